What follows belongs to an exercise in optimizing a design on an open flow for small area, a short achievable clock period and few clock cycles per item; a production flow would make more cautious choices.
At most, simulation tests tie the RTL to the original design; equivalence was not proved.
Runs are listed by start time; runs that overlapped did not see each other's results, and the first one shown may already differ from the original design.
Not every run is shown, and edits may drop behaviour that the tests do not exercise.
Only the layout flow was run in runs 1, 7 and 17 to 21; the RTL was not checked for function there.

$ cat flow/config.mk
export PLATFORM = sky130hd
export DESIGN_NAME = gemv_stream_engine
export DESIGN_NICKNAME = gemv_stream_engine
export VERILOG_FILES = /design/flow/design.v
export SDC_FILE = /design/flow/constraint.sdc
export NUM_CORES = 4
export LEC_CHECK = 0
export ABC_AREA = 1
export CAP_MARGIN = 20
export CORE_MARGIN = 2
export CORE_UTILIZATION = 40
export SLEW_MARGIN = 20
$ cat flow/constraint.sdc
create_clock -name core_clock -period 9.0 [get_ports {clk}]
set_input_delay 1.8000 -clock core_clock [delete_from_list [all_inputs] [get_ports {clk}]]
set_output_delay 1.8000 -clock core_clock [all_outputs]
set_load 0.01 [all_outputs]
$ cat flow/design.v
package gemv_pkg;
  localparam int unsigned SZ_DEF     = 3;
  localparam int unsigned DW_DEF     = 16;
  localparam int unsigned N_ROWS_DEF = 3;
  typedef enum logic [1:0] {
    IDLE  = 2'd0,
    RUN   = 2'd1,
    DRAIN = 2'd2,
    DONE  = 2'd3
  } state_t;
  function automatic integer gemv_aw(input integer sz, input integer dw);
    gemv_aw = 2 * dw + $clog2(sz) + 1;
  endfunction
  function automatic logic signed [63:0] sat_to_dw(input logic signed [63:0] v,
                                                   input integer              dw);
    logic signed [63:0] hi;
    logic signed [63:0] lo;
    hi = (64'sd1 <<< (dw - 1)) - 64'sd1;
    lo = -(64'sd1 <<< (dw - 1));
    if (v > hi) begin
      sat_to_dw = hi;
    end else if (v < lo) begin
      sat_to_dw = lo;
    end else begin
      sat_to_dw = v;
    end
  endfunction
endpackage
module gemv_dot_pipe (
  input  logic [47:0] w_i,
  input  logic [47:0] row_i,
  input  logic [34:0] acc_add_i,
  output logic [34:0] s_o,
  output logic [34:0] c_o
);
  logic one_0_0;
  logic two_0_0;
  logic neg_0_0;
  logic pp_0_0_0;
  logic pp_0_0_1;
  logic pp_0_0_2;
  logic pp_0_0_3;
  logic pp_0_0_4;
  logic pp_0_0_5;
  logic pp_0_0_6;
  logic pp_0_0_7;
  logic pp_0_0_8;
  logic pp_0_0_9;
  logic pp_0_0_10;
  logic pp_0_0_11;
  logic pp_0_0_12;
  logic pp_0_0_13;
  logic pp_0_0_14;
  logic pp_0_0_15;
  logic pp_0_0_16;
  logic one_0_1;
  logic two_0_1;
  logic neg_0_1;
  logic pp_0_1_0;
  logic pp_0_1_1;
  logic pp_0_1_2;
  logic pp_0_1_3;
  logic pp_0_1_4;
  logic pp_0_1_5;
  logic pp_0_1_6;
  logic pp_0_1_7;
  logic pp_0_1_8;
  logic pp_0_1_9;
  logic pp_0_1_10;
  logic pp_0_1_11;
  logic pp_0_1_12;
  logic pp_0_1_13;
  logic pp_0_1_14;
  logic pp_0_1_15;
  logic pp_0_1_16;
  logic one_0_2;
  logic two_0_2;
  logic neg_0_2;
  logic pp_0_2_0;
  logic pp_0_2_1;
  logic pp_0_2_2;
  logic pp_0_2_3;
  logic pp_0_2_4;
  logic pp_0_2_5;
  logic pp_0_2_6;
  logic pp_0_2_7;
  logic pp_0_2_8;
  logic pp_0_2_9;
  logic pp_0_2_10;
  logic pp_0_2_11;
  logic pp_0_2_12;
  logic pp_0_2_13;
  logic pp_0_2_14;
  logic pp_0_2_15;
  logic pp_0_2_16;
  logic one_0_3;
  logic two_0_3;
  logic neg_0_3;
  logic pp_0_3_0;
  logic pp_0_3_1;
  logic pp_0_3_2;
  logic pp_0_3_3;
  logic pp_0_3_4;
  logic pp_0_3_5;
  logic pp_0_3_6;
  logic pp_0_3_7;
  logic pp_0_3_8;
  logic pp_0_3_9;
  logic pp_0_3_10;
  logic pp_0_3_11;
  logic pp_0_3_12;
  logic pp_0_3_13;
  logic pp_0_3_14;
  logic pp_0_3_15;
  logic pp_0_3_16;
  logic one_0_4;
  logic two_0_4;
  logic neg_0_4;
  logic pp_0_4_0;
  logic pp_0_4_1;
  logic pp_0_4_2;
  logic pp_0_4_3;
  logic pp_0_4_4;
  logic pp_0_4_5;
  logic pp_0_4_6;
  logic pp_0_4_7;
  logic pp_0_4_8;
  logic pp_0_4_9;
  logic pp_0_4_10;
  logic pp_0_4_11;
  logic pp_0_4_12;
  logic pp_0_4_13;
  logic pp_0_4_14;
  logic pp_0_4_15;
  logic pp_0_4_16;
  logic one_0_5;
  logic two_0_5;
  logic neg_0_5;
  logic pp_0_5_0;
  logic pp_0_5_1;
  logic pp_0_5_2;
  logic pp_0_5_3;
  logic pp_0_5_4;
  logic pp_0_5_5;
  logic pp_0_5_6;
  logic pp_0_5_7;
  logic pp_0_5_8;
  logic pp_0_5_9;
  logic pp_0_5_10;
  logic pp_0_5_11;
  logic pp_0_5_12;
  logic pp_0_5_13;
  logic pp_0_5_14;
  logic pp_0_5_15;
  logic pp_0_5_16;
  logic one_0_6;
  logic two_0_6;
  logic neg_0_6;
  logic pp_0_6_0;
  logic pp_0_6_1;
  logic pp_0_6_2;
  logic pp_0_6_3;
  logic pp_0_6_4;
  logic pp_0_6_5;
  logic pp_0_6_6;
  logic pp_0_6_7;
  logic pp_0_6_8;
  logic pp_0_6_9;
  logic pp_0_6_10;
  logic pp_0_6_11;
  logic pp_0_6_12;
  logic pp_0_6_13;
  logic pp_0_6_14;
  logic pp_0_6_15;
  logic pp_0_6_16;
  logic one_0_7;
  logic two_0_7;
  logic neg_0_7;
  logic pp_0_7_0;
  logic pp_0_7_1;
  logic pp_0_7_2;
  logic pp_0_7_3;
  logic pp_0_7_4;
  logic pp_0_7_5;
  logic pp_0_7_6;
  logic pp_0_7_7;
  logic pp_0_7_8;
  logic pp_0_7_9;
  logic pp_0_7_10;
  logic pp_0_7_11;
  logic pp_0_7_12;
  logic pp_0_7_13;
  logic pp_0_7_14;
  logic pp_0_7_15;
  logic pp_0_7_16;
  logic one_1_0;
  logic two_1_0;
  logic neg_1_0;
  logic pp_1_0_0;
  logic pp_1_0_1;
  logic pp_1_0_2;
  logic pp_1_0_3;
  logic pp_1_0_4;
  logic pp_1_0_5;
  logic pp_1_0_6;
  logic pp_1_0_7;
  logic pp_1_0_8;
  logic pp_1_0_9;
  logic pp_1_0_10;
  logic pp_1_0_11;
  logic pp_1_0_12;
  logic pp_1_0_13;
  logic pp_1_0_14;
  logic pp_1_0_15;
  logic pp_1_0_16;
  logic one_1_1;
  logic two_1_1;
  logic neg_1_1;
  logic pp_1_1_0;
  logic pp_1_1_1;
  logic pp_1_1_2;
  logic pp_1_1_3;
  logic pp_1_1_4;
  logic pp_1_1_5;
  logic pp_1_1_6;
  logic pp_1_1_7;
  logic pp_1_1_8;
  logic pp_1_1_9;
  logic pp_1_1_10;
  logic pp_1_1_11;
  logic pp_1_1_12;
  logic pp_1_1_13;
  logic pp_1_1_14;
  logic pp_1_1_15;
  logic pp_1_1_16;
  logic one_1_2;
  logic two_1_2;
  logic neg_1_2;
  logic pp_1_2_0;
  logic pp_1_2_1;
  logic pp_1_2_2;
  logic pp_1_2_3;
  logic pp_1_2_4;
  logic pp_1_2_5;
  logic pp_1_2_6;
  logic pp_1_2_7;
  logic pp_1_2_8;
  logic pp_1_2_9;
  logic pp_1_2_10;
  logic pp_1_2_11;
  logic pp_1_2_12;
  logic pp_1_2_13;
  logic pp_1_2_14;
  logic pp_1_2_15;
  logic pp_1_2_16;
  logic one_1_3;
  logic two_1_3;
  logic neg_1_3;
  logic pp_1_3_0;
  logic pp_1_3_1;
  logic pp_1_3_2;
  logic pp_1_3_3;
  logic pp_1_3_4;
  logic pp_1_3_5;
  logic pp_1_3_6;
  logic pp_1_3_7;
  logic pp_1_3_8;
  logic pp_1_3_9;
  logic pp_1_3_10;
  logic pp_1_3_11;
  logic pp_1_3_12;
  logic pp_1_3_13;
  logic pp_1_3_14;
  logic pp_1_3_15;
  logic pp_1_3_16;
  logic one_1_4;
  logic two_1_4;
  logic neg_1_4;
  logic pp_1_4_0;
  logic pp_1_4_1;
  logic pp_1_4_2;
  logic pp_1_4_3;
  logic pp_1_4_4;
  logic pp_1_4_5;
  logic pp_1_4_6;
  logic pp_1_4_7;
  logic pp_1_4_8;
  logic pp_1_4_9;
  logic pp_1_4_10;
  logic pp_1_4_11;
  logic pp_1_4_12;
  logic pp_1_4_13;
  logic pp_1_4_14;
  logic pp_1_4_15;
  logic pp_1_4_16;
  logic one_1_5;
  logic two_1_5;
  logic neg_1_5;
  logic pp_1_5_0;
  logic pp_1_5_1;
  logic pp_1_5_2;
  logic pp_1_5_3;
  logic pp_1_5_4;
  logic pp_1_5_5;
  logic pp_1_5_6;
  logic pp_1_5_7;
  logic pp_1_5_8;
  logic pp_1_5_9;
  logic pp_1_5_10;
  logic pp_1_5_11;
  logic pp_1_5_12;
  logic pp_1_5_13;
  logic pp_1_5_14;
  logic pp_1_5_15;
  logic pp_1_5_16;
  logic one_1_6;
  logic two_1_6;
  logic neg_1_6;
  logic pp_1_6_0;
  logic pp_1_6_1;
  logic pp_1_6_2;
  logic pp_1_6_3;
  logic pp_1_6_4;
  logic pp_1_6_5;
  logic pp_1_6_6;
  logic pp_1_6_7;
  logic pp_1_6_8;
  logic pp_1_6_9;
  logic pp_1_6_10;
  logic pp_1_6_11;
  logic pp_1_6_12;
  logic pp_1_6_13;
  logic pp_1_6_14;
  logic pp_1_6_15;
  logic pp_1_6_16;
  logic one_1_7;
  logic two_1_7;
  logic neg_1_7;
  logic pp_1_7_0;
  logic pp_1_7_1;
  logic pp_1_7_2;
  logic pp_1_7_3;
  logic pp_1_7_4;
  logic pp_1_7_5;
  logic pp_1_7_6;
  logic pp_1_7_7;
  logic pp_1_7_8;
  logic pp_1_7_9;
  logic pp_1_7_10;
  logic pp_1_7_11;
  logic pp_1_7_12;
  logic pp_1_7_13;
  logic pp_1_7_14;
  logic pp_1_7_15;
  logic pp_1_7_16;
  logic one_2_0;
  logic two_2_0;
  logic neg_2_0;
  logic pp_2_0_0;
  logic pp_2_0_1;
  logic pp_2_0_2;
  logic pp_2_0_3;
  logic pp_2_0_4;
  logic pp_2_0_5;
  logic pp_2_0_6;
  logic pp_2_0_7;
  logic pp_2_0_8;
  logic pp_2_0_9;
  logic pp_2_0_10;
  logic pp_2_0_11;
  logic pp_2_0_12;
  logic pp_2_0_13;
  logic pp_2_0_14;
  logic pp_2_0_15;
  logic pp_2_0_16;
  logic one_2_1;
  logic two_2_1;
  logic neg_2_1;
  logic pp_2_1_0;
  logic pp_2_1_1;
  logic pp_2_1_2;
  logic pp_2_1_3;
  logic pp_2_1_4;
  logic pp_2_1_5;
  logic pp_2_1_6;
  logic pp_2_1_7;
  logic pp_2_1_8;
  logic pp_2_1_9;
  logic pp_2_1_10;
  logic pp_2_1_11;
  logic pp_2_1_12;
  logic pp_2_1_13;
  logic pp_2_1_14;
  logic pp_2_1_15;
  logic pp_2_1_16;
  logic one_2_2;
  logic two_2_2;
  logic neg_2_2;
  logic pp_2_2_0;
  logic pp_2_2_1;
  logic pp_2_2_2;
  logic pp_2_2_3;
  logic pp_2_2_4;
  logic pp_2_2_5;
  logic pp_2_2_6;
  logic pp_2_2_7;
  logic pp_2_2_8;
  logic pp_2_2_9;
  logic pp_2_2_10;
  logic pp_2_2_11;
  logic pp_2_2_12;
  logic pp_2_2_13;
  logic pp_2_2_14;
  logic pp_2_2_15;
  logic pp_2_2_16;
  logic one_2_3;
  logic two_2_3;
  logic neg_2_3;
  logic pp_2_3_0;
  logic pp_2_3_1;
  logic pp_2_3_2;
  logic pp_2_3_3;
  logic pp_2_3_4;
  logic pp_2_3_5;
  logic pp_2_3_6;
  logic pp_2_3_7;
  logic pp_2_3_8;
  logic pp_2_3_9;
  logic pp_2_3_10;
  logic pp_2_3_11;
  logic pp_2_3_12;
  logic pp_2_3_13;
  logic pp_2_3_14;
  logic pp_2_3_15;
  logic pp_2_3_16;
  logic one_2_4;
  logic two_2_4;
  logic neg_2_4;
  logic pp_2_4_0;
  logic pp_2_4_1;
  logic pp_2_4_2;
  logic pp_2_4_3;
  logic pp_2_4_4;
  logic pp_2_4_5;
  logic pp_2_4_6;
  logic pp_2_4_7;
  logic pp_2_4_8;
  logic pp_2_4_9;
  logic pp_2_4_10;
  logic pp_2_4_11;
  logic pp_2_4_12;
  logic pp_2_4_13;
  logic pp_2_4_14;
  logic pp_2_4_15;
  logic pp_2_4_16;
  logic one_2_5;
  logic two_2_5;
  logic neg_2_5;
  logic pp_2_5_0;
  logic pp_2_5_1;
  logic pp_2_5_2;
  logic pp_2_5_3;
  logic pp_2_5_4;
  logic pp_2_5_5;
  logic pp_2_5_6;
  logic pp_2_5_7;
  logic pp_2_5_8;
  logic pp_2_5_9;
  logic pp_2_5_10;
  logic pp_2_5_11;
  logic pp_2_5_12;
  logic pp_2_5_13;
  logic pp_2_5_14;
  logic pp_2_5_15;
  logic pp_2_5_16;
  logic one_2_6;
  logic two_2_6;
  logic neg_2_6;
  logic pp_2_6_0;
  logic pp_2_6_1;
  logic pp_2_6_2;
  logic pp_2_6_3;
  logic pp_2_6_4;
  logic pp_2_6_5;
  logic pp_2_6_6;
  logic pp_2_6_7;
  logic pp_2_6_8;
  logic pp_2_6_9;
  logic pp_2_6_10;
  logic pp_2_6_11;
  logic pp_2_6_12;
  logic pp_2_6_13;
  logic pp_2_6_14;
  logic pp_2_6_15;
  logic pp_2_6_16;
  logic one_2_7;
  logic two_2_7;
  logic neg_2_7;
  logic pp_2_7_0;
  logic pp_2_7_1;
  logic pp_2_7_2;
  logic pp_2_7_3;
  logic pp_2_7_4;
  logic pp_2_7_5;
  logic pp_2_7_6;
  logic pp_2_7_7;
  logic pp_2_7_8;
  logic pp_2_7_9;
  logic pp_2_7_10;
  logic pp_2_7_11;
  logic pp_2_7_12;
  logic pp_2_7_13;
  logic pp_2_7_14;
  logic pp_2_7_15;
  logic pp_2_7_16;
  logic s1;
  logic c2;
  logic s3;
  logic c4;
  logic s5;
  logic c6;
  logic s7;
  logic c8;
  logic s9;
  logic c10;
  logic s11;
  logic c12;
  logic s13;
  logic c14;
  logic s15;
  logic c16;
  logic s17;
  logic c18;
  logic s19;
  logic c20;
  logic s21;
  logic c22;
  logic s23;
  logic c24;
  logic s25;
  logic c26;
  logic s27;
  logic c28;
  logic s29;
  logic c30;
  logic s31;
  logic c32;
  logic s33;
  logic c34;
  logic s35;
  logic c36;
  logic s37;
  logic c38;
  logic s39;
  logic c40;
  logic s41;
  logic c42;
  logic s43;
  logic c44;
  logic s45;
  logic c46;
  logic s47;
  logic c48;
  logic s49;
  logic c50;
  logic s51;
  logic c52;
  logic s53;
  logic c54;
  logic s55;
  logic c56;
  logic s57;
  logic c58;
  logic s59;
  logic c60;
  logic s61;
  logic c62;
  logic s63;
  logic c64;
  logic s65;
  logic c66;
  logic s67;
  logic c68;
  logic s69;
  logic c70;
  logic s71;
  logic c72;
  logic s73;
  logic c74;
  logic s75;
  logic c76;
  logic s77;
  logic c78;
  logic s79;
  logic c80;
  logic s81;
  logic c82;
  logic s83;
  logic c84;
  logic s85;
  logic c86;
  logic s87;
  logic c88;
  logic s89;
  logic c90;
  logic s91;
  logic c92;
  logic s93;
  logic c94;
  logic s95;
  logic c96;
  logic s97;
  logic c98;
  logic s99;
  logic c100;
  logic s101;
  logic c102;
  logic s103;
  logic c104;
  logic s105;
  logic c106;
  logic s107;
  logic c108;
  logic s109;
  logic c110;
  logic s111;
  logic c112;
  logic s113;
  logic c114;
  logic s115;
  logic c116;
  logic s117;
  logic c118;
  logic s119;
  logic c120;
  logic s121;
  logic c122;
  logic s123;
  logic c124;
  logic s125;
  logic c126;
  logic s127;
  logic c128;
  logic s129;
  logic c130;
  logic s131;
  logic c132;
  logic s133;
  logic c134;
  logic s135;
  logic c136;
  logic s137;
  logic c138;
  logic s139;
  logic c140;
  logic s141;
  logic c142;
  logic s143;
  logic c144;
  logic s145;
  logic c146;
  logic s147;
  logic c148;
  logic s149;
  logic c150;
  logic s151;
  logic c152;
  logic s153;
  logic c154;
  logic s155;
  logic c156;
  logic s157;
  logic c158;
  logic s159;
  logic c160;
  logic s161;
  logic c162;
  logic s163;
  logic c164;
  logic s165;
  logic c166;
  logic s167;
  logic c168;
  logic s169;
  logic c170;
  logic s171;
  logic c172;
  logic s173;
  logic c174;
  logic s175;
  logic c176;
  logic s177;
  logic c178;
  logic s179;
  logic c180;
  logic s181;
  logic c182;
  logic s183;
  logic c184;
  logic s185;
  logic c186;
  logic s187;
  logic c188;
  logic s189;
  logic c190;
  logic s191;
  logic c192;
  logic s193;
  logic c194;
  logic s195;
  logic c196;
  logic s197;
  logic c198;
  logic s199;
  logic c200;
  logic s201;
  logic c202;
  logic s203;
  logic c204;
  logic s205;
  logic c206;
  logic s207;
  logic c208;
  logic s209;
  logic c210;
  logic s211;
  logic c212;
  logic s213;
  logic c214;
  logic s215;
  logic c216;
  logic s217;
  logic c218;
  logic s219;
  logic c220;
  logic s221;
  logic c222;
  logic s223;
  logic c224;
  logic s225;
  logic c226;
  logic s227;
  logic c228;
  logic s229;
  logic c230;
  logic s231;
  logic c232;
  logic s233;
  logic c234;
  logic s235;
  logic c236;
  logic s237;
  logic c238;
  logic s239;
  logic c240;
  logic s241;
  logic c242;
  logic s243;
  logic c244;
  logic s245;
  logic c246;
  logic s247;
  logic c248;
  logic s249;
  logic c250;
  logic s251;
  logic c252;
  logic s253;
  logic c254;
  logic s255;
  logic c256;
  logic s257;
  logic c258;
  logic s259;
  logic c260;
  logic s261;
  logic c262;
  logic s263;
  logic c264;
  logic s265;
  logic c266;
  logic s267;
  logic c268;
  logic s269;
  logic c270;
  logic s271;
  logic c272;
  logic s273;
  logic c274;
  logic s275;
  logic c276;
  logic s277;
  logic c278;
  logic s279;
  logic c280;
  logic s281;
  logic c282;
  logic s283;
  logic c284;
  logic s285;
  logic c286;
  logic s287;
  logic c288;
  logic s289;
  logic c290;
  logic s291;
  logic c292;
  logic s293;
  logic c294;
  logic s295;
  logic c296;
  logic s297;
  logic c298;
  logic s299;
  logic c300;
  logic s301;
  logic c302;
  logic s303;
  logic c304;
  logic s305;
  logic c306;
  logic s307;
  logic c308;
  logic s309;
  logic c310;
  logic s311;
  logic c312;
  logic s313;
  logic c314;
  logic s315;
  logic c316;
  logic s317;
  logic c318;
  logic s319;
  logic c320;
  logic s321;
  logic c322;
  logic s323;
  logic c324;
  logic s325;
  logic c326;
  logic s327;
  logic c328;
  logic s329;
  logic c330;
  logic s331;
  logic c332;
  logic s333;
  logic c334;
  logic s335;
  logic c336;
  logic s337;
  logic c338;
  logic s339;
  logic c340;
  logic s341;
  logic c342;
  logic s343;
  logic c344;
  logic s345;
  logic c346;
  logic s347;
  logic c348;
  logic s349;
  logic c350;
  logic s351;
  logic c352;
  logic s353;
  logic c354;
  logic s355;
  logic c356;
  logic s357;
  logic c358;
  logic s359;
  logic c360;
  logic s361;
  logic c362;
  logic s363;
  logic c364;
  logic s365;
  logic c366;
  logic s367;
  logic c368;
  logic s369;
  logic c370;
  logic s371;
  logic c372;
  logic s373;
  logic c374;
  logic s375;
  logic c376;
  logic s377;
  logic c378;
  logic s379;
  logic c380;
  logic s381;
  logic c382;
  logic s383;
  logic c384;
  logic s385;
  logic c386;
  logic s387;
  logic c388;
  logic s389;
  logic c390;
  logic s391;
  logic c392;
  logic s393;
  logic c394;
  logic s395;
  logic c396;
  logic s397;
  logic c398;
  logic s399;
  logic c400;
  logic s401;
  logic c402;
  logic s403;
  logic c404;
  logic s405;
  logic c406;
  logic s407;
  logic c408;
  logic s409;
  logic c410;
  logic s411;
  logic c412;
  logic s413;
  logic c414;
  logic s415;
  logic c416;
  logic s417;
  logic c418;
  logic s419;
  logic c420;
  logic s421;
  logic c422;
  logic s423;
  logic c424;
  logic s425;
  logic c426;
  logic s427;
  logic c428;
  logic s429;
  logic c430;
  logic s431;
  logic c432;
  logic s433;
  logic c434;
  logic s435;
  logic c436;
  logic s437;
  logic c438;
  logic s439;
  logic c440;
  logic s441;
  logic c442;
  logic s443;
  logic c444;
  logic s445;
  logic c446;
  logic s447;
  logic c448;
  logic s449;
  logic c450;
  logic s451;
  logic c452;
  logic s453;
  logic c454;
  logic s455;
  logic c456;
  logic s457;
  logic c458;
  logic s459;
  logic c460;
  logic s461;
  logic c462;
  logic s463;
  logic c464;
  logic s465;
  logic c466;
  logic s467;
  logic c468;
  logic s469;
  logic c470;
  logic s471;
  logic c472;
  logic s473;
  logic c474;
  logic s475;
  logic c476;
  logic s477;
  logic c478;
  logic s479;
  logic c480;
  logic s481;
  logic c482;
  logic s483;
  logic c484;
  logic s485;
  logic c486;
  logic s487;
  logic c488;
  logic s489;
  logic c490;
  logic s491;
  logic c492;
  logic s493;
  logic c494;
  logic s495;
  logic c496;
  logic s497;
  logic c498;
  logic s499;
  logic c500;
  logic s501;
  logic c502;
  logic s503;
  logic c504;
  logic s505;
  logic c506;
  logic s507;
  logic c508;
  logic s509;
  logic c510;
  logic s511;
  logic c512;
  logic s513;
  logic c514;
  logic s515;
  logic c516;
  logic s517;
  logic c518;
  logic s519;
  logic c520;
  logic s521;
  logic c522;
  logic s523;
  logic c524;
  logic s525;
  logic c526;
  logic s527;
  logic c528;
  logic s529;
  logic c530;
  logic s531;
  logic c532;
  logic s533;
  logic c534;
  logic s535;
  logic c536;
  logic s537;
  logic c538;
  logic s539;
  logic c540;
  logic s541;
  logic c542;
  logic s543;
  logic c544;
  logic s545;
  logic c546;
  logic s547;
  logic c548;
  logic s549;
  logic c550;
  logic s551;
  logic c552;
  logic s553;
  logic c554;
  logic s555;
  logic c556;
  logic s557;
  logic c558;
  logic s559;
  logic c560;
  logic s561;
  logic c562;
  logic s563;
  logic c564;
  logic s565;
  logic c566;
  logic s567;
  logic c568;
  logic s569;
  logic c570;
  logic s571;
  logic c572;
  logic s573;
  logic c574;
  logic s575;
  logic c576;
  logic s577;
  logic c578;
  logic s579;
  logic c580;
  logic s581;
  logic c582;
  logic s583;
  logic c584;
  logic s585;
  logic c586;
  logic s587;
  logic c588;
  logic s589;
  logic c590;
  logic s591;
  logic c592;
  logic s593;
  logic c594;
  logic s595;
  logic c596;
  logic s597;
  logic c598;
  logic s599;
  logic c600;
  logic s601;
  logic c602;
  logic s603;
  logic c604;
  logic s605;
  logic c606;
  logic s607;
  logic c608;
  logic s609;
  logic c610;
  logic s611;
  logic c612;
  logic s613;
  logic c614;
  logic s615;
  logic c616;
  logic s617;
  logic c618;
  logic s619;
  logic c620;
  logic s621;
  logic c622;
  logic s623;
  logic c624;
  logic s625;
  logic c626;
  logic s627;
  logic c628;
  logic s629;
  logic c630;
  logic s631;
  logic c632;
  logic s633;
  logic c634;
  logic s635;
  logic c636;
  logic s637;
  logic c638;
  logic s639;
  logic c640;
  logic s641;
  logic c642;
  logic s643;
  logic c644;
  logic s645;
  logic c646;
  logic s647;
  logic c648;
  logic s649;
  logic c650;
  logic s651;
  logic c652;
  logic s653;
  logic c654;
  logic s655;
  logic c656;
  logic s657;
  logic c658;
  logic s659;
  logic c660;
  logic s661;
  logic c662;
  logic s663;
  logic c664;
  logic s665;
  logic c666;
  logic s667;
  logic c668;
  logic s669;
  logic c670;
  logic s671;
  logic c672;
  logic s673;
  logic c674;
  logic s675;
  logic c676;
  logic s677;
  logic c678;
  logic s679;
  logic c680;
  logic s681;
  logic c682;
  logic s683;
  logic c684;
  logic s685;
  logic c686;
  logic s687;
  logic c688;
  logic s689;
  logic c690;
  logic s691;
  logic c692;
  logic s693;
  logic c694;
  logic s695;
  logic c696;
  logic s697;
  logic c698;
  logic s699;
  logic c700;
  logic s701;
  logic c702;
  logic s703;
  logic c704;
  logic s705;
  logic c706;
  logic s707;
  logic c708;
  logic s709;
  logic c710;
  logic s711;
  logic c712;
  logic s713;
  logic c714;
  logic s715;
  logic c716;
  logic s717;
  logic c718;
  logic s719;
  logic c720;
  logic s721;
  logic c722;
  logic s723;
  logic c724;
  logic s725;
  logic c726;
  logic s727;
  logic c728;
  logic s729;
  logic c730;
  logic s731;
  logic c732;
  logic s733;
  logic c734;
  logic s735;
  logic c736;
  logic s737;
  logic c738;
  logic s739;
  logic c740;
  logic s741;
  logic c742;
  logic s743;
  logic c744;
  logic s745;
  logic c746;
  logic s747;
  logic c748;
  logic s749;
  logic c750;
  logic s751;
  logic c752;
  logic s753;
  logic c754;
  logic s755;
  logic c756;
  logic s757;
  logic c758;
  logic s759;
  logic c760;
  logic s761;
  logic c762;
  logic s763;
  logic c764;
  logic s765;
  logic c766;
  logic s767;
  logic c768;
  logic s769;
  logic c770;
  logic s771;
  logic c772;
  logic s773;
  logic c774;
  logic s775;
  logic c776;
  logic s777;
  logic c778;
  logic s779;
  logic c780;
  logic s781;
  logic c782;
  logic s783;
  logic c784;
  logic s785;
  logic c786;
  logic s787;
  logic c788;
  logic s789;
  logic c790;
  logic s791;
  logic c792;
  logic s793;
  logic c794;
  logic s795;
  logic c796;
  logic s797;
  logic c798;
  logic s799;
  logic c800;
  logic s801;
  logic c802;
  logic s803;
  logic c804;
  logic s805;
  logic c806;
  logic s807;
  logic c808;
  logic s809;
  logic c810;
  logic s811;
  logic c812;
  logic s813;
  logic c814;
  logic s815;
  logic c816;
  logic s817;
  logic c818;
  logic s819;
  logic c820;
  logic s821;
  logic c822;
  logic s823;
  logic c824;
  logic s825;
  logic c826;
  logic s827;
  logic c828;
  logic s829;
  logic c830;
  logic s831;
  logic c832;
  logic s833;
  logic c834;
  logic s835;
  logic c836;
  logic s837;
  logic c838;
  logic s839;
  logic c840;
  logic s841;
  assign one_0_0 = w_i[0] ^ 1'b0;
  assign two_0_0 = (w_i[1] & ~w_i[0] & ~1'b0) | (~w_i[1] & w_i[0] & 1'b0);
  assign neg_0_0 = w_i[1];
  assign pp_0_0_0 = ((row_i[0] & one_0_0)) ^ neg_0_0;
  assign pp_0_0_1 = ((row_i[1] & one_0_0) | (row_i[0] & two_0_0)) ^ neg_0_0;
  assign pp_0_0_2 = ((row_i[2] & one_0_0) | (row_i[1] & two_0_0)) ^ neg_0_0;
  assign pp_0_0_3 = ((row_i[3] & one_0_0) | (row_i[2] & two_0_0)) ^ neg_0_0;
  assign pp_0_0_4 = ((row_i[4] & one_0_0) | (row_i[3] & two_0_0)) ^ neg_0_0;
  assign pp_0_0_5 = ((row_i[5] & one_0_0) | (row_i[4] & two_0_0)) ^ neg_0_0;
  assign pp_0_0_6 = ((row_i[6] & one_0_0) | (row_i[5] & two_0_0)) ^ neg_0_0;
  assign pp_0_0_7 = ((row_i[7] & one_0_0) | (row_i[6] & two_0_0)) ^ neg_0_0;
  assign pp_0_0_8 = ((row_i[8] & one_0_0) | (row_i[7] & two_0_0)) ^ neg_0_0;
  assign pp_0_0_9 = ((row_i[9] & one_0_0) | (row_i[8] & two_0_0)) ^ neg_0_0;
  assign pp_0_0_10 = ((row_i[10] & one_0_0) | (row_i[9] & two_0_0)) ^ neg_0_0;
  assign pp_0_0_11 = ((row_i[11] & one_0_0) | (row_i[10] & two_0_0)) ^ neg_0_0;
  assign pp_0_0_12 = ((row_i[12] & one_0_0) | (row_i[11] & two_0_0)) ^ neg_0_0;
  assign pp_0_0_13 = ((row_i[13] & one_0_0) | (row_i[12] & two_0_0)) ^ neg_0_0;
  assign pp_0_0_14 = ((row_i[14] & one_0_0) | (row_i[13] & two_0_0)) ^ neg_0_0;
  assign pp_0_0_15 = ((row_i[15] & one_0_0) | (row_i[14] & two_0_0)) ^ neg_0_0;
  assign pp_0_0_16 = ~(((row_i[15] & one_0_0) | (row_i[15] & two_0_0)) ^ neg_0_0);
  assign one_0_1 = w_i[2] ^ w_i[1];
  assign two_0_1 = (w_i[3] & ~w_i[2] & ~w_i[1]) | (~w_i[3] & w_i[2] & w_i[1]);
  assign neg_0_1 = w_i[3];
  assign pp_0_1_0 = ((row_i[0] & one_0_1)) ^ neg_0_1;
  assign pp_0_1_1 = ((row_i[1] & one_0_1) | (row_i[0] & two_0_1)) ^ neg_0_1;
  assign pp_0_1_2 = ((row_i[2] & one_0_1) | (row_i[1] & two_0_1)) ^ neg_0_1;
  assign pp_0_1_3 = ((row_i[3] & one_0_1) | (row_i[2] & two_0_1)) ^ neg_0_1;
  assign pp_0_1_4 = ((row_i[4] & one_0_1) | (row_i[3] & two_0_1)) ^ neg_0_1;
  assign pp_0_1_5 = ((row_i[5] & one_0_1) | (row_i[4] & two_0_1)) ^ neg_0_1;
  assign pp_0_1_6 = ((row_i[6] & one_0_1) | (row_i[5] & two_0_1)) ^ neg_0_1;
  assign pp_0_1_7 = ((row_i[7] & one_0_1) | (row_i[6] & two_0_1)) ^ neg_0_1;
  assign pp_0_1_8 = ((row_i[8] & one_0_1) | (row_i[7] & two_0_1)) ^ neg_0_1;
  assign pp_0_1_9 = ((row_i[9] & one_0_1) | (row_i[8] & two_0_1)) ^ neg_0_1;
  assign pp_0_1_10 = ((row_i[10] & one_0_1) | (row_i[9] & two_0_1)) ^ neg_0_1;
  assign pp_0_1_11 = ((row_i[11] & one_0_1) | (row_i[10] & two_0_1)) ^ neg_0_1;
  assign pp_0_1_12 = ((row_i[12] & one_0_1) | (row_i[11] & two_0_1)) ^ neg_0_1;
  assign pp_0_1_13 = ((row_i[13] & one_0_1) | (row_i[12] & two_0_1)) ^ neg_0_1;
  assign pp_0_1_14 = ((row_i[14] & one_0_1) | (row_i[13] & two_0_1)) ^ neg_0_1;
  assign pp_0_1_15 = ((row_i[15] & one_0_1) | (row_i[14] & two_0_1)) ^ neg_0_1;
  assign pp_0_1_16 = ~(((row_i[15] & one_0_1) | (row_i[15] & two_0_1)) ^ neg_0_1);
  assign one_0_2 = w_i[4] ^ w_i[3];
  assign two_0_2 = (w_i[5] & ~w_i[4] & ~w_i[3]) | (~w_i[5] & w_i[4] & w_i[3]);
  assign neg_0_2 = w_i[5];
  assign pp_0_2_0 = ((row_i[0] & one_0_2)) ^ neg_0_2;
  assign pp_0_2_1 = ((row_i[1] & one_0_2) | (row_i[0] & two_0_2)) ^ neg_0_2;
  assign pp_0_2_2 = ((row_i[2] & one_0_2) | (row_i[1] & two_0_2)) ^ neg_0_2;
  assign pp_0_2_3 = ((row_i[3] & one_0_2) | (row_i[2] & two_0_2)) ^ neg_0_2;
  assign pp_0_2_4 = ((row_i[4] & one_0_2) | (row_i[3] & two_0_2)) ^ neg_0_2;
  assign pp_0_2_5 = ((row_i[5] & one_0_2) | (row_i[4] & two_0_2)) ^ neg_0_2;
  assign pp_0_2_6 = ((row_i[6] & one_0_2) | (row_i[5] & two_0_2)) ^ neg_0_2;
  assign pp_0_2_7 = ((row_i[7] & one_0_2) | (row_i[6] & two_0_2)) ^ neg_0_2;
  assign pp_0_2_8 = ((row_i[8] & one_0_2) | (row_i[7] & two_0_2)) ^ neg_0_2;
  assign pp_0_2_9 = ((row_i[9] & one_0_2) | (row_i[8] & two_0_2)) ^ neg_0_2;
  assign pp_0_2_10 = ((row_i[10] & one_0_2) | (row_i[9] & two_0_2)) ^ neg_0_2;
  assign pp_0_2_11 = ((row_i[11] & one_0_2) | (row_i[10] & two_0_2)) ^ neg_0_2;
  assign pp_0_2_12 = ((row_i[12] & one_0_2) | (row_i[11] & two_0_2)) ^ neg_0_2;
  assign pp_0_2_13 = ((row_i[13] & one_0_2) | (row_i[12] & two_0_2)) ^ neg_0_2;
  assign pp_0_2_14 = ((row_i[14] & one_0_2) | (row_i[13] & two_0_2)) ^ neg_0_2;
  assign pp_0_2_15 = ((row_i[15] & one_0_2) | (row_i[14] & two_0_2)) ^ neg_0_2;
  assign pp_0_2_16 = ~(((row_i[15] & one_0_2) | (row_i[15] & two_0_2)) ^ neg_0_2);
  assign one_0_3 = w_i[6] ^ w_i[5];
  assign two_0_3 = (w_i[7] & ~w_i[6] & ~w_i[5]) | (~w_i[7] & w_i[6] & w_i[5]);
  assign neg_0_3 = w_i[7];
  assign pp_0_3_0 = ((row_i[0] & one_0_3)) ^ neg_0_3;
  assign pp_0_3_1 = ((row_i[1] & one_0_3) | (row_i[0] & two_0_3)) ^ neg_0_3;
  assign pp_0_3_2 = ((row_i[2] & one_0_3) | (row_i[1] & two_0_3)) ^ neg_0_3;
  assign pp_0_3_3 = ((row_i[3] & one_0_3) | (row_i[2] & two_0_3)) ^ neg_0_3;
  assign pp_0_3_4 = ((row_i[4] & one_0_3) | (row_i[3] & two_0_3)) ^ neg_0_3;
  assign pp_0_3_5 = ((row_i[5] & one_0_3) | (row_i[4] & two_0_3)) ^ neg_0_3;
  assign pp_0_3_6 = ((row_i[6] & one_0_3) | (row_i[5] & two_0_3)) ^ neg_0_3;
  assign pp_0_3_7 = ((row_i[7] & one_0_3) | (row_i[6] & two_0_3)) ^ neg_0_3;
  assign pp_0_3_8 = ((row_i[8] & one_0_3) | (row_i[7] & two_0_3)) ^ neg_0_3;
  assign pp_0_3_9 = ((row_i[9] & one_0_3) | (row_i[8] & two_0_3)) ^ neg_0_3;
  assign pp_0_3_10 = ((row_i[10] & one_0_3) | (row_i[9] & two_0_3)) ^ neg_0_3;
  assign pp_0_3_11 = ((row_i[11] & one_0_3) | (row_i[10] & two_0_3)) ^ neg_0_3;
  assign pp_0_3_12 = ((row_i[12] & one_0_3) | (row_i[11] & two_0_3)) ^ neg_0_3;
  assign pp_0_3_13 = ((row_i[13] & one_0_3) | (row_i[12] & two_0_3)) ^ neg_0_3;
  assign pp_0_3_14 = ((row_i[14] & one_0_3) | (row_i[13] & two_0_3)) ^ neg_0_3;
  assign pp_0_3_15 = ((row_i[15] & one_0_3) | (row_i[14] & two_0_3)) ^ neg_0_3;
  assign pp_0_3_16 = ~(((row_i[15] & one_0_3) | (row_i[15] & two_0_3)) ^ neg_0_3);
  assign one_0_4 = w_i[8] ^ w_i[7];
  assign two_0_4 = (w_i[9] & ~w_i[8] & ~w_i[7]) | (~w_i[9] & w_i[8] & w_i[7]);
  assign neg_0_4 = w_i[9];
  assign pp_0_4_0 = ((row_i[0] & one_0_4)) ^ neg_0_4;
  assign pp_0_4_1 = ((row_i[1] & one_0_4) | (row_i[0] & two_0_4)) ^ neg_0_4;
  assign pp_0_4_2 = ((row_i[2] & one_0_4) | (row_i[1] & two_0_4)) ^ neg_0_4;
  assign pp_0_4_3 = ((row_i[3] & one_0_4) | (row_i[2] & two_0_4)) ^ neg_0_4;
  assign pp_0_4_4 = ((row_i[4] & one_0_4) | (row_i[3] & two_0_4)) ^ neg_0_4;
  assign pp_0_4_5 = ((row_i[5] & one_0_4) | (row_i[4] & two_0_4)) ^ neg_0_4;
  assign pp_0_4_6 = ((row_i[6] & one_0_4) | (row_i[5] & two_0_4)) ^ neg_0_4;
  assign pp_0_4_7 = ((row_i[7] & one_0_4) | (row_i[6] & two_0_4)) ^ neg_0_4;
  assign pp_0_4_8 = ((row_i[8] & one_0_4) | (row_i[7] & two_0_4)) ^ neg_0_4;
  assign pp_0_4_9 = ((row_i[9] & one_0_4) | (row_i[8] & two_0_4)) ^ neg_0_4;
  assign pp_0_4_10 = ((row_i[10] & one_0_4) | (row_i[9] & two_0_4)) ^ neg_0_4;
  assign pp_0_4_11 = ((row_i[11] & one_0_4) | (row_i[10] & two_0_4)) ^ neg_0_4;
  assign pp_0_4_12 = ((row_i[12] & one_0_4) | (row_i[11] & two_0_4)) ^ neg_0_4;
  assign pp_0_4_13 = ((row_i[13] & one_0_4) | (row_i[12] & two_0_4)) ^ neg_0_4;
  assign pp_0_4_14 = ((row_i[14] & one_0_4) | (row_i[13] & two_0_4)) ^ neg_0_4;
  assign pp_0_4_15 = ((row_i[15] & one_0_4) | (row_i[14] & two_0_4)) ^ neg_0_4;
  assign pp_0_4_16 = ~(((row_i[15] & one_0_4) | (row_i[15] & two_0_4)) ^ neg_0_4);
  assign one_0_5 = w_i[10] ^ w_i[9];
  assign two_0_5 = (w_i[11] & ~w_i[10] & ~w_i[9]) | (~w_i[11] & w_i[10] & w_i[9]);
  assign neg_0_5 = w_i[11];
  assign pp_0_5_0 = ((row_i[0] & one_0_5)) ^ neg_0_5;
  assign pp_0_5_1 = ((row_i[1] & one_0_5) | (row_i[0] & two_0_5)) ^ neg_0_5;
  assign pp_0_5_2 = ((row_i[2] & one_0_5) | (row_i[1] & two_0_5)) ^ neg_0_5;
  assign pp_0_5_3 = ((row_i[3] & one_0_5) | (row_i[2] & two_0_5)) ^ neg_0_5;
  assign pp_0_5_4 = ((row_i[4] & one_0_5) | (row_i[3] & two_0_5)) ^ neg_0_5;
  assign pp_0_5_5 = ((row_i[5] & one_0_5) | (row_i[4] & two_0_5)) ^ neg_0_5;
  assign pp_0_5_6 = ((row_i[6] & one_0_5) | (row_i[5] & two_0_5)) ^ neg_0_5;
  assign pp_0_5_7 = ((row_i[7] & one_0_5) | (row_i[6] & two_0_5)) ^ neg_0_5;
  assign pp_0_5_8 = ((row_i[8] & one_0_5) | (row_i[7] & two_0_5)) ^ neg_0_5;
  assign pp_0_5_9 = ((row_i[9] & one_0_5) | (row_i[8] & two_0_5)) ^ neg_0_5;
  assign pp_0_5_10 = ((row_i[10] & one_0_5) | (row_i[9] & two_0_5)) ^ neg_0_5;
  assign pp_0_5_11 = ((row_i[11] & one_0_5) | (row_i[10] & two_0_5)) ^ neg_0_5;
  assign pp_0_5_12 = ((row_i[12] & one_0_5) | (row_i[11] & two_0_5)) ^ neg_0_5;
  assign pp_0_5_13 = ((row_i[13] & one_0_5) | (row_i[12] & two_0_5)) ^ neg_0_5;
  assign pp_0_5_14 = ((row_i[14] & one_0_5) | (row_i[13] & two_0_5)) ^ neg_0_5;
  assign pp_0_5_15 = ((row_i[15] & one_0_5) | (row_i[14] & two_0_5)) ^ neg_0_5;
  assign pp_0_5_16 = ~(((row_i[15] & one_0_5) | (row_i[15] & two_0_5)) ^ neg_0_5);
  assign one_0_6 = w_i[12] ^ w_i[11];
  assign two_0_6 = (w_i[13] & ~w_i[12] & ~w_i[11]) | (~w_i[13] & w_i[12] & w_i[11]);
  assign neg_0_6 = w_i[13];
  assign pp_0_6_0 = ((row_i[0] & one_0_6)) ^ neg_0_6;
  assign pp_0_6_1 = ((row_i[1] & one_0_6) | (row_i[0] & two_0_6)) ^ neg_0_6;
  assign pp_0_6_2 = ((row_i[2] & one_0_6) | (row_i[1] & two_0_6)) ^ neg_0_6;
  assign pp_0_6_3 = ((row_i[3] & one_0_6) | (row_i[2] & two_0_6)) ^ neg_0_6;
  assign pp_0_6_4 = ((row_i[4] & one_0_6) | (row_i[3] & two_0_6)) ^ neg_0_6;
  assign pp_0_6_5 = ((row_i[5] & one_0_6) | (row_i[4] & two_0_6)) ^ neg_0_6;
  assign pp_0_6_6 = ((row_i[6] & one_0_6) | (row_i[5] & two_0_6)) ^ neg_0_6;
  assign pp_0_6_7 = ((row_i[7] & one_0_6) | (row_i[6] & two_0_6)) ^ neg_0_6;
  assign pp_0_6_8 = ((row_i[8] & one_0_6) | (row_i[7] & two_0_6)) ^ neg_0_6;
  assign pp_0_6_9 = ((row_i[9] & one_0_6) | (row_i[8] & two_0_6)) ^ neg_0_6;
  assign pp_0_6_10 = ((row_i[10] & one_0_6) | (row_i[9] & two_0_6)) ^ neg_0_6;
  assign pp_0_6_11 = ((row_i[11] & one_0_6) | (row_i[10] & two_0_6)) ^ neg_0_6;
  assign pp_0_6_12 = ((row_i[12] & one_0_6) | (row_i[11] & two_0_6)) ^ neg_0_6;
  assign pp_0_6_13 = ((row_i[13] & one_0_6) | (row_i[12] & two_0_6)) ^ neg_0_6;
  assign pp_0_6_14 = ((row_i[14] & one_0_6) | (row_i[13] & two_0_6)) ^ neg_0_6;
  assign pp_0_6_15 = ((row_i[15] & one_0_6) | (row_i[14] & two_0_6)) ^ neg_0_6;
  assign pp_0_6_16 = ~(((row_i[15] & one_0_6) | (row_i[15] & two_0_6)) ^ neg_0_6);
  assign one_0_7 = w_i[14] ^ w_i[13];
  assign two_0_7 = (w_i[15] & ~w_i[14] & ~w_i[13]) | (~w_i[15] & w_i[14] & w_i[13]);
  assign neg_0_7 = w_i[15];
  assign pp_0_7_0 = ((row_i[0] & one_0_7)) ^ neg_0_7;
  assign pp_0_7_1 = ((row_i[1] & one_0_7) | (row_i[0] & two_0_7)) ^ neg_0_7;
  assign pp_0_7_2 = ((row_i[2] & one_0_7) | (row_i[1] & two_0_7)) ^ neg_0_7;
  assign pp_0_7_3 = ((row_i[3] & one_0_7) | (row_i[2] & two_0_7)) ^ neg_0_7;
  assign pp_0_7_4 = ((row_i[4] & one_0_7) | (row_i[3] & two_0_7)) ^ neg_0_7;
  assign pp_0_7_5 = ((row_i[5] & one_0_7) | (row_i[4] & two_0_7)) ^ neg_0_7;
  assign pp_0_7_6 = ((row_i[6] & one_0_7) | (row_i[5] & two_0_7)) ^ neg_0_7;
  assign pp_0_7_7 = ((row_i[7] & one_0_7) | (row_i[6] & two_0_7)) ^ neg_0_7;
  assign pp_0_7_8 = ((row_i[8] & one_0_7) | (row_i[7] & two_0_7)) ^ neg_0_7;
  assign pp_0_7_9 = ((row_i[9] & one_0_7) | (row_i[8] & two_0_7)) ^ neg_0_7;
  assign pp_0_7_10 = ((row_i[10] & one_0_7) | (row_i[9] & two_0_7)) ^ neg_0_7;
  assign pp_0_7_11 = ((row_i[11] & one_0_7) | (row_i[10] & two_0_7)) ^ neg_0_7;
  assign pp_0_7_12 = ((row_i[12] & one_0_7) | (row_i[11] & two_0_7)) ^ neg_0_7;
  assign pp_0_7_13 = ((row_i[13] & one_0_7) | (row_i[12] & two_0_7)) ^ neg_0_7;
  assign pp_0_7_14 = ((row_i[14] & one_0_7) | (row_i[13] & two_0_7)) ^ neg_0_7;
  assign pp_0_7_15 = ((row_i[15] & one_0_7) | (row_i[14] & two_0_7)) ^ neg_0_7;
  assign pp_0_7_16 = ~(((row_i[15] & one_0_7) | (row_i[15] & two_0_7)) ^ neg_0_7);
  assign one_1_0 = w_i[16] ^ 1'b0;
  assign two_1_0 = (w_i[17] & ~w_i[16] & ~1'b0) | (~w_i[17] & w_i[16] & 1'b0);
  assign neg_1_0 = w_i[17];
  assign pp_1_0_0 = ((row_i[16] & one_1_0)) ^ neg_1_0;
  assign pp_1_0_1 = ((row_i[17] & one_1_0) | (row_i[16] & two_1_0)) ^ neg_1_0;
  assign pp_1_0_2 = ((row_i[18] & one_1_0) | (row_i[17] & two_1_0)) ^ neg_1_0;
  assign pp_1_0_3 = ((row_i[19] & one_1_0) | (row_i[18] & two_1_0)) ^ neg_1_0;
  assign pp_1_0_4 = ((row_i[20] & one_1_0) | (row_i[19] & two_1_0)) ^ neg_1_0;
  assign pp_1_0_5 = ((row_i[21] & one_1_0) | (row_i[20] & two_1_0)) ^ neg_1_0;
  assign pp_1_0_6 = ((row_i[22] & one_1_0) | (row_i[21] & two_1_0)) ^ neg_1_0;
  assign pp_1_0_7 = ((row_i[23] & one_1_0) | (row_i[22] & two_1_0)) ^ neg_1_0;
  assign pp_1_0_8 = ((row_i[24] & one_1_0) | (row_i[23] & two_1_0)) ^ neg_1_0;
  assign pp_1_0_9 = ((row_i[25] & one_1_0) | (row_i[24] & two_1_0)) ^ neg_1_0;
  assign pp_1_0_10 = ((row_i[26] & one_1_0) | (row_i[25] & two_1_0)) ^ neg_1_0;
  assign pp_1_0_11 = ((row_i[27] & one_1_0) | (row_i[26] & two_1_0)) ^ neg_1_0;
  assign pp_1_0_12 = ((row_i[28] & one_1_0) | (row_i[27] & two_1_0)) ^ neg_1_0;
  assign pp_1_0_13 = ((row_i[29] & one_1_0) | (row_i[28] & two_1_0)) ^ neg_1_0;
  assign pp_1_0_14 = ((row_i[30] & one_1_0) | (row_i[29] & two_1_0)) ^ neg_1_0;
  assign pp_1_0_15 = ((row_i[31] & one_1_0) | (row_i[30] & two_1_0)) ^ neg_1_0;
  assign pp_1_0_16 = ~(((row_i[31] & one_1_0) | (row_i[31] & two_1_0)) ^ neg_1_0);
  assign one_1_1 = w_i[18] ^ w_i[17];
  assign two_1_1 = (w_i[19] & ~w_i[18] & ~w_i[17]) | (~w_i[19] & w_i[18] & w_i[17]);
  assign neg_1_1 = w_i[19];
  assign pp_1_1_0 = ((row_i[16] & one_1_1)) ^ neg_1_1;
  assign pp_1_1_1 = ((row_i[17] & one_1_1) | (row_i[16] & two_1_1)) ^ neg_1_1;
  assign pp_1_1_2 = ((row_i[18] & one_1_1) | (row_i[17] & two_1_1)) ^ neg_1_1;
  assign pp_1_1_3 = ((row_i[19] & one_1_1) | (row_i[18] & two_1_1)) ^ neg_1_1;
  assign pp_1_1_4 = ((row_i[20] & one_1_1) | (row_i[19] & two_1_1)) ^ neg_1_1;
  assign pp_1_1_5 = ((row_i[21] & one_1_1) | (row_i[20] & two_1_1)) ^ neg_1_1;
  assign pp_1_1_6 = ((row_i[22] & one_1_1) | (row_i[21] & two_1_1)) ^ neg_1_1;
  assign pp_1_1_7 = ((row_i[23] & one_1_1) | (row_i[22] & two_1_1)) ^ neg_1_1;
  assign pp_1_1_8 = ((row_i[24] & one_1_1) | (row_i[23] & two_1_1)) ^ neg_1_1;
  assign pp_1_1_9 = ((row_i[25] & one_1_1) | (row_i[24] & two_1_1)) ^ neg_1_1;
  assign pp_1_1_10 = ((row_i[26] & one_1_1) | (row_i[25] & two_1_1)) ^ neg_1_1;
  assign pp_1_1_11 = ((row_i[27] & one_1_1) | (row_i[26] & two_1_1)) ^ neg_1_1;
  assign pp_1_1_12 = ((row_i[28] & one_1_1) | (row_i[27] & two_1_1)) ^ neg_1_1;
  assign pp_1_1_13 = ((row_i[29] & one_1_1) | (row_i[28] & two_1_1)) ^ neg_1_1;
  assign pp_1_1_14 = ((row_i[30] & one_1_1) | (row_i[29] & two_1_1)) ^ neg_1_1;
  assign pp_1_1_15 = ((row_i[31] & one_1_1) | (row_i[30] & two_1_1)) ^ neg_1_1;
  assign pp_1_1_16 = ~(((row_i[31] & one_1_1) | (row_i[31] & two_1_1)) ^ neg_1_1);
  assign one_1_2 = w_i[20] ^ w_i[19];
  assign two_1_2 = (w_i[21] & ~w_i[20] & ~w_i[19]) | (~w_i[21] & w_i[20] & w_i[19]);
  assign neg_1_2 = w_i[21];
  assign pp_1_2_0 = ((row_i[16] & one_1_2)) ^ neg_1_2;
  assign pp_1_2_1 = ((row_i[17] & one_1_2) | (row_i[16] & two_1_2)) ^ neg_1_2;
  assign pp_1_2_2 = ((row_i[18] & one_1_2) | (row_i[17] & two_1_2)) ^ neg_1_2;
  assign pp_1_2_3 = ((row_i[19] & one_1_2) | (row_i[18] & two_1_2)) ^ neg_1_2;
  assign pp_1_2_4 = ((row_i[20] & one_1_2) | (row_i[19] & two_1_2)) ^ neg_1_2;
  assign pp_1_2_5 = ((row_i[21] & one_1_2) | (row_i[20] & two_1_2)) ^ neg_1_2;
  assign pp_1_2_6 = ((row_i[22] & one_1_2) | (row_i[21] & two_1_2)) ^ neg_1_2;
  assign pp_1_2_7 = ((row_i[23] & one_1_2) | (row_i[22] & two_1_2)) ^ neg_1_2;
  assign pp_1_2_8 = ((row_i[24] & one_1_2) | (row_i[23] & two_1_2)) ^ neg_1_2;
  assign pp_1_2_9 = ((row_i[25] & one_1_2) | (row_i[24] & two_1_2)) ^ neg_1_2;
  assign pp_1_2_10 = ((row_i[26] & one_1_2) | (row_i[25] & two_1_2)) ^ neg_1_2;
  assign pp_1_2_11 = ((row_i[27] & one_1_2) | (row_i[26] & two_1_2)) ^ neg_1_2;
  assign pp_1_2_12 = ((row_i[28] & one_1_2) | (row_i[27] & two_1_2)) ^ neg_1_2;
  assign pp_1_2_13 = ((row_i[29] & one_1_2) | (row_i[28] & two_1_2)) ^ neg_1_2;
  assign pp_1_2_14 = ((row_i[30] & one_1_2) | (row_i[29] & two_1_2)) ^ neg_1_2;
  assign pp_1_2_15 = ((row_i[31] & one_1_2) | (row_i[30] & two_1_2)) ^ neg_1_2;
  assign pp_1_2_16 = ~(((row_i[31] & one_1_2) | (row_i[31] & two_1_2)) ^ neg_1_2);
  assign one_1_3 = w_i[22] ^ w_i[21];
  assign two_1_3 = (w_i[23] & ~w_i[22] & ~w_i[21]) | (~w_i[23] & w_i[22] & w_i[21]);
  assign neg_1_3 = w_i[23];
  assign pp_1_3_0 = ((row_i[16] & one_1_3)) ^ neg_1_3;
  assign pp_1_3_1 = ((row_i[17] & one_1_3) | (row_i[16] & two_1_3)) ^ neg_1_3;
  assign pp_1_3_2 = ((row_i[18] & one_1_3) | (row_i[17] & two_1_3)) ^ neg_1_3;
  assign pp_1_3_3 = ((row_i[19] & one_1_3) | (row_i[18] & two_1_3)) ^ neg_1_3;
  assign pp_1_3_4 = ((row_i[20] & one_1_3) | (row_i[19] & two_1_3)) ^ neg_1_3;
  assign pp_1_3_5 = ((row_i[21] & one_1_3) | (row_i[20] & two_1_3)) ^ neg_1_3;
  assign pp_1_3_6 = ((row_i[22] & one_1_3) | (row_i[21] & two_1_3)) ^ neg_1_3;
  assign pp_1_3_7 = ((row_i[23] & one_1_3) | (row_i[22] & two_1_3)) ^ neg_1_3;
  assign pp_1_3_8 = ((row_i[24] & one_1_3) | (row_i[23] & two_1_3)) ^ neg_1_3;
  assign pp_1_3_9 = ((row_i[25] & one_1_3) | (row_i[24] & two_1_3)) ^ neg_1_3;
  assign pp_1_3_10 = ((row_i[26] & one_1_3) | (row_i[25] & two_1_3)) ^ neg_1_3;
  assign pp_1_3_11 = ((row_i[27] & one_1_3) | (row_i[26] & two_1_3)) ^ neg_1_3;
  assign pp_1_3_12 = ((row_i[28] & one_1_3) | (row_i[27] & two_1_3)) ^ neg_1_3;
  assign pp_1_3_13 = ((row_i[29] & one_1_3) | (row_i[28] & two_1_3)) ^ neg_1_3;
  assign pp_1_3_14 = ((row_i[30] & one_1_3) | (row_i[29] & two_1_3)) ^ neg_1_3;
  assign pp_1_3_15 = ((row_i[31] & one_1_3) | (row_i[30] & two_1_3)) ^ neg_1_3;
  assign pp_1_3_16 = ~(((row_i[31] & one_1_3) | (row_i[31] & two_1_3)) ^ neg_1_3);
  assign one_1_4 = w_i[24] ^ w_i[23];
  assign two_1_4 = (w_i[25] & ~w_i[24] & ~w_i[23]) | (~w_i[25] & w_i[24] & w_i[23]);
  assign neg_1_4 = w_i[25];
  assign pp_1_4_0 = ((row_i[16] & one_1_4)) ^ neg_1_4;
  assign pp_1_4_1 = ((row_i[17] & one_1_4) | (row_i[16] & two_1_4)) ^ neg_1_4;
  assign pp_1_4_2 = ((row_i[18] & one_1_4) | (row_i[17] & two_1_4)) ^ neg_1_4;
  assign pp_1_4_3 = ((row_i[19] & one_1_4) | (row_i[18] & two_1_4)) ^ neg_1_4;
  assign pp_1_4_4 = ((row_i[20] & one_1_4) | (row_i[19] & two_1_4)) ^ neg_1_4;
  assign pp_1_4_5 = ((row_i[21] & one_1_4) | (row_i[20] & two_1_4)) ^ neg_1_4;
  assign pp_1_4_6 = ((row_i[22] & one_1_4) | (row_i[21] & two_1_4)) ^ neg_1_4;
  assign pp_1_4_7 = ((row_i[23] & one_1_4) | (row_i[22] & two_1_4)) ^ neg_1_4;
  assign pp_1_4_8 = ((row_i[24] & one_1_4) | (row_i[23] & two_1_4)) ^ neg_1_4;
  assign pp_1_4_9 = ((row_i[25] & one_1_4) | (row_i[24] & two_1_4)) ^ neg_1_4;
  assign pp_1_4_10 = ((row_i[26] & one_1_4) | (row_i[25] & two_1_4)) ^ neg_1_4;
  assign pp_1_4_11 = ((row_i[27] & one_1_4) | (row_i[26] & two_1_4)) ^ neg_1_4;
  assign pp_1_4_12 = ((row_i[28] & one_1_4) | (row_i[27] & two_1_4)) ^ neg_1_4;
  assign pp_1_4_13 = ((row_i[29] & one_1_4) | (row_i[28] & two_1_4)) ^ neg_1_4;
  assign pp_1_4_14 = ((row_i[30] & one_1_4) | (row_i[29] & two_1_4)) ^ neg_1_4;
  assign pp_1_4_15 = ((row_i[31] & one_1_4) | (row_i[30] & two_1_4)) ^ neg_1_4;
  assign pp_1_4_16 = ~(((row_i[31] & one_1_4) | (row_i[31] & two_1_4)) ^ neg_1_4);
  assign one_1_5 = w_i[26] ^ w_i[25];
  assign two_1_5 = (w_i[27] & ~w_i[26] & ~w_i[25]) | (~w_i[27] & w_i[26] & w_i[25]);
  assign neg_1_5 = w_i[27];
  assign pp_1_5_0 = ((row_i[16] & one_1_5)) ^ neg_1_5;
  assign pp_1_5_1 = ((row_i[17] & one_1_5) | (row_i[16] & two_1_5)) ^ neg_1_5;
  assign pp_1_5_2 = ((row_i[18] & one_1_5) | (row_i[17] & two_1_5)) ^ neg_1_5;
  assign pp_1_5_3 = ((row_i[19] & one_1_5) | (row_i[18] & two_1_5)) ^ neg_1_5;
  assign pp_1_5_4 = ((row_i[20] & one_1_5) | (row_i[19] & two_1_5)) ^ neg_1_5;
  assign pp_1_5_5 = ((row_i[21] & one_1_5) | (row_i[20] & two_1_5)) ^ neg_1_5;
  assign pp_1_5_6 = ((row_i[22] & one_1_5) | (row_i[21] & two_1_5)) ^ neg_1_5;
  assign pp_1_5_7 = ((row_i[23] & one_1_5) | (row_i[22] & two_1_5)) ^ neg_1_5;
  assign pp_1_5_8 = ((row_i[24] & one_1_5) | (row_i[23] & two_1_5)) ^ neg_1_5;
  assign pp_1_5_9 = ((row_i[25] & one_1_5) | (row_i[24] & two_1_5)) ^ neg_1_5;
  assign pp_1_5_10 = ((row_i[26] & one_1_5) | (row_i[25] & two_1_5)) ^ neg_1_5;
  assign pp_1_5_11 = ((row_i[27] & one_1_5) | (row_i[26] & two_1_5)) ^ neg_1_5;
  assign pp_1_5_12 = ((row_i[28] & one_1_5) | (row_i[27] & two_1_5)) ^ neg_1_5;
  assign pp_1_5_13 = ((row_i[29] & one_1_5) | (row_i[28] & two_1_5)) ^ neg_1_5;
  assign pp_1_5_14 = ((row_i[30] & one_1_5) | (row_i[29] & two_1_5)) ^ neg_1_5;
  assign pp_1_5_15 = ((row_i[31] & one_1_5) | (row_i[30] & two_1_5)) ^ neg_1_5;
  assign pp_1_5_16 = ~(((row_i[31] & one_1_5) | (row_i[31] & two_1_5)) ^ neg_1_5);
  assign one_1_6 = w_i[28] ^ w_i[27];
  assign two_1_6 = (w_i[29] & ~w_i[28] & ~w_i[27]) | (~w_i[29] & w_i[28] & w_i[27]);
  assign neg_1_6 = w_i[29];
  assign pp_1_6_0 = ((row_i[16] & one_1_6)) ^ neg_1_6;
  assign pp_1_6_1 = ((row_i[17] & one_1_6) | (row_i[16] & two_1_6)) ^ neg_1_6;
  assign pp_1_6_2 = ((row_i[18] & one_1_6) | (row_i[17] & two_1_6)) ^ neg_1_6;
  assign pp_1_6_3 = ((row_i[19] & one_1_6) | (row_i[18] & two_1_6)) ^ neg_1_6;
  assign pp_1_6_4 = ((row_i[20] & one_1_6) | (row_i[19] & two_1_6)) ^ neg_1_6;
  assign pp_1_6_5 = ((row_i[21] & one_1_6) | (row_i[20] & two_1_6)) ^ neg_1_6;
  assign pp_1_6_6 = ((row_i[22] & one_1_6) | (row_i[21] & two_1_6)) ^ neg_1_6;
  assign pp_1_6_7 = ((row_i[23] & one_1_6) | (row_i[22] & two_1_6)) ^ neg_1_6;
  assign pp_1_6_8 = ((row_i[24] & one_1_6) | (row_i[23] & two_1_6)) ^ neg_1_6;
  assign pp_1_6_9 = ((row_i[25] & one_1_6) | (row_i[24] & two_1_6)) ^ neg_1_6;
  assign pp_1_6_10 = ((row_i[26] & one_1_6) | (row_i[25] & two_1_6)) ^ neg_1_6;
  assign pp_1_6_11 = ((row_i[27] & one_1_6) | (row_i[26] & two_1_6)) ^ neg_1_6;
  assign pp_1_6_12 = ((row_i[28] & one_1_6) | (row_i[27] & two_1_6)) ^ neg_1_6;
  assign pp_1_6_13 = ((row_i[29] & one_1_6) | (row_i[28] & two_1_6)) ^ neg_1_6;
  assign pp_1_6_14 = ((row_i[30] & one_1_6) | (row_i[29] & two_1_6)) ^ neg_1_6;
  assign pp_1_6_15 = ((row_i[31] & one_1_6) | (row_i[30] & two_1_6)) ^ neg_1_6;
  assign pp_1_6_16 = ~(((row_i[31] & one_1_6) | (row_i[31] & two_1_6)) ^ neg_1_6);
  assign one_1_7 = w_i[30] ^ w_i[29];
  assign two_1_7 = (w_i[31] & ~w_i[30] & ~w_i[29]) | (~w_i[31] & w_i[30] & w_i[29]);
  assign neg_1_7 = w_i[31];
  assign pp_1_7_0 = ((row_i[16] & one_1_7)) ^ neg_1_7;
  assign pp_1_7_1 = ((row_i[17] & one_1_7) | (row_i[16] & two_1_7)) ^ neg_1_7;
  assign pp_1_7_2 = ((row_i[18] & one_1_7) | (row_i[17] & two_1_7)) ^ neg_1_7;
  assign pp_1_7_3 = ((row_i[19] & one_1_7) | (row_i[18] & two_1_7)) ^ neg_1_7;
  assign pp_1_7_4 = ((row_i[20] & one_1_7) | (row_i[19] & two_1_7)) ^ neg_1_7;
  assign pp_1_7_5 = ((row_i[21] & one_1_7) | (row_i[20] & two_1_7)) ^ neg_1_7;
  assign pp_1_7_6 = ((row_i[22] & one_1_7) | (row_i[21] & two_1_7)) ^ neg_1_7;
  assign pp_1_7_7 = ((row_i[23] & one_1_7) | (row_i[22] & two_1_7)) ^ neg_1_7;
  assign pp_1_7_8 = ((row_i[24] & one_1_7) | (row_i[23] & two_1_7)) ^ neg_1_7;
  assign pp_1_7_9 = ((row_i[25] & one_1_7) | (row_i[24] & two_1_7)) ^ neg_1_7;
  assign pp_1_7_10 = ((row_i[26] & one_1_7) | (row_i[25] & two_1_7)) ^ neg_1_7;
  assign pp_1_7_11 = ((row_i[27] & one_1_7) | (row_i[26] & two_1_7)) ^ neg_1_7;
  assign pp_1_7_12 = ((row_i[28] & one_1_7) | (row_i[27] & two_1_7)) ^ neg_1_7;
  assign pp_1_7_13 = ((row_i[29] & one_1_7) | (row_i[28] & two_1_7)) ^ neg_1_7;
  assign pp_1_7_14 = ((row_i[30] & one_1_7) | (row_i[29] & two_1_7)) ^ neg_1_7;
  assign pp_1_7_15 = ((row_i[31] & one_1_7) | (row_i[30] & two_1_7)) ^ neg_1_7;
  assign pp_1_7_16 = ~(((row_i[31] & one_1_7) | (row_i[31] & two_1_7)) ^ neg_1_7);
  assign one_2_0 = w_i[32] ^ 1'b0;
  assign two_2_0 = (w_i[33] & ~w_i[32] & ~1'b0) | (~w_i[33] & w_i[32] & 1'b0);
  assign neg_2_0 = w_i[33];
  assign pp_2_0_0 = ((row_i[32] & one_2_0)) ^ neg_2_0;
  assign pp_2_0_1 = ((row_i[33] & one_2_0) | (row_i[32] & two_2_0)) ^ neg_2_0;
  assign pp_2_0_2 = ((row_i[34] & one_2_0) | (row_i[33] & two_2_0)) ^ neg_2_0;
  assign pp_2_0_3 = ((row_i[35] & one_2_0) | (row_i[34] & two_2_0)) ^ neg_2_0;
  assign pp_2_0_4 = ((row_i[36] & one_2_0) | (row_i[35] & two_2_0)) ^ neg_2_0;
  assign pp_2_0_5 = ((row_i[37] & one_2_0) | (row_i[36] & two_2_0)) ^ neg_2_0;
  assign pp_2_0_6 = ((row_i[38] & one_2_0) | (row_i[37] & two_2_0)) ^ neg_2_0;
  assign pp_2_0_7 = ((row_i[39] & one_2_0) | (row_i[38] & two_2_0)) ^ neg_2_0;
  assign pp_2_0_8 = ((row_i[40] & one_2_0) | (row_i[39] & two_2_0)) ^ neg_2_0;
  assign pp_2_0_9 = ((row_i[41] & one_2_0) | (row_i[40] & two_2_0)) ^ neg_2_0;
  assign pp_2_0_10 = ((row_i[42] & one_2_0) | (row_i[41] & two_2_0)) ^ neg_2_0;
  assign pp_2_0_11 = ((row_i[43] & one_2_0) | (row_i[42] & two_2_0)) ^ neg_2_0;
  assign pp_2_0_12 = ((row_i[44] & one_2_0) | (row_i[43] & two_2_0)) ^ neg_2_0;
  assign pp_2_0_13 = ((row_i[45] & one_2_0) | (row_i[44] & two_2_0)) ^ neg_2_0;
  assign pp_2_0_14 = ((row_i[46] & one_2_0) | (row_i[45] & two_2_0)) ^ neg_2_0;
  assign pp_2_0_15 = ((row_i[47] & one_2_0) | (row_i[46] & two_2_0)) ^ neg_2_0;
  assign pp_2_0_16 = ~(((row_i[47] & one_2_0) | (row_i[47] & two_2_0)) ^ neg_2_0);
  assign one_2_1 = w_i[34] ^ w_i[33];
  assign two_2_1 = (w_i[35] & ~w_i[34] & ~w_i[33]) | (~w_i[35] & w_i[34] & w_i[33]);
  assign neg_2_1 = w_i[35];
  assign pp_2_1_0 = ((row_i[32] & one_2_1)) ^ neg_2_1;
  assign pp_2_1_1 = ((row_i[33] & one_2_1) | (row_i[32] & two_2_1)) ^ neg_2_1;
  assign pp_2_1_2 = ((row_i[34] & one_2_1) | (row_i[33] & two_2_1)) ^ neg_2_1;
  assign pp_2_1_3 = ((row_i[35] & one_2_1) | (row_i[34] & two_2_1)) ^ neg_2_1;
  assign pp_2_1_4 = ((row_i[36] & one_2_1) | (row_i[35] & two_2_1)) ^ neg_2_1;
  assign pp_2_1_5 = ((row_i[37] & one_2_1) | (row_i[36] & two_2_1)) ^ neg_2_1;
  assign pp_2_1_6 = ((row_i[38] & one_2_1) | (row_i[37] & two_2_1)) ^ neg_2_1;
  assign pp_2_1_7 = ((row_i[39] & one_2_1) | (row_i[38] & two_2_1)) ^ neg_2_1;
  assign pp_2_1_8 = ((row_i[40] & one_2_1) | (row_i[39] & two_2_1)) ^ neg_2_1;
  assign pp_2_1_9 = ((row_i[41] & one_2_1) | (row_i[40] & two_2_1)) ^ neg_2_1;
  assign pp_2_1_10 = ((row_i[42] & one_2_1) | (row_i[41] & two_2_1)) ^ neg_2_1;
  assign pp_2_1_11 = ((row_i[43] & one_2_1) | (row_i[42] & two_2_1)) ^ neg_2_1;
  assign pp_2_1_12 = ((row_i[44] & one_2_1) | (row_i[43] & two_2_1)) ^ neg_2_1;
  assign pp_2_1_13 = ((row_i[45] & one_2_1) | (row_i[44] & two_2_1)) ^ neg_2_1;
  assign pp_2_1_14 = ((row_i[46] & one_2_1) | (row_i[45] & two_2_1)) ^ neg_2_1;
  assign pp_2_1_15 = ((row_i[47] & one_2_1) | (row_i[46] & two_2_1)) ^ neg_2_1;
  assign pp_2_1_16 = ~(((row_i[47] & one_2_1) | (row_i[47] & two_2_1)) ^ neg_2_1);
  assign one_2_2 = w_i[36] ^ w_i[35];
  assign two_2_2 = (w_i[37] & ~w_i[36] & ~w_i[35]) | (~w_i[37] & w_i[36] & w_i[35]);
  assign neg_2_2 = w_i[37];
  assign pp_2_2_0 = ((row_i[32] & one_2_2)) ^ neg_2_2;
  assign pp_2_2_1 = ((row_i[33] & one_2_2) | (row_i[32] & two_2_2)) ^ neg_2_2;
  assign pp_2_2_2 = ((row_i[34] & one_2_2) | (row_i[33] & two_2_2)) ^ neg_2_2;
  assign pp_2_2_3 = ((row_i[35] & one_2_2) | (row_i[34] & two_2_2)) ^ neg_2_2;
  assign pp_2_2_4 = ((row_i[36] & one_2_2) | (row_i[35] & two_2_2)) ^ neg_2_2;
  assign pp_2_2_5 = ((row_i[37] & one_2_2) | (row_i[36] & two_2_2)) ^ neg_2_2;
  assign pp_2_2_6 = ((row_i[38] & one_2_2) | (row_i[37] & two_2_2)) ^ neg_2_2;
  assign pp_2_2_7 = ((row_i[39] & one_2_2) | (row_i[38] & two_2_2)) ^ neg_2_2;
  assign pp_2_2_8 = ((row_i[40] & one_2_2) | (row_i[39] & two_2_2)) ^ neg_2_2;
  assign pp_2_2_9 = ((row_i[41] & one_2_2) | (row_i[40] & two_2_2)) ^ neg_2_2;
  assign pp_2_2_10 = ((row_i[42] & one_2_2) | (row_i[41] & two_2_2)) ^ neg_2_2;
  assign pp_2_2_11 = ((row_i[43] & one_2_2) | (row_i[42] & two_2_2)) ^ neg_2_2;
  assign pp_2_2_12 = ((row_i[44] & one_2_2) | (row_i[43] & two_2_2)) ^ neg_2_2;
  assign pp_2_2_13 = ((row_i[45] & one_2_2) | (row_i[44] & two_2_2)) ^ neg_2_2;
  assign pp_2_2_14 = ((row_i[46] & one_2_2) | (row_i[45] & two_2_2)) ^ neg_2_2;
  assign pp_2_2_15 = ((row_i[47] & one_2_2) | (row_i[46] & two_2_2)) ^ neg_2_2;
  assign pp_2_2_16 = ~(((row_i[47] & one_2_2) | (row_i[47] & two_2_2)) ^ neg_2_2);
  assign one_2_3 = w_i[38] ^ w_i[37];
  assign two_2_3 = (w_i[39] & ~w_i[38] & ~w_i[37]) | (~w_i[39] & w_i[38] & w_i[37]);
  assign neg_2_3 = w_i[39];
  assign pp_2_3_0 = ((row_i[32] & one_2_3)) ^ neg_2_3;
  assign pp_2_3_1 = ((row_i[33] & one_2_3) | (row_i[32] & two_2_3)) ^ neg_2_3;
  assign pp_2_3_2 = ((row_i[34] & one_2_3) | (row_i[33] & two_2_3)) ^ neg_2_3;
  assign pp_2_3_3 = ((row_i[35] & one_2_3) | (row_i[34] & two_2_3)) ^ neg_2_3;
  assign pp_2_3_4 = ((row_i[36] & one_2_3) | (row_i[35] & two_2_3)) ^ neg_2_3;
  assign pp_2_3_5 = ((row_i[37] & one_2_3) | (row_i[36] & two_2_3)) ^ neg_2_3;
  assign pp_2_3_6 = ((row_i[38] & one_2_3) | (row_i[37] & two_2_3)) ^ neg_2_3;
  assign pp_2_3_7 = ((row_i[39] & one_2_3) | (row_i[38] & two_2_3)) ^ neg_2_3;
  assign pp_2_3_8 = ((row_i[40] & one_2_3) | (row_i[39] & two_2_3)) ^ neg_2_3;
  assign pp_2_3_9 = ((row_i[41] & one_2_3) | (row_i[40] & two_2_3)) ^ neg_2_3;
  assign pp_2_3_10 = ((row_i[42] & one_2_3) | (row_i[41] & two_2_3)) ^ neg_2_3;
  assign pp_2_3_11 = ((row_i[43] & one_2_3) | (row_i[42] & two_2_3)) ^ neg_2_3;
  assign pp_2_3_12 = ((row_i[44] & one_2_3) | (row_i[43] & two_2_3)) ^ neg_2_3;
  assign pp_2_3_13 = ((row_i[45] & one_2_3) | (row_i[44] & two_2_3)) ^ neg_2_3;
  assign pp_2_3_14 = ((row_i[46] & one_2_3) | (row_i[45] & two_2_3)) ^ neg_2_3;
  assign pp_2_3_15 = ((row_i[47] & one_2_3) | (row_i[46] & two_2_3)) ^ neg_2_3;
  assign pp_2_3_16 = ~(((row_i[47] & one_2_3) | (row_i[47] & two_2_3)) ^ neg_2_3);
  assign one_2_4 = w_i[40] ^ w_i[39];
  assign two_2_4 = (w_i[41] & ~w_i[40] & ~w_i[39]) | (~w_i[41] & w_i[40] & w_i[39]);
  assign neg_2_4 = w_i[41];
  assign pp_2_4_0 = ((row_i[32] & one_2_4)) ^ neg_2_4;
  assign pp_2_4_1 = ((row_i[33] & one_2_4) | (row_i[32] & two_2_4)) ^ neg_2_4;
  assign pp_2_4_2 = ((row_i[34] & one_2_4) | (row_i[33] & two_2_4)) ^ neg_2_4;
  assign pp_2_4_3 = ((row_i[35] & one_2_4) | (row_i[34] & two_2_4)) ^ neg_2_4;
  assign pp_2_4_4 = ((row_i[36] & one_2_4) | (row_i[35] & two_2_4)) ^ neg_2_4;
  assign pp_2_4_5 = ((row_i[37] & one_2_4) | (row_i[36] & two_2_4)) ^ neg_2_4;
  assign pp_2_4_6 = ((row_i[38] & one_2_4) | (row_i[37] & two_2_4)) ^ neg_2_4;
  assign pp_2_4_7 = ((row_i[39] & one_2_4) | (row_i[38] & two_2_4)) ^ neg_2_4;
  assign pp_2_4_8 = ((row_i[40] & one_2_4) | (row_i[39] & two_2_4)) ^ neg_2_4;
  assign pp_2_4_9 = ((row_i[41] & one_2_4) | (row_i[40] & two_2_4)) ^ neg_2_4;
  assign pp_2_4_10 = ((row_i[42] & one_2_4) | (row_i[41] & two_2_4)) ^ neg_2_4;
  assign pp_2_4_11 = ((row_i[43] & one_2_4) | (row_i[42] & two_2_4)) ^ neg_2_4;
  assign pp_2_4_12 = ((row_i[44] & one_2_4) | (row_i[43] & two_2_4)) ^ neg_2_4;
  assign pp_2_4_13 = ((row_i[45] & one_2_4) | (row_i[44] & two_2_4)) ^ neg_2_4;
  assign pp_2_4_14 = ((row_i[46] & one_2_4) | (row_i[45] & two_2_4)) ^ neg_2_4;
  assign pp_2_4_15 = ((row_i[47] & one_2_4) | (row_i[46] & two_2_4)) ^ neg_2_4;
  assign pp_2_4_16 = ~(((row_i[47] & one_2_4) | (row_i[47] & two_2_4)) ^ neg_2_4);
  assign one_2_5 = w_i[42] ^ w_i[41];
  assign two_2_5 = (w_i[43] & ~w_i[42] & ~w_i[41]) | (~w_i[43] & w_i[42] & w_i[41]);
  assign neg_2_5 = w_i[43];
  assign pp_2_5_0 = ((row_i[32] & one_2_5)) ^ neg_2_5;
  assign pp_2_5_1 = ((row_i[33] & one_2_5) | (row_i[32] & two_2_5)) ^ neg_2_5;
  assign pp_2_5_2 = ((row_i[34] & one_2_5) | (row_i[33] & two_2_5)) ^ neg_2_5;
  assign pp_2_5_3 = ((row_i[35] & one_2_5) | (row_i[34] & two_2_5)) ^ neg_2_5;
  assign pp_2_5_4 = ((row_i[36] & one_2_5) | (row_i[35] & two_2_5)) ^ neg_2_5;
  assign pp_2_5_5 = ((row_i[37] & one_2_5) | (row_i[36] & two_2_5)) ^ neg_2_5;
  assign pp_2_5_6 = ((row_i[38] & one_2_5) | (row_i[37] & two_2_5)) ^ neg_2_5;
  assign pp_2_5_7 = ((row_i[39] & one_2_5) | (row_i[38] & two_2_5)) ^ neg_2_5;
  assign pp_2_5_8 = ((row_i[40] & one_2_5) | (row_i[39] & two_2_5)) ^ neg_2_5;
  assign pp_2_5_9 = ((row_i[41] & one_2_5) | (row_i[40] & two_2_5)) ^ neg_2_5;
  assign pp_2_5_10 = ((row_i[42] & one_2_5) | (row_i[41] & two_2_5)) ^ neg_2_5;
  assign pp_2_5_11 = ((row_i[43] & one_2_5) | (row_i[42] & two_2_5)) ^ neg_2_5;
  assign pp_2_5_12 = ((row_i[44] & one_2_5) | (row_i[43] & two_2_5)) ^ neg_2_5;
  assign pp_2_5_13 = ((row_i[45] & one_2_5) | (row_i[44] & two_2_5)) ^ neg_2_5;
  assign pp_2_5_14 = ((row_i[46] & one_2_5) | (row_i[45] & two_2_5)) ^ neg_2_5;
  assign pp_2_5_15 = ((row_i[47] & one_2_5) | (row_i[46] & two_2_5)) ^ neg_2_5;
  assign pp_2_5_16 = ~(((row_i[47] & one_2_5) | (row_i[47] & two_2_5)) ^ neg_2_5);
  assign one_2_6 = w_i[44] ^ w_i[43];
  assign two_2_6 = (w_i[45] & ~w_i[44] & ~w_i[43]) | (~w_i[45] & w_i[44] & w_i[43]);
  assign neg_2_6 = w_i[45];
  assign pp_2_6_0 = ((row_i[32] & one_2_6)) ^ neg_2_6;
  assign pp_2_6_1 = ((row_i[33] & one_2_6) | (row_i[32] & two_2_6)) ^ neg_2_6;
  assign pp_2_6_2 = ((row_i[34] & one_2_6) | (row_i[33] & two_2_6)) ^ neg_2_6;
  assign pp_2_6_3 = ((row_i[35] & one_2_6) | (row_i[34] & two_2_6)) ^ neg_2_6;
  assign pp_2_6_4 = ((row_i[36] & one_2_6) | (row_i[35] & two_2_6)) ^ neg_2_6;
  assign pp_2_6_5 = ((row_i[37] & one_2_6) | (row_i[36] & two_2_6)) ^ neg_2_6;
  assign pp_2_6_6 = ((row_i[38] & one_2_6) | (row_i[37] & two_2_6)) ^ neg_2_6;
  assign pp_2_6_7 = ((row_i[39] & one_2_6) | (row_i[38] & two_2_6)) ^ neg_2_6;
  assign pp_2_6_8 = ((row_i[40] & one_2_6) | (row_i[39] & two_2_6)) ^ neg_2_6;
  assign pp_2_6_9 = ((row_i[41] & one_2_6) | (row_i[40] & two_2_6)) ^ neg_2_6;
  assign pp_2_6_10 = ((row_i[42] & one_2_6) | (row_i[41] & two_2_6)) ^ neg_2_6;
  assign pp_2_6_11 = ((row_i[43] & one_2_6) | (row_i[42] & two_2_6)) ^ neg_2_6;
  assign pp_2_6_12 = ((row_i[44] & one_2_6) | (row_i[43] & two_2_6)) ^ neg_2_6;
  assign pp_2_6_13 = ((row_i[45] & one_2_6) | (row_i[44] & two_2_6)) ^ neg_2_6;
  assign pp_2_6_14 = ((row_i[46] & one_2_6) | (row_i[45] & two_2_6)) ^ neg_2_6;
  assign pp_2_6_15 = ((row_i[47] & one_2_6) | (row_i[46] & two_2_6)) ^ neg_2_6;
  assign pp_2_6_16 = ~(((row_i[47] & one_2_6) | (row_i[47] & two_2_6)) ^ neg_2_6);
  assign one_2_7 = w_i[46] ^ w_i[45];
  assign two_2_7 = (w_i[47] & ~w_i[46] & ~w_i[45]) | (~w_i[47] & w_i[46] & w_i[45]);
  assign neg_2_7 = w_i[47];
  assign pp_2_7_0 = ((row_i[32] & one_2_7)) ^ neg_2_7;
  assign pp_2_7_1 = ((row_i[33] & one_2_7) | (row_i[32] & two_2_7)) ^ neg_2_7;
  assign pp_2_7_2 = ((row_i[34] & one_2_7) | (row_i[33] & two_2_7)) ^ neg_2_7;
  assign pp_2_7_3 = ((row_i[35] & one_2_7) | (row_i[34] & two_2_7)) ^ neg_2_7;
  assign pp_2_7_4 = ((row_i[36] & one_2_7) | (row_i[35] & two_2_7)) ^ neg_2_7;
  assign pp_2_7_5 = ((row_i[37] & one_2_7) | (row_i[36] & two_2_7)) ^ neg_2_7;
  assign pp_2_7_6 = ((row_i[38] & one_2_7) | (row_i[37] & two_2_7)) ^ neg_2_7;
  assign pp_2_7_7 = ((row_i[39] & one_2_7) | (row_i[38] & two_2_7)) ^ neg_2_7;
  assign pp_2_7_8 = ((row_i[40] & one_2_7) | (row_i[39] & two_2_7)) ^ neg_2_7;
  assign pp_2_7_9 = ((row_i[41] & one_2_7) | (row_i[40] & two_2_7)) ^ neg_2_7;
  assign pp_2_7_10 = ((row_i[42] & one_2_7) | (row_i[41] & two_2_7)) ^ neg_2_7;
  assign pp_2_7_11 = ((row_i[43] & one_2_7) | (row_i[42] & two_2_7)) ^ neg_2_7;
  assign pp_2_7_12 = ((row_i[44] & one_2_7) | (row_i[43] & two_2_7)) ^ neg_2_7;
  assign pp_2_7_13 = ((row_i[45] & one_2_7) | (row_i[44] & two_2_7)) ^ neg_2_7;
  assign pp_2_7_14 = ((row_i[46] & one_2_7) | (row_i[45] & two_2_7)) ^ neg_2_7;
  assign pp_2_7_15 = ((row_i[47] & one_2_7) | (row_i[46] & two_2_7)) ^ neg_2_7;
  assign pp_2_7_16 = ~(((row_i[47] & one_2_7) | (row_i[47] & two_2_7)) ^ neg_2_7);
  assign s1 = acc_add_i[10] ^ neg_0_5 ^ neg_1_5;
  assign c2 = (acc_add_i[10] & neg_0_5) | (neg_1_5 & (acc_add_i[10] ^ neg_0_5));
  assign s3 = neg_2_5 ^ pp_0_0_10;
  assign c4 = neg_2_5 & pp_0_0_10;
  assign s5 = acc_add_i[11] ^ pp_0_0_11 ^ pp_0_1_9;
  assign c6 = (acc_add_i[11] & pp_0_0_11) | (pp_0_1_9 & (acc_add_i[11] ^ pp_0_0_11));
  assign s7 = acc_add_i[12] ^ neg_0_6 ^ neg_1_6;
  assign c8 = (acc_add_i[12] & neg_0_6) | (neg_1_6 & (acc_add_i[12] ^ neg_0_6));
  assign s9 = neg_2_6 ^ pp_0_0_12 ^ pp_0_1_10;
  assign c10 = (neg_2_6 & pp_0_0_12) | (pp_0_1_10 & (neg_2_6 ^ pp_0_0_12));
  assign s11 = pp_0_2_8 ^ pp_0_3_6 ^ pp_0_4_4;
  assign c12 = (pp_0_2_8 & pp_0_3_6) | (pp_0_4_4 & (pp_0_2_8 ^ pp_0_3_6));
  assign s13 = pp_0_5_2 ^ pp_0_6_0;
  assign c14 = pp_0_5_2 & pp_0_6_0;
  assign s15 = acc_add_i[13] ^ pp_0_0_13 ^ pp_0_1_11;
  assign c16 = (acc_add_i[13] & pp_0_0_13) | (pp_0_1_11 & (acc_add_i[13] ^ pp_0_0_13));
  assign s17 = pp_0_2_9 ^ pp_0_3_7 ^ pp_0_4_5;
  assign c18 = (pp_0_2_9 & pp_0_3_7) | (pp_0_4_5 & (pp_0_2_9 ^ pp_0_3_7));
  assign s19 = pp_0_5_3 ^ pp_0_6_1 ^ pp_1_0_13;
  assign c20 = (pp_0_5_3 & pp_0_6_1) | (pp_1_0_13 & (pp_0_5_3 ^ pp_0_6_1));
  assign s21 = pp_1_1_11 ^ pp_1_2_9;
  assign c22 = pp_1_1_11 & pp_1_2_9;
  assign s23 = acc_add_i[14] ^ neg_0_7 ^ neg_1_7;
  assign c24 = (acc_add_i[14] & neg_0_7) | (neg_1_7 & (acc_add_i[14] ^ neg_0_7));
  assign s25 = neg_2_7 ^ pp_0_0_14 ^ pp_0_1_12;
  assign c26 = (neg_2_7 & pp_0_0_14) | (pp_0_1_12 & (neg_2_7 ^ pp_0_0_14));
  assign s27 = pp_0_2_10 ^ pp_0_3_8 ^ pp_0_4_6;
  assign c28 = (pp_0_2_10 & pp_0_3_8) | (pp_0_4_6 & (pp_0_2_10 ^ pp_0_3_8));
  assign s29 = pp_0_5_4 ^ pp_0_6_2 ^ pp_0_7_0;
  assign c30 = (pp_0_5_4 & pp_0_6_2) | (pp_0_7_0 & (pp_0_5_4 ^ pp_0_6_2));
  assign s31 = pp_1_0_14 ^ pp_1_1_12 ^ pp_1_2_10;
  assign c32 = (pp_1_0_14 & pp_1_1_12) | (pp_1_2_10 & (pp_1_0_14 ^ pp_1_1_12));
  assign s33 = pp_1_3_8 ^ pp_1_4_6 ^ pp_1_5_4;
  assign c34 = (pp_1_3_8 & pp_1_4_6) | (pp_1_5_4 & (pp_1_3_8 ^ pp_1_4_6));
  assign s35 = pp_1_6_2 ^ pp_1_7_0;
  assign c36 = pp_1_6_2 & pp_1_7_0;
  assign s37 = acc_add_i[15] ^ pp_0_0_15 ^ pp_0_1_13;
  assign c38 = (acc_add_i[15] & pp_0_0_15) | (pp_0_1_13 & (acc_add_i[15] ^ pp_0_0_15));
  assign s39 = pp_0_2_11 ^ pp_0_3_9 ^ pp_0_4_7;
  assign c40 = (pp_0_2_11 & pp_0_3_9) | (pp_0_4_7 & (pp_0_2_11 ^ pp_0_3_9));
  assign s41 = pp_0_5_5 ^ pp_0_6_3 ^ pp_0_7_1;
  assign c42 = (pp_0_5_5 & pp_0_6_3) | (pp_0_7_1 & (pp_0_5_5 ^ pp_0_6_3));
  assign s43 = pp_1_0_15 ^ pp_1_1_13 ^ pp_1_2_11;
  assign c44 = (pp_1_0_15 & pp_1_1_13) | (pp_1_2_11 & (pp_1_0_15 ^ pp_1_1_13));
  assign s45 = pp_1_3_9 ^ pp_1_4_7 ^ pp_1_5_5;
  assign c46 = (pp_1_3_9 & pp_1_4_7) | (pp_1_5_5 & (pp_1_3_9 ^ pp_1_4_7));
  assign s47 = pp_1_6_3 ^ pp_1_7_1 ^ pp_2_0_15;
  assign c48 = (pp_1_6_3 & pp_1_7_1) | (pp_2_0_15 & (pp_1_6_3 ^ pp_1_7_1));
  assign s49 = pp_2_1_13 ^ pp_2_2_11;
  assign c50 = pp_2_1_13 & pp_2_2_11;
  assign s51 = 1'b1 ^ acc_add_i[16] ^ pp_0_0_16;
  assign c52 = (1'b1 & acc_add_i[16]) | (pp_0_0_16 & (1'b1 ^ acc_add_i[16]));
  assign s53 = pp_0_1_14 ^ pp_0_2_12 ^ pp_0_3_10;
  assign c54 = (pp_0_1_14 & pp_0_2_12) | (pp_0_3_10 & (pp_0_1_14 ^ pp_0_2_12));
  assign s55 = pp_0_4_8 ^ pp_0_5_6 ^ pp_0_6_4;
  assign c56 = (pp_0_4_8 & pp_0_5_6) | (pp_0_6_4 & (pp_0_4_8 ^ pp_0_5_6));
  assign s57 = pp_0_7_2 ^ pp_1_0_16 ^ pp_1_1_14;
  assign c58 = (pp_0_7_2 & pp_1_0_16) | (pp_1_1_14 & (pp_0_7_2 ^ pp_1_0_16));
  assign s59 = pp_1_2_12 ^ pp_1_3_10 ^ pp_1_4_8;
  assign c60 = (pp_1_2_12 & pp_1_3_10) | (pp_1_4_8 & (pp_1_2_12 ^ pp_1_3_10));
  assign s61 = pp_1_5_6 ^ pp_1_6_4 ^ pp_1_7_2;
  assign c62 = (pp_1_5_6 & pp_1_6_4) | (pp_1_7_2 & (pp_1_5_6 ^ pp_1_6_4));
  assign s63 = pp_2_0_16 ^ pp_2_1_14 ^ pp_2_2_12;
  assign c64 = (pp_2_0_16 & pp_2_1_14) | (pp_2_2_12 & (pp_2_0_16 ^ pp_2_1_14));
  assign s65 = acc_add_i[17] ^ pp_0_1_15 ^ pp_0_2_13;
  assign c66 = (acc_add_i[17] & pp_0_1_15) | (pp_0_2_13 & (acc_add_i[17] ^ pp_0_1_15));
  assign s67 = pp_0_3_11 ^ pp_0_4_9 ^ pp_0_5_7;
  assign c68 = (pp_0_3_11 & pp_0_4_9) | (pp_0_5_7 & (pp_0_3_11 ^ pp_0_4_9));
  assign s69 = pp_0_6_5 ^ pp_0_7_3 ^ pp_1_1_15;
  assign c70 = (pp_0_6_5 & pp_0_7_3) | (pp_1_1_15 & (pp_0_6_5 ^ pp_0_7_3));
  assign s71 = pp_1_2_13 ^ pp_1_3_11 ^ pp_1_4_9;
  assign c72 = (pp_1_2_13 & pp_1_3_11) | (pp_1_4_9 & (pp_1_2_13 ^ pp_1_3_11));
  assign s73 = pp_1_5_7 ^ pp_1_6_5 ^ pp_1_7_3;
  assign c74 = (pp_1_5_7 & pp_1_6_5) | (pp_1_7_3 & (pp_1_5_7 ^ pp_1_6_5));
  assign s75 = acc_add_i[18] ^ pp_0_1_16 ^ pp_0_2_14;
  assign c76 = (acc_add_i[18] & pp_0_1_16) | (pp_0_2_14 & (acc_add_i[18] ^ pp_0_1_16));
  assign s77 = pp_0_3_12 ^ pp_0_4_10 ^ pp_0_5_8;
  assign c78 = (pp_0_3_12 & pp_0_4_10) | (pp_0_5_8 & (pp_0_3_12 ^ pp_0_4_10));
  assign s79 = pp_0_6_6 ^ pp_0_7_4 ^ pp_1_1_16;
  assign c80 = (pp_0_6_6 & pp_0_7_4) | (pp_1_1_16 & (pp_0_6_6 ^ pp_0_7_4));
  assign s81 = pp_1_2_14 ^ pp_1_3_12 ^ pp_1_4_10;
  assign c82 = (pp_1_2_14 & pp_1_3_12) | (pp_1_4_10 & (pp_1_2_14 ^ pp_1_3_12));
  assign s83 = acc_add_i[19] ^ pp_0_2_15 ^ pp_0_3_13;
  assign c84 = (acc_add_i[19] & pp_0_2_15) | (pp_0_3_13 & (acc_add_i[19] ^ pp_0_2_15));
  assign s85 = pp_0_4_11 ^ pp_0_5_9 ^ pp_0_6_7;
  assign c86 = (pp_0_4_11 & pp_0_5_9) | (pp_0_6_7 & (pp_0_4_11 ^ pp_0_5_9));
  assign s87 = acc_add_i[20] ^ pp_0_2_16 ^ pp_0_3_14;
  assign c88 = (acc_add_i[20] & pp_0_2_16) | (pp_0_3_14 & (acc_add_i[20] ^ pp_0_2_16));
  assign s89 = acc_add_i[6] ^ neg_0_3 ^ neg_1_3;
  assign c90 = (acc_add_i[6] & neg_0_3) | (neg_1_3 & (acc_add_i[6] ^ neg_0_3));
  assign s91 = neg_2_3 ^ pp_0_0_6;
  assign c92 = neg_2_3 & pp_0_0_6;
  assign s93 = acc_add_i[7] ^ pp_0_0_7 ^ pp_0_1_5;
  assign c94 = (acc_add_i[7] & pp_0_0_7) | (pp_0_1_5 & (acc_add_i[7] ^ pp_0_0_7));
  assign s95 = acc_add_i[8] ^ neg_0_4 ^ neg_1_4;
  assign c96 = (acc_add_i[8] & neg_0_4) | (neg_1_4 & (acc_add_i[8] ^ neg_0_4));
  assign s97 = neg_2_4 ^ pp_0_0_8 ^ pp_0_1_6;
  assign c98 = (neg_2_4 & pp_0_0_8) | (pp_0_1_6 & (neg_2_4 ^ pp_0_0_8));
  assign s99 = pp_0_2_4 ^ pp_0_3_2 ^ pp_0_4_0;
  assign c100 = (pp_0_2_4 & pp_0_3_2) | (pp_0_4_0 & (pp_0_2_4 ^ pp_0_3_2));
  assign s101 = pp_1_0_8 ^ pp_1_1_6;
  assign c102 = pp_1_0_8 & pp_1_1_6;
  assign s103 = acc_add_i[9] ^ pp_0_0_9 ^ pp_0_1_7;
  assign c104 = (acc_add_i[9] & pp_0_0_9) | (pp_0_1_7 & (acc_add_i[9] ^ pp_0_0_9));
  assign s105 = pp_0_2_5 ^ pp_0_3_3 ^ pp_0_4_1;
  assign c106 = (pp_0_2_5 & pp_0_3_3) | (pp_0_4_1 & (pp_0_2_5 ^ pp_0_3_3));
  assign s107 = pp_1_0_9 ^ pp_1_1_7 ^ pp_1_2_5;
  assign c108 = (pp_1_0_9 & pp_1_1_7) | (pp_1_2_5 & (pp_1_0_9 ^ pp_1_1_7));
  assign s109 = pp_1_3_3 ^ pp_1_4_1;
  assign c110 = pp_1_3_3 & pp_1_4_1;
  assign s111 = s1 ^ pp_0_1_8 ^ pp_0_2_6;
  assign c112 = (s1 & pp_0_1_8) | (pp_0_2_6 & (s1 ^ pp_0_1_8));
  assign s113 = pp_0_3_4 ^ pp_0_4_2 ^ pp_0_5_0;
  assign c114 = (pp_0_3_4 & pp_0_4_2) | (pp_0_5_0 & (pp_0_3_4 ^ pp_0_4_2));
  assign s115 = pp_1_0_10 ^ pp_1_1_8 ^ pp_1_2_6;
  assign c116 = (pp_1_0_10 & pp_1_1_8) | (pp_1_2_6 & (pp_1_0_10 ^ pp_1_1_8));
  assign s117 = pp_1_3_4 ^ pp_1_4_2 ^ pp_1_5_0;
  assign c118 = (pp_1_3_4 & pp_1_4_2) | (pp_1_5_0 & (pp_1_3_4 ^ pp_1_4_2));
  assign s119 = pp_2_0_10 ^ pp_2_1_8 ^ pp_2_2_6;
  assign c120 = (pp_2_0_10 & pp_2_1_8) | (pp_2_2_6 & (pp_2_0_10 ^ pp_2_1_8));
  assign s121 = c2 ^ pp_0_2_7 ^ pp_0_3_5;
  assign c122 = (c2 & pp_0_2_7) | (pp_0_3_5 & (c2 ^ pp_0_2_7));
  assign s123 = pp_0_4_3 ^ pp_0_5_1 ^ pp_1_0_11;
  assign c124 = (pp_0_4_3 & pp_0_5_1) | (pp_1_0_11 & (pp_0_4_3 ^ pp_0_5_1));
  assign s125 = pp_1_1_9 ^ pp_1_2_7 ^ pp_1_3_5;
  assign c126 = (pp_1_1_9 & pp_1_2_7) | (pp_1_3_5 & (pp_1_1_9 ^ pp_1_2_7));
  assign s127 = pp_1_4_3 ^ pp_1_5_1 ^ pp_2_0_11;
  assign c128 = (pp_1_4_3 & pp_1_5_1) | (pp_2_0_11 & (pp_1_4_3 ^ pp_1_5_1));
  assign s129 = pp_2_1_9 ^ pp_2_2_7 ^ pp_2_3_5;
  assign c130 = (pp_2_1_9 & pp_2_2_7) | (pp_2_3_5 & (pp_2_1_9 ^ pp_2_2_7));
  assign s131 = pp_2_4_3 ^ pp_2_5_1;
  assign c132 = pp_2_4_3 & pp_2_5_1;
  assign s133 = s7 ^ pp_1_0_12 ^ pp_1_1_10;
  assign c134 = (s7 & pp_1_0_12) | (pp_1_1_10 & (s7 ^ pp_1_0_12));
  assign s135 = pp_1_2_8 ^ pp_1_3_6 ^ pp_1_4_4;
  assign c136 = (pp_1_2_8 & pp_1_3_6) | (pp_1_4_4 & (pp_1_2_8 ^ pp_1_3_6));
  assign s137 = pp_1_5_2 ^ pp_1_6_0 ^ pp_2_0_12;
  assign c138 = (pp_1_5_2 & pp_1_6_0) | (pp_2_0_12 & (pp_1_5_2 ^ pp_1_6_0));
  assign s139 = pp_2_1_10 ^ pp_2_2_8 ^ pp_2_3_6;
  assign c140 = (pp_2_1_10 & pp_2_2_8) | (pp_2_3_6 & (pp_2_1_10 ^ pp_2_2_8));
  assign s141 = pp_2_4_4 ^ pp_2_5_2 ^ pp_2_6_0;
  assign c142 = (pp_2_4_4 & pp_2_5_2) | (pp_2_6_0 & (pp_2_4_4 ^ pp_2_5_2));
  assign s143 = s13 ^ c6 ^ s9;
  assign c144 = (s13 & c6) | (s9 & (s13 ^ c6));
  assign s145 = c8 ^ pp_1_3_7 ^ pp_1_4_5;
  assign c146 = (c8 & pp_1_3_7) | (pp_1_4_5 & (c8 ^ pp_1_3_7));
  assign s147 = pp_1_5_3 ^ pp_1_6_1 ^ pp_2_0_13;
  assign c148 = (pp_1_5_3 & pp_1_6_1) | (pp_2_0_13 & (pp_1_5_3 ^ pp_1_6_1));
  assign s149 = pp_2_1_11 ^ pp_2_2_9 ^ pp_2_3_7;
  assign c150 = (pp_2_1_11 & pp_2_2_9) | (pp_2_3_7 & (pp_2_1_11 ^ pp_2_2_9));
  assign s151 = pp_2_4_5 ^ pp_2_5_3 ^ pp_2_6_1;
  assign c152 = (pp_2_4_5 & pp_2_5_3) | (pp_2_6_1 & (pp_2_4_5 ^ pp_2_5_3));
  assign s153 = c14 ^ s21 ^ c10;
  assign c154 = (c14 & s21) | (c10 & (c14 ^ s21));
  assign s155 = c12 ^ s15 ^ s17;
  assign c156 = (c12 & s15) | (s17 & (c12 ^ s15));
  assign s157 = s23 ^ pp_2_0_14 ^ pp_2_1_12;
  assign c158 = (s23 & pp_2_0_14) | (pp_2_1_12 & (s23 ^ pp_2_0_14));
  assign s159 = pp_2_2_10 ^ pp_2_3_8 ^ pp_2_4_6;
  assign c160 = (pp_2_2_10 & pp_2_3_8) | (pp_2_4_6 & (pp_2_2_10 ^ pp_2_3_8));
  assign s161 = pp_2_5_4 ^ pp_2_6_2 ^ pp_2_7_0;
  assign c162 = (pp_2_5_4 & pp_2_6_2) | (pp_2_7_0 & (pp_2_5_4 ^ pp_2_6_2));
  assign s163 = c22 ^ s35 ^ c16;
  assign c164 = (c22 & s35) | (c16 & (c22 ^ s35));
  assign s165 = c18 ^ c20 ^ s25;
  assign c166 = (c18 & c20) | (s25 & (c18 ^ c20));
  assign s167 = s27 ^ s29 ^ s31;
  assign c168 = (s27 & s29) | (s31 & (s27 ^ s29));
  assign s169 = c24 ^ pp_2_3_9 ^ pp_2_4_7;
  assign c170 = (c24 & pp_2_3_9) | (pp_2_4_7 & (c24 ^ pp_2_3_9));
  assign s171 = pp_2_5_5 ^ pp_2_6_3 ^ pp_2_7_1;
  assign c172 = (pp_2_5_5 & pp_2_6_3) | (pp_2_7_1 & (pp_2_5_5 ^ pp_2_6_3));
  assign s173 = c36 ^ s49 ^ c26;
  assign c174 = (c36 & s49) | (c26 & (c36 ^ s49));
  assign s175 = c28 ^ c30 ^ c32;
  assign c176 = (c28 & c30) | (c32 & (c28 ^ c30));
  assign s177 = c34 ^ s37 ^ s39;
  assign c178 = (c34 & s37) | (s39 & (c34 ^ s37));
  assign s179 = s41 ^ s43 ^ s45;
  assign c180 = (s41 & s43) | (s45 & (s41 ^ s43));
  assign s181 = pp_2_3_10 ^ pp_2_4_8 ^ pp_2_5_6;
  assign c182 = (pp_2_3_10 & pp_2_4_8) | (pp_2_5_6 & (pp_2_3_10 ^ pp_2_4_8));
  assign s183 = pp_2_6_4 ^ pp_2_7_2 ^ c50;
  assign c184 = (pp_2_6_4 & pp_2_7_2) | (c50 & (pp_2_6_4 ^ pp_2_7_2));
  assign s185 = c38 ^ c40 ^ c42;
  assign c186 = (c38 & c40) | (c42 & (c38 ^ c40));
  assign s187 = c44 ^ c46 ^ c48;
  assign c188 = (c44 & c46) | (c48 & (c44 ^ c46));
  assign s189 = s51 ^ s53 ^ s55;
  assign c190 = (s51 & s53) | (s55 & (s51 ^ s53));
  assign s191 = s57 ^ s59 ^ s61;
  assign c192 = (s57 & s59) | (s61 & (s57 ^ s59));
  assign s193 = pp_2_1_15 ^ pp_2_2_13 ^ pp_2_3_11;
  assign c194 = (pp_2_1_15 & pp_2_2_13) | (pp_2_3_11 & (pp_2_1_15 ^ pp_2_2_13));
  assign s195 = pp_2_4_9 ^ pp_2_5_7 ^ pp_2_6_5;
  assign c196 = (pp_2_4_9 & pp_2_5_7) | (pp_2_6_5 & (pp_2_4_9 ^ pp_2_5_7));
  assign s197 = pp_2_7_3 ^ c52 ^ c54;
  assign c198 = (pp_2_7_3 & c52) | (c54 & (pp_2_7_3 ^ c52));
  assign s199 = c56 ^ c58 ^ c60;
  assign c200 = (c56 & c58) | (c60 & (c56 ^ c58));
  assign s201 = c62 ^ c64 ^ s65;
  assign c202 = (c62 & c64) | (s65 & (c62 ^ c64));
  assign s203 = s67 ^ s69 ^ s71;
  assign c204 = (s67 & s69) | (s71 & (s67 ^ s69));
  assign s205 = pp_1_5_8 ^ pp_1_6_6 ^ pp_1_7_4;
  assign c206 = (pp_1_5_8 & pp_1_6_6) | (pp_1_7_4 & (pp_1_5_8 ^ pp_1_6_6));
  assign s207 = pp_2_1_16 ^ pp_2_2_14 ^ pp_2_3_12;
  assign c208 = (pp_2_1_16 & pp_2_2_14) | (pp_2_3_12 & (pp_2_1_16 ^ pp_2_2_14));
  assign s209 = pp_2_4_10 ^ pp_2_5_8 ^ pp_2_6_6;
  assign c210 = (pp_2_4_10 & pp_2_5_8) | (pp_2_6_6 & (pp_2_4_10 ^ pp_2_5_8));
  assign s211 = pp_2_7_4 ^ c66 ^ c68;
  assign c212 = (pp_2_7_4 & c66) | (c68 & (pp_2_7_4 ^ c66));
  assign s213 = c70 ^ c72 ^ c74;
  assign c214 = (c70 & c72) | (c74 & (c70 ^ c72));
  assign s215 = s75 ^ s77 ^ s79;
  assign c216 = (s75 & s77) | (s79 & (s75 ^ s77));
  assign s217 = pp_0_7_5 ^ pp_1_2_15 ^ pp_1_3_13;
  assign c218 = (pp_0_7_5 & pp_1_2_15) | (pp_1_3_13 & (pp_0_7_5 ^ pp_1_2_15));
  assign s219 = pp_1_4_11 ^ pp_1_5_9 ^ pp_1_6_7;
  assign c220 = (pp_1_4_11 & pp_1_5_9) | (pp_1_6_7 & (pp_1_4_11 ^ pp_1_5_9));
  assign s221 = pp_1_7_5 ^ pp_2_2_15 ^ pp_2_3_13;
  assign c222 = (pp_1_7_5 & pp_2_2_15) | (pp_2_3_13 & (pp_1_7_5 ^ pp_2_2_15));
  assign s223 = pp_2_4_11 ^ pp_2_5_9 ^ pp_2_6_7;
  assign c224 = (pp_2_4_11 & pp_2_5_9) | (pp_2_6_7 & (pp_2_4_11 ^ pp_2_5_9));
  assign s225 = pp_2_7_5 ^ c76 ^ c78;
  assign c226 = (pp_2_7_5 & c76) | (c78 & (pp_2_7_5 ^ c76));
  assign s227 = c80 ^ c82 ^ s83;
  assign c228 = (c80 & c82) | (s83 & (c80 ^ c82));
  assign s229 = pp_0_4_12 ^ pp_0_5_10 ^ pp_0_6_8;
  assign c230 = (pp_0_4_12 & pp_0_5_10) | (pp_0_6_8 & (pp_0_4_12 ^ pp_0_5_10));
  assign s231 = pp_0_7_6 ^ pp_1_2_16 ^ pp_1_3_14;
  assign c232 = (pp_0_7_6 & pp_1_2_16) | (pp_1_3_14 & (pp_0_7_6 ^ pp_1_2_16));
  assign s233 = pp_1_4_12 ^ pp_1_5_10 ^ pp_1_6_8;
  assign c234 = (pp_1_4_12 & pp_1_5_10) | (pp_1_6_8 & (pp_1_4_12 ^ pp_1_5_10));
  assign s235 = pp_1_7_6 ^ pp_2_2_16 ^ pp_2_3_14;
  assign c236 = (pp_1_7_6 & pp_2_2_16) | (pp_2_3_14 & (pp_1_7_6 ^ pp_2_2_16));
  assign s237 = pp_2_4_12 ^ pp_2_5_10 ^ pp_2_6_8;
  assign c238 = (pp_2_4_12 & pp_2_5_10) | (pp_2_6_8 & (pp_2_4_12 ^ pp_2_5_10));
  assign s239 = pp_2_7_6 ^ c84 ^ c86;
  assign c240 = (pp_2_7_6 & c84) | (c86 & (pp_2_7_6 ^ c84));
  assign s241 = acc_add_i[21] ^ pp_0_3_15 ^ pp_0_4_13;
  assign c242 = (acc_add_i[21] & pp_0_3_15) | (pp_0_4_13 & (acc_add_i[21] ^ pp_0_3_15));
  assign s243 = pp_0_5_11 ^ pp_0_6_9 ^ pp_0_7_7;
  assign c244 = (pp_0_5_11 & pp_0_6_9) | (pp_0_7_7 & (pp_0_5_11 ^ pp_0_6_9));
  assign s245 = pp_1_3_15 ^ pp_1_4_13 ^ pp_1_5_11;
  assign c246 = (pp_1_3_15 & pp_1_4_13) | (pp_1_5_11 & (pp_1_3_15 ^ pp_1_4_13));
  assign s247 = pp_1_6_9 ^ pp_1_7_7 ^ pp_2_3_15;
  assign c248 = (pp_1_6_9 & pp_1_7_7) | (pp_2_3_15 & (pp_1_6_9 ^ pp_1_7_7));
  assign s249 = pp_2_4_13 ^ pp_2_5_11 ^ pp_2_6_9;
  assign c250 = (pp_2_4_13 & pp_2_5_11) | (pp_2_6_9 & (pp_2_4_13 ^ pp_2_5_11));
  assign s251 = acc_add_i[22] ^ pp_0_3_16 ^ pp_0_4_14;
  assign c252 = (acc_add_i[22] & pp_0_3_16) | (pp_0_4_14 & (acc_add_i[22] ^ pp_0_3_16));
  assign s253 = pp_0_5_12 ^ pp_0_6_10 ^ pp_0_7_8;
  assign c254 = (pp_0_5_12 & pp_0_6_10) | (pp_0_7_8 & (pp_0_5_12 ^ pp_0_6_10));
  assign s255 = pp_1_3_16 ^ pp_1_4_14 ^ pp_1_5_12;
  assign c256 = (pp_1_3_16 & pp_1_4_14) | (pp_1_5_12 & (pp_1_3_16 ^ pp_1_4_14));
  assign s257 = pp_1_6_10 ^ pp_1_7_8 ^ pp_2_3_16;
  assign c258 = (pp_1_6_10 & pp_1_7_8) | (pp_2_3_16 & (pp_1_6_10 ^ pp_1_7_8));
  assign s259 = acc_add_i[23] ^ pp_0_4_15 ^ pp_0_5_13;
  assign c260 = (acc_add_i[23] & pp_0_4_15) | (pp_0_5_13 & (acc_add_i[23] ^ pp_0_4_15));
  assign s261 = pp_0_6_11 ^ pp_0_7_9 ^ pp_1_4_15;
  assign c262 = (pp_0_6_11 & pp_0_7_9) | (pp_1_4_15 & (pp_0_6_11 ^ pp_0_7_9));
  assign s263 = acc_add_i[24] ^ pp_0_4_16 ^ pp_0_5_14;
  assign c264 = (acc_add_i[24] & pp_0_4_16) | (pp_0_5_14 & (acc_add_i[24] ^ pp_0_4_16));
  assign s265 = acc_add_i[2] ^ neg_0_1;
  assign c266 = acc_add_i[2] & neg_0_1;
  assign s267 = acc_add_i[4] ^ neg_0_2 ^ neg_1_2;
  assign c268 = (acc_add_i[4] & neg_0_2) | (neg_1_2 & (acc_add_i[4] ^ neg_0_2));
  assign s269 = neg_2_2 ^ pp_0_0_4 ^ pp_0_1_2;
  assign c270 = (neg_2_2 & pp_0_0_4) | (pp_0_1_2 & (neg_2_2 ^ pp_0_0_4));
  assign s271 = acc_add_i[5] ^ pp_0_0_5 ^ pp_0_1_3;
  assign c272 = (acc_add_i[5] & pp_0_0_5) | (pp_0_1_3 & (acc_add_i[5] ^ pp_0_0_5));
  assign s273 = pp_0_2_1 ^ pp_1_0_5;
  assign c274 = pp_0_2_1 & pp_1_0_5;
  assign s275 = s89 ^ pp_0_1_4 ^ pp_0_2_2;
  assign c276 = (s89 & pp_0_1_4) | (pp_0_2_2 & (s89 ^ pp_0_1_4));
  assign s277 = pp_0_3_0 ^ pp_1_0_6 ^ pp_1_1_4;
  assign c278 = (pp_0_3_0 & pp_1_0_6) | (pp_1_1_4 & (pp_0_3_0 ^ pp_1_0_6));
  assign s279 = pp_1_2_2 ^ pp_1_3_0 ^ pp_2_0_6;
  assign c280 = (pp_1_2_2 & pp_1_3_0) | (pp_2_0_6 & (pp_1_2_2 ^ pp_1_3_0));
  assign s281 = c90 ^ pp_0_2_3 ^ pp_0_3_1;
  assign c282 = (c90 & pp_0_2_3) | (pp_0_3_1 & (c90 ^ pp_0_2_3));
  assign s283 = pp_1_0_7 ^ pp_1_1_5 ^ pp_1_2_3;
  assign c284 = (pp_1_0_7 & pp_1_1_5) | (pp_1_2_3 & (pp_1_0_7 ^ pp_1_1_5));
  assign s285 = pp_1_3_1 ^ pp_2_0_7 ^ pp_2_1_5;
  assign c286 = (pp_1_3_1 & pp_2_0_7) | (pp_2_1_5 & (pp_1_3_1 ^ pp_2_0_7));
  assign s287 = pp_2_2_3 ^ pp_2_3_1;
  assign c288 = pp_2_2_3 & pp_2_3_1;
  assign s289 = s95 ^ pp_1_2_4 ^ pp_1_3_2;
  assign c290 = (s95 & pp_1_2_4) | (pp_1_3_2 & (s95 ^ pp_1_2_4));
  assign s291 = pp_1_4_0 ^ pp_2_0_8 ^ pp_2_1_6;
  assign c292 = (pp_1_4_0 & pp_2_0_8) | (pp_2_1_6 & (pp_1_4_0 ^ pp_2_0_8));
  assign s293 = pp_2_2_4 ^ pp_2_3_2 ^ pp_2_4_0;
  assign c294 = (pp_2_2_4 & pp_2_3_2) | (pp_2_4_0 & (pp_2_2_4 ^ pp_2_3_2));
  assign s295 = s101 ^ c94 ^ s97;
  assign c296 = (s101 & c94) | (s97 & (s101 ^ c94));
  assign s297 = c96 ^ pp_2_0_9 ^ pp_2_1_7;
  assign c298 = (c96 & pp_2_0_9) | (pp_2_1_7 & (c96 ^ pp_2_0_9));
  assign s299 = pp_2_2_5 ^ pp_2_3_3 ^ pp_2_4_1;
  assign c300 = (pp_2_2_5 & pp_2_3_3) | (pp_2_4_1 & (pp_2_2_5 ^ pp_2_3_3));
  assign s301 = c102 ^ s109 ^ c98;
  assign c302 = (c102 & s109) | (c98 & (c102 ^ s109));
  assign s303 = c100 ^ s103 ^ s105;
  assign c304 = (c100 & s103) | (s105 & (c100 ^ s103));
  assign s305 = pp_2_3_4 ^ pp_2_4_2 ^ pp_2_5_0;
  assign c306 = (pp_2_3_4 & pp_2_4_2) | (pp_2_5_0 & (pp_2_3_4 ^ pp_2_4_2));
  assign s307 = c110 ^ s3 ^ c104;
  assign c308 = (c110 & s3) | (c104 & (c110 ^ s3));
  assign s309 = c106 ^ c108 ^ s111;
  assign c310 = (c106 & c108) | (s111 & (c106 ^ c108));
  assign s311 = s113 ^ s115 ^ s117;
  assign c312 = (s113 & s115) | (s117 & (s113 ^ s115));
  assign s313 = c4 ^ s131 ^ c112;
  assign c314 = (c4 & s131) | (c112 & (c4 ^ s131));
  assign s315 = c114 ^ c116 ^ c118;
  assign c316 = (c114 & c116) | (c118 & (c114 ^ c116));
  assign s317 = c120 ^ s5 ^ s121;
  assign c318 = (c120 & s5) | (s121 & (c120 ^ s5));
  assign s319 = s123 ^ s125 ^ s127;
  assign c320 = (s123 & s125) | (s127 & (s123 ^ s125));
  assign s321 = c132 ^ c122 ^ c124;
  assign c322 = (c132 & c122) | (c124 & (c132 ^ c122));
  assign s323 = c126 ^ c128 ^ c130;
  assign c324 = (c126 & c128) | (c130 & (c126 ^ c128));
  assign s325 = s11 ^ s133 ^ s135;
  assign c326 = (s11 & s133) | (s135 & (s11 ^ s133));
  assign s327 = s137 ^ s139 ^ s141;
  assign c328 = (s137 & s139) | (s141 & (s137 ^ s139));
  assign s329 = c134 ^ c136 ^ c138;
  assign c330 = (c134 & c136) | (c138 & (c134 ^ c136));
  assign s331 = c140 ^ c142 ^ s19;
  assign c332 = (c140 & c142) | (s19 & (c140 ^ c142));
  assign s333 = s145 ^ s147 ^ s149;
  assign c334 = (s145 & s147) | (s149 & (s145 ^ s147));
  assign s335 = s151 ^ s153 ^ c144;
  assign c336 = (s151 & s153) | (c144 & (s151 ^ s153));
  assign s337 = c146 ^ c148 ^ c150;
  assign c338 = (c146 & c148) | (c150 & (c146 ^ c148));
  assign s339 = c152 ^ s33 ^ s157;
  assign c340 = (c152 & s33) | (s157 & (c152 ^ s33));
  assign s341 = s159 ^ s161 ^ c154;
  assign c342 = (s159 & s161) | (c154 & (s159 ^ s161));
  assign s343 = s163 ^ c156 ^ s165;
  assign c344 = (s163 & c156) | (s165 & (s163 ^ c156));
  assign s345 = c158 ^ c160 ^ c162;
  assign c346 = (c158 & c160) | (c162 & (c158 ^ c160));
  assign s347 = s47 ^ s169 ^ s171;
  assign c348 = (s47 & s169) | (s171 & (s47 ^ s169));
  assign s349 = c164 ^ s173 ^ s175;
  assign c350 = (c164 & s173) | (s175 & (c164 ^ s173));
  assign s351 = c166 ^ c168 ^ s177;
  assign c352 = (c166 & c168) | (s177 & (c166 ^ c168));
  assign s353 = c170 ^ c172 ^ s63;
  assign c354 = (c170 & c172) | (s63 & (c170 ^ c172));
  assign s355 = s181 ^ s183 ^ c174;
  assign c356 = (s181 & s183) | (c174 & (s181 ^ s183));
  assign s357 = c176 ^ s185 ^ s187;
  assign c358 = (c176 & s185) | (s187 & (c176 ^ s185));
  assign s359 = c178 ^ c180 ^ s189;
  assign c360 = (c178 & c180) | (s189 & (c178 ^ c180));
  assign s361 = c182 ^ s73 ^ s193;
  assign c362 = (c182 & s73) | (s193 & (c182 ^ s73));
  assign s363 = s195 ^ c184 ^ c186;
  assign c364 = (s195 & c184) | (c186 & (s195 ^ c184));
  assign s365 = c188 ^ s197 ^ s199;
  assign c366 = (c188 & s197) | (s199 & (c188 ^ s197));
  assign s367 = c190 ^ c192 ^ s201;
  assign c368 = (c190 & c192) | (s201 & (c190 ^ c192));
  assign s369 = c194 ^ c196 ^ s81;
  assign c370 = (c194 & c196) | (s81 & (c194 ^ c196));
  assign s371 = s205 ^ s207 ^ s209;
  assign c372 = (s205 & s207) | (s209 & (s205 ^ s207));
  assign s373 = c198 ^ c200 ^ s211;
  assign c374 = (c198 & c200) | (s211 & (c198 ^ c200));
  assign s375 = s213 ^ c202 ^ c204;
  assign c376 = (s213 & c202) | (c204 & (s213 ^ c202));
  assign s377 = c206 ^ c208 ^ c210;
  assign c378 = (c206 & c208) | (c210 & (c206 ^ c208));
  assign s379 = s85 ^ s217 ^ s219;
  assign c380 = (s85 & s217) | (s219 & (s85 ^ s217));
  assign s381 = s221 ^ s223 ^ c212;
  assign c382 = (s221 & s223) | (c212 & (s221 ^ s223));
  assign s383 = c214 ^ s225 ^ c216;
  assign c384 = (c214 & s225) | (c216 & (c214 ^ s225));
  assign s385 = c218 ^ c220 ^ c222;
  assign c386 = (c218 & c220) | (c222 & (c218 ^ c220));
  assign s387 = c224 ^ s87 ^ s229;
  assign c388 = (c224 & s87) | (s229 & (c224 ^ s87));
  assign s389 = s231 ^ s233 ^ s235;
  assign c390 = (s231 & s233) | (s235 & (s231 ^ s233));
  assign s391 = s237 ^ c226 ^ s239;
  assign c392 = (s237 & c226) | (s239 & (s237 ^ c226));
  assign s393 = pp_2_7_7 ^ c88 ^ c230;
  assign c394 = (pp_2_7_7 & c88) | (c230 & (pp_2_7_7 ^ c88));
  assign s395 = c232 ^ c234 ^ c236;
  assign c396 = (c232 & c234) | (c236 & (c232 ^ c234));
  assign s397 = c238 ^ s241 ^ s243;
  assign c398 = (c238 & s241) | (s243 & (c238 ^ s241));
  assign s399 = s245 ^ s247 ^ s249;
  assign c400 = (s245 & s247) | (s249 & (s245 ^ s247));
  assign s401 = pp_2_4_14 ^ pp_2_5_12 ^ pp_2_6_10;
  assign c402 = (pp_2_4_14 & pp_2_5_12) | (pp_2_6_10 & (pp_2_4_14 ^ pp_2_5_12));
  assign s403 = pp_2_7_8 ^ c242 ^ c244;
  assign c404 = (pp_2_7_8 & c242) | (c244 & (pp_2_7_8 ^ c242));
  assign s405 = c246 ^ c248 ^ c250;
  assign c406 = (c246 & c248) | (c250 & (c246 ^ c248));
  assign s407 = s251 ^ s253 ^ s255;
  assign c408 = (s251 & s253) | (s255 & (s251 ^ s253));
  assign s409 = pp_1_5_13 ^ pp_1_6_11 ^ pp_1_7_9;
  assign c410 = (pp_1_5_13 & pp_1_6_11) | (pp_1_7_9 & (pp_1_5_13 ^ pp_1_6_11));
  assign s411 = pp_2_4_15 ^ pp_2_5_13 ^ pp_2_6_11;
  assign c412 = (pp_2_4_15 & pp_2_5_13) | (pp_2_6_11 & (pp_2_4_15 ^ pp_2_5_13));
  assign s413 = pp_2_7_9 ^ c252 ^ c254;
  assign c414 = (pp_2_7_9 & c252) | (c254 & (pp_2_7_9 ^ c252));
  assign s415 = c256 ^ c258 ^ s259;
  assign c416 = (c256 & c258) | (s259 & (c256 ^ c258));
  assign s417 = pp_0_6_12 ^ pp_0_7_10 ^ pp_1_4_16;
  assign c418 = (pp_0_6_12 & pp_0_7_10) | (pp_1_4_16 & (pp_0_6_12 ^ pp_0_7_10));
  assign s419 = pp_1_5_14 ^ pp_1_6_12 ^ pp_1_7_10;
  assign c420 = (pp_1_5_14 & pp_1_6_12) | (pp_1_7_10 & (pp_1_5_14 ^ pp_1_6_12));
  assign s421 = pp_2_4_16 ^ pp_2_5_14 ^ pp_2_6_12;
  assign c422 = (pp_2_4_16 & pp_2_5_14) | (pp_2_6_12 & (pp_2_4_16 ^ pp_2_5_14));
  assign s423 = pp_2_7_10 ^ c260 ^ c262;
  assign c424 = (pp_2_7_10 & c260) | (c262 & (pp_2_7_10 ^ c260));
  assign s425 = acc_add_i[25] ^ pp_0_5_15 ^ pp_0_6_13;
  assign c426 = (acc_add_i[25] & pp_0_5_15) | (pp_0_6_13 & (acc_add_i[25] ^ pp_0_5_15));
  assign s427 = pp_0_7_11 ^ pp_1_5_15 ^ pp_1_6_13;
  assign c428 = (pp_0_7_11 & pp_1_5_15) | (pp_1_6_13 & (pp_0_7_11 ^ pp_1_5_15));
  assign s429 = pp_1_7_11 ^ pp_2_5_15 ^ pp_2_6_13;
  assign c430 = (pp_1_7_11 & pp_2_5_15) | (pp_2_6_13 & (pp_1_7_11 ^ pp_2_5_15));
  assign s431 = acc_add_i[26] ^ pp_0_5_16 ^ pp_0_6_14;
  assign c432 = (acc_add_i[26] & pp_0_5_16) | (pp_0_6_14 & (acc_add_i[26] ^ pp_0_5_16));
  assign s433 = pp_0_7_12 ^ pp_1_5_16 ^ pp_1_6_14;
  assign c434 = (pp_0_7_12 & pp_1_5_16) | (pp_1_6_14 & (pp_0_7_12 ^ pp_1_5_16));
  assign s435 = acc_add_i[0] ^ neg_0_0;
  assign c436 = acc_add_i[0] & neg_0_0;
  assign s437 = neg_1_1 ^ neg_2_1 ^ s265;
  assign c438 = (neg_1_1 & neg_2_1) | (s265 & (neg_1_1 ^ neg_2_1));
  assign s439 = pp_0_0_2 ^ pp_0_1_0;
  assign c440 = pp_0_0_2 & pp_0_1_0;
  assign s441 = acc_add_i[3] ^ c266 ^ pp_0_0_3;
  assign c442 = (acc_add_i[3] & c266) | (pp_0_0_3 & (acc_add_i[3] ^ c266));
  assign s443 = pp_0_1_1 ^ pp_1_0_3 ^ pp_1_1_1;
  assign c444 = (pp_0_1_1 & pp_1_0_3) | (pp_1_1_1 & (pp_0_1_1 ^ pp_1_0_3));
  assign s445 = s267 ^ pp_0_2_0 ^ pp_1_0_4;
  assign c446 = (s267 & pp_0_2_0) | (pp_1_0_4 & (s267 ^ pp_0_2_0));
  assign s447 = pp_1_1_2 ^ pp_1_2_0 ^ pp_2_0_4;
  assign c448 = (pp_1_1_2 & pp_1_2_0) | (pp_2_0_4 & (pp_1_1_2 ^ pp_1_2_0));
  assign s449 = pp_2_1_2 ^ pp_2_2_0;
  assign c450 = pp_2_1_2 & pp_2_2_0;
  assign s451 = c268 ^ pp_1_1_3 ^ pp_1_2_1;
  assign c452 = (c268 & pp_1_1_3) | (pp_1_2_1 & (c268 ^ pp_1_1_3));
  assign s453 = pp_2_0_5 ^ pp_2_1_3 ^ pp_2_2_1;
  assign c454 = (pp_2_0_5 & pp_2_1_3) | (pp_2_2_1 & (pp_2_0_5 ^ pp_2_1_3));
  assign s455 = s273 ^ c270 ^ s271;
  assign c456 = (s273 & c270) | (s271 & (s273 ^ c270));
  assign s457 = pp_2_1_4 ^ pp_2_2_2 ^ pp_2_3_0;
  assign c458 = (pp_2_1_4 & pp_2_2_2) | (pp_2_3_0 & (pp_2_1_4 ^ pp_2_2_2));
  assign s459 = c274 ^ s91 ^ c272;
  assign c460 = (c274 & s91) | (c272 & (c274 ^ s91));
  assign s461 = s275 ^ s277 ^ s279;
  assign c462 = (s275 & s277) | (s279 & (s275 ^ s277));
  assign s463 = c92 ^ s287 ^ c276;
  assign c464 = (c92 & s287) | (c276 & (c92 ^ s287));
  assign s465 = c278 ^ c280 ^ s93;
  assign c466 = (c278 & c280) | (s93 & (c278 ^ c280));
  assign s467 = s281 ^ s283 ^ s285;
  assign c468 = (s281 & s283) | (s285 & (s281 ^ s283));
  assign s469 = c288 ^ c282 ^ c284;
  assign c470 = (c288 & c282) | (c284 & (c288 ^ c282));
  assign s471 = c286 ^ s99 ^ s289;
  assign c472 = (c286 & s99) | (s289 & (c286 ^ s99));
  assign s473 = s291 ^ s293 ^ s295;
  assign c474 = (s291 & s293) | (s295 & (s291 ^ s293));
  assign s475 = c290 ^ c292 ^ c294;
  assign c476 = (c290 & c292) | (c294 & (c290 ^ c292));
  assign s477 = s107 ^ s297 ^ s299;
  assign c478 = (s107 & s297) | (s299 & (s107 ^ s297));
  assign s479 = s301 ^ c296 ^ s303;
  assign c480 = (s301 & c296) | (s303 & (s301 ^ c296));
  assign s481 = c298 ^ c300 ^ s119;
  assign c482 = (c298 & c300) | (s119 & (c298 ^ c300));
  assign s483 = s305 ^ c302 ^ s307;
  assign c484 = (s305 & c302) | (s307 & (s305 ^ c302));
  assign s485 = c304 ^ s309 ^ s311;
  assign c486 = (c304 & s309) | (s311 & (c304 ^ s309));
  assign s487 = c306 ^ s129 ^ c308;
  assign c488 = (c306 & s129) | (c308 & (c306 ^ s129));
  assign s489 = s313 ^ s315 ^ c310;
  assign c490 = (s313 & s315) | (c310 & (s313 ^ s315));
  assign s491 = c312 ^ s317 ^ s319;
  assign c492 = (c312 & s317) | (s319 & (c312 ^ s317));
  assign s493 = c314 ^ c316 ^ s321;
  assign c494 = (c314 & c316) | (s321 & (c314 ^ c316));
  assign s495 = s323 ^ c318 ^ c320;
  assign c496 = (s323 & c318) | (c320 & (s323 ^ c318));
  assign s497 = s143 ^ s325 ^ s327;
  assign c498 = (s143 & s325) | (s327 & (s143 ^ s325));
  assign s499 = c322 ^ c324 ^ s329;
  assign c500 = (c322 & c324) | (s329 & (c322 ^ c324));
  assign s501 = c326 ^ c328 ^ s155;
  assign c502 = (c326 & c328) | (s155 & (c326 ^ c328));
  assign s503 = s331 ^ s333 ^ s335;
  assign c504 = (s331 & s333) | (s335 & (s331 ^ s333));
  assign s505 = c330 ^ s337 ^ c332;
  assign c506 = (c330 & s337) | (c332 & (c330 ^ s337));
  assign s507 = c334 ^ s167 ^ s339;
  assign c508 = (c334 & s167) | (s339 & (c334 ^ s167));
  assign s509 = s341 ^ c336 ^ s343;
  assign c510 = (s341 & c336) | (s343 & (s341 ^ c336));
  assign s511 = c338 ^ s345 ^ c340;
  assign c512 = (c338 & s345) | (c340 & (c338 ^ s345));
  assign s513 = s179 ^ s347 ^ c342;
  assign c514 = (s179 & s347) | (c342 & (s179 ^ s347));
  assign s515 = s349 ^ c344 ^ s351;
  assign c516 = (s349 & c344) | (s351 & (s349 ^ c344));
  assign s517 = c346 ^ c348 ^ s191;
  assign c518 = (c346 & c348) | (s191 & (c346 ^ c348));
  assign s519 = s353 ^ s355 ^ c350;
  assign c520 = (s353 & s355) | (c350 & (s353 ^ s355));
  assign s521 = s357 ^ c352 ^ s359;
  assign c522 = (s357 & c352) | (s359 & (s357 ^ c352));
  assign s523 = c354 ^ s203 ^ s361;
  assign c524 = (c354 & s203) | (s361 & (c354 ^ s203));
  assign s525 = c356 ^ s363 ^ c358;
  assign c526 = (c356 & s363) | (c358 & (c356 ^ s363));
  assign s527 = s365 ^ c360 ^ s367;
  assign c528 = (s365 & c360) | (s367 & (s365 ^ c360));
  assign s529 = c362 ^ s215 ^ s369;
  assign c530 = (c362 & s215) | (s369 & (c362 ^ s215));
  assign s531 = s371 ^ c364 ^ c366;
  assign c532 = (s371 & c364) | (c366 & (s371 ^ c364));
  assign s533 = s373 ^ s375 ^ c368;
  assign c534 = (s373 & s375) | (c368 & (s373 ^ s375));
  assign s535 = s377 ^ c370 ^ c372;
  assign c536 = (s377 & c370) | (c372 & (s377 ^ c370));
  assign s537 = s227 ^ s379 ^ s381;
  assign c538 = (s227 & s379) | (s381 & (s227 ^ s379));
  assign s539 = c374 ^ c376 ^ s383;
  assign c540 = (c374 & c376) | (s383 & (c374 ^ c376));
  assign s541 = c378 ^ c228 ^ s385;
  assign c542 = (c378 & c228) | (s385 & (c378 ^ c228));
  assign s543 = c380 ^ s387 ^ s389;
  assign c544 = (c380 & s387) | (s389 & (c380 ^ s387));
  assign s545 = c382 ^ c384 ^ s391;
  assign c546 = (c382 & c384) | (s391 & (c382 ^ c384));
  assign s547 = c240 ^ c386 ^ s393;
  assign c548 = (c240 & c386) | (s393 & (c240 ^ c386));
  assign s549 = s395 ^ c388 ^ c390;
  assign c550 = (s395 & c388) | (c390 & (s395 ^ c388));
  assign s551 = s397 ^ s399 ^ c392;
  assign c552 = (s397 & s399) | (c392 & (s397 ^ s399));
  assign s553 = s257 ^ s401 ^ c394;
  assign c554 = (s257 & s401) | (c394 & (s257 ^ s401));
  assign s555 = c396 ^ s403 ^ s405;
  assign c556 = (c396 & s403) | (s405 & (c396 ^ s403));
  assign s557 = c398 ^ c400 ^ s407;
  assign c558 = (c398 & c400) | (s407 & (c398 ^ c400));
  assign s559 = c402 ^ s261 ^ s409;
  assign c560 = (c402 & s261) | (s409 & (c402 ^ s261));
  assign s561 = s411 ^ c404 ^ c406;
  assign c562 = (s411 & c404) | (c406 & (s411 ^ c404));
  assign s563 = s413 ^ c408 ^ s415;
  assign c564 = (s413 & c408) | (s415 & (s413 ^ c408));
  assign s565 = c410 ^ c412 ^ s263;
  assign c566 = (c410 & c412) | (s263 & (c410 ^ c412));
  assign s567 = s417 ^ s419 ^ s421;
  assign c568 = (s417 & s419) | (s421 & (s417 ^ s419));
  assign s569 = c414 ^ s423 ^ c416;
  assign c570 = (c414 & s423) | (c416 & (c414 ^ s423));
  assign s571 = pp_2_7_11 ^ c264 ^ c418;
  assign c572 = (pp_2_7_11 & c264) | (c418 & (pp_2_7_11 ^ c264));
  assign s573 = c420 ^ c422 ^ s425;
  assign c574 = (c420 & c422) | (s425 & (c420 ^ c422));
  assign s575 = s427 ^ s429 ^ c424;
  assign c576 = (s427 & s429) | (c424 & (s427 ^ s429));
  assign s577 = pp_1_7_12 ^ pp_2_5_16 ^ pp_2_6_14;
  assign c578 = (pp_1_7_12 & pp_2_5_16) | (pp_2_6_14 & (pp_1_7_12 ^ pp_2_5_16));
  assign s579 = pp_2_7_12 ^ c426 ^ c428;
  assign c580 = (pp_2_7_12 & c426) | (c428 & (pp_2_7_12 ^ c426));
  assign s581 = c430 ^ s431 ^ s433;
  assign c582 = (c430 & s431) | (s433 & (c430 ^ s431));
  assign s583 = acc_add_i[27] ^ pp_0_6_15 ^ pp_0_7_13;
  assign c584 = (acc_add_i[27] & pp_0_6_15) | (pp_0_7_13 & (acc_add_i[27] ^ pp_0_6_15));
  assign s585 = pp_1_6_15 ^ pp_1_7_13 ^ pp_2_6_15;
  assign c586 = (pp_1_6_15 & pp_1_7_13) | (pp_2_6_15 & (pp_1_6_15 ^ pp_1_7_13));
  assign s587 = pp_2_7_13 ^ c432 ^ c434;
  assign c588 = (pp_2_7_13 & c432) | (c434 & (pp_2_7_13 ^ c432));
  assign s589 = acc_add_i[28] ^ pp_0_6_16 ^ pp_0_7_14;
  assign c590 = (acc_add_i[28] & pp_0_6_16) | (pp_0_7_14 & (acc_add_i[28] ^ pp_0_6_16));
  assign s591 = pp_1_6_16 ^ pp_1_7_14 ^ pp_2_6_16;
  assign c592 = (pp_1_6_16 & pp_1_7_14) | (pp_2_6_16 & (pp_1_6_16 ^ pp_1_7_14));
  assign s593 = neg_1_0 ^ neg_2_0 ^ s435;
  assign c594 = (neg_1_0 & neg_2_0) | (s435 & (neg_1_0 ^ neg_2_0));
  assign s595 = acc_add_i[1] ^ c436 ^ pp_0_0_1;
  assign c596 = (acc_add_i[1] & c436) | (pp_0_0_1 & (acc_add_i[1] ^ c436));
  assign s597 = s437 ^ pp_1_0_2 ^ pp_1_1_0;
  assign c598 = (s437 & pp_1_0_2) | (pp_1_1_0 & (s437 ^ pp_1_0_2));
  assign s599 = pp_2_0_2 ^ pp_2_1_0;
  assign c600 = pp_2_0_2 & pp_2_1_0;
  assign s601 = c438 ^ pp_2_0_3 ^ pp_2_1_1;
  assign c602 = (c438 & pp_2_0_3) | (pp_2_1_1 & (c438 ^ pp_2_0_3));
  assign s603 = c440 ^ s441 ^ s443;
  assign c604 = (c440 & s441) | (s443 & (c440 ^ s441));
  assign s605 = s449 ^ c442 ^ c444;
  assign c606 = (s449 & c442) | (c444 & (s449 ^ c442));
  assign s607 = s269 ^ s445 ^ s447;
  assign c608 = (s269 & s445) | (s447 & (s269 ^ s445));
  assign s609 = c450 ^ c446 ^ c448;
  assign c610 = (c450 & c446) | (c448 & (c450 ^ c446));
  assign s611 = s451 ^ s453 ^ s455;
  assign c612 = (s451 & s453) | (s455 & (s451 ^ s453));
  assign s613 = c452 ^ c454 ^ s457;
  assign c614 = (c452 & c454) | (s457 & (c452 ^ c454));
  assign s615 = s459 ^ c456 ^ s461;
  assign c616 = (s459 & c456) | (s461 & (s459 ^ c456));
  assign s617 = c458 ^ c460 ^ s463;
  assign c618 = (c458 & c460) | (s463 & (c458 ^ c460));
  assign s619 = c462 ^ s465 ^ s467;
  assign c620 = (c462 & s465) | (s467 & (c462 ^ s465));
  assign s621 = c464 ^ s469 ^ c466;
  assign c622 = (c464 & s469) | (c466 & (c464 ^ s469));
  assign s623 = c468 ^ s471 ^ s473;
  assign c624 = (c468 & s471) | (s473 & (c468 ^ s471));
  assign s625 = c470 ^ s475 ^ c472;
  assign c626 = (c470 & s475) | (c472 & (c470 ^ s475));
  assign s627 = s477 ^ c474 ^ s479;
  assign c628 = (s477 & c474) | (s479 & (s477 ^ c474));
  assign s629 = c476 ^ c478 ^ s481;
  assign c630 = (c476 & c478) | (s481 & (c476 ^ c478));
  assign s631 = s483 ^ c480 ^ s485;
  assign c632 = (s483 & c480) | (s485 & (s483 ^ c480));
  assign s633 = c482 ^ s487 ^ c484;
  assign c634 = (c482 & s487) | (c484 & (c482 ^ s487));
  assign s635 = s489 ^ c486 ^ s491;
  assign c636 = (s489 & c486) | (s491 & (s489 ^ c486));
  assign s637 = c488 ^ c490 ^ s493;
  assign c638 = (c488 & c490) | (s493 & (c488 ^ c490));
  assign s639 = s495 ^ c492 ^ s497;
  assign c640 = (s495 & c492) | (s497 & (s495 ^ c492));
  assign s641 = c494 ^ c496 ^ s499;
  assign c642 = (c494 & c496) | (s499 & (c494 ^ c496));
  assign s643 = c498 ^ s501 ^ s503;
  assign c644 = (c498 & s501) | (s503 & (c498 ^ s501));
  assign s645 = c500 ^ s505 ^ c502;
  assign c646 = (c500 & s505) | (c502 & (c500 ^ s505));
  assign s647 = s507 ^ c504 ^ s509;
  assign c648 = (s507 & c504) | (s509 & (s507 ^ c504));
  assign s649 = c506 ^ s511 ^ c508;
  assign c650 = (c506 & s511) | (c508 & (c506 ^ s511));
  assign s651 = s513 ^ c510 ^ s515;
  assign c652 = (s513 & c510) | (s515 & (s513 ^ c510));
  assign s653 = c512 ^ s517 ^ c514;
  assign c654 = (c512 & s517) | (c514 & (c512 ^ s517));
  assign s655 = s519 ^ c516 ^ s521;
  assign c656 = (s519 & c516) | (s521 & (s519 ^ c516));
  assign s657 = c518 ^ s523 ^ c520;
  assign c658 = (c518 & s523) | (c520 & (c518 ^ s523));
  assign s659 = s525 ^ c522 ^ s527;
  assign c660 = (s525 & c522) | (s527 & (s525 ^ c522));
  assign s661 = c524 ^ s529 ^ c526;
  assign c662 = (c524 & s529) | (c526 & (c524 ^ s529));
  assign s663 = s531 ^ s533 ^ c528;
  assign c664 = (s531 & s533) | (c528 & (s531 ^ s533));
  assign s665 = s535 ^ c530 ^ c532;
  assign c666 = (s535 & c530) | (c532 & (s535 ^ c530));
  assign s667 = s537 ^ c534 ^ s539;
  assign c668 = (s537 & c534) | (s539 & (s537 ^ c534));
  assign s669 = c536 ^ s541 ^ s543;
  assign c670 = (c536 & s541) | (s543 & (c536 ^ s541));
  assign s671 = c538 ^ c540 ^ s545;
  assign c672 = (c538 & c540) | (s545 & (c538 ^ c540));
  assign s673 = c542 ^ s547 ^ s549;
  assign c674 = (c542 & s547) | (s549 & (c542 ^ s547));
  assign s675 = c544 ^ s551 ^ c546;
  assign c676 = (c544 & s551) | (c546 & (c544 ^ s551));
  assign s677 = s553 ^ c548 ^ c550;
  assign c678 = (s553 & c548) | (c550 & (s553 ^ c548));
  assign s679 = s555 ^ s557 ^ c552;
  assign c680 = (s555 & s557) | (c552 & (s555 ^ s557));
  assign s681 = s559 ^ c554 ^ s561;
  assign c682 = (s559 & c554) | (s561 & (s559 ^ c554));
  assign s683 = c556 ^ c558 ^ s563;
  assign c684 = (c556 & c558) | (s563 & (c556 ^ c558));
  assign s685 = c560 ^ s565 ^ s567;
  assign c686 = (c560 & s565) | (s567 & (c560 ^ s565));
  assign s687 = c562 ^ s569 ^ c564;
  assign c688 = (c562 & s569) | (c564 & (c562 ^ s569));
  assign s689 = s571 ^ c566 ^ c568;
  assign c690 = (s571 & c566) | (c568 & (s571 ^ c566));
  assign s691 = s573 ^ s575 ^ c570;
  assign c692 = (s573 & s575) | (c570 & (s573 ^ s575));
  assign s693 = s577 ^ c572 ^ s579;
  assign c694 = (s577 & c572) | (s579 & (s577 ^ c572));
  assign s695 = c574 ^ s581 ^ c576;
  assign c696 = (c574 & s581) | (c576 & (c574 ^ s581));
  assign s697 = c578 ^ s583 ^ s585;
  assign c698 = (c578 & s583) | (s585 & (c578 ^ s583));
  assign s699 = c580 ^ s587 ^ c582;
  assign c700 = (c580 & s587) | (c582 & (c580 ^ s587));
  assign s701 = pp_2_7_14 ^ c584 ^ c586;
  assign c702 = (pp_2_7_14 & c584) | (c586 & (pp_2_7_14 ^ c584));
  assign s703 = s589 ^ s591 ^ c588;
  assign c704 = (s589 & s591) | (c588 & (s589 ^ s591));
  assign s705 = acc_add_i[29] ^ pp_0_7_15 ^ pp_1_7_15;
  assign c706 = (acc_add_i[29] & pp_0_7_15) | (pp_1_7_15 & (acc_add_i[29] ^ pp_0_7_15));
  assign s707 = pp_2_7_15 ^ c590 ^ c592;
  assign c708 = (pp_2_7_15 & c590) | (c592 & (pp_2_7_15 ^ c590));
  assign s709 = acc_add_i[30] ^ pp_0_7_16 ^ pp_1_7_16;
  assign c710 = (acc_add_i[30] & pp_0_7_16) | (pp_1_7_16 & (acc_add_i[30] ^ pp_0_7_16));
  assign s711 = s593 ^ pp_0_0_0;
  assign c712 = s593 & pp_0_0_0;
  assign s713 = c594 ^ pp_1_0_1 ^ pp_2_0_1;
  assign c714 = (c594 & pp_1_0_1) | (pp_2_0_1 & (c594 ^ pp_1_0_1));
  assign s715 = s439 ^ s599 ^ c596;
  assign c716 = (s439 & s599) | (c596 & (s439 ^ s599));
  assign s717 = c600 ^ c598 ^ s601;
  assign c718 = (c600 & c598) | (s601 & (c600 ^ c598));
  assign s719 = c602 ^ s605 ^ c604;
  assign c720 = (c602 & s605) | (c604 & (c602 ^ s605));
  assign s721 = c606 ^ s609 ^ c608;
  assign c722 = (c606 & s609) | (c608 & (c606 ^ s609));
  assign s723 = c610 ^ s613 ^ c612;
  assign c724 = (c610 & s613) | (c612 & (c610 ^ s613));
  assign s725 = c614 ^ s617 ^ c616;
  assign c726 = (c614 & s617) | (c616 & (c614 ^ s617));
  assign s727 = c618 ^ s621 ^ c620;
  assign c728 = (c618 & s621) | (c620 & (c618 ^ s621));
  assign s729 = c622 ^ s625 ^ c624;
  assign c730 = (c622 & s625) | (c624 & (c622 ^ s625));
  assign s731 = c626 ^ s629 ^ c628;
  assign c732 = (c626 & s629) | (c628 & (c626 ^ s629));
  assign s733 = c630 ^ s633 ^ c632;
  assign c734 = (c630 & s633) | (c632 & (c630 ^ s633));
  assign s735 = c634 ^ s637 ^ c636;
  assign c736 = (c634 & s637) | (c636 & (c634 ^ s637));
  assign s737 = c638 ^ s641 ^ c640;
  assign c738 = (c638 & s641) | (c640 & (c638 ^ s641));
  assign s739 = c642 ^ s645 ^ c644;
  assign c740 = (c642 & s645) | (c644 & (c642 ^ s645));
  assign s741 = c646 ^ s649 ^ c648;
  assign c742 = (c646 & s649) | (c648 & (c646 ^ s649));
  assign s743 = c650 ^ s653 ^ c652;
  assign c744 = (c650 & s653) | (c652 & (c650 ^ s653));
  assign s745 = c654 ^ s657 ^ c656;
  assign c746 = (c654 & s657) | (c656 & (c654 ^ s657));
  assign s747 = c658 ^ s661 ^ s663;
  assign c748 = (c658 & s661) | (s663 & (c658 ^ s661));
  assign s749 = c662 ^ s665 ^ c664;
  assign c750 = (c662 & s665) | (c664 & (c662 ^ s665));
  assign s751 = s669 ^ c666 ^ c668;
  assign c752 = (s669 & c666) | (c668 & (s669 ^ c666));
  assign s753 = s673 ^ c670 ^ s675;
  assign c754 = (s673 & c670) | (s675 & (s673 ^ c670));
  assign s755 = s677 ^ c674 ^ s679;
  assign c756 = (s677 & c674) | (s679 & (s677 ^ c674));
  assign s757 = c678 ^ s681 ^ s683;
  assign c758 = (c678 & s681) | (s683 & (c678 ^ s681));
  assign s759 = s685 ^ c682 ^ s687;
  assign c760 = (s685 & c682) | (s687 & (s685 ^ c682));
  assign s761 = s689 ^ c686 ^ s691;
  assign c762 = (s689 & c686) | (s691 & (s689 ^ c686));
  assign s763 = c690 ^ s693 ^ s695;
  assign c764 = (c690 & s693) | (s695 & (c690 ^ s693));
  assign s765 = s697 ^ c694 ^ s699;
  assign c766 = (s697 & c694) | (s699 & (s697 ^ c694));
  assign s767 = s701 ^ c698 ^ s703;
  assign c768 = (s701 & c698) | (s703 & (s701 ^ c698));
  assign s769 = s705 ^ c702 ^ s707;
  assign c770 = (s705 & c702) | (s707 & (s705 ^ c702));
  assign s771 = pp_2_7_16 ^ c706 ^ s709;
  assign c772 = (pp_2_7_16 & c706) | (s709 & (pp_2_7_16 ^ c706));
  assign s773 = pp_1_0_0 ^ pp_2_0_0;
  assign c774 = pp_1_0_0 & pp_2_0_0;
  assign s775 = c712 ^ s595 ^ s713;
  assign c776 = (c712 & s595) | (s713 & (c712 ^ s595));
  assign s777 = c714 ^ s597 ^ s715;
  assign c778 = (c714 & s597) | (s715 & (c714 ^ s597));
  assign s779 = c716 ^ s603 ^ s717;
  assign c780 = (c716 & s603) | (s717 & (c716 ^ s603));
  assign s781 = c718 ^ s607 ^ s719;
  assign c782 = (c718 & s607) | (s719 & (c718 ^ s607));
  assign s783 = c720 ^ s721 ^ s611;
  assign c784 = (c720 & s721) | (s611 & (c720 ^ s721));
  assign s785 = c722 ^ s615 ^ s723;
  assign c786 = (c722 & s615) | (s723 & (c722 ^ s615));
  assign s787 = s619 ^ c724 ^ s725;
  assign c788 = (s619 & c724) | (s725 & (s619 ^ c724));
  assign s789 = c726 ^ s727 ^ s623;
  assign c790 = (c726 & s727) | (s623 & (c726 ^ s727));
  assign s791 = c728 ^ s627 ^ s729;
  assign c792 = (c728 & s627) | (s729 & (c728 ^ s627));
  assign s793 = s631 ^ c730 ^ s731;
  assign c794 = (s631 & c730) | (s731 & (s631 ^ c730));
  assign s795 = s635 ^ c732 ^ s733;
  assign c796 = (s635 & c732) | (s733 & (s635 ^ c732));
  assign s797 = s639 ^ c734 ^ s735;
  assign c798 = (s639 & c734) | (s735 & (s639 ^ c734));
  assign s799 = c736 ^ s643 ^ s737;
  assign c800 = (c736 & s643) | (s737 & (c736 ^ s643));
  assign s801 = c738 ^ s647 ^ s739;
  assign c802 = (c738 & s647) | (s739 & (c738 ^ s647));
  assign s803 = s651 ^ c740 ^ s741;
  assign c804 = (s651 & c740) | (s741 & (s651 ^ c740));
  assign s805 = s655 ^ c742 ^ s743;
  assign c806 = (s655 & c742) | (s743 & (s655 ^ c742));
  assign s807 = s659 ^ c744 ^ s745;
  assign c808 = (s659 & c744) | (s745 & (s659 ^ c744));
  assign s809 = c660 ^ c746 ^ s747;
  assign c810 = (c660 & c746) | (s747 & (c660 ^ c746));
  assign s811 = s667 ^ s749 ^ c748;
  assign c812 = (s667 & s749) | (c748 & (s667 ^ s749));
  assign s813 = s671 ^ c750 ^ s751;
  assign c814 = (s671 & c750) | (s751 & (s671 ^ c750));
  assign s815 = c672 ^ c752 ^ s753;
  assign c816 = (c672 & c752) | (s753 & (c672 ^ c752));
  assign s817 = c676 ^ s755 ^ c754;
  assign c818 = (c676 & s755) | (c754 & (c676 ^ s755));
  assign s819 = c680 ^ s757 ^ c756;
  assign c820 = (c680 & s757) | (c756 & (c680 ^ s757));
  assign s821 = c684 ^ s759 ^ c758;
  assign c822 = (c684 & s759) | (c758 & (c684 ^ s759));
  assign s823 = c688 ^ s761 ^ c760;
  assign c824 = (c688 & s761) | (c760 & (c688 ^ s761));
  assign s825 = c692 ^ s763 ^ c762;
  assign c826 = (c692 & s763) | (c762 & (c692 ^ s763));
  assign s827 = c696 ^ s765 ^ c764;
  assign c828 = (c696 & s765) | (c764 & (c696 ^ s765));
  assign s829 = c700 ^ s767 ^ c766;
  assign c830 = (c700 & s767) | (c766 & (c700 ^ s767));
  assign s831 = c704 ^ s769 ^ c768;
  assign c832 = (c704 & s769) | (c768 & (c704 ^ s769));
  assign s833 = c708 ^ s771 ^ c770;
  assign c834 = (c708 & s771) | (c770 & (c708 ^ s771));
  assign s835 = acc_add_i[31] ^ c710 ^ c772;
  assign c836 = (acc_add_i[31] & c710) | (c772 & (acc_add_i[31] ^ c710));
  assign s837 = 1'b1 ^ acc_add_i[32];
  assign c838 = 1'b1 & acc_add_i[32];
  assign s839 = 1'b1 ^ acc_add_i[33];
  assign c840 = 1'b1 & acc_add_i[33];
  assign s841 = 1'b1 ^ acc_add_i[34];
  assign s_o = {c840, c838, s837, s835, s833, s831, s829, s827, s825, s823, s821, s819, s817, c814, c812, s811, c808, c806, c804, c802, c800, c798, c796, c794, c792, c790, c788, c786, c784, c782, c780, c778, c776, c774, s711};
  assign c_o = {s841, s839, c836, c834, c832, c830, c828, c826, c824, c822, c820, c818, c816, s815, s813, c810, s809, s807, s805, s803, s801, s799, s797, s795, s793, s791, s789, s787, s785, s783, s781, s779, s777, s775, s773};
endmodule
module gemv_stream_engine
#(
  parameter int unsigned SZ     = gemv_pkg::SZ_DEF,
  parameter int unsigned DW     = gemv_pkg::DW_DEF,
  parameter int unsigned N_ROWS = gemv_pkg::N_ROWS_DEF,
  parameter int unsigned AW     = gemv_pkg::gemv_aw(SZ, DW),
  localparam int unsigned IW    = (N_ROWS > 1) ? $clog2(N_ROWS) : 1
) (
  input  logic             clk,
  input  logic             rst_n,
  input  logic             start_i,
  input  logic             accum_i,
  input  logic [SZ*DW-1:0] w_i,
  input  logic             a_valid_i,
  output logic             a_ready_o,
  input  logic [SZ*DW-1:0] a_row_i,
  output logic             o_valid_o,
  input  logic             o_ready_i,
  output logic [DW-1:0]    o_data_o,
  output logic [IW-1:0]    o_idx_o,
  output logic             busy_o,
  output logic             done_o,
  output logic             ovf_o
);
  localparam int unsigned CW = $clog2(N_ROWS) + 1;
  logic             busy_q;
  logic [CW-1:0]    in_cnt_q;      
  logic             pend_q;        
  logic             accum_q;
  logic             ovf_q;
  logic             vld_m_q;       
  logic             vld_a_q;
  logic             vld_b_q;
  logic [SZ*DW-1:0] w_q;
  logic [AW-1:0]    mid_s_q;
  logic [AW-1:0]    mid_c_q;
  logic [AW-1:0]    acc_a_q;
  logic [AW-1:0]    acc_b_q;
  logic             start_c;
  logic             accept_c;
  logic             out_hs_c;
  logic             last_c;
  logic [AW-1:0]    acc_add_c;
  logic [AW-1:0]    s_c;
  logic [AW-1:0]    c_c;
  logic [AW-1:0]    v_c;
  logic signed [63:0] res_wide_c;
  logic signed [63:0] sat_c;
  logic             clamp_c;
  assign start_c   = start_i && !busy_q;
  assign out_hs_c  = pend_q && o_ready_i;
  assign a_ready_o = busy_q && (in_cnt_q != CW'(N_ROWS)) && (!pend_q || o_ready_i);
  assign accept_c  = a_valid_i && a_ready_o;
  assign last_c    = out_hs_c && (in_cnt_q == CW'(N_ROWS));
  assign acc_add_c = (accum_q && vld_b_q) ? acc_b_q : '0;
  gemv_dot_pipe u_dot (
    .w_i       (w_q),
    .row_i     (a_row_i),
    .acc_add_i (acc_add_c),
    .s_o       (s_c),
    .c_o       (c_c)
  );
  assign v_c        = mid_s_q + mid_c_q;
  assign res_wide_c = 64'($signed(v_c));
  assign sat_c      = gemv_pkg::sat_to_dw(res_wide_c, DW);
  assign clamp_c    = (sat_c != res_wide_c);
  assign busy_o    = busy_q;
  assign o_valid_o = pend_q;
  assign o_data_o  = DW'(sat_c);
  assign o_idx_o   = IW'(in_cnt_q - CW'(1));
  assign done_o    = last_c;
  assign ovf_o     = ovf_q || (pend_q && clamp_c);
  always_ff @(posedge clk or negedge rst_n) begin
    if (!rst_n) begin
      busy_q   <= 1'b0;
      in_cnt_q <= '0;
      pend_q   <= 1'b0;
      accum_q  <= 1'b0;
      ovf_q    <= 1'b0;
      vld_m_q  <= 1'b0;
      vld_a_q  <= 1'b0;
      vld_b_q  <= 1'b0;
    end else begin
      if (start_c) begin
        busy_q   <= 1'b1;
        in_cnt_q <= '0;
        accum_q  <= accum_i;
        ovf_q    <= 1'b0;
      end else begin
        if (last_c) begin
          busy_q <= 1'b0;
        end
        if (accept_c) begin
          in_cnt_q <= in_cnt_q + CW'(1);
        end
        if (out_hs_c && clamp_c) begin
          ovf_q <= 1'b1;
        end
      end
      if (accept_c) begin
        pend_q  <= 1'b1;
        vld_m_q <= 1'b1;
        vld_a_q <= vld_m_q;
        vld_b_q <= vld_a_q;
      end else if (out_hs_c) begin
        pend_q <= 1'b0;
      end
    end
  end
  always_ff @(posedge clk) begin
    if (start_c) begin
      w_q <= w_i;
    end
    if (accept_c) begin
      mid_s_q <= s_c;
      mid_c_q <= c_c;
      acc_a_q <= v_c;
      acc_b_q <= acc_a_q;
    end
  end
endmodule
$ cat flow/run.sh
#!/bin/bash
# synth_recipe.tcl (not shown) runs the flow's synth.tcl, then flattens the netlist and writes it again
# the make line also repeats each setting of config.mk as NAME=value (left out here)
make -C /OpenROAD-flow-scripts/flow DESIGN_CONFIG=/design/flow/config.mk WORK_HOME=/design/flow/orfs CLKGATE_MAP_FILE= SYNTH_SCRIPT=/design/flow/synth_recipe.tcl finish
==> results.sh, run 1 <==
export IMPL_dp_hpwl_um=77860
export IMPL_m1WireLength_um=40310
export IMPL_yosysTopAreaCellShare_pct=30.59
export IMPL_synth_top_cell_by_area="fa_1"
export IMPL_setup_viol=0
export IMPL_slowest_stage="ha_1"
export IMPL_multi_input_area_um2=17870
export IMPL_synthFlopType="edfxtp_1"
export IMPL_track_usage_pct=28.33
export IMPL_die_h_um=259.8
export IMPL_fin_skew_ns=0.02357
export IMPL_wl_per_cell_um=25.05
export IMPL_cts_setup_buffers=0
export IMPL_synth_commonest_cells="463 x inv_1, 450 x nand2_1, 400 x fa_1"
export IMPL_cp_end_kind="output pin"
export IMPL_clk_latency_ns=0.50
export IMPL_drive_above_1_share_pct=5.433
export IMPL_final_max_slew_violation_count=0
export IMPL_finalHoldViolations=0
export IMPL_start_kind="flop"
export IMPL_worstPathCellList="ha_1, inv_1, fa_1, inv_1, nand2_1, nand2_1, nand3_1, nand2_1, nand2_1, nand2_1, nand2_1, nand3_1, nand2_1, nor2_1, nand3_1, nor2_1, nand4_1, ha_1, nand2_1, nand3_2, nand2_1, nand2_1, clkdlybuf4s50_1"
export IMPL_core_area_um2=64580
export IMPL_yosysMostFrequentCell="inv_1"
export IMPL_cts_tree="built"
export IMPL_drcViolationCount=0
export IMPL_via_per_inst=5.500
export IMPL_pin_count=125
export IMPL_portBuffers=124
export IMPL_met3WireLength_um=8145
export IMPL_drt_first_pass_iters=5
export IMPL_syn_to_final_growth_pct=10.17
export IMPL_clock_sinks=198
export IMPL_hold_path_class="flop to flop"
export IMPL_crit_family="simple AND/OR/NAND/NOR gates"
export IMPL_cts_hold_buf=0
export IMPL_gp_congestion=1.007
export IMPL_wl_um=93800
export IMPL_syn_inst=2847
export IMPL_max_freq_mhz=144.6
export IMPL_critPathMaxFanout=15
export IMPL_crit_arrival_ns=5.12
export IMPL_grt_pass1_vias=21040
export IMPL_clkTransAtPathRegs_ns=0.10
export IMPL_vias=20600
export IMPL_worstSetupPathType="flop to output pin"
export IMPL_synth_edf_count=188
export IMPL_h_tree_depth=4
export IMPL_synth_fp_nets=3405
export IMPL_grt_pass1_wl_um=139100
export IMPL_die_width_um=259.8
export IMPL_max_cap_violations=0
export IMPL_gr_total_overflow=0
export IMPL_rows=93
export IMPL_ys_ff_latch=198
export IMPL_period_needed_ns=6.915
export IMPL_postRouteAntennaNets=0
export IMPL_fin_nets=3435
export IMPL_initial_core_util_pct=40.54
export IMPL_netlist_area_um2=26180
export IMPL_yosysSeqAreaShare_pct=22.52
export IMPL_top_layer="met4"
export IMPL_finalSetupTns_ns=0
export IMPL_antenna_found_initial=0
export IMPL_drtIter0Drc=1924
export IMPL_ctsResizeCount=0
export IMPL_worst_path_largest_cell_delay_ns=0.73
export IMPL_crit_path_frequent_cell="nand2_1"
export IMPL_r2r_slack_ns=2.75
export IMPL_grt_max_degree=86
export IMPL_worst_path_buf_inv=3
export IMPL_yosys_warnings=1
export IMPL_fill_cells=6241
export IMPL_finalCritPeriodShare_pct=76.84
export IMPL_cts_buffers=17
export IMPL_synthTopCellsByArea="fa_1 31%, edfxtp_1 22%, xor2_1 12%, o22ai_1 7.6%, inv_1 6.6%"
export IMPL_ff_latch_area_um2=5896
export IMPL_diodes=0
export IMPL_rsz0062_at_grt="no"
export IMPL_crit_required_ns=7.20
export IMPL_synth_async_sr_flop_share_pct=5.051
export IMPL_wl_met2_um=41650
export IMPL_synth_cell_types=42
export IMPL_ctsRootBufferMaster="clkbuf_16"
export IMPL_syn_area_per_cell_um2=9.196
export IMPL_slew_limit_headroom_pct=23.99
export IMPL_cts_buffer_depth=2
export IMPL_tightest_slew_ns=1.140
export IMPL_outcome="timing/DRC/antenna clean"
export IMPL_die_area_um2=67520
-- path summary, 6_finish.rpt --
check	cells after the start	from	endpoint
setup / recovery	23	mid_s_q[0]	ovf_o
hold / removal	0	acc_a_q[17]	acc_b_q[17]
setup reg to reg	13	w_q[3]	mid_c_q[18]
hold reg to reg	0	acc_a_q[17]	acc_b_q[17]
max in group asynchronous	1	rst_n	vld_b_q
min in group asynchronous	1	rst_n	busy_q
-- kinds of logic (layout without fill, tap and decap cells) --
group,Yosys count,count (layout),share of synthesized area (%)
and+or+nand+nor,697,697,11.17
buffers and inverters,639,682,9.257
AOI/OAI and AO/OA,480,480,11.15
adders and majority gates,456,456,33.26
xor gates and xnor gates,377,377,12.64
DFF,198,198,22.52
-- area by class of cell --
class	count	share of cell area (%)
Timing Repair Buffer	158	5.188
Multi-Input combinational cell	2010	61.97
Tap cell	855	3.709
Sequential cell	198	20.44
Clock inverter	15	0.7982
Inverter	492	6.420
Clock buffer	17	1.475
-- cells in the final DEF, fill, tap and decap left out, types with 31 or more instances in the layout --
cell,count
a21oi_1,31
o21ai_0,71
inv_1,461
buf_4,34
nand3_1,58
edfxtp_1,188
clkdlybuf4s50_1,124
nand2_1,450
o22ai_1,316
ha_1,56
fa_1,400
nor2_1,111
xor2_1,372
-- flip-flops by register name, summed over array words and instances (netlist names), 3 cells and up --
name,flops
w_q,48
in_cnt_q,3
acc_b_q,35
mid_c_q,35
acc_a_q,35
mid_s_q,35
-- stage by stage --
| stage | util [%] | area (um2) | hold slack [ns] | setup WS (ns) | instances |
|---|---|---|---|---|---|
| 6_report | 44.66 | 28840 | 0.4230 | 2.085 | 3745 |
| 5_1_grt | 44.66 | 28840 | 0.4312 | 1.702 | 3745 |
| 4_1_cts | 44.66 | 28840 | 0.4261 | 1.988 | 3745 |
| 3_5_place_dp | 43.65 | 28190 | 0.4045 | 1.822 | 3713 |
| 3_3_place_gp | 43.63 | 28180 | 0.4019 | 1.886 | 3713 |
| 2_1_floorplan | - | 26180 | 0.4003 | 2.849 | 2847 |
-- worst reg2reg max path: cells and delay by family (launching register included) --
family | cells | cell delay [ns]
xor gates and xnor gates | 1 | 0.25
DFF | 1 | 0.78
AOI/OAI and AO/OA | 2 | 0.46
buffers and inverters | 3 | 1.06
adders and majority gates | 7 | 3.43
-- per-layer routing --
layer  up-vias  track usage, %
met2       943           43.88
li1       9214               -
met3       143           6.871
met5         -               0
met4         0           10.74
met1     10300           38.40
Power of run 1 is left out: the tool's default activity adds up to more than one toggle a clock period on the data nets, which glitch-free logic cannot reach.
==> inputs of run 2 (changes only) <==
--- a/flow/design.v
+++ b/flow/design.v
@@ -2,12 +2,7 @@
   localparam int unsigned SZ_DEF     = 3;
   localparam int unsigned DW_DEF     = 16;
   localparam int unsigned N_ROWS_DEF = 3;
-  typedef enum logic [1:0] {
-    IDLE  = 2'd0,
-    RUN   = 2'd1,
-    DRAIN = 2'd2,
-    DONE  = 2'd3
-  } state_t;
+  localparam int unsigned MID_W      = 70;
   function automatic integer gemv_aw(input integer sz, input integer dw);
     gemv_aw = 2 * dw + $clog2(sz) + 1;
   endfunction
@@ -30,8 +25,7 @@
   input  logic [47:0] w_i,
   input  logic [47:0] row_i,
   input  logic [34:0] acc_add_i,
-  output logic [34:0] s_o,
-  output logic [34:0] c_o
+  output logic [69:0] cs_o
 );
   logic one_0_0;
   logic two_0_0;
@@ -2675,8 +2669,86 @@
   assign s839 = 1'b1 ^ acc_add_i[33];
   assign c840 = 1'b1 & acc_add_i[33];
   assign s841 = 1'b1 ^ acc_add_i[34];
-  assign s_o = {c840, c838, s837, s835, s833, s831, s829, s827, s825, s823, s821, s819, s817, c814, c812, s811, c808, c806, c804, c802, c800, c798, c796, c794, c792, c790, c788, c786, c784, c782, c780, c778, c776, c774, s711};
-  assign c_o = {s841, s839, c836, c834, c832, c830, c828, c826, c824, c822, c820, c818, c816, s815, s813, c810, s809, s807, s805, s803, s801, s799, s797, s795, s793, s791, s789, s787, s785, s783, s781, s779, s777, s775, s773};
+  assign cs_o[0] = s711;
+  assign cs_o[1] = s773;
+  assign cs_o[2] = c774;
+  assign cs_o[3] = s775;
+  assign cs_o[4] = c776;
+  assign cs_o[5] = s777;
+  assign cs_o[6] = c778;
+  assign cs_o[7] = s779;
+  assign cs_o[8] = c780;
+  assign cs_o[9] = s781;
+  assign cs_o[10] = c782;
+  assign cs_o[11] = s783;
+  assign cs_o[12] = c784;
+  assign cs_o[13] = s785;
+  assign cs_o[14] = c786;
+  assign cs_o[15] = s787;
+  assign cs_o[16] = c788;
+  assign cs_o[17] = s789;
+  assign cs_o[18] = c790;
+  assign cs_o[19] = s791;
+  assign cs_o[20] = c792;
+  assign cs_o[21] = s793;
+  assign cs_o[22] = c794;
+  assign cs_o[23] = s795;
+  assign cs_o[24] = c796;
+  assign cs_o[25] = s797;
+  assign cs_o[26] = c798;
+  assign cs_o[27] = s799;
+  assign cs_o[28] = c800;
+  assign cs_o[29] = s801;
+  assign cs_o[30] = c802;
+  assign cs_o[31] = s803;
+  assign cs_o[32] = c804;
+  assign cs_o[33] = s805;
+  assign cs_o[34] = c806;
+  assign cs_o[35] = s807;
+  assign cs_o[36] = c808;
+  assign cs_o[37] = s809;
+  assign cs_o[38] = s811;
+  assign cs_o[39] = c810;
+  assign cs_o[40] = c812;
+  assign cs_o[41] = s813;
+  assign cs_o[42] = c814;
+  assign cs_o[43] = s815;
+  assign cs_o[44] = s817;
+  assign cs_o[45] = c816;
+  assign cs_o[46] = s819;
+  assign cs_o[47] = c818;
+  assign cs_o[48] = s821;
+  assign cs_o[49] = c820;
+  assign cs_o[50] = s823;
+  assign cs_o[51] = c822;
+  assign cs_o[52] = s825;
+  assign cs_o[53] = c824;
+  assign cs_o[54] = s827;
+  assign cs_o[55] = c826;
+  assign cs_o[56] = s829;
+  assign cs_o[57] = c828;
+  assign cs_o[58] = s831;
+  assign cs_o[59] = c830;
+  assign cs_o[60] = s833;
+  assign cs_o[61] = c832;
+  assign cs_o[62] = s835;
+  assign cs_o[63] = c834;
+  assign cs_o[64] = s837;
+  assign cs_o[65] = c836;
+  assign cs_o[66] = c838;
+  assign cs_o[67] = s839;
+  assign cs_o[68] = c840;
+  assign cs_o[69] = s841;
+endmodule
+module gemv_dot_fin (
+  input  logic [69:0] cs_i,
+  output logic [34:0] v_o
+);
+  logic [34:0] row0;
+  logic [34:0] row1;
+  assign row0 = {cs_i[68], cs_i[66], cs_i[64], cs_i[62], cs_i[60], cs_i[58], cs_i[56], cs_i[54], cs_i[52], cs_i[50], cs_i[48], cs_i[46], cs_i[44], cs_i[42], cs_i[40], cs_i[38], cs_i[36], cs_i[34], cs_i[32], cs_i[30], cs_i[28], cs_i[26], cs_i[24], cs_i[22], cs_i[20], cs_i[18], cs_i[16], cs_i[14], cs_i[12], cs_i[10], cs_i[8], cs_i[6], cs_i[4], cs_i[2], cs_i[0]};
+  assign row1 = {cs_i[69], cs_i[67], cs_i[65], cs_i[63], cs_i[61], cs_i[59], cs_i[57], cs_i[55], cs_i[53], cs_i[51], cs_i[49], cs_i[47], cs_i[45], cs_i[43], cs_i[41], cs_i[39], cs_i[37], cs_i[35], cs_i[33], cs_i[31], cs_i[29], cs_i[27], cs_i[25], cs_i[23], cs_i[21], cs_i[19], cs_i[17], cs_i[15], cs_i[13], cs_i[11], cs_i[9], cs_i[7], cs_i[5], cs_i[3], cs_i[1]};
+  assign v_o = row0 + row1;
 endmodule
 module gemv_stream_engine
 #(
@@ -2712,8 +2784,7 @@
   logic             vld_a_q;
   logic             vld_b_q;
   logic [SZ*DW-1:0] w_q;
-  logic [AW-1:0]    mid_s_q;
-  logic [AW-1:0]    mid_c_q;
+  logic [gemv_pkg::MID_W-1:0] mid_q;
   logic [AW-1:0]    acc_a_q;
   logic [AW-1:0]    acc_b_q;
   logic             start_c;
@@ -2721,8 +2792,7 @@
   logic             out_hs_c;
   logic             last_c;
   logic [AW-1:0]    acc_add_c;
-  logic [AW-1:0]    s_c;
-  logic [AW-1:0]    c_c;
+  logic [gemv_pkg::MID_W-1:0] cs_c;
   logic [AW-1:0]    v_c;
   logic signed [63:0] res_wide_c;
   logic signed [63:0] sat_c;
@@ -2737,10 +2807,12 @@
     .w_i       (w_q),
     .row_i     (a_row_i),
     .acc_add_i (acc_add_c),
-    .s_o       (s_c),
-    .c_o       (c_c)
+    .cs_o      (cs_c)
+  );
+  gemv_dot_fin u_fin (
+    .cs_i (mid_q),
+    .v_o  (v_c)
   );
-  assign v_c        = mid_s_q + mid_c_q;
   assign res_wide_c = 64'($signed(v_c));
   assign sat_c      = gemv_pkg::sat_to_dw(res_wide_c, DW);
   assign clamp_c    = (sat_c != res_wide_c);
@@ -2792,8 +2864,7 @@
       w_q <= w_i;
     end
     if (accept_c) begin
-      mid_s_q <= s_c;
-      mid_c_q <= c_c;
+      mid_q   <= cs_c;
       acc_a_q <= v_c;
       acc_b_q <= acc_a_q;
     end
--- a/flow/config.mk
+++ b/flow/config.mk
@@ -9,4 +9,5 @@
 export CAP_MARGIN = 20
 export CORE_MARGIN = 2
 export CORE_UTILIZATION = 40
+export SETUP_SLACK_MARGIN = 3.5
 export SLEW_MARGIN = 20
==> run 2 against run 1 <==
  * Routed wire length rose by 11%
  * Still clean
  * Hold slack lost 0.014 ns
  * Critical endpoint is now mid_q[35]
  * Register-to-register slack better by 0.56 ns
  * Global-route usage increased by 3.0 points
  * Cell count increased by 4.8%
  * First-iteration DRC count is 7.6% higher
  * Setup slack improved by 1.2 ns
  * Design area up 13%
  * Sequential share of layout area decreased by 2.3 points
  * Sequential cell count unchanged
==> results.sh, run 2 <==
export IMPL_final_max_slew_violation_count=0
export IMPL_synthSimpleGateAreaFrac_pct=10.66
export IMPL_synthXorXnorAreaFrac_pct=12.71
export IMPL_die_h_um=259.5
export IMPL_wl_per_cell_um=26.56
export IMPL_clock_sinks=198
export IMPL_max_freq_mhz=173.5
export IMPL_grt_pass1_wl_um=151600
export IMPL_yosysMostFrequentCell="inv_1"
export IMPL_tightest_slew_ns=1.092
export IMPL_worst_path_largest_cell_delay_ns=0.58
export IMPL_syn_area_per_cell_um2=9.220
export IMPL_postRouteAntennaNets=0
export IMPL_final_cell_mix="401 x inv_1, 393 x nand2_1, 320 x xor2_1, 309 x fa_1, 227 x o22ai_1"
export IMPL_vias=21910
export IMPL_cts_tree="built"
export IMPL_initial_core_util_pct=40.51
export IMPL_synth_commonest_cells="478 x inv_1, 430 x nand2_1, 400 x fa_1"
export IMPL_yosysSeqAreaShare_pct=22.58
export IMPL_final_common_cell="inv_1"
export IMPL_clkTransAtPathRegs_ns=0.08
export IMPL_finalCritPeriodShare_pct=64.03
export IMPL_drt_first_pass_iters=6
export IMPL_syn_inst=2832
export IMPL_synthTopCellsByArea="fa_1 31%, edfxtp_1 22%, xor2_1 12%, o22ai_1 7.6%, inv_1 6.9%"
export IMPL_core_area_um2=64460
export IMPL_setup_slack_ns=3.237
export IMPL_drive_above_1_share_pct=26.27
export IMPL_muxShareOfSynthArea_pct=0
export IMPL_finalSetupTns_ns=0
export IMPL_gr_total_overflow=0
export IMPL_synth_comb_area_leader="adder cells"
export IMPL_period_needed_ns=5.763
export IMPL_pin_count=125
export IMPL_rsz0062_at_grt="yes"
export IMPL_start_kind="primary input"
export IMPL_syn_to_final_growth_pct=24.63
export IMPL_synthFlopType="edfxtp_1"
export IMPL_crit_path_frequent_cell="fa_2"
export IMPL_hold_path_class="flop to flop"
export IMPL_drtIter0Drc=2071
export IMPL_worstPathCellList="buf_8, clkinvlp_4, o22ai_2, xor2_1, fa_2, fa_2, fa_2, fa_1, inv_1, fa_2, inv_2, fa_1, inv_1, fa_1"
export IMPL_hold_depth=0
export IMPL_fin_nets=3613
export IMPL_rows=93
export IMPL_cts_buffers=17
export IMPL_grt_max_degree=70
export IMPL_setup_viol=0
export IMPL_ys_ff_latch=198
export IMPL_worst_path_stages=14
export IMPL_die_area_um2=67340
export IMPL_regMostFlops="mid_q"
export IMPL_diodes=0
export IMPL_slew_limit_headroom_pct=26.45
export IMPL_track_usage_pct=31.36
export IMPL_gp_congestion=0.9883
export IMPL_grt_pass1_vias=22500
export IMPL_cts_buffer_depth=2
export IMPL_critPathMaxFanout=7
export IMPL_largest_reg_flops=70
export IMPL_crit_required_ns=9.26
export IMPL_synth_fa_ha_area_share_pct=33.35
export IMPL_placed_cells=3696
export IMPL_synth_top_cell_by_area="fa_1"
export IMPL_synth_edf_count=188
export IMPL_synth_async_sr_flop_share_pct=5.051
export IMPL_finalHoldViolations=0
export IMPL_instances_no_fill=3923
export IMPL_via_per_inst=5.586
export IMPL_slowest_stage="fa_2"
export IMPL_worstSetupPathType="primary input to flop"
export IMPL_crit_family="adder cells"
export IMPL_fin_skew_ns=0.02598
export IMPL_cts_hold_buf=0
export IMPL_worst_path_buf_inv=5
export IMPL_portBuffers=124
export IMPL_yosys_warnings=1
export IMPL_stdcell_area_um2=32540
export IMPL_dp_hpwl_um=80850
export IMPL_worst_r2r_cell_count=14
export IMPL_synth_cell_types=46
export IMPL_netlist_area_um2=26110
export IMPL_antenna_found_initial=0
export IMPL_wl_um=104200
export IMPL_die_width_um=259.5
export IMPL_synth_fp_nets=3390
export IMPL_yosysTopAreaCellShare_pct=30.67
export IMPL_pre_cts_slack_ns=1.847
export IMPL_synth_compound_area_share_pct=11.26
export IMPL_top_regs="mid_q x70, w_q x48"
export IMPL_outcome="timing/DRC/antenna clean"
export IMPL_drcViolationCount=0
export IMPL_max_cap_violations=0
export IMPL_clk_latency_ns=0.53
export IMPL_ctsRootBufferMaster="clkbuf_16"
export IMPL_h_tree_depth=4
export IMPL_cp_end_kind="flop"
export IMPL_place_area_um2=28290
export IMPL_crit_arrival_ns=6.03
## run 2: layout make-up
cell class,count,area [um2]
fill,5924,31920
multi-input combinational,1983,19740
sequential,198,5896
timing repair buffer,345,3090
inverter,504,2101
tap,855,1070
clock buffer,18,429.2
clock inverter,14,170.2
timing repair inverter,6,42.54
## run 2: worst paths after layout
kind                                to   startpoint  slack (ns)
setup / recovery             mid_q[35]   a_row_i[4]        3.24
hold / removal             acc_b_q[16]  acc_a_q[16]        0.41
setup reg to reg             mid_q[37]      w_q[11]        3.31
hold reg to reg            acc_b_q[16]  acc_a_q[16]        0.41
max in group asynchronous      vld_m_q        rst_n        7.11
min in group asynchronous       busy_q        rst_n        1.58
## run 2: kinds of logic (layout without fill, tap and decap cells)
| kind of cell | Yosys count | count (layout) |
|---|---|---|
| AOI/OAI and AO/OA | 485 | 485 |
| xor gates and xnor gates | 378 | 378 |
| adders and majority gates | 456 | 456 |
| buffers and inverters | 651 | 887 |
| DFF | 198 | 198 |
| and+or+nand+nor | 664 | 664 |
## run 2: repair_timing
item / in CTS / in global routing
endpoints found under the setup margin: 60 / 52
setup buffers: 153 / 35
gates resized for setup: 573 / 181
cloned: 6 / 1
pin swaps: 133 / 73
## run 2: layer usage
layer | up-vias | global-route usage, % | routed length (um)
met5 | - | 0 | 0
met4 | 0 | 12.42 | 4990
met3 | 218 | 5.497 | 8302
met2 | 1132 | 50.45 | 48040
met1 | 11040 | 42.12 | 42850
li1 | 9528 | - | -
## run 2: metrics by stage
step | utilization, % | hold slack, ns
6_report | 50.48 | 0.4091
4_1_cts | 49.00 | 0.4195
5_1_grt | 50.48 | 0.4267
3_5_place_dp | 43.89 | 0.4054
2_1_floorplan | - | 0.4003
3_3_place_gp | 43.89 | 0.4012
## run 2: worst reg2reg max path, stage by stage, from the launching register on
cell and delay (ns):
edfxtp_1 0.60, inv_2 0.55, nand2_1 0.12, o21ai_1 0.10, buf_4 0.29, o22ai_2 0.13
xor2_2 0.18, fa_2 0.44, fa_1 0.47, fa_1 0.50, fa_1 0.60, fa_1 0.45
fa_1 0.48, inv_2 0.08, fa_2 0.43
Testbench counts for the RTL of run 2, summed over its fixed seeds: cycles 16,000, items 9,600.
Power of run 2 is left out for the same reason.
==> inputs of run 3 (changes only) <==
--- a/flow/config.mk
+++ b/flow/config.mk
@@ -9,5 +9,5 @@
 export CAP_MARGIN = 20
 export CORE_MARGIN = 2
 export CORE_UTILIZATION = 40
-export SETUP_SLACK_MARGIN = 3.5
+export SETUP_SLACK_MARGIN = 2.5
 export SLEW_MARGIN = 20
==> run 3 against run 2 <==
  * Still clean
  * Non-clock buffer count fell by 159
  * Die area stayed put
  * Clock skew rose by 0.0046 ns
  * Largest cell class unchanged
  * Highest routed layer unchanged
==> results.sh, run 3 <==
export IMPL_outcome="timing/DRC/antenna clean"
export IMPL_crit_required_ns=9.24
export IMPL_largest_reg_flops=70
export IMPL_yosys_warnings=1
export IMPL_wl_um=99170
export IMPL_wl_per_cell_um=26.39
export IMPL_regMostFlops="mid_q"
export IMPL_max_freq_mhz=155.4
export IMPL_drive_above_1_share_pct=6.442
export IMPL_slew_limit_headroom_pct=21.83
export IMPL_ys_ff_latch=198
export IMPL_initial_core_util_pct=40.51
export IMPL_die_h_um=259.5
export IMPL_dp_hpwl_um=79770
export IMPL_synth_cell_types=46
export IMPL_drt_first_pass_iters=12
export IMPL_top_regs="mid_q x70, w_q x48"
export IMPL_h_tree_depth=4
export IMPL_period_needed_ns=6.434
export IMPL_postRouteAntennaNets=0
export IMPL_hold_path_class="flop to flop"
export IMPL_finalHoldViolations=0
export IMPL_synth_top_cell_by_area="fa_1"
export IMPL_clock_sinks=198
export IMPL_vias=21130
export IMPL_fin_skew_ns=0.03056
export IMPL_netlist_area_um2=26110
export IMPL_antenna_found_initial=0
export IMPL_cts_hold_buf=0
export IMPL_cts_buffer_depth=2
export IMPL_yosysMostFrequentCell="inv_1"
export IMPL_clkTransAtPathRegs_ns=0.08
export IMPL_via_per_inst=5.622
export IMPL_ctsRootBufferMaster="clkbuf_16"
export IMPL_finalSetupTns_ns=0
export IMPL_grt_max_degree=76
export IMPL_final_common_cell="inv_1"
export IMPL_critPathMaxFanout=10
export IMPL_yosysSeqAreaShare_pct=22.58
export IMPL_synthFlopType="edfxtp_1"
export IMPL_syn_inst=2832
export IMPL_start_kind="primary input"
export IMPL_synth_async_sr_flop_share_pct=5.051
export IMPL_grt_pass1_wl_um=145400
export IMPL_portBuffers=124
export IMPL_synth_edf_count=188
export IMPL_worstSetupPathType="primary input to flop"
export IMPL_die_area_um2=67340
export IMPL_fin_nets=3448
export IMPL_diodes=0
export IMPL_rsz0062_at_grt="yes"
export IMPL_final_cell_mix="465 x inv_1, 430 x nand2_1, 400 x fa_1, 372 x xor2_1, 316 x o22ai_1"
export IMPL_max_cap_violations=0
export IMPL_cts_buffers=17
export IMPL_drcViolationCount=0
export IMPL_cts_tree="built"
export IMPL_gp_congestion=0.9915
export IMPL_setup_viol=0
export IMPL_synth_fp_nets=3390
export IMPL_clk_latency_ns=0.52
export IMPL_synth_commonest_cells="478 x inv_1, 430 x nand2_1, 400 x fa_1"
export IMPL_tightest_slew_ns=1.165
export IMPL_gr_total_overflow=0
export IMPL_cp_end_kind="flop"
export IMPL_die_width_um=259.5
export IMPL_finalCritPeriodShare_pct=71.49
export IMPL_syn_to_final_growth_pct=11.42
export IMPL_track_usage_pct=29.93
export IMPL_syn_area_per_cell_um2=9.220
export IMPL_synthTopCellsByArea="fa_1 31%, edfxtp_1 22%, xor2_1 12%, o22ai_1 7.6%, inv_1 6.9%"
export IMPL_yosysTopAreaCellShare_pct=30.67
export IMPL_drtIter0Drc=2760
export IMPL_pin_count=125
export IMPL_crit_arrival_ns=6.68
export IMPL_grt_pass1_vias=21490
export IMPL_rows=93
export IMPL_core_area_um2=64460
export IMPL_final_max_slew_violation_count=0
==> run 3: cell count changes in the layout (fill, tap and decap cells not counted), moves of 64 or more <==
cell and change:
buf_4 -117, fa_1 +91, fa_2 -91, inv_1 +64, o22ai_1 +89, o22ai_2 -70
==> run 3: final cells by class <==
class	count	area [um2]
Fill cell	6192	35370
Clock buffer	17	425.4
Sequential cell	198	5896
Multi-Input combinational cell	1983	17790
Tap cell	855	1070
Timing Repair Buffer	186	1785
Inverter	504	1951
Clock inverter	15	175.2
==> run 3: timing repair <==
action,CTS,global route
gates resized for setup,5,18
pin swaps,0,1
setup buffers,0,33
endpoints found under the setup margin,15,18
==> run 3: worst paths after layout <==
kind	depth (start not counted)	from	to	slack, ns
setup / recovery	14	a_row_i[10]	mid_q[33]	2.57
hold / removal	0	acc_a_q[25]	acc_b_q[25]	0.42
setup reg to reg	12	w_q[37]	mid_q[37]	2.69
hold reg to reg	0	acc_a_q[25]	acc_b_q[25]	0.42
max in group asynchronous	1	rst_n	vld_b_q	7.06
min in group asynchronous	1	rst_n	vld_a_q	1.62
==> run 3: cell families (layout without fill, tap and decap cells) <==
kind of cell / Yosys count / in the layout / share of synthesized area, %
compound gates: 485 / 485 / 11.26
xor+xnor: 378 / 378 / 12.71
fa+ha+maj: 456 / 456 / 33.35
buf+inv: 651 / 722 / 9.445
flops: 198 / 198 / 22.58
simple gates: 664 / 664 / 10.66
==> run 3: metrics by stage <==
stage | utilization, % | worst slack [ns] | area [um2] | cells | hold slack, ns
global placement | 43.56 | 1.845 | 28080 | 3693 | 0.4011
finish | 45.13 | 2.566 | 29090 | 3758 | 0.4222
detailed placement | 43.57 | 1.810 | 28090 | 3693 | 0.4051
CTS | 44.52 | 2.504 | 28700 | 3725 | 0.4193
floorplan | - | 2.849 | 26110 | 2832 | 0.4003
global route | 45.13 | 2.479 | 29090 | 3758 | 0.4243
==> run 3: per-layer routing <==
metal | vias to the layer above | share of wire, % | GRT usage [%]
met5 | - | 0 | 0
met4 | 0 | 3.9 | 10.87
li1 | 9208 | - | -
met1 | 10560 | 42 | 41.27
met2 | 1167 | 45 | 46.41
met3 | 190 | 9.3 | 6.444
==> run 3: worst max-delay path: stages <==
cell and delay [ns]:
clkdlybuf4s50_1 0.64, clkinvlp_4 0.34, o22ai_1 0.23, xor2_1 0.26
fa_1 0.51, fa_1 0.53, fa_1 0.44, fa_1 0.49
inv_1 0.05, fa_1 0.36, inv_1 0.08, fa_1 0.42
inv_1 0.10, fa_1 0.41
Power of run 3 is left out for the same reason.
==> inputs of run 4 (changes only) <==
==> flow/flow/run.sh (new file) <==
#!/bin/bash
# The standard layout, with the port buffers made from buf_4 cells instead of
# the buffer_ports default (a slow delay cell the resizer cannot swap out).
set -euo pipefail
export BUFFER_PORTS_ARGS="-buffer_cell sky130_fd_sc_hd__buf_4"
bash standard.sh finish > standard.log 2>&1
==> flow/standard.sh (new file) <==
#!/bin/bash
# synth_recipe.tcl (not shown) runs the flow's synth.tcl, then flattens the netlist and writes it again
# the make line also repeats each setting of config.mk as NAME=value (left out here)
make -C /OpenROAD-flow-scripts/flow DESIGN_CONFIG=/design/flow/config.mk WORK_HOME=/design/flow/orfs CLKGATE_MAP_FILE= SYNTH_SCRIPT=/design/flow/synth_recipe.tcl "${@:-finish}"
removed: flow/run.sh
==> run 4 against run 3 <==
  * Still clean on timing, DRC and antenna
  * Routed wire length is 0.23% higher
  * Clock skew hardly changed
  * First-iteration DRC count is 12% lower
  * Cell count is 0.93% lower
  * Synthesized area stayed put
  * Critical path type is now flop to flop
==> results.sh, run 4 <==
export IMPL_die_h_um=259.5
export IMPL_fin_nets=3413
export IMPL_dp_hpwl_um=81230
export IMPL_drcViolationCount=0
export IMPL_crit_required_ns=9.26
export IMPL_worstHoldEndpoint="acc_b_q[23]"
export IMPL_max_cap_violations=0
export IMPL_finalHoldViolations=0
export IMPL_wl_um=99400
export IMPL_drtIter0Drc=2439
export IMPL_yosysSeqAreaShare_pct=22.58
export IMPL_yosys_warnings=1
export IMPL_gr_total_overflow=0
export IMPL_synth_commonest_cells="478 x inv_1, 430 x nand2_1, 400 x fa_1"
export IMPL_hold_depth=0
export IMPL_ys_ff_latch=198
export IMPL_tightest_slew_ns=1.178
export IMPL_drive_above_1_share_pct=9.066
export IMPL_ctsRootBufferMaster="clkbuf_16"
export IMPL_synth_fp_nets=3390
export IMPL_worstSetupPathType="flop to flop"
export IMPL_yosysMostFrequentCell="inv_1"
export IMPL_gp_congestion=0.9718
export IMPL_postRouteAntennaNets=0
export IMPL_core_area_um2=64460
export IMPL_cts_buffers=17
export IMPL_vias=21100
export IMPL_track_usage_pct=29.97
export IMPL_finalSetupTns_ns=0
export IMPL_grt_max_degree=75
export IMPL_clkTransAtPathRegs_ns=0.09
export IMPL_grt_pass1_wl_um=144300
export IMPL_h_tree_depth=4
export IMPL_pin_count=125
export IMPL_top_regs="mid_q x70, w_q x48"
export IMPL_synth_top_cell_by_area="fa_1"
export IMPL_final_common_cell="inv_1"
export IMPL_synth_cell_types=46
export IMPL_max_freq_mhz=161.0
export IMPL_initial_core_util_pct=40.51
export IMPL_syn_to_final_growth_pct=8.654
export IMPL_start_kind="flop"
export IMPL_critPathMaxFanout=15
export IMPL_clock_sinks=198
export IMPL_die_area_um2=67340
export IMPL_cts_setup_buffers=0
export IMPL_synth_async_sr_flop_share_pct=5.051
export IMPL_diodes=0
export IMPL_hold_path_class="flop to flop"
export IMPL_cts_tree="built"
export IMPL_finalCritPeriodShare_pct=69.01
export IMPL_netlist_area_um2=26110
export IMPL_drt_first_pass_iters=9
export IMPL_largest_reg_flops=70
export IMPL_final_max_slew_violation_count=0
export IMPL_final_cell_mix="476 x inv_1, 430 x nand2_1, 400 x fa_1, 372 x xor2_1, 316 x o22ai_1"
export IMPL_synth_edf_count=188
export IMPL_stdcell_area_um2=28370
export IMPL_clk_latency_ns=0.53
export IMPL_setup_viol=0
export IMPL_rows=93
export IMPL_portBuffers=124
export IMPL_syn_area_per_cell_um2=9.220
export IMPL_crit_arrival_ns=6.47
export IMPL_synthFlopType="edfxtp_1"
export IMPL_via_per_inst=5.667
export IMPL_cp_end_kind="flop"
export IMPL_worst_r2r_cell_count=14
export IMPL_hold_path_startpoint="acc_a_q[23]"
export IMPL_slew_limit_headroom_pct=20.96
export IMPL_cts_buffer_depth=2
export IMPL_place_area_um2=27750
export IMPL_die_width_um=259.5
export IMPL_fin_skew_ns=0.03078
export IMPL_rr_endpoint="mid_q[31]"
export IMPL_synthTopCellsByArea="fa_1 31%, edfxtp_1 22%, xor2_1 12%, o22ai_1 7.6%, inv_1 6.9%"
export IMPL_grt_pass1_vias=21240
export IMPL_rsz0062_at_grt="no"
export IMPL_yosysTopAreaCellShare_pct=30.67
export IMPL_syn_inst=2832
export IMPL_regMostFlops="mid_q"
export IMPL_antenna_found_initial=1
export IMPL_wl_per_cell_um=26.70
export IMPL_r2r_slack_ns=2.79
export IMPL_period_needed_ns=6.211
export IMPL_outcome="timing/DRC/antenna clean"
export IMPL_r2r_start="w_q[3]"
run 4: layer usage:
layer | up-vias | routed length [um] | global-route usage [%]
met2 | 1144 | 45410 | 47.51
met4 | 0 | 3617 | 9.626
li1 | 9151 | - | -
met5 | - | 0 | 0
met3 | 176 | 9044 | 6.259
met1 | 10630 | 41330 | 41.10
run 4: kinds of logic (layout without fill, tap and decap cells):
group / Yosys count / count (layout) / synth area share (%)
flops: 198 / 198 / 22.58
xor+xnor: 378 / 378 / 12.71
simple gates: 664 / 664 / 10.66
compound gates: 485 / 485 / 11.26
fa+ha+maj: 456 / 456 / 33.35
buf+inv: 651 / 687 / 9.445
run 4: cell type report:
type                    instances  area (um2)
fillers                      6381       36090
multi-input cells            1983       17770
flip-flops and latches        198        5896
inverters                     504        1901
repair buffers                151        1134
well taps                     855        1070
clock buffers                  18       429.2
clock inverters                14       175.2
run 4: worst max-delay path: stages (launching register included):
cell and delay, ns:
edfxtp_1 0.87, clkinvlp_4 0.67, o21ai_1 0.27, buf_4 0.27, o22ai_1 0.11, xor2_1 0.40, fa_1 0.50, inv_1 0.08
fa_1 0.44, fa_1 0.52, fa_1 0.44, fa_1 0.39, fa_1 0.51, inv_1 0.05, fa_1 0.42
run 4: timing repair:
action                                  in CTS  in global routing
endpoints found under the setup margin       0                  7
gates resized for setup                      0                  3
hold buffers                                 0                  0
run 4: per-stage QoR:
stage          instances  util (%)  hold WS [ns]  setup slack, ns
6_report            3723     44.01        0.4166            2.789
5_1_grt             3723     44.01        0.4254            2.641
4_1_cts             3722     43.98        0.4155            2.657
3_5_place_dp        3690     43.04        0.4045            2.454
3_3_place_gp        3690     43.03        0.4026            2.467
2_1_floorplan       2832         -        0.4003            2.849
run 4: worst max path at each step:
stage	cells after the start	startpoint	end	slack [ns]
6_report	14	w_q[3]	mid_q[31]	2.79
5_1_grt	15	w_q[3]	mid_q[31]	2.64
4_1_cts	14	w_q[3]	mid_q[31]	2.66
3_5_place_dp	12	a_row_i[8]	mid_q[37]	2.45
3_3_place_gp	12	a_row_i[8]	mid_q[37]	2.47
2_1_floorplan	12	a_row_i[4]	mid_q[37]	2.85
Power of run 4 is left out for the same reason.
==> inputs of run 5 (changes only) <==
==> flow/flow/run.sh (replaced) <==
#!/bin/bash
# The standard layout with two changes:
#  - the port buffers are buf_4 cells instead of the buffer_ports default (a
#    slow delay cell that the resizer cannot swap out);
#  - after the standard synthesis, inverter pairs around full adders are
#    removed by flipping the adders' polarity (flow/invpush.py); registers
#    and everything else are left as the standard synthesis made them.
set -euo pipefail
export BUFFER_PORTS_ARGS="-buffer_cell sky130_fd_sc_hd__buf_4"
bash standard.sh synth > standard_synth.log 2>&1
NET=orfs/results/sky130hd/gemv_stream_engine/base/1_2_yosys.v
cp $NET yosys_netlist_orig.v
python3 flow/invpush.py yosys_netlist_orig.v $NET > invpush.log 2>&1
bash standard.sh finish > standard_finish.log 2>&1
==> flow/flow/invpush.py (new file) <==
#!/usr/bin/env python3
"""Remove inverters around full adders in a flat Yosys netlist.

A full adder is self-dual: FA(~a, ~b, ~c) = (~cout, ~sum). Flipping the
polarity of a full adder therefore lets it absorb inverters on its inputs and
on the loads of its outputs, at the price of new inverters where a signal of
the other polarity is not already at hand. Flips that lower the number of
inverters are applied greedily until none is left. Registers are untouched.

usage: invpush.py IN.v OUT.v
"""
import re, sys
from collections import defaultdict

src = open(sys.argv[1]).read()
m = re.search(r'^module .*?;\n', src, re.M | re.S)
head_end = m.end()
endm = src.rindex('endmodule')
body = src[head_end:endm]

cell_re = re.compile(r'^  (sky130_fd_sc_hd__\w+) (\\\S+ |\S+) \((.*?)\n  \);\n', re.M | re.S)
pin_re = re.compile(r'\.(\w+)\(((?:\\\S+ )|[^()]*)\)')

cells = {}      # name -> [type, {pin: net}]
order = []
first = None
other = []      # non-cell text chunks, kept in place before the cells
pos = 0
for cm in cell_re.finditer(body):
    if first is None:
        first = cm.start()
    typ, name, pins = cm.group(1), cm.group(2), cm.group(3)
    conns = {}
    for p, n in pin_re.findall(pins):
        conns[p] = n.strip()
    cells[name] = [typ, conns]
    order.append(name)
    assert first == cm.start() or not body[pos:cm.start()].strip(), body[pos:cm.start()][:200]
    pos = cm.end()
pre = body[:first]
post = body[pos:]
assert not cell_re.search(post)
assert 'assign' not in pre + post, 'assign statements not handled'

ports = set()
for pm in re.finditer(r'^\s*(input|output|inout)\s+(\[(\d+):(\d+)\]\s+)?(\S+);', pre, re.M):
    nm = pm.group(5)
    if pm.group(2):
        hi, lo = int(pm.group(3)), int(pm.group(4))
        for b in range(min(hi, lo), max(hi, lo) + 1):
            ports.add(f'{nm}[{b}]')
    ports.add(nm)

OUTP = {'X', 'Y', 'Q', 'Q_N', 'SUM', 'COUT', 'HI', 'LO'}


def is_inv(t):
    return re.match(r'sky130_fd_sc_hd__(clk)?inv_\d+$', t) is not None


def is_fa(t):
    return re.match(r'sky130_fd_sc_hd__fa_\d+$', t) is not None


drv = {}
loads = defaultdict(list)


def index():
    drv.clear()
    loads.clear()
    for name, (typ, conns) in cells.items():
        for p, n in conns.items():
            if p in OUTP:
                drv[n] = (name, p)
            else:
                loads[n].append((name, p))


def inv_of(n):
    """An existing inverter whose input is net n."""
    for c, p in loads[n]:
        if is_inv(cells[c][0]):
            return c
    return None


def removable_inv_load(c, o):
    typ, conns = cells[c]
    return is_inv(typ) and conns['Y'] not in ports


def delta(f):
    typ, conns = cells[f]
    d = 0
    for p in ('A', 'B', 'CIN'):
        n = conns[p]
        if n in drv and is_inv(cells[drv[n][0]][0]):
            if n not in ports and len(loads[n]) == 1:
                d -= 1
        elif not inv_of(n):
            d += 1
    for p in ('SUM', 'COUT'):
        o = conns[p]
        ld = loads[o]
        invs = [c for c, _ in ld if removable_inv_load(c, o)]
        d -= len(invs)
        if len(ld) > len(invs) or o in ports:
            d += 1
    return d


uid = [0]
new_wires = []


def fresh():
    uid[0] += 1
    n = f'_ip{uid[0]}_'
    new_wires.append(n)
    return n


def add_inv(a, y):
    uid[0] += 1
    name = f'_ipinv{uid[0]}_'
    cells[name] = ['sky130_fd_sc_hd__inv_1', {'A': a, 'Y': y}]
    order.append(name)
    return name


def rename_net(old, new):
    for c, p in list(loads[old]):
        cells[c][1][p] = new


def flip(f):
    typ, conns = cells[f]
    for p in ('A', 'B', 'CIN'):
        n = conns[p]
        if n in drv and is_inv(cells[drv[n][0]][0]):
            i = drv[n][0]
            conns[p] = cells[i][1]['A']
            if n not in ports and len(loads[n]) == 1:
                del cells[i]
                order.remove(i)
        else:
            j = inv_of(n)
            if j:
                conns[p] = cells[j][1]['Y']
            else:
                y = fresh()
                add_inv(n, y)
                conns[p] = y
        index()
    for p in ('SUM', 'COUT'):
        o = conns[p]
        ld = list(loads[o])
        onew = fresh()
        conns[p] = onew
        rest = False
        for c, q in ld:
            if removable_inv_load(c, o):
                t = cells[c][1]['Y']
                del cells[c]
                order.remove(c)
                index()
                rename_net(t, onew)
            else:
                rest = True
        if rest or o in ports:
            add_inv(onew, o)
        index()


index()
n0 = sum(1 for t, _ in cells.values() if is_inv(t))
changed = True
while changed:
    changed = False
    for f in list(order):
        if f in cells and is_fa(cells[f][0]) and delta(f) < 0:
            flip(f)
            changed = True
n1 = sum(1 for t, _ in cells.values() if is_inv(t))
print(f'invpush: inverters {n0} -> {n1}', file=sys.stderr)

out = [src[:head_end], pre]
for w in new_wires:
    out.append(f'  wire {w};\n')
for name in order:
    typ, conns = cells[name]
    pins = ',\n'.join(f'    .{p}({n if not n.startswith(chr(92)) else n + " "})' for p, n in conns.items())
    out.append(f'  {typ} {name} (\n{pins}\n  );\n')
out.append(post)
out.append(src[endm:])
open(sys.argv[2], 'w').write(''.join(out))
==> run 5 against run 4 <==
  * Setup slack worse by 0.072 ns
  * Register-to-register slack worse by 0.07 ns
  * Via count shrank 4.3%
  * Fmax down 1.1%
  * Synthesized area is 1.4% lower
  * Synthesized cell count down 3.3%
  * Critical path type unchanged
  * Count of clock-buffer cells in the layout unchanged
  * Cell count fell by 2.4%
  * Clock skew is 0.0047 ns lower
  * Die area down 1.3%
==> results.sh, run 5 <==
export IMPL_gp_congestion=1.012
export IMPL_pre_cts_slack_ns=2.355
export IMPL_wl_um=92290
export IMPL_critPathLaunch="w_q[3]"
export IMPL_final_cell_mix="430 x nand2_1, 400 x fa_1, 382 x inv_1, 372 x xor2_1, 316 x o22ai_1"
export IMPL_via_per_inst=5.557
export IMPL_final_common_cell="nand2_1"
export IMPL_gr_total_overflow=0
export IMPL_clk_latency_ns=0.50
export IMPL_setup_slack_ns=2.718
export IMPL_die_area_um2=66440
export IMPL_finalSetupTns_ns=0
export IMPL_syn_to_final_growth_pct=8.865
export IMPL_diodes=0
export IMPL_period_needed_ns=6.282
export IMPL_rr_endpoint="mid_q[37]"
export IMPL_tightest_slew_ns=1.017
export IMPL_synth_fp_nets=3296
export IMPL_vias=20190
export IMPL_critPathMaxFanout=15
export IMPL_syn_area_per_cell_um2=9.408
export IMPL_cts_buffers=17
export IMPL_wl_per_cell_um=25.40
export IMPL_max_freq_mhz=159.2
export IMPL_crit_required_ns=9.26
export IMPL_dp_hpwl_um=75800
export IMPL_start_kind="flop"
export IMPL_worst_r2r_cell_count=13
export IMPL_initial_core_util_pct=40.18
export IMPL_cp_end_kind="flop"
export IMPL_critPathCapture="mid_q[37]"
export IMPL_core_area_um2=64120
export IMPL_finalCritPeriodShare_pct=69.80
export IMPL_crit_arrival_ns=6.54
export IMPL_grt_max_degree=77
export IMPL_outcome="timing/DRC/antenna clean"
export IMPL_setup_viol=0
export IMPL_top_regs="mid_q x70, w_q x48"
export IMPL_drt_first_pass_iters=7
export IMPL_largest_reg_flops=70
export IMPL_die_h_um=257.8
export IMPL_r2r_start="w_q[3]"
export IMPL_cts_hold_buf=0
export IMPL_postRouteAntennaNets=0
export IMPL_grt_pass1_vias=20660
export IMPL_rsz0062_at_grt="no"
export IMPL_fin_skew_ns=0.02612
export IMPL_cts_tree="built"
export IMPL_drcViolationCount=0
export IMPL_syn_inst=2738
export IMPL_drive_above_1_share_pct=9.431
export IMPL_rows=93
export IMPL_hold_path_class="flop to flop"
export IMPL_antenna_found_initial=0
export IMPL_cts_buffer_depth=2
export IMPL_track_usage_pct=28.35
export IMPL_worstSetupPathType="flop to flop"
export IMPL_portBuffers=124
export IMPL_hold_depth=0
export IMPL_yosys_warnings=1
export IMPL_clock_sinks=198
export IMPL_netlist_area_um2=25760
export IMPL_r2r_slack_ns=2.72
export IMPL_finalHoldViolations=0
export IMPL_clkTransAtPathRegs_ns=0.10
export IMPL_regMostFlops="mid_q"
export IMPL_pin_count=125
export IMPL_max_cap_violations=0
export IMPL_drtIter0Drc=1776
export IMPL_die_width_um=257.8
export IMPL_h_tree_depth=4
export IMPL_final_max_slew_violation_count=0
export IMPL_grt_pass1_wl_um=138600
export IMPL_ctsRootBufferMaster="clkbuf_16"
export IMPL_slew_limit_headroom_pct=32.21
export IMPL_fin_nets=3323
run 5: through the flow:
step / util (%) / std cells / instance area, um2 / hold slack, ns
final: 43.74 / 3633 / 28040 / 0.4135
after global routing: 43.74 / 3633 / 28040 / 0.4221
after CTS: 43.73 / 3633 / 28040 / 0.4182
after detailed placement: 42.79 / 3601 / 27430 / 0.4045
after global placement: 42.77 / 3601 / 27420 / 0.4014
after floorplan: - / 2738 / 25760 / 0.4003
run 5: layout make-up:
type / instances / area, um2
tap: 855 / 1070
sequential: 198 / 5896
multi-input combinational: 1983 / 17760
clock buffer: 18 / 429.2
timing repair buffer: 155 / 1164
inverter: 410 / 1544
fill: 6189 / 36070
clock inverter: 14 / 176.4
run 5: worst min path at each step:
stage / startpoint / end
after CTS: acc_a_q[0] / acc_b_q[0]
after floorplan: acc_a_q[0] / acc_b_q[0]
after global placement: acc_a_q[3] / acc_b_q[3]
after global routing: acc_a_q[17] / acc_b_q[17]
final: acc_a_q[17] / acc_b_q[17]
after detailed placement: acc_a_q[1] / acc_b_q[1]
run 5: critical path, cell delays in order (launching register included):
cell      delay, ns
edfxtp_1       0.79
clkinv_1       0.80
o21ai_1        0.32
buf_4          0.28
o22ai_1        0.12
xor2_1         0.20
fa_1           0.47
fa_1           0.55
fa_1           0.44
fa_1           0.61
fa_1           0.45
fa_1           0.47
fa_1           0.49
inv_1          0.04
run 5: per-layer routing:
layer  wire length [um]  up-vias  global-route usage, %
met5                  0        -                      0
met4               2472        0                  7.466
met3               7566      135                  6.095
met2              41010      959                  43.53
met1              41230    10120                  40.69
li1                   -     8977                      -
run 5: repair_timing:
item,CTS,global route
resized for setup,0,1
setup buffers,0,0
setup endpoints to repair,0,7
Power of run 5 is left out for the same reason.
--- run 6: outline of the changes from run 5 ---
flow/design.v: 2872 -> 3613 lines; modules unchanged: 0
  gemv_dot_pipe: edited, 2719 -> 2613 lines, not shown
  gemv_dot_fin: edited, 10 -> 859 lines, shown in part
  gemv_stream_engine: edited, 120 -> 118 lines
  code outside the modules changed too, not shown
==> module gemv_dot_fin, changes in run 6, first 59 of 867 lines <==
@@ -1,10 +1,859 @@
 module gemv_dot_fin (
-  input  logic [69:0] cs_i,
-  output logic [34:0] v_o
+  input  logic [101:0] cs_i,
+  output logic [34:0] v_o,
+  output logic [15:0] sat_o,
+  output logic clamp_o
 );
-  logic [34:0] row0;
-  logic [34:0] row1;
-  assign row0 = {cs_i[68], cs_i[66], cs_i[64], cs_i[62], cs_i[60], cs_i[58], cs_i[56], cs_i[54], cs_i[52], cs_i[50], cs_i[48], cs_i[46], cs_i[44], cs_i[42], cs_i[40], cs_i[38], cs_i[36], cs_i[34], cs_i[32], cs_i[30], cs_i[28], cs_i[26], cs_i[24], cs_i[22], cs_i[20], cs_i[18], cs_i[16], cs_i[14], cs_i[12], cs_i[10], cs_i[8], cs_i[6], cs_i[4], cs_i[2], cs_i[0]};
-  assign row1 = {cs_i[69], cs_i[67], cs_i[65], cs_i[63], cs_i[61], cs_i[59], cs_i[57], cs_i[55], cs_i[53], cs_i[51], cs_i[49], cs_i[47], cs_i[45], cs_i[43], cs_i[41], cs_i[39], cs_i[37], cs_i[35], cs_i[33], cs_i[31], cs_i[29], cs_i[27], cs_i[25], cs_i[23], cs_i[21], cs_i[19], cs_i[17], cs_i[15], cs_i[13], cs_i[11], cs_i[9], cs_i[7], cs_i[5], cs_i[3], cs_i[1]};
-  assign v_o = row0 + row1;
+  logic s773;
+  logic c774;
+  logic s775;
+  logic c776;
+  logic s777;
+  logic c778;
+  logic s779;
+  logic c780;
+  logic s781;
+  logic c782;
+  logic s783;
+  logic c784;
+  logic s785;
+  logic c786;
+  logic s787;
+  logic c788;
+  logic s789;
+  logic c790;
+  logic s791;
+  logic c792;
+  logic s793;
+  logic c794;
+  logic s795;
+  logic c796;
+  logic s797;
+  logic c798;
+  logic s799;
+  logic c800;
+  logic s801;
+  logic c802;
+  logic s803;
+  logic c804;
+  logic s805;
+  logic c806;
+  logic s807;
+  logic c808;
+  logic s809;
+  logic c810;
+  logic s811;
+  logic c812;
+  logic s813;
+  logic c814;
+  logic s815;
+  logic c816;
+  logic s817;
==> module gemv_stream_engine, changes in run 6 <==
@@ -42,8 +42,7 @@
   logic [AW-1:0]    acc_add_c;
   logic [gemv_pkg::MID_W-1:0] cs_c;
   logic [AW-1:0]    v_c;
-  logic signed [63:0] res_wide_c;
-  logic signed [63:0] sat_c;
+  logic [DW-1:0]    sat_c;
   logic             clamp_c;
   assign start_c   = start_i && !busy_q;
   assign out_hs_c  = pend_q && o_ready_i;
@@ -58,15 +57,14 @@
     .cs_o      (cs_c)
   );
   gemv_dot_fin u_fin (
-    .cs_i (mid_q),
-    .v_o  (v_c)
+    .cs_i    (mid_q),
+    .v_o     (v_c),
+    .sat_o   (sat_c),
+    .clamp_o (clamp_c)
   );
-  assign res_wide_c = 64'($signed(v_c));
-  assign sat_c      = gemv_pkg::sat_to_dw(res_wide_c, DW);
-  assign clamp_c    = (sat_c != res_wide_c);
   assign busy_o    = busy_q;
   assign o_valid_o = pend_q;
-  assign o_data_o  = DW'(sat_c);
+  assign o_data_o  = sat_c;
   assign o_idx_o   = IW'(in_cnt_q - CW'(1));
   assign done_o    = last_c;
   assign ovf_o     = ovf_q || (pend_q && clamp_c);
==> run 6 against run 5 <==
  * First-iteration DRC count grew 33%
  * Global-route usage shrank 0.16 points
  * Cell count shrank 5.8%
  * Sequential share of layout area grew 2.3 points
  * Setup slack gained 0.0081 ns
  * Fmax grew 0.13%
  * Clock skew shrank 0.013 ns
  * Core utilization grew 0.46 points
  * Largest cell class unchanged
==> results.sh, run 6 <==
export IMPL_die_area_um2=67960
export IMPL_postRouteAntennaNets=0
export IMPL_vias=19140
export IMPL_initial_core_util_pct=40.23
export IMPL_clkTransAtPathRegs_ns=0.06
export IMPL_final_cell_mix="425 x fa_1, 404 x xor2_1, 359 x inv_1, 358 x o22ai_1, 217 x edfxtp_1"
export IMPL_fin_nets=3148
export IMPL_syn_area_per_cell_um2=10.59
export IMPL_grt_pass1_vias=19790
export IMPL_finalSetupTns_ns=0
export IMPL_start_kind="flop"
export IMPL_rr_endpoint="mid_q[65]"
export IMPL_netlist_area_um2=26360
export IMPL_track_usage_pct=28.19
export IMPL_hold_path_class="flop to flop"
export IMPL_wl_um=94840
export IMPL_worstHoldEndpoint="acc_b_q[27]"
export IMPL_dp_hpwl_um=75530
export IMPL_clk_latency_ns=0.60
export IMPL_max_cap_violations=0
export IMPL_cts_hold_buf=0
export IMPL_cp_end_kind="output pin"
export IMPL_period_needed_ns=6.274
export IMPL_cts_tree="built"
export IMPL_tightest_slew_ns=1.185
export IMPL_cts_setup_buffers=0
export IMPL_drcViolationCount=0
export IMPL_ctsRootBufferMaster="clkbuf_16"
export IMPL_regMostFlops="mid_q"
export IMPL_die_h_um=260.7
export IMPL_finalHoldViolations=0
export IMPL_wl_per_cell_um=27.71
export IMPL_via_per_inst=5.594
export IMPL_crit_arrival_ns=4.47
export IMPL_r2r_start="w_q[39]"
export IMPL_h_tree_depth=1
export IMPL_syn_to_final_growth_pct=9.840
export IMPL_yosys_warnings=1
export IMPL_cts_buffer_depth=3
export IMPL_final_max_slew_violation_count=0
export IMPL_drt_first_pass_iters=5
export IMPL_grt_pass1_wl_um=137400
export IMPL_worst_r2r_cell_count=11
export IMPL_rsz0062_at_grt="no"
export IMPL_largest_reg_flops=99
export IMPL_final_common_cell="fa_1"
export IMPL_worstSetupPathType="flop to output pin"
export IMPL_holdWs_ns=0.4179
export IMPL_rows=94
export IMPL_portBuffers=124
export IMPL_synth_fp_nets=3103
export IMPL_grt_max_degree=98
export IMPL_clock_sinks=227
export IMPL_slew_limit_headroom_pct=20.50
export IMPL_max_freq_mhz=159.4
export IMPL_cts_buffers=29
export IMPL_drive_above_1_share_pct=10.25
export IMPL_outcome="timing/DRC/antenna clean"
export IMPL_finalCritPeriodShare_pct=69.71
export IMPL_gp_congestion=0.9720
export IMPL_crit_required_ns=7.20
export IMPL_setup_viol=0
export IMPL_critPathMaxFanout=16
export IMPL_die_width_um=260.7
export IMPL_drtIter0Drc=2368
export IMPL_syn_inst=2490
export IMPL_antenna_found_initial=1
export IMPL_gr_total_overflow=0
export IMPL_fin_skew_ns=0.01356
export IMPL_pin_count=125
export IMPL_core_area_um2=65510
export IMPL_hold_path_startpoint="acc_a_q[27]"
export IMPL_hold_depth=0
export IMPL_r2r_slack_ns=3.13
export IMPL_top_regs="mid_q x99, w_q x48"
export IMPL_fin_util_pct=44.19
## run 6: changes by cell type in the layout (fill, tap and decap cells not counted), sizes merged, moves of 7 or more
cell,delta
nor2,-31
o211ai,-11
o22ai,+42
xor2,+32
inv,-30
clkbuf,+15
nand3,-43
fa,+25
nand4,-7
edfxtp,+29
nand2,-223
a21oi,-11
ha,+30
o21ai,-50
## run 6: worst max-delay path, stage by stage, from the launching register on
cell,delay [ns]
edfxtp_1,0.40
fa_1,0.59
ha_1,0.28
fa_1,0.51
nand4_1,0.15
nor3_1,0.33
nand2_1,0.08
nor2_1,0.27
nand3_1,0.20
nand2_4,0.25
inv_4,0.13
nand3_4,0.26
o21ai_0,0.20
buf_4,0.19
## run 6: how the worst max path moves through the flow
stage / from / end / slack (ns) / cells past startpoint
after floorplan: o_ready_i / acc_a_q[0] / 2.87 / 4
after global placement: a_row_i[26] / mid_q[56] / 2.81 / 12
after detailed placement: a_row_i[2] / mid_q[56] / 2.81 / 12
after CTS: mid_q[78] / o_data_o[7] / 2.61 / 13
after global routing: mid_q[78] / o_data_o[7] / 2.53 / 13
final: mid_q[66] / o_data_o[7] / 2.73 / 13
## run 6: per-layer routing
layer	GRT usage, %	vias up	part of all wire (%)
li1	-	8236	-
met1	40.89	9865	44
met2	43.83	930	45
met3	4.992	110	8.0
met4	6.857	0	2.7
met5	0	-	0
## run 6: cell type report
cell class | instances | area, um2
Multi-Input combinational cell | 1738 | 17530
Clock buffer | 33 | 740.7
Clock inverter | 20 | 200.2
Antenna cell | 1 | 2.502
Fill cell | 6169 | 36560
Timing Repair Buffer | 159 | 1194
Inverter | 380 | 1434
Tap cell | 864 | 1081
Sequential cell | 227 | 6766
## run 6: metrics by stage
step | instance area (um2) | std cells | setup WS, ns
after floorplan | 26360 | 2490 | 2.866
after global placement | 27990 | 3367 | 2.806
after detailed placement | 28000 | 3368 | 2.813
after CTS | 28950 | 3421 | 2.607
after global routing | 28950 | 3421 | 2.526
final | 28950 | 3422 | 2.726
## run 6: repair_timing
action,4_1_cts,5_1_grt
gates resized for setup,1,0
setup endpoints to repair,1,1
pin swaps,0,1
Testbench counts for the RTL of run 6, summed over its fixed seeds: cycles 16,000, items 9,600.
Power of run 6 is left out for the same reason.
--- run 7: outline of the changes from run 6 ---
flow/design.v: 3613 -> 3581 lines; modules unchanged: 1
  gemv_dot_pipe: edited, 2613 -> 2719 lines, not shown
  gemv_dot_fin: edited, 859 -> 721 lines, shown in part
  code outside the modules changed too, not shown
==> module gemv_dot_fin, changes in run 7, first 92 of 366 lines <==
@@ -1,78 +1,9 @@
 module gemv_dot_fin (
-  input  logic [101:0] cs_i,
+  input  logic [69:0] cs_i,
   output logic [34:0] v_o,
   output logic [15:0] sat_o,
   output logic clamp_o
 );
-  logic s773;
-  logic c774;
-  logic s775;
-  logic c776;
-  logic s777;
-  logic c778;
-  logic s779;
-  logic c780;
-  logic s781;
-  logic c782;
-  logic s783;
-  logic c784;
-  logic s785;
-  logic c786;
-  logic s787;
-  logic c788;
-  logic s789;
-  logic c790;
-  logic s791;
-  logic c792;
-  logic s793;
-  logic c794;
-  logic s795;
-  logic c796;
-  logic s797;
-  logic c798;
-  logic s799;
-  logic c800;
-  logic s801;
-  logic c802;
-  logic s803;
-  logic c804;
-  logic s805;
-  logic c806;
-  logic s807;
-  logic c808;
-  logic s809;
-  logic c810;
-  logic s811;
-  logic c812;
-  logic s813;
-  logic c814;
-  logic s815;
-  logic c816;
-  logic s817;
-  logic c818;
-  logic s819;
-  logic c820;
-  logic s821;
-  logic c822;
-  logic s823;
-  logic c824;
-  logic s825;
-  logic c826;
-  logic s827;
-  logic c828;
-  logic s829;
-  logic c830;
-  logic s831;
-  logic c832;
-  logic s833;
-  logic c834;
-  logic s835;
-  logic c836;
-  logic s837;
-  logic c838;
-  logic s839;
-  logic c840;
-  logic s841;
   logic h0;
   logic g0;
   logic t0;
@@ -404,180 +335,111 @@
   logic bp32_12;
   logic bg34_12;
   logic bp34_12;
-  assign s773 = cs_i[0] ^ cs_i[1];
-  assign c774 = cs_i[0] & cs_i[1];
-  assign s775 = cs_i[3] ^ cs_i[4] ^ cs_i[5];
-  assign c776 = (cs_i[3] & cs_i[4]) | (cs_i[5] & (cs_i[3] ^ cs_i[4]));
-  assign s777 = cs_i[6] ^ cs_i[7] ^ cs_i[8];
-  assign c778 = (cs_i[6] & cs_i[7]) | (cs_i[8] & (cs_i[6] ^ cs_i[7]));
-  assign s779 = cs_i[9] ^ cs_i[10] ^ cs_i[11];
-  assign c780 = (cs_i[9] & cs_i[10]) | (cs_i[11] & (cs_i[9] ^ cs_i[10]));
--- a/flow/config.mk
+++ b/flow/config.mk
@@ -9,5 +9,5 @@
 export CAP_MARGIN = 20
 export CORE_MARGIN = 2
 export CORE_UTILIZATION = 40
-export SETUP_SLACK_MARGIN = 2.5
+export SETUP_SLACK_MARGIN = 3.0
 export SLEW_MARGIN = 20
==> run 7 against run 6 <==
  * Still clean on timing, DRC and antenna
  * Synthesized cell count decreased by 0.52%
  * Via count decreased by 0.37%
  * Routed wire length fell by 7.9%
  * Core utilization rose by 0.59 points
  * Critical path depth is 1 lower
  * Sequential cell count decreased by 29
  * Hold slack better by 0.0053 ns
  * Clock skew rose by 0.0030 ns
==> results.sh, run 7 <==
export IMPL_outcome="timing/DRC/antenna clean"
export IMPL_grt_pass1_wl_um=127800
export IMPL_crit_required_ns=9.26
export IMPL_grt_pass1_vias=19260
export IMPL_critPathLaunch="a_row_i[6]"
export IMPL_antenna_found_initial=1
export IMPL_finalHoldViolations=0
export IMPL_grt_max_degree=77
export IMPL_regMostFlops="mid_q"
export IMPL_drtIter0Drc=2094
export IMPL_die_width_um=256.2
export IMPL_cts_hold_buf=0
export IMPL_gp_congestion=0.9697
export IMPL_hold_depth=0
export IMPL_final_common_cell="fa_1"
export IMPL_ctsRootBufferMaster="clkbuf_16"
export IMPL_netlist_area_um2=25450
export IMPL_cp_end_kind="flop"
export IMPL_slew_limit_headroom_pct=33.68
export IMPL_vias=19070
export IMPL_syn_area_per_cell_um2=10.27
export IMPL_worst_r2r_cell_count=13
export IMPL_instances_no_fill=3414
export IMPL_setup_viol=0
export IMPL_finalSetupTns_ns=0
export IMPL_syn_to_final_growth_pct=10.82
export IMPL_diodes=0
export IMPL_dp_hpwl_um=69850
export IMPL_fin_nets=3168
export IMPL_worstSetupPathType="primary input to flop"
export IMPL_clkTransAtPathRegs_ns=0.08
export IMPL_worst_path_largest_cell_delay_ns=0.55
export IMPL_top_regs="mid_q x70, w_q x48"
export IMPL_die_h_um=256.2
export IMPL_initial_core_util_pct=40.41
export IMPL_max_cap_violations=0
export IMPL_yosys_warnings=1
export IMPL_rsz0062_at_grt="no"
export IMPL_clk_latency_ns=0.51
export IMPL_drcViolationCount=0
export IMPL_drt_first_pass_iters=8
export IMPL_pin_count=125
export IMPL_drive_above_1_share_pct=13.43
export IMPL_r2r_slack_ns=3.12
export IMPL_cts_tree="built"
export IMPL_worstPathCellList="buf_4, clkinvlp_4, o22ai_1, xor2_1, fa_1, fa_1, fa_1, fa_1, fa_1, fa_1, fa_1, inv_1"
export IMPL_cts_buffers=17
export IMPL_syn_inst=2477
export IMPL_tightest_slew_ns=0.9881
export IMPL_crit_arrival_ns=6.21
export IMPL_slowest_stage="fa_1"
export IMPL_finalCritPeriodShare_pct=66.03
export IMPL_core_area_um2=62970
export IMPL_via_per_inst=5.586
export IMPL_critPathMaxFanout=14
export IMPL_final_cell_mix="423 x fa_1, 396 x xor2_1, 315 x o22ai_1, 284 x inv_1, 248 x nand2_1"
export IMPL_track_usage_pct=26.78
export IMPL_final_max_slew_violation_count=0
export IMPL_h_tree_depth=4
export IMPL_rows=92
export IMPL_rr_endpoint="mid_q[37]"
export IMPL_postRouteAntennaNets=0
export IMPL_largest_reg_flops=70
export IMPL_hold_path_class="flop to flop"
export IMPL_start_kind="primary input"
export IMPL_gr_total_overflow=0
export IMPL_wl_per_cell_um=25.57
export IMPL_clock_sinks=198
export IMPL_r2r_start="w_q[13]"
export IMPL_portBuffers=124
export IMPL_wl_um=87310
export IMPL_cts_buffer_depth=2
export IMPL_max_freq_mhz=168.3
export IMPL_critPathCapture="mid_q[37]"
export IMPL_fin_skew_ns=0.01656
export IMPL_synth_fp_nets=3090
export IMPL_crit_path_frequent_cell="fa_1"
export IMPL_die_area_um2=65650
export IMPL_period_needed_ns=5.943
export IMPL_placed_cells=3326
[run 7: worst min path at each step]
stage	end	startpoint	slack, ns
2_1_floorplan	acc_b_q[0]	acc_a_q[0]	0.40
3_3_place_gp	acc_b_q[31]	acc_a_q[31]	0.40
3_5_place_dp	acc_b_q[16]	acc_a_q[16]	0.41
4_1_cts	acc_b_q[1]	acc_a_q[1]	0.42
5_1_grt	acc_b_q[17]	acc_a_q[17]	0.43
6_report	acc_b_q[30]	acc_a_q[30]	0.42
[run 7: repair_timing]
| action | CTS | global route |
|---|---|---|
| setup buffers | 0 | 56 |
| endpoints found under the setup margin | 4 | 7 |
| gates resized for setup | 14 | 30 |
[run 7: cell type report]
cell class | instances | area (um2)
fill | 5970 | 34770
multi-input combinational | 1785 | 17650
sequential | 198 | 5896
timing repair buffer | 205 | 1568
inverter | 348 | 1439
tap | 846 | 1059
clock buffer | 17 | 425.4
clock inverter | 15 | 166.4
[run 7: per-stage QoR]
step	hold WS [ns]	setup WS, ns	util, %	cell area (um2)
after floorplan	0.4003	2.980	-	25480
after global placement	0.4015	2.318	42.87	26990
after detailed placement	0.4052	2.263	42.89	27000
after CTS	0.4238	3.005	43.90	27640
after global routing	0.4252	2.969	44.79	28200
final	0.4232	3.057	44.79	28200
[run 7: per-layer routing]
metal	routed length [um]	up-vias	track usage [%]
met2	39650	979	40.97
met5	0	-	0
met1	37320	9708	38.01
met3	7181	146	4.784
li1	-	8237	-
met4	3164	0	10.07
[run 7: critical path: cells and delay by family]
kind	cells	cell delay, ns
fa+ha+maj	7	3.48
buf+inv	3	0.42
compound gates	1	0.27
xor+xnor	1	0.21
Power of run 7 is left out for the same reason.
==> inputs of run 8 (changes only) <==
==> flow/design.v: back to that of run 6 <==
==> run 8 against run 7 <==
  * Still clean on timing, DRC and antenna
  * Fmax up 2.9%
  * Synthesized cell count up 0.52%
  * Via count up 0.16%
  * Sequential cell count up 29
  * Global-route usage up 1.3 points
  * Clock skew up 0.010 ns
  * Design area up 2.8%
  * Routed wire length up 7.6%
  * Critical path type is now flop to output pin
  * Critical endpoint is now o_data_o[4]
==> results.sh, run 8 <==
export IMPL_r2r_start="w_q[25]"
export IMPL_crit_arrival_ns=3.98
export IMPL_cp_end_kind="output pin"
export IMPL_cts_buffer_depth=3
export IMPL_vias=19100
export IMPL_gr_total_overflow=0
export IMPL_worst_r2r_cell_count=13
export IMPL_period_needed_ns=5.776
export IMPL_clock_sinks=227
export IMPL_die_width_um=260.7
export IMPL_track_usage_pct=28.05
export IMPL_finalCritPeriodShare_pct=64.17
export IMPL_pin_count=125
export IMPL_ctsRootBufferMaster="clkbuf_16"
export IMPL_diodes=0
export IMPL_cts_tree="built"
export IMPL_worstSetupPathType="flop to output pin"
export IMPL_hold_path_class="flop to flop"
export IMPL_worstHoldEndpoint="acc_b_q[21]"
export IMPL_netlist_area_um2=26360
export IMPL_grt_pass1_vias=19790
export IMPL_final_cell_mix="425 x fa_1, 404 x xor2_1, 359 x inv_1, 358 x o22ai_1, 217 x edfxtp_1"
export IMPL_drcViolationCount=0
export IMPL_rsz0062_at_grt="no"
export IMPL_synth_fp_nets=3103
export IMPL_clk_latency_ns=0.61
export IMPL_yosys_warnings=1
export IMPL_worst_path_largest_cell_delay_ns=0.60
export IMPL_worstPathCellList="fa_1, ha_1, fa_1, nand2_1, a21oi_1, nand2_1, nor2_1, nand2_1, nor2_2, nand3_1, nand2_4, inv_4, nand3_4, buf_4, nand2_2, buf_4"
export IMPL_largest_reg_flops=99
export IMPL_ff_latch_area_um2=6766
export IMPL_outcome="timing/DRC/antenna clean"
export IMPL_core_area_um2=65510
export IMPL_portBuffers=124
export IMPL_rows=94
export IMPL_final_common_cell="fa_1"
export IMPL_die_h_um=260.7
export IMPL_slowest_stage="fa_1"
export IMPL_holdWs_ns=0.4188
export IMPL_fill_cells=6135
export IMPL_syn_inst=2490
export IMPL_grt_max_degree=73
export IMPL_antenna_found_initial=1
export IMPL_hold_depth=0
export IMPL_drive_above_1_share_pct=10.53
export IMPL_syn_to_final_growth_pct=9.959
export IMPL_finalSetupTns_ns=0
export IMPL_grt_pass1_wl_um=137000
export IMPL_hold_path_startpoint="acc_a_q[21]"
export IMPL_r2r_slack_ns=3.29
export IMPL_top_regs="mid_q x99, w_q x48"
export IMPL_drtIter0Drc=2253
export IMPL_tightest_slew_ns=0.9971
export IMPL_critPathMaxFanout=7
export IMPL_wl_um=93970
export IMPL_slew_limit_headroom_pct=33.53
export IMPL_regMostFlops="mid_q"
export IMPL_via_per_inst=5.570
export IMPL_start_kind="flop"
export IMPL_cts_buffers=28
export IMPL_drt_first_pass_iters=6
export IMPL_initial_core_util_pct=40.23
export IMPL_gp_congestion=1.032
export IMPL_final_max_slew_violation_count=0
export IMPL_syn_area_per_cell_um2=10.59
export IMPL_setup_viol=0
export IMPL_multi_input_area_um2=17560
export IMPL_die_area_um2=67960
export IMPL_dp_hpwl_um=74840
export IMPL_h_tree_depth=1
export IMPL_postRouteAntennaNets=0
export IMPL_clkTransAtPathRegs_ns=0.06
export IMPL_rr_endpoint="mid_q[56]"
export IMPL_critPathLaunch="mid_q[84]"
export IMPL_cts_hold_buf=0
export IMPL_max_freq_mhz=173.1
export IMPL_fin_skew_ns=0.02669
export IMPL_wl_per_cell_um=27.40
export IMPL_max_cap_violations=0
export IMPL_crit_required_ns=7.20
export IMPL_finalHoldViolations=0
export IMPL_fin_nets=3156
export IMPL_crit_path_frequent_cell="nand2_1"
-- run 8: worst max path at each step --
stage                               to  slack [ns]  cells past startpoint
after floorplan              mid_q[56]        3.24                     12
after global placement       mid_q[56]        2.85                     12
after detailed placement     mid_q[56]        2.86                     12
after CTS                  o_data_o[5]        3.12                     14
after global routing      o_data_o[13]        3.03                     16
final                      o_data_o[4]        3.22                     16
-- run 8: metal layers --
layer  track usage (%)  part of all wire (%)  vias to the layer above  wire length (um)
li1                  -                     -                     8262                 -
met1             40.75                    44                     9837             41350
met2             43.46                    45                      874             42160
met3             4.730                   7.9                      127              7467
met4             7.397                   3.2                        0              2997
met5                 0                     0                        -                 0
-- run 8: per-stage QoR --
step / instance area [um2] / std cells / utilization, % / setup slack (ns)
finish: 28980 / 3429 / 44.24 / 3.224
CTS: 28970 / 3428 / 44.22 / 3.121
detailed placement: 28010 / 3369 / 42.76 / 2.861
global placement: 28010 / 3369 / 42.75 / 2.854
global route: 28980 / 3429 / 44.24 / 3.029
floorplan: 26360 / 2490 / - / 3.244
-- run 8: what timing repair did --
item,CTS,global route
pin swaps,2,0
resized for setup,3,1
endpoints found under the setup margin,16,7
setup buffers,6,0
cloned,1,0
-- run 8: layout make-up --
| type | instances | share of cell area, % |
|---|---|---|
| multi-input combinational | 1739 | 60.59 |
| sequential | 227 | 23.35 |
| inverter | 380 | 4.943 |
| timing repair buffer | 167 | 4.369 |
| tap | 864 | 3.730 |
| clock buffer | 31 | 2.456 |
| clock inverter | 21 | 0.5612 |
-- run 8: critical path: cells and delay by family, from the launching register on --
kind                     cells  cell delay [ns]
AO/OA/AOI/OAI                1             0.13
adder cells (fa/ha/maj)      3             1.33
buffers and inverters        3             0.39
AND/OR/NAND/NOR              9             1.10
flip-flops                   1             0.40
Testbench counts for the RTL of run 8, summed over its fixed seeds: cycles 16,000, items 9,600.
Power of run 8 is left out for the same reason.
==> inputs of run 9 (changes only) <==
--- a/flow/config.mk
+++ b/flow/config.mk
@@ -9,5 +9,5 @@
 export CAP_MARGIN = 20
 export CORE_MARGIN = 2
 export CORE_UTILIZATION = 40
-export SETUP_SLACK_MARGIN = 3.0
+export SETUP_SLACK_MARGIN = 4.0
 export SLEW_MARGIN = 20
==> run 9 against run 8 <==
  * Synthesized area unchanged
  * Routed wire length up 3.3%
  * Hold slack got worse by 0.00098 ns
  * Highest routed layer unchanged
==> results.sh, run 9 <==
export IMPL_outcome="timing/DRC/antenna clean"
export IMPL_setup_viol=0
export IMPL_clock_sinks=227
export IMPL_critPathMaxFanout=7
export IMPL_max_cap_violations=0
export IMPL_pin_count=125
export IMPL_regMostFlops="mid_q"
export IMPL_core_area_um2=65510
export IMPL_largest_reg_flops=99
export IMPL_crit_required_ns=7.20
export IMPL_rsz0062_at_grt="yes"
export IMPL_die_width_um=260.7
export IMPL_dp_hpwl_um=72700
export IMPL_fin_util_pct=49.05
export IMPL_die_h_um=260.7
export IMPL_clkTransAtPathRegs_ns=0.06
export IMPL_worst_path_buf_inv=3
export IMPL_postRouteAntennaNets=0
export IMPL_finalCritPeriodShare_pct=61.06
export IMPL_worstPathCellList="fa_2, ha_4, fa_1, nand4_1, nor3_2, nand2_1, nor2_4, nand3_2, nand2_4, inv_8, nand3_4, buf_12, nand2_2, buf_6"
export IMPL_drt_first_pass_iters=8
export IMPL_vias=20190
export IMPL_final_common_cell="xor2_1"
export IMPL_period_needed_ns=5.495
export IMPL_multi_input_area_um2=18690
export IMPL_place_area_um2=28300
export IMPL_worst_path_largest_cell_delay_ns=0.55
export IMPL_clk_latency_ns=0.61
export IMPL_ff_latch_area_um2=6766
export IMPL_track_usage_pct=28.73
export IMPL_syn_area_per_cell_um2=10.59
export IMPL_cts_hold_buf=0
export IMPL_syn_to_final_growth_pct=21.92
export IMPL_fill_cells=5911
export IMPL_fin_nets=3348
export IMPL_cp_end_kind="output pin"
export IMPL_final_cell_mix="378 x xor2_1, 332 x fa_1, 302 x buf_4, 300 x o22ai_1, 295 x inv_1"
export IMPL_h_tree_depth=1
export IMPL_cts_buffers=29
export IMPL_yosys_warnings=1
export IMPL_worstSetupPathType="flop to output pin"
export IMPL_gr_total_overflow=0
export IMPL_slew_limit_headroom_pct=25.99
export IMPL_max_freq_mhz=182.0
export IMPL_via_per_inst=5.576
export IMPL_drcViolationCount=0
export IMPL_stdcell_area_um2=32140
export IMPL_grt_pass1_vias=20910
export IMPL_die_area_um2=67960
export IMPL_finalHoldViolations=0
export IMPL_crit_family="adder cells"
export IMPL_top_regs="mid_q x99, w_q x48"
export IMPL_final_max_slew_violation_count=0
export IMPL_fin_skew_ns=0.02306
export IMPL_antenna_found_initial=0
export IMPL_slowest_stage="fa_1"
export IMPL_start_kind="flop"
export IMPL_ctsRootBufferMaster="clkbuf_16"
export IMPL_wl_per_cell_um=26.81
export IMPL_crit_arrival_ns=3.70
export IMPL_synth_fp_nets=3103
export IMPL_cts_buffer_depth=3
export IMPL_diodes=0
export IMPL_finalSetupTns_ns=0
export IMPL_initial_core_util_pct=40.23
export IMPL_portBuffers=124
export IMPL_grt_max_degree=171
export IMPL_tightest_slew_ns=1.099
export IMPL_netlist_area_um2=26360
export IMPL_syn_inst=2490
export IMPL_grt_pass1_wl_um=140800
export IMPL_drtIter0Drc=2107
export IMPL_wl_um=97060
export IMPL_hold_path_class="flop to flop"
export IMPL_cts_tree="built"
export IMPL_gp_congestion=0.9705
export IMPL_drive_above_1_share_pct=27.49
export IMPL_rows=94
==> run 9: per-layer routing <==
metal	vias up	global-route usage [%]	part of all wire, %
met3	187	5.128	8.9
met4	0	11.05	4.6
met5	-	0	0
li1	8633	-	-
met1	10280	40.56	42
met2	1091	44.05	45
==> run 9: timing repair <==
| action | 4_1_cts | 5_1_grt |
|---|---|---|
| setup buffers | 158 | 44 |
| gates resized for setup | 147 | 149 |
| cloned | 3 | 0 |
| pin swaps | 56 | 81 |
| endpoints found under the setup margin | 56 | 40 |
==> run 9: final cells by class <==
cell class                      instances  share of cell area (%)
Inverter                              380                   5.139
Multi-Input combinational cell       1739                   58.16
Sequential cell                       227                   21.06
Timing Repair inverter                  2                 0.03893
Tap cell                              864                   3.364
Timing Repair Buffer                  356                   9.313
Clock inverter                         20                  0.6191
Clock buffer                           33                   2.305
==> run 9: final timing paths <==
kind                                    end  slack, ns  cells after the start         from
worst max-delay path            o_data_o[1]       3.50                     14    mid_q[78]
worst min-delay path            acc_b_q[29]       0.42                      0  acc_a_q[29]
worst max register to register    mid_q[56]       3.94                     13      w_q[11]
worst min register to register  acc_b_q[29]       0.42                      0  acc_a_q[29]
max in group asynchronous            busy_q       7.83                      1        rst_n
min in group asynchronous       in_cnt_q[2]       1.02                      1        rst_n
==> run 9: through the flow <==
stage | setup WS (ns) | hold WS (ns) | instances
global route | 3.336 | 0.4258 | 3621
CTS | 3.414 | 0.4177 | 3577
global placement | 3.020 | 0.4005 | 3363
finish | 3.505 | 0.4178 | 3621
floorplan | 3.578 | 0.4003 | 2490
detailed placement | 3.019 | 0.4045 | 3363
Power of run 9 is left out for the same reason.
==> inputs of run 10 (changes only) <==
--- a/flow/config.mk
+++ b/flow/config.mk
@@ -8,6 +8,6 @@
 export ABC_AREA = 1
 export CAP_MARGIN = 20
 export CORE_MARGIN = 2
-export CORE_UTILIZATION = 40
-export SETUP_SLACK_MARGIN = 4.0
+export CORE_UTILIZATION = 60
+export SETUP_SLACK_MARGIN = 3.5
 export SLEW_MARGIN = 20
==> run 10 against run 9 <==
  * Critical path depth is the same
  * Sequential cell count is the same
  * Largest cell class unchanged
  * Register-to-register slack lost 0.41 ns
  * Core utilization grew 18 points
  * Setup slack lost 0.094 ns
==> results.sh, run 10 <==
export IMPL_outcome="timing/DRC/antenna clean"
export IMPL_rr_endpoint="mid_q[56]"
export IMPL_finalCritPeriodShare_pct=62.10
export IMPL_final_cell_mix="411 x fa_1, 403 x xor2_1, 356 x o22ai_1, 345 x inv_1, 217 x edfxtp_1"
export IMPL_clkTransAtPathRegs_ns=0.06
export IMPL_largest_reg_flops=99
export IMPL_fin_util_pct=67.24
export IMPL_grt_pass1_vias=20270
export IMPL_slew_limit_headroom_pct=22.79
export IMPL_rsz0062_at_grt="yes"
export IMPL_period_needed_ns=5.589
export IMPL_netlist_area_um2=26360
export IMPL_regMostFlops="mid_q"
export IMPL_die_width_um=213.6
export IMPL_h_tree_depth=1
export IMPL_wl_per_cell_um=28.73
export IMPL_postRouteAntennaNets=0
export IMPL_hold_path_startpoint="acc_a_q[26]"
export IMPL_worst_r2r_cell_count=12
export IMPL_final_max_slew_violation_count=0
export IMPL_gr_total_overflow=0
export IMPL_syn_to_final_growth_pct=10.13
export IMPL_core_area_um2=43170
export IMPL_hold_path_class="flop to flop"
export IMPL_start_kind="flop"
export IMPL_syn_inst=2490
export IMPL_track_usage_pct=40.84
export IMPL_pin_count=125
export IMPL_finalSetupTns_ns=0
export IMPL_clk_latency_ns=0.61
export IMPL_antenna_found_initial=1
export IMPL_max_cap_violations=0
export IMPL_clock_sinks=227
export IMPL_crit_required_ns=7.20
export IMPL_worstHoldEndpoint="acc_b_q[26]"
export IMPL_hold_depth=0
export IMPL_drtIter0Drc=2795
export IMPL_portBuffers=124
export IMPL_vias=19860
export IMPL_gp_congestion=1.008
export IMPL_fill_cells=3354
export IMPL_final_common_cell="fa_1"
export IMPL_die_h_um=213.6
export IMPL_wl_um=90840
export IMPL_crit_arrival_ns=3.79
export IMPL_diodes=0
export IMPL_max_freq_mhz=178.9
export IMPL_initial_core_util_pct=61.05
export IMPL_critPathMaxFanout=7
export IMPL_rows=76
export IMPL_fin_skew_ns=0.04024
export IMPL_drcViolationCount=0
export IMPL_syn_area_per_cell_um2=10.59
export IMPL_via_per_inst=6.279
export IMPL_grt_pass1_wl_um=132300
export IMPL_drt_first_pass_iters=6
export IMPL_die_area_um2=45620
export IMPL_cts_buffer_depth=3
export IMPL_r2r_start="w_q[35]"
export IMPL_fin_nets=3169
export IMPL_drive_above_1_share_pct=12.88
export IMPL_finalHoldViolations=0
export IMPL_synth_fp_nets=3103
export IMPL_worstSetupPathType="flop to output pin"
export IMPL_setup_viol=0
export IMPL_dp_hpwl_um=69170
export IMPL_top_regs="mid_q x99, w_q x48"
export IMPL_cts_buffers=28
export IMPL_yosys_warnings=1
export IMPL_cts_tree="built"
export IMPL_r2r_slack_ns=3.53
export IMPL_cp_end_kind="output pin"
export IMPL_tightest_slew_ns=1.146
export IMPL_ctsRootBufferMaster="clkbuf_16"
export IMPL_grt_max_degree=170
## run 10: cell types whose count changed in the layout (fill, tap and decap cells not counted), moves of 13 or more
cell / before / now
buf_4: 302 / 175
buf_6: 40 / 2
clkinvlp_4: 61 / 14
fa_1: 332 / 411
fa_2: 93 / 14
inv_1: 295 / 345
nand2_1: 180 / 193
o22ai_1: 300 / 356
o22ai_2: 45 / 2
o22ai_4: 13 / 0
xor2_1: 378 / 403
xor2_2: 26 / 1
## run 10: worst max path at each step
stage	from	end	cells past startpoint
after floorplan	a_row_i[14]	mid_q[56]	11
after global placement	a_row_i[3]	mid_q[56]	12
after detailed placement	a_row_i[11]	mid_q[56]	12
after CTS	mid_q[92]	o_data_o[13]	16
after global routing	mid_q[12]	o_data_o[3]	18
final	mid_q[80]	o_data_o[3]	14
## run 10: repair_timing
item | CTS | global route
endpoints found under the hold margin | 0 | 0
pin swaps | 11 | 4
setup buffers | 7 | 17
resized for setup | 20 | 35
endpoints found under the setup margin | 23 | 28
cloned | 1 | 0
hold buffers | 0 | 0
## run 10: layout make-up
class                   count  area [um2]  share of cell area [%]
clock buffers              32       779.5                   2.685
clock inverters            19       182.7                  0.6293
multi-input cells        1739       17680                   60.92
well taps                 585       732.0                   2.522
repair buffers            180        1396                   4.811
inverters                 380        1488                   5.125
flip-flops and latches    227        6766                   23.31
## run 10: layer usage
metal  GRT usage (%)  up-vias  routed length, um
met5               0        -                  7
met2           61.49     1364              39810
met4           20.88        2               5748
met3           10.60      233              10710
li1                -     8279                  -
met1           55.16     9977              34560
## run 10: through the flow
| stage | setup slack (ns) | hold slack (ns) | std cells | area (um2) |
|---|---|---|---|---|
| floorplan | 3.503 | 0.4003 | 2490 | 26540 |
| finish | 3.411 | 0.4181 | 3162 | 29030 |
| global placement | 2.911 | 0.4011 | 3086 | 27670 |
| global route | 3.332 | 0.4213 | 3162 | 29030 |
| detailed placement | 2.902 | 0.4045 | 3086 | 27680 |
| CTS | 3.500 | 0.4196 | 3145 | 28790 |
## run 10: critical path: stages (launching register included)
cell and delay, ns:
edfxtp_1 0.40, fa_2 0.52, ha_2 0.21, fa_1 0.52, nand4_1 0.19, nor3_2 0.25
nand2_1 0.14, nor2_4 0.10, nand3_2 0.11, nand2_4 0.11, inv_8 0.07, nand3_4 0.21
buf_12 0.15, nand2_2 0.05, buf_4 0.14
Power of run 10 is left out for the same reason.
==> inputs of run 11 (changes only) <==
--- a/flow/config.mk
+++ b/flow/config.mk
@@ -8,6 +8,6 @@
 export ABC_AREA = 1
 export CAP_MARGIN = 20
 export CORE_MARGIN = 2
-export CORE_UTILIZATION = 60
+export CORE_UTILIZATION = 40
 export SETUP_SLACK_MARGIN = 3.5
 export SLEW_MARGIN = 20
==> run 11 against run 10 <==
  * Still clean on timing, DRC and antenna
  * Setup slack improved by 0.082 ns
  * Core utilization decreased by 22 points
  * Cell count increased by 9.1%
  * Critical path depth decreased by 2
  * Count of clock-buffer cells in the layout increased by 4
  * Sequential share of layout area decreased by 0.43 points
  * First-iteration DRC count decreased by 18%
  * Non-clock buffer count increased by 5
  * Via count decreased by 2.5%
  * Design area increased by 1.9%
  * Synthesized cell count unchanged
==> results.sh, run 11 <==
export IMPL_outcome="timing/DRC/antenna clean"
export IMPL_cts_hold_buf=0
export IMPL_syn_inst=2490
export IMPL_clkTransAtPathRegs_ns=0.05
export IMPL_rows=94
export IMPL_cts_buffer_depth=3
export IMPL_fin_skew_ns=0.01679
export IMPL_finalSetupTns_ns=0
export IMPL_max_freq_mhz=181.6
export IMPL_fin_nets=3177
export IMPL_drt_first_pass_iters=6
export IMPL_grt_pass1_wl_um=140000
export IMPL_syn_to_final_growth_pct=12.20
export IMPL_clock_sinks=227
export IMPL_dp_hpwl_um=75220
export IMPL_grt_pass1_vias=20020
export IMPL_start_kind="primary input"
export IMPL_crit_required_ns=9.33
export IMPL_clk_latency_ns=0.61
export IMPL_diodes=0
export IMPL_rsz0062_at_grt="yes"
export IMPL_top_regs="mid_q x99, w_q x48"
export IMPL_final_max_slew_violation_count=0
export IMPL_finalCritPeriodShare_pct=61.19
export IMPL_postRouteAntennaNets=0
export IMPL_gp_congestion=0.9950
export IMPL_portBuffers=124
export IMPL_die_area_um2=67960
export IMPL_yosys_warnings=1
export IMPL_largest_reg_flops=99
export IMPL_r2r_slack_ns=3.54
export IMPL_worstSetupPathType="primary input to flop"
export IMPL_cts_buffers=30
export IMPL_ff_latch_area_um2=6766
export IMPL_synth_fp_nets=3103
export IMPL_vias=19350
export IMPL_hold_depth=0
export IMPL_worstHoldEndpoint="acc_b_q[7]"
export IMPL_r2r_start="w_q[39]"
export IMPL_crit_arrival_ns=5.84
export IMPL_cp_end_kind="flop"
export IMPL_gr_total_overflow=0
export IMPL_period_needed_ns=5.507
export IMPL_critPathMaxFanout=16
export IMPL_via_per_inst=5.607
export IMPL_die_width_um=260.7
export IMPL_ctsRootBufferMaster="clkbuf_16"
export IMPL_fill_cells=6106
export IMPL_grt_max_degree=75
export IMPL_worst_r2r_cell_count=10
export IMPL_setup_slack_ns=3.493
export IMPL_wl_um=95830
export IMPL_finalHoldViolations=0
export IMPL_hold_path_class="flop to flop"
export IMPL_wl_per_cell_um=27.77
export IMPL_syn_area_per_cell_um2=10.59
export IMPL_drive_above_1_share_pct=13.53
export IMPL_final_common_cell="fa_1"
export IMPL_initial_core_util_pct=40.23
export IMPL_final_cell_mix="407 x fa_1, 404 x xor2_1, 357 x o22ai_1, 342 x inv_1, 217 x edfxtp_1"
export IMPL_antenna_found_initial=0
export IMPL_setup_viol=0
export IMPL_multi_input_area_um2=17760
export IMPL_hold_path_startpoint="acc_a_q[7]"
export IMPL_drtIter0Drc=2288
export IMPL_track_usage_pct=28.64
export IMPL_drcViolationCount=0
export IMPL_slew_limit_headroom_pct=31.71
export IMPL_max_cap_violations=0
export IMPL_pre_cts_slack_ns=2.843
export IMPL_regMostFlops="mid_q"
export IMPL_netlist_area_um2=26360
export IMPL_h_tree_depth=1
export IMPL_pin_count=125
export IMPL_rr_endpoint="mid_q[41]"
export IMPL_die_h_um=260.7
export IMPL_tightest_slew_ns=1.024
export IMPL_cts_tree="built"
export IMPL_core_area_um2=65510
==> run 11: final cells by class <==
| cell class | count | share of cell area [%] |
|---|---|---|
| inverters | 380 | 5.094 |
| multi-input cells | 1739 | 60.05 |
| repair inverters | 1 | 0.01692 |
| clock inverters | 19 | 0.8673 |
| well taps | 864 | 3.655 |
| clock buffers | 36 | 2.615 |
| flip-flops and latches | 227 | 22.88 |
| repair buffers | 185 | 4.823 |
==> run 11: repair_timing <==
| action | CTS | global route |
|---|---|---|
| gates resized for setup | 55 | 27 |
| endpoints found under the setup margin | 40 | 34 |
| pin swaps | 22 | 9 |
| gates cloned | 2 | 0 |
| setup buffers | 22 | 7 |
==> run 11: worst max-delay path, stage by stage <==
cell and delay [ns]:
buf_4 0.11, inv_1 0.54, o22ai_1 0.22, xor2_1 0.20, fa_2 0.39, fa_1 0.51, fa_1 0.55, inv_1 0.05
fa_1 0.47, fa_1 0.52, inv_1 0.05, fa_1 0.44
==> run 11: metal layers <==
| metal | vias to the layer above | track usage, % | part of all wire (%) |
|---|---|---|---|
| met3 | 131 | 4.701 | 7.7 |
| met4 | 0 | 8.095 | 3.3 |
| li1 | 8312 | - | - |
| met5 | - | 0 | 0 |
| met2 | 919 | 43.41 | 44 |
| met1 | 9988 | 42.30 | 45 |
==> run 11: worst max path at each step <==
stage	slack [ns]	startpoint	to
4_1_cts	3.50	mid_q[80]	o_data_o[0]
5_1_grt	3.40	mid_q[92]	o_data_o[5]
3_3_place_gp	2.83	a_row_i[11]	mid_q[56]
3_5_place_dp	2.84	a_row_i[10]	mid_q[56]
2_1_floorplan	3.50	a_row_i[14]	mid_q[56]
6_report	3.49	a_row_i[24]	mid_q[56]
==> run 11: through the flow <==
stage	util [%]	instance area, um2	cells	hold WS [ns]
after global routing	45.15	29570	3451	0.4230
after CTS	44.92	29430	3444	0.4190
after floorplan	-	26540	2490	0.4003
final	45.15	29570	3451	0.4187
after detailed placement	42.76	28010	3365	0.4045
after global placement	42.75	28010	3365	0.4012
Power of run 11 is left out for the same reason.
==> inputs of run 12 (changes only) <==
==> flow/flow/run.sh (replaced) <==
#!/bin/bash
# The standard layout with two changes:
#  - the port buffers are buf_2 cells instead of the buffer_ports default (a
#    slow delay cell that the resizer cannot swap out);
#  - after the standard synthesis, inverters around full and half adders are
#    removed by flipping full adders' polarity and rebuilding half adders that
#    take inverted inputs (flow/invpush2.py); registers and all other cells are
#    left as the standard synthesis made them.
set -euo pipefail
export BUFFER_PORTS_ARGS="-buffer_cell sky130_fd_sc_hd__buf_2"
bash standard.sh synth > standard_synth.log 2>&1
NET=orfs/results/sky130hd/gemv_stream_engine/base/1_2_yosys.v
cp $NET yosys_netlist_orig.v
python3 flow/invpush2.py yosys_netlist_orig.v $NET > invpush.log 2>&1
bash standard.sh finish > standard_finish.log 2>&1
==> flow/flow/invpush2.py (new file) <==
#!/usr/bin/env python3
"""Remove inverters around full and half adders in a flat Yosys netlist.

A full adder is self-dual: FA(~a, ~b, ~c) = (~cout, ~sum). So each full adder
may be flipped: it then takes its inputs inverted and gives its outputs
inverted. A half adder whose two inputs are both inverted can be rebuilt as
xor2 + nor2 of the inverted inputs (the same area): (~a ^ ~b, ~(~a | ~b)).
Every inverter tree hanging off a signal is collapsed into at most one
inverter, and the flips are chosen (greedy descent plus annealing) to need as
few inverters as possible. Registers, ports and all other cells are kept.

usage: invpush2.py IN.v OUT.v
"""
import re, sys, random, math
from collections import defaultdict

src = open(sys.argv[1]).read()
m = re.search(r'^module .*?;\n', src, re.M | re.S)
head_end = m.end()
endm = src.rindex('endmodule')
body = src[head_end:endm]

cell_re = re.compile(r'^  (sky130_fd_sc_hd__\w+) (\\\S+ |\S+) \((.*?)\n  \);\n', re.M | re.S)
pin_re = re.compile(r'\.(\w+)\(((?:\\\S+ )|[^()]*)\)')

cells = {}
order = []
first = None
pos = 0
for cm in cell_re.finditer(body):
    if first is None:
        first = cm.start()
    assert first == cm.start() or not body[pos:cm.start()].strip(), body[pos:cm.start()][:200]
    typ, name, pins = cm.group(1), cm.group(2), cm.group(3)
    cells[name] = [typ, {p: n.strip() for p, n in pin_re.findall(pins)}]
    order.append(name)
    pos = cm.end()
pre = body[:first]
post = body[pos:]
assert not post.strip() or 'sky130' not in post
assert 'assign' not in pre + post, 'assign statements not handled'

ports = set()
for pm in re.finditer(r'^\s*(input|output|inout)\s+(\[(\d+):(\d+)\]\s+)?(\S+);', pre, re.M):
    nm = pm.group(5)
    if pm.group(2):
        hi, lo = int(pm.group(3)), int(pm.group(4))
        for b in range(min(hi, lo), max(hi, lo) + 1):
            ports.add(f'{nm}[{b}]')
    ports.add(nm)

OUTP = {'X', 'Y', 'Q', 'Q_N', 'SUM', 'COUT', 'HI', 'LO'}
is_inv = lambda t: re.match(r'sky130_fd_sc_hd__(clk)?inv_\d+$', t) is not None
is_fa = lambda t: re.match(r'sky130_fd_sc_hd__fa_\d+$', t) is not None
is_ha = lambda t: re.match(r'sky130_fd_sc_hd__ha_\d+$', t) is not None

drv = {}
loads = defaultdict(list)
for name, (typ, conns) in cells.items():
    for p, n in conns.items():
        if p in OUTP:
            drv[n] = (name, p)
        else:
            loads[n].append((name, p))

# Trace every non-inverter input pin back through inverters to its source.
src_of = {}          # (cell, pin) -> (source net, parity)
tree = defaultdict(list)   # source net -> [(cell, pin, parity)]
tree_invs = defaultdict(set)
fixed = set()
for name, (typ, conns) in cells.items():
    if is_inv(typ):
        continue
    for p, n in conns.items():
        if p in OUTP:
            continue
        par = 0
        invs = []
        net = n
        while net in drv and is_inv(cells[drv[net][0]][0]):
            invs.append(drv[net][0])
            if net in ports:
                break
            net = cells[drv[net][0]][1]['A']
            par ^= 1
        src_of[(name, p)] = (net, par)
        tree[net].append((name, p, par))
        tree_invs[net].update(invs)
# inverter trees that reach a port, or a constant source, are left alone
for name, (typ, conns) in cells.items():
    if is_inv(typ):
        y = conns['Y']
        net = y
        while net in drv and is_inv(cells[drv[net][0]][0]):
            if net in ports:
                # find its source
                s = net
                while s in drv and is_inv(cells[drv[s][0]][0]):
                    s = cells[drv[s][0]][1]['A']
                fixed.add(s)
                break
            net = cells[drv[net][0]][1]['A']
for s in list(tree):
    if s.startswith(("1'", "0'")) or s not in drv and s not in ports:
        fixed.add(s)
    if s in drv and is_inv(cells[drv[s][0]][0]):
        fixed.add(s)
    if s in ports and s not in drv:
        pass  # primary input: fine as a source
# inverters whose output feeds nothing tracked (dangling) keep their trees fixed
for name, (typ, conns) in cells.items():
    if is_inv(typ) and not loads[conns['Y']] and conns['Y'] not in ports:
        s = conns['A']
        while s in drv and is_inv(cells[drv[s][0]][0]):
            s = cells[drv[s][0]][1]['A']
        fixed.add(s)

fas = [n for n in order if is_fa(cells[n][0])]
has = [n for n in order if is_ha(cells[n][0])]
flip = {n: 0 for n in fas + has}


fa_drv = {s: drv[s][0] for s in tree if s in drv and is_fa(cells[drv[s][0]][0])}


def avail(s):
    d = fa_drv.get(s)
    return flip[d] if d else 0


def need(c, par):
    return par ^ (flip[c] if c in flip else 0)


def cost_src(s):
    if s in fixed:
        return 0
    a = avail(s)
    return 1 if any(need(c, par) ^ a for c, p, par in tree[s]) else 0


# sources touched by each flippable cell
touch = defaultdict(set)
for s, lst in tree.items():
    for c, p, par in lst:
        if c in flip:
            touch[c].add(s)
    if s in drv and drv[s][0] in flip and is_fa(cells[drv[s][0]][0]):
        touch[drv[s][0]].add(s)
for h in has:   # a half adder only flips when both inputs share a source polarity change
    pass


def ha_ok(h):
    return True


def orig_cost():
    n = 0
    for s in tree:
        if s not in fixed:
            n += len(tree_invs[s])
    return n


def total():
    return sum(cost_src(s) for s in tree)


def delta(c):
    ss = touch[c]
    before = sum(cost_src(s) for s in ss)
    flip[c] ^= 1
    after = sum(cost_src(s) for s in ss)
    flip[c] ^= 1
    return after - before


n_before = orig_cost()
cur = total()
random.seed(int(__import__("os").environ.get("IP_SEED", "1")))
cands = fas + has
best = cur
best_flip = dict(flip)
T = 1.0
for it in range(int(__import__("os").environ.get("IP_IT", "60"))):
    improved = False
    for c in cands:
        d = delta(c)
        if d < 0 or (d == 0 and random.random() < 0.3) or (d > 0 and random.random() < math.exp(-d / T)):
            flip[c] ^= 1
            cur += d
            if d < 0:
                improved = True
            if cur < best:
                best = cur
                best_flip = dict(flip)
    T *= 0.85
flip.update(best_flip)
# final greedy descent
changed = True
while changed:
    changed = False
    for c in cands:
        if delta(c) < 0:
            flip[c] ^= 1
            changed = True
cur = total()
print(f'invpush2: inverters in movable trees {n_before} -> {cur}; '
      f'flipped FA {sum(flip[c] for c in fas)}, HA {sum(flip[c] for c in has)}', file=sys.stderr)

# Rebuild.
for s, invs in tree_invs.items():
    if s in fixed:
        continue
    for i in invs:
        if i in cells:
            del cells[i]
order = [n for n in order if n in cells]
uid = [0]
new_wires = []


def fresh(prefix):
    uid[0] += 1
    n = f'_{prefix}{uid[0]}_'
    return n


for s, lst in tree.items():
    if s in fixed:
        continue
    a = avail(s)
    inv_net = None
    for c, p, par in lst:
        if need(c, par) ^ a:
            if inv_net is None:
                inv_net = fresh('ipn')
                new_wires.append(inv_net)
                iname = fresh('ipinv')
                cells[iname] = ['sky130_fd_sc_hd__inv_1', {'A': s, 'Y': inv_net}]
                order.append(iname)
            cells[c][1][p] = inv_net
        else:
            cells[c][1][p] = s
# Half adders taking inverted inputs become xor2 + nor2.
for h in has:
    if flip[h]:
        typ, conns = cells[h]
        del cells[h]
        i = order.index(h)
        x = fresh('ipx')
        y = fresh('ipo')
        cells[x] = ['sky130_fd_sc_hd__xor2_1', {'A': conns['A'], 'B': conns['B'], 'X': conns['SUM']}]
        cells[y] = ['sky130_fd_sc_hd__nor2_1', {'A': conns['A'], 'B': conns['B'], 'Y': conns['COUT']}]
        order[i:i+1] = [x, y]

out = [src[:head_end], pre]
for w in new_wires:
    out.append(f'  wire {w};\n')
for name in order:
    typ, conns = cells[name]
    pins = ',\n'.join(f'    .{p}({n + " " if n.startswith(chr(92)) else n})' for p, n in conns.items())
    out.append(f'  {typ} {name} (\n{pins}\n  );\n')
out.append(post)
out.append(src[endm:])
open(sys.argv[2], 'w').write(''.join(out))
n_inv = sum(1 for t, _ in cells.values() if is_inv(t))
print(f'invpush2: inverter cells now {n_inv}', file=sys.stderr)
--- a/flow/config.mk
+++ b/flow/config.mk
@@ -9,5 +9,6 @@
 export CAP_MARGIN = 20
 export CORE_MARGIN = 2
 export CORE_UTILIZATION = 40
+export CTS_BUF_LIST = sky130_fd_sc_hd__clkbuf_4 sky130_fd_sc_hd__clkbuf_8
 export SETUP_SLACK_MARGIN = 3.5
 export SLEW_MARGIN = 20
removed: flow/flow/invpush.py
==> run 12 against run 11 <==
  * Setup slack worse by 0.19 ns
  * Routed wire length shrank 4.7%
  * Die area decreased by 2.0%
  * Global-route usage down 1.0 points
==> results.sh, run 12 <==
export IMPL_critPathMaxFanout=6
export IMPL_ctsRootBufferMaster="clkbuf_8"
export IMPL_cts_buffer_depth=3
export IMPL_largest_reg_flops=99
export IMPL_core_area_um2=64120
export IMPL_initial_core_util_pct=40.27
export IMPL_hold_path_class="flop to flop"
export IMPL_r2r_start="w_q[43]"
export IMPL_outcome="timing/DRC/antenna clean"
export IMPL_crit_arrival_ns=3.90
export IMPL_crit_family="adder cells"
export IMPL_clock_sinks=227
export IMPL_setup_viol=0
export IMPL_max_cap_violations=0
export IMPL_final_common_cell="fa_1"
export IMPL_die_area_um2=66600
export IMPL_drt_first_pass_iters=6
export IMPL_die_h_um=258.1
export IMPL_finalSetupTns_ns=0
export IMPL_critPathCapture="o_data_o[1]"
export IMPL_clkTransAtPathRegs_ns=0.06
export IMPL_gp_congestion=1.019
export IMPL_start_kind="flop"
export IMPL_instances_no_fill=3437
export IMPL_pin_count=125
export IMPL_rsz0062_at_grt="yes"
export IMPL_finalHoldViolations=0
export IMPL_syn_to_final_growth_pct=11.81
export IMPL_h_tree_depth=2
export IMPL_cp_end_kind="output pin"
export IMPL_netlist_area_um2=25820
export IMPL_syn_area_per_cell_um2=10.65
export IMPL_fin_skew_ns=0.05668
export IMPL_worstPathCellList="fa_2, ha_4, fa_1, nand2_1, a21oi_2, nand2_1, nor2_1, nand2_1, nor2_4, nand3_2, nand2_4, clkinvlp_4, nand3_4, buf_12, nand2_4, buf_6"
export IMPL_wl_per_cell_um=26.57
export IMPL_r2r_slack_ns=3.69
export IMPL_max_freq_mhz=175.6
export IMPL_period_needed_ns=5.695
export IMPL_syn_inst=2424
export IMPL_cts_buffers=43
export IMPL_worst_path_buf_inv=3
export IMPL_vias=19480
export IMPL_critPathLaunch="mid_q[90]"
export IMPL_worstSetupPathType="flop to output pin"
export IMPL_cts_tree="built"
export IMPL_grt_max_degree=87
export IMPL_rows=93
export IMPL_placed_cells=3290
export IMPL_worst_r2r_cell_count=10
export IMPL_grt_pass1_wl_um=133900
export IMPL_finalCritPeriodShare_pct=63.28
export IMPL_clk_latency_ns=0.65
export IMPL_regMostFlops="mid_q"
export IMPL_tightest_slew_ns=1.099
export IMPL_track_usage_pct=27.60
export IMPL_final_max_slew_violation_count=0
export IMPL_crit_path_frequent_cell="nand2_1"
export IMPL_wl_um=91330
export IMPL_drcViolationCount=0
export IMPL_fin_nets=3130
export IMPL_drive_above_1_share_pct=14.65
export IMPL_yosys_warnings=1
export IMPL_slowest_stage="fa_2"
export IMPL_die_width_um=258.1
export IMPL_crit_required_ns=7.20
export IMPL_grt_pass1_vias=19640
export IMPL_worst_path_stages=16
export IMPL_cts_hold_buf=0
export IMPL_worst_path_largest_cell_delay_ns=0.54
export IMPL_postRouteAntennaNets=0
export IMPL_portBuffers=124
export IMPL_holdWs_ns=0.4129
export IMPL_via_per_inst=5.666
export IMPL_rr_endpoint="mid_q[41]"
export IMPL_dp_hpwl_um=71750
export IMPL_drtIter0Drc=2376
export IMPL_top_regs="mid_q x99, w_q x48"
export IMPL_gr_total_overflow=0
export IMPL_slew_limit_headroom_pct=26.68
export IMPL_antenna_found_initial=2
export IMPL_synth_fp_nets=3002
export IMPL_final_cell_mix="416 x fa_1, 407 x xor2_1, 357 x o22ai_1, 288 x inv_1, 217 x edfxtp_1"
## run 12: stage by stage
| stage | util (%) | setup slack (ns) | cell area [um2] |
|---|---|---|---|
| after floorplan | - | 3.503 | 25890 |
| after global placement | 42.28 | 2.818 | 27110 |
| after detailed placement | 42.30 | 2.795 | 27120 |
| after CTS | 44.03 | 3.239 | 28230 |
| after global routing | 45.03 | 3.164 | 28870 |
| final | 45.03 | 3.305 | 28870 |
## run 12: cell type report
class,count,area [um2]
repair buffers,227,1519
flip-flops and latches,227,6766
clock buffers,48,629.4
well taps,855,1070
diodes,2,5.005
multi-input cells,1743,17450
clock inverters,25,193.9
inverters,310,1242
fillers,6014,35240
## run 12: worst reg2reg max path: stages (launching register included)
cell and delay, ns:
edfxtp_1 0.89, inv_1 0.58, o21ai_4 0.56, o22ai_1 0.15
xor2_1 0.20, fa_1 0.55, inv_1 0.06, fa_1 0.62
fa_1 0.48, fa_1 0.40, fa_1 0.50
## run 12: repair_timing
action                     CTS  global route
resized for setup           36            45
gates cloned                 1             0
setup endpoints to repair   41            31
pin swaps                   17             8
setup buffers               17            53
## run 12: worst min path at each step
stage               depth (start not counted)           to   startpoint
global placement                            0  acc_b_q[32]  acc_a_q[32]
CTS                                         0   acc_b_q[0]   acc_a_q[0]
global route                                0   acc_b_q[0]   acc_a_q[0]
detailed placement                          0  acc_b_q[23]  acc_a_q[23]
finish                                      0   acc_b_q[0]   acc_a_q[0]
floorplan                                   0   acc_b_q[0]   acc_a_q[0]
## run 12: layer usage
layer,global-route usage [%],vias up,part of all wire [%]
met5,0,-,0
met4,8.703,0,3.5
met3,4.073,146,8.2
met2,42.41,1047,45
met1,40.31,9987,43
li1,-,8295,-
Power of run 12 is left out for the same reason.
==> inputs of run 13 (changes only) <==
==> flow/flow/run.sh (replaced) <==
#!/bin/bash
# The standard layout with two changes:
#  - the port buffers are buf_4 cells instead of the buffer_ports default (a
#    slow delay cell that the resizer cannot swap out);
#  - after the standard synthesis, inverters around full and half adders are
#    removed by flipping full adders' polarity and rebuilding half adders that
#    take inverted inputs (flow/invpush2.py); registers and all other cells are
#    left as the standard synthesis made them.
set -euo pipefail
export BUFFER_PORTS_ARGS="-buffer_cell sky130_fd_sc_hd__buf_4"
bash standard.sh synth > standard_synth.log 2>&1
NET=orfs/results/sky130hd/gemv_stream_engine/base/1_2_yosys.v
cp $NET yosys_netlist_orig.v
python3 flow/invpush2.py yosys_netlist_orig.v $NET > invpush.log 2>&1
bash standard.sh finish > standard_finish.log 2>&1
--- a/flow/config.mk
+++ b/flow/config.mk
@@ -9,6 +9,5 @@
 export CAP_MARGIN = 20
 export CORE_MARGIN = 2
 export CORE_UTILIZATION = 40
-export CTS_BUF_LIST = sky130_fd_sc_hd__clkbuf_4 sky130_fd_sc_hd__clkbuf_8
 export SETUP_SLACK_MARGIN = 3.5
 export SLEW_MARGIN = 20
==> run 13 against run 12 <==
  * Fmax grew 2.2%
  * Die area stayed put
  * Design area is 0.37% higher
  * Synthesized area is the same
  * Sequential share of layout area fell by 0.087 points
  * Synthesized cell count is the same
  * Register-to-register slack worse by 0.05 ns
  * Largest cell class unchanged
  * Non-clock buffer count fell by 33
  * Critical path depth unchanged
  * Still clean on timing, DRC and antenna
  * Clock skew fell by 0.017 ns
  * Cell count shrank 1.7%
  * First-iteration DRC count rose by 9.0%
==> results.sh, run 13 <==
export IMPL_via_per_inst=5.653
export IMPL_crit_arrival_ns=3.77
export IMPL_syn_to_final_growth_pct=12.23
export IMPL_worstSetupPathType="flop to output pin"
export IMPL_dp_hpwl_um=71790
export IMPL_largest_reg_flops=99
export IMPL_clock_sinks=227
export IMPL_cts_buffer_depth=3
export IMPL_slew_limit_headroom_pct=32.16
export IMPL_ctsRootBufferMaster="clkbuf_16"
export IMPL_drtIter0Drc=2591
export IMPL_slowest_stage="fa_1"
export IMPL_worstPathCellList="fa_1, ha_2, fa_1, nand2_1, a21oi_1, nand2_1, nor2_1, nand2_1, nor2_4, nand3_4, nand2_4, clkinvlp_4, buf_6, nand3_4, nand2_2, buf_4"
export IMPL_setup_viol=0
export IMPL_crit_path_frequent_cell="nand2_1"
export IMPL_finalSetupTns_ns=0
export IMPL_netlist_area_um2=25820
export IMPL_drcViolationCount=0
export IMPL_die_area_um2=66600
export IMPL_syn_area_per_cell_um2=10.65
export IMPL_drive_above_1_share_pct=12.79
export IMPL_critPathMaxFanout=8
export IMPL_antenna_found_initial=0
export IMPL_die_h_um=258.1
export IMPL_regMostFlops="mid_q"
export IMPL_die_width_um=258.1
export IMPL_fin_nets=3082
export IMPL_rows=93
export IMPL_finalCritPeriodShare_pct=61.90
export IMPL_postRouteAntennaNets=0
export IMPL_grt_pass1_wl_um=133300
export IMPL_drt_first_pass_iters=6
export IMPL_cp_end_kind="output pin"
export IMPL_diodes=0
export IMPL_tightest_slew_ns=1.017
export IMPL_hold_path_class="flop to flop"
export IMPL_gp_congestion=0.9846
export IMPL_clk_latency_ns=0.61
export IMPL_final_common_cell="fa_1"
export IMPL_initial_core_util_pct=40.27
export IMPL_portBuffers=124
export IMPL_grt_max_degree=75
export IMPL_clkTransAtPathRegs_ns=0.06
export IMPL_core_area_um2=64120
export IMPL_final_cell_mix="415 x fa_1, 408 x xor2_1, 358 x o22ai_1, 292 x inv_1, 217 x edfxtp_1"
export IMPL_max_cap_violations=0
export IMPL_fin_skew_ns=0.03978
export IMPL_finalHoldViolations=0
export IMPL_worst_path_largest_cell_delay_ns=0.51
export IMPL_cts_buffers=28
export IMPL_yosys_warnings=1
export IMPL_cts_hold_buf=0
export IMPL_final_max_slew_violation_count=0
export IMPL_cts_tree="built"
export IMPL_syn_inst=2424
export IMPL_wl_per_cell_um=26.82
export IMPL_vias=19110
export IMPL_pin_count=125
export IMPL_crit_required_ns=7.20
export IMPL_start_kind="flop"
export IMPL_track_usage_pct=27.41
export IMPL_gr_total_overflow=0
export IMPL_outcome="timing/DRC/antenna clean"
export IMPL_fin_util_pct=45.20
export IMPL_max_freq_mhz=179.5
export IMPL_grt_pass1_vias=19560
export IMPL_h_tree_depth=1
export IMPL_wl_um=90670
export IMPL_period_needed_ns=5.571
export IMPL_rsz0062_at_grt="yes"
export IMPL_synth_fp_nets=3002
export IMPL_top_regs="mid_q x99, w_q x48"
## run 13: cell types whose count changed in the layout (fill, tap and decap cells not counted), sizes merged, moves of 2 or more
cell / delta
clkbuf: -16
diode: -2
inv: +5
buf: -32
clkinv: -11
clkinvlp: -2
## run 13: metal layers
metal	up-vias	track usage (%)	share of wire, %
met5	-	0	0
met4	0	8.943	4.1
met3	156	5.143	9.2
met2	993	41.91	44
met1	9765	39.36	43
li1	8192	-	-
## run 13: timing repair
action                     in CTS  in global routing
setup buffers                  18                 24
setup endpoints to repair      40                 40
pin swaps                      20                  8
gates resized for setup        40                 30
gates cloned                    1                  0
## run 13: path summary, 6_finish.rpt
| path | from | slack, ns | cells past startpoint | endpoint |
|---|---|---|---|---|
| setup / recovery | mid_q[91] | 3.43 | 16 | o_data_o[1] |
| setup reg to reg | w_q[3] | 3.64 | 11 | mid_q[56] |
| min in group asynchronous | rst_n | 1.04 | 1 | in_cnt_q[2] |
| hold reg to reg | acc_a_q[27] | 0.42 | 0 | acc_b_q[27] |
| hold / removal | acc_a_q[27] | 0.42 | 0 | acc_b_q[27] |
| max in group asynchronous | rst_n | 7.82 | 1 | busy_q |
## run 13: area by class of cell
type	count	area [um2]
Sequential cell	227	6766
Clock inverter	18	215.2
Multi-Input combinational cell	1743	17430
Inverter	310	1224
Clock buffer	33	740.7
Timing Repair Buffer	194	1535
Tap cell	855	1070
Fill cell	5991	35140
## run 13: worst max-delay path, delay by kind of cell (launching register included)
| kind | cells | cell delay (ns) |
|---|---|---|
| flops | 1 | 0.39 |
| simple gates | 9 | 1.06 |
| fa+ha+maj | 3 | 1.21 |
| buf+inv | 3 | 0.41 |
| compound gates | 1 | 0.12 |
## run 13: stage by stage
step	setup WS, ns	area (um2)	hold WS [ns]	instances
global route	3.312	28980	0.4221	3380
CTS	3.406	28640	0.4166	3355
global placement	2.887	27390	0.4010	3285
floorplan	3.503	25890	0.4003	2424
detailed placement	2.902	27390	0.4045	3285
finish	3.429	28980	0.4178	3380
Power of run 13 is left out for the same reason.
==> inputs of run 14 (changes only) <==
--- a/flow/flow/run.sh
+++ b/flow/flow/run.sh
@@ -5,11 +5,12 @@
 #  - after the standard synthesis, inverters around full and half adders are
 #    removed by flipping full adders' polarity and rebuilding half adders that
 #    take inverted inputs (flow/invpush2.py); registers and all other cells are
-#    left as the standard synthesis made them.
+#    left as the standard synthesis made them;
+#  - the resizer may swap cells for others of a different footprint.
 set -euo pipefail
 export BUFFER_PORTS_ARGS="-buffer_cell sky130_fd_sc_hd__buf_4"
 bash standard.sh synth > standard_synth.log 2>&1
 NET=orfs/results/sky130hd/gemv_stream_engine/base/1_2_yosys.v
 cp $NET yosys_netlist_orig.v
 python3 flow/invpush2.py yosys_netlist_orig.v $NET > invpush.log 2>&1
-bash standard.sh finish > standard_finish.log 2>&1
+bash standard.sh MATCH_CELL_FOOTPRINT=0 finish > standard_finish.log 2>&1
==> run 14 against run 13 <==
  * Cell count grew 0.62%
  * Routed wire length grew 0.74%
  * Synthesized cell count is the same
  * Critical endpoint is now o_data_o[10]
  * Highest routed layer unchanged
==> results.sh, run 14 <==
export IMPL_outcome="timing/DRC/antenna clean"
export IMPL_final_cell_mix="416 x fa_1, 408 x xor2_1, 358 x o22ai_1, 280 x inv_1, 217 x edfxtp_1"
export IMPL_gp_congestion=0.9849
export IMPL_cts_buffers=27
export IMPL_gr_usage_met3_pct=4.790
export IMPL_cts_tree="built"
export IMPL_synth_fp_nets=3002
export IMPL_clkTransAtPathRegs_ns=0.06
export IMPL_r2r_slack_ns=3.65
export IMPL_grt_use_met2_pct=42.67
export IMPL_placed_cells=3284
export IMPL_h_tree_depth=1
export IMPL_core_area_um2=64120
export IMPL_ctsRootBufferMaster="clkbuf_16"
export IMPL_worst_path_largest_cell_delay_ns=0.52
export IMPL_syn_area_per_cell_um2=10.65
export IMPL_hold_path_class="flop to flop"
export IMPL_initial_core_util_pct=40.27
export IMPL_vias=19310
export IMPL_gr_total_overflow=0
export IMPL_worstSetupPathType="flop to output pin"
export IMPL_cts_hold_buf=0
export IMPL_syn_to_final_growth_pct=12.90
export IMPL_slowest_stage="fa_1"
export IMPL_setup_viol=0
export IMPL_fin_skew_ns=0.01150
export IMPL_tightest_slew_ns=0.9199
export IMPL_grt_pass1_vias=19710
export IMPL_top_regs="mid_q x99, w_q x48"
export IMPL_place_area_um2=27410
export IMPL_drt_first_pass_iters=6
export IMPL_worstPathCellList="fa_1, ha_1, fa_1, nand4_1, nor3_2, nand2_1, nor2_4, nand3_2, nand2_4, clkinvlp_4, nand3_4, buf_8, o21ai_2, buf_4"
export IMPL_die_width_um=258.1
export IMPL_rows=93
export IMPL_postRouteAntennaNets=0
export IMPL_pin_count=125
export IMPL_crit_path_frequent_cell="fa_1"
export IMPL_diodes=0
export IMPL_worst_r2r_cell_count=13
export IMPL_antenna_found_initial=0
export IMPL_dp_hpwl_um=71810
export IMPL_portBuffers=124
export IMPL_wl_um=91340
export IMPL_cp_end_kind="output pin"
export IMPL_stdcell_area_um2=29150
export IMPL_start_kind="flop"
export IMPL_drcViolationCount=0
export IMPL_finalSetupTns_ns=0
export IMPL_critPathCapture="o_data_o[10]"
export IMPL_grt_pass1_wl_um=134000
export IMPL_yosys_warnings=1
export IMPL_slew_limit_headroom_pct=38.68
export IMPL_fin_nets=3108
export IMPL_r2r_start="w_q[9]"
export IMPL_die_area_um2=66600
export IMPL_cts_buffer_depth=3
export IMPL_critPathMaxFanout=5
export IMPL_rr_endpoint="mid_q[56]"
export IMPL_finalCritPeriodShare_pct=62.50
export IMPL_via_per_inst=5.677
export IMPL_crit_arrival_ns=3.82
export IMPL_final_common_cell="fa_1"
export IMPL_instances_no_fill=3401
export IMPL_period_needed_ns=5.625
export IMPL_max_freq_mhz=177.8
export IMPL_clk_latency_ns=0.57
export IMPL_wl_per_cell_um=26.86
export IMPL_syn_inst=2424
export IMPL_regMostFlops="mid_q"
export IMPL_clock_sinks=227
export IMPL_drive_above_1_share_pct=14.06
export IMPL_top_usage_layer="met2"
export IMPL_crit_required_ns=7.20
export IMPL_rsz0062_at_grt="yes"
export IMPL_max_cap_violations=0
export IMPL_finalHoldViolations=0
export IMPL_grt_use_met1_pct=39.61
export IMPL_netlist_area_um2=25820
export IMPL_die_h_um=258.1
export IMPL_largest_reg_flops=99
export IMPL_grt_max_degree=92
export IMPL_final_max_slew_violation_count=0
export IMPL_critPathLaunch="mid_q[62]"
export IMPL_track_usage_pct=27.48
export IMPL_drtIter0Drc=2447
export IMPL_fill_cells=6011
## run 14: worst min path at each step
stage                      from          end  slack (ns)  cells after the start
CTS                 acc_a_q[16]  acc_b_q[16]        0.42                      0
detailed placement  acc_a_q[16]  acc_b_q[16]        0.40                      0
global placement    acc_a_q[32]  acc_b_q[32]        0.40                      0
floorplan            acc_a_q[0]   acc_b_q[0]        0.40                      0
finish               acc_a_q[7]   acc_b_q[7]        0.42                      0
global route        acc_a_q[32]  acc_b_q[32]        0.42                      0
## run 14: per-layer routing
metal  up-vias  share of wire [%]  wire length (um)
li1       8224                  -                 -
met1      9880                 43             38820
met2      1067                 45             40990
met3       138                9.1              8271
met4         0                3.6              3255
met5         -                  0                 0
## run 14: final cells by class
cell class              instances  area, um2  area share, %
clock buffers                  29      683.2          2.343
inverters                     310       1269          4.352
multi-input cells            1742      17430          59.78
well taps                     855       1070          3.670
repair buffers                221       1758          6.030
flip-flops and latches        227       6766          23.21
clock inverters                16      175.2         0.6009
repair inverters                1      5.005        0.01717
## run 14: per-stage QoR
step	util (%)	setup WS, ns	hold WS, ns
after global placement	42.69	2.842	0.4009
after CTS	44.55	3.386	0.4190
after detailed placement	42.75	2.813	0.4045
final	45.47	3.375	0.4177
after global routing	45.47	3.240	0.4232
after floorplan	-	3.501	0.4003
## run 14: repair_timing
action                                  in CTS  in global routing
resized for setup                           31                 56
endpoints found under the setup margin      41                 35
gates cloned                                 0                  2
setup buffers                               24                 46
pin swaps                                   15                 13
## run 14: critical path: cells and delay by family (launching register included)
kind / cells / cell delay [ns]
flip-flops: 1 / 0.40
AND/OR/NAND/NOR: 7 / 1.06
buffers and inverters: 3 / 0.48
adder cells (fa/ha/maj): 3 / 1.25
AO/OA/AOI/OAI: 1 / 0.06
Power of run 14 is left out for the same reason.
==> inputs of run 15 (changes only) <==
==> flow/flow/run.sh (replaced) <==
#!/bin/bash
# The standard layout with two changes:
#  - the port buffers are buf_4 cells instead of the buffer_ports default (a
#    slow delay cell that the resizer cannot swap out);
#  - after the standard synthesis, inverters around full and half adders are
#    removed by flipping full adders' polarity and rebuilding half adders that
#    take inverted inputs (flow/invpush2.py); registers and all other cells are
#    left as the standard synthesis made them.
set -euo pipefail
export BUFFER_PORTS_ARGS="-buffer_cell sky130_fd_sc_hd__buf_4"
bash standard.sh synth > standard_synth.log 2>&1
NET=orfs/results/sky130hd/gemv_stream_engine/base/1_2_yosys.v
cp $NET yosys_netlist_orig.v
python3 flow/invpush2.py yosys_netlist_orig.v $NET > invpush.log 2>&1
bash standard.sh finish > standard_finish.log 2>&1
--- a/flow/config.mk
+++ b/flow/config.mk
@@ -9,5 +9,5 @@
 export CAP_MARGIN = 20
 export CORE_MARGIN = 2
 export CORE_UTILIZATION = 40
-export SETUP_SLACK_MARGIN = 3.5
+export SETUP_SLACK_MARGIN = 3.2
 export SLEW_MARGIN = 20
==> run 15 against run 14 <==
  * Still clean
  * Largest cell class unchanged
  * Synthesized cell count is the same
  * Hold slack got worse by 0.00089 ns
  * Register-to-register slack lost 0.28 ns
  * Critical path type is now primary input to flop
  * Critical endpoint is now mid_q[56]
  * Sequential share of layout area grew 0.36 points
  * Setup slack got worse by 0.070 ns
  * Design area fell by 1.5%
==> results.sh, run 15 <==
export IMPL_fin_nets=3058
export IMPL_dp_hpwl_um=73140
export IMPL_ff_latch_area_um2=6766
export IMPL_core_area_um2=64120
export IMPL_tightest_slew_ns=0.9827
export IMPL_worstSetupPathType="primary input to flop"
export IMPL_max_cap_violations=0
export IMPL_final_common_cell="fa_1"
export IMPL_cts_buffer_depth=3
export IMPL_fill_cells=5975
export IMPL_wl_um=93580
export IMPL_hold_path_class="flop to flop"
export IMPL_largest_reg_flops=99
export IMPL_clock_sinks=227
export IMPL_critPathMaxFanout=16
export IMPL_finalCritPeriodShare_pct=63.28
export IMPL_cts_buffers=28
export IMPL_hold_depth=0
export IMPL_vias=19110
export IMPL_crit_path_frequent_cell="fa_1"
export IMPL_syn_inst=2424
export IMPL_pin_count=125
export IMPL_r2r_slack_ns=3.37
export IMPL_ctsRootBufferMaster="clkbuf_16"
export IMPL_crit_arrival_ns=6.00
export IMPL_drcViolationCount=0
export IMPL_portBuffers=124
export IMPL_gr_usage_met3_pct=5.094
export IMPL_grt_max_degree=76
export IMPL_h_tree_depth=1
export IMPL_fin_skew_ns=0.04476
export IMPL_grt_use_met2_pct=43.62
export IMPL_track_usage_pct=28.25
export IMPL_start_kind="primary input"
export IMPL_die_width_um=258.1
export IMPL_yosys_warnings=1
export IMPL_outcome="timing/DRC/antenna clean"
export IMPL_cts_tree="built"
export IMPL_wl_per_cell_um=27.87
export IMPL_gp_congestion=0.9518
export IMPL_grt_pass1_wl_um=136600
export IMPL_gr_total_overflow=0
export IMPL_top_usage_layer="met2"
export IMPL_hold_path_startpoint="acc_a_q[27]"
export IMPL_worstHoldEndpoint="acc_b_q[27]"
export IMPL_multi_input_area_um2=17360
export IMPL_drt_first_pass_iters=9
export IMPL_r2r_start="w_q[35]"
export IMPL_via_per_inst=5.691
export IMPL_clk_latency_ns=0.61
export IMPL_crit_required_ns=9.31
export IMPL_finalHoldViolations=0
export IMPL_postRouteAntennaNets=0
export IMPL_diodes=0
export IMPL_worstPathCellList="buf_4, inv_1, o22ai_1, xor2_1, fa_1, fa_1, fa_1, fa_1, fa_1, fa_1"
export IMPL_final_cell_mix="419 x fa_1, 408 x xor2_1, 358 x o22ai_1, 306 x inv_1, 217 x edfxtp_1"
export IMPL_rr_endpoint="mid_q[56]"
export IMPL_rows=93
export IMPL_netlist_area_um2=25820
export IMPL_worst_path_largest_cell_delay_ns=0.61
export IMPL_period_needed_ns=5.695
export IMPL_initial_core_util_pct=40.27
export IMPL_synth_fp_nets=3002
export IMPL_syn_area_per_cell_um2=10.65
export IMPL_cp_end_kind="flop"
export IMPL_regMostFlops="mid_q"
export IMPL_setup_viol=0
export IMPL_finalSetupTns_ns=0
export IMPL_slowest_stage="fa_1"
export IMPL_grt_pass1_vias=19640
export IMPL_worst_r2r_cell_count=13
export IMPL_rsz0062_at_grt="no"
export IMPL_top_regs="mid_q x99, w_q x48"
export IMPL_drive_above_1_share_pct=11.23
export IMPL_clkTransAtPathRegs_ns=0.06
export IMPL_final_max_slew_violation_count=0
export IMPL_syn_to_final_growth_pct=11.17
export IMPL_die_h_um=258.1
export IMPL_antenna_found_initial=1
export IMPL_slew_limit_headroom_pct=34.04
export IMPL_max_freq_mhz=175.6
export IMPL_drtIter0Drc=2471
export IMPL_grt_use_met1_pct=39.98
export IMPL_die_area_um2=66600
## run 15: worst max-delay path, delay by kind of cell
| family | cells | cell delay (ns) |
|---|---|---|
| adder cells (fa/ha/maj) | 6 | 3.05 |
| buffers and inverters | 2 | 0.64 |
| XOR/XNOR | 1 | 0.30 |
| AO/OA/AOI/OAI | 1 | 0.21 |
## run 15: what timing repair did
item                                    in CTS  in global routing
gates cloned                                 1                  0
endpoints found under the setup margin      18                 25
hold buffers                                 0                  0
pin swaps                                    5                  6
setup buffers                                4                 12
gates resized for setup                      9                 18
## run 15: final cells by class
class	instances	area share, %
Multi-Input combinational cell	1743	60.47
Sequential cell	227	23.57
Timing Repair Buffer	170	4.459
Inverter	310	4.080
Tap cell	855	3.727
Clock buffer	29	2.528
Clock inverter	23	1.164
## run 15: worst max path at each step
stage / slack (ns) / from / to
after floorplan: 3.33 / a_row_i[4] / mid_q[56]
after CTS: 3.19 / mid_q[90] / o_data_o[2]
final: 3.31 / a_row_i[9] / mid_q[56]
after global routing: 3.17 / mid_q[84] / o_data_o[15]
after detailed placement: 2.80 / a_row_i[9] / mid_q[56]
after global placement: 2.79 / a_row_i[10] / mid_q[56]
## run 15: through the flow
step | instance area (um2) | utilization, % | hold slack, ns | instances | setup WS (ns)
finish | 28710 | 44.77 | 0.4168 | 3357 | 3.305
global route | 28710 | 44.77 | 0.4227 | 3357 | 3.173
CTS | 28550 | 44.53 | 0.4192 | 3345 | 3.186
detailed placement | 27420 | 42.77 | 0.4045 | 3288 | 2.795
global placement | 27410 | 42.76 | 0.4006 | 3288 | 2.791
floorplan | 25820 | - | 0.4003 | 2424 | 3.332
## run 15: metal layers
metal  wire (um)  share of wire, %
met2       42230                45
met4        3942               4.2
met1       39530                42
met5          13             0.014
met3        7855               8.4
Power of run 15 is left out for the same reason.
==> inputs of run 16 (changes only) <==
--- a/flow/config.mk
+++ b/flow/config.mk
@@ -9,5 +9,5 @@
 export CAP_MARGIN = 20
 export CORE_MARGIN = 2
 export CORE_UTILIZATION = 40
-export SETUP_SLACK_MARGIN = 3.2
+export SETUP_SLACK_MARGIN = 3.8
 export SLEW_MARGIN = 20
==> run 16 against run 15 <==
  * Non-clock buffer count increased by 153
  * Critical path depth rose by 4
  * Routed wire length rose by 0.72%
  * Cell count increased by 4.6%
  * Synthesized cell count is the same
  * Global-route usage shrank 0.14 points
  * Count of clock-buffer cells in the layout rose by 7
  * Setup slack better by 0.12 ns
  * Die area unchanged
  * Critical endpoint is now o_data_o[4]
==> results.sh, run 16 <==
export IMPL_die_area_um2=66600
export IMPL_h_tree_depth=1
export IMPL_start_kind="flop"
export IMPL_finalHoldViolations=0
export IMPL_drtIter0Drc=2369
export IMPL_syn_area_per_cell_um2=10.65
export IMPL_rsz0062_at_grt="yes"
export IMPL_worstSetupPathType="flop to output pin"
export IMPL_hold_path_class="flop to flop"
export IMPL_final_common_cell="xor2_1"
export IMPL_wl_um=94250
export IMPL_die_width_um=258.1
export IMPL_finalCritPeriodShare_pct=61.89
export IMPL_crit_required_ns=7.20
export IMPL_via_per_inst=5.625
export IMPL_cts_tree="built"
export IMPL_grt_pass1_vias=20020
export IMPL_outcome="timing/DRC/antenna clean"
export IMPL_largest_reg_flops=99
export IMPL_fin_nets=3214
export IMPL_dp_hpwl_um=71780
export IMPL_tightest_slew_ns=1.031
export IMPL_r2r_slack_ns=3.88
export IMPL_drive_above_1_share_pct=20.92
export IMPL_syn_to_final_growth_pct=18.31
export IMPL_grt_max_degree=92
export IMPL_netlist_area_um2=25820
export IMPL_rows=93
export IMPL_worstHoldEndpoint="acc_b_q[28]"
export IMPL_syn_inst=2424
export IMPL_pin_count=125
export IMPL_portBuffers=124
export IMPL_gr_total_overflow=0
export IMPL_cts_buffer_depth=3
export IMPL_setup_viol=0
export IMPL_synth_fp_nets=3002
export IMPL_fin_skew_ns=0.02734
export IMPL_clock_sinks=227
export IMPL_drt_first_pass_iters=6
export IMPL_period_needed_ns=5.570
export IMPL_diodes=0
export IMPL_fill_cells=5931
export IMPL_gp_congestion=0.9902
export IMPL_die_h_um=258.1
export IMPL_hold_depth=0
export IMPL_worst_path_largest_cell_delay_ns=0.53
export IMPL_initial_core_util_pct=40.27
export IMPL_clkTransAtPathRegs_ns=0.06
export IMPL_grt_pass1_wl_um=135800
export IMPL_final_cell_mix="406 x xor2_1, 392 x fa_1, 330 x o22ai_1, 292 x buf_4, 253 x inv_1"
export IMPL_top_regs="mid_q x99, w_q x48"
export IMPL_hold_path_startpoint="acc_a_q[28]"
export IMPL_track_usage_pct=28.12
export IMPL_worstPathCellList="fa_2, ha_1, fa_1, nand3b_1, nor3_2, nand2_1, nor2_4, nand3_4, nand2_8, clkinvlp_4, buf_12, nand3_4, nand2_2, buf_6"
export IMPL_crit_arrival_ns=3.77
export IMPL_finalSetupTns_ns=0
export IMPL_postRouteAntennaNets=0
export IMPL_r2r_start="w_q[0]"
export IMPL_max_cap_violations=0
export IMPL_antenna_found_initial=1
export IMPL_slew_limit_headroom_pct=31.24
export IMPL_worst_r2r_cell_count=10
export IMPL_slowest_stage="fa_2"
export IMPL_clk_latency_ns=0.61
export IMPL_regMostFlops="mid_q"
export IMPL_crit_path_frequent_cell="nand3_4"
export IMPL_max_freq_mhz=179.5
export IMPL_ctsRootBufferMaster="clkbuf_16"
export IMPL_cts_buffers=29
export IMPL_rr_endpoint="mid_q[50]"
export IMPL_drcViolationCount=0
export IMPL_core_area_um2=64120
export IMPL_vias=19760
export IMPL_critPathMaxFanout=8
export IMPL_cp_end_kind="output pin"
export IMPL_yosys_warnings=1
export IMPL_final_max_slew_violation_count=0
export IMPL_wl_per_cell_um=26.83
[run 16: cell count changes in the layout (fill, tap and decap cells not counted), moves of 6 or more]
cell	before	now
inv_1	306	253
buf_12	0	14
nand2_1	194	188
buf_6	1	16
o22ai_2	0	27
o22ai_1	358	330
fa_2	6	33
o21ai_2	3	9
clkbuf_1	0	7
fa_1	419	392
buf_4	169	292
clkinvlp_4	3	54
[run 16: cell type report]
cell class | count | area (um2) | area share, %
clock buffer | 36 | 752.0 | 2.461
clock inverter | 17 | 178.9 | 0.5857
inverter | 310 | 1351 | 4.423
multi-input combinational | 1743 | 17740 | 58.08
sequential | 227 | 6766 | 22.15
tap | 855 | 1070 | 3.502
timing repair buffer | 323 | 2678 | 8.765
timing repair inverter | 2 | 10.01 | 0.03277
[run 16: through the flow]
step | utilization, % | worst slack (ns) | cell area (um2) | hold slack (ns) | cells
finish | 47.65 | 3.430 | 30550 | 0.4013 | 3513
CTS | 46.17 | 3.366 | 29600 | 0.4023 | 3430
floorplan | - | 3.613 | 26400 | 0.4003 | 2424
global placement | 43.18 | 3.009 | 27680 | 0.4028 | 3286
detailed placement | 43.18 | 3.016 | 27680 | 0.4052 | 3286
global route | 47.65 | 3.287 | 30550 | 0.4219 | 3513
[run 16: worst max-delay path: cells and delay by family, from the launching register on]
| family | cells | cell delay, ns |
|---|---|---|
| flops | 1 | 0.40 |
| simple gates | 8 | 1.04 |
| buf+inv | 3 | 0.42 |
| fa+ha+maj | 3 | 1.28 |
[run 16: timing repair]
item                                    in CTS  in global routing
endpoints found under the setup margin      62                 37
pin swaps                                   20                 21
hold buffers                                 0                  0
cloned                                       2                  2
resized for setup                           64                 56
setup buffers                               89                 81
[run 16: worst max-delay path by stage]
stage / startpoint / to / slack (ns) / cells after the start
final: mid_q[48] / o_data_o[4] / 3.43 / 14
after global routing: mid_q[84] / o_data_o[3] / 3.29 / 16
after CTS: mid_q[86] / o_data_o[2] / 3.37 / 15
after detailed placement: a_row_i[15] / mid_q[56] / 3.02 / 11
after global placement: a_row_i[7] / mid_q[56] / 3.01 / 10
after floorplan: a_row_i[24] / mid_q[56] / 3.61 / 10
[run 16: routing by layer]
layer	track usage [%]	vias up	share of wire (%)
li1	-	8463	-
met1	40.17	10140	43
met2	43.15	996	45
met3	5.133	158	8.6
met4	9.602	2	4.2
met5	0	-	0.019
Power of run 16 is left out for the same reason.
==> inputs of run 17 (changes only) <==
--- a/flow/design.v
+++ b/flow/design.v
@@ -1795,20 +1795,20 @@
   assign c34 = (pp_1_3_8 & pp_1_4_6) | (pp_1_5_4 & (pp_1_3_8 ^ pp_1_4_6));
   assign s35 = pp_1_6_2 ^ pp_1_7_0;
   assign c36 = pp_1_6_2 & pp_1_7_0;
-  assign s37 = acc_add_i[15] ^ pp_0_0_15 ^ pp_0_1_13;
-  assign c38 = (acc_add_i[15] & pp_0_0_15) | (pp_0_1_13 & (acc_add_i[15] ^ pp_0_0_15));
-  assign s39 = pp_0_2_11 ^ pp_0_3_9 ^ pp_0_4_7;
-  assign c40 = (pp_0_2_11 & pp_0_3_9) | (pp_0_4_7 & (pp_0_2_11 ^ pp_0_3_9));
-  assign s41 = pp_0_5_5 ^ pp_0_6_3 ^ pp_0_7_1;
-  assign c42 = (pp_0_5_5 & pp_0_6_3) | (pp_0_7_1 & (pp_0_5_5 ^ pp_0_6_3));
-  assign s43 = pp_1_0_15 ^ pp_1_1_13 ^ pp_1_2_11;
-  assign c44 = (pp_1_0_15 & pp_1_1_13) | (pp_1_2_11 & (pp_1_0_15 ^ pp_1_1_13));
-  assign s45 = pp_1_3_9 ^ pp_1_4_7 ^ pp_1_5_5;
-  assign c46 = (pp_1_3_9 & pp_1_4_7) | (pp_1_5_5 & (pp_1_3_9 ^ pp_1_4_7));
-  assign s47 = pp_1_6_3 ^ pp_1_7_1 ^ pp_2_0_15;
-  assign c48 = (pp_1_6_3 & pp_1_7_1) | (pp_2_0_15 & (pp_1_6_3 ^ pp_1_7_1));
-  assign s49 = pp_2_1_13 ^ pp_2_2_11;
-  assign c50 = pp_2_1_13 & pp_2_2_11;
+  assign s37 = 1'b1 ^ acc_add_i[15] ^ pp_0_0_15;
+  assign c38 = (1'b1 & acc_add_i[15]) | (pp_0_0_15 & (1'b1 ^ acc_add_i[15]));
+  assign s39 = pp_0_1_13 ^ pp_0_2_11 ^ pp_0_3_9;
+  assign c40 = (pp_0_1_13 & pp_0_2_11) | (pp_0_3_9 & (pp_0_1_13 ^ pp_0_2_11));
+  assign s41 = pp_0_4_7 ^ pp_0_5_5 ^ pp_0_6_3;
+  assign c42 = (pp_0_4_7 & pp_0_5_5) | (pp_0_6_3 & (pp_0_4_7 ^ pp_0_5_5));
+  assign s43 = pp_0_7_1 ^ pp_1_0_15 ^ pp_1_1_13;
+  assign c44 = (pp_0_7_1 & pp_1_0_15) | (pp_1_1_13 & (pp_0_7_1 ^ pp_1_0_15));
+  assign s45 = pp_1_2_11 ^ pp_1_3_9 ^ pp_1_4_7;
+  assign c46 = (pp_1_2_11 & pp_1_3_9) | (pp_1_4_7 & (pp_1_2_11 ^ pp_1_3_9));
+  assign s47 = pp_1_5_5 ^ pp_1_6_3 ^ pp_1_7_1;
+  assign c48 = (pp_1_5_5 & pp_1_6_3) | (pp_1_7_1 & (pp_1_5_5 ^ pp_1_6_3));
+  assign s49 = pp_2_0_15 ^ pp_2_1_13 ^ pp_2_2_11;
+  assign c50 = (pp_2_0_15 & pp_2_1_13) | (pp_2_2_11 & (pp_2_0_15 ^ pp_2_1_13));
   assign s51 = 1'b1 ^ acc_add_i[16] ^ pp_0_0_16;
   assign c52 = (1'b1 & acc_add_i[16]) | (pp_0_0_16 & (1'b1 ^ acc_add_i[16]));
   assign s53 = pp_0_1_14 ^ pp_0_2_12 ^ pp_0_3_10;
@@ -1931,22 +1931,22 @@
   assign c170 = (c24 & pp_2_3_9) | (pp_2_4_7 & (c24 ^ pp_2_3_9));
   assign s171 = pp_2_5_5 ^ pp_2_6_3 ^ pp_2_7_1;
   assign c172 = (pp_2_5_5 & pp_2_6_3) | (pp_2_7_1 & (pp_2_5_5 ^ pp_2_6_3));
-  assign s173 = c36 ^ s49 ^ c26;
-  assign c174 = (c36 & s49) | (c26 & (c36 ^ s49));
-  assign s175 = c28 ^ c30 ^ c32;
-  assign c176 = (c28 & c30) | (c32 & (c28 ^ c30));
-  assign s177 = c34 ^ s37 ^ s39;
-  assign c178 = (c34 & s37) | (s39 & (c34 ^ s37));
-  assign s179 = s41 ^ s43 ^ s45;
-  assign c180 = (s41 & s43) | (s45 & (s41 ^ s43));
+  assign s173 = c36 ^ c26 ^ c28;
+  assign c174 = (c36 & c26) | (c28 & (c36 ^ c26));
+  assign s175 = c30 ^ c32 ^ c34;
+  assign c176 = (c30 & c32) | (c34 & (c30 ^ c32));
+  assign s177 = s37 ^ s39 ^ s41;
+  assign c178 = (s37 & s39) | (s41 & (s37 ^ s39));
+  assign s179 = s43 ^ s45 ^ s47;
+  assign c180 = (s43 & s45) | (s47 & (s43 ^ s45));
   assign s181 = pp_2_3_10 ^ pp_2_4_8 ^ pp_2_5_6;
   assign c182 = (pp_2_3_10 & pp_2_4_8) | (pp_2_5_6 & (pp_2_3_10 ^ pp_2_4_8));
-  assign s183 = pp_2_6_4 ^ pp_2_7_2 ^ c50;
-  assign c184 = (pp_2_6_4 & pp_2_7_2) | (c50 & (pp_2_6_4 ^ pp_2_7_2));
-  assign s185 = c38 ^ c40 ^ c42;
-  assign c186 = (c38 & c40) | (c42 & (c38 ^ c40));
-  assign s187 = c44 ^ c46 ^ c48;
-  assign c188 = (c44 & c46) | (c48 & (c44 ^ c46));
+  assign s183 = pp_2_6_4 ^ pp_2_7_2 ^ c38;
+  assign c184 = (pp_2_6_4 & pp_2_7_2) | (c38 & (pp_2_6_4 ^ pp_2_7_2));
+  assign s185 = c40 ^ c42 ^ c44;
+  assign c186 = (c40 & c42) | (c44 & (c40 ^ c42));
+  assign s187 = c46 ^ c48 ^ c50;
+  assign c188 = (c46 & c48) | (c50 & (c46 ^ c48));
   assign s189 = s51 ^ s53 ^ s55;
   assign c190 = (s51 & s53) | (s55 & (s51 ^ s53));
   assign s191 = s57 ^ s59 ^ s61;
@@ -2105,18 +2105,18 @@
   assign c344 = (s163 & c156) | (s165 & (s163 ^ c156));
   assign s345 = c158 ^ c160 ^ c162;
   assign c346 = (c158 & c160) | (c162 & (c158 ^ c160));
-  assign s347 = s47 ^ s169 ^ s171;
-  assign c348 = (s47 & s169) | (s171 & (s47 ^ s169));
+  assign s347 = s49 ^ s169 ^ s171;
+  assign c348 = (s49 & s169) | (s171 & (s49 ^ s169));
   assign s349 = c164 ^ s173 ^ s175;
   assign c350 = (c164 & s173) | (s175 & (c164 ^ s173));
   assign s351 = c166 ^ c168 ^ s177;
   assign c352 = (c166 & c168) | (s177 & (c166 ^ c168));
   assign s353 = c170 ^ c172 ^ s63;
   assign c354 = (c170 & c172) | (s63 & (c170 ^ c172));
-  assign s355 = s181 ^ s183 ^ c174;
-  assign c356 = (s181 & s183) | (c174 & (s181 ^ s183));
-  assign s357 = c176 ^ s185 ^ s187;
-  assign c358 = (c176 & s185) | (s187 & (c176 ^ s185));
+  assign s355 = s181 ^ c174 ^ c176;
+  assign c356 = (s181 & c174) | (c176 & (s181 ^ c174));
+  assign s357 = s183 ^ s185 ^ s187;
+  assign c358 = (s183 & s185) | (s187 & (s183 ^ s185));
   assign s359 = c178 ^ c180 ^ s189;
   assign c360 = (c178 & c180) | (s189 & (c178 ^ c180));
   assign s361 = c182 ^ s73 ^ s193;
@@ -2870,54 +2870,49 @@
   logic P8_14;
   logic G0_14;
   logic P0_14;
-  logic G14_15;
-  logic P14_15;
-  logic G12_15;
-  logic P12_15;
-  logic G8_15;
-  logic P8_15;
-  logic G0_15;
-  logic P0_15;
-  logic G16_17;
-  logic P16_17;
-  logic G18_19;
-  logic P18_19;
-  logic G16_19;
-  logic P16_19;
-  logic G20_21;
-  logic P20_21;
-  logic G22_23;
-  logic P22_23;
-  logic G20_23;
-  logic P20_23;
-  logic G16_23;
-  logic P16_23;
-  logic G24_25;
-  logic P24_25;
-  logic G26_27;
-  logic P26_27;
-  logic G24_27;
-  logic P24_27;
-  logic G28_29;
-  logic P28_29;
-  logic G30_31;
-  logic P30_31;
-  logic G28_31;
-  logic P28_31;
-  logic G24_31;
-  logic P24_31;
-  logic G16_31;
-  logic P16_31;
-  logic G0_31;
-  logic P0_31;
-  logic G32_33;
-  logic P32_33;
-  logic G0_33;
-  logic P0_33;
+  logic G15_16;
+  logic P15_16;
+  logic G17_18;
+  logic P17_18;
+  logic G15_18;
+  logic P15_18;
+  logic G19_20;
+  logic P19_20;
+  logic G21_22;
+  logic P21_22;
+  logic G19_22;
+  logic P19_22;
+  logic G15_22;
+  logic P15_22;
+  logic G23_24;
+  logic P23_24;
+  logic G25_26;
+  logic P25_26;
+  logic G23_26;
+  logic P23_26;
+  logic G27_28;
+  logic P27_28;
+  logic G29_30;
+  logic P29_30;
+  logic G27_30;
+  logic P27_30;
+  logic G23_30;
+  logic P23_30;
+  logic G15_30;
+  logic P15_30;
+  logic G31_32;
+  logic P31_32;
+  logic G31_33;
+  logic P31_33;
+  logic G15_33;
+  logic P15_33;
+  logic c34;
   logic [15:0] lo;
   logic sgn;
   logic all1;
   logic all0;
+  logic zlow;
+  logic c16;
   logic bg1_1;
   logic bp1_1;
   logic bg3_1;
@@ -3040,6 +3035,7 @@
   logic bp32_12;
   logic bg34_12;
   logic bp34_12;
+  logic [34:0] u_full;
   assign s773 = cs_i[0] ^ cs_i[1];
   assign c774 = cs_i[0] & cs_i[1];
   assign s775 = cs_i[3] ^ cs_i[4] ^ cs_i[5];
@@ -3270,50 +3266,43 @@
   assign P8_14 = P12_14 & P8_11;
   assign G0_14 = G8_14 | (P8_14 & G0_7);
   assign P0_14 = P8_14 & P0_7;
-  assign G14_15 = g15 | (t15 & g14);
-  assign P14_15 = t15 & t14;
-  assign G12_15 = G14_15 | (P14_15 & G12_13);
-  assign P12_15 = P14_15 & P12_13;
-  assign G8_15 = G12_15 | (P12_15 & G8_11);
-  assign P8_15 = P12_15 & P8_11;
-  assign G0_15 = G8_15 | (P8_15 & G0_7);
-  assign P0_15 = P8_15 & P0_7;
-  assign G16_17 = g17 | (t17 & g16);
-  assign P16_17 = t17 & t16;
-  assign G18_19 = g19 | (t19 & g18);
-  assign P18_19 = t19 & t18;
-  assign G16_19 = G18_19 | (P18_19 & G16_17);
-  assign P16_19 = P18_19 & P16_17;
-  assign G20_21 = g21 | (t21 & g20);
-  assign P20_21 = t21 & t20;
-  assign G22_23 = g23 | (t23 & g22);
-  assign P22_23 = t23 & t22;
-  assign G20_23 = G22_23 | (P22_23 & G20_21);
-  assign P20_23 = P22_23 & P20_21;
-  assign G16_23 = G20_23 | (P20_23 & G16_19);
-  assign P16_23 = P20_23 & P16_19;
-  assign G24_25 = g25 | (t25 & g24);
-  assign P24_25 = t25 & t24;
-  assign G26_27 = g27 | (t27 & g26);
-  assign P26_27 = t27 & t26;
-  assign G24_27 = G26_27 | (P26_27 & G24_25);
-  assign P24_27 = P26_27 & P24_25;
-  assign G28_29 = g29 | (t29 & g28);
-  assign P28_29 = t29 & t28;
-  assign G30_31 = g31 | (t31 & g30);
-  assign P30_31 = t31 & t30;
-  assign G28_31 = G30_31 | (P30_31 & G28_29);
-  assign P28_31 = P30_31 & P28_29;
-  assign G24_31 = G28_31 | (P28_31 & G24_27);
-  assign P24_31 = P28_31 & P24_27;
-  assign G16_31 = G24_31 | (P24_31 & G16_23);
-  assign P16_31 = P24_31 & P16_23;
-  assign G0_31 = G16_31 | (P16_31 & G0_15);
-  assign P0_31 = P16_31 & P0_15;
-  assign G32_33 = g33 | (t33 & g32);
-  assign P32_33 = t33 & t32;
-  assign G0_33 = G32_33 | (P32_33 & G0_31);
-  assign P0_33 = P32_33 & P0_31;
+  assign G15_16 = g16 | (t16 & g15);
+  assign P15_16 = t16 & t15;
+  assign G17_18 = g18 | (t18 & g17);
+  assign P17_18 = t18 & t17;
+  assign G15_18 = G17_18 | (P17_18 & G15_16);
+  assign P15_18 = P17_18 & P15_16;
+  assign G19_20 = g20 | (t20 & g19);
+  assign P19_20 = t20 & t19;
+  assign G21_22 = g22 | (t22 & g21);
+  assign P21_22 = t22 & t21;
+  assign G19_22 = G21_22 | (P21_22 & G19_20);
+  assign P19_22 = P21_22 & P19_20;
+  assign G15_22 = G19_22 | (P19_22 & G15_18);
+  assign P15_22 = P19_22 & P15_18;
+  assign G23_24 = g24 | (t24 & g23);
+  assign P23_24 = t24 & t23;
+  assign G25_26 = g26 | (t26 & g25);
+  assign P25_26 = t26 & t25;
+  assign G23_26 = G25_26 | (P25_26 & G23_24);
+  assign P23_26 = P25_26 & P23_24;
+  assign G27_28 = g28 | (t28 & g27);
+  assign P27_28 = t28 & t27;
+  assign G29_30 = g30 | (t30 & g29);
+  assign P29_30 = t30 & t29;
+  assign G27_30 = G29_30 | (P29_30 & G27_28);
+  assign P27_30 = P29_30 & P27_28;
+  assign G23_30 = G27_30 | (P27_30 & G23_26);
+  assign P23_30 = P27_30 & P23_26;
+  assign G15_30 = G23_30 | (P23_30 & G15_22);
+  assign P15_30 = P23_30 & P15_22;
+  assign G31_32 = g32 | (t32 & g31);
+  assign P31_32 = t32 & t31;
+  assign G31_33 = g33 | (t33 & G31_32);
+  assign P31_33 = t33 & P31_32;
+  assign G15_33 = G31_33 | (P31_33 & G15_30);
+  assign P15_33 = P31_33 & P15_30;
+  assign c34 = G15_33 | (P15_33 & G0_14);
   assign lo[0] = h0 ^ 1'b0;
   assign lo[1] = h1 ^ g0;
   assign lo[2] = h2 ^ G0_1;
@@ -3330,11 +3319,13 @@
   assign lo[13] = h13 ^ G0_12;
   assign lo[14] = h14 ^ G0_13;
   assign lo[15] = h15 ^ G0_14;
-  assign sgn = h34 ^ G0_33;
-  assign all1 = (G0_14 ^ h15) & (g15 ^ h16) & (g16 ^ h17) & (g17 ^ h18) & (g18 ^ h19) & (g19 ^ h20) & (g20 ^ h21) & (g21 ^ h22) & (g22 ^ h23) & (g23 ^ h24) & (g24 ^ h25) & (g25 ^ h26) & (g26 ^ h27) & (g27 ^ h28) & (g28 ^ h29) & (g29 ^ h30) & (g30 ^ h31) & (g31 ^ h32) & (g32 ^ h33) & (g33 ^ h34);
-  assign all0 = ~(G0_14 ^ h15) & ~(t15 ^ h16) & ~(t16 ^ h17) & ~(t17 ^ h18) & ~(t18 ^ h19) & ~(t19 ^ h20) & ~(t20 ^ h21) & ~(t21 ^ h22) & ~(t22 ^ h23) & ~(t23 ^ h24) & ~(t24 ^ h25) & ~(t25 ^ h26) & ~(t26 ^ h27) & ~(t27 ^ h28) & ~(t28 ^ h29) & ~(t29 ^ h30) & ~(t30 ^ h31) & ~(t31 ^ h32) & ~(t32 ^ h33) & ~(t33 ^ h34);
-  assign clamp_o = ~(all1 | all0);
-  assign sat_o = clamp_o ? {sgn, {15{~sgn}}} : lo;
+  assign c16 = lo[15] ? g15 : t15;
+  assign zlow = ~(c16 ^ h16) & ~(t16 ^ h17) & ~(t17 ^ h18) & ~(t18 ^ h19) & ~(t19 ^ h20) & ~(t20 ^ h21) & ~(t21 ^ h22) & ~(t22 ^ h23) & ~(t23 ^ h24) & ~(t24 ^ h25) & ~(t25 ^ h26) & ~(t26 ^ h27) & ~(t27 ^ h28) & ~(t28 ^ h29) & ~(t29 ^ h30) & ~(t30 ^ h31) & ~(t31 ^ h32) & ~(t32 ^ h33);
+  assign all0 = zlow & ~(t33 ^ h34);
+  assign all1 = 1'b0;
+  assign clamp_o = ~all0;
+  assign sgn = (h34 ^ c34) & ~(zlow & ~lo[15]);
+  assign sat_o = clamp_o ? {sgn, {15{~sgn}}} : {~lo[15], lo[14:0]};
   assign bg1_1 = g1 | (t1 & g0);
   assign bp1_1 = t1 & t0;
   assign bg3_1 = g3 | (t3 & g2);
@@ -3457,41 +3448,42 @@
   assign bp32_12 = t32 & bp31_5;
   assign bg34_12 = g34 | (t34 & bg33_11);
   assign bp34_12 = t34 & bp33_11;
-  assign v_o[0] = h0;
-  assign v_o[1] = h1 ^ g0;
-  assign v_o[2] = h2 ^ bg1_1;
-  assign v_o[3] = h3 ^ bg2_12;
-  assign v_o[4] = h4 ^ bg3_2;
-  assign v_o[5] = h5 ^ bg4_12;
-  assign v_o[6] = h6 ^ bg5_11;
-  assign v_o[7] = h7 ^ bg6_12;
-  assign v_o[8] = h8 ^ bg7_3;
-  assign v_o[9] = h9 ^ bg8_12;
-  assign v_o[10] = h10 ^ bg9_11;
-  assign v_o[11] = h11 ^ bg10_12;
-  assign v_o[12] = h12 ^ bg11_10;
-  assign v_o[13] = h13 ^ bg12_12;
-  assign v_o[14] = h14 ^ bg13_11;
-  assign v_o[15] = h15 ^ bg14_12;
-  assign v_o[16] = h16 ^ bg15_4;
-  assign v_o[17] = h17 ^ bg16_12;
-  assign v_o[18] = h18 ^ bg17_11;
-  assign v_o[19] = h19 ^ bg18_12;
-  assign v_o[20] = h20 ^ bg19_10;
-  assign v_o[21] = h21 ^ bg20_12;
-  assign v_o[22] = h22 ^ bg21_11;
-  assign v_o[23] = h23 ^ bg22_12;
-  assign v_o[24] = h24 ^ bg23_9;
-  assign v_o[25] = h25 ^ bg24_12;
-  assign v_o[26] = h26 ^ bg25_11;
-  assign v_o[27] = h27 ^ bg26_12;
-  assign v_o[28] = h28 ^ bg27_10;
-  assign v_o[29] = h29 ^ bg28_12;
-  assign v_o[30] = h30 ^ bg29_11;
-  assign v_o[31] = h31 ^ bg30_12;
-  assign v_o[32] = h32 ^ bg31_5;
-  assign v_o[33] = h33 ^ bg32_12;
-  assign v_o[34] = h34 ^ bg33_11;
+  assign u_full[0] = h0;
+  assign u_full[1] = h1 ^ g0;
+  assign u_full[2] = h2 ^ bg1_1;
+  assign u_full[3] = h3 ^ bg2_12;
+  assign u_full[4] = h4 ^ bg3_2;
+  assign u_full[5] = h5 ^ bg4_12;
+  assign u_full[6] = h6 ^ bg5_11;
+  assign u_full[7] = h7 ^ bg6_12;
+  assign u_full[8] = h8 ^ bg7_3;
+  assign u_full[9] = h9 ^ bg8_12;
+  assign u_full[10] = h10 ^ bg9_11;
+  assign u_full[11] = h11 ^ bg10_12;
+  assign u_full[12] = h12 ^ bg11_10;
+  assign u_full[13] = h13 ^ bg12_12;
+  assign u_full[14] = h14 ^ bg13_11;
+  assign u_full[15] = h15 ^ bg14_12;
+  assign u_full[16] = h16 ^ bg15_4;
+  assign u_full[17] = h17 ^ bg16_12;
+  assign u_full[18] = h18 ^ bg17_11;
+  assign u_full[19] = h19 ^ bg18_12;
+  assign u_full[20] = h20 ^ bg19_10;
+  assign u_full[21] = h21 ^ bg20_12;
+  assign u_full[22] = h22 ^ bg21_11;
+  assign u_full[23] = h23 ^ bg22_12;
+  assign u_full[24] = h24 ^ bg23_9;
+  assign u_full[25] = h25 ^ bg24_12;
+  assign u_full[26] = h26 ^ bg25_11;
+  assign u_full[27] = h27 ^ bg26_12;
+  assign u_full[28] = h28 ^ bg27_10;
+  assign u_full[29] = h29 ^ bg28_12;
+  assign u_full[30] = h30 ^ bg29_11;
+  assign u_full[31] = h31 ^ bg30_12;
+  assign u_full[32] = h32 ^ bg31_5;
+  assign u_full[33] = h33 ^ bg32_12;
+  assign u_full[34] = h34 ^ bg33_11;
+  assign v_o = u_full - 35'd32768;
 endmodule
 module gemv_stream_engine
 #(
--- a/flow/config.mk
+++ b/flow/config.mk
@@ -9,5 +9,5 @@
 export CAP_MARGIN = 20
 export CORE_MARGIN = 2
 export CORE_UTILIZATION = 40
-export SETUP_SLACK_MARGIN = 3.8
+export SETUP_SLACK_MARGIN = 3.5
 export SLEW_MARGIN = 20
==> run 17 against run 16 <==
  * Synthesized area up 1.2%
  * Critical path depth down 3
  * First-iteration DRC count up 9.5%
  * Hold slack better by 0.013 ns
  * Fmax up 2.2%
  * Design area down 4.1%
  * Die area up 1.2%
  * Via count up 0.20%
  * Synthesized cell count up 2.8%
  * Non-clock buffer count down 130
==> results.sh, run 17 <==
export IMPL_finalHoldViolations=0
export IMPL_cts_tree="built"
export IMPL_wl_per_cell_um=26.53
export IMPL_setup_viol=0
export IMPL_drive_above_1_share_pct=12.40
export IMPL_vias=19800
export IMPL_final_max_slew_violation_count=0
export IMPL_critPathMaxFanout=7
export IMPL_max_cap_violations=0
export IMPL_yosys_warnings=1
export IMPL_fin_skew_ns=0.02617
export IMPL_drcViolationCount=0
export IMPL_final_common_cell="xor2_1"
export IMPL_portBuffers=124
export IMPL_cts_buffers=28
export IMPL_critPathLaunch="mid_q[80]"
export IMPL_rows=93
export IMPL_core_area_um2=64580
export IMPL_syn_to_final_growth_pct=12.10
export IMPL_slew_limit_headroom_pct=36.63
export IMPL_fin_nets=3139
export IMPL_clock_sinks=227
export IMPL_die_width_um=259.6
export IMPL_cts_hold_buf=0
export IMPL_rsz0062_at_grt="no"
export IMPL_hold_path_class="flop to flop"
export IMPL_dp_hpwl_um=71840
export IMPL_postRouteAntennaNets=0
export IMPL_clk_latency_ns=0.61
export IMPL_netlist_area_um2=26130
export IMPL_regMostFlops="mid_q"
export IMPL_r2r_start="w_q[43]"
export IMPL_largest_reg_flops=99
export IMPL_tightest_slew_ns=0.9506
export IMPL_drtIter0Drc=2595
export IMPL_syn_area_per_cell_um2=10.49
export IMPL_fin_util_pct=45.36
export IMPL_gp_congestion=0.9792
export IMPL_crit_required_ns=7.20
export IMPL_grt_pass1_wl_um=134500
export IMPL_die_h_um=259.6
export IMPL_initial_core_util_pct=40.47
export IMPL_grt_max_degree=92
export IMPL_start_kind="flop"
export IMPL_max_freq_mhz=183.5
export IMPL_diodes=0
export IMPL_drt_first_pass_iters=6
export IMPL_finalSetupTns_ns=0
export IMPL_via_per_inst=5.751
export IMPL_cts_buffer_depth=3
export IMPL_die_area_um2=67390
export IMPL_synth_fp_nets=3063
export IMPL_cp_end_kind="output pin"
export IMPL_final_cell_mix="413 x xor2_1, 402 x fa_1, 357 x o22ai_1, 327 x inv_1, 217 x edfxtp_1"
export IMPL_finalCritPeriodShare_pct=60.54
export IMPL_syn_inst=2491
export IMPL_h_tree_depth=1
export IMPL_track_usage_pct=27.24
export IMPL_worstSetupPathType="flop to output pin"
export IMPL_clkTransAtPathRegs_ns=0.06
export IMPL_gr_total_overflow=0
export IMPL_ctsRootBufferMaster="clkbuf_16"
export IMPL_outcome="timing/DRC/antenna clean"
export IMPL_top_regs="mid_q x99, w_q x48"
export IMPL_pin_count=125
export IMPL_antenna_found_initial=1
export IMPL_hold_path_startpoint="acc_a_q[19]"
export IMPL_period_needed_ns=5.449
export IMPL_grt_pass1_vias=20150
export IMPL_wl_um=91330
export IMPL_crit_arrival_ns=3.65
[run 17: metal layers]
layer  global-route usage (%)  wire length (um)
met1                    40.72             39380
met2                    40.17             39000
met3                    4.786              9182
met4                    8.525              3767
met5                        0                 0
[run 17: timing repair]
| action | 4_1_cts | 5_1_grt |
|---|---|---|
| endpoints found under the setup margin | 18 | 25 |
| pin swaps | 1 | 20 |
| setup buffers | 5 | 27 |
| cloned | 0 | 2 |
| gates resized for setup | 8 | 41 |
[run 17: cell type report]
class	count	area [um2]
fill	6017	35290
clock buffer	33	719.4
multi-input combinational	1779	17700
clock inverter	18	229.0
timing repair buffer	193	1511
sequential	227	6766
tap	855	1070
inverter	338	1303
[run 17: worst max-delay path: stages (launching register included)]
cell and delay (ns):
edfxtp_1 0.39, fa_1 0.53, ha_1 0.33, xnor2_1 0.17
nor4_4 0.38, nand4_1 0.21, nor2_4 0.21, and3_4 0.33
clkbuf_16 0.20, nand3_2 0.07, nand2_1 0.11, buf_4 0.12
[run 17: final timing paths]
| check | endpoint | slack [ns] | cells after the start |
|---|---|---|---|
| min | acc_b_q[19] | 0.41 | 0 |
| min in group asynchronous | busy_q | 1.02 | 1 |
| max reg2reg | mid_q[56] | 3.66 | 11 |
| max in group asynchronous | in_cnt_q[2] | 7.84 | 1 |
| min reg2reg | acc_b_q[19] | 0.41 | 0 |
| max | o_data_o[10] | 3.55 | 11 |
[run 17: stage by stage]
step	std cells	hold WS, ns	worst slack, ns	cell area, um2
2_1_floorplan	2491	0.4003	3.500	26210
3_3_place_gp	3358	0.4013	3.039	27810
3_5_place_dp	3358	0.4045	2.954	27810
4_1_cts	3414	0.4187	3.505	28850
5_1_grt	3443	0.4240	3.484	29300
6_report	3443	0.4147	3.551	29300
Power of run 17 is left out for the same reason.
==> inputs of run 18 (changes only) <==
--- a/flow/config.mk
+++ b/flow/config.mk
@@ -9,5 +9,5 @@
 export CAP_MARGIN = 20
 export CORE_MARGIN = 2
 export CORE_UTILIZATION = 40
-export SETUP_SLACK_MARGIN = 3.5
+export SETUP_SLACK_MARGIN = 4.0
 export SLEW_MARGIN = 20
==> run 18 against run 17 <==
  * Design area is 11% higher
  * Fmax grew 2.1%
  * Synthesized area did not move
  * Count of clock-buffer cells in the layout grew 10
  * Die area unchanged
  * Hold slack got worse by 0.0059 ns
  * Global-route usage grew 0.57 points
  * Routed wire length up 3.9%
  * Critical path type unchanged
  * Critical endpoint is now o_data_o[9]
  * Largest cell class unchanged
==> results.sh, run 18 <==
export IMPL_vias=20810
export IMPL_worst_path_largest_cell_delay_ns=0.54
export IMPL_largest_reg_flops=99
export IMPL_cts_buffer_depth=3
export IMPL_place_area_um2=28000
export IMPL_slowest_stage="fa_2"
export IMPL_grt_pass1_vias=20800
export IMPL_grt_max_degree=164
export IMPL_gr_total_overflow=0
export IMPL_die_width_um=259.6
export IMPL_setup_viol=0
export IMPL_wl_per_cell_um=26.07
export IMPL_rows=93
export IMPL_initial_core_util_pct=40.47
export IMPL_ctsRootBufferMaster="clkbuf_16"
export IMPL_clk_latency_ns=0.60
export IMPL_crit_path_frequent_cell="nand2_2"
export IMPL_r2r_slack_ns=4.01
export IMPL_finalHoldViolations=0
export IMPL_postRouteAntennaNets=0
export IMPL_drive_above_1_share_pct=27.69
export IMPL_core_area_um2=64580
export IMPL_cts_buffers=29
export IMPL_dp_hpwl_um=70160
export IMPL_portBuffers=124
export IMPL_h_tree_depth=1
export IMPL_syn_inst=2491
export IMPL_hold_path_class="flop to flop"
export IMPL_outcome="timing/DRC/antenna clean"
export IMPL_final_cell_mix="389 x xor2_1, 344 x fa_1, 323 x buf_4, 311 x o22ai_1, 268 x inv_1"
export IMPL_rsz0062_at_grt="yes"
export IMPL_fin_skew_ns=0.01493
export IMPL_fin_nets=3334
export IMPL_drtIter0Drc=2749
export IMPL_syn_to_final_growth_pct=24.01
export IMPL_crit_arrival_ns=3.53
export IMPL_final_max_slew_violation_count=0
export IMPL_via_per_inst=5.720
export IMPL_slew_limit_headroom_pct=26.78
export IMPL_track_usage_pct=27.82
export IMPL_final_common_cell="xor2_1"
export IMPL_cp_end_kind="output pin"
export IMPL_stdcell_area_um2=32410
export IMPL_pin_count=125
export IMPL_tightest_slew_ns=1.098
export IMPL_finalSetupTns_ns=0
export IMPL_gp_congestion=0.9945
export IMPL_period_needed_ns=5.334
export IMPL_top_regs="mid_q x99, w_q x48"
export IMPL_max_freq_mhz=187.5
export IMPL_crit_required_ns=7.20
export IMPL_antenna_found_initial=1
export IMPL_cts_tree="built"
export IMPL_synth_fp_nets=3063
export IMPL_worstPathCellList="fa_2, ha_4, inv_2, nand2_2, nand2_2, nor4_4, nand4_1, nor2_4, and3_4, buf_12, nand3_2, nand2_2, buf_6"
export IMPL_start_kind="flop"
export IMPL_drt_first_pass_iters=7
export IMPL_clkTransAtPathRegs_ns=0.05
export IMPL_syn_area_per_cell_um2=10.49
export IMPL_wl_um=94880
export IMPL_finalCritPeriodShare_pct=59.27
export IMPL_worst_path_buf_inv=3
export IMPL_max_cap_violations=0
export IMPL_yosys_warnings=1
export IMPL_regMostFlops="mid_q"
export IMPL_grt_pass1_wl_um=137200
export IMPL_drcViolationCount=0
export IMPL_netlist_area_um2=26130
export IMPL_crit_family="simple AND/OR/NAND/NOR gates"
export IMPL_critPathMaxFanout=8
export IMPL_clock_sinks=227
export IMPL_die_area_um2=67390
export IMPL_diodes=0
export IMPL_worstSetupPathType="flop to output pin"
export IMPL_die_h_um=259.6
==> run 18: area by class of cell <==
cell class                 count  area [um2]
fill                        5782       32170
tap                          855        1070
timing repair buffer         381        3283
multi-input combinational   1780       18850
clock buffer                  43       828.3
inverter                     338        1485
sequential                   227        6766
clock inverter                10       93.84
timing repair inverter         5       32.53
==> run 18: metrics by stage <==
stage,hold WS [ns],cells,setup WS [ns],util [%]
after floorplan,0.4003,2491,3.625,-
after detailed placement,0.4045,3354,2.999,43.35
after CTS,0.4112,3551,3.707,47.77
after global routing,0.4141,3639,3.589,50.18
final,0.4087,3639,3.666,50.18
after global placement,0.4028,3353,3.018,43.31
==> run 18: timing repair <==
| item | CTS | global route |
|---|---|---|
| pin swaps | 72 | 85 |
| cloned | 3 | 5 |
| hold buffers | 0 | 0 |
| setup buffers | 141 | 83 |
| gates resized for setup | 156 | 183 |
| endpoints found under the setup margin | 56 | 51 |
==> run 18: worst register-to-register path: cells and delay by family (launching register included) <==
family / cells / cell delay, ns
XOR/XNOR: 1 / 0.18
buffers and inverters: 4 / 0.97
AO/OA/AOI/OAI: 2 / 0.40
adder cells (fa/ha/maj): 6 / 2.86
flip-flops: 1 / 0.34
==> run 18: worst paths after layout <==
check | start | endpoint | depth (start not counted)
max | mid_q[89] | o_data_o[9] | 13
min | acc_a_q[29] | acc_b_q[29] | 0
max reg2reg | w_q[5] | mid_q[56] | 13
min reg2reg | acc_a_q[29] | acc_b_q[29] | 0
max in group asynchronous | rst_n | accum_q | 1
min in group asynchronous | rst_n | ovf_q | 1
==> run 18: metal layers <==
layer	global-route usage [%]	vias to the layer above	part of all wire (%)
met5	0	-	0.017
met2	41.56	1374	43
li1	-	8770	-
met1	39.44	10420	40
met4	8.812	2	4.5
met3	7.398	248	12
Power of run 18 is left out for the same reason.
==> inputs of run 19 (changes only) <==
--- a/flow/config.mk
+++ b/flow/config.mk
@@ -9,5 +9,5 @@
 export CAP_MARGIN = 20
 export CORE_MARGIN = 2
 export CORE_UTILIZATION = 40
-export SETUP_SLACK_MARGIN = 4.0
+export SETUP_SLACK_MARGIN = 3.7
 export SLEW_MARGIN = 20
==> run 19 against run 18 <==
  * Non-clock buffer count down 142
  * Still clean on timing, DRC and antenna
  * Highest routed layer is now met4
  * Routed wire length down 4.0%
  * Die area unchanged
  * Critical path depth fell by 1
==> results.sh, run 19 <==
export IMPL_hold_path_startpoint="acc_a_q[29]"
export IMPL_rr_endpoint="mid_q[56]"
export IMPL_cp_end_kind="output pin"
export IMPL_worst_path_buf_inv=1
export IMPL_holdWs_ns=0.4189
export IMPL_syn_area_per_cell_um2=10.49
export IMPL_crit_path_frequent_cell="nand2_1"
export IMPL_crit_required_ns=7.20
export IMPL_final_max_slew_violation_count=0
export IMPL_grt_max_degree=171
export IMPL_drt_first_pass_iters=5
export IMPL_clk_latency_ns=0.62
export IMPL_regMostFlops="mid_q"
export IMPL_crit_family="simple AND/OR/NAND/NOR gates"
export IMPL_worst_r2r_cell_count=12
export IMPL_r2r_slack_ns=3.85
export IMPL_critPathMaxFanout=8
export IMPL_fin_skew_ns=0.02203
export IMPL_period_needed_ns=5.406
export IMPL_largest_reg_flops=99
export IMPL_vias=19740
export IMPL_ctsRootBufferMaster="clkbuf_16"
export IMPL_slowest_stage="fa_2"
export IMPL_synth_fp_nets=3063
export IMPL_final_common_cell="xor2_1"
export IMPL_drive_above_1_share_pct=16.18
export IMPL_max_freq_mhz=185.0
export IMPL_clock_sinks=227
export IMPL_finalCritPeriodShare_pct=60.06
export IMPL_r2r_start="w_q[9]"
export IMPL_worst_path_largest_cell_delay_ns=0.64
export IMPL_syn_inst=2491
export IMPL_drcViolationCount=0
export IMPL_ff_latch_area_um2=6766
export IMPL_hold_depth=0
export IMPL_hold_path_class="flop to flop"
export IMPL_critPathLaunch="mid_q[87]"
export IMPL_multi_input_area_um2=17860
export IMPL_worstPathCellList="fa_2, ha_4, nand2_1, nand2_1, nor4_4, nand4_1, nor2_4, nand4_1, nand2_4, nand2_8, nand2_1, buf_6"
export IMPL_die_area_um2=67390
export IMPL_rows=93
export IMPL_cts_hold_buf=0
export IMPL_die_h_um=259.6
export IMPL_core_area_um2=64580
export IMPL_worstSetupPathType="flop to output pin"
export IMPL_die_width_um=259.6
export IMPL_clkTransAtPathRegs_ns=0.06
export IMPL_diodes=0
export IMPL_finalHoldViolations=0
export IMPL_cts_buffer_depth=3
export IMPL_wl_um=91090
export IMPL_worstHoldEndpoint="acc_b_q[29]"
export IMPL_stdcell_area_um2=30090
export IMPL_via_per_inst=5.648
export IMPL_crit_arrival_ns=3.61
export IMPL_cts_buffers=30
export IMPL_dp_hpwl_um=71150
export IMPL_outcome="timing/DRC/antenna clean"
export IMPL_wl_per_cell_um=26.07
export IMPL_antenna_found_initial=0
export IMPL_fill_cells=6012
export IMPL_syn_to_final_growth_pct=15.15
export IMPL_fin_util_pct=46.60
export IMPL_setup_viol=0
export IMPL_grt_pass1_vias=19970
export IMPL_netlist_area_um2=26130
export IMPL_gp_congestion=0.9805
export IMPL_yosys_warnings=1
export IMPL_cts_tree="built"
export IMPL_fin_nets=3187
export IMPL_rsz0062_at_grt="yes"
export IMPL_top_regs="mid_q x99, w_q x48"
export IMPL_postRouteAntennaNets=0
export IMPL_h_tree_depth=1
export IMPL_start_kind="flop"
export IMPL_track_usage_pct=27.24
export IMPL_grt_pass1_wl_um=134000
export IMPL_finalSetupTns_ns=0
export IMPL_initial_core_util_pct=40.47
export IMPL_pin_count=125
export IMPL_slew_limit_headroom_pct=4.552
export IMPL_drtIter0Drc=2386
export IMPL_portBuffers=124
export IMPL_gr_total_overflow=0
export IMPL_max_cap_violations=0
export IMPL_tightest_slew_ns=1.432
export IMPL_final_cell_mix="411 x xor2_1, 394 x fa_1, 349 x o22ai_1, 298 x inv_1, 220 x buf_4"
export IMPL_place_area_um2=27930
[run 19: cell count changes in the layout (fill, tap and decap cells not counted), sizes merged]
cell,before,now
clkinv,4,9
bufinv,1,2
buf,380,239
clkinvlp,64,40
o21ai,56,55
clkbuf,44,40
inv,284,303
[run 19: what timing repair did]
item	in CTS	in global routing
cloned	1	0
pin swaps	34	16
gates resized for setup	47	40
hold endpoints to repair	0	0
setup endpoints to repair	50	35
setup buffers	20	63
[run 19: worst max-delay path by stage]
stage / end / slack (ns) / depth (start not counted)
floorplan: mid_q[56] / 3.60 / 10
global placement: mid_q[56] / 2.84 / 10
detailed placement: mid_q[56] / 2.86 / 10
CTS: o_data_o[0] / 3.56 / 17
global route: o_data_o[8] / 3.47 / 18
finish: o_data_o[2] / 3.59 / 12
[run 19: final cells by class]
| cell class | instances | share of cell area, % |
|---|---|---|
| clock buffers | 40 | 2.819 |
| clock inverters | 16 | 0.5862 |
| inverters | 338 | 4.690 |
| multi-input cells | 1779 | 59.35 |
| flip-flops and latches | 227 | 22.48 |
| well taps | 855 | 3.555 |
| repair buffers | 239 | 6.519 |
[run 19: per-layer routing]
layer	wire, um	track usage [%]	vias to the layer above
met4	2636	6.306	0
met3	9725	7.407	161
met2	39040	40.13	1016
met1	39680	39.91	10060
li1	-	-	8497
met5	0	0	-
[run 19: stage by stage]
stage               instances  setup slack (ns)
floorplan                2491             3.600
global placement         3354             2.841
detailed placement       3354             2.862
CTS                      3431             3.561
global route             3494             3.466
finish                   3494             3.594
Power of run 19 is left out for the same reason.
==> inputs of run 20 (changes only) <==
--- a/flow/flow/invpush2.py
+++ b/flow/flow/invpush2.py
@@ -227,6 +227,7 @@
     return n
 
 
+new_invs = []
 for s, lst in tree.items():
     if s in fixed:
         continue
@@ -239,6 +240,7 @@
                 new_wires.append(inv_net)
                 iname = fresh('ipinv')
                 cells[iname] = ['sky130_fd_sc_hd__inv_1', {'A': s, 'Y': inv_net}]
+                new_invs.append(iname)
                 order.append(iname)
             cells[c][1][p] = inv_net
         else:
@@ -255,6 +257,16 @@
         cells[y] = ['sky130_fd_sc_hd__nor2_1', {'A': conns['A'], 'B': conns['B'], 'Y': conns['COUT']}]
         order[i:i+1] = [x, y]
 
+# inv_2 has the area of inv_1: use it for every inverter that drives more than one pin
+nl = defaultdict(int)
+for name, (typ, conns) in cells.items():
+    for p, n in conns.items():
+        if p not in OUTP:
+            nl[n] += 1
+for name, (typ, conns) in cells.items():
+    if typ == 'sky130_fd_sc_hd__inv_1' and (nl[conns['Y']] > 1 or conns['Y'] in ports):
+        cells[name][0] = 'sky130_fd_sc_hd__inv_2'
+
 out = [src[:head_end], pre]
 for w in new_wires:
     out.append(f'  wire {w};\n')
--- a/flow/config.mk
+++ b/flow/config.mk
@@ -9,5 +9,5 @@
 export CAP_MARGIN = 20
 export CORE_MARGIN = 2
 export CORE_UTILIZATION = 40
-export SETUP_SLACK_MARGIN = 3.7
+export SETUP_SLACK_MARGIN = 3.5
 export SLEW_MARGIN = 20
==> run 20 against run 19 <==
  * Routed wire length is essentially flat
  * First-iteration DRC count shrank 6.7%
  * Clock skew is essentially flat
  * Synthesized cell count is the same
  * Hold slack lost 0.0096 ns
  * Critical path type unchanged
==> results.sh, run 20 <==
export IMPL_pin_count=125
export IMPL_clock_sinks=227
export IMPL_cts_buffers=30
export IMPL_cts_tree="built"
export IMPL_clk_latency_ns=0.62
export IMPL_period_needed_ns=5.472
export IMPL_cp_end_kind="output pin"
export IMPL_grt_pass1_vias=19630
export IMPL_drtIter0Drc=2226
export IMPL_rr_endpoint="mid_q[56]"
export IMPL_die_width_um=259.6
export IMPL_final_common_cell="xor2_1"
export IMPL_syn_to_final_growth_pct=11.92
export IMPL_crit_path_frequent_cell="nand2_4"
export IMPL_drive_above_1_share_pct=16.76
export IMPL_die_area_um2=67390
export IMPL_max_freq_mhz=182.7
export IMPL_syn_inst=2491
export IMPL_worstPathCellList="fa_2, nor2_1, nor2_1, nand2_2, nand2_4, nand2_4, nand2_4, nand2_8, nand2_8, nand2_4, nand3_4, nand2_2, nand2_4, and3_4, buf_12, buf_12, nand3_1, nand2_1, buf_4"
export IMPL_critPathMaxFanout=7
export IMPL_core_area_um2=64580
export IMPL_regMostFlops="mid_q"
export IMPL_start_kind="flop"
export IMPL_rows=93
export IMPL_final_cell_mix="413 x xor2_1, 406 x fa_1, 357 x o22ai_1, 217 x edfxtp_1, 201 x inv_1"
export IMPL_syn_area_per_cell_um2=10.49
export IMPL_finalSetupTns_ns=0
export IMPL_initial_core_util_pct=40.47
export IMPL_slew_limit_headroom_pct=28.53
export IMPL_top_regs="mid_q x99, w_q x48"
export IMPL_drt_first_pass_iters=5
export IMPL_fin_nets=3125
export IMPL_largest_reg_flops=99
export IMPL_ctsRootBufferMaster="clkbuf_16"
export IMPL_hold_path_class="flop to flop"
export IMPL_r2r_start="w_q[11]"
export IMPL_track_usage_pct=27.42
export IMPL_die_h_um=259.6
export IMPL_clkTransAtPathRegs_ns=0.06
export IMPL_finalHoldViolations=0
export IMPL_setup_viol=0
export IMPL_postRouteAntennaNets=0
export IMPL_synth_fp_nets=3063
export IMPL_critPathLaunch="mid_q[7]"
export IMPL_final_max_slew_violation_count=0
export IMPL_fin_skew_ns=0.02204
export IMPL_max_cap_violations=0
export IMPL_diodes=0
export IMPL_outcome="timing/DRC/antenna clean"
export IMPL_yosys_warnings=1
export IMPL_wl_per_cell_um=26.56
export IMPL_portBuffers=124
export IMPL_netlist_area_um2=26130
export IMPL_worst_r2r_cell_count=11
export IMPL_antenna_found_initial=0
export IMPL_gr_total_overflow=0
export IMPL_cts_buffer_depth=3
export IMPL_via_per_inst=5.672
export IMPL_gp_congestion=0.9818
export IMPL_crit_required_ns=7.20
export IMPL_vias=19470
export IMPL_drcViolationCount=0
export IMPL_critPathCapture="o_data_o[13]"
export IMPL_slowest_stage="fa_2"
export IMPL_worstSetupPathType="flop to output pin"
export IMPL_wl_um=91140
export IMPL_worst_path_largest_cell_delay_ns=0.62
export IMPL_h_tree_depth=1
export IMPL_crit_arrival_ns=3.67
export IMPL_fill_cells=6059
export IMPL_dp_hpwl_um=72410
export IMPL_r2r_slack_ns=3.63
export IMPL_grt_max_degree=97
export IMPL_tightest_slew_ns=1.065
export IMPL_finalCritPeriodShare_pct=60.80
export IMPL_grt_pass1_wl_um=134700
export IMPL_rsz0062_at_grt="yes"
[run 20: critical path, delay by kind of cell (launching register included)]
| family | cells | cell delay, ns |
|---|---|---|
| buffers and inverters | 3 | 0.36 |
| adder cells (fa/ha/maj) | 1 | 0.62 |
| flip-flops | 1 | 0.51 |
| AND/OR/NAND/NOR | 15 | 1.58 |
[run 20: worst min path at each step]
stage,startpoint,end,cells past startpoint
finish,acc_a_q[19],acc_b_q[19],0
global route,acc_a_q[6],acc_b_q[6],0
CTS,acc_a_q[3],acc_b_q[3],0
detailed placement,acc_a_q[19],acc_b_q[19],0
floorplan,acc_a_q[0],acc_b_q[0],0
global placement,acc_a_q[18],acc_b_q[18],0
[run 20: what timing repair did]
item,CTS,global route
hold buffers,0,0
cloned,2,0
resized for setup,24,22
setup endpoints to repair,17,31
setup buffers,8,14
pin swaps,17,21
[run 20: final cells by class]
cell class,count,area (um2),area share [%]
sequential,227,6766,23.13
tap,855,1070,3.657
inverter,338,1274,4.355
multi-input combinational,1779,17730,60.62
timing repair buffer,177,1419,4.851
clock buffer,39,784.5,2.682
clock inverter,17,206.4,0.7058
[run 20: through the flow]
step	hold WS (ns)	utilization (%)	worst slack (ns)	std cells	instance area [um2]
finish	0.4093	45.29	3.528	3432	29250
CTS	0.4184	44.93	3.491	3418	29020
global placement	0.4002	42.96	3.113	3350	27750
global route	0.4279	45.29	3.403	3432	29250
detailed placement	0.4045	43.00	3.116	3352	27770
floorplan	0.4003	-	3.505	2491	26180
[run 20: per-layer routing]
layer  GRT usage, %  part of all wire [%]
met5              0                     0
met2          40.76                    43
met3          3.840                   9.2
met1          41.87                    44
met4          7.312                   3.1
Power of run 20 is left out for the same reason.
--- run 21: outline of the changes from run 20 ---
flow/design.v: 3605 -> 3639 lines; modules unchanged: 1
  gemv_dot_pipe: edited, 2613 -> 2647 lines, not shown
  gemv_dot_fin: edited, 851 -> 851 lines, shown in part
  code outside the modules changed too, not shown
==> module gemv_dot_fin, changes in run 21, first 115 of 504 lines <==
@@ -1,78 +1,78 @@
 module gemv_dot_fin (
-  input  logic [101:0] cs_i,
+  input  logic [93:0] cs_i,
   output logic [34:0] v_o,
   output logic [15:0] sat_o,
   output logic clamp_o
 );
-  logic s773;
-  logic c774;
-  logic s775;
-  logic c776;
-  logic s777;
-  logic c778;
-  logic s779;
-  logic c780;
-  logic s781;
-  logic c782;
-  logic s783;
-  logic c784;
-  logic s785;
-  logic c786;
-  logic s787;
-  logic c788;
-  logic s789;
-  logic c790;
-  logic s791;
-  logic c792;
-  logic s793;
-  logic c794;
-  logic s795;
-  logic c796;
-  logic s797;
-  logic c798;
-  logic s799;
-  logic c800;
-  logic s801;
-  logic c802;
-  logic s803;
-  logic c804;
-  logic s805;
-  logic c806;
-  logic s807;
-  logic c808;
-  logic s809;
-  logic c810;
-  logic s811;
-  logic c812;
-  logic s813;
-  logic c814;
-  logic s815;
-  logic c816;
-  logic s817;
-  logic c818;
-  logic s819;
-  logic c820;
-  logic s821;
-  logic c822;
-  logic s823;
-  logic c824;
-  logic s825;
-  logic c826;
-  logic s827;
-  logic c828;
-  logic s829;
-  logic c830;
-  logic s831;
-  logic c832;
-  logic s833;
-  logic c834;
-  logic s835;
-  logic c836;
-  logic s837;
-  logic c838;
-  logic s839;
-  logic c840;
-  logic s841;
+  logic s794;
+  logic c795;
+  logic s796;
+  logic c797;
+  logic s798;
+  logic c799;
+  logic s800;
+  logic c801;
+  logic s802;
+  logic c803;
+  logic s804;
+  logic c805;
+  logic s806;
+  logic c807;
+  logic s808;
+  logic c809;
+  logic s810;
+  logic c811;
+  logic s812;
+  logic c813;
+  logic s814;
+  logic c815;
+  logic s816;
+  logic c817;
+  logic s818;
+  logic c819;
+  logic s820;
+  logic c821;
+  logic s822;
+  logic c823;
+  logic s824;
+  logic c825;
+  logic s826;
+  logic c827;
+  logic s828;
+  logic c829;
+  logic s830;
+  logic c831;
==> run 21 against run 20 <==
  * Still clean on timing, DRC and antenna
  * Routed wire length up 2.8%
  * Synthesized cell count barely moved
  * Design area fell by 0.14%
  * Synthesized area about the same
  * Critical path type unchanged
  * Highest routed layer unchanged
==> results.sh, run 21 <==
export IMPL_outcome="timing/DRC/antenna clean"
export IMPL_cts_hold_buf=0
export IMPL_setup_viol=0
export IMPL_finalHoldViolations=0
export IMPL_period_needed_ns=5.475
export IMPL_critPathMaxFanout=7
export IMPL_grt_max_degree=84
export IMPL_r2r_slack_ns=3.58
export IMPL_worstHoldEndpoint="acc_b_q[8]"
export IMPL_via_per_inst=5.705
export IMPL_grt_pass1_vias=20010
export IMPL_ctsRootBufferMaster="clkbuf_16"
export IMPL_fin_nets=3147
export IMPL_top_usage_layer="met2"
export IMPL_slowest_stage="fa_2"
export IMPL_h_tree_depth=1
export IMPL_yosys_warnings=1
export IMPL_slew_limit_headroom_pct=32.81
export IMPL_tightest_slew_ns=1.008
export IMPL_drcViolationCount=0
export IMPL_postRouteAntennaNets=0
export IMPL_crit_arrival_ns=3.68
export IMPL_finalCritPeriodShare_pct=60.84
export IMPL_max_cap_violations=0
export IMPL_netlist_area_um2=26120
export IMPL_drt_first_pass_iters=6
export IMPL_critPathLaunch="mid_q[63]"
export IMPL_largest_reg_flops=94
export IMPL_rows=93
export IMPL_worst_path_largest_cell_delay_ns=0.63
export IMPL_synth_fp_nets=3070
export IMPL_die_area_um2=67350
export IMPL_grt_pass1_wl_um=135500
export IMPL_grt_use_met2_pct=41.37
export IMPL_rsz0062_at_grt="yes"
export IMPL_worstSetupPathType="flop to output pin"
export IMPL_finalSetupTns_ns=0
export IMPL_clock_sinks=222
export IMPL_worstPathCellList="fa_2, ha_4, xor2_1, nand4_1, nor3_2, nand3_1, nor2_4, and3_4, buf_12, clkbuf_16, nand3_2, nand2_2, buf_4"
export IMPL_pin_count=125
export IMPL_final_common_cell="xor2_1"
export IMPL_final_max_slew_violation_count=0
export IMPL_fill_cells=6029
export IMPL_wl_per_cell_um=27.22
export IMPL_grt_use_met1_pct=39.17
export IMPL_syn_to_final_growth_pct=11.84
export IMPL_crit_required_ns=7.20
export IMPL_die_h_um=259.5
export IMPL_drtIter0Drc=2285
export IMPL_cts_tree="built"
export IMPL_worst_r2r_cell_count=10
export IMPL_hold_depth=0
export IMPL_antenna_found_initial=3
export IMPL_syn_inst=2490
export IMPL_gp_congestion=0.9677
export IMPL_track_usage_pct=27.71
export IMPL_max_freq_mhz=182.6
export IMPL_gr_total_overflow=0
export IMPL_dp_hpwl_um=72540
export IMPL_holdWs_ns=0.4175
export IMPL_instances_no_fill=3444
export IMPL_r2r_start="w_q[41]"
export IMPL_clkTransAtPathRegs_ns=0.06
export IMPL_core_area_um2=64460
export IMPL_top_regs="mid_q x94, w_q x48"
export IMPL_fin_skew_ns=0.02326
export IMPL_cts_buffers=28
export IMPL_gr_usage_met3_pct=5.282
export IMPL_rr_endpoint="mid_q[75]"
export IMPL_die_width_um=259.5
export IMPL_cp_end_kind="output pin"
export IMPL_vias=19650
export IMPL_clk_latency_ns=0.60
export IMPL_placed_cells=3357
export IMPL_wl_um=93740
export IMPL_final_cell_mix="427 x xor2_1, 399 x fa_1, 358 x o22ai_1, 212 x edfxtp_1, 198 x inv_1"
export IMPL_hold_path_startpoint="acc_a_q[8]"
export IMPL_initial_core_util_pct=40.51
export IMPL_syn_area_per_cell_um2=10.49
export IMPL_start_kind="flop"
export IMPL_drive_above_1_share_pct=17.78
export IMPL_cts_buffer_depth=3
export IMPL_portBuffers=124
export IMPL_hold_path_class="flop to flop"
export IMPL_regMostFlops="mid_q"
run 21: what timing repair did:
action / in CTS / in global routing
gates resized for setup: 10 / 50
pin swaps: 3 / 38
setup buffers: 13 / 20
gates cloned: 1 / 1
setup endpoints to repair: 26 / 27
run 21: worst max-delay path: cells and delay by family (launching register included):
family | cells | cell delay (ns)
adder cells (fa/ha/maj) | 2 | 0.85
AND/OR/NAND/NOR | 7 | 1.25
XOR/XNOR | 1 | 0.17
buffers and inverters | 3 | 0.40
flip-flops | 1 | 0.41
run 21: cell type report:
type	count	area (um2)	share of cell area (%)
sequential	222	6616	22.65
multi-input combinational	1784	17880	61.23
tap	855	1070	3.662
inverter	341	1285	4.399
timing repair buffer	190	1498	5.127
clock buffer	37	755.7	2.587
clock inverter	13	95.09	0.3256
antenna	2	5.005	0.01713
run 21: worst max path at each step:
stage / cells after the start / endpoint
3_3_place_gp: 12 / mid_q[56]
2_1_floorplan: 12 / mid_q[56]
6_report: 13 / o_data_o[1]
5_1_grt: 13 / o_data_o[6]
4_1_cts: 16 / o_data_o[7]
3_5_place_dp: 12 / mid_q[56]
run 21: metal layers:
layer	share of wire [%]	up-vias
li1	-	8408
met1	42	10080
met2	44	973
met3	8.5	190
met4	5.3	0
met5	0	-
run 21: per-stage QoR:
step | util, % | instance area [um2] | setup WS (ns)
after global placement | 43.08 | 27770 | 3.046
after global routing | 45.31 | 29210 | 3.445
after detailed placement | 43.09 | 27780 | 3.088
after floorplan | - | 26180 | 3.495
after CTS | 44.69 | 28810 | 3.503
final | 45.31 | 29210 | 3.525
Power of run 21 is left out for the same reason.
==> inputs of run 22 (changes only) <==
--- a/flow/design.v
+++ b/flow/design.v
@@ -25,6 +25,7 @@
   input  logic [47:0] w_i,
   input  logic [47:0] row_i,
   input  logic [34:0] acc_add_i,
+  input  logic acc_off_i,
   output logic [93:0] cs_o
 );
   logic one_0_0;
@@ -1816,8 +1817,8 @@
   assign c34 = (pp_1_3_8 & pp_1_4_6) | (pp_1_5_4 & (pp_1_3_8 ^ pp_1_4_6));
   assign s35 = pp_1_6_2 ^ pp_1_7_0;
   assign c36 = pp_1_6_2 & pp_1_7_0;
-  assign s37 = 1'b1 ^ acc_add_i[15] ^ pp_0_0_15;
-  assign c38 = (1'b1 & acc_add_i[15]) | (pp_0_0_15 & (1'b1 ^ acc_add_i[15]));
+  assign s37 = acc_add_i[15] ^ acc_off_i ^ pp_0_0_15;
+  assign c38 = (acc_add_i[15] & acc_off_i) | (pp_0_0_15 & (acc_add_i[15] ^ acc_off_i));
   assign s39 = pp_0_1_13 ^ pp_0_2_11 ^ pp_0_3_9;
   assign c40 = (pp_0_1_13 & pp_0_2_11) | (pp_0_3_9 & (pp_0_1_13 ^ pp_0_2_11));
   assign s41 = pp_0_4_7 ^ pp_0_5_5 ^ pp_0_6_3;
@@ -3517,7 +3518,7 @@
   assign u_full[32] = h32 ^ bg31_5;
   assign u_full[33] = h33 ^ bg32_12;
   assign u_full[34] = h34 ^ bg33_11;
-  assign v_o = u_full - 35'd32768;
+  assign v_o = u_full;
 endmodule
 module gemv_stream_engine
 #(
@@ -3560,6 +3561,7 @@
   logic             accept_c;
   logic             out_hs_c;
   logic             last_c;
+  logic             acc_on_c;
   logic [AW-1:0]    acc_add_c;
   logic [gemv_pkg::MID_W-1:0] cs_c;
   logic [AW-1:0]    v_c;
@@ -3570,11 +3572,13 @@
   assign a_ready_o = busy_q && (in_cnt_q != CW'(N_ROWS)) && (!pend_q || o_ready_i);
   assign accept_c  = a_valid_i && a_ready_o;
   assign last_c    = out_hs_c && (in_cnt_q == CW'(N_ROWS));
-  assign acc_add_c = (accum_q && vld_b_q) ? acc_b_q : '0;
+  assign acc_on_c  = accum_q && vld_b_q;
+  assign acc_add_c = acc_on_c ? acc_b_q : '0;
   gemv_dot_pipe u_dot (
     .w_i       (w_q),
     .row_i     (a_row_i),
     .acc_add_i (acc_add_c),
+    .acc_off_i (!acc_on_c),
     .cs_o      (cs_c)
   );
   gemv_dot_fin u_fin (
==> flow/flow/run.sh (replaced) <==
#!/bin/bash
# The standard layout with these changes:
#  - the port buffers start as buf_1 cells instead of the buffer_ports default
#    (a slow delay cell that the resizer cannot swap out), and the resizer may
#    swap any cell for one of another footprint, so it can upsize the port
#    buffers (and other cells) where timing needs it;
#  - after the standard synthesis, inverters around full and half adders are
#    removed by flipping full adders' polarity and rebuilding half adders that
#    take inverted inputs (flow/invpush2.py); registers and all other cells are
#    left as the standard synthesis made them.
set -euo pipefail
export BUFFER_PORTS_ARGS="-buffer_cell sky130_fd_sc_hd__buf_1"
bash standard.sh synth > standard_synth.log 2>&1
NET=orfs/results/sky130hd/gemv_stream_engine/base/1_2_yosys.v
cp $NET yosys_netlist_orig.v
python3 flow/invpush2.py yosys_netlist_orig.v $NET > invpush.log 2>&1
bash standard.sh MATCH_CELL_FOOTPRINT=0 finish > standard_finish.log 2>&1
==> run 22 against run 21 <==
  * Routed wire length shrank 5.7%
  * Still clean
  * Non-clock buffer count fell by 5
  * Setup slack better by 0.013 ns
  * Design area is 3.4% lower
  * Synthesized area is 2.0% lower
==> results.sh, run 22 <==
export IMPL_critPathMaxFanout=8
export IMPL_clock_sinks=222
export IMPL_cts_buffer_depth=3
export IMPL_cts_tree="built"
export IMPL_regMostFlops="mid_q"
export IMPL_antenna_found_initial=2
export IMPL_gp_congestion=0.9758
export IMPL_final_cell_mix="407 x fa_1, 396 x xor2_1, 358 x o22ai_1, 212 x edfxtp_1, 186 x inv_1"
export IMPL_setup_viol=0
export IMPL_portBuffers=124
export IMPL_core_area_um2=63200
export IMPL_crit_required_ns=7.20
export IMPL_fin_skew_ns=0.02208
export IMPL_outcome="timing/DRC/antenna clean"
export IMPL_final_common_cell="fa_1"
export IMPL_drt_first_pass_iters=5
export IMPL_syn_inst=2388
export IMPL_r2r_slack_ns=3.60
export IMPL_worstSetupPathType="flop to output pin"
export IMPL_via_per_inst=5.736
export IMPL_largest_reg_flops=94
export IMPL_finalSetupTns_ns=0
export IMPL_initial_core_util_pct=40.49
export IMPL_max_cap_violations=0
export IMPL_rsz0062_at_grt="yes"
export IMPL_die_h_um=256.9
export IMPL_fin_nets=3041
export IMPL_grt_pass1_vias=19520
export IMPL_cts_hold_buf=0
export IMPL_cts_buffers=28
export IMPL_netlist_area_um2=25590
export IMPL_period_needed_ns=5.463
export IMPL_pin_count=125
export IMPL_final_max_slew_violation_count=0
export IMPL_rows=92
export IMPL_hold_path_class="flop to flop"
export IMPL_cp_end_kind="output pin"
export IMPL_clk_latency_ns=0.61
export IMPL_finalCritPeriodShare_pct=60.70
export IMPL_track_usage_pct=26.69
export IMPL_start_kind="flop"
export IMPL_ctsRootBufferMaster="clkbuf_16"
export IMPL_slew_limit_headroom_pct=25.33
export IMPL_h_tree_depth=1
export IMPL_vias=19090
export IMPL_die_area_um2=66010
export IMPL_top_regs="mid_q x94, w_q x48"
export IMPL_yosys_warnings=1
export IMPL_postRouteAntennaNets=0
export IMPL_grt_max_degree=91
export IMPL_crit_arrival_ns=3.66
export IMPL_drtIter0Drc=2133
export IMPL_wl_um=88410
export IMPL_finalHoldViolations=0
export IMPL_grt_pass1_wl_um=130100
export IMPL_tightest_slew_ns=1.113
export IMPL_dp_hpwl_um=68760
export IMPL_synth_fp_nets=2969
export IMPL_syn_to_final_growth_pct=10.22
export IMPL_fill_cells=5883
export IMPL_drcViolationCount=0
export IMPL_clkTransAtPathRegs_ns=0.07
export IMPL_gr_total_overflow=0
export IMPL_max_freq_mhz=183.1
export IMPL_die_width_um=256.9
export IMPL_syn_area_per_cell_um2=10.71
export IMPL_drive_above_1_share_pct=12.25
export IMPL_wl_per_cell_um=26.56
-- run 22: cell types whose count changed in the layout (fill, tap and decap cells not counted), moves of 6 or more --
cell      change
xor2_1       -31
fa_2          -8
nor2_1       -12
buf_1       +106
inv_1        -12
clkbuf_2     +14
inv_2        -30
buf_4       -128
xnor2_1      +10
nand3_1       -6
fa_1          +8
-- run 22: path summary, 6_finish.rpt --
| kind | startpoint | endpoint | cells past startpoint |
|---|---|---|---|
| min in group asynchronous | rst_n | busy_q | 1 |
| max reg2reg | w_q[45] | mid_q[50] | 9 |
| min reg2reg | acc_a_q[33] | acc_b_q[33] | 0 |
| max in group asynchronous | rst_n | vld_b_q | 1 |
| max | mid_q[55] | o_data_o[7] | 13 |
| min | acc_a_q[33] | acc_b_q[33] | 0 |
-- run 22: layout make-up --
type,count,area (um2),share of cell area (%)
antenna,2,5.005,0.01775
tap,846,1059,3.753
inverter,299,1127,3.997
multi-input combinational,1724,17470,61.94
timing repair buffer,185,1010,3.580
clock buffer,32,715.7,2.538
sequential,222,6616,23.46
clock inverter,19,202.7,0.7187
-- run 22: per-layer routing --
layer  vias to the layer above  track usage (%)  part of all wire, %
li1                       8132                -                    -
met1                      9674            38.20                   41
met2                      1111            40.42                   44
met3                       177            6.383                   11
met4                         0            7.623                  3.9
met5                         -                0                    0
-- run 22: metrics by stage --
stage                     setup WS (ns)  area (um2)  utilization (%)  hold slack, ns  std cells
final                             3.537       28200            44.63          0.4086       3329
after global routing              3.393       28200            44.63          0.4233       3329
after CTS                         3.508       27750            43.92          0.4077       3297
after detailed placement          2.965       26740            42.31          0.4045       3242
after global placement            2.998       26730            42.30          0.4011       3242
after floorplan                   3.486       25610                -          0.4003       2388
-- run 22: timing repair --
action,in CTS,in global routing
setup endpoints to repair,35,32
pin swaps,2,19
setup buffers,4,29
cloned,0,1
resized for setup,14,55
-- run 22: worst max-delay path, stage by stage, from the launching register on --
cell and delay (ns):
edfxtp_1 0.46, fa_2 0.63, ha_4 0.20, xnor2_1 0.12
nor2_1 0.15, nand2_1 0.08, nor3_2 0.20, nand4_1 0.18
nor2_4 0.23, nand4_1 0.19, nand2_4 0.22, nand2_8 0.13
nand2_2 0.11, clkbuf_2 0.13
Testbench counts for the RTL of run 22, summed over its fixed seeds: cycles 16,000, items 9,600.
Power of run 22 is left out for the same reason.
==> inputs of run 23 (changes only) <==
==> flow/flow/run.sh (replaced) <==
#!/bin/bash
# The standard layout with two changes:
#  - the port buffers are buf_4 cells instead of the buffer_ports default (a
#    slow delay cell that the resizer cannot swap out);
#  - after the standard synthesis, inverters around full and half adders are
#    removed by flipping full adders' polarity and rebuilding half adders that
#    take inverted inputs (flow/invpush2.py); registers and all other cells are
#    left as the standard synthesis made them.
set -euo pipefail
export BUFFER_PORTS_ARGS="-buffer_cell sky130_fd_sc_hd__buf_4"
bash standard.sh synth > standard_synth.log 2>&1
NET=orfs/results/sky130hd/gemv_stream_engine/base/1_2_yosys.v
cp $NET yosys_netlist_orig.v
python3 flow/invpush2.py yosys_netlist_orig.v $NET > invpush.log 2>&1
bash standard.sh finish > standard_finish.log 2>&1
==> run 23 against run 22 <==
  * Still clean on timing, DRC and antenna
  * Register-to-register slack gained 0.08 ns
  * Fmax grew 1.5%
  * Cell count is essentially flat
  * Count of clock-buffer cells in the layout is the same
  * Global-route usage grew 0.24 points
  * Synthesized cell count is the same
  * Hold slack gained 0.0091 ns
  * Critical path depth grew 5
  * Sequential cell count is the same
  * Core utilization grew 0.42 points
  * Non-clock buffer count grew 1
==> results.sh, run 23 <==
export IMPL_antenna_found_initial=0
export IMPL_core_area_um2=63200
export IMPL_setup_viol=0
export IMPL_tightest_slew_ns=1.002
export IMPL_place_area_um2=27240
export IMPL_period_needed_ns=5.381
export IMPL_gp_congestion=0.9719
export IMPL_crit_arrival_ns=3.58
export IMPL_placed_cells=3247
export IMPL_top_regs="mid_q x94, w_q x48"
export IMPL_instances_no_fill=3327
export IMPL_syn_to_final_growth_pct=11.26
export IMPL_max_freq_mhz=185.8
export IMPL_syn_inst=2388
export IMPL_setup_slack_ns=3.619
export IMPL_crit_path_frequent_cell="nand2_4"
export IMPL_regMostFlops="mid_q"
export IMPL_clock_sinks=222
export IMPL_drcViolationCount=0
export IMPL_cts_tree="built"
export IMPL_worst_path_largest_cell_delay_ns=0.42
export IMPL_largest_reg_flops=94
export IMPL_wl_um=89090
export IMPL_wl_per_cell_um=26.78
export IMPL_crit_family="simple AND/OR/NAND/NOR gates"
export IMPL_fin_nets=3041
export IMPL_worstPathCellList="ha_1, ha_1, fa_2, nand2_1, nand2_4, nand2_4, nand2_4, nand2_8, nand2_4, nand2_2, nand3_2, nand2_2, nand2_2, nand4_1, nand2_4, nand2_8, nand2_1, buf_4"
export IMPL_dp_hpwl_um=69630
export IMPL_rsz0062_at_grt="yes"
export IMPL_drive_above_1_share_pct=16.09
export IMPL_yosys_warnings=1
export IMPL_clkTransAtPathRegs_ns=0.06
export IMPL_critPathMaxFanout=8
export IMPL_die_width_um=256.9
export IMPL_finalSetupTns_ns=0
export IMPL_stdcell_area_um2=28470
export IMPL_syn_area_per_cell_um2=10.71
export IMPL_worst_path_buf_inv=1
export IMPL_ctsRootBufferMaster="clkbuf_16"
export IMPL_fin_skew_ns=0.02491
export IMPL_cts_buffer_depth=3
export IMPL_clk_latency_ns=0.59
export IMPL_rows=92
export IMPL_h_tree_depth=1
export IMPL_cp_end_kind="output pin"
export IMPL_final_max_slew_violation_count=0
export IMPL_outcome="timing/DRC/antenna clean"
export IMPL_final_cell_mix="408 x fa_1, 396 x xor2_1, 358 x o22ai_1, 212 x edfxtp_1, 186 x inv_1"
export IMPL_gr_total_overflow=0
export IMPL_max_cap_violations=0
export IMPL_pin_count=125
export IMPL_via_per_inst=5.717
export IMPL_die_h_um=256.9
export IMPL_pre_cts_slack_ns=3.077
export IMPL_start_kind="flop"
export IMPL_slew_limit_headroom_pct=33.23
export IMPL_crit_required_ns=7.20
export IMPL_cts_buffers=27
export IMPL_grt_pass1_wl_um=130400
export IMPL_cts_hold_buf=0
export IMPL_synth_fp_nets=2969
export IMPL_finalCritPeriodShare_pct=59.79
export IMPL_fill_cells=5919
export IMPL_worstSetupPathType="flop to output pin"
export IMPL_finalHoldViolations=0
export IMPL_grt_max_degree=95
export IMPL_portBuffers=124
export IMPL_hold_path_class="flop to flop"
export IMPL_drtIter0Drc=2437
export IMPL_netlist_area_um2=25590
export IMPL_slowest_stage="fa_2"
export IMPL_r2r_slack_ns=3.68
export IMPL_initial_core_util_pct=40.49
export IMPL_track_usage_pct=26.93
export IMPL_vias=19020
export IMPL_final_common_cell="fa_1"
export IMPL_die_area_um2=66010
export IMPL_grt_pass1_vias=19050
export IMPL_postRouteAntennaNets=0
export IMPL_drt_first_pass_iters=7
## run 23: cell types whose count changed in the layout (fill, tap and decap cells not counted), moves of 2 or more
cell      before  now
clkinv_1       6    3
nand2_1      172  176
clkbuf_2      14    0
buf_1        106    0
nand2_2       10    7
buf_6          5    0
buf_4         56  183
clkinv_2       5    8
ha_4           3    0
ha_1          61   64
o21ai_1       15   18
nand2_4        7    5
o21ai_2        6    4
## run 23: area by class of cell
type | instances | area [um2] | area share [%]
Clock inverter | 17 | 145.1 | 0.5098
Multi-Input combinational cell | 1724 | 17390 | 61.08
Timing Repair Buffer | 186 | 1434 | 5.037
Inverter | 299 | 1127 | 3.960
Tap cell | 846 | 1059 | 3.718
Clock buffer | 32 | 694.4 | 2.439
Sequential cell | 222 | 6616 | 23.24
Antenna cell | 1 | 2.502 | 0.008790
## run 23: per-layer routing
metal  track usage, %  vias to the layer above  routed length [um]
li1                 -                     8109                   -
met1            39.75                     9722               38070
met2            41.06                     1048               39880
met3            5.053                      143                8709
met4            6.395                        0                2428
met5                0                        -                   0
## run 23: final timing paths
check,from,end,cells past startpoint
worst max-delay path,mid_q[1],o_data_o[2],18
worst min-delay path,acc_a_q[21],acc_b_q[21],0
worst max register to register,w_q[27],mid_q[56],10
worst min register to register,acc_a_q[21],acc_b_q[21],0
max in group asynchronous,rst_n,vld_b_q,1
min in group asynchronous,rst_n,busy_q,1
## run 23: repair_timing
action / CTS / global route
resized for setup: 10 / 17
setup endpoints to repair: 16 / 29
cloned: 1 / 0
setup buffers: 3 / 26
pin swaps: 1 / 11
## run 23: per-stage QoR
stage / util [%] / hold WS (ns)
finish: 45.05 / 0.4176
global route: 45.04 / 0.4217
CTS: 44.59 / 0.4160
detailed placement: 43.10 / 0.4045
global placement: 43.09 / 0.4000
floorplan: - / 0.4003
## run 23: worst register-to-register path, cell delays in order (launching register included)
cell      delay, ns
edfxtp_1       0.81
inv_2          0.27
o21ai_2        0.59
o22ai_1        0.17
xor2_1         0.20
fa_1           0.50
fa_1           0.48
fa_1           0.59
fa_1           0.45
fa_1           0.56
fa_1           0.42
Power of run 23 is left out for the same reason.
## Run 24: large edit since run 23, in outline
flow/design.v: 3643 -> 3670 lines; modules unchanged: 1
  gemv_dot_pipe: edited, 2648 -> 2723 lines, shown in part
  gemv_dot_fin: edited, 851 -> 803 lines, not shown
  code outside the modules changed too, not shown
==> module gemv_dot_pipe, changes in run 24, first 73 of 1870 lines <==
@@ -3,7 +3,7 @@
   input  logic [47:0] row_i,
   input  logic [34:0] acc_add_i,
   input  logic acc_off_i,
-  output logic [93:0] cs_o
+  output logic [76:0] cs_o
 );
   logic one_0_0;
   logic two_0_0;
@@ -1278,6 +1278,52 @@
   logic s791;
   logic c792;
   logic s793;
+  logic c794;
+  logic s795;
+  logic c796;
+  logic s797;
+  logic c798;
+  logic s799;
+  logic c800;
+  logic s801;
+  logic c802;
+  logic s803;
+  logic c804;
+  logic s805;
+  logic c806;
+  logic s807;
+  logic c808;
+  logic s809;
+  logic c810;
+  logic s811;
+  logic c812;
+  logic s813;
+  logic c814;
+  logic s815;
+  logic c816;
+  logic s817;
+  logic c818;
+  logic s819;
+  logic c820;
+  logic s821;
+  logic c822;
+  logic s823;
+  logic c824;
+  logic s825;
+  logic c826;
+  logic s827;
+  logic c828;
+  logic s829;
+  logic c830;
+  logic s831;
+  logic c832;
+  logic s833;
+  logic c834;
+  logic s835;
+  logic c836;
+  logic s837;
+  logic c838;
+  logic s839;
   assign one_0_0 = w_i[0] ^ 1'b0;
   assign two_0_0 = (w_i[1] & ~w_i[0] & ~1'b0) | (~w_i[1] & w_i[0] & 1'b0);
   assign neg_0_0 = w_i[1];
@@ -1758,891 +1804,920 @@
   assign pp_2_7_14 = ((row_i[46] & one_2_7) | (row_i[45] & two_2_7)) ^ neg_2_7;
   assign pp_2_7_15 = ((row_i[47] & one_2_7) | (row_i[46] & two_2_7)) ^ neg_2_7;
   assign pp_2_7_16 = ~(((row_i[47] & one_2_7) | (row_i[47] & two_2_7)) ^ neg_2_7);
-  assign s1 = acc_add_i[10] ^ neg_0_5 ^ neg_1_5;
-  assign c2 = (acc_add_i[10] & neg_0_5) | (neg_1_5 & (acc_add_i[10] ^ neg_0_5));
-  assign s3 = neg_2_5 ^ pp_0_0_10;
-  assign c4 = neg_2_5 & pp_0_0_10;
-  assign s5 = acc_add_i[11] ^ pp_0_0_11 ^ pp_0_1_9;
-  assign c6 = (acc_add_i[11] & pp_0_0_11) | (pp_0_1_9 & (acc_add_i[11] ^ pp_0_0_11));
-  assign s7 = acc_add_i[12] ^ neg_0_6 ^ neg_1_6;
new, not shown: flow/flow/ppflip.py
==> flow/flow/run.sh (replaced) <==
#!/bin/bash
# The standard layout with these changes:
#  - the port buffers are buf_4 cells instead of the buffer_ports default (a
#    slow delay cell that the resizer cannot swap out);
set -euo pipefail
export BUFFER_PORTS_ARGS="-buffer_cell sky130_fd_sc_hd__buf_4"
bash standard.sh synth > standard_synth.log 2>&1
NET=orfs/results/sky130hd/gemv_stream_engine/base/1_2_yosys.v
cp $NET yosys_netlist_orig.v
python3 flow/invpush2.py yosys_netlist_orig.v yosys_netlist_push.v > invpush.log 2>&1
python3 flow/ppflip.py yosys_netlist_push.v $NET > ppflip.log 2>&1
bash standard.sh finish > standard_finish.log 2>&1
==> run 24 against run 23 <==
  * Global-route usage up 0.59 points
  * Non-clock buffer count down 26
  * Die area down 0.25%
  * Sequential cell count down 17
  * Design area down 0.32%
  * Hold slack worse by 0.0013 ns
  * Core utilization down 0.061 points
  * Synthesized area down 0.25%
  * Routed wire length up 1.9%
  * Still clean
  * Setup slack worse by 0.056 ns
  * Via count about the same
  * Cell count up 0.24%
==> results.sh, run 24 <==
export IMPL_diodes=0
export IMPL_rsz0062_at_grt="no"
export IMPL_top_regs="mid_q x77, w_q x48"
export IMPL_period_needed_ns=5.437
export IMPL_placed_cells=3263
export IMPL_initial_core_util_pct=40.46
export IMPL_die_area_um2=65840
export IMPL_pin_count=125
export IMPL_wl_um=90770
export IMPL_tightest_slew_ns=0.9205
export IMPL_grt_max_degree=90
export IMPL_grt_pass1_wl_um=133100
export IMPL_worst_path_largest_cell_delay_ns=0.64
export IMPL_synth_fp_nets=2970
export IMPL_fill_cells=5993
export IMPL_drtIter0Drc=2547
export IMPL_finalSetupTns_ns=0
export IMPL_hold_path_class="flop to flop"
export IMPL_ctsRootBufferMaster="clkbuf_16"
export IMPL_max_cap_violations=0
export IMPL_dp_hpwl_um=71860
export IMPL_fin_nets=3047
export IMPL_drt_first_pass_iters=7
export IMPL_cts_buffers=27
export IMPL_cts_buffer_depth=3
export IMPL_crit_required_ns=7.20
export IMPL_yosys_warnings=1
export IMPL_start_kind="flop"
export IMPL_grt_pass1_vias=19470
export IMPL_regMostFlops="mid_q"
export IMPL_cts_tree="built"
export IMPL_gp_congestion=0.9589
export IMPL_die_width_um=256.6
export IMPL_cp_end_kind="output pin"
export IMPL_instances_no_fill=3335
export IMPL_postRouteAntennaNets=0
export IMPL_netlist_area_um2=25520
export IMPL_rows=92
export IMPL_critPathMaxFanout=8
export IMPL_slew_limit_headroom_pct=38.64
export IMPL_core_area_um2=63080
export IMPL_setup_viol=0
export IMPL_final_cell_mix="410 x fa_1, 327 x xnor2_1, 316 x a22oi_1, 195 x edfxtp_1, 192 x nand2_1"
export IMPL_drcViolationCount=0
export IMPL_outcome="timing/DRC/antenna clean"
export IMPL_via_per_inst=5.703
export IMPL_final_common_cell="fa_1"
export IMPL_final_max_slew_violation_count=0
export IMPL_max_freq_mhz=183.9
export IMPL_finalCritPeriodShare_pct=60.41
export IMPL_syn_area_per_cell_um2=10.67
export IMPL_antenna_found_initial=0
export IMPL_largest_reg_flops=77
export IMPL_clock_sinks=205
export IMPL_syn_to_final_growth_pct=11.19
export IMPL_gr_total_overflow=0
export IMPL_crit_arrival_ns=3.64
export IMPL_fin_skew_ns=0.02094
export IMPL_worstSetupPathType="flop to output pin"
export IMPL_h_tree_depth=1
export IMPL_clk_latency_ns=0.58
export IMPL_wl_per_cell_um=27.22
export IMPL_finalHoldViolations=0
export IMPL_syn_inst=2393
export IMPL_slowest_stage="fa_2"
export IMPL_drive_above_1_share_pct=16.47
export IMPL_vias=19020
export IMPL_worstPathCellList="fa_2, ha_4, xor2_2, nand4_1, nor3_2, nand3_1, nor2_4, and3_4, buf_12, nand3_2, nand2_1, buf_4"
export IMPL_portBuffers=124
export IMPL_clkTransAtPathRegs_ns=0.06
export IMPL_die_h_um=256.6
export IMPL_track_usage_pct=27.52
## run 24: routing by layer
layer / up-vias / global-route usage, % / part of all wire, %
met2: 1017 / 40.53 / 43
met3: 124 / 7.513 / 11
li1: 8084 / - / -
met5: - / 0 / 0
met4: 0 / 5.717 / 2.5
met1: 9795 / 40.56 / 43
## run 24: final timing paths
path	start	depth (start not counted)	slack, ns	endpoint
setup / recovery	mid_q[36]	12	3.56	o_data_o[1]
hold / removal	acc_a_q[20]	0	0.42	acc_b_q[20]
setup reg to reg	w_q[31]	12	3.60	mid_q[36]
hold reg to reg	acc_a_q[20]	0	0.42	acc_b_q[20]
max in group asynchronous	rst_n	1	7.79	ovf_q
min in group asynchronous	rst_n	1	1.06	in_cnt_q[1]
## run 24: through the flow
stage                     instance area, um2  hold slack (ns)  util [%]  worst slack, ns
after CTS                              28080           0.4170     44.52            3.527
after global placement                 27130           0.4001     43.00            3.214
after floorplan                        25520           0.4003         -            3.655
final                                  28380           0.4164     44.99            3.563
after detailed placement               27130           0.4045     43.01            3.180
after global routing                   28380           0.4227     44.99            3.474
## run 24: critical path: cells and delay by family, from the launching register on
family / cells / cell delay [ns]
buffers and inverters: 2 / 0.30
and+or+nand+nor: 7 / 1.30
xor gates and xnor gates: 1 / 0.17
adders and majority gates: 2 / 0.88
DFF: 1 / 0.41
## run 24: timing repair
action                                  CTS  global route
gates resized for setup                   4            20
pin swaps                                 1            12
setup buffers                             1            22
hold buffers                              0             0
endpoints found under the setup margin   15            24
cloned                                    0             1
## run 24: cell type report
cell class / instances / area [um2] / share of cell area [%]
multi-input combinational: 1737 / 17790 / 62.69
clock buffer: 32 / 694.4 / 2.447
tap: 846 / 1059 / 3.730
sequential: 205 / 6106 / 21.52
inverter: 339 / 1277 / 4.502
clock inverter: 16 / 219.0 / 0.7716
timing repair buffer: 160 / 1231 / 4.339
Testbench counts for the RTL of run 24, summed over its fixed seeds: cycles 16,000, items 9,600.
Power of run 24 is left out for the same reason.
==> inputs of run 25 (changes only) <==
==> flow/flow/run.sh (replaced) <==
#!/bin/bash
# The standard layout with two changes:
#  - the port buffers are buf_4 cells instead of the buffer_ports default (a
#    slow delay cell that the resizer cannot swap out);
#  - after the standard synthesis, inverters around full and half adders are
#    removed by flipping full adders' polarity and rebuilding half adders that
#    take inverted inputs (flow/invpush2.py); registers and all other cells are
#    left as the standard synthesis made them.
set -euo pipefail
export BUFFER_PORTS_ARGS="-buffer_cell sky130_fd_sc_hd__buf_4"
bash standard.sh synth > standard_synth.log 2>&1
NET=orfs/results/sky130hd/gemv_stream_engine/base/1_2_yosys.v
cp $NET yosys_netlist_orig.v
python3 flow/invpush2.py yosys_netlist_orig.v $NET > invpush.log 2>&1
bash standard.sh finish > standard_finish.log 2>&1
removed: flow/flow/ppflip.py
==> run 25 against run 24 <==
  * Synthesized area fell by 1.6%
  * Die area is 1.6% lower
  * Register-to-register slack gained 0.04 ns
  * Count of clock-buffer cells in the layout decreased by 3
  * Routed wire length down 0.49%
  * Core utilization increased by 0.29 points
  * Largest cell class unchanged
==> results.sh, run 25 <==
export IMPL_top_regs="mid_q x77, w_q x48"
export IMPL_regMostFlops="mid_q"
export IMPL_pre_cts_slack_ns=2.968
export IMPL_synth_fp_nets=2963
export IMPL_setup_slack_ns=3.616
export IMPL_syn_area_per_cell_um2=10.52
export IMPL_final_max_slew_violation_count=0
export IMPL_diodes=0
export IMPL_wl_um=90320
export IMPL_h_tree_depth=1
export IMPL_wl_per_cell_um=27.31
export IMPL_fin_nets=3025
export IMPL_slew_limit_headroom_pct=33.87
export IMPL_core_area_um2=61940
export IMPL_cts_buffer_depth=3
export IMPL_die_area_um2=64800
export IMPL_track_usage_pct=28.08
export IMPL_largest_reg_flops=77
export IMPL_critPathMaxFanout=8
export IMPL_rr_endpoint="mid_q[18]"
export IMPL_hold_path_startpoint="acc_a_q[26]"
export IMPL_rows=91
export IMPL_grt_pass1_wl_um=130900
export IMPL_critPathCapture="o_data_o[3]"
export IMPL_setup_viol=0
export IMPL_clk_latency_ns=0.62
export IMPL_worstSetupPathType="flop to output pin"
export IMPL_cts_buffers=28
export IMPL_syn_to_final_growth_pct=11.67
export IMPL_fill_cells=5891
export IMPL_drcViolationCount=0
export IMPL_start_kind="flop"
export IMPL_hold_path_class="flop to flop"
export IMPL_via_per_inst=5.702
export IMPL_drt_first_pass_iters=6
export IMPL_drive_above_1_share_pct=15.87
export IMPL_tightest_slew_ns=0.9816
export IMPL_initial_core_util_pct=40.54
export IMPL_final_cell_mix="412 x fa_1, 402 x xor2_1, 330 x o22ai_1, 195 x edfxtp_1, 190 x nand2_1"
export IMPL_grt_max_degree=81
export IMPL_max_cap_violations=0
export IMPL_finalSetupTns_ns=0
export IMPL_period_needed_ns=5.384
export IMPL_yosys_warnings=1
export IMPL_r2r_slack_ns=3.64
export IMPL_antenna_found_initial=0
export IMPL_postRouteAntennaNets=0
export IMPL_final_common_cell="fa_1"
export IMPL_syn_inst=2386
export IMPL_cts_tree="built"
export IMPL_worst_r2r_cell_count=11
export IMPL_critPathLaunch="mid_q[31]"
export IMPL_netlist_area_um2=25110
export IMPL_vias=18860
export IMPL_gp_congestion=0.9692
export IMPL_drtIter0Drc=2179
export IMPL_portBuffers=124
export IMPL_pin_count=125
export IMPL_cp_end_kind="output pin"
export IMPL_finalHoldViolations=0
export IMPL_rsz0062_at_grt="yes"
export IMPL_grt_pass1_vias=19120
export IMPL_max_freq_mhz=185.7
export IMPL_crit_required_ns=7.20
export IMPL_clock_sinks=205
export IMPL_gr_total_overflow=0
export IMPL_ctsRootBufferMaster="clkbuf_16"
export IMPL_die_h_um=254.6
export IMPL_fin_skew_ns=0.03704
export IMPL_outcome="timing/DRC/antenna clean"
export IMPL_dp_hpwl_um=70770
export IMPL_die_width_um=254.6
export IMPL_clkTransAtPathRegs_ns=0.07
export IMPL_r2r_start="w_q[37]"
export IMPL_finalCritPeriodShare_pct=59.83
export IMPL_crit_arrival_ns=3.58
[run 25: timing repair]
action / CTS / global route
gates cloned: 0 / 1
setup endpoints to repair: 17 / 30
hold buffers: 0 / 0
setup buffers: 8 / 16
resized for setup: 6 / 24
pin swaps: 1 / 22
[run 25: cell type report]
| cell class | count | area (um2) | area share [%] |
|---|---|---|---|
| multi-input combinational | 1737 | 17400 | 62.04 |
| inverter | 296 | 1116 | 3.980 |
| timing repair buffer | 180 | 1421 | 5.069 |
| clock inverter | 23 | 249.0 | 0.8879 |
| tap | 837 | 1047 | 3.735 |
| clock buffer | 29 | 704.4 | 2.512 |
| sequential | 205 | 6106 | 21.77 |
[run 25: worst max-delay path, cell delays in order (launching register included)]
cell	delay, ns
edfxtp_1	0.40
fa_1	0.56
ha_4	0.33
xor2_2	0.14
nand4_1	0.10
nor3_2	0.28
nand3_2	0.12
nor2_4	0.23
and3_4	0.31
buf_12	0.18
nand3_1	0.08
nand2_1	0.10
buf_4	0.12
[run 25: per-layer routing]
layer	track usage, %	wire length [um]
met3	8.032	9869
met2	40.61	38480
met5	0	0
met1	40.83	38780
met4	8.388	3187
[run 25: worst min-delay path by stage]
stage,end,slack (ns),depth (start not counted)
final,acc_b_q[26],0.39,0
after global routing,acc_b_q[31],0.42,0
after CTS,acc_b_q[26],0.40,0
after detailed placement,acc_b_q[18],0.40,0
after global placement,acc_b_q[25],0.40,0
after floorplan,acc_b_q[0],0.40,0
[run 25: through the flow]
stage / area, um2 / utilization [%] / hold WS (ns) / cells
global route: 28040 / 45.27 / 0.4195 / 3307
CTS: 27760 / 44.82 / 0.4000 / 3290
finish: 28040 / 45.27 / 0.3925 / 3307
detailed placement: 26710 / 43.12 / 0.4045 / 3230
floorplan: 25140 / - / 0.4003 / 2386
global placement: 26700 / 43.11 / 0.4027 / 3230
Power of run 25 is left out for the same reason.
==> inputs of run 26 (changes only) <==
--- a/flow/config.mk
+++ b/flow/config.mk
@@ -9,5 +9,6 @@
 export CAP_MARGIN = 20
 export CORE_MARGIN = 2
 export CORE_UTILIZATION = 40
+export CTS_CLUSTER_SIZE = 25
 export SETUP_SLACK_MARGIN = 3.5
 export SLEW_MARGIN = 20
==> run 26 against run 25 <==
  * Fmax stayed put
  * Non-clock buffer count is the same
  * Cell count unchanged
  * Still clean on timing, DRC and antenna
  * Largest cell class unchanged
  * Register-to-register slack barely moved
==> results.sh, run 26 <==
export IMPL_outcome="timing/DRC/antenna clean"
export IMPL_regMostFlops="mid_q"
export IMPL_gr_usage_met3_pct=8.032
export IMPL_clkTransAtPathRegs_ns=0.07
export IMPL_final_common_cell="fa_1"
export IMPL_grt_max_degree=81
export IMPL_top_usage_layer="met1"
export IMPL_worstPathCellList="fa_1, ha_4, xor2_2, nand4_1, nor3_2, nand3_2, nor2_4, and3_4, buf_12, nand3_1, nand2_1, buf_4"
export IMPL_period_needed_ns=5.384
export IMPL_grt_pass1_wl_um=130900
export IMPL_finalCritPeriodShare_pct=59.83
export IMPL_largest_reg_flops=77
export IMPL_slew_limit_headroom_pct=33.87
export IMPL_netlist_area_um2=25110
export IMPL_crit_arrival_ns=3.58
export IMPL_placed_cells=3230
export IMPL_cts_tree="built"
export IMPL_syn_area_per_cell_um2=10.52
export IMPL_finalSetupTns_ns=0
export IMPL_yosys_warnings=1
export IMPL_die_area_um2=64800
export IMPL_worstSetupPathType="flop to output pin"
export IMPL_max_cap_violations=0
export IMPL_start_kind="flop"
export IMPL_initial_core_util_pct=40.54
export IMPL_crit_required_ns=7.20
export IMPL_cts_buffer_depth=3
export IMPL_diodes=0
export IMPL_drive_above_1_share_pct=15.87
export IMPL_wl_per_cell_um=27.31
export IMPL_stdcell_area_um2=28040
export IMPL_clk_latency_ns=0.62
export IMPL_fin_nets=3025
export IMPL_pin_count=125
export IMPL_place_area_um2=26710
export IMPL_slowest_stage="fa_1"
export IMPL_drcViolationCount=0
export IMPL_gr_total_overflow=0
export IMPL_final_cell_mix="412 x fa_1, 402 x xor2_1, 330 x o22ai_1, 195 x edfxtp_1, 190 x nand2_1"
export IMPL_final_max_slew_violation_count=0
export IMPL_postRouteAntennaNets=0
export IMPL_synth_fp_nets=2963
export IMPL_crit_family="simple AND/OR/NAND/NOR gates"
export IMPL_rows=91
export IMPL_max_freq_mhz=185.7
export IMPL_grt_pass1_vias=19120
export IMPL_portBuffers=124
export IMPL_worst_path_largest_cell_delay_ns=0.56
export IMPL_worst_path_buf_inv=2
export IMPL_cts_buffers=28
export IMPL_drt_first_pass_iters=6
export IMPL_grt_use_met1_pct=40.83
export IMPL_grt_use_met2_pct=40.61
export IMPL_die_width_um=254.6
export IMPL_finalHoldViolations=0
export IMPL_setup_viol=0
export IMPL_h_tree_depth=1
export IMPL_ff_latch_area_um2=6106
export IMPL_vias=18860
export IMPL_gp_congestion=0.9692
export IMPL_fin_util_pct=45.27
export IMPL_syn_inst=2386
export IMPL_antenna_found_initial=0
export IMPL_clock_sinks=205
export IMPL_syn_to_final_growth_pct=11.67
export IMPL_track_usage_pct=28.08
export IMPL_tightest_slew_ns=0.9816
export IMPL_drtIter0Drc=2179
export IMPL_dp_hpwl_um=70770
export IMPL_fill_cells=5891
export IMPL_hold_path_class="flop to flop"
export IMPL_core_area_um2=61940
export IMPL_instances_no_fill=3307
export IMPL_multi_input_area_um2=17400
export IMPL_die_h_um=254.6
export IMPL_fin_skew_ns=0.03704
export IMPL_cp_end_kind="output pin"
export IMPL_critPathMaxFanout=8
export IMPL_wl_um=90320
export IMPL_via_per_inst=5.702
export IMPL_rsz0062_at_grt="yes"
export IMPL_ctsRootBufferMaster="clkbuf_16"
export IMPL_top_regs="mid_q x77, w_q x48"
-- run 26: cell counts in the layout (fill, tap and decap cells not counted) --
Identical to the previous run, type by type.
-- run 26: path summary, 6_finish.rpt --
check,start,endpoint,slack (ns),cells after the start
max,mid_q[31],o_data_o[3],3.62,12
min,acc_a_q[26],acc_b_q[26],0.39,0
max reg2reg,w_q[37],mid_q[18],3.64,11
min reg2reg,acc_a_q[26],acc_b_q[26],0.39,0
max in group asynchronous,rst_n,pend_q,7.85,1
min in group asynchronous,rst_n,ovf_q,1.00,1
-- run 26: metal layers --
metal,share of wire (%),vias up
met3,11,144
met2,43,1016
met4,3.5,0
met1,43,9631
li1,-,8067
met5,0,-
-- run 26: what timing repair did --
| item | CTS | global route |
|---|---|---|
| endpoints found under the setup margin | 17 | 30 |
| cloned | 0 | 1 |
| pin swaps | 1 | 22 |
| gates resized for setup | 6 | 24 |
| hold buffers | 0 | 0 |
| setup buffers | 8 | 16 |
-- run 26: cell type report --
type,count,area share [%]
Tap cell,837,3.735
Timing Repair Buffer,180,5.069
Inverter,296,3.980
Clock buffer,29,2.512
Clock inverter,23,0.8879
Multi-Input combinational cell,1737,62.04
Sequential cell,205,21.77
-- run 26: metrics by stage --
| stage | setup slack [ns] | hold slack, ns |
|---|---|---|
| 6_report | 3.616 | 0.3925 |
| 4_1_cts | 3.564 | 0.4000 |
| 3_5_place_dp | 2.968 | 0.4045 |
| 5_1_grt | 3.457 | 0.4195 |
| 3_3_place_gp | 2.927 | 0.4027 |
| 2_1_floorplan | 3.500 | 0.4003 |
Power of run 26 is left out for the same reason.
==> inputs of run 27 (changes only) <==
--- a/flow/config.mk
+++ b/flow/config.mk
@@ -9,6 +9,7 @@
 export CAP_MARGIN = 20
 export CORE_MARGIN = 2
 export CORE_UTILIZATION = 40
-export CTS_CLUSTER_SIZE = 25
+export CTS_CLUSTER_DIAMETER = 90
+export CTS_CLUSTER_SIZE = 20
 export SETUP_SLACK_MARGIN = 3.5
 export SLEW_MARGIN = 20
==> run 27 against run 26 <==
  * Non-clock buffer count shrank 6
  * Setup slack lost 0.036 ns
  * Routed wire length shrank 0.85%
  * Sequential share of layout area grew 0.28 points
  * Register-to-register slack lost 0.06 ns
  * Count of clock-buffer cells in the layout shrank 5
  * Clock skew shrank 0.017 ns
  * Sequential cell count is the same
  * Synthesized cell count is the same
  * Synthesized area is the same
  * Die area is the same
  * Critical path type is now flop to flop
  * Highest routed layer unchanged
==> results.sh, run 27 <==
export IMPL_drt_first_pass_iters=6
export IMPL_regMostFlops="mid_q"
export IMPL_track_usage_pct=28.02
export IMPL_drtIter0Drc=1941
export IMPL_worst_r2r_cell_count=12
export IMPL_m1WireLength_um=38580
export IMPL_fin_util_pct=44.69
export IMPL_diodes=0
export IMPL_top_regs="mid_q x77, w_q x48"
export IMPL_synth_fp_nets=2963
export IMPL_crit_required_ns=9.31
export IMPL_instances_no_fill=3287
export IMPL_finalHoldViolations=0
export IMPL_portBuffers=124
export IMPL_worstPathCellList="buf_4, inv_2, o21ai_1, buf_4, o22ai_1, xor2_1, fa_1, fa_1, fa_1, fa_1, fa_1, fa_1"
export IMPL_h_tree_depth=1
export IMPL_place_area_um2=26710
export IMPL_initial_core_util_pct=40.54
export IMPL_worstHoldEndpoint="acc_b_q[29]"
export IMPL_grt_pass1_vias=19130
export IMPL_multi_input_area_um2=17320
export IMPL_antenna_found_initial=0
export IMPL_finalSetupTns_ns=0
export IMPL_final_cell_mix="416 x fa_1, 403 x xor2_1, 330 x o22ai_1, 195 x edfxtp_1, 194 x nand2_1"
export IMPL_cp_end_kind="flop"
export IMPL_worst_path_largest_cell_delay_ns=0.61
export IMPL_r2r_slack_ns=3.58
export IMPL_r2r_start="w_q[13]"
export IMPL_via_per_inst=5.691
export IMPL_hold_depth=0
export IMPL_clk_latency_ns=0.57
export IMPL_crit_path_frequent_cell="fa_1"
export IMPL_crit_arrival_ns=5.73
export IMPL_tightest_slew_ns=1.018
export IMPL_placed_cells=3230
export IMPL_ctsRootBufferMaster="clkbuf_16"
export IMPL_grt_max_degree=81
export IMPL_worstSetupPathType="flop to flop"
export IMPL_final_max_slew_violation_count=0
export IMPL_cts_hold_buf=0
export IMPL_syn_to_final_growth_pct=10.23
export IMPL_fill_cells=5918
export IMPL_drcViolationCount=0
export IMPL_clkTransAtPathRegs_ns=0.08
export IMPL_wl_per_cell_um=27.24
export IMPL_fin_skew_ns=0.01997
export IMPL_cts_buffers=21
export IMPL_dp_hpwl_um=70770
export IMPL_final_common_cell="fa_1"
export IMPL_drive_above_1_share_pct=14.90
export IMPL_gr_total_overflow=0
export IMPL_rr_endpoint="mid_q[39]"
export IMPL_slowest_stage="o21ai_1"
export IMPL_cts_tree="built"
export IMPL_max_cap_violations=0
export IMPL_rows=91
export IMPL_slew_limit_headroom_pct=31.45
export IMPL_yosys_warnings=1
export IMPL_critPathMaxFanout=13
export IMPL_vias=18710
export IMPL_outcome="timing/DRC/antenna clean"
export IMPL_hold_path_class="flop to flop"
export IMPL_rsz0062_at_grt="yes"
export IMPL_netlist_area_um2=25110
export IMPL_core_area_um2=61940
export IMPL_period_needed_ns=5.420
export IMPL_max_freq_mhz=184.5
export IMPL_syn_inst=2386
export IMPL_setup_viol=0
export IMPL_grt_pass1_wl_um=130600
export IMPL_die_h_um=254.6
export IMPL_finalCritPeriodShare_pct=60.22
export IMPL_largest_reg_flops=77
export IMPL_die_width_um=254.6
export IMPL_gp_congestion=0.9692
export IMPL_syn_area_per_cell_um2=10.52
export IMPL_wl_met2_um=38500
export IMPL_start_kind="flop"
export IMPL_postRouteAntennaNets=0
export IMPL_ff_latch_area_um2=6106
export IMPL_wl_um=89550
export IMPL_pin_count=125
export IMPL_hold_path_startpoint="acc_a_q[29]"
export IMPL_top_layer="met4"
export IMPL_clock_sinks=205
export IMPL_met3WireLength_um=9537
export IMPL_cts_buffer_depth=3
export IMPL_fin_nets=3012
export IMPL_stdcell_area_um2=27680
export IMPL_die_area_um2=64800
run 27: routing by layer:
metal,global-route usage (%),vias to the layer above
met5,0,-
met4,8.304,0
met1,40.34,9586
met3,8.369,127
met2,40.76,961
li1,-,8032
run 27: layout make-up:
| cell class | instances | share of cell area [%] |
|---|---|---|
| tap | 837 | 3.783 |
| clock inverter | 14 | 0.6916 |
| timing repair buffer | 174 | 4.855 |
| inverter | 296 | 4.032 |
| multi-input combinational | 1737 | 62.56 |
| clock buffer | 24 | 2.016 |
| sequential | 205 | 22.06 |
run 27: critical path, delay by kind of cell (launching register included):
family	cells	cell delay, ns
adders and majority gates	6	2.96
AOI/OAI and AO/OA	2	0.77
xor gates and xnor gates	1	0.22
DFF	1	0.32
buffers and inverters	3	0.86
run 27: metrics by stage:
stage	setup WS, ns	hold slack, ns
3_3_place_gp	2.927	0.4027
5_1_grt	3.453	0.4254
3_5_place_dp	2.968	0.4045
6_report	3.580	0.4154
2_1_floorplan	3.500	0.4003
4_1_cts	3.520	0.4189
run 27: worst max path at each step:
stage	cells after the start	start	end	slack, ns
3_5_place_dp	11	a_row_i[0]	mid_q[18]	2.97
6_report	12	w_q[13]	mid_q[39]	3.58
3_3_place_gp	11	a_row_i[0]	mid_q[18]	2.93
5_1_grt	12	w_q[13]	mid_q[39]	3.45
2_1_floorplan	10	a_row_i[8]	mid_q[39]	3.50
4_1_cts	11	mid_q[37]	o_data_o[14]	3.52
run 27: repair_timing:
item | in CTS | in global routing
endpoints found under the setup margin | 18 | 30
gates resized for setup | 4 | 5
pin swaps | 1 | 0
setup buffers | 8 | 11
cloned | 0 | 0
Power of run 27 is left out for the same reason.
==> inputs of run 28 (changes only) <==
--- a/flow/config.mk
+++ b/flow/config.mk
@@ -9,7 +9,7 @@
 export CAP_MARGIN = 20
 export CORE_MARGIN = 2
 export CORE_UTILIZATION = 40
-export CTS_CLUSTER_DIAMETER = 90
-export CTS_CLUSTER_SIZE = 20
+export CTS_CLUSTER_DIAMETER = 140
+export CTS_CLUSTER_SIZE = 14
 export SETUP_SLACK_MARGIN = 3.5
 export SLEW_MARGIN = 20
==> run 28 against run 27 <==
  * Critical path depth decreased by 2
  * Sequential cell count unchanged
  * Register-to-register slack improved by 0.05 ns
  * Largest cell class unchanged
==> results.sh, run 28 <==
export IMPL_outcome="timing/DRC/antenna clean"
export IMPL_rows=91
export IMPL_cts_hold_buf=0
export IMPL_syn_to_final_growth_pct=9.378
export IMPL_syn_area_per_cell_um2=10.52
export IMPL_crit_required_ns=9.31
export IMPL_instances_no_fill=3281
export IMPL_yosys_warnings=1
export IMPL_crit_arrival_ns=5.72
export IMPL_grt_max_degree=81
export IMPL_slew_limit_headroom_pct=35.03
export IMPL_pin_count=125
export IMPL_stdcell_area_um2=27470
export IMPL_ctsRootBufferMaster="clkbuf_16"
export IMPL_wl_per_cell_um=27.25
export IMPL_grt_pass1_wl_um=130300
export IMPL_via_per_inst=5.700
export IMPL_wl_um=89410
export IMPL_drtIter0Drc=2044
export IMPL_initial_core_util_pct=40.54
export IMPL_core_area_um2=61940
export IMPL_drt_first_pass_iters=8
export IMPL_clock_sinks=205
export IMPL_rsz0062_at_grt="no"
export IMPL_cts_buffers=18
export IMPL_cts_tree="built"
export IMPL_die_h_um=254.6
export IMPL_fill_cells=5957
export IMPL_fin_nets=3011
export IMPL_antenna_found_initial=2
export IMPL_setup_slack_ns=3.593
export IMPL_dp_hpwl_um=70770
export IMPL_final_cell_mix="416 x fa_1, 403 x xor2_1, 330 x o22ai_1, 195 x edfxtp_1, 194 x nand2_1"
export IMPL_placed_cells=3230
export IMPL_final_max_slew_violation_count=0
export IMPL_die_area_um2=64800
export IMPL_worstSetupPathType="primary input to flop"
export IMPL_place_area_um2=26710
export IMPL_drive_above_1_share_pct=14.33
export IMPL_pre_cts_slack_ns=2.968
export IMPL_h_tree_depth=1
export IMPL_max_freq_mhz=184.9
export IMPL_largest_reg_flops=77
export IMPL_top_regs="mid_q x77, w_q x48"
export IMPL_die_width_um=254.6
export IMPL_gr_total_overflow=0
export IMPL_final_common_cell="fa_1"
export IMPL_period_needed_ns=5.407
export IMPL_cts_buffer_depth=3
export IMPL_tightest_slew_ns=0.9745
export IMPL_finalCritPeriodShare_pct=60.08
export IMPL_drcViolationCount=0
export IMPL_max_cap_violations=0
export IMPL_netlist_area_um2=25110
export IMPL_critPathMaxFanout=15
export IMPL_finalSetupTns_ns=0
export IMPL_syn_inst=2386
export IMPL_portBuffers=124
export IMPL_regMostFlops="mid_q"
export IMPL_start_kind="primary input"
export IMPL_fin_skew_ns=0.03847
export IMPL_track_usage_pct=27.92
export IMPL_gp_congestion=0.9692
export IMPL_setup_viol=0
export IMPL_synth_fp_nets=2963
export IMPL_hold_path_class="flop to flop"
export IMPL_vias=18700
export IMPL_clkTransAtPathRegs_ns=0.09
export IMPL_finalHoldViolations=0
export IMPL_cp_end_kind="flop"
export IMPL_postRouteAntennaNets=0
export IMPL_clk_latency_ns=0.56
export IMPL_grt_pass1_vias=19000
-- run 28: worst max-delay path: stages --
cell,delay (ns)
buf_4,0.12
inv_2,0.22
o22ai_1,0.17
xor2_1,0.47
fa_1,0.52
fa_1,0.55
fa_1,0.56
fa_1,0.43
fa_1,0.40
fa_1,0.46
-- run 28: path summary, 6_finish.rpt --
check | start | endpoint | slack, ns | cells after the start
worst min-delay path | acc_a_q[26] | acc_b_q[26] | 0.39 | 0
max in group asynchronous | rst_n | vld_b_q | 7.79 | 1
worst max-delay path | a_row_i[1] | mid_q[36] | 3.59 | 10
worst max register to register | w_q[17] | mid_q[18] | 3.63 | 12
min in group asynchronous | rst_n | in_cnt_q[0] | 1.07 | 1
worst min register to register | acc_a_q[26] | acc_b_q[26] | 0.39 | 0
-- run 28: cell type report --
class,instances,area [um2],area share [%]
multi-input combinational,1737,17320,63.05
timing repair buffer,176,1371,4.993
clock buffer,26,480.5,1.749
inverter,296,1116,4.064
clock inverter,3,23.77,0.08656
sequential,205,6106,22.23
antenna,1,2.502,0.009111
tap,837,1047,3.813
-- run 28: layer usage --
| layer | vias to the layer above | wire length, um | track usage [%] |
|---|---|---|---|
| met5 | - | 10 | 0 |
| met2 | 885 | 38800 | 41.20 |
| met1 | 9677 | 38980 | 40.85 |
| met3 | 109 | 9297 | 7.389 |
| li1 | 8029 | - | - |
| met4 | 2 | 2319 | 6.934 |
-- run 28: stage by stage --
| step | hold slack, ns | utilization [%] |
|---|---|---|
| after floorplan | 0.4003 | - |
| after global placement | 0.4027 | 43.11 |
| after detailed placement | 0.4045 | 43.12 |
| after CTS | 0.3962 | 44.04 |
| after global routing | 0.4194 | 44.34 |
| final | 0.3948 | 44.34 |
-- run 28: repair_timing --
| action | in CTS | in global routing |
|---|---|---|
| setup endpoints to repair | 17 | 36 |
| pin swaps | 1 | 0 |
| resized for setup | 4 | 5 |
| cloned | 0 | 0 |
| setup buffers | 6 | 15 |
Power of run 28 is left out for the same reason.
==> inputs of run 29 (changes only) <==
--- a/flow/config.mk
+++ b/flow/config.mk
@@ -9,7 +9,8 @@
 export CAP_MARGIN = 20
 export CORE_MARGIN = 2
 export CORE_UTILIZATION = 40
-export CTS_CLUSTER_DIAMETER = 140
-export CTS_CLUSTER_SIZE = 14
+export CTS_BUF_LIST = sky130_fd_sc_hd__clkbuf_8
+export CTS_CLUSTER_DIAMETER = 120
+export CTS_CLUSTER_SIZE = 16
 export SETUP_SLACK_MARGIN = 3.5
 export SLEW_MARGIN = 20
==> run 29 against run 28 <==
  * Still clean on timing, DRC and antenna
  * Synthesized cell count unchanged
  * Non-clock buffer count up 4
  * Design area up 0.11%
  * Fmax down 0.97%
  * Sequential share of layout area about the same
  * Via count up 0.52%
  * Sequential cell count unchanged
  * Routed wire length up 0.78%
  * Hold slack better by 0.0024 ns
==> results.sh, run 29 <==
export IMPL_final_common_cell="fa_1"
export IMPL_ctsRootBufferMaster="clkbuf_8"
export IMPL_top_regs="mid_q x77, w_q x48"
export IMPL_drive_above_1_share_pct=15.65
export IMPL_cts_buffers=18
export IMPL_fin_nets=3015
export IMPL_clock_sinks=205
export IMPL_worstSetupPathType="flop to output pin"
export IMPL_r2r_start="w_q[13]"
export IMPL_final_cell_mix="411 x fa_1, 402 x xor2_1, 330 x o22ai_1, 195 x edfxtp_1, 191 x inv_1"
export IMPL_holdWs_ns=0.3972
export IMPL_initial_core_util_pct=40.54
export IMPL_rsz0062_at_grt="yes"
export IMPL_grt_pass1_wl_um=130300
export IMPL_vias=18800
export IMPL_rr_endpoint="mid_q[39]"
export IMPL_synth_fp_nets=2963
export IMPL_slew_limit_headroom_pct=27.48
export IMPL_netlist_area_um2=25110
export IMPL_top_layer="met4"
export IMPL_crit_path_frequent_cell="nand3_1"
export IMPL_die_width_um=254.6
export IMPL_slowest_stage="fa_2"
export IMPL_pin_count=125
export IMPL_worstPathCellList="fa_2, ha_4, xor2_1, nand4_1, nor3_2, nand3_1, nor2_4, and3_4, buf_12, nand3_1, nand2_1, buf_4"
export IMPL_clk_latency_ns=0.64
export IMPL_critPathMaxFanout=8
export IMPL_postRouteAntennaNets=0
export IMPL_antenna_found_initial=1
export IMPL_hold_path_class="flop to flop"
export IMPL_max_cap_violations=0
export IMPL_via_per_inst=5.723
export IMPL_wl_met2_um=38620
export IMPL_final_max_slew_violation_count=0
export IMPL_worstHoldEndpoint="acc_b_q[26]"
export IMPL_die_area_um2=64800
export IMPL_regMostFlops="mid_q"
export IMPL_syn_area_per_cell_um2=10.52
export IMPL_cp_end_kind="output pin"
export IMPL_drt_first_pass_iters=5
export IMPL_grt_pass1_vias=19000
export IMPL_largest_reg_flops=77
export IMPL_finalSetupTns_ns=0
export IMPL_wl_per_cell_um=27.43
export IMPL_crit_family="simple AND/OR/NAND/NOR gates"
export IMPL_r2r_slack_ns=3.63
export IMPL_m1WireLength_um=38880
export IMPL_dp_hpwl_um=70770
export IMPL_hold_depth=0
export IMPL_worst_path_buf_inv=2
export IMPL_h_tree_depth=1
export IMPL_finalHoldViolations=0
export IMPL_crit_required_ns=7.20
export IMPL_crit_arrival_ns=3.66
export IMPL_period_needed_ns=5.461
export IMPL_syn_to_final_growth_pct=9.502
export IMPL_finalCritPeriodShare_pct=60.67
export IMPL_die_h_um=254.6
export IMPL_place_area_um2=26710
export IMPL_tightest_slew_ns=1.076
export IMPL_cts_tree="built"
export IMPL_rows=91
export IMPL_max_freq_mhz=183.1
export IMPL_outcome="timing/DRC/antenna clean"
export IMPL_met3WireLength_um=9434
export IMPL_stdcell_area_um2=27500
export IMPL_portBuffers=124
export IMPL_worst_path_largest_cell_delay_ns=0.62
export IMPL_worst_r2r_cell_count=12
export IMPL_grt_max_degree=81
export IMPL_fin_util_pct=44.39
export IMPL_yosys_warnings=1
export IMPL_drtIter0Drc=2212
export IMPL_track_usage_pct=27.96
export IMPL_cts_buffer_depth=3
export IMPL_clkTransAtPathRegs_ns=0.12
export IMPL_syn_inst=2386
export IMPL_gp_congestion=0.9692
export IMPL_hold_path_startpoint="acc_a_q[26]"
export IMPL_drcViolationCount=0
export IMPL_fin_skew_ns=0.03991
export IMPL_gr_total_overflow=0
export IMPL_start_kind="flop"
export IMPL_core_area_um2=61940
export IMPL_wl_um=90110
export IMPL_setup_viol=0
-- run 29: timing repair --
action	4_1_cts	5_1_grt
hold buffers	0	0
endpoints found under the setup margin	18	30
pin swaps	1	25
setup buffers	8	16
resized for setup	6	42
gates cloned	0	1
-- run 29: worst max-delay path by stage --
stage,startpoint,end,slack (ns),cells past startpoint
after global placement,a_row_i[0],mid_q[18],2.93,11
after detailed placement,a_row_i[0],mid_q[18],2.97,11
after CTS,mid_q[35],o_data_o[9],3.52,12
after floorplan,a_row_i[8],mid_q[39],3.50,10
after global routing,mid_q[36],o_data_o[7],3.42,12
final,mid_q[46],o_data_o[3],3.54,12
-- run 29: through the flow --
| stage | setup slack, ns | cells |
|---|---|---|
| 2_1_floorplan | 3.500 | 2386 |
| 3_3_place_gp | 2.927 | 3230 |
| 3_5_place_dp | 2.968 | 3230 |
| 4_1_cts | 3.521 | 3267 |
| 5_1_grt | 3.421 | 3285 |
| 6_report | 3.539 | 3285 |
-- run 29: per-layer routing --
metal  vias up  GRT usage, %
met3       131         7.859
met5         -             0
met4         0         8.003
met2       973         40.78
met1      9653         40.58
li1       8043             -
-- run 29: worst reg2reg max path, delay by kind of cell (launching register included) --
| kind | cells | cell delay (ns) |
|---|---|---|
| adder cells (fa/ha/maj) | 6 | 2.96 |
| flip-flops | 1 | 0.34 |
| buffers and inverters | 3 | 0.87 |
| XOR/XNOR | 1 | 0.22 |
| AO/OA/AOI/OAI | 2 | 0.76 |
-- run 29: final cells by class --
type | instances | area, um2
fillers | 5943 | 34440
diodes | 1 | 2.502
repair buffers | 180 | 1440
clock inverters | 11 | 71.32
well taps | 837 | 1047
clock buffers | 18 | 247.7
multi-input cells | 1737 | 17470
inverters | 296 | 1116
flip-flops and latches | 205 | 6106
Power of run 29 is left out for the same reason.
==> inputs of run 30 (changes only) <==
--- a/flow/config.mk
+++ b/flow/config.mk
@@ -9,7 +9,6 @@
 export CAP_MARGIN = 20
 export CORE_MARGIN = 2
 export CORE_UTILIZATION = 40
-export CTS_BUF_LIST = sky130_fd_sc_hd__clkbuf_8
 export CTS_CLUSTER_DIAMETER = 120
 export CTS_CLUSTER_SIZE = 16
 export SETUP_SLACK_MARGIN = 3.5
==> run 30 against run 29 <==
  * Still clean
  * Clock skew down 0.011 ns
  * Sequential cell count unchanged
  * Global-route usage about the same
  * Synthesized cell count unchanged
  * Synthesized area unchanged
  * Cell count down 0.15%
  * Count of clock-buffer cells in the layout up 6
  * Critical path type is now primary input to flop
  * Critical endpoint is now mid_q[18]
==> results.sh, run 30 <==
export IMPL_outcome="timing/DRC/antenna clean"
export IMPL_worst_path_largest_cell_delay_ns=0.60
export IMPL_pin_count=125
export IMPL_cp_end_kind="flop"
export IMPL_drt_first_pass_iters=5
export IMPL_fill_cells=5956
export IMPL_grt_pass1_vias=19060
export IMPL_final_common_cell="fa_1"
export IMPL_clock_sinks=205
export IMPL_die_h_um=254.6
export IMPL_cts_tree="built"
export IMPL_clk_latency_ns=0.56
export IMPL_die_area_um2=64800
export IMPL_finalCritPeriodShare_pct=60.11
export IMPL_worst_path_buf_inv=3
export IMPL_initial_core_util_pct=40.54
export IMPL_track_usage_pct=27.96
export IMPL_cts_buffers=18
export IMPL_antenna_found_initial=0
export IMPL_crit_path_frequent_cell="fa_1"
export IMPL_largest_reg_flops=77
export IMPL_setup_viol=0
export IMPL_fin_skew_ns=0.02893
export IMPL_finalHoldViolations=0
export IMPL_drive_above_1_share_pct=14.49
export IMPL_h_tree_depth=1
export IMPL_worstSetupPathType="primary input to flop"
export IMPL_cts_buffer_depth=3
export IMPL_slew_limit_headroom_pct=33.34
export IMPL_top_regs="mid_q x77, w_q x48"
export IMPL_slowest_stage="fa_1"
export IMPL_tightest_slew_ns=0.9895
export IMPL_vias=18730
export IMPL_die_width_um=254.6
export IMPL_period_needed_ns=5.409
export IMPL_finalSetupTns_ns=0
export IMPL_regMostFlops="mid_q"
export IMPL_syn_inst=2386
export IMPL_final_cell_mix="416 x fa_1, 403 x xor2_1, 330 x o22ai_1, 195 x edfxtp_1, 194 x nand2_1"
export IMPL_synth_fp_nets=2963
export IMPL_gr_total_overflow=0
export IMPL_clkTransAtPathRegs_ns=0.08
export IMPL_hold_path_class="flop to flop"
export IMPL_fin_nets=3011
export IMPL_dp_hpwl_um=70770
export IMPL_yosys_warnings=1
export IMPL_via_per_inst=5.709
export IMPL_worstPathCellList="buf_4, inv_2, nor2_1, xor2_2, fa_1, fa_1, fa_1, inv_1, fa_1, fa_1, fa_1"
export IMPL_grt_max_degree=81
export IMPL_crit_arrival_ns=5.71
export IMPL_syn_area_per_cell_um2=10.52
export IMPL_grt_pass1_wl_um=130300
export IMPL_rsz0062_at_grt="yes"
export IMPL_crit_family="adder cells"
export IMPL_core_area_um2=61940
export IMPL_max_cap_violations=0
export IMPL_wl_per_cell_um=27.25
export IMPL_crit_required_ns=9.30
export IMPL_wl_um=89390
export IMPL_diodes=0
export IMPL_final_max_slew_violation_count=0
export IMPL_critPathMaxFanout=15
export IMPL_start_kind="primary input"
export IMPL_netlist_area_um2=25110
export IMPL_ctsRootBufferMaster="clkbuf_16"
export IMPL_drtIter0Drc=2098
export IMPL_postRouteAntennaNets=0
export IMPL_syn_to_final_growth_pct=9.418
export IMPL_portBuffers=124
export IMPL_rows=91
export IMPL_max_freq_mhz=184.9
export IMPL_drcViolationCount=0
export IMPL_gp_congestion=0.9692
==> run 30: what timing repair did <==
action,4_1_cts,5_1_grt
setup buffers,8,13
gates cloned,0,0
endpoints found under the setup margin,17,31
hold buffers,0,0
pin swaps,1,0
gates resized for setup,4,5
==> run 30: per-stage QoR <==
step / hold slack [ns] / area (um2) / util, % / setup WS, ns / instances
detailed placement: 0.4045 / 26710 / 43.12 / 2.968 / 3230
global placement: 0.4027 / 26700 / 43.11 / 2.927 / 3230
finish: 0.3987 / 27480 / 44.36 / 3.591 / 3280
global route: 0.4215 / 27480 / 44.36 / 3.460 / 3280
CTS: 0.3946 / 27320 / 44.11 / 3.510 / 3267
floorplan: 0.4003 / 25140 / - / 3.500 / 2386
==> run 30: worst register-to-register path, stage by stage (launching register included) <==
cell,delay (ns)
edfxtp_1,0.87
nand2_1,0.60
o22ai_1,0.31
xor2_1,0.55
fa_1,0.54
fa_1,0.39
inv_1,0.09
fa_1,0.46
fa_1,0.47
fa_1,0.40
fa_1,0.44
==> run 30: layer usage <==
layer / track usage [%] / routed length, um
met4: 8.120 / 2778
met5: 0 / 0
met2: 40.72 / 38450
met3: 7.706 / 9382
met1: 40.68 / 38780
==> run 30: area by class of cell <==
| class | instances | area, um2 | area share (%) |
|---|---|---|---|
| Clock inverter | 5 | 56.30 | 0.2049 |
| Inverter | 296 | 1116 | 4.062 |
| Multi-Input combinational cell | 1737 | 17320 | 63.03 |
| Sequential cell | 205 | 6106 | 22.22 |
| Timing Repair Buffer | 176 | 1359 | 4.946 |
| Clock buffer | 24 | 473.0 | 1.721 |
| Tap cell | 837 | 1047 | 3.812 |
==> run 30: worst paths after layout <==
kind / endpoint / start / cells past startpoint / slack [ns]
worst max register to register: mid_q[30] / w_q[17] / 10 / 3.64
worst max-delay path: mid_q[18] / a_row_i[0] / 11 / 3.59
max in group asynchronous: vld_m_q / rst_n / 1 / 7.80
worst min-delay path: acc_b_q[26] / acc_a_q[26] / 0 / 0.40
min in group asynchronous: in_cnt_q[0] / rst_n / 1 / 1.05
worst min register to register: acc_b_q[26] / acc_a_q[26] / 0 / 0.40
Power of run 30 is left out for the same reason.
==> inputs of run 31 (changes only) <==
==> flow/flow/run.sh (replaced) <==
#!/bin/bash
# The standard layout with two changes:
#  - the port buffers are buf_1 cells on the inputs and buf_4 cells on the
#    outputs (flow/outbuf.tcl), instead of the buffer_ports default (a slow
#    delay cell that the resizer cannot swap out);
#  - after the standard synthesis, inverters around full and half adders are
#    removed by flipping full adders' polarity and rebuilding half adders that
#    take inverted inputs (flow/invpush2.py); registers and all other cells are
#    left as the standard synthesis made them.
set -euo pipefail
export BUFFER_PORTS_ARGS="-buffer_cell sky130_fd_sc_hd__buf_1"
export POST_GLOBAL_PLACE_TCL="$PWD/flow/outbuf.tcl"
bash standard.sh synth > standard_synth.log 2>&1
NET=orfs/results/sky130hd/gemv_stream_engine/base/1_2_yosys.v
cp $NET yosys_netlist_orig.v
python3 flow/invpush2.py yosys_netlist_orig.v $NET > invpush.log 2>&1
bash standard.sh finish > standard_finish.log 2>&1
==> flow/flow/outbuf.tcl (new file) <==
# After global placement: the port buffers were all made as buf_1; make the
# ones that drive output ports buf_4 (they drive the output load).
set n 0
foreach port [get_ports -filter "direction == output"] {
  set net [get_nets -of_objects $port]
  foreach pin [get_pins -of_objects $net -filter "direction == output"] {
    set inst [get_cells -of_objects $pin]
    if { [get_property [get_lib_cells -of_objects $inst] name] == "sky130_fd_sc_hd__buf_1" } {
      replace_cell $inst sky130_fd_sc_hd__buf_4
      incr n
    }
  }
}
puts "outbuf: $n output port buffers made buf_4"
==> run 31 against run 30 <==
  * The run now fails in 3_3_place_gp
  * Synthesized area stayed put
  * Synthesized cell count unchanged
==> results.sh, run 31 <==
export IMPL_syn_inst=2386
export IMPL_initial_core_util_pct=40.54
export IMPL_stop_error="[ERROR STA-0100] unsupported object type Port."
export IMPL_die_width_um=254.6
export IMPL_pin_count=125
export IMPL_yosys_warnings=1
export IMPL_syn_area_per_cell_um2=10.52
export IMPL_netlist_area_um2=25110
export IMPL_portBuffers=124
export IMPL_synth_fp_nets=2963
export IMPL_die_h_um=254.6
export IMPL_failing_step="3_3_place_gp"
export IMPL_rows=91
export IMPL_outcome="stopped before the end"
==> inputs of run 32 (changes only) <==
==> flow/flow/outbuf.tcl (replaced) <==
# After global placement: the port buffers were all made as buf_1; make the
# ones that drive output ports buf_4 (they drive the output load).
set from_cell [expr {[info exists ::env(OUTBUF_FROM)] ? $::env(OUTBUF_FROM) : "sky130_fd_sc_hd__buf_1"}]
set n 0
foreach bterm [[ord::get_db_block] getBTerms] {
  if { [$bterm getIoType] != "OUTPUT" } { continue }
  set net [$bterm getNet]
  if { $net == "NULL" } { continue }
  foreach iterm [$net getITerms] {
    if { ![$iterm isOutputSignal] } { continue }
    set inst [$iterm getInst]
    if { [[$inst getMaster] getName] == $from_cell } {
      replace_cell [get_cells [$inst getName]] sky130_fd_sc_hd__buf_4
      incr n
    }
  }
}
puts "outbuf: $n output port buffers made buf_4"
==> run 32 against run 31 <==
  * Synthesized cell count stayed put
  * Synthesized area is the same
  * The run now finishes clean
==> results.sh, run 32 <==
export IMPL_syn_area_per_cell_um2=10.52
export IMPL_wl_met2_um=37850
export IMPL_cts_buffers=17
export IMPL_crit_arrival_ns=3.58
export IMPL_m1WireLength_um=36280
export IMPL_diodes=0
export IMPL_cts_hold_buf=0
export IMPL_die_h_um=254.6
export IMPL_clk_latency_ns=0.53
export IMPL_worstSetupPathType="flop to output pin"
export IMPL_worst_r2r_cell_count=12
export IMPL_pin_count=125
export IMPL_top_layer="met4"
export IMPL_worst_path_largest_cell_delay_ns=0.55
export IMPL_r2r_slack_ns=3.64
export IMPL_track_usage_pct=26.49
export IMPL_netlist_area_um2=25110
export IMPL_grt_max_degree=85
export IMPL_grt_pass1_wl_um=125300
export IMPL_worst_path_buf_inv=2
export IMPL_regMostFlops="mid_q"
export IMPL_outcome="timing/DRC/antenna clean"
export IMPL_start_kind="flop"
export IMPL_clkTransAtPathRegs_ns=0.08
export IMPL_syn_inst=2386
export IMPL_top_regs="mid_q x77, w_q x48"
export IMPL_die_area_um2=64800
export IMPL_crit_required_ns=7.20
export IMPL_tightest_slew_ns=1.013
export IMPL_fin_nets=3000
export IMPL_crit_family="simple AND/OR/NAND/NOR gates"
export IMPL_period_needed_ns=5.377
export IMPL_setup_viol=0
export IMPL_cts_buffer_depth=3
export IMPL_hold_depth=0
export IMPL_final_common_cell="fa_1"
export IMPL_drt_first_pass_iters=6
export IMPL_portBuffers=124
export IMPL_drtIter0Drc=2214
export IMPL_critPathMaxFanout=15
export IMPL_drcViolationCount=0
export IMPL_antenna_found_initial=0
export IMPL_worstHoldEndpoint="acc_b_q[6]"
export IMPL_dp_hpwl_um=67900
export IMPL_hold_path_startpoint="acc_a_q[6]"
export IMPL_rows=91
export IMPL_rr_endpoint="mid_q[58]"
export IMPL_core_area_um2=61940
export IMPL_wl_per_cell_um=25.91
export IMPL_worstPathCellList="fa_1, ha_1, xor2_1, nand4_1, nor3_4, nand3_2, nor2_4, and3_4, buf_12, nand3_1, nand2_1, buf_4"
export IMPL_slowest_stage="fa_1"
export IMPL_rsz0062_at_grt="yes"
export IMPL_r2r_start="w_q[9]"
export IMPL_ctsRootBufferMaster="clkbuf_16"
export IMPL_postRouteAntennaNets=0
export IMPL_initial_core_util_pct=40.54
export IMPL_max_freq_mhz=186.0
export IMPL_h_tree_depth=1
export IMPL_finalHoldViolations=0
export IMPL_via_per_inst=5.691
export IMPL_drive_above_1_share_pct=10.21
export IMPL_wl_um=84660
export IMPL_syn_to_final_growth_pct=7.668
export IMPL_hold_path_class="flop to flop"
export IMPL_clock_sinks=205
export IMPL_slew_limit_headroom_pct=32.45
export IMPL_synth_fp_nets=2963
export IMPL_met3WireLength_um=7509
export IMPL_fin_skew_ns=0.01698
export IMPL_final_cell_mix="415 x fa_1, 404 x xor2_1, 330 x o22ai_1, 195 x edfxtp_1, 194 x nand2_1"
export IMPL_max_cap_violations=0
export IMPL_yosys_warnings=1
export IMPL_finalCritPeriodShare_pct=59.74
export IMPL_final_max_slew_violation_count=0
export IMPL_vias=18590
export IMPL_largest_reg_flops=77
export IMPL_grt_pass1_vias=18780
export IMPL_finalSetupTns_ns=0
export IMPL_die_width_um=254.6
export IMPL_cts_tree="built"
export IMPL_gr_total_overflow=0
export IMPL_cp_end_kind="output pin"
[run 32: repair_timing]
action | 4_1_cts | 5_1_grt
pin swaps | 1 | 5
setup buffers | 1 | 18
setup endpoints to repair | 27 | 33
gates resized for setup | 8 | 12
[run 32: routing by layer]
layer | track usage, % | vias to the layer above
li1 | - | 8001
met1 | 38.49 | 9507
met2 | 40.30 | 947
met3 | 4.593 | 136
met4 | 8.555 | 0
met5 | 0 | -
[run 32: cell type report]
cell class | count | area [um2]
Tap cell | 837 | 1047
Multi-Input combinational cell | 1737 | 17380
Sequential cell | 205 | 6106
Fill cell | 5931 | 34900
Clock inverter | 2 | 17.52
Inverter | 296 | 1116
Timing Repair Buffer | 166 | 894.6
Clock buffer | 24 | 473.0
[run 32: worst max path at each step]
stage,from,end,slack (ns),cells past startpoint
5_1_grt,mid_q[51],o_data_o[5],3.47,12
4_1_cts,mid_q[49],o_data_o[8],3.50,11
3_3_place_gp,a_row_i[31],mid_q[39],2.82,10
2_1_floorplan,a_row_i[8],mid_q[39],3.50,10
6_report,mid_q[38],o_data_o[9],3.62,12
3_5_place_dp,a_row_i[31],mid_q[39],2.76,10
[run 32: per-stage QoR]
| step | setup slack, ns | cell area (um2) | std cells | hold WS (ns) | util [%] |
|---|---|---|---|---|---|
| global placement | 2.823 | 26170 | 3221 | 0.4027 | 42.25 |
| finish | 3.623 | 27040 | 3267 | 0.4174 | 43.65 |
| floorplan | 3.500 | 25140 | 2386 | 0.4003 | - |
| CTS | 3.505 | 26810 | 3248 | 0.4221 | 43.28 |
| global route | 3.468 | 27040 | 3267 | 0.4234 | 43.65 |
| detailed placement | 2.763 | 26270 | 3221 | 0.4045 | 42.42 |
[run 32: worst register-to-register path: cells and delay by family, from the launching register on]
family                     cells  cell delay (ns)
DFF                            1             0.85
buffers and inverters          2             0.14
and+or+nand+nor                2             0.61
AOI/OAI and AO/OA              1             0.38
xor gates and xnor gates       1             0.41
adders and majority gates      6             2.70
Power of run 32 is left out for the same reason.
==> inputs of run 33 (changes only) <==
--- a/flow/config.mk
+++ b/flow/config.mk
@@ -6,10 +6,10 @@
 export NUM_CORES = 4
 export LEC_CHECK = 0
 export ABC_AREA = 1
-export CAP_MARGIN = 20
+export CAP_MARGIN = 10
 export CORE_MARGIN = 2
 export CORE_UTILIZATION = 40
 export CTS_CLUSTER_DIAMETER = 120
 export CTS_CLUSTER_SIZE = 16
 export SETUP_SLACK_MARGIN = 3.5
-export SLEW_MARGIN = 20
+export SLEW_MARGIN = 10
==> run 33 against run 32 <==
  * Setup slack lost 0.015 ns
  * Hold slack got worse by 0.00075 ns
  * Die area is the same
  * Sequential cell count stayed put
  * Non-clock buffer count grew 4
  * Synthesized cell count is the same
  * Largest cell class unchanged
==> results.sh, run 33 <==
export IMPL_via_per_inst=5.689
export IMPL_wl_per_cell_um=25.89
export IMPL_vias=18610
export IMPL_final_common_cell="fa_1"
export IMPL_diodes=0
export IMPL_pin_count=125
export IMPL_grt_pass1_wl_um=124800
export IMPL_drcViolationCount=0
export IMPL_clock_sinks=205
export IMPL_drtIter0Drc=2195
export IMPL_die_area_um2=64800
export IMPL_wl_um=84690
export IMPL_cts_hold_buf=0
export IMPL_regMostFlops="mid_q"
export IMPL_worstSetupPathType="flop to flop"
export IMPL_placed_cells=3222
export IMPL_pre_cts_slack_ns=2.763
export IMPL_antenna_found_initial=0
export IMPL_tightest_slew_ns=1.074
export IMPL_max_freq_mhz=185.5
export IMPL_rr_endpoint="mid_q[36]"
export IMPL_fin_nets=3004
export IMPL_rsz0062_at_grt="yes"
export IMPL_clkTransAtPathRegs_ns=0.09
export IMPL_gr_total_overflow=0
export IMPL_ctsRootBufferMaster="clkbuf_16"
export IMPL_max_cap_violations=0
export IMPL_worst_r2r_cell_count=11
export IMPL_initial_core_util_pct=40.54
export IMPL_track_usage_pct=26.40
export IMPL_grt_max_degree=85
export IMPL_clk_latency_ns=0.53
export IMPL_drive_above_1_share_pct=10.19
export IMPL_core_area_um2=61940
export IMPL_outcome="timing/DRC/antenna clean"
export IMPL_crit_required_ns=9.28
export IMPL_rows=91
export IMPL_cts_buffer_depth=3
export IMPL_cts_tree="built"
export IMPL_dp_hpwl_um=68090
export IMPL_slew_limit_headroom_pct=27.92
export IMPL_start_kind="flop"
export IMPL_syn_inst=2386
export IMPL_r2r_start="w_q[31]"
export IMPL_top_regs="mid_q x77, w_q x48"
export IMPL_cp_end_kind="flop"
export IMPL_largest_reg_flops=77
export IMPL_synth_fp_nets=2963
export IMPL_finalSetupTns_ns=0
export IMPL_finalHoldViolations=0
export IMPL_syn_area_per_cell_um2=10.52
export IMPL_drt_first_pass_iters=6
export IMPL_fill_cells=5910
export IMPL_die_h_um=254.6
export IMPL_setup_viol=0
export IMPL_grt_pass1_vias=18760
export IMPL_holdWs_ns=0.4166
export IMPL_netlist_area_um2=25110
export IMPL_fin_skew_ns=0.01944
export IMPL_hold_path_class="flop to flop"
export IMPL_final_max_slew_violation_count=0
export IMPL_r2r_slack_ns=3.61
export IMPL_hold_path_startpoint="acc_a_q[6]"
export IMPL_finalCritPeriodShare_pct=59.90
export IMPL_ff_latch_area_um2=6106
export IMPL_postRouteAntennaNets=0
export IMPL_multi_input_area_um2=17350
export IMPL_instances_no_fill=3271
export IMPL_yosys_warnings=1
export IMPL_die_width_um=254.6
export IMPL_final_cell_mix="416 x fa_1, 404 x xor2_1, 330 x o22ai_1, 195 x edfxtp_1, 194 x nand2_1"
export IMPL_crit_arrival_ns=5.67
export IMPL_critPathMaxFanout=13
export IMPL_syn_to_final_growth_pct=7.738
export IMPL_period_needed_ns=5.391
export IMPL_hold_depth=0
export IMPL_cts_buffers=17
export IMPL_setup_slack_ns=3.609
export IMPL_h_tree_depth=1
export IMPL_portBuffers=124
export IMPL_worstHoldEndpoint="acc_b_q[6]"
-- run 33: area by class of cell --
cell class	count	share of cell area, %
Timing Repair Buffer	170	3.418
Clock buffer	24	1.748
Clock inverter	2	0.1526
Inverter	296	4.125
Sequential cell	205	22.57
Tap cell	837	3.871
Multi-Input combinational cell	1737	64.12
-- run 33: repair_timing --
| item | CTS | global route |
|---|---|---|
| setup buffers | 1 | 21 |
| gates resized for setup | 11 | 7 |
| gates cloned | 0 | 0 |
| endpoints found under the setup margin | 38 | 30 |
| pin swaps | 1 | 0 |
-- run 33: worst max path at each step --
stage,from,end,slack (ns),cells after the start
finish,w_q[31],mid_q[36],3.61,11
floorplan,a_row_i[8],mid_q[39],3.50,10
CTS,w_q[29],mid_q[39],3.53,10
global route,w_q[31],mid_q[39],3.46,11
global placement,a_row_i[31],mid_q[39],2.82,10
detailed placement,a_row_i[31],mid_q[39],2.76,10
-- run 33: critical path: stages (launching register included) --
cell and delay (ns):
edfxtp_1 0.82, inv_2 0.27, o21ai_1 0.53, buf_4 0.28, o22ai_1 0.10, xor2_1 0.19, fa_1 0.52, fa_1 0.59
fa_1 0.46, fa_1 0.51, fa_1 0.40, fa_1 0.46
-- run 33: metrics by stage --
step                      utilization (%)  instance area [um2]
after floorplan                         -                25140
after global placement              42.25                26170
after detailed placement            42.40                26260
after CTS                           43.32                26830
after global routing                43.68                27050
final                               43.68                27050
-- run 33: routing by layer --
layer  GRT usage [%]  routed length [um]  up-vias
li1                -                   -     8026
met1           37.88               36390     9595
met2           40.70               38060      845
met3           4.868                7250      142
met4           8.154                2992        0
met5               0                   0        -
Power of run 33 is left out for the same reason.
==> inputs of run 34 (changes only) <==
--- a/flow/config.mk
+++ b/flow/config.mk
@@ -6,10 +6,10 @@
 export NUM_CORES = 4
 export LEC_CHECK = 0
 export ABC_AREA = 1
-export CAP_MARGIN = 10
+export CAP_MARGIN = 20
 export CORE_MARGIN = 2
 export CORE_UTILIZATION = 40
 export CTS_CLUSTER_DIAMETER = 120
 export CTS_CLUSTER_SIZE = 16
-export SETUP_SLACK_MARGIN = 3.5
-export SLEW_MARGIN = 10
+export SETUP_SLACK_MARGIN = 3.65
+export SLEW_MARGIN = 20
==> run 34 against run 33 <==
  * Critical path depth grew 1
  * Largest cell class unchanged
  * Sequential share of layout area shrank 0.22 points
  * Routed wire length grew 3.8%
  * Clock skew grew 0.016 ns
  * Design area grew 0.99%
  * Synthesized cell count is the same
  * Die area is the same
  * Core utilization grew 0.43 points
  * Cell count grew 0.28%
  * Count of clock-buffer cells in the layout shrank 1
  * Critical path type is now flop to output pin
==> results.sh, run 34 <==
export IMPL_outcome="timing/DRC/antenna clean"
export IMPL_worst_path_buf_inv=2
export IMPL_tightest_slew_ns=1.068
export IMPL_netlist_area_um2=25110
export IMPL_worstPathCellList="fa_2, ha_4, xor2_1, nand4_1, nor3_2, nand3_1, nor2_4, and3_4, clkbuf_16, nand3_2, nand2_1, buf_4"
export IMPL_slowest_stage="fa_2"
export IMPL_cts_buffers=17
export IMPL_crit_arrival_ns=3.55
export IMPL_cp_end_kind="output pin"
export IMPL_regMostFlops="mid_q"
export IMPL_die_width_um=254.6
export IMPL_crit_required_ns=7.20
export IMPL_placed_cells=3222
export IMPL_grt_pass1_wl_um=128800
export IMPL_instances_no_fill=3280
export IMPL_fill_cells=5899
export IMPL_wl_per_cell_um=26.81
export IMPL_initial_core_util_pct=40.54
export IMPL_clkTransAtPathRegs_ns=0.09
export IMPL_fin_skew_ns=0.03552
export IMPL_yosys_warnings=1
export IMPL_wl_um=87950
export IMPL_pin_count=125
export IMPL_ff_latch_area_um2=6106
export IMPL_rsz0062_at_grt="yes"
export IMPL_top_regs="mid_q x77, w_q x48"
export IMPL_largest_reg_flops=77
export IMPL_synth_fp_nets=2963
export IMPL_grt_use_met2_pct=40.55
export IMPL_worst_path_largest_cell_delay_ns=0.62
export IMPL_gr_total_overflow=0
export IMPL_dp_hpwl_um=69350
export IMPL_antenna_found_initial=2
export IMPL_final_max_slew_violation_count=0
export IMPL_die_h_um=254.6
export IMPL_fin_util_pct=44.11
export IMPL_worst_r2r_cell_count=12
export IMPL_fin_nets=3012
export IMPL_h_tree_depth=1
export IMPL_diodes=0
export IMPL_ctsRootBufferMaster="clkbuf_16"
export IMPL_finalSetupTns_ns=0
export IMPL_syn_inst=2386
export IMPL_clk_latency_ns=0.55
export IMPL_period_needed_ns=5.350
export IMPL_crit_family="simple AND/OR/NAND/NOR gates"
export IMPL_hold_depth=0
export IMPL_max_freq_mhz=186.9
export IMPL_via_per_inst=5.717
export IMPL_vias=18750
export IMPL_core_area_um2=61940
export IMPL_grt_use_met1_pct=39.52
export IMPL_cts_hold_buf=0
export IMPL_die_area_um2=64800
export IMPL_worstSetupPathType="flop to output pin"
export IMPL_drcViolationCount=0
export IMPL_max_cap_violations=0
export IMPL_grt_pass1_vias=19000
export IMPL_multi_input_area_um2=17540
export IMPL_top_usage_layer="met2"
export IMPL_track_usage_pct=27.32
export IMPL_critPathMaxFanout=7
export IMPL_holdWs_ns=0.4129
export IMPL_final_cell_mix="402 x xor2_1, 402 x fa_1, 323 x o22ai_1, 195 x edfxtp_1, 189 x nand2_1"
export IMPL_cts_buffer_depth=3
export IMPL_postRouteAntennaNets=0
export IMPL_setup_viol=0
export IMPL_portBuffers=124
export IMPL_hold_path_class="flop to flop"
export IMPL_drt_first_pass_iters=7
export IMPL_drive_above_1_share_pct=12.28
export IMPL_rows=91
export IMPL_worst_path_stages=12
export IMPL_clock_sinks=205
export IMPL_gr_usage_met3_pct=6.828
export IMPL_slew_limit_headroom_pct=28.07
export IMPL_drtIter0Drc=1932
export IMPL_finalCritPeriodShare_pct=59.45
export IMPL_grt_max_degree=85
export IMPL_syn_area_per_cell_um2=10.52
export IMPL_start_kind="flop"
export IMPL_syn_to_final_growth_pct=8.810
export IMPL_finalHoldViolations=0
export IMPL_cts_tree="built"
==> run 34: cell type report <==
type,count,share of cell area [%]
repair buffers,178,3.718
well taps,837,3.833
inverters,296,4.144
clock inverters,4,0.1236
flip-flops and latches,205,22.35
clock buffers,23,1.639
multi-input cells,1737,64.19
==> run 34: worst paths after layout <==
check                            start           end  slack, ns
hold / removal             acc_a_q[22]   acc_b_q[22]       0.41
min in group asynchronous        rst_n         ovf_q       1.22
setup reg to reg                w_q[9]     mid_q[58]       3.75
setup / recovery             mid_q[35]  o_data_o[13]       3.65
hold reg to reg            acc_a_q[22]   acc_b_q[22]       0.41
max in group asynchronous        rst_n       vld_m_q       7.42
==> run 34: metal layers <==
layer	share of wire (%)	routed length [um]
met5	0.0091	8
met2	43	38080
met3	10	9196
met4	3.5	3053
met1	43	37610
==> run 34: what timing repair did <==
| item | in CTS | in global routing |
|---|---|---|
| setup buffers | 5 | 25 |
| pin swaps | 1 | 6 |
| gates resized for setup | 13 | 51 |
| gates cloned | 0 | 1 |
| endpoints found under the hold margin | 0 | 0 |
| endpoints found under the setup margin | 58 | 37 |
==> run 34: through the flow <==
| step | instance area, um2 | setup WS, ns |
|---|---|---|
| finish | 27320 | 3.650 |
| detailed placement | 26330 | 2.900 |
| global placement | 26240 | 2.950 |
| CTS | 26910 | 3.672 |
| global route | 27320 | 3.569 |
| floorplan | 25320 | 3.627 |
Power of run 34 is left out for the same reason.

-- separate check: timing with driven ports --
In the flow no input, the clock included, has a driving cell. The finished layouts below were timed again as built, in two steps. Step 1 (the two cells are an assumption about what drives the block):
set clk [get_ports {clk}]
set_driving_cell -lib_cell sky130_fd_sc_hd__clkbuf_16 $clk
set_driving_cell -lib_cell sky130_fd_sc_hd__buf_2 [delete_from_list [all_inputs] $clk]
Step 2 moves the port delays by t, midway between the first and last clock arrival at a register: inputs arrive t later, outputs are due t later. That takes back most of the time a late clock gives input paths. Slacks: ideal ports / drivers / drivers and shift; pairs: ideal ports / drivers.
run	t, ns	setup slack, ns	worst setup path after step 2	slew at the worst register clock pin (ns)	cell pins on the clock port's net
run 1	0.548	2.085 / 2.026 / 1.753	input to register	0.11 / 0.11	1
run 2	0.576	3.237 / 3.248 / 2.672	input to register	0.09 / 0.09	1
run 3	0.560	2.566 / 2.588 / 2.028	input to register	0.10 / 0.10	1
run 4	0.579	2.789 / 2.789 / 2.376	input to register	0.11 / 0.11	1
run 5	0.548	2.718 / 2.718 / 2.311	input to register	0.10 / 0.10	1
run 6	0.661	2.726 / 2.660 / 2.792	input to register	0.07 / 0.07	1
run 7	0.558	3.057 / 3.077 / 2.519	input to register	0.09 / 0.09	1
run 8	0.659	3.224 / 3.162 / 2.810	input to register	0.07 / 0.07	1
run 9	0.661	3.505 / 3.443 / 3.202	input to register	0.08 / 0.08	1
run 10	0.652	3.411 / 3.351 / 2.898	input to register	0.07 / 0.07	1
run 11	0.661	3.493 / 3.453 / 2.865	input to register	0.06 / 0.06	1
run 12	0.676	3.305 / 3.247 / 2.955	input to register	0.07 / 0.07	1
run 13	0.650	3.429 / 3.364 / 2.979	input to register	0.07 / 0.07	1
run 14	0.627	3.375 / 3.315 / 2.987	input to register	0.06 / 0.06	1
run 15	0.645	3.305 / 3.294 / 2.698	input to register	0.07 / 0.07	1
run 16	0.656	3.430 / 3.368 / 3.184	input to register	0.07 / 0.07	1
run 17	0.652	3.551 / 3.496 / 2.957	input to register	0.07 / 0.07	1
run 18	0.654	3.666 / 3.603 / 3.247	input to register	0.07 / 0.07	1
run 19	0.664	3.594 / 3.535 / 3.110	input to register	0.07 / 0.07	1
run 20	0.667	3.528 / 3.470 / 3.016	input to register	0.07 / 0.07	1
run 21	0.647	3.525 / 3.466 / 3.024	input to register	0.06 / 0.06	1
run 22	0.656	3.537 / 3.477 / 3.039	input to register	0.07 / 0.07	1
run 23	0.635	3.619 / 3.562 / 3.025	input to register	0.07 / 0.07	1
run 24	0.629	3.563 / 3.500 / 3.084	input to register	0.07 / 0.07	1
run 25	0.661	3.616 / 3.558 / 3.035	input to register	0.07 / 0.07	1
run 26	0.661	3.616 / 3.558 / 3.035	input to register	0.07 / 0.07	1
run 27	0.625	3.580 / 3.580 / 3.035	input to register	0.09 / 0.09	1
run 28	0.597	3.593 / 3.554 / 3.020	input to register	0.09 / 0.09	1
run 29	0.674	3.539 / 3.483 / 3.002	input to register	0.12 / 0.12	1
run 30	0.609	3.591 / 3.565 / 3.010	input to register	0.08 / 0.08	1
run 32	0.577	3.623 / 3.570 / 3.077	input to register	0.09 / 0.09	1
run 33	0.582	3.609 / 3.583 / 3.072	input to register	0.09 / 0.09	1
run 34	0.585	3.650 / 3.593 / 3.133	input to register	0.09 / 0.09	1
After both steps every run listed still meets setup and hold. For run 11, which loses most, drivers alone change the setup slack by -0.040 ns; drivers and shift together by -0.628 ns.
